This design comes from an exercise in tuning for small area, a short achievable clock period and few clock cycles per item on the open sky130 flow, not from production work.
At most, simulation tests tie the RTL to the original design; equivalence was not proved.
The runs stand in the order in which they began. Some may have run side by side, so a run need not build on the results above it, and the first need not be the original design.
The series may have gaps, and a smaller design here may also do less where the tests do not look.
For runs 4 and 5, only the layout was checked, not whether the RTL still works.
Power and IR drop assume default switching activity.

==> flow/design.v <==
package pip_pkg;
    localparam int COORD_BITS_DEFAULT  = 16;
    localparam int QUEUE_DEPTH_DEFAULT = 4;
    typedef enum logic {
        CFG_QUERY_X = 1'b0,
        CFG_QUERY_Y = 1'b1
    } t_cfg_idx;
    typedef struct packed {
        logic first;     
        logic last;      
    } t_job_flags;
    localparam int JOB_FLAG_BITS = 2;
endpackage
module pip_front #(
    parameter int COORD_BITS = pip_pkg::COORD_BITS_DEFAULT
) (
    input  logic                        i_clk,
    input  logic                        i_rst_n,
    input  logic                        i_valid,
    output logic                        o_ready,
    input  logic [COORD_BITS-1:0]       i_vertex_x,
    input  logic [COORD_BITS-1:0]       i_vertex_y,
    input  logic                        i_last_vertex,
    output logic                        o_push,
    input  logic                        i_push_ready,
    output pip_pkg::t_job_flags         o_job_flags,
    output logic [6*COORD_BITS-1:0]     o_job_coords
);
    logic                  r_open;
    logic [COORD_BITS-1:0] r_first_x;
    logic [COORD_BITS-1:0] r_first_y;
    logic [COORD_BITS-1:0] r_prev_x;
    logic [COORD_BITS-1:0] r_prev_y;
    logic [COORD_BITS-1:0] n_first_x;
    logic [COORD_BITS-1:0] n_first_y;
    logic                  accept;
    assign o_ready = i_push_ready;
    assign o_push  = i_valid;
    assign accept  = i_valid && i_push_ready;
    assign n_first_x = r_open ? r_first_x : i_vertex_x;
    assign n_first_y = r_open ? r_first_y : i_vertex_y;
    assign o_job_flags.first = !r_open;
    assign o_job_flags.last  = i_last_vertex;
    assign o_job_coords = {i_vertex_x, i_vertex_y, r_prev_x, r_prev_y, n_first_x, n_first_y};
    always_ff @(posedge i_clk) begin
        if (!i_rst_n) begin
            r_open <= 1'b0;
        end else if (accept) begin
            r_open <= !i_last_vertex;
        end
    end
    always_ff @(posedge i_clk) begin
        if (accept) begin
            r_prev_x  <= i_vertex_x;
            r_prev_y  <= i_vertex_y;
            r_first_x <= n_first_x;
            r_first_y <= n_first_y;
        end
    end
endmodule
module pip_queue #(
    parameter int WIDTH = 8,
    parameter int DEPTH = pip_pkg::QUEUE_DEPTH_DEFAULT
) (
    input  logic             i_clk,
    input  logic             i_rst_n,
    input  logic             i_push,
    output logic             o_push_ready,
    input  logic [WIDTH-1:0] i_data,
    output logic             o_valid,
    input  logic             i_pop,
    output logic [WIDTH-1:0] o_data
);
    localparam int PTR_BITS = (DEPTH > 2) ? $clog2(DEPTH) : 1;
    localparam int CNT_BITS = $clog2(DEPTH + 1);
    logic [WIDTH-1:0]    r_mem [DEPTH];
    logic [PTR_BITS-1:0] r_wr_ptr;
    logic [PTR_BITS-1:0] r_rd_ptr;
    logic [CNT_BITS-1:0] r_count;
    logic                wr_en;
    logic                rd_en;
    assign o_push_ready = (r_count != CNT_BITS'(DEPTH));
    assign o_valid      = (r_count != '0);
    assign wr_en        = i_push && o_push_ready;
    assign rd_en        = i_pop && o_valid;
    assign o_data       = r_mem[r_rd_ptr];
    always_ff @(posedge i_clk) begin
        if (!i_rst_n) begin
            r_wr_ptr <= '0;
            r_rd_ptr <= '0;
            r_count  <= '0;
        end else begin
            if (wr_en) begin
                r_wr_ptr <= (r_wr_ptr == PTR_BITS'(DEPTH - 1)) ? '0 : r_wr_ptr + 1'b1;
            end
            if (rd_en) begin
                r_rd_ptr <= (r_rd_ptr == PTR_BITS'(DEPTH - 1)) ? '0 : r_rd_ptr + 1'b1;
            end
            if (wr_en && !rd_en) begin
                r_count <= r_count + 1'b1;
            end else if (rd_en && !wr_en) begin
                r_count <= r_count - 1'b1;
            end
        end
    end
    always_ff @(posedge i_clk) begin
        if (wr_en) begin
            r_mem[r_wr_ptr] <= i_data;
        end
    end
endmodule
module pip_back #(
    parameter int COORD_BITS = pip_pkg::COORD_BITS_DEFAULT
) (
    input  logic                        i_clk,
    input  logic                        i_rst_n,
    input  logic                        i_job_valid,
    output logic                        o_job_pop,
    input  pip_pkg::t_job_flags         i_job_flags,
    input  logic [6*COORD_BITS-1:0]     i_job_coords,
    input  logic [COORD_BITS-1:0]       i_query_x,
    input  logic [COORD_BITS-1:0]       i_query_y,
    output logic                        o_valid,
    input  logic                        i_ready,
    output logic                        o_inside_res
);
    localparam int C  = COORD_BITS;
    localparam int DW = C + 1;           
    localparam int PW = 2 * DW;          
    logic signed [C-1:0]  x1 [2];
    logic signed [C-1:0]  y1 [2];
    logic signed [C-1:0]  x2 [2];
    logic signed [C-1:0]  y2 [2];
    logic signed [C-1:0]  qx;
    logic signed [C-1:0]  qy;
    logic                 lane_en [2];
    logic                 adv;
    logic                 r_s1_v;
    pip_pkg::t_job_flags  r_s1_flags;
    logic signed [DW-1:0] r_s1_ayq [2];
    logic signed [DW-1:0] r_s1_dx  [2];
    logic signed [DW-1:0] r_s1_axq [2];
    logic signed [DW-1:0] r_s1_dy  [2];
    logic                 r_s1_str [2];
    logic                 r_s2_v;
    pip_pkg::t_job_flags  r_s2_flags;
    logic signed [PW-1:0] r_s2_l [2];
    logic signed [PW-1:0] r_s2_r [2];
    logic                 r_s2_str   [2];
    logic                 r_s2_dypos [2];
    logic                 toggle [2];
    logic                 r_parity;
    logic                 n_parity;
    logic                 r_out_valid;
    logic                 r_out;
    assign qx = i_query_x;
    assign qy = i_query_y;
    assign x2[0] = i_job_coords[6*C-1:5*C];
    assign y2[0] = i_job_coords[5*C-1:4*C];
    assign x1[0] = i_job_coords[4*C-1:3*C];
    assign y1[0] = i_job_coords[3*C-1:2*C];
    assign x1[1] = i_job_coords[6*C-1:5*C];
    assign y1[1] = i_job_coords[5*C-1:4*C];
    assign x2[1] = i_job_coords[2*C-1:C];
    assign y2[1] = i_job_coords[C-1:0];
    assign lane_en[0] = !i_job_flags.first;
    assign lane_en[1] = i_job_flags.last;
    assign adv       = !r_out_valid || i_ready;
    assign o_job_pop = adv;
    for (genvar g = 0; g < 2; g++) begin : g_lane
        always_ff @(posedge i_clk) begin
            if (adv) begin
                r_s1_ayq[g] <= DW'({qy[C-1], qy}) - DW'({y1[g][C-1], y1[g]});
                r_s1_dx[g]  <= DW'({x2[g][C-1], x2[g]}) - DW'({x1[g][C-1], x1[g]});
                r_s1_axq[g] <= DW'({qx[C-1], qx}) - DW'({x1[g][C-1], x1[g]});
                r_s1_dy[g]  <= DW'({y2[g][C-1], y2[g]}) - DW'({y1[g][C-1], y1[g]});
                r_s1_str[g] <= lane_en[g] && ((y1[g] > qy) != (y2[g] > qy));
                r_s2_l[g]     <= r_s1_ayq[g] * r_s1_dx[g];
                r_s2_r[g]     <= r_s1_axq[g] * r_s1_dy[g];
                r_s2_str[g]   <= r_s1_str[g];
                r_s2_dypos[g] <= (r_s1_dy[g] > 0);
            end
        end
        assign toggle[g] = r_s2_str[g] &&
                           (r_s2_dypos[g] ? (r_s2_l[g] > r_s2_r[g]) : (r_s2_r[g] > r_s2_l[g]));
    end
    assign n_parity = (r_s2_flags.first ? 1'b0 : r_parity) ^ toggle[0] ^ toggle[1];
    always_ff @(posedge i_clk) begin
        if (adv) begin
            r_s1_flags <= i_job_flags;
            r_s2_flags <= r_s1_flags;
            r_out      <= n_parity;
        end
    end
    always_ff @(posedge i_clk) begin
        if (!i_rst_n) begin
            r_s1_v      <= 1'b0;
            r_s2_v      <= 1'b0;
            r_parity    <= 1'b0;
            r_out_valid <= 1'b0;
        end else if (adv) begin
            r_s1_v      <= i_job_valid;
            r_s2_v      <= r_s1_v;
            r_out_valid <= r_s2_v && r_s2_flags.last;
            if (r_s2_v) begin
                r_parity <= n_parity;
            end
        end
    end
    assign o_valid      = r_out_valid;
    assign o_inside_res = r_out;
endmodule
module point_in_polygon_crossing_test #(
    parameter int COORD_BITS  = pip_pkg::COORD_BITS_DEFAULT,
    parameter int QUEUE_DEPTH = pip_pkg::QUEUE_DEPTH_DEFAULT
) (
    input  logic                  i_clk,
    input  logic                  i_rst_n,
    input  logic                  i_cfg_we,
    input  logic                  i_cfg_idx,
    input  logic [COORD_BITS-1:0] i_cfg_data,
    input  logic                  i_valid,
    output logic                  o_ready,
    input  logic [COORD_BITS-1:0] i_vertex_x,
    input  logic [COORD_BITS-1:0] i_vertex_y,
    input  logic                  i_last_vertex,
    output logic                  o_valid,
    input  logic                  i_ready,
    output logic                  o_inside_res
);
    localparam int JOB_BITS = 6 * COORD_BITS + pip_pkg::JOB_FLAG_BITS;
    logic [COORD_BITS-1:0] r_query_x;
    logic [COORD_BITS-1:0] r_query_y;
    logic                  f_push;
    logic                  q_push_ready;
    pip_pkg::t_job_flags   f_flags;
    logic [6*COORD_BITS-1:0] f_coords;
    logic                  q_valid;
    logic                  b_pop;
    logic [JOB_BITS-1:0]   q_data;
    pip_pkg::t_job_flags   q_flags;
    logic [6*COORD_BITS-1:0] q_coords;
    always_ff @(posedge i_clk) begin
        if (!i_rst_n) begin
            r_query_x <= '0;
            r_query_y <= '0;
        end else if (i_cfg_we) begin
            case (i_cfg_idx)
                pip_pkg::CFG_QUERY_X: r_query_x <= i_cfg_data;
                pip_pkg::CFG_QUERY_Y: r_query_y <= i_cfg_data;
                default: ;
            endcase
        end
    end
    pip_front #(
        .COORD_BITS   (COORD_BITS)
    ) u_front (
        .i_clk        (i_clk),
        .i_rst_n      (i_rst_n),
        .i_valid      (i_valid),
        .o_ready      (o_ready),
        .i_vertex_x   (i_vertex_x),
        .i_vertex_y   (i_vertex_y),
        .i_last_vertex(i_last_vertex),
        .o_push       (f_push),
        .i_push_ready (q_push_ready),
        .o_job_flags  (f_flags),
        .o_job_coords (f_coords)
    );
    pip_queue #(
        .WIDTH        (JOB_BITS),
        .DEPTH        (QUEUE_DEPTH)
    ) u_queue (
        .i_clk        (i_clk),
        .i_rst_n      (i_rst_n),
        .i_push       (f_push),
        .o_push_ready (q_push_ready),
        .i_data       ({f_flags, f_coords}),
        .o_valid      (q_valid),
        .i_pop        (b_pop),
        .o_data       (q_data)
    );
    assign q_flags  = q_data[JOB_BITS-1:6*COORD_BITS];
    assign q_coords = q_data[6*COORD_BITS-1:0];
    pip_back #(
        .COORD_BITS   (COORD_BITS)
    ) u_back (
        .i_clk        (i_clk),
        .i_rst_n      (i_rst_n),
        .i_job_valid  (q_valid),
        .o_job_pop    (b_pop),
        .i_job_flags  (q_flags),
        .i_job_coords (q_coords),
        .i_query_x    (r_query_x),
        .i_query_y    (r_query_y),
        .o_valid      (o_valid),
        .i_ready      (i_ready),
        .o_inside_res (o_inside_res)
    );
endmodule
==> flow/run.sh <==
#!/bin/bash
# synth_recipe.tcl (not shown) runs the flow's synth.tcl, then flattens the netlist and writes it again
# the make line also repeats each setting of config.mk as NAME=value (left out here)
make -C /OpenROAD-flow-scripts/flow DESIGN_CONFIG=/design/flow/config.mk WORK_HOME=/design/flow/orfs CLKGATE_MAP_FILE= SYNTH_SCRIPT=/design/flow/synth_recipe.tcl finish
==> flow/config.mk <==
export PLATFORM = sky130hd
export DESIGN_NAME = point_in_polygon_crossing_test
export DESIGN_NICKNAME = point_in_polygon_crossing_test
export VERILOG_FILES = /design/flow/design.v
export SDC_FILE = /design/flow/constraint.sdc
export NUM_CORES = 4
export LEC_CHECK = 0
export CAP_MARGIN = 20
export CORE_MARGIN = 2
export CORE_UTILIZATION = 40
export SLEW_MARGIN = 20
==> flow/constraint.sdc <==
create_clock -name core_clock -period 10.0 [get_ports {i_clk}]
set_input_delay 2.0000 -clock core_clock [delete_from_list [all_inputs] [get_ports {i_clk}]]
set_output_delay 2.0000 -clock core_clock [all_outputs]
set_load 0.01 [all_outputs]
==> results.py, run 1 <==
metrics = {
    "finish": {
        "final_cell_count_no_fill": 9520,
        "final_layout_size_suffix_gt1_frac": 0.0439,
        "layout.cells.most_common": "inv_1",
        "synthToLayoutAreaGrowth_pct": 8.03,
        "final_nets": 8727,
        "n_fill_cell": 17930,
        "finish.instance_area_um2": 84000,
        "final_cell_mix": "inv_1, fa_1, edfxtp_1",
    },
    "logic_synthesis": {
        "synth_area_per_cell_um2": 11.2,
        "synth_nets": 8753,
        "ys_dominant_reg_cell": "edfxtp_1",
        "synth.yosys.seq_area_share": 0.297,
        "ys_types": 74,
        "synth_top_area_cell": "fa_1",
        "total_of_flip_flops_plus_latches_after_synthesis": 785,
        "syn_area_um2": 77700,
        "synth_edf_count": 739,
        "synth-async-reset-ratio": 0,
        "post-synth-top-area-fraction": 0.307,
        "syn-instance-count": 6945,
        "synth.area.top_cells": "fa_1, edfxtp_1, ha_1, inv_1, and2_1",
        "synth_warnings": 19,
    },
    "floorplan": {
        "chipHeight_um": 445,
        "floorplan.core_area_um2": 193000,
        "initial_utilization": 0.403,
        "floorplan.die.width_um": 445,
        "io-pin-count": 58,
        "floorplan.die_area_um2": 198000,
        "rows": 161,
    },
    "detailed_routing": {
        "route.antenna.remaining_nets": 0,
        "dr_total_vias": 48759,
        "route.detailed.drc": 0,
        "routed_via_density": 5.12,
        "drt_iter0_drc": 3173,
        "postRouteWirelength_um": 188000,
        "firstDrtPassIters": 5,
        "drt-wirelength-per-cell_um": 19.8,
    },
    "sta": {
        "fmax_mhz": 139,
        "setup_viol": 0,
        "post_route_minimum_period_ps": 7170,
        "rsz0062_at_grt": "false",
        "tightestPinTransition_ps": 1070,
        "clock_skew_ps": 58.4,
        "timing.setup.tns_ps": 0,
        "period_share": 0.717,
        "timing.final.max_slew_violations": 0,
        "maxSlewHeadroom": 0.287,
        "final_hold_viol_count": 0,
    },
    "cts": {
        "cts_max_level": 3,
        "cts_resized": 0,
        "clock_tree.buffer_depth": 3,
        "tritoncts": "built",
        "cts.sinks": 785,
        "cts.hold.buffers_added": 0,
        "cts_buffers": 86,
        "cts_setup_buffers": 0,
        "clock-root-buffer": "clkbuf_16",
        "clk_pin_slew_ps": 70,
        "clkLatencyLatePin_ps": 710,
    },
    "run": {
        "cap_viol_max_count": 0,
    },
    "setup_path": {
        "crit_arrival_ps": 7570,
        "critPathRequiredTime_ps": 10400,
        "path_class": "flip-flop to flip-flop",
        "kind_of_end_point_of_the_critical_path": "flip-flop",
        "setup.worst_path.start_class": "flip-flop",
        "crit_path_max_fanout": 17,
    },
    "global_routing": {
        "pin_count_of_the_biggest_net_entering_global_routing": 79,
        "track_usage": 0.196,
        "total_congestion_overflow_after_global_routing": 0,
        "global_route_wire_length_before_repair_um": 301000,
        "grt_antenna_before_repair": 11,
        "first_global_vias": 52702,
    },
    "status": {
        "status": "no timing/DRC/antenna violations",
    },
    "placement": {
        "buffer_ports.inserted": 57,
        "post_dp_cell_area_um2": 80900,
        "place.detailed.instances": 9357,
        "gp_congestion": 0.907,
        "detailedPlacementHpwl_um": 147000,
    },
    "min_path": {
        "min-delay-path-class": "flip-flop to flip-flop",
    },
}
## flip-flops by register name (all words and copies together), names as in the netlist, 34 cells and up, named ones only
name,count
u_back.r_s1_dy,34
u_back.r_s2_r,68
u_back.r_s1_dx,34
u_back.r_s1_ayq,34
u_queue.r_mem,392
u_back.r_s1_axq,34
u_back.r_s2_l,68
## cell type report
cell class	count	area, um2	area share
inverters	1428	5360	0.0638
multi-input cells	4534	48500	0.578
repair buffers	84	773	0.00921
well taps	2526	3160	0.0376
flip-flops and latches	785	23100	0.275
clock inverters	50	723	0.00861
diodes	3	7.51	0.0000894
clock buffers	110	2280	0.0272
## worst paths after layout
kind	from	to	slack, ps	cells after the start
worst max-delay path	u_back.r_s1_dx[0][2]$_DFFE_PN_	u_back.r_s2_l[0][33]$_DFFE_PN_	2830	21
worst min register to register	u_back.r_s1_flags[0]$_DFFE_PN_	u_back.r_s2_flags[0]$_DFFE_PN_	440	0
worst min-delay path	u_back.r_s1_flags[0]$_DFFE_PN_	u_back.r_s2_flags[0]$_DFFE_PN_	440	0
worst max register to register	u_back.r_s1_dx[0][2]$_DFFE_PN_	u_back.r_s2_l[0][33]$_DFFE_PN_	2830	21
## critical path, stage by stage (launching register included)
cell	delay, ps
edfxtp_1	760
nand2_1	210
inv_1	170
fa_1	560
fa_1	910
fa_1	540
fa_1	500
fa_1	480
inv_1	50
fa_1	470
inv_1	40
ha_1	370
nand2_1	80
or3_1	400
nor2_1	140
or3b_1	390
a31oi_1	260
o21ai_1	90
nand2b_1	140
a211o_1	140
a21oi_1	70
xnor2_1	120
## per-stage QoR
step                worst slack, ps  hold slack, ps  utilization
floorplan                      2220             400            -
global placement               2980             408        0.420
detailed placement             2860             413        0.420
CTS                            2840             437        0.435
global route                   2440             448        0.436
finish                         2830             436        0.436
## logic make-up (layout without fill, tap and decap cells)
group / Yosys count / count (layout) / share of synthesized area
simple gates: 1829 / 1829 / 0.117
fa+ha+maj: 1753 / 1753 / 0.397
buf+inv: 1626 / 1672 / 0.0786
flops: 785 / 785 / 0.297
compound gates: 579 / 579 / 0.0487
xor+xnor: 238 / 238 / 0.0268
mux: 135 / 135 / 0.0337
other cells: 0 / 3 / 0
## synthesized netlist by cell type, types with 20 or more instances
cell type / count
xor2_1: 57
ha_1: 560
nand4_1: 32
edfxtp_1: 739
o21ai_1: 40
xnor2_1: 181
nor2b_1: 65
a21boi_0: 39
clkbuf_1: 183
nor2_1: 207
a21oi_1: 166
a211oi_1: 26
a21o_1: 69
or3_1: 23
o21ai_0: 73
and2_1: 593
mux2_2: 33
nand3_1: 55
fa_1: 1193
and3_1: 20
inv_1: 1427
dfxtp_1: 46
mux4_2: 98
nand2_1: 689
nor3_1: 46
o21a_1: 34
nand2b_1: 61
## metal layers
metal  wire length (um)  track usage  share of wire
met3               9180       0.0193          0.049
met5                 23            0        0.00012
met1              85200        0.277           0.45
met2              89200        0.323           0.47
met4               4530       0.0539          0.024
Testbench counts, summed over its fixed seeds: cycles 14,581, vertices 14,293.
Power of run 1 is not shown: default switching activity piles up to over one toggle a cycle in this logic, so the estimate is an artifact.
==> run 2: changes to the inputs <==
==> flow/design.v (replaced) <==
package pip_pkg;
    localparam int COORD_BITS_DEFAULT  = 16;
    localparam int QUEUE_DEPTH_DEFAULT = 4;
    typedef enum logic {
        CFG_QUERY_X = 1'b0,
        CFG_QUERY_Y = 1'b1
    } t_cfg_idx;
    typedef struct packed {
        logic [15:0] mu;     
        logic        su;     
        logic        pu;     
        logic [15:0] mv;     
        logic        pv;     
    } t_vtx;
endpackage
module pip_front #(
    parameter int COORD_BITS = pip_pkg::COORD_BITS_DEFAULT
) (
    input  logic [COORD_BITS-1:0] i_x,
    input  logic [COORD_BITS-1:0] i_y,
    input  logic [COORD_BITS-1:0] i_qx,
    input  logic [COORD_BITS-1:0] i_qy,
    output pip_pkg::t_vtx         o_vtx
);
    localparam int C = COORD_BITS;
    logic [C:0] du;
    logic [C:0] dv;
    assign du = {i_x[C-1], i_x} - {i_qx[C-1], i_qx};
    assign dv = {i_y[C-1], i_y} - {i_qy[C-1], i_qy};
    assign o_vtx.mu   = du[C] ? C'(-du) : du[C-1:0];
    assign o_vtx.su   = du[C];
    assign o_vtx.pu   = !du[C] && (du != '0);
    assign o_vtx.mv   = dv[C] ? C'(-dv) : dv[C-1:0];
    assign o_vtx.pv   = !dv[C] && (dv != '0);
endmodule
module pip_queue #(
    parameter int DEPTH = pip_pkg::QUEUE_DEPTH_DEFAULT
) (
    input  logic i_clk,
    input  logic i_rst_n,
    input  logic i_push,
    input  logic i_data,
    output logic o_valid,
    input  logic i_pop,
    output logic o_data
);
    localparam int PTR_BITS = $clog2(DEPTH);
    logic [DEPTH-1:0]    r_mem;
    logic [PTR_BITS-1:0] r_wr_ptr;
    logic [PTR_BITS-1:0] r_rd_ptr;
    logic [PTR_BITS:0]   r_count;
    logic                rd_en;
    assign o_valid = (r_count != '0);
    assign o_data  = r_mem[r_rd_ptr];
    assign rd_en   = i_pop && o_valid;
    always_ff @(posedge i_clk) begin
        if (!i_rst_n) begin
            r_wr_ptr <= '0;
            r_rd_ptr <= '0;
            r_count  <= '0;
        end else begin
            if (i_push) r_wr_ptr <= r_wr_ptr + 1'b1;
            if (rd_en)  r_rd_ptr <= r_rd_ptr + 1'b1;
            if (i_push && !rd_en) begin
                r_count <= r_count + 1'b1;
            end else if (rd_en && !i_push) begin
                r_count <= r_count - 1'b1;
            end
        end
    end
    always_ff @(posedge i_clk) begin
        if (i_push) r_mem[r_wr_ptr] <= i_data;
    end
endmodule
module pip_back (
    input  pip_pkg::t_vtx i_p1,
    input  pip_pkg::t_vtx i_p2,
    output logic          o_toggle
);
    logic signed [17:0] a1;
    logic signed [17:0] b2;
    logic signed [17:0] a2;
    logic signed [17:0] b1;
    logic signed [33:0] diff;
    logic               lt;
    logic               gt;
    logic               rise;
    assign a1   = {2'b0, i_p1.mu};
    assign b2   = {2'b0, i_p2.mv};
    assign a2   = {2'b0, i_p2.mu};
    assign b1   = {2'b0, i_p1.mv};
    assign diff = a1 * b2 - a2 * b1;
    assign lt   = diff[33];
    assign gt   = !diff[33] && (diff != '0);
    assign rise = i_p2.pv;
    always_comb begin
        if (i_p1.pv == i_p2.pv) begin
            o_toggle = 1'b0;
        end else if (rise) begin
            o_toggle = i_p1.pu ? (!i_p2.su || gt) : (!i_p2.su && lt);
        end else begin
            o_toggle = i_p2.pu ? (!i_p1.su || lt) : (!i_p1.su && gt);
        end
    end
endmodule
module point_in_polygon_crossing_test #(
    parameter int COORD_BITS  = pip_pkg::COORD_BITS_DEFAULT,
    parameter int QUEUE_DEPTH = pip_pkg::QUEUE_DEPTH_DEFAULT
) (
    input  logic                  i_clk,
    input  logic                  i_rst_n,
    input  logic                  i_cfg_we,
    input  logic                  i_cfg_idx,
    input  logic [COORD_BITS-1:0] i_cfg_data,
    input  logic                  i_valid,
    output logic                  o_ready,
    input  logic [COORD_BITS-1:0] i_vertex_x,
    input  logic [COORD_BITS-1:0] i_vertex_y,
    input  logic                  i_last_vertex,
    output logic                  o_valid,
    input  logic                  i_ready,
    output logic                  o_inside_res
);
    localparam int OWE_BITS = $clog2(QUEUE_DEPTH + 1);
    logic [COORD_BITS-1:0] r_query_x;
    logic [COORD_BITS-1:0] r_query_y;
    logic                  r_ready;
    logic                  accept;
    logic                  r_open;
    logic [OWE_BITS-1:0]   r_owed;
    logic [OWE_BITS-1:0]   n_owed;
    logic                  pop;
    pip_pkg::t_vtx         in_vtx;
    logic                  r_cur_v;
    logic                  r_cur_first;
    logic                  r_cur_last;
    pip_pkg::t_vtx         r_cur;
    pip_pkg::t_vtx         r_prev;
    pip_pkg::t_vtx         r_first;
    logic                  r_close;
    pip_pkg::t_vtx         e_p2;
    logic                  edge_en;
    logic                  toggle;
    logic                  r_parity;
    always_ff @(posedge i_clk) begin
        if (!i_rst_n) begin
            r_query_x <= '0;
            r_query_y <= '0;
        end else if (i_cfg_we) begin
            case (i_cfg_idx)
                pip_pkg::CFG_QUERY_X: r_query_x <= i_cfg_data;
                pip_pkg::CFG_QUERY_Y: r_query_y <= i_cfg_data;
                default: ;
            endcase
        end
    end
    assign o_ready = r_ready;
    assign accept  = i_valid && r_ready;
    assign pop     = o_valid && i_ready;
    assign n_owed  = r_owed + OWE_BITS'(accept && i_last_vertex) - OWE_BITS'(pop);
    always_ff @(posedge i_clk) begin
        if (!i_rst_n) begin
            r_ready <= 1'b1;
            r_owed  <= '0;
            r_open  <= 1'b0;
        end else begin
            r_ready <= (n_owed < OWE_BITS'(QUEUE_DEPTH));
            r_owed  <= n_owed;
            if (accept) r_open <= !i_last_vertex;
        end
    end
    pip_front #(
        .COORD_BITS (COORD_BITS)
    ) u_front (
        .i_x        (i_vertex_x),
        .i_y        (i_vertex_y),
        .i_qx       (r_query_x),
        .i_qy       (r_query_y),
        .o_vtx      (in_vtx)
    );
    always_ff @(posedge i_clk) begin
        r_cur       <= in_vtx;
        r_cur_first <= !r_open;
        r_cur_last  <= i_last_vertex;
    end
    always_ff @(posedge i_clk) begin
        if (!i_rst_n) begin
            r_cur_v <= 1'b0;
            r_close <= 1'b0;
        end else begin
            r_cur_v <= accept;
            r_close <= r_cur_v && r_cur_last;
        end
    end
    always_ff @(posedge i_clk) begin
        if (r_cur_v) begin
            r_prev <= r_cur;
            if (r_cur_first) r_first <= r_cur;
        end
    end
    assign e_p2    = r_close ? r_first : r_cur;
    assign edge_en = r_close || (r_cur_v && !r_cur_first);
    pip_back u_back (
        .i_p1     (r_prev),
        .i_p2     (e_p2),
        .o_toggle (toggle)
    );
    always_ff @(posedge i_clk) begin
        if (!i_rst_n) begin
            r_parity <= 1'b0;
        end else if (edge_en) begin
            r_parity <= r_close ? 1'b0 : (r_parity ^ toggle);
        end
    end
    pip_queue #(
        .DEPTH   (QUEUE_DEPTH)
    ) u_queue (
        .i_clk   (i_clk),
        .i_rst_n (i_rst_n),
        .i_push  (r_close),
        .i_data  (r_parity ^ toggle),
        .o_valid (o_valid),
        .i_pop   (i_ready),
        .o_data  (o_inside_res)
    );
endmodule
==> run 2 against run 1 <==
  * Count of clock-buffer cells in the layout decreased by 93
  * Fmax decreased by 25%
  * First-iteration DRC count decreased by 57%
  * Final cell count decreased by 60%
  * Register-to-register slack got worse by 2400 ps
  * Sequential share of layout area decreased by 14 points
  * Non-clock buffer count increased by 62
  * Clock skew decreased by 48 ps
  * Critical path depth increased by 15
  * Die area decreased by 66%
  * Via count decreased by 59%
==> results.py, run 2 <==
metrics = {
    "detailed_routing": {
        "drt_iter0_drc": 1356,
        "dr_total_vias": 20165,
        "route.antenna.remaining_nets": 0,
        "routed_via_density": 5.23,
        "route.detailed.drc": 0,
        "postRouteWirelength_um": 73500,
        "drt-wirelength-per-cell_um": 19.1,
        "firstDrtPassIters": 6,
    },
    "finish": {
        "antennaDiodeCount": 0,
        "final_layout_size_suffix_gt1_frac": 0.0614,
        "finish.instance_area_um2": 29000,
        "n_fill_cell": 6294,
        "final_cell_mix": "inv_1, nand2_1, fa_1",
        "top_regs": "r_cur: 35 flops, r_first: 35 flops, r_prev: 35 flops",
        "multi_input_comb_area_um2": 20100,
        "synthToLayoutAreaGrowth_pct": 10.5,
        "final_nets": 3714,
        "layout.cells.most_common": "inv_1",
        "seqCellArea_um2": 3910,
        "final_core_utilization": 0.448,
    },
    "placement": {
        "buffer_ports.inserted": 57,
        "gp_congestion": 0.990,
        "post_dp_cell_area_um2": 28100,
        "post-place-ws_ps": 6.29,
        "detailedPlacementHpwl_um": 60400,
    },
    "sta": {
        "tightestPinTransition_ps": 942,
        "setup_viol": 0,
        "maxSlewHeadroom": 0.371,
        "period_share": 0.959,
        "holdWs_ps": 394,
        "timing.final.max_slew_violations": 0,
        "clock_skew_ps": 10.5,
        "final_hold_viol_count": 0,
        "post_route_minimum_period_ps": 9590,
        "fmax_mhz": 104,
        "final_critical_path_setup_slack_ps": 409,
    },
    "cts": {
        "cts.sinks": 158,
        "cts.hold.buffers_added": 0,
        "cts_buffers": 17,
        "clock-root-buffer": "clkbuf_16",
        "clk_pin_slew_ps": 70,
        "clkLatencyLatePin_ps": 430,
        "cts_max_level": 4,
        "clock_tree.buffer_depth": 2,
        "tritoncts": "built",
    },
    "logic_synthesis": {
        "synth_top_area_cell": "fa_1",
        "ys_types": 68,
        "synth_edf_count": 74,
        "synth_comb_area_leader": "adder cells",
        "syn_area_um2": 26200,
        "yosys.area_share.simple": 0.173,
        "total_of_flip_flops_plus_latches_after_synthesis": 158,
        "synth_warnings": 3,
        "synth_area_per_cell_um2": 8.99,
        "ys_dominant_reg_cell": "dfxtp_1",
        "most_repeated_cell_in_the_gate_level_netlist_after_synthesis": "inv_1",
        "syn-instance-count": 2918,
        "post-synth-top-area-fraction": 0.300,
        "synth_compound_gate_area_share": 0.0909,
        "synth-async-reset-ratio": 0,
        "synth.yosys.seq_area_share": 0.149,
        "yosys.area_share.adder": 0.434,
        "synth_nets": 3647,
        "synth.cells.most_frequent": "inv_1, nand2_1, fa_1",
        "yosys.area_share.xor_xnor": 0.0424,
        "synth.area.top_cells": "fa_1, ha_1, edfxtp_1, inv_1, dfxtp_1",
        "yosys-mux-area-fraction": 0.0195,
    },
    "floorplan": {
        "initial_utilization": 0.406,
        "floorplan.die.width_um": 260,
        "chipHeight_um": 260,
        "floorplan.core_area_um2": 64700,
        "io-pin-count": 58,
        "rows": 93,
        "floorplan.die_area_um2": 67700,
    },
    "setup_path": {
        "worst-r2r-cell-count": 36,
        "crit_arrival_ps": 9960,
        "regToRegEndpoint": "r_parity$_SDFFE_PN0P_",
        "rrSetupSlack_ps": 410,
        "end_of_the_critical_path": "r_parity$_SDFFE_PN0P_",
        "rr_startpoint": "r_close$_SDFF_PN0_",
        "critical-path-slowest-cell": "fa_1",
        "critPathRequiredTime_ps": 10360,
        "cpMostUsedCell": "fa_1",
        "worst_path_largest_cell_delay_ps": 550,
        "path_class": "flip-flop to flip-flop",
        "setup.worst_path.start_class": "flip-flop",
        "kind_of_end_point_of_the_critical_path": "flip-flop",
        "cp-startpoint": "r_close$_SDFF_PN0_",
        "crit_path_max_fanout": 13,
    },
    "status": {
        "status": "no timing/DRC/antenna violations",
    },
    "min_path": {
        "min-delay-path-class": "flip-flop to flip-flop",
    },
    "global_routing": {
        "total_congestion_overflow_after_global_routing": 0,
        "track_usage": 0.221,
        "global_route_wire_length_before_repair_um": 116000,
        "grt_antenna_before_repair": 1,
        "pin_count_of_the_biggest_net_entering_global_routing": 48,
        "first_global_vias": 21513,
    },
    "run": {
        "cap_viol_max_count": 0,
    },
}
## run 2: changes by cell type in the layout (fill, tap and decap cells not counted), sizes merged, moves of 60 or more
cell and change:
a21oi -71, and2 -392, buf +60, clkbuf -91, edfxtp -665, fa -800
ha -279, inv -886, mux4 -96, nand2 -282, nor2 -127, xnor2 -94
## run 2: critical path, delay by kind of cell, from the launching register on
kind | cells | cell delay [ps]
AOI/OAI and AO/OA | 13 | 2510
and+or+nand+nor | 4 | 1240
buffers and inverters | 8 | 950
xor gates and xnor gates | 1 | 410
DFF | 1 | 440
adders and majority gates | 8 | 3350
muxes | 2 | 590
## run 2: per-layer routing
layer	up-vias	part of all wire	GRT usage
li1	9364	-	-
met1	10049	0.42	0.284
met2	629	0.49	0.389
met3	123	0.052	0.0209
met4	0	0.033	0.0737
met5	-	0	0
## run 2: layout make-up
cell class / count / share of cell area
Clock inverter: 15 / 0.00492
Sequential cell: 158 / 0.135
Multi-Input combinational cell: 2124 / 0.693
Inverter: 538 / 0.0696
Clock buffer: 17 / 0.0147
Tap cell: 855 / 0.0369
Timing Repair Buffer: 146 / 0.0459
## run 2: how the worst min path moves through the flow
stage | cells after the start | end | startpoint | slack, ps
floorplan | 1 | r_cur_first$_DFF_P_ | r_open$_SDFFE_PN0P_ | 350
global placement | 1 | r_cur_first$_DFF_P_ | r_open$_SDFFE_PN0P_ | 360
detailed placement | 1 | r_cur_first$_DFF_P_ | r_open$_SDFFE_PN0P_ | 380
CTS | 1 | r_cur_first$_DFF_P_ | r_open$_SDFFE_PN0P_ | 400
global route | 1 | r_cur_first$_DFF_P_ | r_open$_SDFFE_PN0P_ | 420
finish | 1 | r_cur_first$_DFF_P_ | r_open$_SDFFE_PN0P_ | 390
## run 2: kinds of logic after synthesis
kind of cell	count (synthesis)
compound gates	359
xor+xnor	127
fa+ha+maj	674
buf+inv	636
flops	158
mux	45
simple gates	919
## run 2: through the flow
stage          cells  TNS, ps
2_1_floorplan   2918        0
3_3_place_gp    3800        0
3_5_place_dp    3800        0
4_1_cts         3832        0
5_1_grt         3853     -283
6_report        3853        0
## run 2: timing repair
action                     CTS  global route
pin swaps                    0            10
setup buffers                0            18
setup endpoints to repair    3             5
cloned                       0             3
resized for setup            2            40
Testbench counts for the RTL of run 2, summed over its fixed seeds: cycles 14,533, vertices 14,293.
Power of run 2 is left out for the same reason.
==> run 3: changes to the inputs <==
--- a/flow/design.v
+++ b/flow/design.v
@@ -6,32 +6,50 @@
         CFG_QUERY_Y = 1'b1
     } t_cfg_idx;
     typedef struct packed {
-        logic [15:0] mu;     
+        logic [15:0] nu;     
+        logic [3:0]  eu;     
         logic        su;     
-        logic        pu;     
-        logic [15:0] mv;     
+        logic [15:0] nv;     
+        logic [3:0]  ev;     
         logic        pv;     
     } t_vtx;
 endpackage
-module pip_front #(
-    parameter int COORD_BITS = pip_pkg::COORD_BITS_DEFAULT
-) (
-    input  logic [COORD_BITS-1:0] i_x,
-    input  logic [COORD_BITS-1:0] i_y,
-    input  logic [COORD_BITS-1:0] i_qx,
-    input  logic [COORD_BITS-1:0] i_qy,
-    output pip_pkg::t_vtx         o_vtx
+module pip_front (
+    input  logic [15:0]   i_x,
+    input  logic [15:0]   i_y,
+    input  logic [15:0]   i_qx,
+    input  logic [15:0]   i_qy,
+    output pip_pkg::t_vtx o_vtx
 );
-    localparam int C = COORD_BITS;
-    logic [C:0] du;
-    logic [C:0] dv;
-    assign du = {i_x[C-1], i_x} - {i_qx[C-1], i_qx};
-    assign dv = {i_y[C-1], i_y} - {i_qy[C-1], i_qy};
-    assign o_vtx.mu   = du[C] ? C'(-du) : du[C-1:0];
-    assign o_vtx.su   = du[C];
-    assign o_vtx.pu   = !du[C] && (du != '0);
-    assign o_vtx.mv   = dv[C] ? C'(-dv) : dv[C-1:0];
-    assign o_vtx.pv   = !dv[C] && (dv != '0);
+    logic [16:0] du;
+    logic [16:0] dv;
+    logic [15:0] mu;
+    logic [15:0] mv;
+    logic [19:0] nu;
+    logic [19:0] nv;
+    function automatic logic [19:0] norm(input logic [15:0] m);
+        logic [15:0] t;
+        logic [3:0]  e;
+        t = m;
+        e = 4'd15;
+        if (t[15:8] == '0) begin t = {t[7:0], 8'b0};  e[3] = 1'b0; end
+        if (t[15:12] == '0) begin t = {t[11:0], 4'b0}; e[2] = 1'b0; end
+        if (t[15:14] == '0) begin t = {t[13:0], 2'b0}; e[1] = 1'b0; end
+        if (t[15] == 1'b0) begin t = {t[14:0], 1'b0}; e[0] = 1'b0; end
+        norm = {t, e};
+    endfunction
+    assign du = {i_x[15], i_x} - {i_qx[15], i_qx};
+    assign dv = {i_y[15], i_y} - {i_qy[15], i_qy};
+    assign mu = du[16] ? 16'(-du) : du[15:0];
+    assign mv = dv[16] ? 16'(-dv) : dv[15:0];
+    assign nu       = norm(mu);
+    assign nv       = norm(mv);
+    assign o_vtx.nu = nu[19:4];
+    assign o_vtx.eu = nu[3:0];
+    assign o_vtx.nv = nv[19:4];
+    assign o_vtx.ev = nv[3:0];
+    assign o_vtx.su = du[16];
+    assign o_vtx.pv = !dv[16] && (dv != '0);
 endmodule
 module pip_queue #(
     parameter int DEPTH = pip_pkg::QUEUE_DEPTH_DEFAULT
@@ -72,34 +90,150 @@
         if (i_push) r_mem[r_wr_ptr] <= i_data;
     end
 endmodule
-module pip_back (
+module pip_back #(
+    parameter int M = 7
+) (
+    input  logic          i_clk,
+    input  logic          i_rst_n,
+    input  logic          i_en,
     input  pip_pkg::t_vtx i_p1,
     input  pip_pkg::t_vtx i_p2,
-    output logic          o_toggle
+    output logic          o_toggle,
+    output logic          o_hold
 );
-    logic signed [17:0] a1;
-    logic signed [17:0] b2;
-    logic signed [17:0] a2;
-    logic signed [17:0] b1;
-    logic signed [33:0] diff;
-    logic               lt;
-    logic               gt;
-    logic               rise;
-    assign a1   = {2'b0, i_p1.mu};
-    assign b2   = {2'b0, i_p2.mv};
-    assign a2   = {2'b0, i_p2.mu};
-    assign b1   = {2'b0, i_p1.mv};
-    assign diff = a1 * b2 - a2 * b1;
-    assign lt   = diff[33];
-    assign gt   = !diff[33] && (diff != '0);
-    assign rise = i_p2.pv;
+    localparam int TOL = (1 << (M + 1)) - 1;
+    logic [15:0]          a;
+    logic [15:0]          b;
+    logic [15:0]          c;
+    logic [15:0]          d;
+    logic                 pu1;
+    logic                 pu2;
+    logic                 su1;
+    logic                 su2;
+    logic                 straddle;
+    logic                 rise;
+    logic                 zp;
+    logic                 zq;
+    logic                 need;
+    logic [4:0]           sp;
+    logic [4:0]           sq;
+    logic signed [5:0]    ex;
+    logic                 e_gt;
+    logic                 e_lt;
+    logic                 e_p1;
+    logic                 e_m1;
+    logic [M-1:0]         ma;
+    logic [M-1:0]         mb;
+    logic [M-1:0]         mc;
+    logic [M-1:0]         md;
+    logic                 inx_p;
+    logic                 inx_q;
+    logic [2*M-1:0]       xp;
+    logic [2*M-1:0]       yq;
+    logic [2*M:0]         xs;
+    logic [2*M:0]         ys;
+    logic [2*M:0]         txs;
+    logic [2*M:0]         tys;
+    logic signed [2*M+2:0] dif;
+    logic signed [2*M+2:0] stx;
+    logic signed [2*M+2:0] sty;
+    logic                 a_gt;
+    logic                 a_lt;
+    logic                 a_eq;
+    logic                 decided;
+    logic                 gt;
+    logic                 lt;
+    logic                 r_busy;
+    logic                 r_done;
+    logic [3:0]           r_cnt;
+    logic signed [34:0]   r_acc;
+    logic signed [34:0]   add_a;
+    logic signed [34:0]   add_c;
+    assign a   = i_p1.nu;
+    assign b   = i_p2.nv;
+    assign c   = i_p2.nu;
+    assign d   = i_p1.nv;
+    assign su1 = i_p1.su;
+    assign su2 = i_p2.su;
+    assign pu1 = !i_p1.su && i_p1.nu[15];
+    assign pu2 = !i_p2.su && i_p2.nu[15];
+    assign straddle = i_p1.pv != i_p2.pv;
+    assign rise     = i_p2.pv;
+    assign zp  = !a[15] || !b[15];
+    assign zq  = !c[15] || !d[15];
+    assign need = straddle && !zp && !zq &&
+                  (rise ? (pu1 ? su2 : !su2) : (pu2 ? su1 : !su1));
+    assign sp   = {1'b0, i_p1.eu} + {1'b0, i_p2.ev};
+    assign sq   = {1'b0, i_p2.eu} + {1'b0, i_p1.ev};
+    assign ex   = {1'b0, sp} - {1'b0, sq};
+    assign e_gt = ex > 6'sd1;
+    assign e_lt = ex < -6'sd1;
+    assign e_p1 = ex == 6'sd1;
+    assign e_m1 = ex == -6'sd1;
+    assign ma    = a[15:16-M];
+    assign mb    = b[15:16-M];
+    assign mc    = c[15:16-M];
+    assign md    = d[15:16-M];
+    assign inx_p = (a[15-M:0] != '0) || (b[15-M:0] != '0);
+    assign inx_q = (c[15-M:0] != '0) || (d[15-M:0] != '0);
+    assign xp    = ma * mb;
+    assign yq    = mc * md;
+    assign xs    = e_p1 ? {xp, 1'b0} : {1'b0, xp};
+    assign ys    = e_m1 ? {yq, 1'b0} : {1'b0, yq};
+    assign txs   = inx_p ? (e_p1 ? (2*M+1)'(2 * TOL) : (2*M+1)'(TOL)) : '0;
+    assign tys   = inx_q ? (e_m1 ? (2*M+1)'(2 * TOL) : (2*M+1)'(TOL)) : '0;
+    assign dif   = {2'b0, xs} - {2'b0, ys};
+    assign stx   = {2'b0, txs};
+    assign sty   = {2'b0, tys};
+    assign a_gt  = dif > sty;
+    assign a_lt  = -dif > stx;
+    assign a_eq  = !inx_p && !inx_q && (dif == '0);
+    assign decided = e_gt || e_lt || a_gt || a_lt || a_eq;
+    assign o_hold  = i_en && need && !decided && !r_done;
     always_comb begin
-        if (i_p1.pv == i_p2.pv) begin
+        if (zp || zq) begin
+            gt = !zp;
+            lt = !zq;
+        end else if (r_done) begin
+            gt = !r_acc[34] && (r_acc != '0);
+            lt = r_acc[34];
+        end else begin
+            gt = e_gt || (!e_lt && a_gt);
+            lt = e_lt || (!e_gt && a_lt);
+        end
+    end
+    always_comb begin
+        if (!straddle) begin
             o_toggle = 1'b0;
         end else if (rise) begin
-            o_toggle = i_p1.pu ? (!i_p2.su || gt) : (!i_p2.su && lt);
+            o_toggle = pu1 ? (!su2 || gt) : (!su2 && lt);
         end else begin
-            o_toggle = i_p2.pu ? (!i_p1.su || lt) : (!i_p1.su && gt);
+            o_toggle = pu2 ? (!su1 || lt) : (!su1 && gt);
+        end
+    end
+    assign add_a = b[r_cnt] ? 35'(e_p1 ? {a, 1'b0} : {1'b0, a}) : '0;
+    assign add_c = d[r_cnt] ? 35'(e_m1 ? {c, 1'b0} : {1'b0, c}) : '0;
+    always_ff @(posedge i_clk) begin
+        if (!i_rst_n) begin
+            r_busy <= 1'b0;
+            r_done <= 1'b0;
+        end else if (r_busy) begin
+            if (r_cnt == 4'd0) begin
+                r_busy <= 1'b0;
+                r_done <= 1'b1;
+            end
+        end else begin
+            r_busy <= o_hold;
+            r_done <= 1'b0;
+        end
+    end
+    always_ff @(posedge i_clk) begin
+        if (r_busy) begin
+            r_acc <= (r_acc <<< 1) + add_a - add_c;
+            r_cnt <= r_cnt - 1'b1;
+        end else begin
+            r_acc <= '0;
+            r_cnt <= 4'd15;
         end
     end
 endmodule
@@ -130,6 +264,18 @@
     logic [OWE_BITS-1:0]   r_owed;
     logic [OWE_BITS-1:0]   n_owed;
     logic                  pop;
+    logic                  r_skid_v;
+    logic [COORD_BITS-1:0] r_skid_x;
+    logic [COORD_BITS-1:0] r_skid_y;
+    logic                  r_skid_first;
+    logic                  r_skid_last;
+    logic                  hold;
+    logic                  adv;
+    logic [COORD_BITS-1:0] f_x;
+    logic [COORD_BITS-1:0] f_y;
+    logic                  f_v;
+    logic                  f_first;
+    logic                  f_last;
     pip_pkg::t_vtx         in_vtx;
     logic                  r_cur_v;
     logic                  r_cur_first;
@@ -158,42 +304,65 @@
     assign accept  = i_valid && r_ready;
     assign pop     = o_valid && i_ready;
     assign n_owed  = r_owed + OWE_BITS'(accept && i_last_vertex) - OWE_BITS'(pop);
+    assign adv     = !hold;
     always_ff @(posedge i_clk) begin
         if (!i_rst_n) begin
             r_ready <= 1'b1;
             r_owed  <= '0;
             r_open  <= 1'b0;
         end else begin
-            r_ready <= (n_owed < OWE_BITS'(QUEUE_DEPTH));
+            r_ready <= (n_owed < OWE_BITS'(QUEUE_DEPTH)) && !hold;
             r_owed  <= n_owed;
             if (accept) r_open <= !i_last_vertex;
         end
     end
-    pip_front #(
-        .COORD_BITS (COORD_BITS)
-    ) u_front (
-        .i_x        (i_vertex_x),
-        .i_y        (i_vertex_y),
-        .i_qx       (r_query_x),
-        .i_qy       (r_query_y),
-        .o_vtx      (in_vtx)
+    always_ff @(posedge i_clk) begin
+        if (!i_rst_n) begin
+            r_skid_v <= 1'b0;
+        end else if (adv) begin
+            r_skid_v <= 1'b0;
+        end else if (accept) begin
+            r_skid_v <= 1'b1;
+        end
+    end
+    always_ff @(posedge i_clk) begin
+        if (!adv && accept) begin
+            r_skid_x     <= i_vertex_x;
+            r_skid_y     <= i_vertex_y;
+            r_skid_first <= !r_open;
+            r_skid_last  <= i_last_vertex;
+        end
+    end
+    assign f_x     = r_skid_v ? r_skid_x : i_vertex_x;
+    assign f_y     = r_skid_v ? r_skid_y : i_vertex_y;
+    assign f_v     = r_skid_v || accept;
+    assign f_first = r_skid_v ? r_skid_first : !r_open;
+    assign f_last  = r_skid_v ? r_skid_last : i_last_vertex;
+    pip_front u_front (
+        .i_x   (f_x),
+        .i_y   (f_y),
+        .i_qx  (r_query_x),
+        .i_qy  (r_query_y),
+        .o_vtx (in_vtx)
     );
     always_ff @(posedge i_clk) begin
-        r_cur       <= in_vtx;
-        r_cur_first <= !r_open;
-        r_cur_last  <= i_last_vertex;
+        if (adv) begin
+            r_cur       <= in_vtx;
+            r_cur_first <= f_first;
+            r_cur_last  <= f_last;
+        end
     end
     always_ff @(posedge i_clk) begin
         if (!i_rst_n) begin
             r_cur_v <= 1'b0;
             r_close <= 1'b0;
-        end else begin
-            r_cur_v <= accept;
+        end else if (adv) begin
+            r_cur_v <= f_v;
             r_close <= r_cur_v && r_cur_last;
         end
     end
     always_ff @(posedge i_clk) begin
-        if (r_cur_v) begin
+        if (adv && r_cur_v) begin
             r_prev <= r_cur;
             if (r_cur_first) r_first <= r_cur;
         end
@@ -201,14 +370,18 @@
     assign e_p2    = r_close ? r_first : r_cur;
     assign edge_en = r_close || (r_cur_v && !r_cur_first);
     pip_back u_back (
+        .i_clk    (i_clk),
+        .i_rst_n  (i_rst_n),
+        .i_en     (edge_en),
         .i_p1     (r_prev),
         .i_p2     (e_p2),
-        .o_toggle (toggle)
+        .o_toggle (toggle),
+        .o_hold   (hold)
     );
     always_ff @(posedge i_clk) begin
         if (!i_rst_n) begin
             r_parity <= 1'b0;
-        end else if (edge_en) begin
+        end else if (adv && edge_en) begin
             r_parity <= r_close ? 1'b0 : (r_parity ^ toggle);
         end
     end
@@ -217,7 +390,7 @@
     ) u_queue (
         .i_clk   (i_clk),
         .i_rst_n (i_rst_n),
-        .i_push  (r_close),
+        .i_push  (adv && r_close),
         .i_data  (r_parity ^ toggle),
         .o_valid (o_valid),
         .i_pop   (i_ready),
==> run 3 against run 2 <==
  * Final area is 16% lower
  * Routed wire length down 27%
  * Still clean
  * Synthesized area decreased by 16%
  * Critical path depth down 2
  * Via count down 16%
  * Sequential share of layout area increased by 14 points
  * First-iteration DRC count shrank 25%
  * Worst setup slack improved by 240 ps
  * Sequential cell count grew 97
  * Fmax is 2.5% higher
==> results.py, run 3 <==
metrics = {
    "sta": {
        "setup_viol": 0,
        "final_hold_viol_count": 0,
        "post_route_minimum_period_ps": 9350,
        "clock_skew_ps": 14.1,
        "tightestPinTransition_ps": 1010,
        "maxSlewHeadroom": 0.323,
        "fmax_mhz": 107,
        "rsz0062_at_grt": "false",
        "timing.setup.tns_ps": 0,
        "period_share": 0.935,
        "timing.final.max_slew_violations": 0,
    },
    "logic_synthesis": {
        "synth_top_area_cell": "edfxtp_1",
        "ys_types": 111,
        "synth_warnings": 4,
        "synth.cells.most_frequent": "nand2_1, inv_1, ha_1",
        "most_repeated_cell_in_the_gate_level_netlist_after_synthesis": "nand2_1",
        "synth_area_per_cell_um2": 9.43,
        "syn-instance-count": 2323,
        "synth.area.top_cells": "edfxtp_1, ha_1, dfxtp_1, fa_1, nand2_1",
        "synth_edf_count": 166,
        "total_of_flip_flops_plus_latches_after_synthesis": 255,
        "synth_nets": 2647,
        "synth.yosys.seq_area_share": 0.309,
        "ys_dominant_reg_cell": "edfxtp_1",
        "synth-async-reset-ratio": 0,
        "syn_area_um2": 21900,
        "post-synth-top-area-fraction": 0.227,
    },
    "floorplan": {
        "io-pin-count": 58,
        "floorplan.die_area_um2": 56700,
        "initial_utilization": 0.406,
        "floorplan.core_area_um2": 54000,
        "rows": 85,
        "chipHeight_um": 238,
        "floorplan.die.width_um": 238,
    },
    "global_routing": {
        "total_congestion_overflow_after_global_routing": 0,
        "pin_count_of_the_biggest_net_entering_global_routing": 42,
        "global_route_wire_length_before_repair_um": 87200,
        "grt_antenna_before_repair": 1,
        "track_usage": 0.188,
        "first_global_vias": 16894,
    },
    "cts": {
        "cts.sinks": 255,
        "cts_max_level": 1,
        "cts_buffers": 29,
        "cts_setup_buffers": 0,
        "clkLatencyLatePin_ps": 550,
        "clock_tree.buffer_depth": 3,
        "tritoncts": "built",
        "clk_pin_slew_ps": 60,
        "clock-root-buffer": "clkbuf_16",
    },
    "detailed_routing": {
        "routed_via_density": 5.47,
        "drt_iter0_drc": 1022,
        "routed-wl-met3_um": 2470,
        "postRouteWirelength_um": 53600,
        "route.antenna.remaining_nets": 0,
        "highest_layer": "met5",
        "routedLengthMet1_um": 23800,
        "met2WireLength_um": 26200,
        "drt-wirelength-per-cell_um": 17.4,
        "firstDrtPassIters": 5,
        "dr_total_vias": 16846,
        "route.detailed.drc": 0,
    },
    "min_path": {
        "min-delay-path-class": "flip-flop to flip-flop",
    },
    "finish": {
        "multi_input_comb_area_um2": 14000,
        "seqCellArea_um2": 6770,
        "top_regs": "r_cur: 42 flops, r_first: 42 flops, r_prev: 42 flops",
        "layout.cells.most_common": "nand2_1",
        "final_nets": 2687,
        "n_fill_cell": 5255,
        "final_layout_size_suffix_gt1_frac": 0.0855,
        "final_core_utilization": 0.449,
        "synthToLayoutAreaGrowth_pct": 10.6,
        "final_cell_mix": "nand2_1, inv_1, ha_1",
    },
    "status": {
        "status": "no timing/DRC/antenna violations",
    },
    "run": {
        "cap_viol_max_count": 0,
    },
    "setup_path": {
        "critPathRequiredTime_ps": 10480,
        "setup.worst_path.start_class": "flip-flop",
        "crit_path_max_fanout": 28,
        "crit_arrival_ps": 9830,
        "worst_path_largest_cell_delay_ps": 640,
        "path_class": "flip-flop to flip-flop",
        "cpMostUsedCell": "a21o_1",
        "critical-path-slowest-cell": "dfxtp_4",
        "kind_of_end_point_of_the_critical_path": "flip-flop",
    },
    "placement": {
        "detailedPlacementHpwl_um": 42800,
        "buffer_ports.inserted": 57,
        "gp_congestion": 0.889,
    },
}
[run 3: cell types whose count changed after synthesis, sizes merged, moves of 42 or more]
| cell | change |
|---|---|
| fa | -315 |
| inv | -311 |
| nand2 | -184 |
| and2 | -118 |
| edfxtp | +92 |
| ha | -90 |
| nor2 | +66 |
| mux2i | +54 |
| clkbuf | -43 |
| a21oi | +42 |
[run 3: kinds of logic (layout without fill, tap and decap cells)]
| kind of cell | count (synthesis) | after routing | synth area share |
|---|---|---|---|
| other | 0 | 1 | 0 |
| XOR/XNOR | 131 | 131 | 0.0527 |
| adder cells (fa/ha/maj) | 269 | 269 | 0.180 |
| AO/OA/AOI/OAI | 496 | 496 | 0.159 |
| multiplexers | 132 | 132 | 0.0707 |
| buffers and inverters | 304 | 366 | 0.0547 |
| flip-flops | 255 | 255 | 0.309 |
| AND/OR/NAND/NOR | 736 | 736 | 0.173 |
[run 3: through the flow]
| step | hold slack (ps) | worst slack, ps | area (um2) | cells |
|---|---|---|---|---|
| global route | 479 | 15.8 | 24200 | 3081 |
| floorplan | 436 | 65.3 | 22000 | 2323 |
| finish | 458 | 647 | 24200 | 3082 |
| global placement | 448 | 613 | 23300 | 3027 |
| detailed placement | 449 | 437 | 23300 | 3027 |
| CTS | 458 | 427 | 24200 | 3080 |
[run 3: path summary, 6_finish.rpt]
| check | from | to | slack [ps] | cells after the start |
|---|---|---|---|---|
| worst max-delay path | r_close$_SDFFE_PN0N_ | u_queue.r_count[2]$_SDFFE_PN0P_ | 650 | 34 |
| worst min-delay path | r_query_y[1]$_SDFFE_PN0P_ | r_query_y[1]$_SDFFE_PN0P_ | 460 | 2 |
| worst max register to register | r_close$_SDFFE_PN0N_ | u_queue.r_count[2]$_SDFFE_PN0P_ | 650 | 34 |
| worst min register to register | r_query_y[1]$_SDFFE_PN0P_ | r_query_y[1]$_SDFFE_PN0P_ | 460 | 2 |
[run 3: timing repair]
action	4_1_cts	5_1_grt
endpoints found under the hold margin	0	0
endpoints found under the setup margin	0	1
hold buffers	0	0
gates resized for setup	0	1
[run 3: metal layers]
metal | vias up | global-route usage
met4 | 2 | 0.0400
met2 | 340 | 0.334
met5 | - | 0
met1 | 8138 | 0.243
met3 | 64 | 0.0280
li1 | 8302 | -
[run 3: critical path, delay by kind of cell, from the launching register on]
family	cells	cell delay, ps
buf+inv	4	220
flops	1	640
compound gates	11	2580
xor+xnor	3	580
fa+ha+maj	9	3590
mux	1	480
simple gates	6	1150
[run 3: layout make-up]
type	instances	share of cell area
clock inverter	17	0.00532
clock buffer	36	0.0331
tap	696	0.0359
multi-input combinational	1764	0.577
sequential	255	0.279
antenna	1	0.000103
inverter	227	0.0352
timing repair buffer	86	0.0336
Testbench counts for the RTL of run 3, summed over its fixed seeds: cycles 14,703, vertices 14,293.
Power of run 3 is left out for the same reason.
==> run 4: changes to the inputs <==
--- a/flow/design.v
+++ b/flow/design.v
@@ -146,9 +146,11 @@
     logic                 r_busy;
     logic                 r_done;
     logic [3:0]           r_cnt;
-    logic signed [34:0]   r_acc;
-    logic signed [34:0]   add_a;
-    logic signed [34:0]   add_c;
+    logic signed [19:0]   r_acc;
+    logic                 r_stk;
+    logic signed [19:0]   add_a;
+    logic signed [19:0]   add_c;
+    logic signed [19:0]   sum;
     assign a   = i_p1.nu;
     assign b   = i_p2.nv;
     assign c   = i_p2.nu;
@@ -195,8 +197,8 @@
             gt = !zp;
             lt = !zq;
         end else if (r_done) begin
-            gt = !r_acc[34] && (r_acc != '0);
-            lt = r_acc[34];
+            gt = !r_acc[19] && ((r_acc != '0) || r_stk);
+            lt = r_acc[19];
         end else begin
             gt = e_gt || (!e_lt && a_gt);
             lt = e_lt || (!e_gt && a_lt);
@@ -211,14 +213,15 @@
             o_toggle = pu2 ? (!su1 || lt) : (!su1 && gt);
         end
     end
-    assign add_a = b[r_cnt] ? 35'(e_p1 ? {a, 1'b0} : {1'b0, a}) : '0;
-    assign add_c = d[r_cnt] ? 35'(e_m1 ? {c, 1'b0} : {1'b0, c}) : '0;
+    assign add_a = b[r_cnt] ? 20'(e_p1 ? {a, 1'b0} : {1'b0, a}) : '0;
+    assign add_c = d[r_cnt] ? 20'(e_m1 ? {c, 1'b0} : {1'b0, c}) : '0;
+    assign sum   = r_acc + add_a - add_c;
     always_ff @(posedge i_clk) begin
         if (!i_rst_n) begin
             r_busy <= 1'b0;
             r_done <= 1'b0;
         end else if (r_busy) begin
-            if (r_cnt == 4'd0) begin
+            if (r_cnt == 4'd15) begin
                 r_busy <= 1'b0;
                 r_done <= 1'b1;
             end
@@ -229,11 +232,13 @@
     end
     always_ff @(posedge i_clk) begin
         if (r_busy) begin
-            r_acc <= (r_acc <<< 1) + add_a - add_c;
-            r_cnt <= r_cnt - 1'b1;
+            r_acc <= sum >>> 1;
+            r_stk <= r_stk || sum[0];
+            r_cnt <= r_cnt + 1'b1;
         end else begin
             r_acc <= '0;
-            r_cnt <= 4'd15;
+            r_stk <= 1'b0;
+            r_cnt <= 4'd0;
         end
     end
 endmodule
--- a/flow/config.mk
+++ b/flow/config.mk
@@ -8,4 +8,5 @@
 export CAP_MARGIN = 20
 export CORE_MARGIN = 2
 export CORE_UTILIZATION = 40
+export SETUP_SLACK_MARGIN = 5
 export SLEW_MARGIN = 20
==> run 4 against run 3 <==
  * Still clean
  * Global-route usage is 2.4 points higher
  * Count of clock-buffer cells in the layout is 3 lower
  * Routed wire length is 9.8% higher
  * Die area is 6.4% lower
  * Sequential share of layout area is 4.3 points lower
  * Worst setup slack better by 1200 ps
  * First-iteration DRC count is 2.8% higher
  * Register-to-register slack better by 1200 ps
  * Utilization is 9.6 points higher
  * Highest routed layer unchanged
==> results.py, run 4 <==
metrics = {
    "status": {
        "status": "no timing/DRC/antenna violations",
    },
    "logic_synthesis": {
        "synth.yosys.seq_area_share": 0.316,
        "synth.cells.most_frequent": "nand2_1, inv_1, ha_1",
        "synth_area_per_cell_um2": 9.51,
        "post-synth-top-area-fraction": 0.243,
        "syn-instance-count": 2155,
        "synth-async-reset-ratio": 0,
        "total_of_flip_flops_plus_latches_after_synthesis": 240,
        "synth.area.top_cells": "edfxtp_1, ha_1, fa_1, dfxtp_1, nand2_1",
        "ys_types": 105,
        "synth_nets": 2455,
        "synth_edf_count": 166,
        "syn_area_um2": 20500,
        "synth_warnings": 4,
        "most_repeated_cell_in_the_gate_level_netlist_after_synthesis": "nand2_1",
        "ys_dominant_reg_cell": "edfxtp_1",
        "synth_top_area_cell": "edfxtp_1",
    },
    "detailed_routing": {
        "route.antenna.remaining_nets": 0,
        "route.detailed.drc": 0,
        "firstDrtPassIters": 5,
        "dr_total_vias": 17196,
        "postRouteWirelength_um": 58800,
        "drt-wirelength-per-cell_um": 18.7,
        "routed_via_density": 5.48,
        "drt_iter0_drc": 1051,
    },
    "sta": {
        "timing.setup.tns_ps": 0,
        "final_critical_path_setup_slack_ps": 1830,
        "setup_viol": 0,
        "period_share": 0.817,
        "maxSlewHeadroom": 0.312,
        "rsz0062_at_grt": "true",
        "tightestPinTransition_ps": 1030,
        "timing.final.max_slew_violations": 0,
        "fmax_mhz": 122,
        "final_hold_viol_count": 0,
        "clock_skew_ps": 21.5,
        "post_route_minimum_period_ps": 8170,
    },
    "placement": {
        "detailedPlacementHpwl_um": 39600,
        "place.detailed.instances": 2837,
        "post_dp_cell_area_um2": 22300,
        "buffer_ports.inserted": 57,
        "gp_congestion": 0.861,
        "post-place-ws_ps": 1080,
    },
    "cts": {
        "cts.sinks": 240,
        "cts.hold.buffers_added": 0,
        "clock-root-buffer": "clkbuf_16",
        "clk_pin_slew_ps": 60,
        "clock_tree.buffer_depth": 3,
        "clkLatencyLatePin_ps": 570,
        "cts_buffers": 28,
        "tritoncts": "built",
        "cts_max_level": 1,
    },
    "floorplan": {
        "chipHeight_um": 230,
        "io-pin-count": 58,
        "initial_utilization": 0.407,
        "floorplan.core_area_um2": 50400,
        "rows": 82,
        "floorplan.die.width_um": 230,
        "floorplan.die_area_um2": 53100,
    },
    "min_path": {
        "hold_start": "r_query_y[11]$_SDFFE_PN0P_",
        "min-delay-path-class": "flip-flop to flip-flop",
        "worstHoldEndpoint": "r_query_y[11]$_SDFFE_PN0P_",
        "timing.hold.worst_path_depth": 2,
    },
    "finish": {
        "layout.cells.most_common": "nand2_1",
        "final_cell_count_no_fill": 3138,
        "final_layout_size_suffix_gt1_frac": 0.295,
        "synthToLayoutAreaGrowth_pct": 33.8,
        "final_nets": 2742,
        "finish.instance_area_um2": 27400,
        "top_regs": "r_cur: 42 flops, r_first: 42 flops, r_prev: 42 flops",
        "final_cell_mix": "nand2_1, inv_1, edfxtp_1",
    },
    "run": {
        "cap_viol_max_count": 0,
    },
    "global_routing": {
        "first_global_vias": 17266,
        "pin_count_of_the_biggest_net_entering_global_routing": 47,
        "global_route_wire_length_before_repair_um": 91500,
        "track_usage": 0.213,
        "grt_antenna_before_repair": 3,
        "total_congestion_overflow_after_global_routing": 0,
    },
    "setup_path": {
        "rrSetupSlack_ps": 1830,
        "worst-r2r-cell-count": 36,
        "setup.worst_path.start_class": "flip-flop",
        "rr_startpoint": "r_close$_SDFFE_PN0N_",
        "crit_path_max_fanout": 8,
        "crit_arrival_ps": 8650,
        "kind_of_end_point_of_the_critical_path": "flip-flop",
        "regToRegEndpoint": "u_queue.r_count[2]$_SDFFE_PN0P_",
        "critPathRequiredTime_ps": 10490,
        "worst_path_largest_cell_delay_ps": 540,
        "cpMostUsedCell": "fa_1",
        "critical-path-slowest-cell": "fa_1",
        "path_class": "flip-flop to flip-flop",
    },
}
run 4: changes by cell type in the layout (fill, tap and decap cells not counted), sizes merged, moves of 15 or more:
cell,previous run,this run
buf,29,256
dfxtp,89,74
ha,191,167
inv,231,213
nor2,146,123
xor2,57,40
run 4: critical path, delay by kind of cell (launching register included):
kind / cells / cell delay (ps)
XOR/XNOR: 3 / 730
adder cells (fa/ha/maj): 9 / 3210
AO/OA/AOI/OAI: 9 / 1460
AND/OR/NAND/NOR: 7 / 1350
flip-flops: 1 / 420
multiplexers: 2 / 330
buffers and inverters: 6 / 540
run 4: worst max-delay path by stage:
| stage | start | depth (start not counted) | endpoint | slack, ps |
|---|---|---|---|---|
| after floorplan | r_close$_SDFFE_PN0N_ | 36 | r_first[0]$_DFFE_PP_ | 1380 |
| after global placement | r_close$_SDFFE_PN0N_ | 32 | r_first[15]$_DFFE_PP_ | 1200 |
| after detailed placement | r_close$_SDFFE_PN0N_ | 32 | r_first[15]$_DFFE_PP_ | 1080 |
| after CTS | r_close$_SDFFE_PN0N_ | 38 | u_queue.r_count[2]$_SDFFE_PN0P_ | 1900 |
| after global routing | r_close$_SDFFE_PN0N_ | 37 | u_queue.r_count[2]$_SDFFE_PN0P_ | 1490 |
| final | r_close$_SDFFE_PN0N_ | 36 | u_queue.r_count[2]$_SDFFE_PN0P_ | 1830 |
run 4: stage by stage:
step            util  hold WS [ps]
5_1_grt        0.544           471
2_1_floorplan      -           436
3_5_place_dp   0.443           449
4_1_cts        0.521           457
6_report       0.544           456
3_3_place_gp   0.443           449
run 4: per-layer routing:
layer  track usage  part of all wire  vias to the layer above
met3        0.0277             0.043                      134
met2         0.374              0.50                      429
li1              -                 -                     8272
met5             0           0.00022                        -
met4        0.0938             0.048                        2
met1         0.260              0.41                     8359
run 4: logic make-up after synthesis:
logic type,share of synthesized area
buffers and inverters,0.0542
XOR/XNOR,0.0470
flip-flops,0.316
adder cells (fa/ha/maj),0.178
AO/OA/AOI/OAI,0.151
AND/OR/NAND/NOR,0.171
multiplexers,0.0836
run 4: cell type report:
cell class | instances | area (um2)
inverters | 211 | 821
flip-flops and latches | 240 | 6470
fillers | 4331 | 23000
clock inverters | 19 | 126
diodes | 2 | 5.00
multi-input cells | 1648 | 15200
repair buffers | 313 | 3140
well taps | 672 | 841
clock buffers | 33 | 772
run 4: timing repair:
action,CTS,global route
pin swaps,130,84
gates resized for setup,290,157
setup buffers,178,48
endpoints found under the setup margin,241,241
gates cloned,21,0
Power of run 4 is left out for the same reason.
==> run 5: changes to the inputs <==
--- a/flow/config.mk
+++ b/flow/config.mk
@@ -8,5 +8,5 @@
 export CAP_MARGIN = 20
 export CORE_MARGIN = 2
 export CORE_UTILIZATION = 40
-export SETUP_SLACK_MARGIN = 5
+export SETUP_SLACK_MARGIN = 3
 export SLEW_MARGIN = 20
==> run 5 against run 4 <==
  * Critical path type unchanged
  * Still clean on timing, DRC and antenna
  * Routed wire length down 6.8%
  * Clock skew fell by 10 ps
  * Register-to-register slack improved by 20 ps
  * Critical endpoint unchanged
==> results.py, run 5 <==
metrics = {
    "finish": {
        "top_regs": "r_cur: 42 flops, r_first: 42 flops, r_prev: 42 flops",
        "final_nets": 2631,
        "final_core_utilization": 0.500,
        "n_fill_cell": 4547,
        "final_cell_mix": "nand2_1, inv_1, edfxtp_1",
        "finish.instance_area_um2": 25200,
        "layout.cells.most_common": "nand2_1",
        "synthToLayoutAreaGrowth_pct": 22.8,
        "final_cell_count_no_fill": 3026,
        "final_layout_size_suffix_gt1_frac": 0.208,
    },
    "floorplan": {
        "floorplan.die.width_um": 230,
        "floorplan.die_area_um2": 53100,
        "io-pin-count": 58,
        "floorplan.core_area_um2": 50400,
        "rows": 82,
        "chipHeight_um": 230,
        "initial_utilization": 0.407,
    },
    "logic_synthesis": {
        "synth_warnings": 4,
        "total_of_flip_flops_plus_latches_after_synthesis": 240,
        "synth.yosys.seq_area_share": 0.316,
        "synth_top_area_cell": "edfxtp_1",
        "most_repeated_cell_in_the_gate_level_netlist_after_synthesis": "nand2_1",
        "synth-async-reset-ratio": 0,
        "synth_edf_count": 166,
        "synth_area_per_cell_um2": 9.51,
        "synth.cells.most_frequent": "nand2_1, inv_1, ha_1",
        "syn_area_um2": 20500,
        "post-synth-top-area-fraction": 0.243,
        "syn-instance-count": 2155,
        "ys_dominant_reg_cell": "edfxtp_1",
        "synth.area.top_cells": "edfxtp_1, ha_1, fa_1, dfxtp_1, nand2_1",
        "synth_nets": 2455,
        "ys_types": 105,
    },
    "min_path": {
        "worstHoldEndpoint": "r_query_y[10]$_SDFFE_PN0P_",
        "min-delay-path-class": "flip-flop to flip-flop",
        "timing.hold.worst_path_depth": 2,
        "hold_start": "r_query_y[10]$_SDFFE_PN0P_",
    },
    "sta": {
        "fmax_mhz": 123,
        "maxSlewHeadroom": 0.283,
        "timing.final.max_slew_violations": 0,
        "rsz0062_at_grt": "true",
        "clock_skew_ps": 11.1,
        "period_share": 0.814,
        "post_route_minimum_period_ps": 8140,
        "final_hold_viol_count": 0,
        "setup_viol": 0,
        "timing.setup.tns_ps": 0,
        "tightestPinTransition_ps": 1070,
    },
    "detailed_routing": {
        "dr_total_vias": 16563,
        "drt_iter0_drc": 956,
        "route.antenna.remaining_nets": 0,
        "route.detailed.drc": 0,
        "drt-wirelength-per-cell_um": 18.1,
        "routed_via_density": 5.47,
        "firstDrtPassIters": 5,
        "postRouteWirelength_um": 54800,
    },
    "cts": {
        "clkLatencyLatePin_ps": 560,
        "cts_buffers": 29,
        "clk_pin_slew_ps": 70,
        "clock_tree.buffer_depth": 3,
        "cts.sinks": 240,
        "cts_max_level": 1,
        "tritoncts": "built",
        "clock-root-buffer": "clkbuf_16",
    },
    "setup_path": {
        "kind_of_end_point_of_the_critical_path": "flip-flop",
        "regToRegEndpoint": "u_queue.r_count[2]$_SDFFE_PN0P_",
        "crit_arrival_ps": 8620,
        "worst_path_largest_cell_delay_ps": 550,
        "cpMostUsedCell": "fa_1",
        "critPathRequiredTime_ps": 10480,
        "critical-path-slowest-cell": "fa_1",
        "rr_startpoint": "r_close$_SDFFE_PN0N_",
        "path_class": "flip-flop to flip-flop",
        "setup.worst_path.start_class": "flip-flop",
        "worst-r2r-cell-count": 39,
        "rrSetupSlack_ps": 1860,
        "crit_path_max_fanout": 5,
    },
    "global_routing": {
        "first_global_vias": 16441,
        "pin_count_of_the_biggest_net_entering_global_routing": 47,
        "global_route_wire_length_before_repair_um": 86500,
        "grt_antenna_before_repair": 3,
        "track_usage": 0.200,
        "total_congestion_overflow_after_global_routing": 0,
    },
    "run": {
        "cap_viol_max_count": 0,
    },
    "placement": {
        "post_dp_cell_area_um2": 22000,
        "buffer_ports.inserted": 57,
        "detailedPlacementHpwl_um": 39400,
        "gp_congestion": 0.848,
        "place.detailed.instances": 2833,
    },
    "status": {
        "status": "no timing/DRC/antenna violations",
    },
}
-- run 5: cell count changes in the layout (fill, tap and decap cells not counted), sizes merged, moves of 2 or more --
cell / before / now
and3: 17 / 19
buf: 256 / 142
bufinv: 0 / 3
clkdlybuf4s50: 43 / 56
clkinv: 13 / 9
clkinvlp: 4 / 2
dlygate4sd2: 10 / 0
inv: 213 / 217
-- run 5: metal layers --
metal	vias to the layer above	wire length [um]	GRT usage
li1	8031	-	-
met1	8018	23600	0.251
met2	389	26600	0.348
met3	121	2330	0.0272
met4	4	2240	0.0798
met5	-	26	0
-- run 5: cell families (layout without fill, tap and decap cells) --
kind of cell / after synthesis / after routing / synth area share
buffers and inverters: 279 / 465 / 0.0542
xor gates and xnor gates: 110 / 110 / 0.0470
adders and majority gates: 245 / 245 / 0.178
and+or+nand+nor: 693 / 705 / 0.171
other: 0 / 1 / 0
AOI/OAI and AO/OA: 442 / 442 / 0.151
muxes: 146 / 146 / 0.0836
DFF: 240 / 240 / 0.316
-- run 5: through the flow --
stage                     hold slack, ps  setup slack, ps
after floorplan                      436             1380
final                                456             1860
after global routing                 479             1520
after CTS                            456             1820
after global placement               448              806
after detailed placement             449              570
-- run 5: how the worst max path moves through the flow --
stage | from | end | slack (ps) | cells past startpoint
after floorplan | r_close$_SDFFE_PN0N_ | r_first[0]$_DFFE_PP_ | 1380 | 36
after global placement | r_close$_SDFFE_PN0N_ | r_first[2]$_DFFE_PP_ | 810 | 31
after detailed placement | r_close$_SDFFE_PN0N_ | r_first[25]$_DFFE_PP_ | 570 | 31
after CTS | r_close$_SDFFE_PN0N_ | u_queue.r_count[2]$_SDFFE_PN0P_ | 1820 | 39
after global routing | r_close$_SDFFE_PN0N_ | u_queue.r_count[2]$_SDFFE_PN0P_ | 1520 | 39
final | r_close$_SDFFE_PN0N_ | u_queue.r_count[2]$_SDFFE_PN0P_ | 1860 | 39
-- run 5: layout make-up --
cell class,count,area (um2),share of cell area
multi-input combinational,1648,14100,0.561
sequential,240,6470,0.257
timing repair buffer,201,2010,0.0797
tap,672,841,0.0334
inverter,211,795,0.0316
clock buffer,33,741,0.0294
clock inverter,20,204,0.00810
antenna,1,2.50,0.0000994
-- run 5: what timing repair did --
item,in CTS,in global routing
pin swaps,53,61
gates resized for setup,111,116
hold buffers,0,0
setup buffers,77,45
gates cloned,12,4
setup endpoints to repair,212,218
-- run 5: critical path: cells and delay by family, from the launching register on --
kind | cells | cell delay, ps
buffers and inverters | 7 | 600
AOI/OAI and AO/OA | 10 | 1750
DFF | 1 | 440
muxes | 2 | 330
adders and majority gates | 9 | 3060
and+or+nand+nor | 8 | 1440
xor gates and xnor gates | 3 | 410
Power of run 5 is left out for the same reason.
==> run 6: changes to the inputs <==
==> flow/design.v (replaced) <==
package pip_pkg;
    localparam int COORD_BITS_DEFAULT  = 16;
    localparam int QUEUE_DEPTH_DEFAULT = 4;
    typedef enum logic {
        CFG_QUERY_X = 1'b0,
        CFG_QUERY_Y = 1'b1
    } t_cfg_idx;
    typedef struct packed {
        logic [15:0] nu;     
        logic [3:0]  eu;     
        logic        su;     
        logic [15:0] nv;     
        logic [3:0]  ev;     
        logic        pv;     
    } t_vtx;
endpackage
module pip_front (
    input  logic [15:0]   i_x,
    input  logic [15:0]   i_y,
    input  logic [15:0]   i_qx,
    input  logic [15:0]   i_qy,
    output pip_pkg::t_vtx o_vtx
);
    logic [16:0] du;
    logic [16:0] dv;
    logic [16:0] ndu;
    logic [16:0] ndv;
    logic [15:0] mu;
    logic [15:0] mv;
    logic [19:0] nu;
    logic [19:0] nv;
    function automatic logic [19:0] norm(input logic [15:0] m);
        logic [15:0] t;
        logic [3:0]  e;
        t = m;
        e = 4'd15;
        if (t[15:8] == '0) begin t = {t[7:0], 8'b0};  e[3] = 1'b0; end
        if (t[15:12] == '0) begin t = {t[11:0], 4'b0}; e[2] = 1'b0; end
        if (t[15:14] == '0) begin t = {t[13:0], 2'b0}; e[1] = 1'b0; end
        if (t[15] == 1'b0) begin t = {t[14:0], 1'b0}; e[0] = 1'b0; end
        norm = {t, e};
    endfunction
    assign du  = {i_x[15], i_x} - {i_qx[15], i_qx};
    assign dv  = {i_y[15], i_y} - {i_qy[15], i_qy};
    assign ndu = {i_qx[15], i_qx} - {i_x[15], i_x};
    assign ndv = {i_qy[15], i_qy} - {i_y[15], i_y};
    assign mu  = du[16] ? ndu[15:0] : du[15:0];
    assign mv  = dv[16] ? ndv[15:0] : dv[15:0];
    assign nu       = norm(mu);
    assign nv       = norm(mv);
    assign o_vtx.nu = nu[19:4];
    assign o_vtx.eu = nu[3:0];
    assign o_vtx.nv = nv[19:4];
    assign o_vtx.ev = nv[3:0];
    assign o_vtx.su = du[16];
    assign o_vtx.pv = ndv[16];
endmodule
module pip_queue #(
    parameter int DEPTH = pip_pkg::QUEUE_DEPTH_DEFAULT
) (
    input  logic i_clk,
    input  logic i_rst_n,
    input  logic i_push,
    input  logic i_data,
    output logic o_valid,
    input  logic i_pop,
    output logic o_data
);
    localparam int PTR_BITS = $clog2(DEPTH);
    logic [DEPTH-1:0]    r_mem;
    logic [PTR_BITS-1:0] r_wr_ptr;
    logic [PTR_BITS-1:0] r_rd_ptr;
    logic [PTR_BITS:0]   r_count;
    logic                rd_en;
    assign o_valid = (r_count != '0);
    assign o_data  = r_mem[r_rd_ptr];
    assign rd_en   = i_pop && o_valid;
    always_ff @(posedge i_clk) begin
        if (!i_rst_n) begin
            r_wr_ptr <= '0;
            r_rd_ptr <= '0;
            r_count  <= '0;
        end else begin
            if (i_push) r_wr_ptr <= r_wr_ptr + 1'b1;
            if (rd_en)  r_rd_ptr <= r_rd_ptr + 1'b1;
            if (i_push && !rd_en) begin
                r_count <= r_count + 1'b1;
            end else if (rd_en && !i_push) begin
                r_count <= r_count - 1'b1;
            end
        end
    end
    always_ff @(posedge i_clk) begin
        if (i_push) r_mem[r_wr_ptr] <= i_data;
    end
endmodule
module pip_back #(
    parameter int M = 7
) (
    input  pip_pkg::t_vtx i_p1,
    input  pip_pkg::t_vtx i_p2,
    output logic          o_toggle,    
    output logic          o_undec,     
    output logic          o_t_gt,      
    output logic          o_t_lt,      
    output logic          o_t_eq,      
    output logic          o_e_p1,      
    output logic          o_e_m1       
);
    localparam int TOL = (1 << (M + 1)) - 1;
    localparam logic signed [2*M+1:0] T1  = TOL;
    localparam logic signed [2*M+1:0] T2  = 2 * TOL;
    localparam logic signed [2*M+1:0] NT1 = -TOL;
    localparam logic signed [2*M+1:0] NT2 = -2 * TOL;
    localparam logic signed [2*M+1:0] Z   = 0;
    logic [15:0]           a;
    logic [15:0]           b;
    logic [15:0]           c;
    logic [15:0]           d;
    logic                  pu1;
    logic                  pu2;
    logic                  su1;
    logic                  su2;
    logic                  straddle;
    logic                  rise;
    logic                  zp;
    logic                  zq;
    logic                  need;
    logic [4:0]            sp;
    logic [4:0]            sq;
    logic signed [5:0]     ex;
    logic                  e_gt;
    logic                  e_lt;
    logic                  e_p1;
    logic                  e_m1;
    logic [M-1:0]          ma;
    logic [M-1:0]          mb;
    logic [M-1:0]          mc;
    logic [M-1:0]          md;
    logic                  inx_p;
    logic                  inx_q;
    logic [2*M-1:0]        xp;
    logic [2*M-1:0]        yq;
    logic [2*M:0]          xs;
    logic [2*M:0]          ys;
    logic signed [2*M+1:0] dif;
    logic                  a_gt;
    logic                  a_lt;
    logic                  a_eq;
    logic                  decided;
    logic                  gt;
    logic                  lt;
    function automatic logic tog(input logic f_gt, input logic f_lt,
                                 input logic f_rise, input logic f_pu1, input logic f_su1,
                                 input logic f_pu2, input logic f_su2);
        if (f_rise) tog = f_pu1 ? (!f_su2 || f_gt) : (!f_su2 && f_lt);
        else        tog = f_pu2 ? (!f_su1 || f_lt) : (!f_su1 && f_gt);
    endfunction
    assign a   = i_p1.nu;
    assign b   = i_p2.nv;
    assign c   = i_p2.nu;
    assign d   = i_p1.nv;
    assign su1 = i_p1.su;
    assign su2 = i_p2.su;
    assign pu1 = !i_p1.su && i_p1.nu[15];
    assign pu2 = !i_p2.su && i_p2.nu[15];
    assign straddle = i_p1.pv != i_p2.pv;
    assign rise     = i_p2.pv;
    assign zp  = !a[15] || !b[15];
    assign zq  = !c[15] || !d[15];
    assign need = straddle && !zp && !zq &&
                  (rise ? (pu1 ? su2 : !su2) : (pu2 ? su1 : !su1));
    assign sp   = {1'b0, i_p1.eu} + {1'b0, i_p2.ev};
    assign sq   = {1'b0, i_p2.eu} + {1'b0, i_p1.ev};
    assign ex   = {1'b0, sp} - {1'b0, sq};
    assign e_gt = ex > 6'sd1;
    assign e_lt = ex < -6'sd1;
    assign e_p1 = ex == 6'sd1;
    assign e_m1 = ex == -6'sd1;
    assign ma    = a[15:16-M];
    assign mb    = b[15:16-M];
    assign mc    = c[15:16-M];
    assign md    = d[15:16-M];
    assign inx_p = (a[15-M:0] != '0) || (b[15-M:0] != '0);
    assign inx_q = (c[15-M:0] != '0) || (d[15-M:0] != '0);
    assign xp    = ma * mb;
    assign yq    = mc * md;
    assign xs    = e_p1 ? {xp, 1'b0} : {1'b0, xp};
    assign ys    = e_m1 ? {yq, 1'b0} : {1'b0, yq};
    assign dif   = {1'b0, xs} - {1'b0, ys};
    always_comb begin
        if (!inx_q)    a_gt = dif > Z;
        else if (e_m1) a_gt = dif > T2;
        else           a_gt = dif > T1;
        if (!inx_p)    a_lt = dif < Z;
        else if (e_p1) a_lt = dif < NT2;
        else           a_lt = dif < NT1;
    end
    assign a_eq  = !inx_p && !inx_q && (dif == '0);
    assign decided = e_gt || e_lt || a_gt || a_lt || a_eq;
    always_comb begin
        if (zp || zq) begin
            gt = !zp;
            lt = !zq;
        end else begin
            gt = e_gt || (!e_lt && a_gt);
            lt = e_lt || (!e_gt && a_lt);
        end
    end
    assign o_toggle = straddle && tog(gt, lt, rise, pu1, su1, pu2, su2);
    assign o_undec  = need && !decided;
    assign o_t_gt   = tog(1'b1, 1'b0, rise, pu1, su1, pu2, su2);
    assign o_t_lt   = tog(1'b0, 1'b1, rise, pu1, su1, pu2, su2);
    assign o_t_eq   = tog(1'b0, 1'b0, rise, pu1, su1, pu2, su2);
    assign o_e_p1   = e_p1;
    assign o_e_m1   = e_m1;
endmodule
module pip_exact (
    input  logic        i_clk,
    input  logic        i_rst_n,
    input  logic        i_start,      
    input  logic [15:0] i_a,
    input  logic [15:0] i_b,
    input  logic [15:0] i_c,
    input  logic [15:0] i_d,
    input  logic        i_e_p1,
    input  logic        i_e_m1,
    output logic        o_done,       
    output logic        o_gt,
    output logic        o_lt
);
    logic                 r_busy;
    logic                 r_done;
    logic [3:0]           r_cnt;
    logic signed [19:0]   r_acc;
    logic                 r_stk;
    logic signed [19:0]   add_a;
    logic signed [19:0]   add_c;
    logic signed [19:0]   sum;
    assign add_a = i_b[r_cnt] ? 20'(i_e_p1 ? {i_a, 1'b0} : {1'b0, i_a}) : '0;
    assign add_c = i_d[r_cnt] ? 20'(i_e_m1 ? {i_c, 1'b0} : {1'b0, i_c}) : '0;
    assign sum   = r_acc + add_a - add_c;
    always_ff @(posedge i_clk) begin
        if (!i_rst_n) begin
            r_busy <= 1'b0;
            r_done <= 1'b0;
        end else if (r_busy) begin
            if (r_cnt == 4'd15) begin
                r_busy <= 1'b0;
                r_done <= 1'b1;
            end
        end else begin
            r_busy <= i_start && !r_done;
            r_done <= 1'b0;
        end
    end
    always_ff @(posedge i_clk) begin
        if (r_busy) begin
            r_acc <= sum >>> 1;
            r_stk <= r_stk || sum[0];
            r_cnt <= r_cnt + 1'b1;
        end else begin
            r_acc <= '0;
            r_stk <= 1'b0;
            r_cnt <= 4'd0;
        end
    end
    assign o_done = r_done;
    assign o_gt   = !r_acc[19] && ((r_acc != '0) || r_stk);
    assign o_lt   = r_acc[19];
endmodule
module point_in_polygon_crossing_test #(
    parameter int COORD_BITS  = pip_pkg::COORD_BITS_DEFAULT,
    parameter int QUEUE_DEPTH = pip_pkg::QUEUE_DEPTH_DEFAULT
) (
    input  logic                  i_clk,
    input  logic                  i_rst_n,
    input  logic                  i_cfg_we,
    input  logic                  i_cfg_idx,
    input  logic [COORD_BITS-1:0] i_cfg_data,
    input  logic                  i_valid,
    output logic                  o_ready,
    input  logic [COORD_BITS-1:0] i_vertex_x,
    input  logic [COORD_BITS-1:0] i_vertex_y,
    input  logic                  i_last_vertex,
    output logic                  o_valid,
    input  logic                  i_ready,
    output logic                  o_inside_res
);
    localparam int OWE_BITS = $clog2(QUEUE_DEPTH + 1);
    logic [COORD_BITS-1:0] r_query_x;
    logic [COORD_BITS-1:0] r_query_y;
    logic                  hold;
    logic                  r_ready;
    logic                  accept;
    logic                  r_open;
    logic [OWE_BITS-1:0]   r_owed;
    logic [OWE_BITS-1:0]   n_owed;
    logic                  pop;
    logic                  r_in_v;
    logic [COORD_BITS-1:0] r_in_x;
    logic [COORD_BITS-1:0] r_in_y;
    logic                  r_in_first;
    logic                  r_in_last;
    pip_pkg::t_vtx         in_vtx;
    logic                  r_cur_v;
    logic                  r_cur_first;
    logic                  r_cur_last;
    pip_pkg::t_vtx         r_cur;
    pip_pkg::t_vtx         r_prev;
    logic                  r_prev_first;
    pip_pkg::t_vtx         r_first;
    logic                  r_close;
    pip_pkg::t_vtx         e_p2;
    logic                  edge_en;
    logic                  e_toggle;
    logic                  e_undec;
    logic                  e_t_gt;
    logic                  e_t_lt;
    logic                  e_t_eq;
    logic                  e_p1;
    logic                  e_m1;
    logic                  r2_v;
    logic                  r2_close;
    logic                  r2_toggle;
    logic                  r2_undec;
    logic                  r2_t_gt;
    logic                  r2_t_lt;
    logic                  r2_t_eq;
    logic                  r2_e_p1;
    logic                  r2_e_m1;
    logic [15:0]           r2_a;
    logic [15:0]           r2_d;
    logic                  x_done;
    logic                  x_gt;
    logic                  x_lt;
    logic                  toggle;
    logic                  r_parity;
    always_ff @(posedge i_clk) begin
        if (!i_rst_n) begin
            r_query_x <= '0;
            r_query_y <= '0;
        end else if (i_cfg_we) begin
            case (i_cfg_idx)
                pip_pkg::CFG_QUERY_X: r_query_x <= i_cfg_data;
                pip_pkg::CFG_QUERY_Y: r_query_y <= i_cfg_data;
                default: ;
            endcase
        end
    end
    assign o_ready = r_ready && !hold;
    assign accept  = i_valid && o_ready;
    assign pop     = o_valid && i_ready;
    assign n_owed  = r_owed + OWE_BITS'(accept && i_last_vertex) - OWE_BITS'(pop);
    always_ff @(posedge i_clk) begin
        if (!i_rst_n) begin
            r_ready <= 1'b1;
            r_owed  <= '0;
            r_open  <= 1'b0;
        end else begin
            r_ready <= (n_owed < OWE_BITS'(QUEUE_DEPTH));
            r_owed  <= n_owed;
            if (accept) r_open <= !i_last_vertex;
        end
    end
    always_ff @(posedge i_clk) begin
        if (!hold) begin
            r_in_x     <= i_vertex_x;
            r_in_y     <= i_vertex_y;
            r_in_first <= !r_open;
            r_in_last  <= i_last_vertex;
        end
    end
    pip_front u_front (
        .i_x   (r_in_x),
        .i_y   (r_in_y),
        .i_qx  (r_query_x),
        .i_qy  (r_query_y),
        .o_vtx (in_vtx)
    );
    always_ff @(posedge i_clk) begin
        if (!hold) begin
            r_cur       <= in_vtx;
            r_cur_first <= r_in_first;
            r_cur_last  <= r_in_last;
        end
    end
    always_ff @(posedge i_clk) begin
        if (!hold) begin
            if (r_cur_v) r_prev <= r_cur;
            if (r_prev_first) r_first <= r_prev;
        end
    end
    always_ff @(posedge i_clk) begin
        if (!i_rst_n) begin
            r_in_v       <= 1'b0;
            r_cur_v      <= 1'b0;
            r_prev_first <= 1'b0;
            r_close      <= 1'b0;
        end else if (!hold) begin
            r_in_v  <= accept;
            r_cur_v <= r_in_v;
            if (r_cur_v) r_prev_first <= r_cur_first;
            r_close <= r_cur_v && r_cur_last;
        end
    end
    assign e_p2    = r_close ? r_first : r_cur;
    assign edge_en = r_close ? !r_prev_first : (r_cur_v && !r_cur_first);
    pip_back u_back (
        .i_p1     (r_prev),
        .i_p2     (e_p2),
        .o_toggle (e_toggle),
        .o_undec  (e_undec),
        .o_t_gt   (e_t_gt),
        .o_t_lt   (e_t_lt),
        .o_t_eq   (e_t_eq),
        .o_e_p1   (e_p1),
        .o_e_m1   (e_m1)
    );
    always_ff @(posedge i_clk) begin
        if (!i_rst_n) begin
            r2_v <= 1'b0;
        end else if (!hold) begin
            r2_v <= edge_en || r_close;
        end
    end
    always_ff @(posedge i_clk) begin
        if (!hold) begin
            r2_close  <= r_close;
            r2_toggle <= edge_en && e_toggle;
            r2_undec  <= edge_en && e_undec;
            r2_t_gt   <= e_t_gt;
            r2_t_lt   <= e_t_lt;
            r2_t_eq   <= e_t_eq;
            r2_e_p1   <= e_p1;
            r2_e_m1   <= e_m1;
            r2_a      <= r_prev.nu;
            r2_d      <= r_prev.nv;
        end
    end
    assign hold = r2_v && r2_undec && !x_done;
    pip_exact u_exact (
        .i_clk   (i_clk),
        .i_rst_n (i_rst_n),
        .i_start (r2_v && r2_undec),
        .i_a     (r2_a),
        .i_b     (r2_close ? r_first.nv : r_prev.nv),
        .i_c     (r2_close ? r_first.nu : r_prev.nu),
        .i_d     (r2_d),
        .i_e_p1  (r2_e_p1),
        .i_e_m1  (r2_e_m1),
        .o_done  (x_done),
        .o_gt    (x_gt),
        .o_lt    (x_lt)
    );
    always_comb begin
        if (!r2_undec) toggle = r2_toggle;
        else if (x_gt) toggle = r2_t_gt;
        else if (x_lt) toggle = r2_t_lt;
        else           toggle = r2_t_eq;
    end
    always_ff @(posedge i_clk) begin
        if (!i_rst_n) begin
            r_parity <= 1'b0;
        end else if (!hold && r2_v) begin
            r_parity <= r2_close ? 1'b0 : (r_parity ^ toggle);
        end
    end
    pip_queue #(
        .DEPTH   (QUEUE_DEPTH)
    ) u_queue (
        .i_clk   (i_clk),
        .i_rst_n (i_rst_n),
        .i_push  (!hold && r2_v && r2_close),
        .i_data  (r_parity ^ toggle),
        .o_valid (o_valid),
        .i_pop   (i_ready),
        .o_data  (o_inside_res)
    );
endmodule
--- a/flow/config.mk
+++ b/flow/config.mk
@@ -8,5 +8,4 @@
 export CAP_MARGIN = 20
 export CORE_MARGIN = 2
 export CORE_UTILIZATION = 40
-export SETUP_SLACK_MARGIN = 3
 export SLEW_MARGIN = 20
==> run 6 against run 5 <==
  * Hold slack got worse by 33 ps
  * Non-clock buffer count decreased by 133
  * Via count decreased by 3.2%
  * Critical path type unchanged
  * Critical endpoint is now r2_toggle$_DFFE_PN_
==> results.py, run 6 <==
metrics = {
    "sta": {
        "tightestPinTransition_ps": 980,
        "post_route_minimum_period_ps": 7940,
        "period_share": 0.794,
        "clock_skew_ps": 22.7,
        "setup_viol": 0,
        "rsz0062_at_grt": "false",
        "final_hold_viol_count": 0,
        "timing.final.max_slew_violations": 0,
        "fmax_mhz": 126,
        "maxSlewHeadroom": 0.341,
        "timing.setup.tns_ps": 0,
    },
    "global_routing": {
        "pin_count_of_the_biggest_net_entering_global_routing": 72,
        "track_usage": 0.190,
        "first_global_vias": 16265,
        "grt_antenna_before_repair": 2,
        "total_congestion_overflow_after_global_routing": 0,
        "global_route_wire_length_before_repair_um": 86700,
    },
    "placement": {
        "detailedPlacementHpwl_um": 40900,
        "buffer_ports.inserted": 57,
        "place.detailed.instances": 2870,
        "gp_congestion": 0.902,
    },
    "setup_path": {
        "crit_arrival_ps": 8240,
        "rrSetupSlack_ps": 2060,
        "critical-path-slowest-cell": "dfxtp_2",
        "kind_of_end_point_of_the_critical_path": "flip-flop",
        "worst_path_largest_cell_delay_ps": 710,
        "cpMostUsedCell": "inv_1",
        "critPathRequiredTime_ps": 10290,
        "path_class": "flip-flop to flip-flop",
        "setup.worst_path.start_class": "flip-flop",
        "crit_path_max_fanout": 21,
    },
    "finish": {
        "seqCellArea_um2": 7710,
        "final_cell_count_no_fill": 2934,
        "n_fill_cell": 5111,
        "final_cell_mix": "inv_1, edfxtp_1, nand2_1",
        "layout.cells.most_common": "inv_1",
        "multi_input_comb_area_um2": 12900,
        "final_layout_size_suffix_gt1_frac": 0.0823,
        "synthToLayoutAreaGrowth_pct": 10.3,
        "top_regs": "r_cur: 42 flops, r_first: 42 flops, r_prev: 42 flops",
        "final_nets": 2524,
    },
    "logic_synthesis": {
        "synth.area.top_cells": "edfxtp_1, ha_1, fa_1, dfxtp_1, inv_1",
        "synth_nets": 2498,
        "synth_warnings": 5,
        "synth_edf_count": 206,
        "synth_area_per_cell_um2": 10.1,
        "synth-async-reset-ratio": 0,
        "syn-instance-count": 2185,
        "synth.yosys.seq_area_share": 0.350,
        "post-synth-top-area-fraction": 0.281,
        "synth_top_area_cell": "edfxtp_1",
        "synth.cells.most_frequent": "inv_1, edfxtp_1, nand2_1",
        "syn_area_um2": 22000,
        "most_repeated_cell_in_the_gate_level_netlist_after_synthesis": "inv_1",
        "ys_dominant_reg_cell": "edfxtp_1",
        "ys_types": 94,
        "total_of_flip_flops_plus_latches_after_synthesis": 282,
    },
    "cts": {
        "cts_buffers": 35,
        "clk_pin_slew_ps": 60,
        "clkLatencyLatePin_ps": 550,
        "cts_max_level": 2,
        "tritoncts": "built",
        "cts.sinks": 282,
        "clock_tree.buffer_depth": 3,
        "cts.hold.buffers_added": 0,
        "clock-root-buffer": "clkbuf_16",
        "cts_resized": 0,
        "cts_setup_buffers": 0,
    },
    "floorplan": {
        "rows": 85,
        "floorplan.core_area_um2": 54100,
        "io-pin-count": 58,
        "floorplan.die.width_um": 238,
        "chipHeight_um": 238,
        "floorplan.die_area_um2": 56900,
        "initial_utilization": 0.406,
    },
    "min_path": {
        "min-delay-path-class": "flip-flop to flip-flop",
    },
    "detailed_routing": {
        "route.detailed.drc": 0,
        "postRouteWirelength_um": 52800,
        "drt_iter0_drc": 999,
        "drt-wirelength-per-cell_um": 18.0,
        "route.antenna.remaining_nets": 0,
        "firstDrtPassIters": 5,
        "routed_via_density": 5.46,
        "dr_total_vias": 16032,
    },
    "status": {
        "status": "no timing/DRC/antenna violations",
    },
    "run": {
        "cap_viol_max_count": 0,
    },
}
==> run 6: changes by cell type after synthesis, moves of 17 or more <==
cell and change:
inv_1 +40, a21oi_1 -27, xor2_1 -18, nand2_1 -29, o21ai_0 +20, nor2_1 -48
nor2b_1 +27, a21boi_0 +42, xnor2_1 -18, mux4_2 +17, edfxtp_1 +40
==> run 6: per-layer routing <==
metal,routed length [um],global-route usage,share of wire,up-vias
li1,-,-,-,7831
met1,24300,0.253,0.46,7751
met5,13,0,0.00025,-
met4,1510,0.0610,0.029,2
met3,2650,0.0339,0.050,83
met2,24400,0.313,0.46,365
==> run 6: worst paths after layout <==
path | from | to | depth (start not counted)
max | r_close$_SDFFE_PN0N_ | r2_toggle$_DFFE_PN_ | 31
min | r_in_first$_DFFE_PN_ | r_cur_first$_DFFE_PN_ | 0
max reg2reg | r_close$_SDFFE_PN0N_ | r2_toggle$_DFFE_PN_ | 31
min reg2reg | r_in_first$_DFFE_PN_ | r_cur_first$_DFFE_PN_ | 0
==> run 6: cell type report <==
type | instances | share of cell area
well taps | 696 | 0.0359
flip-flops and latches | 282 | 0.318
clock buffers | 53 | 0.0423
multi-input cells | 1575 | 0.534
inverters | 249 | 0.0387
repair buffers | 68 | 0.0269
diodes | 1 | 0.000103
clock inverters | 10 | 0.00490
==> run 6: cells by family after synthesis <==
| kind of cell | share of synthesized area |
|---|---|
| simple gates | 0.146 |
| compound gates | 0.148 |
| buf+inv | 0.0614 |
| flops | 0.350 |
| fa+ha+maj | 0.174 |
| mux | 0.0895 |
| xor+xnor | 0.0302 |
==> run 6: per-stage QoR <==
stage | util | setup WS, ps | hold WS [ps] | area, um2
after global placement | 0.427 | 2330 | 407 | 23100
after detailed placement | 0.427 | 2090 | 405 | 23100
after CTS | 0.448 | 2050 | 421 | 24300
after global routing | 0.448 | 1370 | 451 | 24300
after floorplan | - | 2360 | 400 | 22000
final | 0.448 | 2060 | 424 | 24300
==> run 6: worst max-delay path, delay by kind of cell, from the launching register on <==
kind                       cells  cell delay (ps)
AOI/OAI and AO/OA             12             2420
adders and majority gates      5             1710
and+or+nand+nor                5             1140
buffers and inverters          6             1120
DFF                            1              710
xor gates and xnor gates       2              300
muxes                          1              250
Testbench counts for the RTL of run 6, summed over its fixed seeds: cycles 14,799, vertices 14,293.
Power of run 6 is left out for the same reason.
==> run 7: changes to the inputs <==
--- a/flow/design.v
+++ b/flow/design.v
@@ -97,59 +97,40 @@
 module pip_back #(
     parameter int M = 7
 ) (
-    input  pip_pkg::t_vtx i_p1,
-    input  pip_pkg::t_vtx i_p2,
-    output logic          o_toggle,    
-    output logic          o_undec,     
-    output logic          o_t_gt,      
-    output logic          o_t_lt,      
-    output logic          o_t_eq,      
-    output logic          o_e_p1,      
-    output logic          o_e_m1       
+    input  pip_pkg::t_vtx   i_p1,
+    input  pip_pkg::t_vtx   i_p2,
+    output logic            o_dec,       
+    output logic            o_toggle,    
+    output logic            o_t_gt,      
+    output logic            o_t_lt,      
+    output logic            o_t_eq,      
+    output logic            o_e_p1,      
+    output logic            o_e_m1,      
+    output logic            o_inx_p,     
+    output logic            o_inx_q,     
+    output logic [2*M-1:0]  o_xp,        
+    output logic [2*M-1:0]  o_yq         
 );
-    localparam int TOL = (1 << (M + 1)) - 1;
-    localparam logic signed [2*M+1:0] T1  = TOL;
-    localparam logic signed [2*M+1:0] T2  = 2 * TOL;
-    localparam logic signed [2*M+1:0] NT1 = -TOL;
-    localparam logic signed [2*M+1:0] NT2 = -2 * TOL;
-    localparam logic signed [2*M+1:0] Z   = 0;
-    logic [15:0]           a;
-    logic [15:0]           b;
-    logic [15:0]           c;
-    logic [15:0]           d;
-    logic                  pu1;
-    logic                  pu2;
-    logic                  su1;
-    logic                  su2;
-    logic                  straddle;
-    logic                  rise;
-    logic                  zp;
-    logic                  zq;
-    logic                  need;
-    logic [4:0]            sp;
-    logic [4:0]            sq;
-    logic signed [5:0]     ex;
-    logic                  e_gt;
-    logic                  e_lt;
-    logic                  e_p1;
-    logic                  e_m1;
-    logic [M-1:0]          ma;
-    logic [M-1:0]          mb;
-    logic [M-1:0]          mc;
-    logic [M-1:0]          md;
-    logic                  inx_p;
-    logic                  inx_q;
-    logic [2*M-1:0]        xp;
-    logic [2*M-1:0]        yq;
-    logic [2*M:0]          xs;
-    logic [2*M:0]          ys;
-    logic signed [2*M+1:0] dif;
-    logic                  a_gt;
-    logic                  a_lt;
-    logic                  a_eq;
-    logic                  decided;
-    logic                  gt;
-    logic                  lt;
+    logic [15:0]       a;
+    logic [15:0]       b;
+    logic [15:0]       c;
+    logic [15:0]       d;
+    logic              pu1;
+    logic              pu2;
+    logic              su1;
+    logic              su2;
+    logic              straddle;
+    logic              rise;
+    logic              zp;
+    logic              zq;
+    logic              need;
+    logic [4:0]        sp;
+    logic [4:0]        sq;
+    logic signed [5:0] ex;
+    logic              e_gt;
+    logic              e_lt;
+    logic              gt;
+    logic              lt;
     function automatic logic tog(input logic f_gt, input logic f_lt,
                                  input logic f_rise, input logic f_pu1, input logic f_su1,
                                  input logic f_pu2, input logic f_su2);
@@ -175,45 +156,61 @@
     assign ex   = {1'b0, sp} - {1'b0, sq};
     assign e_gt = ex > 6'sd1;
     assign e_lt = ex < -6'sd1;
-    assign e_p1 = ex == 6'sd1;
-    assign e_m1 = ex == -6'sd1;
-    assign ma    = a[15:16-M];
-    assign mb    = b[15:16-M];
-    assign mc    = c[15:16-M];
-    assign md    = d[15:16-M];
-    assign inx_p = (a[15-M:0] != '0) || (b[15-M:0] != '0);
-    assign inx_q = (c[15-M:0] != '0) || (d[15-M:0] != '0);
-    assign xp    = ma * mb;
-    assign yq    = mc * md;
-    assign xs    = e_p1 ? {xp, 1'b0} : {1'b0, xp};
-    assign ys    = e_m1 ? {yq, 1'b0} : {1'b0, yq};
-    assign dif   = {1'b0, xs} - {1'b0, ys};
-    always_comb begin
-        if (!inx_q)    a_gt = dif > Z;
-        else if (e_m1) a_gt = dif > T2;
-        else           a_gt = dif > T1;
-        if (!inx_p)    a_lt = dif < Z;
-        else if (e_p1) a_lt = dif < NT2;
-        else           a_lt = dif < NT1;
-    end
-    assign a_eq  = !inx_p && !inx_q && (dif == '0);
-    assign decided = e_gt || e_lt || a_gt || a_lt || a_eq;
     always_comb begin
         if (zp || zq) begin
             gt = !zp;
             lt = !zq;
         end else begin
-            gt = e_gt || (!e_lt && a_gt);
-            lt = e_lt || (!e_gt && a_lt);
+            gt = e_gt;
+            lt = e_lt;
         end
     end
+    assign o_dec    = !need || e_gt || e_lt;
     assign o_toggle = straddle && tog(gt, lt, rise, pu1, su1, pu2, su2);
-    assign o_undec  = need && !decided;
     assign o_t_gt   = tog(1'b1, 1'b0, rise, pu1, su1, pu2, su2);
     assign o_t_lt   = tog(1'b0, 1'b1, rise, pu1, su1, pu2, su2);
     assign o_t_eq   = tog(1'b0, 1'b0, rise, pu1, su1, pu2, su2);
-    assign o_e_p1   = e_p1;
-    assign o_e_m1   = e_m1;
+    assign o_e_p1   = ex == 6'sd1;
+    assign o_e_m1   = ex == -6'sd1;
+    assign o_inx_p  = (a[15-M:0] != '0) || (b[15-M:0] != '0);
+    assign o_inx_q  = (c[15-M:0] != '0) || (d[15-M:0] != '0);
+    pip_mul7 u_mul_p (.i_a(a[15:16-M]), .i_b(b[15:16-M]), .o_p(o_xp));
+    pip_mul7 u_mul_q (.i_a(c[15:16-M]), .i_b(d[15:16-M]), .o_p(o_yq));
+endmodule
+module pip_cmp #(
+    parameter int M = 7
+) (
+    input  logic [2*M-1:0] i_xp,
+    input  logic [2*M-1:0] i_yq,
+    input  logic           i_e_p1,
+    input  logic           i_e_m1,
+    input  logic           i_inx_p,
+    input  logic           i_inx_q,
+    output logic           o_gt,
+    output logic           o_lt,
+    output logic           o_eq
+);
+    localparam int TOL = (1 << (M + 1)) - 1;
+    localparam logic signed [2*M+1:0] T1  = TOL;
+    localparam logic signed [2*M+1:0] T2  = 2 * TOL;
+    localparam logic signed [2*M+1:0] NT1 = -TOL;
+    localparam logic signed [2*M+1:0] NT2 = -2 * TOL;
+    localparam logic signed [2*M+1:0] Z   = 0;
+    logic [2*M:0]          xs;
+    logic [2*M:0]          ys;
+    logic signed [2*M+1:0] dif;
+    assign xs  = i_e_p1 ? {i_xp, 1'b0} : {1'b0, i_xp};
+    assign ys  = i_e_m1 ? {i_yq, 1'b0} : {1'b0, i_yq};
+    assign dif = {1'b0, xs} - {1'b0, ys};
+    always_comb begin
+        if (!i_inx_q)    o_gt = dif > Z;
+        else if (i_e_m1) o_gt = dif > T2;
+        else             o_gt = dif > T1;
+        if (!i_inx_p)    o_lt = dif < Z;
+        else if (i_e_p1) o_lt = dif < NT2;
+        else             o_lt = dif < NT1;
+    end
+    assign o_eq = !i_inx_p && !i_inx_q && (dif == Z);
 endmodule
 module pip_exact (
     input  logic        i_clk,
@@ -269,6 +266,235 @@
     assign o_gt   = !r_acc[19] && ((r_acc != '0) || r_stk);
     assign o_lt   = r_acc[19];
 endmodule
+module pip_mul7 (
+    input  logic [6:0]   i_a,
+    input  logic [6:0]   i_b,
+    output logic [13:0] o_p
+);
+    logic pp_0_0;
+    logic pp_0_1;
+    logic pp_0_2;
+    logic pp_0_3;
+    logic pp_0_4;
+    logic pp_0_5;
+    logic pp_0_6;
+    logic pp_1_0;
+    logic pp_1_1;
+    logic pp_1_2;
+    logic pp_1_3;
+    logic pp_1_4;
+    logic pp_1_5;
+    logic pp_1_6;
+    logic pp_2_0;
+    logic pp_2_1;
+    logic pp_2_2;
+    logic pp_2_3;
+    logic pp_2_4;
+    logic pp_2_5;
+    logic pp_2_6;
+    logic pp_3_0;
+    logic pp_3_1;
+    logic pp_3_2;
+    logic pp_3_3;
+    logic pp_3_4;
+    logic pp_3_5;
+    logic pp_3_6;
+    logic pp_4_0;
+    logic pp_4_1;
+    logic pp_4_2;
+    logic pp_4_3;
+    logic pp_4_4;
+    logic pp_4_5;
+    logic pp_4_6;
+    logic pp_5_0;
+    logic pp_5_1;
+    logic pp_5_2;
+    logic pp_5_3;
+    logic pp_5_4;
+    logic pp_5_5;
+    logic pp_5_6;
+    logic pp_6_0;
+    logic pp_6_1;
+    logic pp_6_2;
+    logic pp_6_3;
+    logic pp_6_4;
+    logic pp_6_5;
+    logic pp_6_6;
+    logic s0;
+    logic c0;
+    logic s1;
+    logic c1;
+    logic s2;
+    logic c2;
+    logic s3;
+    logic c3;
+    logic s4;
+    logic c4;
+    logic s5;
+    logic c5;
+    logic s6;
+    logic c6;
+    logic s7;
+    logic c7;
+    logic s8;
+    logic c8;
+    logic s9;
+    logic c9;
+    logic s10;
+    logic c10;
+    logic s11;
+    logic c11;
+    logic s12;
+    logic c12;
+    logic s13;
+    logic c13;
+    logic s14;
+    logic c14;
+    logic s15;
+    logic c15;
+    logic s16;
+    logic c16;
+    logic s17;
+    logic c17;
+    logic s18;
+    logic c18;
+    logic s19;
+    logic c19;
+    logic s20;
+    logic c20;
+    logic s21;
+    logic c21;
+    logic s22;
+    logic c22;
+    logic s23;
+    logic c23;
+    logic s24;
+    logic c24;
+    logic s25;
+    logic c25;
+    logic s26;
+    logic c26;
+    logic s27;
+    logic c27;
+    logic s28;
+    logic c28;
+    logic s29;
+    logic c29;
+    logic [13:0] row0;
+    logic [13:0] row1;
+    assign pp_0_0 = i_a[0] & i_b[0];
+    assign pp_0_1 = i_a[0] & i_b[1];
+    assign pp_0_2 = i_a[0] & i_b[2];
+    assign pp_0_3 = i_a[0] & i_b[3];
+    assign pp_0_4 = i_a[0] & i_b[4];
+    assign pp_0_5 = i_a[0] & i_b[5];
+    assign pp_0_6 = i_a[0] & i_b[6];
+    assign pp_1_0 = i_a[1] & i_b[0];
+    assign pp_1_1 = i_a[1] & i_b[1];
+    assign pp_1_2 = i_a[1] & i_b[2];
+    assign pp_1_3 = i_a[1] & i_b[3];
+    assign pp_1_4 = i_a[1] & i_b[4];
+    assign pp_1_5 = i_a[1] & i_b[5];
+    assign pp_1_6 = i_a[1] & i_b[6];
+    assign pp_2_0 = i_a[2] & i_b[0];
+    assign pp_2_1 = i_a[2] & i_b[1];
+    assign pp_2_2 = i_a[2] & i_b[2];
+    assign pp_2_3 = i_a[2] & i_b[3];
+    assign pp_2_4 = i_a[2] & i_b[4];
+    assign pp_2_5 = i_a[2] & i_b[5];
+    assign pp_2_6 = i_a[2] & i_b[6];
+    assign pp_3_0 = i_a[3] & i_b[0];
+    assign pp_3_1 = i_a[3] & i_b[1];
+    assign pp_3_2 = i_a[3] & i_b[2];
+    assign pp_3_3 = i_a[3] & i_b[3];
+    assign pp_3_4 = i_a[3] & i_b[4];
+    assign pp_3_5 = i_a[3] & i_b[5];
+    assign pp_3_6 = i_a[3] & i_b[6];
+    assign pp_4_0 = i_a[4] & i_b[0];
+    assign pp_4_1 = i_a[4] & i_b[1];
+    assign pp_4_2 = i_a[4] & i_b[2];
+    assign pp_4_3 = i_a[4] & i_b[3];
+    assign pp_4_4 = i_a[4] & i_b[4];
+    assign pp_4_5 = i_a[4] & i_b[5];
+    assign pp_4_6 = i_a[4] & i_b[6];
+    assign pp_5_0 = i_a[5] & i_b[0];
+    assign pp_5_1 = i_a[5] & i_b[1];
+    assign pp_5_2 = i_a[5] & i_b[2];
+    assign pp_5_3 = i_a[5] & i_b[3];
+    assign pp_5_4 = i_a[5] & i_b[4];
+    assign pp_5_5 = i_a[5] & i_b[5];
+    assign pp_5_6 = i_a[5] & i_b[6];
+    assign pp_6_0 = i_a[6] & i_b[0];
+    assign pp_6_1 = i_a[6] & i_b[1];
+    assign pp_6_2 = i_a[6] & i_b[2];
+    assign pp_6_3 = i_a[6] & i_b[3];
+    assign pp_6_4 = i_a[6] & i_b[4];
+    assign pp_6_5 = i_a[6] & i_b[5];
+    assign pp_6_6 = i_a[6] & i_b[6];
+    assign s0 = pp_0_6 ^ pp_1_5;
+    assign c0 = pp_0_6 & pp_1_5;
+    assign s1 = pp_1_6 ^ pp_2_5;
+    assign c1 = pp_1_6 & pp_2_5;
+    assign s2 = pp_0_4 ^ pp_1_3;
+    assign c2 = pp_0_4 & pp_1_3;
+    assign s3 = pp_0_5 ^ pp_1_4 ^ pp_2_3;
+    assign c3 = (pp_0_5 & pp_1_4) | (pp_0_5 & pp_2_3) | (pp_1_4 & pp_2_3);
+    assign s4 = pp_3_2 ^ pp_4_1;
+    assign c4 = pp_3_2 & pp_4_1;
+    assign s5 = s0 ^ pp_2_4 ^ pp_3_3;
+    assign c5 = (s0 & pp_2_4) | (s0 & pp_3_3) | (pp_2_4 & pp_3_3);
+    assign s6 = pp_4_2 ^ pp_5_1 ^ pp_6_0;
+    assign c6 = (pp_4_2 & pp_5_1) | (pp_4_2 & pp_6_0) | (pp_5_1 & pp_6_0);
+    assign s7 = s1 ^ pp_3_4 ^ pp_4_3;
+    assign c7 = (s1 & pp_3_4) | (s1 & pp_4_3) | (pp_3_4 & pp_4_3);
+    assign s8 = pp_5_2 ^ pp_6_1 ^ c0;
+    assign c8 = (pp_5_2 & pp_6_1) | (pp_5_2 & c0) | (pp_6_1 & c0);
+    assign s9 = pp_2_6 ^ pp_3_5 ^ pp_4_4;
+    assign c9 = (pp_2_6 & pp_3_5) | (pp_2_6 & pp_4_4) | (pp_3_5 & pp_4_4);
+    assign s10 = pp_5_3 ^ pp_6_2 ^ c1;
+    assign c10 = (pp_5_3 & pp_6_2) | (pp_5_3 & c1) | (pp_6_2 & c1);
+    assign s11 = pp_3_6 ^ pp_4_5 ^ pp_5_4;
+    assign c11 = (pp_3_6 & pp_4_5) | (pp_3_6 & pp_5_4) | (pp_4_5 & pp_5_4);
+    assign s12 = pp_0_3 ^ pp_1_2;
+    assign c12 = pp_0_3 & pp_1_2;
+    assign s13 = s2 ^ pp_2_2 ^ pp_3_1;
+    assign c13 = (s2 & pp_2_2) | (s2 & pp_3_1) | (pp_2_2 & pp_3_1);
+    assign s14 = s3 ^ s4 ^ pp_5_0;
+    assign c14 = (s3 & s4) | (s3 & pp_5_0) | (s4 & pp_5_0);
+    assign s15 = s5 ^ s6 ^ c3;
+    assign c15 = (s5 & s6) | (s5 & c3) | (s6 & c3);
+    assign s16 = s7 ^ s8 ^ c5;
+    assign c16 = (s7 & s8) | (s7 & c5) | (s8 & c5);
+    assign s17 = s9 ^ s10 ^ c7;
+    assign c17 = (s9 & s10) | (s9 & c7) | (s10 & c7);
+    assign s18 = s11 ^ pp_6_3 ^ c9;
+    assign c18 = (s11 & pp_6_3) | (s11 & c9) | (pp_6_3 & c9);
+    assign s19 = pp_4_6 ^ pp_5_5 ^ pp_6_4;
+    assign c19 = (pp_4_6 & pp_5_5) | (pp_4_6 & pp_6_4) | (pp_5_5 & pp_6_4);
+    assign s20 = pp_0_2 ^ pp_1_1;
+    assign c20 = pp_0_2 & pp_1_1;
+    assign s21 = s12 ^ pp_2_1 ^ pp_3_0;
+    assign c21 = (s12 & pp_2_1) | (s12 & pp_3_0) | (pp_2_1 & pp_3_0);
+    assign s22 = s13 ^ pp_4_0 ^ c12;
+    assign c22 = (s13 & pp_4_0) | (s13 & c12) | (pp_4_0 & c12);
+    assign s23 = s14 ^ c2 ^ c13;
+    assign c23 = (s14 & c2) | (s14 & c13) | (c2 & c13);
+    assign s24 = s15 ^ c4 ^ c14;
+    assign c24 = (s15 & c4) | (s15 & c14) | (c4 & c14);
+    assign s25 = s16 ^ c6 ^ c15;
+    assign c25 = (s16 & c6) | (s16 & c15) | (c6 & c15);
+    assign s26 = s17 ^ c8 ^ c16;
+    assign c26 = (s17 & c8) | (s17 & c16) | (c8 & c16);
+    assign s27 = s18 ^ c10 ^ c17;
+    assign c27 = (s18 & c10) | (s18 & c17) | (c10 & c17);
+    assign s28 = s19 ^ c11 ^ c18;
+    assign c28 = (s19 & c11) | (s19 & c18) | (c11 & c18);
+    assign s29 = pp_5_6 ^ pp_6_5 ^ c19;
+    assign c29 = (pp_5_6 & pp_6_5) | (pp_5_6 & c19) | (pp_6_5 & c19);
+    assign row0 = {1'b0, pp_6_6, s29, s28, s27, s26, s25, s24, s23, s22, s21, s20, pp_0_1, pp_0_0};
+    assign row1 = {1'b0, c29, c28, c27, c26, c25, c24, c23, c22, c21, c20, pp_2_0, pp_1_0, 1'b0};
+    assign o_p  = row0 + row1;
+endmodule
 module point_in_polygon_crossing_test #(
     parameter int COORD_BITS  = pip_pkg::COORD_BITS_DEFAULT,
     parameter int QUEUE_DEPTH = pip_pkg::QUEUE_DEPTH_DEFAULT
@@ -297,6 +523,11 @@
     logic [OWE_BITS-1:0]   r_owed;
     logic [OWE_BITS-1:0]   n_owed;
     logic                  pop;
+    logic                  r_skid_v;
+    logic [COORD_BITS-1:0] r_skid_x;
+    logic [COORD_BITS-1:0] r_skid_y;
+    logic                  r_skid_first;
+    logic                  r_skid_last;
     logic                  r_in_v;
     logic [COORD_BITS-1:0] r_in_x;
     logic [COORD_BITS-1:0] r_in_y;
@@ -313,24 +544,36 @@
     logic                  r_close;
     pip_pkg::t_vtx         e_p2;
     logic                  edge_en;
+    logic                  e_dec;
     logic                  e_toggle;
-    logic                  e_undec;
     logic                  e_t_gt;
     logic                  e_t_lt;
     logic                  e_t_eq;
     logic                  e_p1;
     logic                  e_m1;
+    logic                  e_inx_p;
+    logic                  e_inx_q;
+    logic [13:0]           e_xp;
+    logic [13:0]           e_yq;
     logic                  r2_v;
     logic                  r2_close;
+    logic                  r2_dec;
     logic                  r2_toggle;
-    logic                  r2_undec;
     logic                  r2_t_gt;
     logic                  r2_t_lt;
     logic                  r2_t_eq;
     logic                  r2_e_p1;
     logic                  r2_e_m1;
+    logic                  r2_inx_p;
+    logic                  r2_inx_q;
+    logic [13:0]           r2_xp;
+    logic [13:0]           r2_yq;
     logic [15:0]           r2_a;
     logic [15:0]           r2_d;
+    logic                  c_gt;
+    logic                  c_lt;
+    logic                  c_eq;
+    logic                  undec;
     logic                  x_done;
     logic                  x_gt;
     logic                  x_lt;
@@ -348,8 +591,8 @@
             endcase
         end
     end
-    assign o_ready = r_ready && !hold;
-    assign accept  = i_valid && o_ready;
+    assign o_ready = r_ready;
+    assign accept  = i_valid && r_ready;
     assign pop     = o_valid && i_ready;
     assign n_owed  = r_owed + OWE_BITS'(accept && i_last_vertex) - OWE_BITS'(pop);
     always_ff @(posedge i_clk) begin
@@ -358,17 +601,34 @@
             r_owed  <= '0;
             r_open  <= 1'b0;
         end else begin
-            r_ready <= (n_owed < OWE_BITS'(QUEUE_DEPTH));
+            r_ready <= (n_owed < OWE_BITS'(QUEUE_DEPTH)) && !hold;
             r_owed  <= n_owed;
             if (accept) r_open <= !i_last_vertex;
         end
     end
     always_ff @(posedge i_clk) begin
+        if (!i_rst_n) begin
+            r_skid_v <= 1'b0;
+        end else if (!hold) begin
+            r_skid_v <= 1'b0;
+        end else if (accept) begin
+            r_skid_v <= 1'b1;
+        end
+    end
+    always_ff @(posedge i_clk) begin
+        if (hold && accept) begin
+            r_skid_x     <= i_vertex_x;
+            r_skid_y     <= i_vertex_y;
+            r_skid_first <= !r_open;
+            r_skid_last  <= i_last_vertex;
+        end
+    end
+    always_ff @(posedge i_clk) begin
         if (!hold) begin
-            r_in_x     <= i_vertex_x;
-            r_in_y     <= i_vertex_y;
-            r_in_first <= !r_open;
-            r_in_last  <= i_last_vertex;
+            r_in_x     <= r_skid_v ? r_skid_x : i_vertex_x;
+            r_in_y     <= r_skid_v ? r_skid_y : i_vertex_y;
+            r_in_first <= r_skid_v ? r_skid_first : !r_open;
+            r_in_last  <= r_skid_v ? r_skid_last : i_last_vertex;
         end
     end
     pip_front u_front (
@@ -398,7 +658,7 @@
             r_prev_first <= 1'b0;
             r_close      <= 1'b0;
         end else if (!hold) begin
-            r_in_v  <= accept;
+            r_in_v  <= r_skid_v || accept;
             r_cur_v <= r_in_v;
             if (r_cur_v) r_prev_first <= r_cur_first;
             r_close <= r_cur_v && r_cur_last;
@@ -409,13 +669,17 @@
     pip_back u_back (
         .i_p1     (r_prev),
         .i_p2     (e_p2),
+        .o_dec    (e_dec),
         .o_toggle (e_toggle),
-        .o_undec  (e_undec),
         .o_t_gt   (e_t_gt),
         .o_t_lt   (e_t_lt),
         .o_t_eq   (e_t_eq),
         .o_e_p1   (e_p1),
-        .o_e_m1   (e_m1)
+        .o_e_m1   (e_m1),
+        .o_inx_p  (e_inx_p),
+        .o_inx_q  (e_inx_q),
+        .o_xp     (e_xp),
+        .o_yq     (e_yq)
     );
     always_ff @(posedge i_clk) begin
         if (!i_rst_n) begin
@@ -427,22 +691,38 @@
     always_ff @(posedge i_clk) begin
         if (!hold) begin
             r2_close  <= r_close;
+            r2_dec    <= !edge_en || e_dec;
             r2_toggle <= edge_en && e_toggle;
-            r2_undec  <= edge_en && e_undec;
             r2_t_gt   <= e_t_gt;
             r2_t_lt   <= e_t_lt;
             r2_t_eq   <= e_t_eq;
             r2_e_p1   <= e_p1;
             r2_e_m1   <= e_m1;
+            r2_inx_p  <= e_inx_p;
+            r2_inx_q  <= e_inx_q;
+            r2_xp     <= e_xp;
+            r2_yq     <= e_yq;
             r2_a      <= r_prev.nu;
             r2_d      <= r_prev.nv;
         end
     end
-    assign hold = r2_v && r2_undec && !x_done;
+    pip_cmp u_cmp (
+        .i_xp    (r2_xp),
+        .i_yq    (r2_yq),
+        .i_e_p1  (r2_e_p1),
+        .i_e_m1  (r2_e_m1),
+        .i_inx_p (r2_inx_p),
+        .i_inx_q (r2_inx_q),
+        .o_gt    (c_gt),
+        .o_lt    (c_lt),
+        .o_eq    (c_eq)
+    );
+    assign undec = r2_v && !r2_dec && !c_gt && !c_lt && !c_eq;
+    assign hold = undec && !x_done;
     pip_exact u_exact (
         .i_clk   (i_clk),
         .i_rst_n (i_rst_n),
-        .i_start (r2_v && r2_undec),
+        .i_start (undec),
         .i_a     (r2_a),
         .i_b     (r2_close ? r_first.nv : r_prev.nv),
         .i_c     (r2_close ? r_first.nu : r_prev.nu),
@@ -454,10 +734,9 @@
         .o_lt    (x_lt)
     );
     always_comb begin
-        if (!r2_undec) toggle = r2_toggle;
-        else if (x_gt) toggle = r2_t_gt;
-        else if (x_lt) toggle = r2_t_lt;
-        else           toggle = r2_t_eq;
+        if (r2_dec)      toggle = r2_toggle;
+        else if (x_done) toggle = x_gt ? r2_t_gt : (x_lt ? r2_t_lt : r2_t_eq);
+        else             toggle = c_gt ? r2_t_gt : (c_lt ? r2_t_lt : r2_t_eq);
     end
     always_ff @(posedge i_clk) begin
         if (!i_rst_n) begin
==> run 7 against run 6 <==
  * Register-to-register slack improved by 1900 ps
  * Clock skew about the same
  * Final cell count increased by 3.5%
  * Hold slack improved by 11 ps
  * Global-route usage decreased by 2.0 points
  * First-iteration DRC count decreased by 6.2%
  * Critical path depth decreased by 12
  * Sequential cell count increased by 65
  * Worst setup slack improved by 1900 ps
==> results.py, run 7 <==
metrics = {
    "finish": {
        "final_layout_size_suffix_gt1_frac": 0.111,
        "synthToLayoutAreaGrowth_pct": 10.9,
        "layout.cells.most_common": "edfxtp_1",
        "seqCellArea_um2": 9650,
        "final_nets": 2523,
        "antennaDiodeCount": 0,
        "final_core_utilization": 0.449,
        "multi_input_comb_area_um2": 13000,
        "final_cell_count_no_fill": 3038,
        "final_cell_mix": "edfxtp_1, inv_1, nand2_1",
        "top_regs": "r_cur: 42 flops, r_first: 42 flops, r_prev: 42 flops",
        "n_fill_cell": 5499,
        "finish.instance_area_um2": 26500,
    },
    "logic_synthesis": {
        "yosys.area_share.xor_xnor": 0.0303,
        "yosys.area_share.adder": 0.147,
        "synth_comb_area_leader": "adder cells",
        "synth-async-reset-ratio": 0,
        "synth.area.top_cells": "edfxtp_1, ha_1, fa_1, dfxtp_1, mux2i_1",
        "yosys.area_share.simple": 0.134,
        "total_of_flip_flops_plus_latches_after_synthesis": 347,
        "most_repeated_cell_in_the_gate_level_netlist_after_synthesis": "edfxtp_1",
        "yosys-mux-area-fraction": 0.106,
        "ys_types": 110,
        "synth.cells.most_frequent": "edfxtp_1, inv_1, nand2_1",
        "synth_area_per_cell_um2": 10.9,
        "synth_compound_gate_area_share": 0.124,
        "synth_edf_count": 270,
        "syn_area_um2": 23900,
        "ys_dominant_reg_cell": "edfxtp_1",
        "synth.yosys.seq_area_share": 0.404,
        "synth_warnings": 6,
        "synth_nets": 2489,
        "syn-instance-count": 2202,
        "post-synth-top-area-fraction": 0.339,
        "synth_top_area_cell": "edfxtp_1",
    },
    "cts": {
        "tritoncts": "built",
        "clock-root-buffer": "clkbuf_16",
        "cts_setup_buffers": 0,
        "cts_max_level": 2,
        "clock_tree.buffer_depth": 3,
        "clkLatencyLatePin_ps": 570,
        "cts.sinks": 347,
        "cts.hold.buffers_added": 0,
        "cts_buffers": 38,
        "cts_resized": 0,
        "clk_pin_slew_ps": 60,
    },
    "setup_path": {
        "crit_path_max_fanout": 34,
        "crit_arrival_ps": 6540,
        "setup.worst_path.start_class": "flip-flop",
        "critPathRequiredTime_ps": 10480,
        "rr_startpoint": "r2_e_p1$_DFFE_PN_",
        "cp-startpoint": "r2_e_p1$_DFFE_PN_",
        "kind_of_end_point_of_the_critical_path": "flip-flop",
        "path_class": "flip-flop to flip-flop",
    },
    "pwr": {
        "share_comb_of_total_power": 0.514,
        "max-vdd-ir-drop_v": 0.000252,
        "leakagePower_nw": 10.3,
        "internal-power_mw": 4.58,
        "power_switching_mw": 2.81,
        "clock_power_share": 0.201,
        "seq_power_share": 0.284,
        "power.share.switching": 0.380,
        "pwr_density_cell_nw_per_um2": 279,
    },
    "floorplan": {
        "floorplan.core_area_um2": 59000,
        "rows": 89,
        "floorplan.die_area_um2": 61700,
        "io-pin-count": 58,
        "initial_utilization": 0.405,
        "floorplan.die.width_um": 248,
        "chipHeight_um": 248,
    },
    "sta": {
        "setup_viol": 0,
        "timing.final.max_slew_violations": 0,
        "clock_skew_ps": 22.4,
        "final_hold_viol_count": 0,
        "maxSlewHeadroom": 0.329,
        "period_share": 0.606,
        "rsz0062_at_grt": "false",
        "timing.setup.tns_ps": 0,
        "fmax_mhz": 165,
        "post_route_minimum_period_ps": 6060,
        "tightestPinTransition_ps": 1000,
    },
    "global_routing": {
        "met1_usage": 0.227,
        "total_congestion_overflow_after_global_routing": 0,
        "grt_busiest_layer": "met2",
        "first_global_vias": 16227,
        "pin_count_of_the_biggest_net_entering_global_routing": 85,
        "track_usage": 0.169,
        "globalRouteMet3Util": 0.0246,
        "grt_antenna_before_repair": 1,
        "met2_usage": 0.285,
        "global_route_wire_length_before_repair_um": 86000,
    },
    "detailed_routing": {
        "dr_total_vias": 16038,
        "routed_via_density": 5.28,
        "route.antenna.remaining_nets": 0,
        "postRouteWirelength_um": 52800,
        "drt-wirelength-per-cell_um": 17.4,
        "firstDrtPassIters": 5,
        "route.detailed.drc": 0,
        "drt_iter0_drc": 937,
    },
    "placement": {
        "detailedPlacementHpwl_um": 40200,
        "buffer_ports.inserted": 57,
        "place.detailed.instances": 2969,
        "gp_congestion": 0.861,
        "post_dp_cell_area_um2": 25200,
    },
    "run": {
        "cap_viol_max_count": 0,
    },
    "min_path": {
        "hold_start": "r_in_first$_DFFE_PN_",
        "min-delay-path-class": "flip-flop to flip-flop",
    },
    "status": {
        "status": "no timing/DRC/antenna violations",
    },
}
run 7: cell count changes in the layout (fill, tap and decap cells not counted), moves of 17 or more:
cell      change
mux2i_1      +23
edfxtp_1     +64
a21o_1       -23
nor2b_1      +29
nand2_1      -39
and2_1       -34
mux2_2       +31
o21ai_0      -17
ha_1         -28
run 7: area by class of cell:
class,instances,share of cell area
repair buffers,74,0.0263
well taps,773,0.0365
multi-input cells,1532,0.489
clock inverters,12,0.00741
inverters,243,0.0346
clock buffers,57,0.0420
flip-flops and latches,347,0.364
run 7: critical path, stage by stage, from the launching register on:
cell	delay, ps
edfxtp_1	320
buf_4	370
mux2_2	420
ha_1	300
nor2b_1	140
o21ai_1	200
a21o_1	220
a41oi_1	220
o41a_1	440
a21o_1	180
a311oi_1	570
nand4_1	250
a21oi_2	850
and3b_1	410
ha_1	280
inv_1	80
fa_1	170
xor2_1	80
or3_1	300
a21boi_0	160
run 7: through the flow:
step           worst slack (ps)  hold WS [ps]  total power [mW]
5_1_grt                    3540           446              8.02
3_3_place_gp               4100           408              5.85
4_1_cts                    3930           439              7.46
3_5_place_dp               3940           425              5.94
6_report                   3940           435              7.40
2_1_floorplan              2330           400              5.13
run 7: kinds of logic after synthesis:
family / after synthesis
xor+xnor: 80
mux: 207
fa+ha+maj: 232
buf+inv: 323
simple gates: 598
flops: 347
compound gates: 415
run 7: final timing paths:
path / to / slack, ps / cells past startpoint
max: u_queue.r_count[2]$_SDFFE_PN0P_ / 3940 / 19
min: r_cur_first$_DFFE_PN_ / 440 / 0
max reg2reg: u_queue.r_count[2]$_SDFFE_PN0P_ / 3940 / 19
min reg2reg: r_cur_first$_DFFE_PN_ / 440 / 0
run 7: layer usage:
layer | share of wire | vias to the layer above
met3 | 0.039 | 60
met2 | 0.48 | 280
met1 | 0.46 | 7800
met4 | 0.021 | 2
met5 | 0.00019 | -
li1 | - | 7896
run 7: power groups by stage:
| stage | Sequential [mW] | Combinational (mW) | Clock, mW |
|---|---|---|---|
| after global routing | 2.13 | 4.32 | 1.57 |
| after detailed placement | 2.14 | 3.80 | 0 |
| after floorplan | 2.05 | 3.08 | 0 |
| final | 2.10 | 3.80 | 1.49 |
| after global placement | 2.13 | 3.72 | 0 |
| after CTS | 2.11 | 3.83 | 1.52 |
Testbench counts for the RTL of run 7, summed over its fixed seeds: cycles 14,799, vertices 14,293.
==> run 8: changes to the inputs <==
--- a/flow/design.v
+++ b/flow/design.v
@@ -6,6 +6,12 @@
         CFG_QUERY_Y = 1'b1
     } t_cfg_idx;
     typedef struct packed {
+        logic [15:0] mu;     
+        logic        su;     
+        logic [15:0] mv;     
+        logic        pv;     
+    } t_mag;
+    typedef struct packed {
         logic [15:0] nu;     
         logic [3:0]  eu;     
         logic        su;     
@@ -19,14 +25,25 @@
     input  logic [15:0]   i_y,
     input  logic [15:0]   i_qx,
     input  logic [15:0]   i_qy,
-    output pip_pkg::t_vtx o_vtx
+    output pip_pkg::t_mag o_mag
 );
     logic [16:0] du;
     logic [16:0] dv;
     logic [16:0] ndu;
     logic [16:0] ndv;
-    logic [15:0] mu;
-    logic [15:0] mv;
+    assign du  = {i_x[15], i_x} - {i_qx[15], i_qx};
+    assign dv  = {i_y[15], i_y} - {i_qy[15], i_qy};
+    assign ndu = {i_qx[15], i_qx} - {i_x[15], i_x};
+    assign ndv = {i_qy[15], i_qy} - {i_y[15], i_y};
+    assign o_mag.mu = du[16] ? ndu[15:0] : du[15:0];
+    assign o_mag.su = du[16];
+    assign o_mag.mv = dv[16] ? ndv[15:0] : dv[15:0];
+    assign o_mag.pv = ndv[16];
+endmodule
+module pip_norm (
+    input  pip_pkg::t_mag i_mag,
+    output pip_pkg::t_vtx o_vtx
+);
     logic [19:0] nu;
     logic [19:0] nv;
     function automatic logic [19:0] norm(input logic [15:0] m);
@@ -40,20 +57,14 @@
         if (t[15] == 1'b0) begin t = {t[14:0], 1'b0}; e[0] = 1'b0; end
         norm = {t, e};
     endfunction
-    assign du  = {i_x[15], i_x} - {i_qx[15], i_qx};
-    assign dv  = {i_y[15], i_y} - {i_qy[15], i_qy};
-    assign ndu = {i_qx[15], i_qx} - {i_x[15], i_x};
-    assign ndv = {i_qy[15], i_qy} - {i_y[15], i_y};
-    assign mu  = du[16] ? ndu[15:0] : du[15:0];
-    assign mv  = dv[16] ? ndv[15:0] : dv[15:0];
-    assign nu       = norm(mu);
-    assign nv       = norm(mv);
+    assign nu       = norm(i_mag.mu);
+    assign nv       = norm(i_mag.mv);
     assign o_vtx.nu = nu[19:4];
     assign o_vtx.eu = nu[3:0];
     assign o_vtx.nv = nv[19:4];
     assign o_vtx.ev = nv[3:0];
-    assign o_vtx.su = du[16];
-    assign o_vtx.pv = ndv[16];
+    assign o_vtx.su = i_mag.su;
+    assign o_vtx.pv = i_mag.pv;
 endmodule
 module pip_queue #(
     parameter int DEPTH = pip_pkg::QUEUE_DEPTH_DEFAULT
@@ -229,13 +240,15 @@
     logic                 r_busy;
     logic                 r_done;
     logic [3:0]           r_cnt;
+    logic                 r_bb;
+    logic                 r_dd;
     logic signed [19:0]   r_acc;
     logic                 r_stk;
     logic signed [19:0]   add_a;
     logic signed [19:0]   add_c;
     logic signed [19:0]   sum;
-    assign add_a = i_b[r_cnt] ? 20'(i_e_p1 ? {i_a, 1'b0} : {1'b0, i_a}) : '0;
-    assign add_c = i_d[r_cnt] ? 20'(i_e_m1 ? {i_c, 1'b0} : {1'b0, i_c}) : '0;
+    assign add_a = r_bb ? 20'(i_e_p1 ? {i_a, 1'b0} : {1'b0, i_a}) : '0;
+    assign add_c = r_dd ? 20'(i_e_m1 ? {i_c, 1'b0} : {1'b0, i_c}) : '0;
     assign sum   = r_acc + add_a - add_c;
     always_ff @(posedge i_clk) begin
         if (!i_rst_n) begin
@@ -256,10 +269,14 @@
             r_acc <= sum >>> 1;
             r_stk <= r_stk || sum[0];
             r_cnt <= r_cnt + 1'b1;
+            r_bb  <= i_b[r_cnt + 1'b1];
+            r_dd  <= i_d[r_cnt + 1'b1];
         end else begin
             r_acc <= '0;
             r_stk <= 1'b0;
             r_cnt <= 4'd0;
+            r_bb  <= i_b[0];
+            r_dd  <= i_d[0];
         end
     end
     assign o_done = r_done;
@@ -528,9 +545,11 @@
     logic [COORD_BITS-1:0] r_skid_y;
     logic                  r_skid_first;
     logic                  r_skid_last;
+    logic [COORD_BITS-1:0] f_x;
+    logic [COORD_BITS-1:0] f_y;
+    pip_pkg::t_mag         f_mag;
     logic                  r_in_v;
-    logic [COORD_BITS-1:0] r_in_x;
-    logic [COORD_BITS-1:0] r_in_y;
+    pip_pkg::t_mag         r_in;
     logic                  r_in_first;
     logic                  r_in_last;
     pip_pkg::t_vtx         in_vtx;
@@ -623,19 +642,24 @@
             r_skid_last  <= i_last_vertex;
         end
     end
+    assign f_x = r_skid_v ? r_skid_x : i_vertex_x;
+    assign f_y = r_skid_v ? r_skid_y : i_vertex_y;
+    pip_front u_front (
+        .i_x   (f_x),
+        .i_y   (f_y),
+        .i_qx  (r_query_x),
+        .i_qy  (r_query_y),
+        .o_mag (f_mag)
+    );
     always_ff @(posedge i_clk) begin
         if (!hold) begin
-            r_in_x     <= r_skid_v ? r_skid_x : i_vertex_x;
-            r_in_y     <= r_skid_v ? r_skid_y : i_vertex_y;
+            r_in       <= f_mag;
             r_in_first <= r_skid_v ? r_skid_first : !r_open;
             r_in_last  <= r_skid_v ? r_skid_last : i_last_vertex;
         end
     end
-    pip_front u_front (
-        .i_x   (r_in_x),
-        .i_y   (r_in_y),
-        .i_qx  (r_query_x),
-        .i_qy  (r_query_y),
+    pip_norm u_norm (
+        .i_mag (r_in),
         .o_vtx (in_vtx)
     );
     always_ff @(posedge i_clk) begin
==> run 8 against run 7 <==
  * Register-to-register slack better by 350 ps
  * Utilization up 0.26 points
  * Final area down 1.9%
  * Global-route usage up 0.72 points
  * Synthesized cell count down 0.64%
  * Non-clock buffer count down 4
  * Routed wire length down 0.55%
  * Fmax up 6.0%
  * Via count down 0.61%
  * Die area down 2.5%
  * Sequential share of layout area up 1.1 points
  * Combinational power up 1%
  * Critical path type unchanged
==> results.py, run 8 <==
metrics = {
    "cts": {
        "clock_tree.buffer_depth": 3,
        "cts_resized": 0,
        "tritoncts": "built",
        "cts_setup_buffers": 0,
        "clock-root-buffer": "clkbuf_16",
        "clkLatencyLatePin_ps": 580,
        "cts.hold.buffers_added": 0,
        "clk_pin_slew_ps": 60,
        "cts.sinks": 351,
        "cts_max_level": 2,
        "cts_buffers": 42,
    },
    "global_routing": {
        "first_global_vias": 16097,
        "track_usage": 0.176,
        "grt_antenna_before_repair": 3,
        "pin_count_of_the_biggest_net_entering_global_routing": 98,
        "global_route_wire_length_before_repair_um": 85400,
        "total_congestion_overflow_after_global_routing": 0,
    },
    "pwr": {
        "pwr_density_cell_nw_per_um2": 290,
        "leakagePower_nw": 10.3,
        "share_comb_of_total_power": 0.510,
        "max-vdd-ir-drop_v": 0.000261,
        "power_switching_mw": 2.92,
        "clock_power_share": 0.200,
        "internal-power_mw": 4.64,
        "seq_power_share": 0.290,
        "power.share.switching": 0.386,
    },
    "logic_synthesis": {
        "synth_top_area_cell": "edfxtp_1",
        "synth_warnings": 6,
        "yosys.area_share.adder": 0.151,
        "synth.cells.most_frequent": "edfxtp_1, inv_1, nand2_1",
        "yosys.area_share.simple": 0.130,
        "yosys.area_share.xor_xnor": 0.0281,
        "synth_edf_count": 272,
        "synth.yosys.seq_area_share": 0.418,
        "synth-async-reset-ratio": 0,
        "syn-instance-count": 2188,
        "post-synth-top-area-fraction": 0.351,
        "most_repeated_cell_in_the_gate_level_netlist_after_synthesis": "edfxtp_1",
        "total_of_flip_flops_plus_latches_after_synthesis": 351,
        "ys_dominant_reg_cell": "edfxtp_1",
        "syn_area_um2": 23300,
        "synth_comb_area_leader": "adder cells",
        "synth_compound_gate_area_share": 0.117,
        "synth.area.top_cells": "edfxtp_1, ha_1, fa_1, dfxtp_1, mux2i_1",
        "synth_nets": 2475,
        "yosys-mux-area-fraction": 0.102,
        "synth_area_per_cell_um2": 10.6,
        "ys_types": 85,
    },
    "finish": {
        "top_regs": "r_cur: 42 flops, r_first: 42 flops, r_prev: 42 flops",
        "synthToLayoutAreaGrowth_pct": 11.6,
        "antennaDiodeCount": 0,
        "final_layout_size_suffix_gt1_frac": 0.0803,
        "final_nets": 2521,
        "final_cell_mix": "edfxtp_1, inv_1, nand2_1",
        "layout.cells.most_common": "edfxtp_1",
    },
    "floorplan": {
        "floorplan.die.width_um": 245,
        "initial_utilization": 0.405,
        "rows": 88,
        "floorplan.die_area_um2": 60200,
        "floorplan.core_area_um2": 57600,
        "chipHeight_um": 245,
        "io-pin-count": 58,
    },
    "detailed_routing": {
        "drt-wirelength-per-cell_um": 17.3,
        "route.antenna.remaining_nets": 0,
        "routed_via_density": 5.26,
        "dr_total_vias": 15940,
        "drt_iter0_drc": 1011,
        "route.detailed.drc": 0,
        "firstDrtPassIters": 7,
        "postRouteWirelength_um": 52500,
    },
    "setup_path": {
        "crit_arrival_ps": 5880,
        "worst-path-buf-inv": 2,
        "rrSetupSlack_ps": 4290,
        "worst-path-stages": 14,
        "critical-path-slowest-cell": "and2_2",
        "path_class": "flip-flop to flip-flop",
        "setup.worst_path.start_class": "flip-flop",
        "cp_cell_sequence": "buf_4 > mux2_2 > ha_1 > and3_1 > a221o_1 > or3_1 > o221a_2 > o22ai_1 > nor4_2 > o2111ai_1 > o21a_1 > nor2_4 > inv_6 > and2_2",
        "worst-r2r-cell-count": 14,
        "kind_of_end_point_of_the_critical_path": "flip-flop",
        "worst_path_dominant_cell_family": "simple AND/OR/NAND/NOR gates",
        "crit_path_max_fanout": 97,
        "worst_path_largest_cell_delay_ps": 1010,
        "critPathRequiredTime_ps": 10170,
    },
    "placement": {
        "gp_congestion": 0.898,
        "detailedPlacementHpwl_um": 39500,
        "post-place-ws_ps": 4090,
        "buffer_ports.inserted": 57,
    },
    "sta": {
        "post_route_minimum_period_ps": 5710,
        "maxSlewHeadroom": 0.278,
        "timing.final.max_slew_violations": 0,
        "final_critical_path_setup_slack_ps": 4290,
        "final_hold_viol_count": 0,
        "clock_skew_ps": 27.7,
        "timing.setup.tns_ps": 0,
        "period_share": 0.571,
        "fmax_mhz": 175,
        "rsz0062_at_grt": "false",
        "setup_viol": 0,
        "tightestPinTransition_ps": 1050,
    },
    "min_path": {
        "min-delay-path-class": "flip-flop to flip-flop",
        "timing.hold.worst_path_depth": 0,
    },
    "status": {
        "status": "no timing/DRC/antenna violations",
    },
    "run": {
        "cap_viol_max_count": 0,
    },
}
-- run 8: cell types whose count changed in the layout (fill, tap and decap cells not counted), moves of 16 or more --
cell | previous run | this run
a21oi_1 | 90 | 143
nand2_1 | 156 | 172
a21boi_0 | 38 | 12
o21ai_0 | 66 | 92
mux2_2 | 79 | 44
mux2i_1 | 96 | 126
nor2b_1 | 114 | 94
-- run 8: per-layer routing --
layer  global-route usage  share of wire  up-vias  wire length [um]
li1                     -              -     7842                 -
met1                0.226           0.44     7710             23300
met2                0.305           0.49      299             25700
met3               0.0304          0.041       83              2170
met4               0.0512          0.026        6              1370
met5                    0        0.00065        -                34
-- run 8: power by group through the flow --
stage	clock [mW]	sequential (mW)	combinational (mW)
CTS	1.55	2.19	3.88
detailed placement	0	2.22	3.85
global placement	0	2.21	3.77
global route	1.61	2.22	4.41
floorplan	0	2.13	3.10
finish	1.51	2.19	3.85
-- run 8: worst paths after layout --
path / from / to
min: r_in_last$_DFFE_PN_ / r_cur_last$_DFFE_PN_
max reg2reg: r2_e_p1$_DFFE_PN_ / r_first[29]$_DFFE_PP_
min reg2reg: r_in_last$_DFFE_PN_ / r_cur_last$_DFFE_PN_
max: r2_e_p1$_DFFE_PN_ / r_first[29]$_DFFE_PP_
-- run 8: stage by stage --
| stage | cell area, um2 | hold WS [ps] | util | cells | total power [mW] |
|---|---|---|---|---|---|
| after floorplan | 23300 | 400 | - | 2188 | 5.23 |
| after CTS | 26000 | 420 | 0.452 | 3032 | 7.62 |
| after global placement | 24700 | 404 | 0.428 | 2955 | 5.98 |
| after global routing | 26000 | 423 | 0.452 | 3032 | 8.24 |
| final | 26000 | 418 | 0.452 | 3032 | 7.56 |
| after detailed placement | 24700 | 405 | 0.428 | 2955 | 6.07 |
-- run 8: kinds of logic (layout without fill, tap and decap cells) --
kind of cell    count (synthesis)  in the layout
compound gates                431            431
fa+ha+maj                     232            232
mux                           198            198
flops                         351            351
xor+xnor                       74             74
buf+inv                       319            398
simple gates                  583            583
-- run 8: area by class of cell --
cell class	count	area (um2)
clock buffer	60	1180
sequential	351	9750
fill	5371	31600
tap	765	957
clock inverter	17	171
inverter	251	947
multi-input combinational	1518	12300
timing repair buffer	70	668
Testbench counts for the RTL of run 8, summed over its fixed seeds: cycles 14,799, vertices 14,293.
==> run 9: changes to the inputs <==
--- a/flow/design.v
+++ b/flow/design.v
@@ -119,8 +119,8 @@
     output logic            o_e_m1,      
     output logic            o_inx_p,     
     output logic            o_inx_q,     
-    output logic [2*M-1:0]  o_xp,        
-    output logic [2*M-1:0]  o_yq         
+    output logic [2*M:0]    o_xs,        
+    output logic [2*M:0]    o_ys         
 );
     logic [15:0]       a;
     logic [15:0]       b;
@@ -142,6 +142,10 @@
     logic              e_lt;
     logic              gt;
     logic              lt;
+    logic              e_p1;
+    logic              e_m1;
+    logic [2*M-1:0]    xp;
+    logic [2*M-1:0]    yq;
     function automatic logic tog(input logic f_gt, input logic f_lt,
                                  input logic f_rise, input logic f_pu1, input logic f_su1,
                                  input logic f_pu2, input logic f_su2);
@@ -181,18 +185,22 @@
     assign o_t_gt   = tog(1'b1, 1'b0, rise, pu1, su1, pu2, su2);
     assign o_t_lt   = tog(1'b0, 1'b1, rise, pu1, su1, pu2, su2);
     assign o_t_eq   = tog(1'b0, 1'b0, rise, pu1, su1, pu2, su2);
-    assign o_e_p1   = ex == 6'sd1;
-    assign o_e_m1   = ex == -6'sd1;
+    assign e_p1     = ex == 6'sd1;
+    assign e_m1     = ex == -6'sd1;
+    assign o_e_p1   = e_p1;
+    assign o_e_m1   = e_m1;
     assign o_inx_p  = (a[15-M:0] != '0) || (b[15-M:0] != '0);
     assign o_inx_q  = (c[15-M:0] != '0) || (d[15-M:0] != '0);
-    pip_mul7 u_mul_p (.i_a(a[15:16-M]), .i_b(b[15:16-M]), .o_p(o_xp));
-    pip_mul7 u_mul_q (.i_a(c[15:16-M]), .i_b(d[15:16-M]), .o_p(o_yq));
+    pip_mul7 u_mul_p (.i_a(a[15:16-M]), .i_b(b[15:16-M]), .o_p(xp));
+    pip_mul7 u_mul_q (.i_a(c[15:16-M]), .i_b(d[15:16-M]), .o_p(yq));
+    assign o_xs = e_p1 ? {xp, 1'b0} : {1'b0, xp};
+    assign o_ys = e_m1 ? {yq, 1'b0} : {1'b0, yq};
 endmodule
 module pip_cmp #(
     parameter int M = 7
 ) (
-    input  logic [2*M-1:0] i_xp,
-    input  logic [2*M-1:0] i_yq,
+    input  logic [2*M:0]   i_xs,
+    input  logic [2*M:0]   i_ys,
     input  logic           i_e_p1,
     input  logic           i_e_m1,
     input  logic           i_inx_p,
@@ -207,12 +215,8 @@
     localparam logic signed [2*M+1:0] NT1 = -TOL;
     localparam logic signed [2*M+1:0] NT2 = -2 * TOL;
     localparam logic signed [2*M+1:0] Z   = 0;
-    logic [2*M:0]          xs;
-    logic [2*M:0]          ys;
     logic signed [2*M+1:0] dif;
-    assign xs  = i_e_p1 ? {i_xp, 1'b0} : {1'b0, i_xp};
-    assign ys  = i_e_m1 ? {i_yq, 1'b0} : {1'b0, i_yq};
-    assign dif = {1'b0, xs} - {1'b0, ys};
+    assign dif = {1'b0, i_xs} - {1'b0, i_ys};
     always_comb begin
         if (!i_inx_q)    o_gt = dif > Z;
         else if (i_e_m1) o_gt = dif > T2;
@@ -572,8 +576,8 @@
     logic                  e_m1;
     logic                  e_inx_p;
     logic                  e_inx_q;
-    logic [13:0]           e_xp;
-    logic [13:0]           e_yq;
+    logic [14:0]           e_xs;
+    logic [14:0]           e_ys;
     logic                  r2_v;
     logic                  r2_close;
     logic                  r2_dec;
@@ -585,8 +589,8 @@
     logic                  r2_e_m1;
     logic                  r2_inx_p;
     logic                  r2_inx_q;
-    logic [13:0]           r2_xp;
-    logic [13:0]           r2_yq;
+    logic [14:0]           r2_xs;
+    logic [14:0]           r2_ys;
     logic [15:0]           r2_a;
     logic [15:0]           r2_d;
     logic                  c_gt;
@@ -702,8 +706,8 @@
         .o_e_m1   (e_m1),
         .o_inx_p  (e_inx_p),
         .o_inx_q  (e_inx_q),
-        .o_xp     (e_xp),
-        .o_yq     (e_yq)
+        .o_xs     (e_xs),
+        .o_ys     (e_ys)
     );
     always_ff @(posedge i_clk) begin
         if (!i_rst_n) begin
@@ -724,15 +728,15 @@
             r2_e_m1   <= e_m1;
             r2_inx_p  <= e_inx_p;
             r2_inx_q  <= e_inx_q;
-            r2_xp     <= e_xp;
-            r2_yq     <= e_yq;
+            r2_xs     <= e_xs;
+            r2_ys     <= e_ys;
             r2_a      <= r_prev.nu;
             r2_d      <= r_prev.nv;
         end
     end
     pip_cmp u_cmp (
-        .i_xp    (r2_xp),
-        .i_yq    (r2_yq),
+        .i_xs    (r2_xs),
+        .i_ys    (r2_ys),
         .i_e_p1  (r2_e_p1),
         .i_e_m1  (r2_e_m1),
         .i_inx_p (r2_inx_p),
--- a/flow/config.mk
+++ b/flow/config.mk
@@ -8,4 +8,5 @@
 export CAP_MARGIN = 20
 export CORE_MARGIN = 2
 export CORE_UTILIZATION = 40
+export SETUP_SLACK_MARGIN = 3
 export SLEW_MARGIN = 20
==> run 9 against run 8 <==
  * Global-route usage fell by 0.59 points
  * Non-clock buffer count fell by 2
  * Sequential cell count rose by 2
  * Sequential share of layout area rose by 0.23 points
  * Fmax rose by 1.8%
  * Combinational power rose by 8.1%
  * Final area barely moved
  * Synthesized area rose by 0.32%
  * Final cell count rose by 0.16%
  * Utilization fell by 0.097 points
  * Register-to-register slack improved by 100 ps
  * First-iteration DRC count fell by 5.5%
  * Largest cell class unchanged
==> results.py, run 9 <==
metrics = {
    "status": {
        "status": "no timing/DRC/antenna violations",
    },
    "finish": {
        "final_nets": 2526,
        "seqCellArea_um2": 9810,
        "top_regs": "r_cur: 42 flops, r_first: 42 flops, r_prev: 42 flops",
        "n_fill_cell": 5406,
        "final_cell_count_no_fill": 3037,
        "multi_input_comb_area_um2": 12300,
        "final_layout_size_suffix_gt1_frac": 0.0784,
        "layout.cells.most_common": "edfxtp_1",
        "synthToLayoutAreaGrowth_pct": 11.3,
        "finish.instance_area_um2": 26000,
        "final_cell_mix": "edfxtp_1, inv_1, nand2_1",
    },
    "setup_path": {
        "worst_path_largest_cell_delay_ps": 530,
        "kind_of_end_point_of_the_critical_path": "flip-flop",
        "critical-path-slowest-cell": "inv_6",
        "cpMostUsedCell": "inv_1",
        "cp_cell_sequence": "inv_1 > ha_1 > fa_1 > nand2b_1 > a21oi_1 > o22a_1 > xnor2_1 > nor4b_1 > o21ai_1 > o2111a_1 > o211a_4 > inv_6 > nand3_2 > inv_1 > ha_1 > inv_1 > fa_1 > xor2_1 > or3_1 > a21boi_0",
        "critPathRequiredTime_ps": 10490,
        "path_class": "flip-flop to flip-flop",
        "crit_arrival_ps": 6100,
        "crit_path_max_fanout": 82,
        "setup.worst_path.start_class": "flip-flop",
    },
    "detailed_routing": {
        "highest_layer": "met4",
        "routed-wl-met3_um": 1830,
        "firstDrtPassIters": 5,
        "met2WireLength_um": 24200,
        "postRouteWirelength_um": 50800,
        "routedLengthMet1_um": 23400,
        "routed_via_density": 5.21,
        "drt-wirelength-per-cell_um": 16.7,
        "drt_iter0_drc": 955,
        "route.antenna.remaining_nets": 0,
        "dr_total_vias": 15837,
        "route.detailed.drc": 0,
    },
    "run": {
        "cap_viol_max_count": 0,
    },
    "pwr": {
        "max-vdd-ir-drop_v": 0.000293,
        "pwr_density_cell_nw_per_um2": 299,
        "leakagePower_nw": 10.4,
    },
    "logic_synthesis": {
        "synth_top_area_cell": "edfxtp_1",
        "total_of_flip_flops_plus_latches_after_synthesis": 353,
        "synth_edf_count": 274,
        "synth.yosys.seq_area_share": 0.420,
        "post-synth-top-area-fraction": 0.352,
        "ys_dominant_reg_cell": "edfxtp_1",
        "synth_area_per_cell_um2": 10.7,
        "syn-instance-count": 2193,
        "synth.cells.most_frequent": "edfxtp_1, inv_1, nand2_1",
        "synth.area.top_cells": "edfxtp_1, ha_1, fa_1, dfxtp_1, mux2i_1",
        "synth_warnings": 6,
        "syn_area_um2": 23400,
        "synth_nets": 2480,
        "synth-async-reset-ratio": 0,
        "ys_types": 94,
        "most_repeated_cell_in_the_gate_level_netlist_after_synthesis": "edfxtp_1",
    },
    "global_routing": {
        "track_usage": 0.171,
        "global_route_wire_length_before_repair_um": 83700,
        "total_congestion_overflow_after_global_routing": 0,
        "grt_antenna_before_repair": 0,
        "pin_count_of_the_biggest_net_entering_global_routing": 83,
        "first_global_vias": 15971,
    },
    "floorplan": {
        "floorplan.core_area_um2": 57700,
        "floorplan.die.width_um": 246,
        "rows": 88,
        "io-pin-count": 58,
        "chipHeight_um": 246,
        "floorplan.die_area_um2": 60400,
        "initial_utilization": 0.405,
    },
    "cts": {
        "clock-root-buffer": "clkbuf_16",
        "cts_buffers": 41,
        "clk_pin_slew_ps": 60,
        "cts.hold.buffers_added": 0,
        "cts_resized": 0,
        "cts.sinks": 353,
        "clkLatencyLatePin_ps": 570,
        "cts_max_level": 2,
        "clock_tree.buffer_depth": 3,
        "cts_setup_buffers": 0,
        "tritoncts": "built",
    },
    "sta": {
        "rsz0062_at_grt": "false",
        "setup_viol": 0,
        "fmax_mhz": 178,
        "timing.final.max_slew_violations": 0,
        "holdWs_ps": 416,
        "period_share": 0.561,
        "timing.setup.tns_ps": 0,
        "clock_skew_ps": 24.8,
        "post_route_minimum_period_ps": 5610,
        "final_hold_viol_count": 0,
        "tightestPinTransition_ps": 1050,
        "maxSlewHeadroom": 0.300,
    },
    "placement": {
        "place.detailed.instances": 2961,
        "post_dp_cell_area_um2": 24700,
        "detailedPlacementHpwl_um": 38700,
        "buffer_ports.inserted": 57,
        "gp_congestion": 0.919,
    },
    "min_path": {
        "min-delay-path-class": "flip-flop to flip-flop",
    },
}
[run 9: cell count changes after synthesis, moves of 7 or more]
cell      previous run  this run
a21boi_0            12        40
mux2_2              44        36
xor2_1              29        22
a21o_1              42        50
mux2i_1            126       113
nand2_1            172       204
xnor2_1             44        52
o21ai_0             92        69
a21oi_1            143       103
inv_1              246       255
[run 9: logic make-up (layout without fill, tap and decap cells)]
group | after synthesis | in the layout | share of synthesized area
adder cells (fa/ha/maj) | 232 | 232 | 0.151
buffers and inverters | 328 | 406 | 0.0543
multiplexers | 176 | 176 | 0.0918
other | 0 | 1 | 0
AND/OR/NAND/NOR | 609 | 609 | 0.133
XOR/XNOR | 74 | 74 | 0.0277
flip-flops | 353 | 353 | 0.420
AO/OA/AOI/OAI | 421 | 421 | 0.123
[run 9: path summary, 6_finish.rpt]
| path | slack [ps] | endpoint | startpoint | depth (start not counted) |
|---|---|---|---|---|
| worst max register to register | 4390 | u_queue.r_count[2]$_SDFFE_PN0P_ | r2_xs[0]$_SDFFCE_PP0N_ | 20 |
| worst max-delay path | 4390 | u_queue.r_count[2]$_SDFFE_PN0P_ | r2_xs[0]$_SDFFCE_PP0N_ | 20 |
| worst min-delay path | 420 | r_cur[0]$_DFFE_PN_ | r_in[0]$_DFFE_PN_ | 0 |
| worst min register to register | 420 | r_cur[0]$_DFFE_PN_ | r_in[0]$_DFFE_PN_ | 0 |
[run 9: stage by stage]
step,total power [mW],setup slack [ps],utilization
2_1_floorplan,5.44,4570,-
3_3_place_gp,6.29,4080,0.428
3_5_place_dp,6.38,4060,0.428
4_1_cts,7.86,4400,0.451
5_1_grt,8.55,4010,0.451
6_report,7.78,4390,0.451
[run 9: final cells by class]
type / instances / share of cell area
inverters: 263 / 0.0385
multi-input cells: 1512 / 0.473
repair buffers: 68 / 0.0251
well taps: 765 / 0.0368
diodes: 1 / 0.0000962
clock inverters: 15 / 0.00606
clock buffers: 60 / 0.0434
flip-flops and latches: 353 / 0.377
[run 9: layer usage]
metal  vias to the layer above  track usage
li1                       7829            -
met1                      7664        0.222
met2                       267        0.293
met3                        77       0.0272
met4                         0       0.0478
met5                         -            0
[run 9: power by group]
group / internal (mW) / switching, mW / leakage [nW]
Clock: 0.838 / 0.612 / 0.609
Combinational: 1.80 / 2.36 / 6.41
Sequential: 2.01 / 0.163 / 3.35
[run 9: worst max-delay path, delay by kind of cell (launching register included)]
family                   cells  cell delay (ps)
AO/OA/AOI/OAI                6             1440
adder cells (fa/ha/maj)      4             1300
AND/OR/NAND/NOR              4             1200
buffers and inverters        4              870
XOR/XNOR                     2              360
flip-flops                   1              330
Testbench counts for the RTL of run 9, summed over its fixed seeds: cycles 14,799, vertices 14,293.
==> run 10: changes to the inputs <==
--- a/flow/config.mk
+++ b/flow/config.mk
@@ -8,5 +8,4 @@
 export CAP_MARGIN = 20
 export CORE_MARGIN = 2
 export CORE_UTILIZATION = 40
-export SETUP_SLACK_MARGIN = 3
 export SLEW_MARGIN = 20
==> run 10 against run 9 <==
  * Fmax stayed put
  * Utilization did not move
  * Hold slack stayed put
  * Routed wire length stayed put
  * Via count unchanged
  * Sequential cell count unchanged
  * Sequential power is essentially flat
  * Global-route usage stayed put
  * Synthesized cell count unchanged
  * Final area did not move
  * Clock power about the same
==> results.py, run 10 <==
metrics = {
    "global_routing": {
        "grt_antenna_before_repair": 0,
        "global_route_wire_length_before_repair_um": 83700,
        "first_global_vias": 15971,
        "pin_count_of_the_biggest_net_entering_global_routing": 83,
        "track_usage": 0.171,
        "total_congestion_overflow_after_global_routing": 0,
    },
    "detailed_routing": {
        "firstDrtPassIters": 5,
        "dr_total_vias": 15837,
        "postRouteWirelength_um": 50800,
        "route.detailed.drc": 0,
        "drt_iter0_drc": 955,
        "drt-wirelength-per-cell_um": 16.7,
        "route.antenna.remaining_nets": 0,
        "routed_via_density": 5.21,
    },
    "cts": {
        "clkLatencyLatePin_ps": 570,
        "cts_setup_buffers": 0,
        "cts_max_level": 2,
        "cts_resized": 0,
        "cts.sinks": 353,
        "clock_tree.buffer_depth": 3,
        "cts_buffers": 41,
        "tritoncts": "built",
        "clock-root-buffer": "clkbuf_16",
        "clk_pin_slew_ps": 60,
        "cts.hold.buffers_added": 0,
    },
    "pwr": {
        "internal-power_mw": 4.65,
        "power_switching_mw": 3.13,
        "clock_power_share": 0.186,
        "leakagePower_nw": 10.4,
        "seq_power_share": 0.280,
        "max-vdd-ir-drop_v": 0.000293,
        "pwr_density_cell_nw_per_um2": 299,
        "share_comb_of_total_power": 0.534,
        "power.share.switching": 0.402,
    },
    "sta": {
        "final_critical_path_setup_slack_ps": 4390,
        "clock_skew_ps": 24.8,
        "rsz0062_at_grt": "false",
        "timing.setup.tns_ps": 0,
        "period_share": 0.561,
        "maxSlewHeadroom": 0.300,
        "holdWs_ps": 416,
        "timing.final.max_slew_violations": 0,
        "setup_viol": 0,
        "final_hold_viol_count": 0,
        "fmax_mhz": 178,
        "post_route_minimum_period_ps": 5610,
        "tightestPinTransition_ps": 1050,
    },
    "finish": {
        "top_regs": "r_cur: 42 flops, r_first: 42 flops, r_prev: 42 flops",
        "layout.cells.most_common": "edfxtp_1",
        "finish.instance_area_um2": 26000,
        "final_nets": 2526,
        "final_cell_mix": "edfxtp_1, inv_1, nand2_1",
        "synthToLayoutAreaGrowth_pct": 11.3,
        "final_core_utilization": 0.451,
        "final_layout_size_suffix_gt1_frac": 0.0784,
    },
    "floorplan": {
        "chipHeight_um": 246,
        "floorplan.die.width_um": 246,
        "floorplan.die_area_um2": 60400,
        "io-pin-count": 58,
        "initial_utilization": 0.405,
        "rows": 88,
        "floorplan.core_area_um2": 57700,
    },
    "logic_synthesis": {
        "synth.yosys.seq_area_share": 0.420,
        "synth_top_area_cell": "edfxtp_1",
        "synth-async-reset-ratio": 0,
        "syn_area_um2": 23400,
        "most_repeated_cell_in_the_gate_level_netlist_after_synthesis": "edfxtp_1",
        "syn-instance-count": 2193,
        "synth.cells.most_frequent": "edfxtp_1, inv_1, nand2_1",
        "total_of_flip_flops_plus_latches_after_synthesis": 353,
        "synth_nets": 2480,
        "synth_warnings": 6,
        "post-synth-top-area-fraction": 0.352,
        "ys_dominant_reg_cell": "edfxtp_1",
        "ys_types": 94,
        "synth.area.top_cells": "edfxtp_1, ha_1, fa_1, dfxtp_1, mux2i_1",
        "synth_edf_count": 274,
        "synth_area_per_cell_um2": 10.7,
    },
    "run": {
        "cap_viol_max_count": 0,
    },
    "placement": {
        "post-place-ws_ps": 4060,
        "gp_congestion": 0.919,
        "post_dp_cell_area_um2": 24700,
        "buffer_ports.inserted": 57,
        "detailedPlacementHpwl_um": 38700,
    },
    "setup_path": {
        "path_class": "flip-flop to flip-flop",
        "kind_of_end_point_of_the_critical_path": "flip-flop",
        "critPathRequiredTime_ps": 10490,
        "crit_path_max_fanout": 82,
        "setup.worst_path.start_class": "flip-flop",
        "crit_arrival_ps": 6100,
    },
    "status": {
        "status": "no timing/DRC/antenna violations",
    },
    "min_path": {
        "min-delay-path-class": "flip-flop to flip-flop",
    },
}
[run 10: layer usage]
| metal | global-route usage | vias to the layer above | share of wire | wire length [um] |
|---|---|---|---|---|
| met5 | 0 | - | 0 | 0 |
| li1 | - | 7829 | - | - |
| met4 | 0.0478 | 0 | 0.027 | 1390 |
| met2 | 0.293 | 267 | 0.48 | 24200 |
| met1 | 0.222 | 7664 | 0.46 | 23400 |
| met3 | 0.0272 | 77 | 0.036 | 1830 |
[run 10: stage by stage]
step	cells	power (mW)
floorplan	2193	5.44
global placement	2961	6.29
detailed placement	2961	6.38
CTS	3036	7.86
global route	3036	8.55
finish	3037	7.78
[run 10: power by group through the flow]
stage | sequential, mW | clock (mW) | combinational, mW
final | 2.18 | 1.45 | 4.16
after global routing | 2.21 | 1.54 | 4.80
after CTS | 2.18 | 1.48 | 4.20
after detailed placement | 2.21 | 0 | 4.17
after global placement | 2.20 | 0 | 4.09
after floorplan | 2.13 | 0 | 3.31
[run 10: final cells by class]
cell class	instances	area, um2
Antenna cell	1	2.50
Multi-Input combinational cell	1512	12300
Sequential cell	353	9810
Clock inverter	15	158
Clock buffer	60	1130
Tap cell	765	957
Inverter	263	1000
Fill cell	5406	31700
Timing Repair Buffer	68	653
[run 10: logic make-up after synthesis]
family	after synthesis	share of synthesized area
simple gates	609	0.133
compound gates	421	0.123
flops	353	0.420
buf+inv	328	0.0543
fa+ha+maj	232	0.151
mux	176	0.0918
xor+xnor	74	0.0277
[run 10: path summary, 6_finish.rpt]
path | start | slack [ps] | cells past startpoint | endpoint
min reg2reg | r_in[0]$_DFFE_PN_ | 420 | 0 | r_cur[0]$_DFFE_PN_
min | r_in[0]$_DFFE_PN_ | 420 | 0 | r_cur[0]$_DFFE_PN_
max | r2_xs[0]$_SDFFCE_PP0N_ | 4390 | 20 | u_queue.r_count[2]$_SDFFE_PN0P_
max reg2reg | r2_xs[0]$_SDFFCE_PP0N_ | 4390 | 20 | u_queue.r_count[2]$_SDFFE_PN0P_
[run 10: critical path, stage by stage, from the launching register on]
cell	delay [ps]
edfxtp_1	330
inv_1	40
ha_1	220
fa_1	410
nand2b_1	210
a21oi_1	340
o22a_1	280
xnor2_1	180
nor4b_1	450
o21ai_1	160
o2111a_1	180
o211a_4	310
inv_6	530
nand3_2	230
inv_1	230
ha_1	230
inv_1	70
fa_1	440
xor2_1	180
or3_1	310
a21boi_0	170
==> run 11: changes to the inputs <==
--- a/flow/design.v
+++ b/flow/design.v
@@ -6,10 +6,8 @@
         CFG_QUERY_Y = 1'b1
     } t_cfg_idx;
     typedef struct packed {
-        logic [15:0] mu;     
-        logic        su;     
-        logic [15:0] mv;     
-        logic        pv;     
+        logic [16:0] du;
+        logic [16:0] dv;
     } t_mag;
     typedef struct packed {
         logic [15:0] nu;     
@@ -27,23 +25,15 @@
     input  logic [15:0]   i_qy,
     output pip_pkg::t_mag o_mag
 );
-    logic [16:0] du;
-    logic [16:0] dv;
-    logic [16:0] ndu;
-    logic [16:0] ndv;
-    assign du  = {i_x[15], i_x} - {i_qx[15], i_qx};
-    assign dv  = {i_y[15], i_y} - {i_qy[15], i_qy};
-    assign ndu = {i_qx[15], i_qx} - {i_x[15], i_x};
-    assign ndv = {i_qy[15], i_qy} - {i_y[15], i_y};
-    assign o_mag.mu = du[16] ? ndu[15:0] : du[15:0];
-    assign o_mag.su = du[16];
-    assign o_mag.mv = dv[16] ? ndv[15:0] : dv[15:0];
-    assign o_mag.pv = ndv[16];
+    assign o_mag.du = {i_x[15], i_x} - {i_qx[15], i_qx};
+    assign o_mag.dv = {i_y[15], i_y} - {i_qy[15], i_qy};
 endmodule
 module pip_norm (
     input  pip_pkg::t_mag i_mag,
     output pip_pkg::t_vtx o_vtx
 );
+    logic [15:0] mu;
+    logic [15:0] mv;
     logic [19:0] nu;
     logic [19:0] nv;
     function automatic logic [19:0] norm(input logic [15:0] m);
@@ -57,14 +47,16 @@
         if (t[15] == 1'b0) begin t = {t[14:0], 1'b0}; e[0] = 1'b0; end
         norm = {t, e};
     endfunction
-    assign nu       = norm(i_mag.mu);
-    assign nv       = norm(i_mag.mv);
+    assign mu       = i_mag.du[16] ? 16'(-i_mag.du) : i_mag.du[15:0];
+    assign mv       = i_mag.dv[16] ? 16'(-i_mag.dv) : i_mag.dv[15:0];
+    assign nu       = norm(mu);
+    assign nv       = norm(mv);
     assign o_vtx.nu = nu[19:4];
     assign o_vtx.eu = nu[3:0];
     assign o_vtx.nv = nv[19:4];
     assign o_vtx.ev = nv[3:0];
-    assign o_vtx.su = i_mag.su;
-    assign o_vtx.pv = i_mag.pv;
+    assign o_vtx.su = i_mag.du[16];
+    assign o_vtx.pv = !i_mag.dv[16] && (i_mag.dv != '0);
 endmodule
 module pip_queue #(
     parameter int DEPTH = pip_pkg::QUEUE_DEPTH_DEFAULT
--- a/flow/config.mk
+++ b/flow/config.mk
@@ -8,4 +8,5 @@
 export CAP_MARGIN = 20
 export CORE_MARGIN = 2
 export CORE_UTILIZATION = 40
+export SETUP_SLACK_MARGIN = 5
 export SLEW_MARGIN = 20
==> run 11 against run 10 <==
  * Fmax increased by 17%
  * Sequential share of layout area increased by 0.051 points
  * Global-route usage increased by 0.54 points
  * Sequential cell count unchanged
  * Die area decreased by 1.8%
  * Sequential power about the same
  * Synthesized area decreased by 1.8%
  * Clock skew decreased by 11 ps
  * Final cell count decreased by 0.72%
  * Combinational power increased by 11%
  * Non-clock buffer count increased by 25
==> results.py, run 11 <==
metrics = {
    "status": {
        "status": "no timing/DRC/antenna violations",
    },
    "pwr": {
        "leakagePower_nw": 9.99,
        "share_comb_of_total_power": 0.560,
        "pwr_density_cell_nw_per_um2": 317,
        "clock_power_share": 0.175,
        "power_switching_mw": 3.36,
        "finalPower_mw": 8.23,
        "internal-power_mw": 4.87,
        "max-vdd-ir-drop_v": 0.000270,
        "seq_power_share": 0.266,
        "power.share.switching": 0.408,
    },
    "detailed_routing": {
        "routed_via_density": 5.26,
        "drt-wirelength-per-cell_um": 17.4,
        "route.detailed.drc": 0,
        "postRouteWirelength_um": 52300,
        "route.antenna.remaining_nets": 0,
        "dr_total_vias": 15873,
        "drt_iter0_drc": 766,
        "firstDrtPassIters": 6,
    },
    "finish": {
        "final_cell_mix": "edfxtp_1, inv_1, nand2_1",
        "layout.cells.most_common": "edfxtp_1",
        "final_nets": 2483,
        "finish.instance_area_um2": 26000,
        "n_fill_cell": 5243,
        "final_layout_size_suffix_gt1_frac": 0.117,
        "top_regs": "r_cur: 42 flops, r_first: 42 flops, r_prev: 42 flops",
        "multi_input_comb_area_um2": 12100,
        "antennaDiodeCount": 0,
        "synthToLayoutAreaGrowth_pct": 13.2,
        "seqCellArea_um2": 9810,
        "final_cell_count_no_fill": 3015,
    },
    "sta": {
        "rsz0062_at_grt": "false",
        "setup_viol": 0,
        "fmax_mhz": 209,
        "timing.final.max_slew_violations": 0,
        "final_hold_viol_count": 0,
        "maxSlewHeadroom": 0.332,
        "final_critical_path_setup_slack_ps": 5210,
        "clock_skew_ps": 13.5,
        "timing.setup.tns_ps": 0,
        "tightestPinTransition_ps": 992,
        "post_route_minimum_period_ps": 4790,
        "period_share": 0.479,
    },
    "floorplan": {
        "io-pin-count": 58,
        "floorplan.core_area_um2": 56500,
        "floorplan.die_area_um2": 59300,
        "rows": 87,
        "initial_utilization": 0.406,
        "chipHeight_um": 243,
        "floorplan.die.width_um": 243,
    },
    "logic_synthesis": {
        "synth_area_per_cell_um2": 10.7,
        "ys_types": 94,
        "syn-instance-count": 2154,
        "synth.area.top_cells": "edfxtp_1, fa_1, dfxtp_1, ha_1, inv_1",
        "synth.cells.most_frequent": "edfxtp_1, inv_1, nand2_1",
        "synth_nets": 2410,
        "synth_top_area_cell": "edfxtp_1",
        "synth-async-reset-ratio": 0,
        "ys_dominant_reg_cell": "edfxtp_1",
        "post-synth-top-area-fraction": 0.359,
        "synth.yosys.seq_area_share": 0.428,
        "total_of_flip_flops_plus_latches_after_synthesis": 353,
        "synth_edf_count": 274,
        "synth_warnings": 6,
        "syn_area_um2": 22900,
        "most_repeated_cell_in_the_gate_level_netlist_after_synthesis": "edfxtp_1",
    },
    "setup_path": {
        "critPathRequiredTime_ps": 10290,
        "cp-startpoint": "r_close$_SDFFE_PN0N_",
        "crit_path_max_fanout": 15,
        "rrSetupSlack_ps": 5210,
        "end_of_the_critical_path": "r2_ys[13]$_DFFE_PN_",
        "regToRegEndpoint": "r2_ys[13]$_DFFE_PN_",
        "setup.worst_path.start_class": "flip-flop",
        "path_class": "flip-flop to flip-flop",
        "kind_of_end_point_of_the_critical_path": "flip-flop",
        "rr_startpoint": "r_close$_SDFFE_PN0N_",
        "worst-r2r-cell-count": 18,
        "crit_arrival_ps": 5070,
    },
    "placement": {
        "post_dp_cell_area_um2": 24300,
        "place.detailed.instances": 2917,
        "detailedPlacementHpwl_um": 39200,
        "buffer_ports.inserted": 57,
        "gp_congestion": 0.860,
        "post-place-ws_ps": 4410,
    },
    "cts": {
        "tritoncts": "built",
        "clock-root-buffer": "clkbuf_16",
        "cts.hold.buffers_added": 0,
        "clkLatencyLatePin_ps": 570,
        "clk_pin_slew_ps": 60,
        "clock_tree.buffer_depth": 3,
        "cts.sinks": 353,
        "cts_max_level": 2,
        "cts_buffers": 41,
    },
    "global_routing": {
        "global_route_wire_length_before_repair_um": 84800,
        "grt_antenna_before_repair": 1,
        "first_global_vias": 16161,
        "total_congestion_overflow_after_global_routing": 0,
        "pin_count_of_the_biggest_net_entering_global_routing": 76,
        "track_usage": 0.176,
    },
    "min_path": {
        "hold_start": "r_in_first$_DFFE_PN_",
        "min-delay-path-class": "flip-flop to flip-flop",
    },
    "run": {
        "cap_viol_max_count": 0,
    },
}
==> run 11: cell count changes in the layout (fill, tap and decap cells not counted), moves of 15 or more <==
cell / change
a21o_1: -30
buf_4: +18
a21boi_0: -28
nor2_1: +15
ha_1: -29
mux2i_1: -57
mux2_2: +29
==> run 11: final cells by class <==
| class | instances | area share |
|---|---|---|
| multi-input combinational | 1492 | 0.465 |
| inverter | 246 | 0.0357 |
| clock inverter | 22 | 0.00679 |
| tap | 756 | 0.0364 |
| timing repair buffer | 93 | 0.0356 |
| sequential | 353 | 0.378 |
| clock buffer | 53 | 0.0424 |
==> run 11: power by group through the flow <==
stage | clock, mW | combinational [mW] | sequential [mW]
6_report | 1.44 | 4.61 | 2.19
5_1_grt | 1.54 | 5.18 | 2.22
4_1_cts | 1.48 | 4.50 | 2.19
3_5_place_dp | 0 | 4.45 | 2.21
3_3_place_gp | 0 | 4.40 | 2.21
2_1_floorplan | 0 | 3.54 | 2.13
==> run 11: how the worst min path moves through the flow <==
stage / end / slack [ps] / cells past startpoint
finish: r_cur_first$_DFFE_PN_ / 410 / 0
global route: r_cur_first$_DFFE_PN_ / 440 / 0
CTS: r_cur_first$_DFFE_PN_ / 420 / 0
detailed placement: r_cur_first$_DFFE_PN_ / 410 / 0
global placement: r_cur_first$_DFFE_PN_ / 400 / 0
floorplan: r_cur_first$_DFFE_PN_ / 400 / 0
==> run 11: worst max-delay path, cell delays in order, from the launching register on <==
cell and delay [ps]:
dfxtp_2 380, buf_12 190, mux2_2 460, and2_1 200
ha_1 260, inv_1 50, fa_1 510, fa_1 520
fa_1 540, inv_1 40, ha_1 320, inv_1 70
o21bai_1 90, a21oi_2 170, o21bai_1 90, a21oi_2 200
o21bai_1 100, a21oi_2 200, mux2i_1 90
==> run 11: routing by layer <==
metal	track usage	wire length [um]	vias to the layer above
met1	0.222	23100	7677
met5	0	13	-
met3	0.0304	2160	79
met2	0.303	25600	284
met4	0.0621	1500	2
li1	-	-	7831
==> run 11: cells by family after synthesis <==
group / share of synthesized area
AND/OR/NAND/NOR: 0.146
AO/OA/AOI/OAI: 0.115
flip-flops: 0.428
buffers and inverters: 0.0529
adder cells (fa/ha/maj): 0.136
multiplexers: 0.0899
XOR/XNOR: 0.0332
==> run 11: repair_timing <==
action                     in CTS  in global routing
hold endpoints to repair        0                  0
setup buffers                   1                 20
resized for setup              11                 31
cloned                          1                  1
setup endpoints to repair     134                151
pin swaps                       1                  4
==> run 11: stage by stage <==
stage / hold slack (ps) / util
floorplan: 400 / -
global placement: 401 / 0.430
detailed placement: 406 / 0.430
CTS: 419 / 0.454
global route: 440 / 0.460
finish: 415 / 0.460
Testbench counts for the RTL of run 11, summed over its fixed seeds: cycles 14,799, vertices 14,293.
==> run 12: changes to the inputs <==
--- a/flow/design.v
+++ b/flow/design.v
@@ -98,7 +98,7 @@
     end
 endmodule
 module pip_back #(
-    parameter int M = 7
+    parameter int M = 6
 ) (
     input  pip_pkg::t_vtx   i_p1,
     input  pip_pkg::t_vtx   i_p2,
@@ -183,13 +183,13 @@
     assign o_e_m1   = e_m1;
     assign o_inx_p  = (a[15-M:0] != '0) || (b[15-M:0] != '0);
     assign o_inx_q  = (c[15-M:0] != '0) || (d[15-M:0] != '0);
-    pip_mul7 u_mul_p (.i_a(a[15:16-M]), .i_b(b[15:16-M]), .o_p(xp));
-    pip_mul7 u_mul_q (.i_a(c[15:16-M]), .i_b(d[15:16-M]), .o_p(yq));
+    pip_mul6 u_mul_p (.i_a(a[15:16-M]), .i_b(b[15:16-M]), .o_p(xp));
+    pip_mul6 u_mul_q (.i_a(c[15:16-M]), .i_b(d[15:16-M]), .o_p(yq));
     assign o_xs = e_p1 ? {xp, 1'b0} : {1'b0, xp};
     assign o_ys = e_m1 ? {yq, 1'b0} : {1'b0, yq};
 endmodule
 module pip_cmp #(
-    parameter int M = 7
+    parameter int M = 6
 ) (
     input  logic [2*M:0]   i_xs,
     input  logic [2*M:0]   i_ys,
@@ -279,10 +279,10 @@
     assign o_gt   = !r_acc[19] && ((r_acc != '0) || r_stk);
     assign o_lt   = r_acc[19];
 endmodule
-module pip_mul7 (
-    input  logic [6:0]   i_a,
-    input  logic [6:0]   i_b,
-    output logic [13:0] o_p
+module pip_mul6 (
+    input  logic [5:0]   i_a,
+    input  logic [5:0]   i_b,
+    output logic [11:0] o_p
 );
     logic pp_0_0;
     logic pp_0_1;
@@ -290,49 +290,36 @@
     logic pp_0_3;
     logic pp_0_4;
     logic pp_0_5;
-    logic pp_0_6;
     logic pp_1_0;
     logic pp_1_1;
     logic pp_1_2;
     logic pp_1_3;
     logic pp_1_4;
     logic pp_1_5;
-    logic pp_1_6;
     logic pp_2_0;
     logic pp_2_1;
     logic pp_2_2;
     logic pp_2_3;
     logic pp_2_4;
     logic pp_2_5;
-    logic pp_2_6;
     logic pp_3_0;
     logic pp_3_1;
     logic pp_3_2;
     logic pp_3_3;
     logic pp_3_4;
     logic pp_3_5;
-    logic pp_3_6;
     logic pp_4_0;
     logic pp_4_1;
     logic pp_4_2;
     logic pp_4_3;
     logic pp_4_4;
     logic pp_4_5;
-    logic pp_4_6;
     logic pp_5_0;
     logic pp_5_1;
     logic pp_5_2;
     logic pp_5_3;
     logic pp_5_4;
     logic pp_5_5;
-    logic pp_5_6;
-    logic pp_6_0;
-    logic pp_6_1;
-    logic pp_6_2;
-    logic pp_6_3;
-    logic pp_6_4;
-    logic pp_6_5;
-    logic pp_6_6;
     logic s0;
     logic c0;
     logic s1;
@@ -373,139 +360,86 @@
     logic c18;
     logic s19;
     logic c19;
-    logic s20;
-    logic c20;
-    logic s21;
-    logic c21;
-    logic s22;
-    logic c22;
-    logic s23;
-    logic c23;
-    logic s24;
-    logic c24;
-    logic s25;
-    logic c25;
-    logic s26;
-    logic c26;
-    logic s27;
-    logic c27;
-    logic s28;
-    logic c28;
-    logic s29;
-    logic c29;
-    logic [13:0] row0;
-    logic [13:0] row1;
+    logic [11:0] row0;
+    logic [11:0] row1;
     assign pp_0_0 = i_a[0] & i_b[0];
     assign pp_0_1 = i_a[0] & i_b[1];
     assign pp_0_2 = i_a[0] & i_b[2];
     assign pp_0_3 = i_a[0] & i_b[3];
     assign pp_0_4 = i_a[0] & i_b[4];
     assign pp_0_5 = i_a[0] & i_b[5];
-    assign pp_0_6 = i_a[0] & i_b[6];
     assign pp_1_0 = i_a[1] & i_b[0];
     assign pp_1_1 = i_a[1] & i_b[1];
     assign pp_1_2 = i_a[1] & i_b[2];
     assign pp_1_3 = i_a[1] & i_b[3];
     assign pp_1_4 = i_a[1] & i_b[4];
     assign pp_1_5 = i_a[1] & i_b[5];
-    assign pp_1_6 = i_a[1] & i_b[6];
     assign pp_2_0 = i_a[2] & i_b[0];
     assign pp_2_1 = i_a[2] & i_b[1];
     assign pp_2_2 = i_a[2] & i_b[2];
     assign pp_2_3 = i_a[2] & i_b[3];
     assign pp_2_4 = i_a[2] & i_b[4];
     assign pp_2_5 = i_a[2] & i_b[5];
-    assign pp_2_6 = i_a[2] & i_b[6];
     assign pp_3_0 = i_a[3] & i_b[0];
     assign pp_3_1 = i_a[3] & i_b[1];
     assign pp_3_2 = i_a[3] & i_b[2];
     assign pp_3_3 = i_a[3] & i_b[3];
     assign pp_3_4 = i_a[3] & i_b[4];
     assign pp_3_5 = i_a[3] & i_b[5];
-    assign pp_3_6 = i_a[3] & i_b[6];
     assign pp_4_0 = i_a[4] & i_b[0];
     assign pp_4_1 = i_a[4] & i_b[1];
     assign pp_4_2 = i_a[4] & i_b[2];
     assign pp_4_3 = i_a[4] & i_b[3];
     assign pp_4_4 = i_a[4] & i_b[4];
     assign pp_4_5 = i_a[4] & i_b[5];
-    assign pp_4_6 = i_a[4] & i_b[6];
     assign pp_5_0 = i_a[5] & i_b[0];
     assign pp_5_1 = i_a[5] & i_b[1];
     assign pp_5_2 = i_a[5] & i_b[2];
     assign pp_5_3 = i_a[5] & i_b[3];
     assign pp_5_4 = i_a[5] & i_b[4];
     assign pp_5_5 = i_a[5] & i_b[5];
-    assign pp_5_6 = i_a[5] & i_b[6];
-    assign pp_6_0 = i_a[6] & i_b[0];
-    assign pp_6_1 = i_a[6] & i_b[1];
-    assign pp_6_2 = i_a[6] & i_b[2];
-    assign pp_6_3 = i_a[6] & i_b[3];
-    assign pp_6_4 = i_a[6] & i_b[4];
-    assign pp_6_5 = i_a[6] & i_b[5];
-    assign pp_6_6 = i_a[6] & i_b[6];
-    assign s0 = pp_0_6 ^ pp_1_5;
-    assign c0 = pp_0_6 & pp_1_5;
-    assign s1 = pp_1_6 ^ pp_2_5;
-    assign c1 = pp_1_6 & pp_2_5;
-    assign s2 = pp_0_4 ^ pp_1_3;
-    assign c2 = pp_0_4 & pp_1_3;
-    assign s3 = pp_0_5 ^ pp_1_4 ^ pp_2_3;
-    assign c3 = (pp_0_5 & pp_1_4) | (pp_0_5 & pp_2_3) | (pp_1_4 & pp_2_3);
-    assign s4 = pp_3_2 ^ pp_4_1;
-    assign c4 = pp_3_2 & pp_4_1;
-    assign s5 = s0 ^ pp_2_4 ^ pp_3_3;
-    assign c5 = (s0 & pp_2_4) | (s0 & pp_3_3) | (pp_2_4 & pp_3_3);
-    assign s6 = pp_4_2 ^ pp_5_1 ^ pp_6_0;
-    assign c6 = (pp_4_2 & pp_5_1) | (pp_4_2 & pp_6_0) | (pp_5_1 & pp_6_0);
-    assign s7 = s1 ^ pp_3_4 ^ pp_4_3;
-    assign c7 = (s1 & pp_3_4) | (s1 & pp_4_3) | (pp_3_4 & pp_4_3);
-    assign s8 = pp_5_2 ^ pp_6_1 ^ c0;
-    assign c8 = (pp_5_2 & pp_6_1) | (pp_5_2 & c0) | (pp_6_1 & c0);
-    assign s9 = pp_2_6 ^ pp_3_5 ^ pp_4_4;
-    assign c9 = (pp_2_6 & pp_3_5) | (pp_2_6 & pp_4_4) | (pp_3_5 & pp_4_4);
-    assign s10 = pp_5_3 ^ pp_6_2 ^ c1;
-    assign c10 = (pp_5_3 & pp_6_2) | (pp_5_3 & c1) | (pp_6_2 & c1);
-    assign s11 = pp_3_6 ^ pp_4_5 ^ pp_5_4;
-    assign c11 = (pp_3_6 & pp_4_5) | (pp_3_6 & pp_5_4) | (pp_4_5 & pp_5_4);
-    assign s12 = pp_0_3 ^ pp_1_2;
-    assign c12 = pp_0_3 & pp_1_2;
-    assign s13 = s2 ^ pp_2_2 ^ pp_3_1;
-    assign c13 = (s2 & pp_2_2) | (s2 & pp_3_1) | (pp_2_2 & pp_3_1);
-    assign s14 = s3 ^ s4 ^ pp_5_0;
-    assign c14 = (s3 & s4) | (s3 & pp_5_0) | (s4 & pp_5_0);
-    assign s15 = s5 ^ s6 ^ c3;
-    assign c15 = (s5 & s6) | (s5 & c3) | (s6 & c3);
-    assign s16 = s7 ^ s8 ^ c5;
-    assign c16 = (s7 & s8) | (s7 & c5) | (s8 & c5);
-    assign s17 = s9 ^ s10 ^ c7;
-    assign c17 = (s9 & s10) | (s9 & c7) | (s10 & c7);
-    assign s18 = s11 ^ pp_6_3 ^ c9;
-    assign c18 = (s11 & pp_6_3) | (s11 & c9) | (pp_6_3 & c9);
-    assign s19 = pp_4_6 ^ pp_5_5 ^ pp_6_4;
-    assign c19 = (pp_4_6 & pp_5_5) | (pp_4_6 & pp_6_4) | (pp_5_5 & pp_6_4);
-    assign s20 = pp_0_2 ^ pp_1_1;
-    assign c20 = pp_0_2 & pp_1_1;
-    assign s21 = s12 ^ pp_2_1 ^ pp_3_0;
-    assign c21 = (s12 & pp_2_1) | (s12 & pp_3_0) | (pp_2_1 & pp_3_0);
-    assign s22 = s13 ^ pp_4_0 ^ c12;
-    assign c22 = (s13 & pp_4_0) | (s13 & c12) | (pp_4_0 & c12);
-    assign s23 = s14 ^ c2 ^ c13;
-    assign c23 = (s14 & c2) | (s14 & c13) | (c2 & c13);
-    assign s24 = s15 ^ c4 ^ c14;
-    assign c24 = (s15 & c4) | (s15 & c14) | (c4 & c14);
-    assign s25 = s16 ^ c6 ^ c15;
-    assign c25 = (s16 & c6) | (s16 & c15) | (c6 & c15);
-    assign s26 = s17 ^ c8 ^ c16;
-    assign c26 = (s17 & c8) | (s17 & c16) | (c8 & c16);
-    assign s27 = s18 ^ c10 ^ c17;
-    assign c27 = (s18 & c10) | (s18 & c17) | (c10 & c17);
-    assign s28 = s19 ^ c11 ^ c18;
-    assign c28 = (s19 & c11) | (s19 & c18) | (c11 & c18);
-    assign s29 = pp_5_6 ^ pp_6_5 ^ c19;
-    assign c29 = (pp_5_6 & pp_6_5) | (pp_5_6 & c19) | (pp_6_5 & c19);
-    assign row0 = {1'b0, pp_6_6, s29, s28, s27, s26, s25, s24, s23, s22, s21, s20, pp_0_1, pp_0_0};
-    assign row1 = {1'b0, c29, c28, c27, c26, c25, c24, c23, c22, c21, c20, pp_2_0, pp_1_0, 1'b0};
+    assign s0 = pp_0_4 ^ pp_1_3;
+    assign c0 = pp_0_4 & pp_1_3;
+    assign s1 = pp_0_5 ^ pp_1_4 ^ pp_2_3;
+    assign c1 = (pp_0_5 & pp_1_4) | (pp_0_5 & pp_2_3) | (pp_1_4 & pp_2_3);
+    assign s2 = pp_3_2 ^ pp_4_1;
+    assign c2 = pp_3_2 & pp_4_1;
+    assign s3 = pp_1_5 ^ pp_2_4 ^ pp_3_3;
+    assign c3 = (pp_1_5 & pp_2_4) | (pp_1_5 & pp_3_3) | (pp_2_4 & pp_3_3);
+    assign s4 = pp_4_2 ^ pp_5_1;
+    assign c4 = pp_4_2 & pp_5_1;
+    assign s5 = pp_2_5 ^ pp_3_4 ^ pp_4_3;
+    assign c5 = (pp_2_5 & pp_3_4) | (pp_2_5 & pp_4_3) | (pp_3_4 & pp_4_3);
+    assign s6 = pp_0_3 ^ pp_1_2;
+    assign c6 = pp_0_3 & pp_1_2;
+    assign s7 = s0 ^ pp_2_2 ^ pp_3_1;
+    assign c7 = (s0 & pp_2_2) | (s0 & pp_3_1) | (pp_2_2 & pp_3_1);
+    assign s8 = s1 ^ s2 ^ pp_5_0;
+    assign c8 = (s1 & s2) | (s1 & pp_5_0) | (s2 & pp_5_0);
+    assign s9 = s3 ^ s4 ^ c1;
+    assign c9 = (s3 & s4) | (s3 & c1) | (s4 & c1);
+    assign s10 = s5 ^ pp_5_2 ^ c3;
+    assign c10 = (s5 & pp_5_2) | (s5 & c3) | (pp_5_2 & c3);
+    assign s11 = pp_3_5 ^ pp_4_4 ^ pp_5_3;
+    assign c11 = (pp_3_5 & pp_4_4) | (pp_3_5 & pp_5_3) | (pp_4_4 & pp_5_3);
+    assign s12 = pp_0_2 ^ pp_1_1;
+    assign c12 = pp_0_2 & pp_1_1;
+    assign s13 = s6 ^ pp_2_1 ^ pp_3_0;
+    assign c13 = (s6 & pp_2_1) | (s6 & pp_3_0) | (pp_2_1 & pp_3_0);
+    assign s14 = s7 ^ pp_4_0 ^ c6;
+    assign c14 = (s7 & pp_4_0) | (s7 & c6) | (pp_4_0 & c6);
+    assign s15 = s8 ^ c0 ^ c7;
+    assign c15 = (s8 & c0) | (s8 & c7) | (c0 & c7);
+    assign s16 = s9 ^ c2 ^ c8;
+    assign c16 = (s9 & c2) | (s9 & c8) | (c2 & c8);
+    assign s17 = s10 ^ c4 ^ c9;
+    assign c17 = (s10 & c4) | (s10 & c9) | (c4 & c9);
+    assign s18 = s11 ^ c5 ^ c10;
+    assign c18 = (s11 & c5) | (s11 & c10) | (c5 & c10);
+    assign s19 = pp_4_5 ^ pp_5_4 ^ c11;
+    assign c19 = (pp_4_5 & pp_5_4) | (pp_4_5 & c11) | (pp_5_4 & c11);
+    assign row0 = {1'b0, pp_5_5, s19, s18, s17, s16, s15, s14, s13, s12, pp_0_1, pp_0_0};
+    assign row1 = {1'b0, c19, c18, c17, c16, c15, c14, c13, c12, pp_2_0, pp_1_0, 1'b0};
     assign o_p  = row0 + row1;
 endmodule
 module point_in_polygon_crossing_test #(
@@ -568,8 +502,8 @@
     logic                  e_m1;
     logic                  e_inx_p;
     logic                  e_inx_q;
-    logic [14:0]           e_xs;
-    logic [14:0]           e_ys;
+    logic [12:0]           e_xs;
+    logic [12:0]           e_ys;
     logic                  r2_v;
     logic                  r2_close;
     logic                  r2_dec;
@@ -581,8 +515,8 @@
     logic                  r2_e_m1;
     logic                  r2_inx_p;
     logic                  r2_inx_q;
-    logic [14:0]           r2_xs;
-    logic [14:0]           r2_ys;
+    logic [12:0]           r2_xs;
+    logic [12:0]           r2_ys;
     logic [15:0]           r2_a;
     logic [15:0]           r2_d;
     logic                  c_gt;
--- a/flow/config.mk
+++ b/flow/config.mk
@@ -8,5 +8,4 @@
 export CAP_MARGIN = 20
 export CORE_MARGIN = 2
 export CORE_UTILIZATION = 40
-export SETUP_SLACK_MARGIN = 5
 export SLEW_MARGIN = 20
==> run 12 against run 11 <==
  * Utilization shrank 0.90 points
  * Via count decreased by 8.8%
  * Critical path type unchanged
  * Die area down 5.4%
  * Still clean on timing, DRC and antenna
  * Register-to-register slack lost 710 ps
  * Largest power group unchanged
  * Sequential cell count shrank 4
  * Fmax decreased by 13%
==> results.py, run 12 <==
metrics = {
    "logic_synthesis": {
        "total_of_flip_flops_plus_latches_after_synthesis": 349,
        "synth.cells.most_frequent": "edfxtp_1, inv_1, nand2_1",
        "synth_nets": 2243,
        "synth_top_area_cell": "edfxtp_1",
        "most_repeated_cell_in_the_gate_level_netlist_after_synthesis": "edfxtp_1",
        "syn-instance-count": 2013,
        "synth_edf_count": 270,
        "ys_types": 92,
        "post-synth-top-area-fraction": 0.374,
        "synth_area_per_cell_um2": 10.8,
        "synth.area.top_cells": "edfxtp_1, dfxtp_1, ha_1, fa_1, mux2i_1",
        "synth_warnings": 6,
        "syn_area_um2": 21700,
        "synth.yosys.seq_area_share": 0.447,
        "synth-async-reset-ratio": 0,
        "ys_dominant_reg_cell": "edfxtp_1",
    },
    "cts": {
        "clkLatencyLatePin_ps": 570,
        "cts.hold.buffers_added": 0,
        "cts.sinks": 349,
        "clk_pin_slew_ps": 60,
        "cts_max_level": 2,
        "clock_tree.buffer_depth": 3,
        "tritoncts": "built",
        "clock-root-buffer": "clkbuf_16",
        "cts_resized": 0,
        "cts_buffers": 39,
        "cts_setup_buffers": 0,
    },
    "global_routing": {
        "global_route_wire_length_before_repair_um": 75600,
        "track_usage": 0.166,
        "first_global_vias": 14748,
        "pin_count_of_the_biggest_net_entering_global_routing": 160,
        "total_congestion_overflow_after_global_routing": 0,
        "grt_antenna_before_repair": 4,
    },
    "floorplan": {
        "floorplan.die_area_um2": 56100,
        "floorplan.core_area_um2": 53700,
        "io-pin-count": 58,
        "rows": 85,
        "floorplan.die.width_um": 237,
        "initial_utilization": 0.404,
        "chipHeight_um": 237,
    },
    "min_path": {
        "hold_start": "r_in_last$_DFFE_PN_",
        "worstHoldEndpoint": "r_cur_last$_DFFE_PN_",
        "min-delay-path-class": "flip-flop to flip-flop",
        "timing.hold.worst_path_depth": 0,
    },
    "sta": {
        "clock_skew_ps": 21.9,
        "fmax_mhz": 182,
        "final_hold_viol_count": 0,
        "post_route_minimum_period_ps": 5490,
        "timing.final.max_slew_violations": 0,
        "timing.setup.tns_ps": 0,
        "maxSlewHeadroom": 0.288,
        "setup_viol": 0,
        "tightestPinTransition_ps": 1070,
        "period_share": 0.549,
        "rsz0062_at_grt": "false",
    },
    "placement": {
        "place.detailed.instances": 2710,
        "gp_congestion": 0.857,
        "buffer_ports.inserted": 57,
        "detailedPlacementHpwl_um": 34300,
    },
    "finish": {
        "final_cell_count_no_fill": 2782,
        "final_layout_size_suffix_gt1_frac": 0.0935,
        "antennaDiodeCount": 0,
        "final_cell_mix": "edfxtp_1, inv_1, nand2_1",
        "layout.cells.most_common": "edfxtp_1",
        "top_regs": "r_cur: 42 flops, r_first: 42 flops, r_prev: 42 flops",
        "synthToLayoutAreaGrowth_pct": 11.6,
        "final_nets": 2285,
        "n_fill_cell": 4952,
    },
    "setup_path": {
        "worst_path_dominant_cell_family": "compound AO/OA/AOI/OAI gates",
        "crit_path_max_fanout": 159,
        "cp_cell_sequence": "ha_1 > o211ai_1 > a21oi_1 > or3_1 > a2111oi_0 > o211a_1 > or4_1 > nor3_1 > o211ai_1 > buf_12 > nand3_1 > inv_1 > ha_1 > inv_1 > fa_1 > xor2_1 > or3_1 > a21oi_1",
        "worst_path_largest_cell_delay_ps": 720,
        "regToRegEndpoint": "u_queue.r_count[2]$_SDFFE_PN0P_",
        "rr_startpoint": "r2_xs[2]$_DFFE_PN_",
        "kind_of_end_point_of_the_critical_path": "flip-flop",
        "path_class": "flip-flop to flip-flop",
        "worst-r2r-cell-count": 18,
        "critical-path-slowest-cell": "a2111oi_0",
        "rrSetupSlack_ps": 4510,
        "setup.worst_path.start_class": "flip-flop",
        "worst-path-buf-inv": 3,
        "crit_arrival_ps": 5970,
        "critPathRequiredTime_ps": 10470,
    },
    "pwr": {
        "pwr_density_cell_nw_per_um2": 276,
        "leakagePower_nw": 9.38,
        "max-vdd-ir-drop_v": 0.000169,
    },
    "detailed_routing": {
        "firstDrtPassIters": 5,
        "drt-wirelength-per-cell_um": 16.4,
        "postRouteWirelength_um": 45600,
        "dr_total_vias": 14480,
        "route.detailed.drc": 0,
        "routed_via_density": 5.20,
        "route.antenna.remaining_nets": 0,
        "drt_iter0_drc": 783,
    },
    "status": {
        "status": "no timing/DRC/antenna violations",
    },
    "run": {
        "cap_viol_max_count": 0,
    },
}
-- run 12: cell count changes after synthesis, sizes merged, moves of 10 or more --
cell | previous run | this run
and2 | 49 | 24
mux4 | 30 | 16
fa | 80 | 62
inv | 246 | 219
o211ai | 15 | 5
a21oi | 117 | 106
mux2i | 64 | 82
o22ai | 12 | 2
-- run 12: cell families (layout without fill, tap and decap cells) --
group	Yosys count	count (layout)	share of synthesized area
and+or+nand+nor	598	598	0.139
DFF	349	349	0.447
AOI/OAI and AO/OA	346	346	0.110
buffers and inverters	284	357	0.0518
adders and majority gates	175	175	0.122
muxes	169	169	0.0921
xor gates and xnor gates	92	92	0.0372
-- run 12: cell type report --
type	count	area [um2]	area share
inverters	219	825	0.0341
clock inverters	21	224	0.00925
multi-input cells	1380	10900	0.450
clock buffers	51	1060	0.0438
repair buffers	66	651	0.0269
well taps	696	871	0.0360
flip-flops and latches	349	9690	0.400
-- run 12: through the flow --
step	util	instance area (um2)	hold WS (ps)	setup slack (ps)	power, mW
detailed placement	0.427	22900	406	4360	5.28
floorplan	-	21700	400	3180	4.55
CTS	0.451	24200	421	4480	6.75
finish	0.451	24200	422	4510	6.68
global placement	0.427	22900	406	4400	5.20
global route	0.451	24200	429	4130	7.24
-- run 12: per-layer routing --
layer	part of all wire	up-vias	GRT usage
met3	0.039	76	0.0305
met2	0.47	218	0.283
met1	0.46	6937	0.213
met5	0.0011	-	0
li1	-	7241	-
met4	0.027	8	0.0529
-- run 12: where the power goes --
part           internal, mW  switching (mW)
clock                 0.835           0.590
sequential             1.93           0.167
combinational          1.40            1.76
total                  4.16            2.51
-- run 12: worst max path at each step --
stage,depth (start not counted),from,end
6_report,18,r2_xs[2]$_DFFE_PN_,u_queue.r_count[2]$_SDFFE_PN0P_
5_1_grt,18,r2_xs[2]$_DFFE_PN_,u_queue.r_count[2]$_SDFFE_PN0P_
4_1_cts,18,r2_xs[7]$_DFFE_PN_,u_queue.r_count[2]$_SDFFE_PN0P_
3_5_place_dp,15,i_vertex_x[1],r_in[32]$_DFFE_PN_
3_3_place_gp,15,i_vertex_x[1],r_in[32]$_DFFE_PN_
2_1_floorplan,12,r2_xs[7]$_DFFE_PN_,r_skid_first$_DFFE_PP_
Testbench counts for the RTL of run 12, summed over its fixed seeds: cycles 15,071, vertices 14,293.
==> run 13: changes to the inputs <==
--- a/flow/config.mk
+++ b/flow/config.mk
@@ -8,4 +8,5 @@
 export CAP_MARGIN = 20
 export CORE_MARGIN = 2
 export CORE_UTILIZATION = 40
+export SETUP_SLACK_MARGIN = 5
 export SLEW_MARGIN = 20
==> run 13 against run 12 <==
  * Still clean on timing, DRC and antenna
  * Clock skew up 1.6 ps
  * Via count up 1.1%
  * Synthesized cell count unchanged
  * Count of clock-buffer cells in the layout down 2
  * Hold slack worse by 3.0 ps
  * Global-route usage up 0.26 points
  * Synthesized area unchanged
==> results.py, run 13 <==
metrics = {
    "global_routing": {
        "pin_count_of_the_biggest_net_entering_global_routing": 81,
        "grt_antenna_before_repair": 3,
        "first_global_vias": 14751,
        "total_congestion_overflow_after_global_routing": 0,
        "global_route_wire_length_before_repair_um": 76400,
        "track_usage": 0.168,
    },
    "logic_synthesis": {
        "post-synth-top-area-fraction": 0.374,
        "synth_edf_count": 270,
        "synth_area_per_cell_um2": 10.8,
        "total_of_flip_flops_plus_latches_after_synthesis": 349,
        "synth_nets": 2243,
        "synth_top_area_cell": "edfxtp_1",
        "syn-instance-count": 2013,
        "syn_area_um2": 21700,
        "ys_dominant_reg_cell": "edfxtp_1",
        "synth_warnings": 6,
        "synth-async-reset-ratio": 0,
        "synth.yosys.seq_area_share": 0.447,
        "synth.area.top_cells": "edfxtp_1, dfxtp_1, ha_1, fa_1, mux2i_1",
        "ys_types": 92,
        "most_repeated_cell_in_the_gate_level_netlist_after_synthesis": "edfxtp_1",
        "synth.cells.most_frequent": "edfxtp_1, inv_1, nand2_1",
    },
    "sta": {
        "fmax_mhz": 205,
        "maxSlewHeadroom": 0.288,
        "period_share": 0.487,
        "final_hold_viol_count": 0,
        "rsz0062_at_grt": "true",
        "setup_viol": 0,
        "post_route_minimum_period_ps": 4870,
        "timing.setup.tns_ps": 0,
        "clock_skew_ps": 23.5,
        "tightestPinTransition_ps": 1070,
        "timing.final.max_slew_violations": 0,
    },
    "finish": {
        "final_cell_mix": "edfxtp_1, inv_1, nand2_1",
        "top_regs": "r_cur: 42 flops, r_first: 42 flops, r_prev: 42 flops",
        "n_fill_cell": 4885,
        "synthToLayoutAreaGrowth_pct": 13.1,
        "layout.cells.most_common": "edfxtp_1",
        "final_core_utilization": 0.457,
        "seqCellArea_um2": 9690,
        "final_layout_size_suffix_gt1_frac": 0.108,
        "multi_input_comb_area_um2": 11000,
        "final_nets": 2300,
    },
    "detailed_routing": {
        "route.antenna.remaining_nets": 0,
        "firstDrtPassIters": 5,
        "highest_layer": "met5",
        "routed-wl-met3_um": 1680,
        "route.detailed.drc": 0,
        "routedLengthMet1_um": 21300,
        "drt_iter0_drc": 776,
        "dr_total_vias": 14646,
        "routed_via_density": 5.24,
        "postRouteWirelength_um": 46500,
        "met2WireLength_um": 22000,
        "drt-wirelength-per-cell_um": 16.6,
    },
    "cts": {
        "cts.sinks": 349,
        "cts.hold.buffers_added": 0,
        "clkLatencyLatePin_ps": 560,
        "cts_buffers": 40,
        "clock_tree.buffer_depth": 3,
        "clock-root-buffer": "clkbuf_16",
        "tritoncts": "built",
        "cts_max_level": 2,
        "clk_pin_slew_ps": 60,
    },
    "setup_path": {
        "crit_arrival_ps": 5350,
        "path_class": "flip-flop to flip-flop",
        "setup.worst_path.start_class": "flip-flop",
        "crit_path_max_fanout": 40,
        "critPathRequiredTime_ps": 10480,
        "kind_of_end_point_of_the_critical_path": "flip-flop",
    },
    "status": {
        "status": "no timing/DRC/antenna violations",
    },
    "pwr": {
        "max-vdd-ir-drop_v": 0.000179,
        "leakagePower_nw": 9.49,
        "pwr_density_cell_nw_per_um2": 276,
    },
    "placement": {
        "buffer_ports.inserted": 57,
        "gp_congestion": 0.856,
        "detailedPlacementHpwl_um": 34400,
    },
    "floorplan": {
        "floorplan.die_area_um2": 56100,
        "io-pin-count": 58,
        "initial_utilization": 0.404,
        "chipHeight_um": 237,
        "rows": 85,
        "floorplan.core_area_um2": 53700,
        "floorplan.die.width_um": 237,
    },
    "min_path": {
        "min-delay-path-class": "flip-flop to flip-flop",
    },
    "run": {
        "cap_viol_max_count": 0,
    },
}
-- run 13: cell count changes in the layout (fill, tap and decap cells not counted), moves of 3 or more --
cell	before	now
mux2i_1	81	74
buf_4	8	18
clkinv_2	7	4
a21boi_0	14	9
a21boi_1	0	5
o21ai_0	62	57
a2111oi_0	4	1
mux2i_2	0	4
mux2i_4	1	4
o21ai_1	5	10
clkinvlp_4	3	8
-- run 13: cell families after synthesis --
| logic type | count (synthesis) | synth area share |
|---|---|---|
| adder cells (fa/ha/maj) | 175 | 0.122 |
| buffers and inverters | 284 | 0.0518 |
| flip-flops | 349 | 0.447 |
| XOR/XNOR | 92 | 0.0372 |
| AO/OA/AOI/OAI | 346 | 0.110 |
| multiplexers | 169 | 0.0921 |
| AND/OR/NAND/NOR | 598 | 0.139 |
-- run 13: repair_timing --
action | 4_1_cts | 5_1_grt
gates cloned | 1 | 1
resized for setup | 11 | 28
pin swaps | 0 | 10
setup buffers | 1 | 11
endpoints found under the setup margin | 138 | 132
-- run 13: path summary, 6_finish.rpt --
kind                          start                              end  slack [ps]  cells past startpoint
min             r_in_last$_DFFE_PN_             r_cur_last$_DFFE_PN_         420                      0
min reg2reg     r_in_last$_DFFE_PN_             r_cur_last$_DFFE_PN_         420                      0
max reg2reg  r2_ys[0]$_SDFFCE_PP0N_  u_queue.r_count[2]$_SDFFE_PN0P_        5130                     19
max          r2_ys[0]$_SDFFCE_PP0N_  u_queue.r_count[2]$_SDFFE_PN0P_        5130                     19
-- run 13: final cells by class --
class                      count  area share
clock inverter                23      0.0102
tap                          696      0.0355
multi-input combinational   1380       0.449
clock buffer                  49      0.0434
sequential                   349       0.395
timing repair buffer          80      0.0325
antenna                        1    0.000102
inverter                     219      0.0336
-- run 13: metrics by stage --
step	instances	power, mW	cell area [um2]	hold WS (ps)	setup slack (ps)
detailed placement	2709	5.24	22900	405	4330
floorplan	2013	4.55	21700	400	5140
CTS	2783	6.77	24300	419	4770
finish	2797	6.75	24500	419	5130
global placement	2709	5.17	22900	405	4460
global route	2797	7.31	24500	449	4760
-- run 13: power by group --
part	switching [mW]	internal (mW)
Clock	0.601	0.865
Combinational	1.75	1.44
Sequential	0.169	1.93
-- run 13: routing by layer --
metal / vias up / global-route usage
li1: 7274 / -
met1: 7032 / 0.216
met2: 250 / 0.286
met3: 86 / 0.0272
met4: 4 / 0.0662
met5: - / 0
-- run 13: critical path, cell delays in order (launching register included) --
cell and delay, ps:
edfxtp_1 360, ha_1 210, fa_1 410, nor2b_1 190, o22ai_1 130, xnor2_1 310
nand3_1 190, o31a_1 270, o2111ai_1 280, nor3_1 110, o211ai_1 300, clkbuf_16 310
nand3_1 190, inv_1 220, ha_1 220, inv_1 60, fa_1 370, xor2_1 180
or3_1 310, a21oi_1 140
==> run 14: changes to the inputs <==
--- a/flow/config.mk
+++ b/flow/config.mk
@@ -5,6 +5,7 @@
 export SDC_FILE = /design/flow/constraint.sdc
 export NUM_CORES = 4
 export LEC_CHECK = 0
+export ABC_AREA = 1
 export CAP_MARGIN = 20
 export CORE_MARGIN = 2
 export CORE_UTILIZATION = 40
==> run 14 against run 13 <==
  * Hold slack hardly changed
  * Synthesized cell count is 23% higher
  * Critical path type unchanged
  * Die area is 1.3% lower
  * Routed wire length is 2.4% higher
  * Non-clock buffer count is 12 lower
  * Sequential power hardly changed
  * Total power is 3.6% higher
  * Largest cell class unchanged
  * Register-to-register slack better by 150 ps
==> results.py, run 14 <==
metrics = {
    "status": {
        "status": "no timing/DRC/antenna violations",
    },
    "setup_path": {
        "crit_arrival_ps": 4990,
        "critPathRequiredTime_ps": 10280,
        "rr_startpoint": "r_close$_SDFFE_PN0N_",
        "worst-r2r-cell-count": 20,
        "worst_path_largest_cell_delay_ps": 530,
        "rrSetupSlack_ps": 5280,
        "setup.worst_path.start_class": "flip-flop",
        "critical-path-slowest-cell": "fa_1",
        "kind_of_end_point_of_the_critical_path": "flip-flop",
        "regToRegEndpoint": "r2_ys[11]$_DFFE_PN_",
        "cp_cell_sequence": "buf_12 > clkinvlp_4 > buf_4 > or2_2 > o21ai_0 > nor2_1 > fa_1 > inv_1 > fa_1 > inv_1 > fa_1 > ha_1 > a21oi_1 > o21ai_0 > nand3_1 > nand2_1 > nand2_1 > nand2_1 > a21oi_1 > o21ai_0",
        "path_class": "flip-flop to flip-flop",
        "crit_path_max_fanout": 27,
    },
    "logic_synthesis": {
        "post-synth-top-area-fraction": 0.379,
        "synth_area_per_cell_um2": 8.63,
        "most_repeated_cell_in_the_gate_level_netlist_after_synthesis": "nand2_1",
        "synth_edf_count": 270,
        "synth_nets": 2711,
        "syn-instance-count": 2481,
        "synth_warnings": 6,
        "ys_dominant_reg_cell": "edfxtp_1",
        "synth.yosys.seq_area_share": 0.453,
        "synth_top_area_cell": "edfxtp_1",
        "synth-async-reset-ratio": 0,
        "synth.cells.most_frequent": "nand2_1, inv_1, edfxtp_1",
        "syn_area_um2": 21400,
        "synth.area.top_cells": "edfxtp_1, nand2_1, dfxtp_1, ha_1, inv_1",
        "total_of_flip_flops_plus_latches_after_synthesis": 349,
        "ys_types": 57,
    },
    "finish": {
        "top_regs": "r_cur: 42 flops, r_first: 42 flops, r_prev: 42 flops",
        "antennaDiodeCount": 0,
        "final_cell_mix": "nand2_1, inv_1, edfxtp_1",
        "final_layout_size_suffix_gt1_frac": 0.0643,
        "layout.cells.most_common": "nand2_1",
        "synthToLayoutAreaGrowth_pct": 12.7,
        "final_cell_count_no_fill": 3254,
        "final_nets": 2765,
    },
    "run": {
        "cap_viol_max_count": 0,
    },
    "sta": {
        "timing.setup.tns_ps": 0,
        "clock_skew_ps": 19.5,
        "fmax_mhz": 212,
        "tightestPinTransition_ps": 1000,
        "post_route_minimum_period_ps": 4720,
        "maxSlewHeadroom": 0.331,
        "final_hold_viol_count": 0,
        "timing.final.max_slew_violations": 0,
        "rsz0062_at_grt": "false",
        "period_share": 0.472,
        "setup_viol": 0,
        "final_critical_path_setup_slack_ps": 5280,
    },
    "placement": {
        "detailedPlacementHpwl_um": 36400,
        "buffer_ports.inserted": 57,
        "post-place-ws_ps": 4770,
        "gp_congestion": 0.911,
        "place.detailed.instances": 3179,
    },
    "min_path": {
        "hold_start": "r_in_last$_DFFE_PN_",
        "timing.hold.worst_path_depth": 0,
        "min-delay-path-class": "flip-flop to flip-flop",
        "worstHoldEndpoint": "r_cur_last$_DFFE_PN_",
    },
    "global_routing": {
        "total_congestion_overflow_after_global_routing": 0,
        "track_usage": 0.172,
        "grt_antenna_before_repair": 1,
        "first_global_vias": 16002,
        "global_route_wire_length_before_repair_um": 78900,
        "pin_count_of_the_biggest_net_entering_global_routing": 154,
    },
    "cts": {
        "clk_pin_slew_ps": 60,
        "clock_tree.buffer_depth": 3,
        "clkLatencyLatePin_ps": 560,
        "tritoncts": "built",
        "cts_max_level": 2,
        "clock-root-buffer": "clkbuf_16",
        "cts.sinks": 349,
        "cts_buffers": 39,
    },
    "detailed_routing": {
        "drt_iter0_drc": 995,
        "postRouteWirelength_um": 47700,
        "route.detailed.drc": 0,
        "routed_via_density": 4.99,
        "drt-wirelength-per-cell_um": 14.6,
        "firstDrtPassIters": 5,
        "route.antenna.remaining_nets": 0,
        "dr_total_vias": 16252,
    },
    "pwr": {
        "leakagePower_nw": 10.6,
        "max-vdd-ir-drop_v": 0.000135,
        "pwr_density_cell_nw_per_um2": 290,
    },
    "floorplan": {
        "rows": 84,
        "chipHeight_um": 235,
        "initial_utilization": 0.406,
        "floorplan.core_area_um2": 52800,
        "io-pin-count": 58,
        "floorplan.die.width_um": 235,
        "floorplan.die_area_um2": 55400,
    },
}
-- run 14: cell types whose count changed after synthesis, moves of 79 or more --
| cell | previous run | this run |
|---|---|---|
| nor2b_1 | 79 | 0 |
| o21ai_0 | 62 | 161 |
| nand2_1 | 192 | 603 |
| inv_1 | 215 | 359 |
| nand3_1 | 28 | 124 |
| nor2_1 | 111 | 200 |
-- run 14: layer usage --
metal	share of wire	track usage	vias up
met3	0.041	0.0252	73
li1	-	-	8309
met5	0	0	-
met4	0.023	0.0533	0
met2	0.49	0.301	307
met1	0.45	0.220	7563
-- run 14: worst max-delay path, delay by kind of cell, from the launching register on --
kind                     cells  cell delay (ps)
flip-flops                   1              460
AO/OA/AOI/OAI                5              830
buffers and inverters        5              640
AND/OR/NAND/NOR              6              640
adder cells (fa/ha/maj)      4             1840
-- run 14: power breakdown --
group	internal (mW)	total [mW]	switching, mW
Combinational	1.22	3.36	2.14
Sequential	1.95	2.10	0.152
Clock	0.928	1.54	0.612
Total	4.10	7.00	2.90
-- run 14: cell type report --
type,count,area [um2]
clock buffers,49,1080
clock inverters,23,302
well taps,688,861
multi-input cells,1698,10100
repair buffers,68,678
flip-flops and latches,349,9690
fillers,5120,28600
inverters,379,1440
-- run 14: per-stage QoR --
stage	hold slack [ps]	utilization	instance area, um2	power, mW
final	419	0.457	24100	7.00
after global routing	428	0.457	24100	7.63
after CTS	419	0.457	24100	7.06
after detailed placement	405	0.430	22700	5.49
after global placement	406	0.430	22700	5.40
after floorplan	400	-	21500	4.72
-- run 14: logic make-up after synthesis --
kind of cell | share of synthesized area
AOI/OAI and AO/OA | 0.104
xor gates and xnor gates | 0.0302
adders and majority gates | 0.124
buffers and inverters | 0.0787
DFF | 0.453
muxes | 0.00807
and+or+nand+nor | 0.202
-- run 14: how the worst max path moves through the flow --
stage | start | to | slack [ps] | cells after the start
final | r_close$_SDFFE_PN0N_ | r2_ys[11]$_DFFE_PN_ | 5280 | 20
after global routing | r_close$_SDFFE_PN0N_ | r2_toggle$_DFFE_PN_ | 5000 | 19
after CTS | r_close$_SDFFE_PN0N_ | r2_ys[11]$_DFFE_PN_ | 5080 | 18
after detailed placement | i_vertex_x[0] | r_in[33]$_DFFE_PN_ | 4770 | 16
after global placement | i_vertex_x[0] | r_in[33]$_DFFE_PN_ | 4780 | 16
after floorplan | r2_ys[0]$_SDFFCE_PP0N_ | r_skid_first$_DFFE_PP_ | 3630 | 17
-- run 14: what timing repair did --
action                                  in CTS  in global routing
endpoints found under the setup margin       4                  9
setup buffers                                0                  3
resized for setup                            2                  6
hold buffers                                 0                  0
endpoints found under the hold margin        0                  0
==> run 15: changes to the inputs <==
--- a/flow/config.mk
+++ b/flow/config.mk
@@ -5,9 +5,8 @@
 export SDC_FILE = /design/flow/constraint.sdc
 export NUM_CORES = 4
 export LEC_CHECK = 0
-export ABC_AREA = 1
 export CAP_MARGIN = 20
 export CORE_MARGIN = 2
-export CORE_UTILIZATION = 40
+export CORE_UTILIZATION = 65
 export SETUP_SLACK_MARGIN = 5
 export SLEW_MARGIN = 20
==> run 15 against run 14 <==
  * Count of clock-buffer cells in the layout grew 6
  * Die area shrank 37%
  * Final cell count shrank 22%
  * Routed wire length shrank 3.4%
  * Register-to-register slack lost 30 ps
  * Sequential power is essentially flat
  * Final area grew 0.47%
  * Worst setup slack lost 110 ps
  * Largest cell class unchanged
  * Largest power group unchanged
==> results.py, run 15 <==
metrics = {
    "status": {
        "status": "no timing/DRC/antenna violations",
    },
    "global_routing": {
        "met1_usage": 0.327,
        "grt_antenna_before_repair": 1,
        "pin_count_of_the_biggest_net_entering_global_routing": 80,
        "first_global_vias": 15090,
        "total_congestion_overflow_after_global_routing": 0,
        "globalRouteMet3Util": 0.0425,
        "met2_usage": 0.467,
        "track_usage": 0.264,
        "grt_busiest_layer": "met2",
        "global_route_wire_length_before_repair_um": 75100,
    },
    "floorplan": {
        "initial_utilization": 0.663,
        "io-pin-count": 58,
        "chipHeight_um": 187,
        "floorplan.die.width_um": 187,
        "rows": 66,
        "floorplan.die_area_um2": 34800,
        "floorplan.core_area_um2": 32700,
    },
    "logic_synthesis": {
        "synth_nets": 2243,
        "synth_top_area_cell": "edfxtp_1",
        "synth.yosys.seq_area_share": 0.447,
        "synth_edf_count": 270,
        "synth.cells.most_frequent": "edfxtp_1, inv_1, nand2_1",
        "synth_warnings": 6,
        "ys_types": 92,
        "total_of_flip_flops_plus_latches_after_synthesis": 349,
        "syn_area_um2": 21700,
        "synth.area.top_cells": "edfxtp_1, dfxtp_1, ha_1, fa_1, mux2i_1",
        "synth-async-reset-ratio": 0,
        "post-synth-top-area-fraction": 0.374,
        "synth_area_per_cell_um2": 10.8,
        "most_repeated_cell_in_the_gate_level_netlist_after_synthesis": "edfxtp_1",
        "ys_dominant_reg_cell": "edfxtp_1",
        "syn-instance-count": 2013,
    },
    "cts": {
        "tritoncts": "built",
        "clkLatencyLatePin_ps": 540,
        "clk_pin_slew_ps": 60,
        "cts.hold.buffers_added": 0,
        "cts_buffers": 39,
        "clock_tree.buffer_depth": 3,
        "cts.sinks": 349,
        "clock-root-buffer": "clkbuf_16",
        "cts_max_level": 2,
    },
    "placement": {
        "detailedPlacementHpwl_um": 33200,
        "gp_congestion": 0.879,
        "buffer_ports.inserted": 57,
    },
    "finish": {
        "multi_input_comb_area_um2": 11100,
        "layout.cells.most_common": "edfxtp_1",
        "seqCellArea_um2": 9690,
        "n_fill_cell": 2321,
        "final_layout_size_suffix_gt1_frac": 0.109,
        "final_core_utilization": 0.741,
        "top_regs": "r_cur: 42 flops, r_first: 42 flops, r_prev: 42 flops",
        "final_cell_mix": "edfxtp_1, inv_1, nand2_1",
        "antennaDiodeCount": 0,
        "final_nets": 2299,
        "synthToLayoutAreaGrowth_pct": 11.8,
    },
    "detailed_routing": {
        "drt_iter0_drc": 780,
        "route.antenna.remaining_nets": 0,
        "postRouteWirelength_um": 46000,
        "routed_via_density": 5.87,
        "dr_total_vias": 14915,
        "firstDrtPassIters": 6,
        "route.detailed.drc": 0,
        "drt-wirelength-per-cell_um": 18.1,
    },
    "run": {
        "cap_viol_max_count": 0,
    },
    "setup_path": {
        "kind_of_end_point_of_the_critical_path": "flip-flop",
        "path_class": "input pin to flip-flop",
        "crit_path_max_fanout": 3,
        "critPathRequiredTime_ps": 10370,
        "setup.worst_path.start_class": "input pin",
        "crit_arrival_ps": 5190,
    },
    "min_path": {
        "min-delay-path-class": "flip-flop to flip-flop",
    },
    "pwr": {
        "leakagePower_nw": 9.51,
        "max-vdd-ir-drop_v": 0.000218,
        "pwr_density_cell_nw_per_um2": 280,
    },
    "sta": {
        "timing.final.max_slew_violations": 0,
        "period_share": 0.482,
        "tightestPinTransition_ps": 1040,
        "maxSlewHeadroom": 0.307,
        "timing.setup.tns_ps": 0,
        "final_hold_viol_count": 0,
        "fmax_mhz": 207,
        "post_route_minimum_period_ps": 4820,
        "rsz0062_at_grt": "false",
        "setup_viol": 0,
        "clock_skew_ps": 20.2,
    },
}
-- run 15: cell count changes after synthesis, sizes merged, moves of 71 or more --
cell,delta
nand2,-425
inv,-159
o21ai,-112
nor2,-103
nand3,-101
nor2b,+79
mux2,+71
-- run 15: report_power, final --
group / switching [mW] / internal [mW] / leakage [nW]
combinational: 1.79 / 1.45 / 5.58
sequential: 0.169 / 1.93 / 3.30
clock: 0.581 / 0.875 / 0.633
total: 2.54 / 4.25 / 9.51
-- run 15: stage by stage --
stage                     total power, mW  setup WS (ps)  instance area (um2)  instances  hold WS (ps)
after global placement               5.11           4520                22600       2456           404
after floorplan                      4.55           5140                21700       2013           400
after detailed placement             5.24           4300                22600       2456           406
after global routing                 7.30           4980                24200       2541           427
final                                6.79           5180                24200       2541           419
after CTS                            6.74           5010                24000       2530           419
-- run 15: path summary, 6_finish.rpt --
kind                        startpoint                         endpoint  slack, ps  cells after the start
setup / recovery         i_vertex_x[0]               r_in[31]$_DFFE_PN_       5180                     15
hold / removal    r_in_first$_DFFE_PN_            r_cur_first$_DFFE_PN_        420                      0
setup reg to reg    r2_xs[2]$_DFFE_PN_  u_queue.r_count[2]$_SDFFE_PN0P_       5250                     18
hold reg to reg   r_in_first$_DFFE_PN_            r_cur_first$_DFFE_PN_        420                      0
-- run 15: worst max-delay path, stage by stage --
cell	delay, ps
clkdlybuf4s50_1	490
mux2i_1	80
ha_1	230
fa_1	410
nor2b_1	120
o21ai_0	110
a21boi_1	200
o21ai_0	140
a21boi_1	190
o21ai_0	130
a21boi_1	200
o21ai_1	130
a2111oi_2	410
o21ai_0	150
a31oi_1	190
-- run 15: cells by family after synthesis --
logic type | count (synthesis) | share of synthesized area
AND/OR/NAND/NOR | 598 | 0.139
flip-flops | 349 | 0.447
AO/OA/AOI/OAI | 346 | 0.110
buffers and inverters | 284 | 0.0518
adder cells (fa/ha/maj) | 175 | 0.122
multiplexers | 169 | 0.0921
XOR/XNOR | 92 | 0.0372
-- run 15: layout make-up --
type                    instances  area share
well taps                     442      0.0228
inverters                     219      0.0340
flip-flops and latches        349       0.400
clock buffers                  55      0.0453
clock inverters                16     0.00857
multi-input cells            1380       0.456
repair buffers                 80      0.0337
-- run 15: what timing repair did --
action | CTS | global route
setup buffers | 1 | 8
resized for setup | 15 | 37
gates cloned | 2 | 3
pin swaps | 2 | 7
endpoints found under the setup margin | 126 | 64
-- run 15: per-layer routing --
metal | part of all wire | routed length, um
met1 | 0.42 | 19300
met2 | 0.50 | 23000
met3 | 0.044 | 2040
met4 | 0.037 | 1690
met5 | 0.00024 | 11
==> run 16: changes to the inputs <==
--- a/flow/design.v
+++ b/flow/design.v
@@ -235,23 +235,29 @@
 );
     logic                 r_busy;
     logic                 r_done;
-    logic [3:0]           r_cnt;
+    logic [4:0]           r_cnt;
     logic                 r_bb;
     logic                 r_dd;
-    logic signed [19:0]   r_acc;
+    logic signed [18:0]   r_acc;
     logic                 r_stk;
-    logic signed [19:0]   add_a;
-    logic signed [19:0]   add_c;
-    logic signed [19:0]   sum;
-    assign add_a = r_bb ? 20'(i_e_p1 ? {i_a, 1'b0} : {1'b0, i_a}) : '0;
-    assign add_c = r_dd ? 20'(i_e_m1 ? {i_c, 1'b0} : {1'b0, i_c}) : '0;
-    assign sum   = r_acc + add_a - add_c;
+    logic [4:0]           nxt;
+    logic [4:0]           ib;
+    logic [4:0]           id;
+    logic [31:0]          bx;
+    logic [31:0]          dx;
+    logic signed [18:0]   sum;
+    assign nxt = r_busy ? r_cnt + 1'b1 : 5'd0;
+    assign ib  = nxt - 5'(i_e_p1);
+    assign id  = nxt - 5'(i_e_m1);
+    assign bx  = {16'b0, i_b};
+    assign dx  = {16'b0, i_d};
+    assign sum = r_acc + (r_bb ? 19'(i_a) : '0) - (r_dd ? 19'(i_c) : '0);
     always_ff @(posedge i_clk) begin
         if (!i_rst_n) begin
             r_busy <= 1'b0;
             r_done <= 1'b0;
         end else if (r_busy) begin
-            if (r_cnt == 4'd15) begin
+            if (r_cnt == 5'd16) begin
                 r_busy <= 1'b0;
                 r_done <= 1'b1;
             end
@@ -261,23 +267,21 @@
         end
     end
     always_ff @(posedge i_clk) begin
+        r_bb <= bx[ib];
+        r_dd <= dx[id];
         if (r_busy) begin
             r_acc <= sum >>> 1;
             r_stk <= r_stk || sum[0];
-            r_cnt <= r_cnt + 1'b1;
-            r_bb  <= i_b[r_cnt + 1'b1];
-            r_dd  <= i_d[r_cnt + 1'b1];
+            r_cnt <= nxt;
         end else begin
             r_acc <= '0;
             r_stk <= 1'b0;
-            r_cnt <= 4'd0;
-            r_bb  <= i_b[0];
-            r_dd  <= i_d[0];
+            r_cnt <= 5'd0;
         end
     end
     assign o_done = r_done;
-    assign o_gt   = !r_acc[19] && ((r_acc != '0) || r_stk);
-    assign o_lt   = r_acc[19];
+    assign o_gt   = !r_acc[18] && ((r_acc != '0) || r_stk);
+    assign o_lt   = r_acc[18];
 endmodule
 module pip_mul6 (
     input  logic [5:0]   i_a,
--- a/flow/config.mk
+++ b/flow/config.mk
@@ -5,8 +5,9 @@
 export SDC_FILE = /design/flow/constraint.sdc
 export NUM_CORES = 4
 export LEC_CHECK = 0
-export CAP_MARGIN = 20
+export ABC_AREA = 1
+export CAP_MARGIN = 10
 export CORE_MARGIN = 2
-export CORE_UTILIZATION = 65
+export CORE_UTILIZATION = 40
 export SETUP_SLACK_MARGIN = 5
-export SLEW_MARGIN = 20
+export SLEW_MARGIN = 10
==> run 16 against run 15 <==
  * Synthesized area fell by 1.1%
  * Sequential share of layout area rose by 0.31 points
  * Largest cell class unchanged
  * Die area rose by 59%
  * Critical endpoint is now r2_ys[11]$_DFFE_PN_
  * Hold slack barely moved
==> results.py, run 16 <==
metrics = {
    "cts": {
        "clock_tree.buffer_depth": 3,
        "cts_buffers": 41,
        "clk_pin_slew_ps": 60,
        "clkLatencyLatePin_ps": 560,
        "clock-root-buffer": "clkbuf_16",
        "tritoncts": "built",
        "cts_max_level": 2,
        "cts.hold.buffers_added": 0,
        "cts.sinks": 349,
    },
    "setup_path": {
        "crit_arrival_ps": 4960,
        "worst_path_largest_cell_delay_ps": 520,
        "rr_startpoint": "r_close$_SDFFE_PN0N_",
        "critPathRequiredTime_ps": 10310,
        "setup.worst_path.start_class": "flip-flop",
        "path_class": "flip-flop to flip-flop",
        "kind_of_end_point_of_the_critical_path": "flip-flop",
        "cp_cell_sequence": "buf_6 > inv_1 > or2_2 > o21ai_0 > nor2_1 > fa_1 > inv_1 > fa_1 > inv_1 > fa_1 > ha_1 > a21o_1 > a21oi_1 > nor2_1 > o21ai_0 > nand2_1 > xor2_1 > nand2_1 > o21ai_0",
        "worst-path-buf-inv": 4,
        "cp-startpoint": "r_close$_SDFFE_PN0N_",
        "critical-path-slowest-cell": "fa_1",
        "worst_path_dominant_cell_family": "adder cells",
        "crit_path_max_fanout": 35,
    },
    "sta": {
        "fmax_mhz": 215,
        "rsz0062_at_grt": "false",
        "post_route_minimum_period_ps": 4650,
        "timing.final.max_slew_violations": 0,
        "final_hold_viol_count": 0,
        "timing.setup.tns_ps": 0,
        "clock_skew_ps": 10.3,
        "period_share": 0.465,
        "tightestPinTransition_ps": 998,
        "holdWs_ps": 419,
        "maxSlewHeadroom": 0.329,
        "setup_viol": 0,
    },
    "logic_synthesis": {
        "synth.area.top_cells": "edfxtp_1, nand2_1, dfxtp_1, ha_1, inv_1",
        "ys_types": 62,
        "synth_top_area_cell": "edfxtp_1",
        "syn_area_um2": 21500,
        "total_of_flip_flops_plus_latches_after_synthesis": 349,
        "ys_dominant_reg_cell": "edfxtp_1",
        "synth_edf_count": 270,
        "synth-async-reset-ratio": 0,
        "synth.yosys.seq_area_share": 0.452,
        "synth_nets": 2716,
        "synth_area_per_cell_um2": 8.64,
        "post-synth-top-area-fraction": 0.378,
        "synth.cells.most_frequent": "nand2_1, inv_1, edfxtp_1",
        "syn-instance-count": 2482,
        "synth_warnings": 6,
        "most_repeated_cell_in_the_gate_level_netlist_after_synthesis": "nand2_1",
    },
    "status": {
        "status": "no timing/DRC/antenna violations",
    },
    "detailed_routing": {
        "dr_total_vias": 16297,
        "route.antenna.remaining_nets": 0,
        "postRouteWirelength_um": 48600,
        "drt_iter0_drc": 1003,
        "drt-wirelength-per-cell_um": 14.9,
        "routed_via_density": 5.00,
        "firstDrtPassIters": 5,
        "route.detailed.drc": 0,
    },
    "pwr": {
        "pwr_density_cell_nw_per_um2": 298,
        "max-vdd-ir-drop_v": 0.000152,
        "leakagePower_nw": 10.7,
    },
    "global_routing": {
        "pin_count_of_the_biggest_net_entering_global_routing": 77,
        "first_global_vias": 16276,
        "grt_antenna_before_repair": 1,
        "track_usage": 0.174,
        "total_congestion_overflow_after_global_routing": 0,
        "global_route_wire_length_before_repair_um": 79200,
    },
    "placement": {
        "buffer_ports.inserted": 57,
        "post_dp_cell_area_um2": 22700,
        "place.detailed.instances": 3181,
        "gp_congestion": 0.881,
        "detailedPlacementHpwl_um": 37000,
    },
    "floorplan": {
        "io-pin-count": 58,
        "floorplan.die_area_um2": 55500,
        "floorplan.core_area_um2": 52800,
        "initial_utilization": 0.407,
        "rows": 84,
        "floorplan.die.width_um": 236,
        "chipHeight_um": 236,
    },
    "finish": {
        "top_regs": "r_cur: 42 flops, r_first: 42 flops, r_prev: 42 flops",
        "layout.cells.most_common": "nand2_1",
        "finish.instance_area_um2": 24100,
        "n_fill_cell": 5101,
        "final_layout_size_suffix_gt1_frac": 0.0583,
        "final_cell_count_no_fill": 3261,
        "seqCellArea_um2": 9690,
        "multi_input_comb_area_um2": 10100,
        "final_cell_mix": "nand2_1, inv_1, edfxtp_1",
        "final_nets": 2775,
        "synthToLayoutAreaGrowth_pct": 12.1,
        "antennaDiodeCount": 0,
    },
    "run": {
        "cap_viol_max_count": 0,
    },
    "min_path": {
        "hold_start": "r_in_first$_DFFE_PN_",
        "min-delay-path-class": "flip-flop to flip-flop",
    },
}
[run 16: layer usage]
layer	track usage	wire length, um	vias to the layer above
met4	0.0774	2000	2
met5	0	13	-
met2	0.304	23000	364
met1	0.209	21300	7530
li1	-	-	8282
met3	0.0313	2390	119
[run 16: metrics by stage]
step | util | total power, mW | setup WS (ps)
after global placement | 0.431 | 5.69 | 4880
after detailed placement | 0.431 | 5.77 | 4800
after CTS | 0.455 | 7.20 | 5050
final | 0.456 | 7.18 | 5350
after global routing | 0.456 | 7.89 | 5010
after floorplan | - | 4.97 | 4130
[run 16: cell families (layout without fill, tap and decap cells)]
group / count (synthesis) / in the layout / share of synthesized area
simple gates: 1006 / 1008 / 0.199
fa+ha+maj: 179 / 179 / 0.126
flops: 349 / 349 / 0.452
mux: 15 / 15 / 0.00700
compound gates: 398 / 398 / 0.102
buf+inv: 459 / 548 / 0.0832
xor+xnor: 76 / 76 / 0.0310
[run 16: area by class of cell]
class,instances,share of cell area
Sequential cell,349,0.403
Clock inverter,27,0.00791
Inverter,403,0.0634
Timing Repair Buffer,70,0.0279
Tap cell,688,0.0358
Multi-Input combinational cell,1676,0.418
Clock buffer,48,0.0437
[run 16: worst paths after layout]
kind / end / slack (ps) / cells past startpoint
worst max-delay path: r2_ys[11]$_DFFE_PN_ / 5350 / 19
worst min-delay path: r_cur_first$_DFFE_PN_ / 420 / 0
worst max register to register: r2_ys[11]$_DFFE_PN_ / 5350 / 19
worst min register to register: r_cur_first$_DFFE_PN_ / 420 / 0
[run 16: worst reg2reg max path, cell delays in order (launching register included)]
cell and delay (ps):
dfxtp_1 320, buf_6 290, inv_1 240, or2_2 320, o21ai_0 260, nor2_1 120, fa_1 500, inv_1 50
fa_1 520, inv_1 50, fa_1 470, ha_1 330, a21o_1 190, a21oi_1 200, nor2_1 60, o21ai_0 140
nand2_1 80, xor2_1 150, nand2_1 50, o21ai_0 60
[run 16: repair_timing]
| item | 4_1_cts | 5_1_grt |
|---|---|---|
| setup buffers | 0 | 3 |
| cloned | 0 | 2 |
| endpoints found under the setup margin | 1 | 46 |
| pin swaps | 0 | 2 |
| gates resized for setup | 2 | 6 |
[run 16: report_power, final]
part	leakage, nW	switching, mW	internal (mW)
sequential	3.31	0.164	1.96
clock	0.602	0.591	0.805
combinational	6.79	2.32	1.33
total	10.7	3.08	4.10
Testbench counts for the RTL of run 16, summed over its fixed seeds: cycles 15,097, vertices 14,293.
==> run 17: changes to the inputs <==
--- a/flow/config.mk
+++ b/flow/config.mk
@@ -6,8 +6,8 @@
 export NUM_CORES = 4
 export LEC_CHECK = 0
 export ABC_AREA = 1
-export CAP_MARGIN = 10
+export CAP_MARGIN = 20
 export CORE_MARGIN = 2
 export CORE_UTILIZATION = 40
 export SETUP_SLACK_MARGIN = 5
-export SLEW_MARGIN = 10
+export SLEW_MARGIN = 20
==> run 17 against run 16 <==
  * Critical endpoint unchanged
  * Via count unchanged
  * Clock power about the same
  * Routed wire length unchanged
  * Still clean on timing, DRC and antenna
==> results.py, run 17 <==
metrics = {
    "logic_synthesis": {
        "synth_top_area_cell": "edfxtp_1",
        "synth_nets": 2716,
        "post-synth-top-area-fraction": 0.378,
        "synth.yosys.seq_area_share": 0.452,
        "syn-instance-count": 2482,
        "ys_types": 62,
        "total_of_flip_flops_plus_latches_after_synthesis": 349,
        "synth_warnings": 6,
        "synth_area_per_cell_um2": 8.64,
        "synth.area.top_cells": "edfxtp_1, nand2_1, dfxtp_1, ha_1, inv_1",
        "syn_area_um2": 21500,
        "most_repeated_cell_in_the_gate_level_netlist_after_synthesis": "nand2_1",
        "synth-async-reset-ratio": 0,
        "synth_edf_count": 270,
        "synth.cells.most_frequent": "nand2_1, inv_1, edfxtp_1",
        "ys_dominant_reg_cell": "edfxtp_1",
    },
    "floorplan": {
        "initial_utilization": 0.407,
        "io-pin-count": 58,
        "floorplan.core_area_um2": 52800,
        "chipHeight_um": 236,
        "rows": 84,
        "floorplan.die.width_um": 236,
        "floorplan.die_area_um2": 55500,
    },
    "finish": {
        "final_cell_mix": "nand2_1, inv_1, edfxtp_1",
        "n_fill_cell": 5101,
        "final_nets": 2775,
        "final_core_utilization": 0.456,
        "top_regs": "r_cur: 42 flops, r_first: 42 flops, r_prev: 42 flops",
        "antennaDiodeCount": 0,
        "final_cell_count_no_fill": 3261,
        "finish.instance_area_um2": 24100,
        "multi_input_comb_area_um2": 10100,
        "seqCellArea_um2": 9690,
        "final_layout_size_suffix_gt1_frac": 0.0583,
        "layout.cells.most_common": "nand2_1",
        "synthToLayoutAreaGrowth_pct": 12.1,
    },
    "sta": {
        "final_critical_path_setup_slack_ps": 5350,
        "tightestPinTransition_ps": 998,
        "fmax_mhz": 215,
        "final_hold_viol_count": 0,
        "timing.setup.tns_ps": 0,
        "period_share": 0.465,
        "clock_skew_ps": 10.3,
        "post_route_minimum_period_ps": 4650,
        "timing.final.max_slew_violations": 0,
        "maxSlewHeadroom": 0.329,
        "setup_viol": 0,
        "rsz0062_at_grt": "false",
        "holdWs_ps": 419,
    },
    "placement": {
        "gp_congestion": 0.881,
        "place.detailed.instances": 3181,
        "post-place-ws_ps": 4800,
        "buffer_ports.inserted": 57,
        "post_dp_cell_area_um2": 22700,
        "detailedPlacementHpwl_um": 37000,
    },
    "setup_path": {
        "critical-path-slowest-cell": "fa_1",
        "worst_path_largest_cell_delay_ps": 520,
        "regToRegEndpoint": "r2_ys[11]$_DFFE_PN_",
        "setup.worst_path.start_class": "flip-flop",
        "path_class": "flip-flop to flip-flop",
        "critPathRequiredTime_ps": 10310,
        "rrSetupSlack_ps": 5350,
        "crit_path_max_fanout": 35,
        "worst-r2r-cell-count": 19,
        "crit_arrival_ps": 4960,
        "rr_startpoint": "r_close$_SDFFE_PN0N_",
        "cp_cell_sequence": "buf_6 > inv_1 > or2_2 > o21ai_0 > nor2_1 > fa_1 > inv_1 > fa_1 > inv_1 > fa_1 > ha_1 > a21o_1 > a21oi_1 > nor2_1 > o21ai_0 > nand2_1 > xor2_1 > nand2_1 > o21ai_0",
        "kind_of_end_point_of_the_critical_path": "flip-flop",
    },
    "cts": {
        "cts.sinks": 349,
        "clock_tree.buffer_depth": 3,
        "tritoncts": "built",
        "cts_buffers": 41,
        "clk_pin_slew_ps": 60,
        "clock-root-buffer": "clkbuf_16",
        "clkLatencyLatePin_ps": 560,
        "cts.hold.buffers_added": 0,
        "cts_max_level": 2,
    },
    "detailed_routing": {
        "route.antenna.remaining_nets": 0,
        "dr_total_vias": 16297,
        "drt-wirelength-per-cell_um": 14.9,
        "postRouteWirelength_um": 48600,
        "route.detailed.drc": 0,
        "drt_iter0_drc": 1003,
        "firstDrtPassIters": 5,
        "routed_via_density": 5.00,
    },
    "global_routing": {
        "first_global_vias": 16276,
        "global_route_wire_length_before_repair_um": 79200,
        "total_congestion_overflow_after_global_routing": 0,
        "track_usage": 0.174,
        "pin_count_of_the_biggest_net_entering_global_routing": 77,
        "grt_antenna_before_repair": 1,
    },
    "pwr": {
        "pwr_density_cell_nw_per_um2": 298,
        "finalPower_mw": 7.18,
        "leakagePower_nw": 10.7,
        "max-vdd-ir-drop_v": 0.000152,
        "internal-power_mw": 4.10,
        "clock_power_share": 0.194,
        "power_switching_mw": 3.08,
        "share_comb_of_total_power": 0.509,
        "power.share.switching": 0.429,
        "seq_power_share": 0.296,
    },
    "status": {
        "status": "no timing/DRC/antenna violations",
    },
    "min_path": {
        "worstHoldEndpoint": "r_cur_first$_DFFE_PN_",
        "min-delay-path-class": "flip-flop to flip-flop",
        "timing.hold.worst_path_depth": 0,
        "hold_start": "r_in_first$_DFFE_PN_",
    },
    "run": {
        "cap_viol_max_count": 0,
    },
}
==> run 17: cell counts in the layout (fill, tap and decap cells not counted) <==
No cell type changed its count.
==> run 17: layout make-up <==
cell class,instances,share of cell area
clock inverter,27,0.00791
timing repair buffer,70,0.0279
multi-input combinational,1676,0.418
sequential,349,0.403
inverter,403,0.0634
clock buffer,48,0.0437
tap,688,0.0358
==> run 17: cell families (layout without fill, tap and decap cells) <==
family          Yosys count  count (layout)  synth area share
buf+inv                 459             548            0.0832
fa+ha+maj               179             179             0.126
mux                      15              15           0.00700
simple gates           1006            1008             0.199
flops                   349             349             0.452
compound gates          398             398             0.102
xor+xnor                 76              76            0.0310
==> run 17: worst max-delay path by stage <==
stage                                start                endpoint  slack [ps]  cells past startpoint
floorplan           r2_ys[0]$_SDFFCE_PP0N_  r_skid_first$_DFFE_PP_        4130                     17
global placement             i_vertex_x[0]      r_in[33]$_DFFE_PN_        4880                     16
detailed placement           i_vertex_x[0]      r_in[33]$_DFFE_PN_        4800                     16
CTS                   r_close$_SDFFE_PN0N_     r2_ys[11]$_DFFE_PN_        5050                     17
global route          r_close$_SDFFE_PN0N_      r2_xs[1]$_DFFE_PN_        5010                     17
finish                r_close$_SDFFE_PN0N_     r2_ys[11]$_DFFE_PN_        5350                     19
==> run 17: repair_timing <==
item,in CTS,in global routing
pin swaps,0,2
gates resized for setup,2,6
endpoints found under the setup margin,1,46
gates cloned,0,2
setup buffers,0,3
==> run 17: per-layer routing <==
metal / track usage / routed length (um) / vias up / share of wire
li1: - / - / 8282 / -
met1: 0.209 / 21300 / 7530 / 0.44
met2: 0.304 / 23000 / 364 / 0.47
met3: 0.0313 / 2390 / 119 / 0.049
met4: 0.0774 / 2000 / 2 / 0.041
met5: 0 / 13 / - / 0.00027
==> run 17: critical path, delay by kind of cell (launching register included) <==
family          cells  cell delay [ps]
buf+inv             4              630
fa+ha+maj           4             1820
xor+xnor            1              150
compound gates      5              850
simple gates        5              630
flops               1              320
==> run 17: power by group through the flow <==
stage	clock (mW)	sequential, mW	combinational [mW]
6_report	1.40	2.13	3.66
3_5_place_dp	0	2.16	3.62
2_1_floorplan	0	2.07	2.90
3_3_place_gp	0	2.15	3.54
4_1_cts	1.44	2.13	3.64
5_1_grt	1.49	2.15	4.25
==> run 18: changes to the inputs <==
--- a/flow/config.mk
+++ b/flow/config.mk
@@ -9,5 +9,6 @@
 export CAP_MARGIN = 20
 export CORE_MARGIN = 2
 export CORE_UTILIZATION = 40
+export CTS_BUF_LIST = sky130_fd_sc_hd__clkbuf_4 sky130_fd_sc_hd__clkbuf_8
 export SETUP_SLACK_MARGIN = 5
 export SLEW_MARGIN = 20
==> run 18 against run 17 <==
  * Count of clock-buffer cells in the layout increased by 40
  * Combinational power hardly changed
  * Via count rose by 0.30%
  * Critical path type unchanged
  * Largest cell class unchanged
==> results.py, run 18 <==
metrics = {
    "status": {
        "status": "no timing/DRC/antenna violations",
    },
    "detailed_routing": {
        "dr_total_vias": 16346,
        "route.antenna.remaining_nets": 0,
        "firstDrtPassIters": 5,
        "postRouteWirelength_um": 48500,
        "route.detailed.drc": 0,
        "routed_via_density": 4.96,
        "drt_iter0_drc": 969,
        "drt-wirelength-per-cell_um": 14.7,
    },
    "floorplan": {
        "chipHeight_um": 236,
        "floorplan.die_area_um2": 55500,
        "rows": 84,
        "initial_utilization": 0.407,
        "floorplan.core_area_um2": 52800,
        "floorplan.die.width_um": 236,
        "io-pin-count": 58,
    },
    "sta": {
        "setup_viol": 0,
        "period_share": 0.462,
        "fmax_mhz": 216,
        "timing.final.max_slew_violations": 0,
        "maxSlewHeadroom": 0.339,
        "post_route_minimum_period_ps": 4620,
        "clock_skew_ps": 29.8,
        "final_hold_viol_count": 0,
        "timing.setup.tns_ps": 0,
        "rsz0062_at_grt": "false",
        "tightestPinTransition_ps": 990,
    },
    "logic_synthesis": {
        "syn_area_um2": 21500,
        "synth.yosys.seq_area_share": 0.452,
        "synth.area.top_cells": "edfxtp_1, nand2_1, dfxtp_1, ha_1, inv_1",
        "most_repeated_cell_in_the_gate_level_netlist_after_synthesis": "nand2_1",
        "synth_edf_count": 270,
        "synth-async-reset-ratio": 0,
        "synth_warnings": 6,
        "synth_top_area_cell": "edfxtp_1",
        "synth_nets": 2716,
        "total_of_flip_flops_plus_latches_after_synthesis": 349,
        "synth.cells.most_frequent": "nand2_1, inv_1, edfxtp_1",
        "synth_area_per_cell_um2": 8.64,
        "post-synth-top-area-fraction": 0.378,
        "ys_types": 62,
        "syn-instance-count": 2482,
        "ys_dominant_reg_cell": "edfxtp_1",
    },
    "global_routing": {
        "total_congestion_overflow_after_global_routing": 0,
        "pin_count_of_the_biggest_net_entering_global_routing": 77,
        "first_global_vias": 16463,
        "global_route_wire_length_before_repair_um": 80000,
        "grt_antenna_before_repair": 1,
        "track_usage": 0.176,
    },
    "finish": {
        "antennaDiodeCount": 0,
        "layout.cells.most_common": "nand2_1",
        "synthToLayoutAreaGrowth_pct": 12.5,
        "final_nets": 2793,
        "final_layout_size_suffix_gt1_frac": 0.0767,
        "final_cell_mix": "nand2_1, inv_1, edfxtp_1",
        "top_regs": "r_cur: 42 flops, r_first: 42 flops, r_prev: 42 flops",
    },
    "setup_path": {
        "critical-path-slowest-cell": "fa_1",
        "crit_path_max_fanout": 35,
        "kind_of_end_point_of_the_critical_path": "flip-flop",
        "setup.worst_path.start_class": "flip-flop",
        "critPathRequiredTime_ps": 10410,
        "crit_arrival_ps": 5040,
        "worst-path-buf-inv": 4,
        "worst_path_dominant_cell_family": "adder cells",
        "path_class": "flip-flop to flip-flop",
        "cp_cell_sequence": "buf_6 > inv_1 > or2_2 > o21ai_1 > nor2_1 > fa_1 > inv_1 > fa_1 > inv_1 > fa_1 > ha_1 > a21o_1 > a21oi_1 > nor2_1 > o21ai_0 > nand2_1 > xor2_1 > nand2_1 > o21ai_0",
        "worst_path_largest_cell_delay_ps": 520,
    },
    "cts": {
        "clk_pin_slew_ps": 60,
        "cts.hold.buffers_added": 0,
        "clock-root-buffer": "clkbuf_8",
        "clock_tree.buffer_depth": 3,
        "cts_buffers": 60,
        "cts_max_level": 2,
        "cts.sinks": 349,
        "clkLatencyLatePin_ps": 680,
        "tritoncts": "built",
    },
    "min_path": {
        "min-delay-path-class": "flip-flop to flip-flop",
    },
    "pwr": {
        "pwr_density_cell_nw_per_um2": 298,
        "finalPower_mw": 7.19,
        "leakagePower_nw": 10.8,
        "max-vdd-ir-drop_v": 0.000137,
    },
    "run": {
        "cap_viol_max_count": 0,
    },
    "placement": {
        "buffer_ports.inserted": 57,
        "detailedPlacementHpwl_um": 37000,
        "gp_congestion": 0.881,
    },
}
[run 18: cell counts after synthesis]
No cell type changed its count.
[run 18: metrics by stage]
| stage | utilization | area, um2 | worst slack [ps] | hold WS, ps | instances |
|---|---|---|---|---|---|
| final | 0.458 | 24100 | 5380 | 410 | 3297 |
| after global routing | 0.458 | 24100 | 5010 | 415 | 3297 |
| after CTS | 0.457 | 24100 | 5030 | 416 | 3293 |
| after detailed placement | 0.431 | 22700 | 4800 | 408 | 3181 |
| after global placement | 0.431 | 22700 | 4880 | 405 | 3181 |
| after floorplan | - | 21500 | 4130 | 400 | 2482 |
[run 18: cell type report]
| type | instances | area [um2] |
|---|---|---|
| fill | 5100 | 28600 |
| sequential | 349 | 9690 |
| inverter | 403 | 1530 |
| timing repair buffer | 70 | 672 |
| clock buffer | 88 | 1070 |
| multi-input combinational | 1675 | 10100 |
| tap | 688 | 861 |
| clock inverter | 24 | 268 |
[run 18: metal layers]
layer,wire [um],track usage
met2,23000,0.307
met4,2160,0.0811
met1,21000,0.209
met3,2300,0.0341
met5,13,0
[run 18: worst paths after layout]
| path | slack, ps | endpoint | depth (start not counted) | start |
|---|---|---|---|---|
| max | 5380 | r2_ys[11]$_DFFE_PN_ | 19 | r_close$_SDFFE_PN0N_ |
| min | 410 | r_cur_first$_DFFE_PN_ | 0 | r_in_first$_DFFE_PN_ |
| max reg2reg | 5380 | r2_ys[11]$_DFFE_PN_ | 19 | r_close$_SDFFE_PN0N_ |
| min reg2reg | 410 | r_cur_first$_DFFE_PN_ | 0 | r_in_first$_DFFE_PN_ |
[run 18: power breakdown]
| group | internal, mW | total, mW | switching, mW |
|---|---|---|---|
| registers | 1.96 | 2.13 | 0.162 |
| clock network | 0.823 | 1.43 | 0.609 |
| logic | 1.33 | 3.63 | 2.30 |
| total | 4.12 | 7.19 | 3.07 |
[run 18: cell families after synthesis]
logic type	count (synthesis)	share of synthesized area
simple gates	1006	0.199
buf+inv	459	0.0832
compound gates	398	0.102
flops	349	0.452
fa+ha+maj	179	0.126
xor+xnor	76	0.0310
mux	15	0.00700
[run 18: worst reg2reg max path: cells and delay by family (launching register included)]
family,cells,cell delay [ps]
AOI/OAI and AO/OA,5,840
xor gates and xnor gates,1,150
adders and majority gates,4,1810
buffers and inverters,4,630
DFF,1,320
and+or+nand+nor,5,620
[run 18: what timing repair did]
item | 4_1_cts | 5_1_grt
setup endpoints to repair | 1 | 49
resized for setup | 2 | 7
cloned | 0 | 1
pin swaps | 0 | 2
hold endpoints to repair | 0 | 0
setup buffers | 0 | 3
==> run 19: changes to the inputs <==
--- a/flow/design.v
+++ b/flow/design.v
@@ -474,13 +474,6 @@
     logic [OWE_BITS-1:0]   r_owed;
     logic [OWE_BITS-1:0]   n_owed;
     logic                  pop;
-    logic                  r_skid_v;
-    logic [COORD_BITS-1:0] r_skid_x;
-    logic [COORD_BITS-1:0] r_skid_y;
-    logic                  r_skid_first;
-    logic                  r_skid_last;
-    logic [COORD_BITS-1:0] f_x;
-    logic [COORD_BITS-1:0] f_y;
     pip_pkg::t_mag         f_mag;
     logic                  r_in_v;
     pip_pkg::t_mag         r_in;
@@ -544,8 +537,8 @@
             endcase
         end
     end
-    assign o_ready = r_ready;
-    assign accept  = i_valid && r_ready;
+    assign o_ready = r_ready && !(r2_v && !r2_dec);
+    assign accept  = i_valid && o_ready;
     assign pop     = o_valid && i_ready;
     assign n_owed  = r_owed + OWE_BITS'(accept && i_last_vertex) - OWE_BITS'(pop);
     always_ff @(posedge i_clk) begin
@@ -554,33 +547,14 @@
             r_owed  <= '0;
             r_open  <= 1'b0;
         end else begin
-            r_ready <= (n_owed < OWE_BITS'(QUEUE_DEPTH)) && !hold;
+            r_ready <= (n_owed < OWE_BITS'(QUEUE_DEPTH));
             r_owed  <= n_owed;
             if (accept) r_open <= !i_last_vertex;
         end
     end
-    always_ff @(posedge i_clk) begin
-        if (!i_rst_n) begin
-            r_skid_v <= 1'b0;
-        end else if (!hold) begin
-            r_skid_v <= 1'b0;
-        end else if (accept) begin
-            r_skid_v <= 1'b1;
-        end
-    end
-    always_ff @(posedge i_clk) begin
-        if (hold && accept) begin
-            r_skid_x     <= i_vertex_x;
-            r_skid_y     <= i_vertex_y;
-            r_skid_first <= !r_open;
-            r_skid_last  <= i_last_vertex;
-        end
-    end
-    assign f_x = r_skid_v ? r_skid_x : i_vertex_x;
-    assign f_y = r_skid_v ? r_skid_y : i_vertex_y;
     pip_front u_front (
-        .i_x   (f_x),
-        .i_y   (f_y),
+        .i_x   (i_vertex_x),
+        .i_y   (i_vertex_y),
         .i_qx  (r_query_x),
         .i_qy  (r_query_y),
         .o_mag (f_mag)
@@ -588,8 +562,8 @@
     always_ff @(posedge i_clk) begin
         if (!hold) begin
             r_in       <= f_mag;
-            r_in_first <= r_skid_v ? r_skid_first : !r_open;
-            r_in_last  <= r_skid_v ? r_skid_last : i_last_vertex;
+            r_in_first <= !r_open;
+            r_in_last  <= i_last_vertex;
         end
     end
     pip_norm u_norm (
@@ -616,7 +590,7 @@
             r_prev_first <= 1'b0;
             r_close      <= 1'b0;
         end else if (!hold) begin
-            r_in_v  <= r_skid_v || accept;
+            r_in_v  <= accept;
             r_cur_v <= r_in_v;
             if (r_cur_v) r_prev_first <= r_cur_first;
             r_close <= r_cur_v && r_cur_last;
--- a/flow/config.mk
+++ b/flow/config.mk
@@ -9,6 +9,5 @@
 export CAP_MARGIN = 20
 export CORE_MARGIN = 2
 export CORE_UTILIZATION = 40
-export CTS_BUF_LIST = sky130_fd_sc_hd__clkbuf_4 sky130_fd_sc_hd__clkbuf_8
 export SETUP_SLACK_MARGIN = 5
 export SLEW_MARGIN = 20
==> run 19 against run 18 <==
  * Still clean on timing, DRC and antenna
  * Hold slack better by 16 ps
  * Final area fell by 6.5%
  * Clock skew fell by 11 ps
  * Synthesized area decreased by 6.7%
  * Die area fell by 6.6%
  * Register-to-register slack is essentially flat
  * Highest routed layer unchanged
==> results.py, run 19 <==
metrics = {
    "status": {
        "status": "no timing/DRC/antenna violations",
    },
    "setup_path": {
        "regToRegEndpoint": "r2_xs[11]$_DFFE_PN_",
        "rr_startpoint": "r_close$_SDFFE_PN0N_",
        "cp-startpoint": "r_close$_SDFFE_PN0N_",
        "crit_path_max_fanout": 9,
        "kind_of_end_point_of_the_critical_path": "flip-flop",
        "crit_arrival_ps": 4900,
        "rrSetupSlack_ps": 5380,
        "worst-r2r-cell-count": 19,
        "setup.worst_path.start_class": "flip-flop",
        "path_class": "flip-flop to flip-flop",
        "critPathRequiredTime_ps": 10280,
        "end_of_the_critical_path": "r2_xs[11]$_DFFE_PN_",
    },
    "logic_synthesis": {
        "synth_top_area_cell": "edfxtp_1",
        "synth_edf_count": 236,
        "post-synth-top-area-fraction": 0.354,
        "synth-async-reset-ratio": 0,
        "synth.yosys.seq_area_share": 0.432,
        "ys_types": 60,
        "synth.area.top_cells": "edfxtp_1, nand2_1, dfxtp_1, inv_1, ha_1",
        "synth_warnings": 6,
        "most_repeated_cell_in_the_gate_level_netlist_after_synthesis": "nand2_1",
        "ys_dominant_reg_cell": "edfxtp_1",
        "synth_area_per_cell_um2": 8.53,
        "synth_nets": 2580,
        "syn_area_um2": 20000,
        "syn-instance-count": 2346,
        "total_of_flip_flops_plus_latches_after_synthesis": 314,
        "synth.cells.most_frequent": "nand2_1, inv_1, edfxtp_1",
    },
    "cts": {
        "clock-root-buffer": "clkbuf_16",
        "tritoncts": "built",
        "clkLatencyLatePin_ps": 550,
        "clk_pin_slew_ps": 60,
        "cts_max_level": 2,
        "cts.sinks": 314,
        "clock_tree.buffer_depth": 3,
        "cts_buffers": 37,
    },
    "global_routing": {
        "grt_antenna_before_repair": 2,
        "global_route_wire_length_before_repair_um": 72900,
        "pin_count_of_the_biggest_net_entering_global_routing": 69,
        "total_congestion_overflow_after_global_routing": 0,
        "track_usage": 0.176,
        "first_global_vias": 14937,
    },
    "finish": {
        "final_nets": 2644,
        "top_regs": "r_cur: 42 flops, r_first: 42 flops, r_prev: 42 flops",
        "finish.instance_area_um2": 22600,
        "synthToLayoutAreaGrowth_pct": 12.9,
        "final_layout_size_suffix_gt1_frac": 0.0607,
        "final_cell_mix": "nand2_1, inv_1, edfxtp_1",
        "layout.cells.most_common": "nand2_1",
        "antennaDiodeCount": 0,
        "n_fill_cell": 4782,
    },
    "floorplan": {
        "io-pin-count": 58,
        "rows": 81,
        "floorplan.die.width_um": 228,
        "initial_utilization": 0.407,
        "chipHeight_um": 228,
        "floorplan.die_area_um2": 51800,
        "floorplan.core_area_um2": 49200,
    },
    "pwr": {
        "share_comb_of_total_power": 0.513,
        "clock_power_share": 0.202,
        "power_switching_mw": 2.94,
        "seq_power_share": 0.286,
        "max-vdd-ir-drop_v": 0.000136,
        "pwr_density_cell_nw_per_um2": 305,
        "internal-power_mw": 3.96,
        "leakagePower_nw": 10.2,
        "power.share.switching": 0.426,
    },
    "detailed_routing": {
        "routed_via_density": 4.93,
        "firstDrtPassIters": 5,
        "postRouteWirelength_um": 45000,
        "route.antenna.remaining_nets": 0,
        "dr_total_vias": 15280,
        "route.detailed.drc": 0,
        "drt_iter0_drc": 775,
        "drt-wirelength-per-cell_um": 14.5,
    },
    "sta": {
        "rsz0062_at_grt": "true",
        "timing.final.max_slew_violations": 0,
        "tightestPinTransition_ps": 1050,
        "timing.setup.tns_ps": 0,
        "final_hold_viol_count": 0,
        "setup_viol": 0,
        "maxSlewHeadroom": 0.290,
        "post_route_minimum_period_ps": 4620,
        "clock_skew_ps": 18.8,
        "fmax_mhz": 217,
        "period_share": 0.462,
    },
    "min_path": {
        "min-delay-path-class": "flip-flop to flip-flop",
        "timing.hold.worst_path_depth": 0,
    },
    "placement": {
        "detailedPlacementHpwl_um": 35000,
        "gp_congestion": 0.886,
        "buffer_ports.inserted": 57,
        "post_dp_cell_area_um2": 21300,
    },
    "run": {
        "cap_viol_max_count": 0,
    },
}
## run 19: cell types whose count changed after synthesis, sizes merged, moves of 4 or more
cell    previous run  this run
o21ai            170       166
nor2             222       216
nand2            568       504
inv              401       416
o21a               8         4
nor3              20        26
a21oi            167       160
nand3            134       111
buf               20        14
edfxtp           270       236
## run 19: layout make-up
type,count,area [um2],share of cell area
timing repair buffer,71,692,0.0306
multi-input combinational,1568,9580,0.424
clock inverter,14,210,0.00931
timing repair inverter,1,5.00,0.000222
inverter,417,1580,0.0697
sequential,314,8650,0.383
clock buffer,53,1040,0.0459
tap,664,831,0.0368
## run 19: how the worst min path moves through the flow
stage | from | to | slack (ps)
2_1_floorplan | r_in_first$_DFFE_PN_ | r_cur_first$_DFFE_PN_ | 400
3_3_place_gp | r_in_first$_DFFE_PN_ | r_cur_first$_DFFE_PN_ | 400
3_5_place_dp | r_in_first$_DFFE_PN_ | r_cur_first$_DFFE_PN_ | 420
4_1_cts | r_in_first$_DFFE_PN_ | r_cur_first$_DFFE_PN_ | 430
5_1_grt | r_in_first$_DFFE_PN_ | r_cur_first$_DFFE_PN_ | 440
6_report | r_in_first$_DFFE_PN_ | r_cur_first$_DFFE_PN_ | 430
## run 19: routing by layer
layer	GRT usage	vias to the layer above	part of all wire
met5	0	-	0.00060
met4	0.0786	4	0.042
met3	0.0279	112	0.044
met2	0.306	340	0.48
met1	0.215	7030	0.44
li1	-	7794	-
## run 19: power by group through the flow
stage / Combinational [mW] / Clock (mW) / Sequential [mW]
after detailed placement: 3.53 / 0 / 2.00
after CTS: 3.55 / 1.43 / 1.97
after global routing: 4.12 / 1.47 / 2.00
final: 3.54 / 1.39 / 1.97
after global placement: 3.45 / 0 / 1.99
after floorplan: 2.83 / 0 / 1.91
## run 19: cells by family after synthesis
| logic type | count (synthesis) | share of synthesized area |
|---|---|---|
| compound gates | 384 | 0.105 |
| xor+xnor | 76 | 0.0333 |
| fa+ha+maj | 179 | 0.135 |
| buf+inv | 464 | 0.0896 |
| flops | 314 | 0.432 |
| mux | 13 | 0.00650 |
| simple gates | 916 | 0.198 |
## run 19: worst max-delay path, stage by stage, from the launching register on
cell      delay, ps
dfxtp_4         370
buf_12          140
o21ai_0         660
nor2_1           90
ha_1            310
inv_1            50
fa_1            500
fa_1            550
inv_1            40
ha_1            330
a21oi_1         150
inv_1            60
a31oi_1         260
o21ai_0         190
a21oi_1         180
o21bai_1        110
nand2_1          70
nand2_1          40
a21oi_1         180
o21ai_0          90
## run 19: metrics by stage
stage / worst slack, ps / util / hold WS [ps] / power [mW] / std cells
after floorplan: 5070 / - / 400 / 4.73 / 2346
after global placement: 4890 / 0.433 / 403 / 5.44 / 3029
after detailed placement: 4730 / 0.433 / 416 / 5.52 / 3029
after CTS: 5010 / 0.458 / 430 / 6.95 / 3096
after global routing: 4910 / 0.460 / 438 / 7.59 / 3102
final: 5380 / 0.460 / 427 / 6.90 / 3102
## run 19: what timing repair did
action	in CTS	in global routing
endpoints found under the setup margin	4	122
pin swaps	0	0
hold buffers	0	0
setup buffers	0	5
gates resized for setup	1	3
cloned	0	1
endpoints found under the hold margin	0	0
Testbench counts for the RTL of run 19, summed over its fixed seeds: cycles 15,713, vertices 14,293.
==> run 20: changes to the inputs <==
--- a/flow/config.mk
+++ b/flow/config.mk
@@ -9,5 +9,6 @@
 export CAP_MARGIN = 20
 export CORE_MARGIN = 2
 export CORE_UTILIZATION = 40
+export CTS_BUF_LIST = sky130_fd_sc_hd__clkbuf_4 sky130_fd_sc_hd__clkbuf_8
 export SETUP_SLACK_MARGIN = 5
 export SLEW_MARGIN = 20
==> run 20 against run 19 <==
  * Synthesized area unchanged
  * Largest cell class unchanged
  * Highest routed layer unchanged
  * Critical endpoint unchanged
  * Final area shrank 0.19%
  * Global-route usage grew 0.085 points
  * Critical path depth did not move
  * Utilization down 0.087 points
==> results.py, run 20 <==
metrics = {
    "status": {
        "status": "no timing/DRC/antenna violations",
    },
    "setup_path": {
        "worst-r2r-cell-count": 19,
        "kind_of_end_point_of_the_critical_path": "flip-flop",
        "crit_path_max_fanout": 6,
        "crit_arrival_ps": 5020,
        "critPathRequiredTime_ps": 10380,
        "cp_cell_sequence": "buf_4 > o21ai_0 > nor2_1 > ha_1 > inv_1 > fa_1 > fa_1 > inv_1 > ha_1 > a21oi_1 > inv_1 > a31oi_1 > o21ai_0 > a21oi_1 > o21bai_1 > nand2_1 > nand2_1 > a21oi_1 > o21ai_0",
        "worst_path_largest_cell_delay_ps": 720,
        "cp-startpoint": "r_close$_SDFFE_PN0N_",
        "worst-path-buf-inv": 4,
        "critical-path-slowest-cell": "o21ai_0",
        "worst-path-stages": 19,
        "setup.worst_path.start_class": "flip-flop",
        "worst_path_dominant_cell_family": "compound AO/OA/AOI/OAI gates",
        "rr_startpoint": "r_close$_SDFFE_PN0N_",
        "path_class": "flip-flop to flip-flop",
    },
    "min_path": {
        "hold_start": "r_in_first$_DFFE_PN_",
        "timing.hold.worst_path_depth": 0,
        "min-delay-path-class": "flip-flop to flip-flop",
    },
    "pwr": {
        "seq_power_share": 0.291,
        "power.share.switching": 0.432,
        "clock_power_share": 0.189,
        "internal-power_mw": 3.85,
        "leakagePower_nw": 10.3,
        "max-vdd-ir-drop_v": 0.000133,
        "power_switching_mw": 2.93,
        "pwr_density_cell_nw_per_um2": 301,
        "share_comb_of_total_power": 0.521,
    },
    "floorplan": {
        "rows": 81,
        "floorplan.die.width_um": 228,
        "floorplan.die_area_um2": 51800,
        "chipHeight_um": 228,
        "floorplan.core_area_um2": 49200,
        "initial_utilization": 0.407,
        "io-pin-count": 58,
    },
    "finish": {
        "layout.cells.most_common": "nand2_1",
        "n_fill_cell": 4814,
        "top_regs": "r_cur: 42 flops, r_first: 42 flops, r_prev: 42 flops",
        "final_cell_count_no_fill": 3137,
        "final_nets": 2662,
        "final_layout_size_suffix_gt1_frac": 0.0789,
        "final_cell_mix": "nand2_1, inv_1, edfxtp_1",
        "antennaDiodeCount": 0,
        "finish.instance_area_um2": 22500,
        "synthToLayoutAreaGrowth_pct": 12.7,
        "final_core_utilization": 0.459,
    },
    "sta": {
        "period_share": 0.464,
        "fmax_mhz": 215,
        "post_route_minimum_period_ps": 4640,
        "timing.setup.tns_ps": 0,
        "maxSlewHeadroom": 0.273,
        "clock_skew_ps": 43.7,
        "setup_viol": 0,
        "rsz0062_at_grt": "true",
        "timing.final.max_slew_violations": 0,
        "tightestPinTransition_ps": 1080,
        "holdWs_ps": 428,
        "final_hold_viol_count": 0,
    },
    "logic_synthesis": {
        "total_of_flip_flops_plus_latches_after_synthesis": 314,
        "yosys.area_share.adder": 0.135,
        "synth.yosys.seq_area_share": 0.432,
        "synth_edf_count": 236,
        "syn-instance-count": 2346,
        "synth.area.top_cells": "edfxtp_1, nand2_1, dfxtp_1, inv_1, ha_1",
        "yosys-mux-area-fraction": 0.00650,
        "syn_area_um2": 20000,
        "yosys.area_share.simple": 0.198,
        "ys_dominant_reg_cell": "edfxtp_1",
        "synth_comb_area_leader": "simple AND/OR/NAND/NOR gates",
        "post-synth-top-area-fraction": 0.354,
        "ys_types": 60,
        "yosys.area_share.xor_xnor": 0.0333,
        "synth_top_area_cell": "edfxtp_1",
        "synth_nets": 2580,
        "synth.cells.most_frequent": "nand2_1, inv_1, edfxtp_1",
        "synth_compound_gate_area_share": 0.105,
        "synth_warnings": 6,
        "synth_area_per_cell_um2": 8.53,
        "synth-async-reset-ratio": 0,
        "most_repeated_cell_in_the_gate_level_netlist_after_synthesis": "nand2_1",
    },
    "placement": {
        "place.detailed.instances": 3029,
        "post_dp_cell_area_um2": 21300,
        "gp_congestion": 0.886,
        "buffer_ports.inserted": 57,
        "detailedPlacementHpwl_um": 35000,
    },
    "cts": {
        "clkLatencyLatePin_ps": 650,
        "clock_tree.buffer_depth": 3,
        "clock-root-buffer": "clkbuf_8",
        "cts_buffers": 54,
        "cts.sinks": 314,
        "cts_max_level": 2,
        "tritoncts": "built",
        "clk_pin_slew_ps": 60,
    },
    "global_routing": {
        "pin_count_of_the_biggest_net_entering_global_routing": 69,
        "first_global_vias": 15109,
        "global_route_wire_length_before_repair_um": 73400,
        "grt_antenna_before_repair": 2,
        "track_usage": 0.177,
        "total_congestion_overflow_after_global_routing": 0,
    },
    "detailed_routing": {
        "postRouteWirelength_um": 45000,
        "drt_iter0_drc": 879,
        "route.detailed.drc": 0,
        "dr_total_vias": 15409,
        "firstDrtPassIters": 5,
        "drt-wirelength-per-cell_um": 14.3,
        "routed_via_density": 4.91,
        "route.antenna.remaining_nets": 0,
    },
    "run": {
        "cap_viol_max_count": 0,
    },
}
## run 20: cell counts after synthesis
Identical to the previous run, type by type.
## run 20: per-stage QoR
stage          setup slack (ps)  power, mW
6_report                   5360       6.78
5_1_grt                    4930       7.48
4_1_cts                    5010       6.83
3_5_place_dp               4730       5.52
3_3_place_gp               4890       5.44
2_1_floorplan              5070       4.73
## run 20: power by group through the flow
stage	clock [mW]	combinational (mW)	sequential (mW)
after floorplan	0	2.83	1.91
after global placement	0	3.45	1.99
after detailed placement	0	3.53	2.00
after CTS	1.32	3.54	1.97
after global routing	1.38	4.11	2.00
final	1.28	3.53	1.97
## run 20: logic make-up (layout without fill, tap and decap cells)
group | Yosys count | in the layout
AOI/OAI and AO/OA | 384 | 384
xor gates and xnor gates | 76 | 76
adders and majority gates | 179 | 179
buffers and inverters | 464 | 591
DFF | 314 | 314
muxes | 13 | 13
and+or+nand+nor | 916 | 916
## run 20: area by class of cell
cell class / count / area (um2) / share of cell area
Clock inverter: 17 / 166 / 0.00738
Inverter: 417 / 1580 / 0.0699
Timing Repair Buffer: 72 / 687 / 0.0305
Timing Repair inverter: 1 / 5.00 / 0.000222
Tap cell: 664 / 831 / 0.0369
Clock buffer: 84 / 1040 / 0.0463
Sequential cell: 314 / 8650 / 0.384
Multi-Input combinational cell: 1568 / 9580 / 0.425
## run 20: path summary, 6_finish.rpt
| kind | end | slack [ps] |
|---|---|---|
| setup / recovery | r2_xs[11]$_DFFE_PN_ | 5360 |
| hold / removal | r_cur_first$_DFFE_PN_ | 430 |
| setup reg to reg | r2_xs[11]$_DFFE_PN_ | 5360 |
| hold reg to reg | r_cur_first$_DFFE_PN_ | 430 |
## run 20: what timing repair did
action                                  4_1_cts  5_1_grt
gates resized for setup                       1        3
cloned                                        0        1
endpoints found under the setup margin        4      122
setup buffers                                 0        6
hold endpoints to repair                      0        0
hold buffers                                  0        0
## run 20: metal layers
layer,vias to the layer above,GRT usage,wire length [um]
met5,-,0,24
li1,7841,-,-
met4,4,0.0742,1730
met2,348,0.306,21500
met1,7099,0.214,19600
met3,117,0.0348,2080
==> run 21: changes to the inputs <==
==> flow/flow/run.sh (new file) <==
#!/bin/bash
set -e
CFG=${FLOW_CONFIG:-config.mk}
MARGIN=$(cat flow/margin.txt)
grep -v '^export SETUP_SLACK_MARGIN' "$CFG" > config.mk.new
echo "export SETUP_SLACK_MARGIN = ${MARGIN}" >> config.mk.new
cat config.mk.new > "$CFG"
bash standard.sh > standard.log 2>&1
==> flow/flow/margin.txt (new file) <==
5.6
==> flow/standard.sh (new file) <==
#!/bin/bash
# synth_recipe.tcl (not shown) runs the flow's synth.tcl, then flattens the netlist and writes it again
# the make line also repeats each setting of config.mk as NAME=value (left out here)
make -C /OpenROAD-flow-scripts/flow DESIGN_CONFIG=/design/flow/config.mk WORK_HOME=/design/flow/orfs CLKGATE_MAP_FILE= SYNTH_SCRIPT=/design/flow/synth_recipe.tcl "${@:-finish}"
--- a/flow/config.mk
+++ b/flow/config.mk
@@ -9,6 +9,5 @@
 export CAP_MARGIN = 20
 export CORE_MARGIN = 2
 export CORE_UTILIZATION = 40
-export CTS_BUF_LIST = sky130_fd_sc_hd__clkbuf_4 sky130_fd_sc_hd__clkbuf_8
-export SETUP_SLACK_MARGIN = 5
 export SLEW_MARGIN = 20
+export SETUP_SLACK_MARGIN = 5.6
removed: flow/run.sh
==> run 21 against run 20 <==
  * Clock power rose by about 10%
  * Still clean on timing, DRC and antenna
  * Critical path type is now input pin to flip-flop
  * Largest cell class unchanged
  * Register-to-register slack gained 450 ps
  * Critical path depth shrank 3
  * Utilization grew 0.73 points
  * Sequential power hardly changed
  * Sequential cell count is the same
  * Sequential share of layout area down 0.60 points
  * Synthesized area unchanged
  * Final area increased by 1.6%
  * Routed wire length decreased by 0.16%
==> results.py, run 21 <==
metrics = {
    "finish": {
        "finish.instance_area_um2": 22900,
        "top_regs": "r_cur: 42 flops, r_first: 42 flops, r_prev: 42 flops",
        "synthToLayoutAreaGrowth_pct": 14.4,
        "final_cell_mix": "nand2_1, inv_1, edfxtp_1",
        "layout.cells.most_common": "nand2_1",
        "final_layout_size_suffix_gt1_frac": 0.0809,
        "antennaDiodeCount": 0,
        "final_nets": 2651,
    },
    "setup_path": {
        "critPathRequiredTime_ps": 10280,
        "setup.worst_path.start_class": "input pin",
        "crit_path_max_fanout": 2,
        "worst-r2r-cell-count": 16,
        "kind_of_end_point_of_the_critical_path": "flip-flop",
        "crit_arrival_ps": 4510,
        "path_class": "input pin to flip-flop",
    },
    "global_routing": {
        "grt_antenna_before_repair": 1,
        "first_global_vias": 14832,
        "track_usage": 0.176,
        "pin_count_of_the_biggest_net_entering_global_routing": 88,
        "total_congestion_overflow_after_global_routing": 0,
        "global_route_wire_length_before_repair_um": 72800,
    },
    "pwr": {
        "internal-power_mw": 4.07,
        "max-vdd-ir-drop_v": 0.000135,
        "clock_power_share": 0.200,
        "power_switching_mw": 2.98,
        "pwr_density_cell_nw_per_um2": 308,
        "share_comb_of_total_power": 0.521,
        "seq_power_share": 0.279,
        "finalPower_mw": 7.04,
        "power.share.switching": 0.423,
        "leakagePower_nw": 10.3,
    },
    "floorplan": {
        "floorplan.core_area_um2": 49200,
        "io-pin-count": 58,
        "chipHeight_um": 228,
        "floorplan.die.width_um": 228,
        "initial_utilization": 0.407,
        "rows": 81,
        "floorplan.die_area_um2": 51800,
    },
    "detailed_routing": {
        "dr_total_vias": 15160,
        "postRouteWirelength_um": 44900,
        "route.antenna.remaining_nets": 0,
        "route.detailed.drc": 0,
        "drt-wirelength-per-cell_um": 14.4,
        "drt_iter0_drc": 702,
        "routed_via_density": 4.87,
        "firstDrtPassIters": 5,
    },
    "sta": {
        "timing.setup.tns_ps": 0,
        "fmax_mhz": 236,
        "final_hold_viol_count": 0,
        "maxSlewHeadroom": 0.428,
        "final_critical_path_setup_slack_ps": 5770,
        "clock_skew_ps": 28.4,
        "period_share": 0.423,
        "post_route_minimum_period_ps": 4230,
        "tightestPinTransition_ps": 856,
        "timing.final.max_slew_violations": 0,
        "rsz0062_at_grt": "true",
        "setup_viol": 0,
    },
    "logic_synthesis": {
        "synth.cells.most_frequent": "nand2_1, inv_1, edfxtp_1",
        "synth_top_area_cell": "edfxtp_1",
        "synth_warnings": 6,
        "synth_area_per_cell_um2": 8.53,
        "ys_types": 60,
        "most_repeated_cell_in_the_gate_level_netlist_after_synthesis": "nand2_1",
        "syn-instance-count": 2346,
        "synth_edf_count": 236,
        "synth_nets": 2580,
        "synth.area.top_cells": "edfxtp_1, nand2_1, dfxtp_1, inv_1, ha_1",
        "total_of_flip_flops_plus_latches_after_synthesis": 314,
        "synth-async-reset-ratio": 0,
        "post-synth-top-area-fraction": 0.354,
        "synth.yosys.seq_area_share": 0.432,
        "syn_area_um2": 20000,
        "ys_dominant_reg_cell": "edfxtp_1",
    },
    "cts": {
        "clkLatencyLatePin_ps": 560,
        "clk_pin_slew_ps": 60,
        "clock-root-buffer": "clkbuf_16",
        "clock_tree.buffer_depth": 3,
        "cts.sinks": 314,
        "cts_buffers": 37,
        "cts_max_level": 2,
        "cts.hold.buffers_added": 0,
        "tritoncts": "built",
    },
    "placement": {
        "detailedPlacementHpwl_um": 34700,
        "gp_congestion": 0.917,
        "post-place-ws_ps": 4840,
        "buffer_ports.inserted": 57,
        "post_dp_cell_area_um2": 21300,
    },
    "min_path": {
        "min-delay-path-class": "flip-flop to flip-flop",
        "timing.hold.worst_path_depth": 0,
    },
    "status": {
        "status": "no timing/DRC/antenna violations",
    },
    "run": {
        "cap_viol_max_count": 0,
    },
}
run 21: cell counts after synthesis:
No cell type changed its count.
run 21: kinds of logic (layout without fill, tap and decap cells):
logic type               after synthesis  after routing  synth area share
flip-flops                           314            314             0.432
multiplexers                          13             13           0.00650
buffers and inverters                464            564            0.0896
AO/OA/AOI/OAI                        384            384             0.105
adder cells (fa/ha/maj)              179            179             0.135
AND/OR/NAND/NOR                      916            916             0.198
XOR/XNOR                              76             76            0.0333
run 21: cell type report:
class / count / area (um2)
clock buffer: 55 / 1100
clock inverter: 13 / 203
fill: 4741 / 26300
inverter: 417 / 1580
multi-input combinational: 1568 / 9770
sequential: 314 / 8650
tap: 664 / 831
timing repair buffer: 78 / 762
timing repair inverter: 1 / 5.00
run 21: worst paths after layout:
check                            start                    end  slack [ps]
setup / recovery         i_vertex_y[0]     r_in[16]$_DFFE_PN_        5770
hold reg to reg   r_in_first$_DFFE_PN_  r_cur_first$_DFFE_PN_         420
setup reg to reg  r_close$_SDFFE_PN0N_    r2_ys[11]$_DFFE_PN_        5810
hold / removal    r_in_first$_DFFE_PN_  r_cur_first$_DFFE_PN_         420
run 21: repair_timing:
action                     CTS  global route
setup endpoints to repair   95            97
setup buffers                4             9
hold endpoints to repair     0             0
pin swaps                    0             4
cloned                       0             1
gates resized for setup     13            53
run 21: routing by layer:
metal / track usage / wire (um)
met1: 0.213 / 19400
met4: 0.0635 / 1600
met2: 0.311 / 21900
met3: 0.0350 / 1980
met5: 0 / 13
run 21: per-stage QoR:
stage / hold WS, ps / utilization / instances
global route: 438 / 0.466 / 3110
global placement: 402 / 0.433 / 3028
finish: 422 / 0.466 / 3110
detailed placement: 406 / 0.433 / 3028
CTS: 420 / 0.461 / 3100
floorplan: 400 / - / 2346
run 21: critical path, stage by stage:
cell and delay (ps):
clkdlybuf4s50_1 450, inv_1 40, ha_1 230, fa_2 380, o21ai_2 180, nand2_1 60, nand2_1 60, a21oi_1 100
o21ai_2 160, a21boi_1 110, o21ai_1 190, a21oi_1 90, o21bai_1 210, a21oi_1 100, nand3_1 70, o21ai_0 80
run 21: power groups by stage:
stage	logic, mW	clock network, mW	registers (mW)
floorplan	2.84	0	1.91
global placement	3.45	0	1.99
detailed placement	3.54	0	1.99
CTS	3.57	1.45	1.97
global route	4.24	1.49	2.00
finish	3.67	1.41	1.97
==> run 22: changes to the inputs <==
==> flow/flow/margin.txt (replaced) <==
5.9
--- a/flow/config.mk
+++ b/flow/config.mk
@@ -10,4 +10,4 @@
 export CORE_MARGIN = 2
 export CORE_UTILIZATION = 40
 export SLEW_MARGIN = 20
-export SETUP_SLACK_MARGIN = 5.6
+export SETUP_SLACK_MARGIN = 5.9
==> run 22 against run 21 <==
  * Still clean on timing, DRC and antenna
  * Synthesized area did not move
  * Sequential power barely moved
  * Via count rose by 1.5%
  * Register-to-register slack improved by 90 ps
==> results.py, run 22 <==
metrics = {
    "floorplan": {
        "floorplan.die_area_um2": 51800,
        "io-pin-count": 58,
        "initial_utilization": 0.407,
        "floorplan.core_area_um2": 49200,
        "floorplan.die.width_um": 228,
        "rows": 81,
        "chipHeight_um": 228,
    },
    "setup_path": {
        "worst-r2r-cell-count": 18,
        "setup.worst_path.start_class": "flip-flop",
        "cpMostUsedCell": "fa_1",
        "worst_path_largest_cell_delay_ps": 580,
        "rrSetupSlack_ps": 5900,
        "crit_path_max_fanout": 5,
        "path_class": "flip-flop to flip-flop",
        "worst_path_dominant_cell_family": "adder cells",
        "critPathRequiredTime_ps": 10290,
        "rr_startpoint": "r_close$_SDFFE_PN0N_",
        "crit_arrival_ps": 4390,
        "critical-path-slowest-cell": "fa_1",
        "worst-path-buf-inv": 2,
        "kind_of_end_point_of_the_critical_path": "flip-flop",
        "cp_cell_sequence": "buf_12 > clkinvlp_4 > or2_4 > o21ai_4 > nor2_2 > fa_1 > fa_1 > fa_1 > ha_4 > a21oi_2 > o21ai_2 > nand3_1 > nand2_2 > a21oi_2 > nor2_1 > nor2_1 > xor2_1 > o21ai_1",
        "regToRegEndpoint": "r2_ys[10]$_DFFE_PN_",
    },
    "sta": {
        "rsz0062_at_grt": "true",
        "tightestPinTransition_ps": 911,
        "clock_skew_ps": 24.6,
        "period_share": 0.410,
        "timing.final.max_slew_violations": 0,
        "final_hold_viol_count": 0,
        "maxSlewHeadroom": 0.385,
        "post_route_minimum_period_ps": 4100,
        "timing.setup.tns_ps": 0,
        "holdWs_ps": 422,
        "setup_viol": 0,
        "fmax_mhz": 244,
    },
    "logic_synthesis": {
        "synth.area.top_cells": "edfxtp_1, nand2_1, dfxtp_1, inv_1, ha_1",
        "synth_warnings": 6,
        "total_of_flip_flops_plus_latches_after_synthesis": 314,
        "ys_types": 60,
        "post-synth-top-area-fraction": 0.354,
        "syn_area_um2": 20000,
        "most_repeated_cell_in_the_gate_level_netlist_after_synthesis": "nand2_1",
        "synth.yosys.seq_area_share": 0.432,
        "synth_area_per_cell_um2": 8.53,
        "syn-instance-count": 2346,
        "synth_nets": 2580,
        "synth_edf_count": 236,
        "synth-async-reset-ratio": 0,
        "synth_top_area_cell": "edfxtp_1",
        "synth.cells.most_frequent": "nand2_1, inv_1, edfxtp_1",
        "ys_dominant_reg_cell": "edfxtp_1",
    },
    "finish": {
        "seqCellArea_um2": 8650,
        "finish.instance_area_um2": 23500,
        "synthToLayoutAreaGrowth_pct": 17.4,
        "n_fill_cell": 4621,
        "final_nets": 2679,
        "multi_input_comb_area_um2": 10100,
        "final_layout_size_suffix_gt1_frac": 0.114,
        "top_regs": "r_cur: 42 flops, r_first: 42 flops, r_prev: 42 flops",
        "final_cell_count_no_fill": 3137,
        "antennaDiodeCount": 0,
        "layout.cells.most_common": "nand2_1",
        "final_cell_mix": "nand2_1, inv_1, edfxtp_1",
    },
    "detailed_routing": {
        "route.detailed.drc": 0,
        "routed_via_density": 4.90,
        "drt_iter0_drc": 634,
        "drt-wirelength-per-cell_um": 14.6,
        "firstDrtPassIters": 5,
        "route.antenna.remaining_nets": 0,
        "postRouteWirelength_um": 45700,
        "dr_total_vias": 15383,
    },
    "cts": {
        "cts_buffers": 37,
        "clkLatencyLatePin_ps": 560,
        "cts_max_level": 2,
        "tritoncts": "built",
        "clock-root-buffer": "clkbuf_16",
        "cts.sinks": 314,
        "clk_pin_slew_ps": 60,
        "clock_tree.buffer_depth": 3,
    },
    "global_routing": {
        "pin_count_of_the_biggest_net_entering_global_routing": 78,
        "first_global_vias": 14885,
        "track_usage": 0.177,
        "total_congestion_overflow_after_global_routing": 0,
        "global_route_wire_length_before_repair_um": 73700,
        "grt_antenna_before_repair": 1,
    },
    "placement": {
        "place.detailed.instances": 3030,
        "post_dp_cell_area_um2": 21400,
        "buffer_ports.inserted": 57,
        "gp_congestion": 0.891,
        "detailedPlacementHpwl_um": 34500,
    },
    "pwr": {
        "leakagePower_nw": 10.5,
        "power_switching_mw": 3.16,
        "share_comb_of_total_power": 0.551,
        "seq_power_share": 0.268,
        "internal-power_mw": 4.22,
        "max-vdd-ir-drop_v": 0.000177,
        "power.share.switching": 0.428,
        "clock_power_share": 0.182,
        "pwr_density_cell_nw_per_um2": 314,
        "finalPower_mw": 7.38,
    },
    "min_path": {
        "worstHoldEndpoint": "r_cur_first$_DFFE_PN_",
        "min-delay-path-class": "flip-flop to flip-flop",
        "hold_start": "r_in_first$_DFFE_PN_",
        "timing.hold.worst_path_depth": 0,
    },
    "run": {
        "cap_viol_max_count": 0,
    },
    "status": {
        "status": "no timing/DRC/antenna violations",
    },
}
run 22: metal layers:
| layer | global-route usage | share of wire | vias up |
|---|---|---|---|
| li1 | - | - | 7878 |
| met1 | 0.220 | 0.44 | 7174 |
| met2 | 0.315 | 0.50 | 245 |
| met3 | 0.0269 | 0.035 | 84 |
| met4 | 0.0557 | 0.029 | 2 |
| met5 | 0 | 0.00028 | - |
run 22: what timing repair did:
item                       4_1_cts  5_1_grt
cloned                           1        0
pin swaps                        6       53
gates resized for setup         36      114
setup endpoints to repair      114      112
setup buffers                   12       27
hold buffers                     0        0
run 22: cells by family (layout without fill, tap and decap cells):
| group | after synthesis | after routing | share of synthesized area |
|---|---|---|---|
| simple gates | 916 | 916 | 0.198 |
| buf+inv | 464 | 591 | 0.0896 |
| compound gates | 384 | 384 | 0.105 |
| flops | 314 | 314 | 0.432 |
| fa+ha+maj | 179 | 179 | 0.135 |
| xor+xnor | 76 | 76 | 0.0333 |
| mux | 13 | 13 | 0.00650 |
run 22: layout make-up:
| type | instances | share of cell area |
|---|---|---|
| Inverter | 417 | 0.0678 |
| Clock inverter | 11 | 0.00485 |
| Clock buffer | 56 | 0.0472 |
| Tap cell | 664 | 0.0354 |
| Multi-Input combinational cell | 1568 | 0.431 |
| Sequential cell | 314 | 0.368 |
| Timing Repair Buffer | 107 | 0.0458 |
run 22: through the flow:
stage	util	setup slack, ps
after floorplan	-	5180
after global placement	0.434	4940
after detailed placement	0.434	4740
after CTS	0.464	5740
after global routing	0.478	5690
final	0.478	5900
run 22: power by group through the flow:
| stage | Sequential, mW | Combinational (mW) | Clock (mW) |
|---|---|---|---|
| 6_report | 1.97 | 4.06 | 1.34 |
| 5_1_grt | 2.00 | 4.62 | 1.43 |
| 4_1_cts | 1.97 | 3.65 | 1.38 |
| 3_5_place_dp | 1.99 | 3.55 | 0 |
| 3_3_place_gp | 1.99 | 3.47 | 0 |
| 2_1_floorplan | 1.91 | 2.84 | 0 |
run 22: worst max path at each step:
| stage | startpoint | endpoint | slack, ps | cells past startpoint |
|---|---|---|---|---|
| after detailed placement | r_close$_SDFFE_PN0N_ | r2_ys[10]$_DFFE_PN_ | 4740 | 18 |
| after floorplan | r2_ys[0]$_SDFFCE_PP0N_ | r2_a[0]$_DFFE_PN_ | 5180 | 16 |
| final | r_close$_SDFFE_PN0N_ | r2_ys[10]$_DFFE_PN_ | 5900 | 18 |
| after global placement | r_close$_SDFFE_PN0N_ | r2_ys[11]$_DFFE_PN_ | 4940 | 19 |
| after CTS | r_close$_SDFFE_PN0N_ | r2_ys[10]$_DFFE_PN_ | 5740 | 18 |
| after global routing | r_close$_SDFFE_PN0N_ | r2_ys[11]$_DFFE_PN_ | 5690 | 18 |
==> run 23: changes to the inputs <==
==> flow/flow/margin.txt (replaced) <==
6.2
--- a/flow/config.mk
+++ b/flow/config.mk
@@ -10,4 +10,4 @@
 export CORE_MARGIN = 2
 export CORE_UTILIZATION = 40
 export SLEW_MARGIN = 20
-export SETUP_SLACK_MARGIN = 5.9
+export SETUP_SLACK_MARGIN = 6.2
==> run 23 against run 22 <==
  * Combinational power rose by 15%
  * Utilization rose by 2.2 points
  * First-iteration DRC count rose by 27%
  * Worst setup slack got worse by 57 ps
  * Sequential power barely moved
  * Sequential cell count did not move
  * Count of clock-buffer cells in the layout fell by 3
  * Non-clock buffer count rose by 54
  * Via count rose by 3.2%
  * Sequential share of layout area fell by 1.6 points
  * Register-to-register slack got worse by 60 ps
  * Critical endpoint is now r2_xs[10]$_DFFE_PN_
  * Largest cell class unchanged
  * Highest routed layer is now met4
==> results.py, run 23 <==
metrics = {
    "floorplan": {
        "chipHeight_um": 228,
        "floorplan.die_area_um2": 51800,
        "floorplan.die.width_um": 228,
        "initial_utilization": 0.407,
        "io-pin-count": 58,
        "rows": 81,
        "floorplan.core_area_um2": 49200,
    },
    "setup_path": {
        "worst_path_largest_cell_delay_ps": 540,
        "setup.worst_path.start_class": "flip-flop",
        "critPathRequiredTime_ps": 10380,
        "worst-path-buf-inv": 3,
        "crit_arrival_ps": 4540,
        "kind_of_end_point_of_the_critical_path": "flip-flop",
        "crit_path_max_fanout": 5,
        "cp_cell_sequence": "buf_12 > buf_16 > buf_8 > o21ai_4 > nor2_2 > fa_1 > fa_1 > fa_1 > ha_4 > nand2_2 > o21ai_2 > nand3_1 > nand2_2 > a21oi_2 > o21ai_2 > xor2_1 > nand2_1 > o21ai_2",
        "worst_path_dominant_cell_family": "adder cells",
        "path_class": "flip-flop to flip-flop",
        "critical-path-slowest-cell": "fa_1",
    },
    "finish": {
        "final_cell_mix": "nand2_1, inv_1, edfxtp_1",
        "layout.cells.most_common": "nand2_1",
        "synthToLayoutAreaGrowth_pct": 22.7,
        "final_nets": 2736,
        "final_core_utilization": 0.500,
        "final_layout_size_suffix_gt1_frac": 0.171,
        "multi_input_comb_area_um2": 10600,
        "finish.instance_area_um2": 24600,
        "seqCellArea_um2": 8650,
        "final_cell_count_no_fill": 3197,
        "n_fill_cell": 4529,
        "top_regs": "r_cur: 42 flops, r_first: 42 flops, r_prev: 42 flops",
    },
    "pwr": {
        "max-vdd-ir-drop_v": 0.000196,
        "power_switching_mw": 3.45,
        "share_comb_of_total_power": 0.584,
        "leakagePower_nw": 10.9,
        "seq_power_share": 0.247,
        "clock_power_share": 0.170,
        "internal-power_mw": 4.55,
        "pwr_density_cell_nw_per_um2": 326,
        "finalPower_mw": 8.00,
        "power.share.switching": 0.431,
    },
    "cts": {
        "clock-root-buffer": "clkbuf_16",
        "cts.sinks": 314,
        "tritoncts": "built",
        "cts_buffers": 37,
        "clkLatencyLatePin_ps": 550,
        "clk_pin_slew_ps": 60,
        "cts_max_level": 2,
        "clock_tree.buffer_depth": 3,
    },
    "logic_synthesis": {
        "ys_dominant_reg_cell": "edfxtp_1",
        "syn_area_um2": 20000,
        "syn-instance-count": 2346,
        "synth.yosys.seq_area_share": 0.432,
        "ys_types": 60,
        "synth.area.top_cells": "edfxtp_1, nand2_1, dfxtp_1, inv_1, ha_1",
        "synth_nets": 2580,
        "total_of_flip_flops_plus_latches_after_synthesis": 314,
        "most_repeated_cell_in_the_gate_level_netlist_after_synthesis": "nand2_1",
        "synth.cells.most_frequent": "nand2_1, inv_1, edfxtp_1",
        "synth-async-reset-ratio": 0,
        "post-synth-top-area-fraction": 0.354,
        "synth_warnings": 6,
        "synth_edf_count": 236,
        "synth_top_area_cell": "edfxtp_1",
        "synth_area_per_cell_um2": 8.53,
    },
    "placement": {
        "post-place-ws_ps": 4990,
        "post_dp_cell_area_um2": 21600,
        "detailedPlacementHpwl_um": 34500,
        "buffer_ports.inserted": 57,
        "gp_congestion": 0.880,
        "place.detailed.instances": 3028,
    },
    "sta": {
        "post_route_minimum_period_ps": 4160,
        "tightestPinTransition_ps": 872,
        "maxSlewHeadroom": 0.417,
        "period_share": 0.416,
        "holdWs_ps": 429,
        "timing.setup.tns_ps": 0,
        "setup_viol": 0,
        "timing.final.max_slew_violations": 0,
        "final_critical_path_setup_slack_ps": 5840,
        "clock_skew_ps": 15.8,
        "rsz0062_at_grt": "true",
        "final_hold_viol_count": 0,
        "fmax_mhz": 241,
    },
    "global_routing": {
        "grt_antenna_before_repair": 2,
        "total_congestion_overflow_after_global_routing": 0,
        "met2_usage": 0.328,
        "track_usage": 0.185,
        "global_route_wire_length_before_repair_um": 76800,
        "pin_count_of_the_biggest_net_entering_global_routing": 87,
        "met1_usage": 0.232,
        "globalRouteMet3Util": 0.0285,
        "grt_busiest_layer": "met2",
        "first_global_vias": 15555,
    },
    "detailed_routing": {
        "dr_total_vias": 15882,
        "firstDrtPassIters": 5,
        "postRouteWirelength_um": 48000,
        "routed_via_density": 4.97,
        "drt-wirelength-per-cell_um": 15.0,
        "route.antenna.remaining_nets": 0,
        "route.detailed.drc": 0,
        "drt_iter0_drc": 803,
    },
    "status": {
        "status": "no timing/DRC/antenna violations",
    },
    "min_path": {
        "min-delay-path-class": "flip-flop to flip-flop",
    },
    "run": {
        "cap_viol_max_count": 0,
    },
}
[run 23: cell types whose count changed in the layout (fill, tap and decap cells not counted), moves of 14 or more]
cell	delta
buf_4	+36
ha_1	-14
ha_4	+16
nand2_1	-19
nand2_2	+18
o21ai_0	-16
[run 23: worst register-to-register path: stages (launching register included)]
cell and delay, ps:
dfxtp_4 360, buf_12 130, buf_16 140, buf_8 120, o21ai_4 290, nor2_2 80
fa_1 510, fa_1 540, fa_1 450, ha_4 330, nand2_2 60, o21ai_2 170
nand3_1 100, nand2_2 100, a21oi_2 70, o21ai_2 160, xor2_1 210, nand2_1 100
o21ai_2 80
[run 23: final timing paths]
kind	from	to	slack [ps]	cells after the start
worst max register to register	r_close$_SDFFE_PN0N_	r2_xs[10]$_DFFE_PN_	5840	18
worst min-delay path	r_in_last$_DFFE_PN_	r_cur_last$_DFFE_PN_	430	0
worst max-delay path	r_close$_SDFFE_PN0N_	r2_xs[10]$_DFFE_PN_	5840	18
worst min register to register	r_in_last$_DFFE_PN_	r_cur_last$_DFFE_PN_	430	0
[run 23: area by class of cell]
class	instances	share of cell area
Multi-Input combinational cell	1568	0.432
Inverter	417	0.0656
Timing Repair inverter	3	0.000815
Sequential cell	314	0.352
Clock inverter	15	0.00489
Tap cell	664	0.0338
Clock buffer	53	0.0447
Antenna cell	2	0.000204
Timing Repair Buffer	161	0.0658
[run 23: timing repair]
action,in CTS,in global routing
cloned,5,4
setup buffers,54,36
resized for setup,107,143
pin swaps,53,115
hold buffers,0,0
endpoints found under the setup margin,171,142
[run 23: layer usage]
metal | vias up | wire, um
met3 | 76 | 2230
met5 | - | 0
met4 | 0 | 1200
li1 | 8003 | -
met1 | 7454 | 21000
met2 | 349 | 23600
[run 23: kinds of logic (layout without fill, tap and decap cells)]
group,count (synthesis),in the layout,share of synthesized area
buffers and inverters,464,649,0.0896
adders and majority gates,179,179,0.135
and+or+nand+nor,916,916,0.198
AOI/OAI and AO/OA,384,384,0.105
muxes,13,13,0.00650
xor gates and xnor gates,76,76,0.0333
other,0,2,0
DFF,314,314,0.432
[run 23: power by group through the flow]
stage	sequential (mW)	combinational [mW]	clock [mW]
floorplan	1.91	3.01	0
global placement	1.98	3.71	0
detailed placement	1.99	3.76	0
CTS	1.97	4.18	1.39
global route	2.00	5.24	1.44
finish	1.97	4.67	1.36
==> run 24: changes to the inputs <==
==> flow/flow/margin.txt (replaced) <==
5.9
--- a/flow/config.mk
+++ b/flow/config.mk
@@ -9,5 +9,6 @@
 export CAP_MARGIN = 20
 export CORE_MARGIN = 2
 export CORE_UTILIZATION = 40
+export CTS_BUF_LIST = sky130_fd_sc_hd__clkbuf_4 sky130_fd_sc_hd__clkbuf_8
 export SLEW_MARGIN = 20
-export SETUP_SLACK_MARGIN = 6.2
+export SETUP_SLACK_MARGIN = 5.9
==> run 24 against run 23 <==
  * Count of clock-buffer cells in the layout grew 28
  * Die area unchanged
  * Non-clock buffer count decreased by 56
  * Final cell count shrank 0.88%
  * Utilization fell by 2.4 points
  * First-iteration DRC count down 14%
  * Via count is 2.7% lower
  * Total power fell by 9.4%
  * Hold slack lost 6.7 ps
==> results.py, run 24 <==
metrics = {
    "logic_synthesis": {
        "synth.yosys.seq_area_share": 0.432,
        "synth_compound_gate_area_share": 0.105,
        "synth_comb_area_leader": "simple AND/OR/NAND/NOR gates",
        "post-synth-top-area-fraction": 0.354,
        "synth_edf_count": 236,
        "synth_nets": 2580,
        "yosys.area_share.adder": 0.135,
        "synth.cells.most_frequent": "nand2_1, inv_1, edfxtp_1",
        "ys_types": 60,
        "synth-async-reset-ratio": 0,
        "synth.area.top_cells": "edfxtp_1, nand2_1, dfxtp_1, inv_1, ha_1",
        "yosys.area_share.simple": 0.198,
        "synth_warnings": 6,
        "total_of_flip_flops_plus_latches_after_synthesis": 314,
        "synth_top_area_cell": "edfxtp_1",
        "syn_area_um2": 20000,
        "yosys-mux-area-fraction": 0.00650,
        "most_repeated_cell_in_the_gate_level_netlist_after_synthesis": "nand2_1",
        "syn-instance-count": 2346,
        "ys_dominant_reg_cell": "edfxtp_1",
        "yosys.area_share.xor_xnor": 0.0333,
        "synth_area_per_cell_um2": 8.53,
    },
    "setup_path": {
        "crit_path_max_fanout": 8,
        "critPathRequiredTime_ps": 10370,
        "rr_startpoint": "r_close$_SDFFE_PN0N_",
        "setup.worst_path.start_class": "flip-flop",
        "path_class": "flip-flop to flip-flop",
        "kind_of_end_point_of_the_critical_path": "flip-flop",
        "crit_arrival_ps": 4470,
        "cp-startpoint": "r_close$_SDFFE_PN0N_",
    },
    "sta": {
        "period_share": 0.410,
        "final_hold_viol_count": 0,
        "clock_skew_ps": 30.4,
        "post_route_minimum_period_ps": 4100,
        "fmax_mhz": 244,
        "tightestPinTransition_ps": 1110,
        "final_critical_path_setup_slack_ps": 5900,
        "holdWs_ps": 423,
        "timing.setup.tns_ps": 0,
        "setup_viol": 0,
        "timing.final.max_slew_violations": 0,
        "rsz0062_at_grt": "true",
        "maxSlewHeadroom": 0.251,
    },
    "floorplan": {
        "floorplan.die.width_um": 228,
        "io-pin-count": 58,
        "floorplan.core_area_um2": 49200,
        "floorplan.die_area_um2": 51800,
        "chipHeight_um": 228,
        "initial_utilization": 0.407,
        "rows": 81,
    },
    "run": {
        "cap_viol_max_count": 0,
    },
    "global_routing": {
        "global_route_wire_length_before_repair_um": 73800,
        "pin_count_of_the_biggest_net_entering_global_routing": 78,
        "first_global_vias": 15067,
        "track_usage": 0.178,
        "total_congestion_overflow_after_global_routing": 0,
        "grt_antenna_before_repair": 1,
    },
    "finish": {
        "top_regs": "r_cur: 42 flops, r_first: 42 flops, r_prev: 42 flops",
        "finish.instance_area_um2": 23400,
        "antennaDiodeCount": 0,
        "final_cell_mix": "nand2_1, inv_1, edfxtp_1",
        "final_nets": 2694,
        "final_core_utilization": 0.476,
        "layout.cells.most_common": "nand2_1",
        "final_layout_size_suffix_gt1_frac": 0.122,
        "n_fill_cell": 4656,
        "synthToLayoutAreaGrowth_pct": 16.9,
    },
    "placement": {
        "buffer_ports.inserted": 57,
        "gp_congestion": 0.891,
        "detailedPlacementHpwl_um": 34500,
        "post-place-ws_ps": 4740,
        "post_dp_cell_area_um2": 21400,
    },
    "cts": {
        "cts.hold.buffers_added": 0,
        "clk_pin_slew_ps": 60,
        "cts.sinks": 314,
        "clock_tree.buffer_depth": 3,
        "clkLatencyLatePin_ps": 640,
        "tritoncts": "built",
        "cts_max_level": 2,
        "clock-root-buffer": "clkbuf_8",
        "cts_buffers": 54,
    },
    "detailed_routing": {
        "drt-wirelength-per-cell_um": 14.4,
        "route.antenna.remaining_nets": 0,
        "dr_total_vias": 15450,
        "firstDrtPassIters": 5,
        "drt_iter0_drc": 689,
        "routed_via_density": 4.88,
        "postRouteWirelength_um": 45600,
        "route.detailed.drc": 0,
    },
    "pwr": {
        "max-vdd-ir-drop_v": 0.000191,
        "leakagePower_nw": 10.5,
        "pwr_density_cell_nw_per_um2": 310,
    },
    "min_path": {
        "min-delay-path-class": "flip-flop to flip-flop",
        "hold_start": "r_in_first$_DFFE_PN_",
    },
    "status": {
        "status": "no timing/DRC/antenna violations",
    },
}
run 24: cell counts after synthesis:
Identical to the previous run, type by type.
run 24: final cells by class:
| class | instances | area (um2) | share of cell area |
|---|---|---|---|
| multi-input combinational | 1568 | 10100 | 0.431 |
| clock buffer | 81 | 977 | 0.0418 |
| timing repair buffer | 105 | 1030 | 0.0442 |
| sequential | 314 | 8650 | 0.370 |
| clock inverter | 20 | 230 | 0.00984 |
| tap | 664 | 831 | 0.0355 |
| inverter | 417 | 1590 | 0.0681 |
run 24: where the power goes:
group          leakage [nW]  internal, mW  switching (mW)
Clock                 0.638         0.756           0.546
Combinational          6.90          1.57            2.40
Sequential             3.00          1.80           0.172
run 24: cells by family after synthesis:
group / after synthesis
adder cells (fa/ha/maj): 179
XOR/XNOR: 76
buffers and inverters: 464
flip-flops: 314
multiplexers: 13
AND/OR/NAND/NOR: 916
AO/OA/AOI/OAI: 384
run 24: layer usage:
metal / routed length, um / up-vias / track usage / share of wire
met4: 1430 / 2 / 0.0633 / 0.031
met3: 1830 / 95 / 0.0327 / 0.040
met2: 22100 / 275 / 0.311 / 0.49
met1: 20200 / 7166 / 0.219 / 0.44
li1: - / 7912 / - / -
met5: 11 / - / 0 / 0.00024
run 24: stage by stage:
step,std cells,power [mW]
6_report,3169,7.25
5_1_grt,3169,7.94
4_1_cts,3140,6.98
3_5_place_dp,3030,5.55
3_3_place_gp,3030,5.46
2_1_floorplan,2346,4.75
run 24: repair_timing:
action                                  4_1_cts  5_1_grt
pin swaps                                     3       31
endpoints found under the setup margin      110      112
setup buffers                                 8       29
hold endpoints to repair                      0        0
gates cloned                                  1        0
gates resized for setup                      37       95
run 24: worst max-delay path: stages, from the launching register on:
cell	delay (ps)
dfxtp_4	380
buf_4	130
buf_12	130
mux2i_4	340
nor2_1	90
fa_1	480
fa_1	590
fa_1	470
ha_4	290
a21oi_4	130
o21ai_2	70
nand3_1	100
nand2_2	70
a21oi_2	120
nor2_1	40
nor2_1	130
xor2_1	210
o21ai_1	90
run 24: path summary, 6_finish.rpt:
kind	to	cells past startpoint	slack [ps]
worst max-delay path	r2_ys[10]$_DFFE_PN_	17	5900
worst min register to register	r_cur_first$_DFFE_PN_	0	420
worst min-delay path	r_cur_first$_DFFE_PN_	0	420
worst max register to register	r2_ys[10]$_DFFE_PN_	17	5900
==> run 25: changes to the inputs <==
--- a/flow/config.mk
+++ b/flow/config.mk
@@ -8,7 +8,6 @@
 export ABC_AREA = 1
 export CAP_MARGIN = 20
 export CORE_MARGIN = 2
-export CORE_UTILIZATION = 40
-export CTS_BUF_LIST = sky130_fd_sc_hd__clkbuf_4 sky130_fd_sc_hd__clkbuf_8
+export CORE_UTILIZATION = 60
 export SLEW_MARGIN = 20
 export SETUP_SLACK_MARGIN = 5.9
==> run 25 against run 24 <==
  * Register-to-register slack lost 30 ps
  * Final cell count fell by 7.3%
  * Critical path type unchanged
  * Largest power group unchanged
  * Die area fell by 33%
  * Non-clock buffer count rose by 17
  * Sequential power hardly changed
  * Sequential share of layout area barely moved
  * Still clean on timing, DRC and antenna
  * Clock power hardly changed
  * Via count increased by 2.7%
  * First-iteration DRC count grew 37%
  * Largest cell class unchanged
  * Synthesized area unchanged
==> results.py, run 25 <==
metrics = {
    "detailed_routing": {
        "drt_iter0_drc": 944,
        "firstDrtPassIters": 5,
        "routed_via_density": 5.40,
        "route.detailed.drc": 0,
        "dr_total_vias": 15874,
        "route.antenna.remaining_nets": 0,
        "postRouteWirelength_um": 46900,
        "drt-wirelength-per-cell_um": 16.0,
    },
    "floorplan": {
        "floorplan.die.width_um": 187,
        "floorplan.core_area_um2": 32700,
        "io-pin-count": 58,
        "chipHeight_um": 187,
        "initial_utilization": 0.612,
        "rows": 66,
        "floorplan.die_area_um2": 34800,
    },
    "logic_synthesis": {
        "ys_types": 60,
        "synth_edf_count": 236,
        "synth.cells.most_frequent": "nand2_1, inv_1, edfxtp_1",
        "most_repeated_cell_in_the_gate_level_netlist_after_synthesis": "nand2_1",
        "synth_top_area_cell": "edfxtp_1",
        "synth_nets": 2580,
        "synth.yosys.seq_area_share": 0.432,
        "syn_area_um2": 20000,
        "total_of_flip_flops_plus_latches_after_synthesis": 314,
        "synth_warnings": 6,
        "syn-instance-count": 2346,
        "synth_area_per_cell_um2": 8.53,
        "post-synth-top-area-fraction": 0.354,
        "synth-async-reset-ratio": 0,
        "synth.area.top_cells": "edfxtp_1, nand2_1, dfxtp_1, inv_1, ha_1",
        "ys_dominant_reg_cell": "edfxtp_1",
    },
    "setup_path": {
        "critPathRequiredTime_ps": 10280,
        "end_of_the_critical_path": "r2_xs[11]$_DFFE_PN_",
        "path_class": "flip-flop to flip-flop",
        "worst_path_largest_cell_delay_ps": 540,
        "setup.worst_path.start_class": "flip-flop",
        "regToRegEndpoint": "r2_xs[11]$_DFFE_PN_",
        "critical-path-slowest-cell": "fa_1",
        "rrSetupSlack_ps": 5870,
        "worst-r2r-cell-count": 17,
        "kind_of_end_point_of_the_critical_path": "flip-flop",
        "cp_cell_sequence": "buf_12 > buf_4 > nand2_1 > o21ai_4 > buf_4 > nor2_1 > fa_1 > fa_1 > fa_1 > ha_1 > a21oi_1 > nand2_1 > a21oi_1 > o21ai_1 > xor2_1 > nand2_1 > o21ai_1",
        "cp-startpoint": "r_close$_SDFFE_PN0N_",
        "crit_path_max_fanout": 7,
        "crit_arrival_ps": 4410,
        "rr_startpoint": "r_close$_SDFFE_PN0N_",
    },
    "status": {
        "status": "no timing/DRC/antenna violations",
    },
    "finish": {
        "synthToLayoutAreaGrowth_pct": 16.8,
        "final_cell_mix": "nand2_1, inv_1, edfxtp_1",
        "final_layout_size_suffix_gt1_frac": 0.126,
        "final_cell_count_no_fill": 2937,
        "layout.cells.most_common": "nand2_1",
        "final_nets": 2699,
        "top_regs": "r_cur: 42 flops, r_first: 42 flops, r_prev: 42 flops",
        "n_fill_cell": 2582,
    },
    "sta": {
        "clock_skew_ps": 21.4,
        "post_route_minimum_period_ps": 4130,
        "maxSlewHeadroom": 0.415,
        "rsz0062_at_grt": "true",
        "timing.setup.tns_ps": 0,
        "tightestPinTransition_ps": 866,
        "final_hold_viol_count": 0,
        "setup_viol": 0,
        "timing.final.max_slew_violations": 0,
        "period_share": 0.413,
        "fmax_mhz": 242,
    },
    "pwr": {
        "leakagePower_nw": 10.6,
        "clock_power_share": 0.176,
        "internal-power_mw": 4.20,
        "pwr_density_cell_nw_per_um2": 318,
        "share_comb_of_total_power": 0.558,
        "seq_power_share": 0.266,
        "power.share.switching": 0.435,
        "power_switching_mw": 3.23,
        "max-vdd-ir-drop_v": 0.000222,
    },
    "global_routing": {
        "first_global_vias": 15414,
        "grt_antenna_before_repair": 0,
        "pin_count_of_the_biggest_net_entering_global_routing": 61,
        "total_congestion_overflow_after_global_routing": 0,
        "track_usage": 0.262,
        "global_route_wire_length_before_repair_um": 74700,
    },
    "cts": {
        "cts_buffers": 37,
        "clkLatencyLatePin_ps": 530,
        "clock-root-buffer": "clkbuf_16",
        "cts.sinks": 314,
        "cts_max_level": 2,
        "tritoncts": "built",
        "clock_tree.buffer_depth": 3,
        "clk_pin_slew_ps": 60,
    },
    "placement": {
        "buffer_ports.inserted": 57,
        "detailedPlacementHpwl_um": 33900,
        "gp_congestion": 0.872,
        "place.detailed.instances": 2808,
    },
    "min_path": {
        "min-delay-path-class": "flip-flop to flip-flop",
    },
    "run": {
        "cap_viol_max_count": 0,
    },
}
[run 25: cell counts after synthesis]
Identical to the previous run, type by type.
[run 25: critical path, delay by kind of cell, from the launching register on]
family,cells,cell delay (ps)
AOI/OAI and AO/OA,5,560
xor gates and xnor gates,1,180
adders and majority gates,4,1890
buffers and inverters,3,460
DFF,1,360
and+or+nand+nor,4,410
[run 25: worst min path at each step]
stage	from	endpoint	slack [ps]	cells past startpoint
floorplan	r_in_first$_DFFE_PN_	r_cur_first$_DFFE_PN_	400	0
global placement	r_in_last$_DFFE_PN_	r_cur_last$_DFFE_PN_	400	0
detailed placement	r_in_first$_DFFE_PN_	r_cur_first$_DFFE_PN_	410	0
CTS	r_in_first$_DFFE_PN_	r_cur_first$_DFFE_PN_	420	0
global route	r_cur[14]$_DFFE_PN_	r_prev[14]$_DFFE_PP_	450	0
finish	r_in_first$_DFFE_PN_	r_cur_first$_DFFE_PN_	430	0
[run 25: routing by layer]
layer | global-route usage | part of all wire | up-vias
li1 | - | - | 7928
met1 | 0.323 | 0.42 | 7465
met2 | 0.476 | 0.51 | 397
met3 | 0.0386 | 0.052 | 84
met4 | 0.0742 | 0.024 | 0
met5 | 0 | 0 | -
[run 25: cells by family (layout without fill, tap and decap cells)]
logic type | Yosys count | after routing | share of synthesized area
compound gates | 384 | 384 | 0.105
xor+xnor | 76 | 76 | 0.0333
fa+ha+maj | 179 | 179 | 0.135
buf+inv | 464 | 611 | 0.0896
flops | 314 | 314 | 0.432
mux | 13 | 13 | 0.00650
other cells | 0 | 1 | 0
simple gates | 916 | 917 | 0.198
[run 25: stage by stage]
| stage | hold WS [ps] | setup WS (ps) | util | total power [mW] | cell area (um2) |
|---|---|---|---|---|---|
| 5_1_grt | 447 | 5680 | 0.715 | 8.09 | 23400 |
| 6_report | 430 | 5870 | 0.715 | 7.43 | 23400 |
| 4_1_cts | 423 | 5850 | 0.692 | 6.99 | 22600 |
| 2_1_floorplan | 400 | 5180 | - | 4.75 | 20100 |
| 3_3_place_gp | 405 | 5150 | 0.645 | 5.42 | 21100 |
| 3_5_place_dp | 409 | 5090 | 0.645 | 5.52 | 21100 |
[run 25: power by group through the flow]
stage / registers, mW / logic (mW) / clock network, mW
floorplan: 1.91 / 2.84 / 0
global placement: 1.99 / 3.44 / 0
detailed placement: 1.99 / 3.53 / 0
CTS: 1.97 / 3.68 / 1.33
global route: 2.00 / 4.69 / 1.39
finish: 1.98 / 4.15 / 1.31
[run 25: layout make-up]
type / count / area, um2 / area share
clock buffer: 47 / 993 / 0.0425
multi-input combinational: 1569 / 10200 / 0.436
inverter: 417 / 1600 / 0.0683
clock inverter: 21 / 200 / 0.00857
timing repair buffer: 122 / 1160 / 0.0498
tap: 442 / 553 / 0.0237
antenna: 1 / 2.50 / 0.000107
timing repair inverter: 4 / 25.0 / 0.00107
sequential: 314 / 8650 / 0.370
[run 25: what timing repair did]
item,4_1_cts,5_1_grt
setup buffers,13,39
hold buffers,0,0
setup endpoints to repair,153,171
resized for setup,48,108
gates cloned,4,4
pin swaps,10,48

what the ideal ports hide:
No port has a modelled driver above. Below, the same layouts with a new extraction and two added sets of constraints.
Step 1, drivers: a clkbuf_16 drives i_clk and a buf_2 each remaining input, both assumed.
Step 2 times the ports against the registers' clock, not the clock port: input delays grow and output delays shrink by t, the midpoint of the rising clock arrivals with the driver on.
Slacks: ideal ports / drivers / drivers and shift; pairs: ideal ports / drivers.
run	t, ns	setup WS [ns]	worst setup path after step 2
run 1	0.753	2.828 / 2.828 / 2.828	register to register
run 2	0.465	0.409 / 0.409 / 0.409	register to register
run 3	0.599	0.647 / 0.647 / 0.647	register to register
run 4	0.619	1.834 / 1.834 / 1.834	register to register
run 5	0.609	1.858 / 1.858 / 1.858	register to register
run 6	0.593	2.056 / 2.056 / 2.056	register to register
run 7	0.613	3.942 / 3.942 / 3.942	register to register
run 8	0.620	4.287 / 4.287 / 4.073	input to register
run 9	0.615	4.387 / 4.387 / 4.028	input to register
run 10	0.615	4.387 / 4.387 / 4.028	input to register
run 11	0.619	5.212 / 5.212 / 4.656	input to register
run 12	0.609	4.506 / 4.506 / 4.325	input to register
run 13	0.600	5.131 / 5.131 / 4.634	input to register
run 14	0.606	5.283 / 5.283 / 4.755	input to register
run 15	0.579	5.175 / 5.204 / 4.624	input to register
run 16	0.612	5.349 / 5.349 / 4.785	input to register
run 17	0.612	5.349 / 5.349 / 4.785	input to register
run 18	0.710	5.375 / 5.375 / 4.791	input to register
run 19	0.593	5.385 / 5.385 / 4.821	input to register
run 20	0.680	5.358 / 5.358 / 4.813	input to register
run 21	0.599	5.765 / 5.797 / 5.198	input to register
run 22	0.599	5.900 / 5.900 / 5.393	input to register
run 23	0.592	5.843 / 5.843 / 5.761	input to register
run 24	0.676	5.903 / 5.903 / 5.311	input to register
run 25	0.571	5.868 / 5.868 / 5.426	input to register
After both steps every run listed still meets setup and hold. For run 24, which loses most, drivers alone change the setup slack by 0.000 ns; drivers and shift together by -0.592 ns.
